What follows belongs to an exercise in optimizing a design on an open flow for small area and a short achievable clock period; a production flow would make more cautious choices.
Function was checked by simulation only, so behaviour that the tests miss may differ from the original.
The runs stand in the order in which they began. Some may have run side by side, so a run need not build on the results above it, and the first need not be the original design.
Not every run is shown, and edits may drop behaviour that the tests do not exercise.
Power figures rest on the tool's default switching activity, not on a simulated workload.

==> flow/run.sh <==
#!/bin/bash
# synth_recipe.tcl (not shown) runs the flow's synth.tcl, then flattens the netlist and writes it again
# the make line also repeats each setting of config.mk as NAME=value (left out here)
make -C /OpenROAD-flow-scripts/flow DESIGN_CONFIG=/design/flow/config.mk WORK_HOME=/design/flow/orfs CLKGATE_MAP_FILE= SYNTH_SCRIPT=/design/flow/synth_recipe.tcl finish
==> flow/constraint.sdc <==
create_clock -name core_clock -period 6.0 [get_ports {clk}]
set_input_delay 1.2000 -clock core_clock [delete_from_list [all_inputs] [get_ports {clk}]]
set_output_delay 1.2000 -clock core_clock [all_outputs]
set_load 0.01 [all_outputs]
==> flow/config.mk <==
export PLATFORM = sky130hd
export DESIGN_NAME = pe_mac_array
export DESIGN_NICKNAME = pe_mac_array
export VERILOG_FILES = /design/flow/design.v
export SDC_FILE = /design/flow/constraint.sdc
export NUM_CORES = 4
export LEC_CHECK = 0
export CAP_MARGIN = 20
export CORE_MARGIN = 2
export CORE_UTILIZATION = 40
export SLEW_MARGIN = 20
==> flow/design.v <==
package nmcu_pkg;
  localparam int DATA_WIDTH = 8;
  localparam int ACC_WIDTH  = 32;
  typedef enum logic [1:0] {
    IDLE  = 2'd0,
    ACCUM = 2'd1,
    FLUSH = 2'd2,
    DRAIN = 2'd3
  } pe_mac_state_e;
endpackage
module pe_mac_lane
#(
  parameter int DATA_WIDTH = nmcu_pkg::DATA_WIDTH,
  parameter int ACC_WIDTH  = nmcu_pkg::ACC_WIDTH
) (
  input  logic                  clk,
  input  logic                  rst_n,
  input  logic                  load_en,   
  input  logic                  acc_en,    
  input  logic                  acc_clr,   
  input  logic                  out_en,    
  input  logic [DATA_WIDTH-1:0] a,
  input  logic [DATA_WIDTH-1:0] b,
  output logic [ACC_WIDTH-1:0]  acc,
  output logic [DATA_WIDTH-1:0] result,
  output logic                  sat
);
  localparam int PW = 2 * DATA_WIDTH;
  localparam logic signed [ACC_WIDTH-1:0] MAX_V = ACC_WIDTH'((2 ** (DATA_WIDTH - 1)) - 1);
  localparam logic signed [ACC_WIDTH-1:0] MIN_V = ACC_WIDTH'(-(2 ** (DATA_WIDTH - 1)));
  logic signed [PW-1:0]        a_ext;
  logic signed [PW-1:0]        b_ext;
  logic signed [PW-1:0]        prod_q;
  logic signed [ACC_WIDTH-1:0] prod_ext;
  logic signed [ACC_WIDTH-1:0] acc_q;
  logic signed [ACC_WIDTH-1:0] acc_base;
  logic signed [ACC_WIDTH-1:0] acc_next;
  logic [DATA_WIDTH-1:0]       res_d;
  logic                        sat_d;
  assign a_ext    = PW'($signed(a));
  assign b_ext    = PW'($signed(b));
  assign prod_ext = ACC_WIDTH'(prod_q);
  assign acc_base = acc_clr ? '0 : acc_q;
  assign acc_next = acc_base + prod_ext;   
  always_comb begin
    res_d = acc_next[DATA_WIDTH-1:0];
    sat_d = 1'b0;
    if (acc_next > MAX_V) begin
      res_d = MAX_V[DATA_WIDTH-1:0];
      sat_d = 1'b1;
    end else if (acc_next < MIN_V) begin
      res_d = MIN_V[DATA_WIDTH-1:0];
      sat_d = 1'b1;
    end
  end
  always_ff @(posedge clk or negedge rst_n) begin
    if (!rst_n) begin
      prod_q <= '0;
      acc_q  <= '0;
      acc    <= '0;
      result <= '0;
      sat    <= 1'b0;
    end else begin
      if (load_en) prod_q <= a_ext * b_ext;
      if (acc_en)  acc_q  <= acc_next;
      if (out_en) begin
        acc    <= acc_next;
        result <= res_d;
        sat    <= sat_d;
      end
    end
  end
endmodule
module pe_mac_array
#(
  parameter int DATA_WIDTH = nmcu_pkg::DATA_WIDTH,
  parameter int ACC_WIDTH  = nmcu_pkg::ACC_WIDTH,
  parameter int NUM_LANES  = 8
) (
  input  logic                            clk,
  input  logic                            rst_n,
  input  logic                            in_valid_i,
  output logic                            in_ready_o,
  input  logic [NUM_LANES*DATA_WIDTH-1:0] a_i,
  input  logic [NUM_LANES*DATA_WIDTH-1:0] b_i,
  input  logic                            first_i,
  input  logic                            last_i,
  output logic                            out_valid_o,
  input  logic                            out_ready_i,
  output logic [NUM_LANES*DATA_WIDTH-1:0] result_o,
  output logic [NUM_LANES*ACC_WIDTH-1:0]  acc_o,
  output logic [NUM_LANES-1:0]            sat_o,
  output logic                            busy_o,
  output nmcu_pkg::pe_mac_state_e        state_o
);
  nmcu_pkg::pe_mac_state_e state_q;
  logic          accept;
  logic          s2_valid_q;
  logic          s2_first_q;
  logic          s2_last_q;
  assign in_ready_o  = rst_n && ((state_q == nmcu_pkg::IDLE) || (state_q == nmcu_pkg::ACCUM));
  assign accept      = in_valid_i && in_ready_o;
  assign out_valid_o = (state_q == nmcu_pkg::DRAIN);
  assign busy_o      = (state_q != nmcu_pkg::IDLE);
  assign state_o     = state_q;
  always_ff @(posedge clk or negedge rst_n) begin
    if (!rst_n) begin
      state_q    <= nmcu_pkg::IDLE;
      s2_valid_q <= 1'b0;
      s2_first_q <= 1'b0;
      s2_last_q  <= 1'b0;
    end else begin
      s2_valid_q <= accept;
      s2_first_q <= accept && (first_i || (state_q == nmcu_pkg::IDLE));
      s2_last_q  <= accept && last_i;
      case (state_q)
        nmcu_pkg::IDLE, nmcu_pkg::ACCUM: if (accept) state_q <= last_i ? nmcu_pkg::FLUSH : nmcu_pkg::ACCUM;
        nmcu_pkg::FLUSH:       state_q <= nmcu_pkg::DRAIN;
        nmcu_pkg::DRAIN:       if (out_ready_i) state_q <= nmcu_pkg::IDLE;
        default:     state_q <= nmcu_pkg::IDLE;
      endcase
    end
  end
  for (genvar n = 0; n < NUM_LANES; n++) begin : g_lane
    pe_mac_lane #(
      .DATA_WIDTH(DATA_WIDTH),
      .ACC_WIDTH (ACC_WIDTH)
    ) u_lane (
      .clk    (clk),
      .rst_n  (rst_n),
      .load_en(accept),
      .acc_en (s2_valid_q),
      .acc_clr(s2_first_q),
      .out_en (s2_valid_q && s2_last_q),
      .a      (a_i[n*DATA_WIDTH +: DATA_WIDTH]),
      .b      (b_i[n*DATA_WIDTH +: DATA_WIDTH]),
      .acc    (acc_o[n*ACC_WIDTH +: ACC_WIDTH]),
      .result (result_o[n*DATA_WIDTH +: DATA_WIDTH]),
      .sat    (sat_o[n])
    );
  end
endmodule
==> flow_summary.toml, run 1 <==
[cts]
post_cts_resize_count = 0
cts.reportedPaths.clkPinSlew_ns = 0.06
clockBufferDepth = 3
cts_num_sinks = 717
cts.root.buffer_cell = "clkbuf_16"
clock_insertion_delay_worst_skew_ns = 0.72
tritoncts = "done"
postCtsSetupBuffers = 0
cts-buffers-inserted = 89
cts.htree.levels = 3
post_cts_hold_buffer_count = 0

[cells_and_area]
nets = 9023
fillCellCount = 15400
seq_area_um2 = 17900
antenna_cells = 0
multiInputGateArea_um2 = 42800
final_cell_area_um2 = 76300
synthToLayoutAreaGrowth_pct = 17.9
post_route_cells_drive_above_1_share_pct = 8.62

[floorplanning]
die-width_um = 406
die-area_um2 = 165000
floorplan.initialDensity_pct = 40.3
rows = 147
floorplan.io_pins = 467
die_h_um = 406
core_area_um2 = 161000

[grt]
grt_antenna_before_repair = 4
grt.met1_usage_pct = 32.8
grt_max_degree = 144
use_met3_pct = 2.61
layer_with_the_highest_usage_after_global_routing = "met2"
via_count_of_the_first_global_routing_pass = 54800
grt-ovfl-total = 0
grt_first_pass_wirelength_um = 306000
use_met2_pct = 38.1
grt_usage_pct = 23.2

[run_status]
outcome = "finished clean"

[synth]
syn_avg_cell_area_um2 = 8.74
synth.yosys.warnings = 2
synthArstFlopShare_pct = 100
ys_top_cells_by_count = "nand2_1, inv_1, dfrtp_1"
postSynth.topFlopCell = "dfrtp_1"
sequential_to_total_area_share_from_yosys_stat_pct = 27.7
synth_most_common_cell = "nand2_1"
yosysTopAreaCellShare_pct = 27.7
post_synth_num_cell_types = 112
ys_seq_elements = 717
synth_nets = 8468
synthCells = 7406
synth.top_cells.by_area = "dfrtp_1, fa_1, ha_1"
synth_enable_flop_cells = 0
syn_area_um2 = 64700
synth_top_cell_by_area = "dfrtp_1"

[timing]
setup_viol = 0
final_period_minus_worst_setup_slack_ns = 5.56
layout_worst_path_cycle_share_pct = 92.7
report.final.slew_viol_count = 0
report.final.hold_viol_count = 0
worst_pin_slew_ns = 0.978
worst_clock_skew_ns = 0.0453
maxClockFrequency_mhz = 180
worst_slew_margin_rel_pct = 34.8
setup_repair_after_global_routing_missed_its_margin = "no"

[route]
totalWireLength_um = 191000
number_of_violations_reported_at_the_end_of_detailed_routing_iteration_0 = 3422
wl_per_cell_um = 18.8
routed-via-count = 54100
drc_violation_count_after_routing = 0
drtAntennaViolNets = 0
drt_first_pass_iters = 5
vias_per_cell = 5.31

[critical_path]
worst-path-max-fanout = 8
worst-endpoint-required_ns = 6.54
crit_path_end_kind = "flip-flop"
r2r_slack_ns = 0.80
setup.worst_path.start_class = "input port"
timing.setup.critical_path_class = "in2reg"
critical_path_arrival_ns = 6.10

[placement]
placement.cell_area_um2 = 73300
globalplace.congestion = 0.900
io_buffer_count = 466
detailed_place_hpwl_um = 150000

[worst_hold_path]
hold_path.class = "in2async"

[flow_run]
timing.max_cap.violations = 0
worst paths after layout:
kind,depth (start not counted),start,to
worst max-delay path,20,b_i[27],g_lane[3].u_lane.prod_q[13]$_DFFE_PN0P_
max in group asynchronous,3,rst_n,g_lane[6].u_lane.prod_q[10]$_DFFE_PN0P_
min in group core_clock,2,g_lane[4].u_lane.acc[3]$_DFFE_PN0P_,g_lane[4].u_lane.acc[3]$_DFFE_PN0P_
worst min register to register,2,g_lane[4].u_lane.acc[3]$_DFFE_PN0P_,g_lane[4].u_lane.acc[3]$_DFFE_PN0P_
worst max register to register,13,s2_first_q$_DFF_PN0_,g_lane[4].u_lane.sat$_DFFE_PN0P_
worst min-delay path,1,rst_n,g_lane[2].u_lane.prod_q[15]$_DFFE_PN0P_
sequential cells by signal, summed over array words and instances (netlist names):
name and count:
g_lane.u_lane.result 64, g_lane.u_lane.acc 256, g_lane.u_lane.acc_q 256, state_q 2
s2_last_q 1, g_lane.u_lane.sat 8, s2_first_q 1, s2_valid_q 1
g_lane.u_lane.prod_q 128
cell type report:
| cell class | instances | share of cell area [%] |
|---|---|---|
| inverters | 769 | 3.79 |
| flip-flops and latches | 717 | 23.5 |
| multi-input cells | 5638 | 56.0 |
| clock inverters | 44 | 0.738 |
| well taps | 2160 | 3.54 |
| clock buffers | 116 | 3.25 |
| repair buffers | 746 | 9.11 |
logic make-up (layout without fill, tap and decap cells):
group | Yosys count | in the layout | share of synthesized area (%)
AND/OR/NAND/NOR | 2786 | 2786 | 21.0
flip-flops | 717 | 717 | 27.7
buffers and inverters | 1051 | 1675 | 6.23
AO/OA/AOI/OAI | 1449 | 1449 | 14.7
XOR/XNOR | 283 | 283 | 3.84
adder cells (fa/ha/maj) | 928 | 928 | 23.1
multiplexers | 192 | 192 | 3.32
layer usage:
| metal | vias up | share of wire (%) |
|---|---|---|
| met5 | - | 0 |
| met4 | 0 | 1.9 |
| met3 | 202 | 4.2 |
| met2 | 1116 | 46 |
| met1 | 26700 | 48 |
| li1 | 26100 | - |
cell usage in the layout (no fill, tap or decap), types with 35 or more instances in the layout:
cell             synthesis  routed
a211oi_1                45      45
a21boi_0                35      35
a21o_1                 112     112
a21oi_1                329     329
a31oi_1                 47      47
and2_1                 373     373
and3_1                  75      75
buf_4                   10     266
clkbuf_16                0      90
clkdlybuf4s50_1          0     465
dfrtp_1                717     715
fa_1                   448     448
ha_1                   480     480
inv_1                  768     767
mux2_2                 179     179
nand2_1               1189    1187
nand2b_1                74      74
nand3_1                116     116
nand4_1                 79      79
nor2_1                 334     332
nor2b_1                273     273
nor3_1                  93      93
o211ai_1                75      75
o21a_1                  47      47
o21ai_0                402     402
o31ai_1                 40      40
xnor2_1                180     180
xor2_1                 102     102
worst max-delay path, stage by stage:
cell	delay, ns
clkdlybuf4s50_1	0.67
nand2_1	0.13
fa_1	0.48
fa_1	0.49
inv_1	0.06
fa_1	0.52
inv_1	0.05
fa_1	0.53
inv_1	0.05
ha_1	0.30
inv_1	0.08
o21ai_0	0.09
a21oi_1	0.19
nand2b_1	0.13
a21boi_0	0.13
o31a_1	0.28
nor2_1	0.12
xor2_1	0.35
buf_4	0.18
o21ai_0	0.06
per-stage QoR:
| stage | setup slack (ns) | setup TNS, ns | utilization, % | instances | hold slack (ns) |
|---|---|---|---|---|---|
| after floorplan | 0.711 | 0 | - | 7406 | 0.441 |
| after global placement | -0.164 | -0.233 | 45.6 | 10000 | 0.454 |
| after detailed placement | -0.194 | -1.13 | 45.6 | 10000 | 0.459 |
| after CTS | 0.554 | 0 | 47.5 | 10200 | 0.393 |
| after global routing | 0.212 | 0 | 47.5 | 10200 | 0.417 |
| final | 0.439 | 0 | 47.5 | 10200 | 0.425 |
Power of run 1 is not shown: the default activity estimate is doubtful for this run.
==> run 2, diff against run 1 <==
==> flow/design.v (replaced) <==
package nmcu_pkg;
  localparam int DATA_WIDTH = 8;
  localparam int ACC_WIDTH  = 32;
  typedef enum logic [1:0] {
    IDLE  = 2'd0,
    ACCUM = 2'd1,
    FLUSH = 2'd2,
    DRAIN = 2'd3
  } pe_mac_state_e;
endpackage
module pe_mac_lane
#(
  parameter int DATA_WIDTH = nmcu_pkg::DATA_WIDTH,
  parameter int ACC_WIDTH  = nmcu_pkg::ACC_WIDTH
) (
  input  logic                  clk,
  input  logic                  acc_en,    
  input  logic                  acc_clr,   
  input  logic [DATA_WIDTH-1:0] a,
  input  logic [DATA_WIDTH-1:0] b,
  output logic [ACC_WIDTH-1:0]  acc,
  output logic [DATA_WIDTH-1:0] result,
  output logic                  sat
);
  localparam int PW = 2 * DATA_WIDTH;
  logic signed [PW-1:0]        prod_q;
  logic signed [ACC_WIDTH-1:0] acc_q;
  logic signed [ACC_WIDTH-1:0] acc_base;
  logic signed [ACC_WIDTH-1:0] prod_ext;
  logic                        in_range;
  always_ff @(posedge clk) prod_q <= $signed(a) * $signed(b);
  assign acc_base = acc_clr ? '0 : acc_q;
  assign prod_ext = acc_en ? ACC_WIDTH'(prod_q) : '0;
  always_ff @(posedge clk) acc_q <= acc_base + prod_ext;   
  assign in_range = (acc_q[ACC_WIDTH-1:DATA_WIDTH-1] == '0) ||
                    (acc_q[ACC_WIDTH-1:DATA_WIDTH-1] == '1);
  assign acc    = acc_q;
  assign sat    = !in_range;
  assign result = in_range ? acc_q[DATA_WIDTH-1:0]
                           : {acc_q[ACC_WIDTH-1], {(DATA_WIDTH-1){!acc_q[ACC_WIDTH-1]}}};
endmodule
module pe_mac_array
#(
  parameter int DATA_WIDTH = nmcu_pkg::DATA_WIDTH,
  parameter int ACC_WIDTH  = nmcu_pkg::ACC_WIDTH,
  parameter int NUM_LANES  = 8
) (
  input  logic                            clk,
  input  logic                            rst_n,
  input  logic                            in_valid_i,
  output logic                            in_ready_o,
  input  logic [NUM_LANES*DATA_WIDTH-1:0] a_i,
  input  logic [NUM_LANES*DATA_WIDTH-1:0] b_i,
  input  logic                            first_i,
  input  logic                            last_i,
  output logic                            out_valid_o,
  input  logic                            out_ready_i,
  output logic [NUM_LANES*DATA_WIDTH-1:0] result_o,
  output logic [NUM_LANES*ACC_WIDTH-1:0]  acc_o,
  output logic [NUM_LANES-1:0]            sat_o,
  output logic                            busy_o,
  output nmcu_pkg::pe_mac_state_e        state_o
);
  nmcu_pkg::pe_mac_state_e state_q;
  logic          accept;
  logic          s2_valid_q;
  logic          s2_first_q;
  assign in_ready_o  = rst_n && ((state_q == nmcu_pkg::IDLE) || (state_q == nmcu_pkg::ACCUM));
  assign accept      = in_valid_i && in_ready_o;
  assign out_valid_o = (state_q == nmcu_pkg::DRAIN);
  assign busy_o      = (state_q != nmcu_pkg::IDLE);
  assign state_o     = state_q;
  always_ff @(posedge clk or negedge rst_n) begin
    if (!rst_n) begin
      state_q    <= nmcu_pkg::IDLE;
      s2_valid_q <= 1'b0;
      s2_first_q <= 1'b0;
    end else begin
      s2_valid_q <= accept;
      s2_first_q <= accept && (first_i || (state_q == nmcu_pkg::IDLE));
      case (state_q)
        nmcu_pkg::IDLE, nmcu_pkg::ACCUM: if (accept) state_q <= last_i ? nmcu_pkg::FLUSH : nmcu_pkg::ACCUM;
        nmcu_pkg::FLUSH:       state_q <= nmcu_pkg::DRAIN;
        nmcu_pkg::DRAIN:       if (out_ready_i) state_q <= nmcu_pkg::IDLE;
        default:     state_q <= nmcu_pkg::IDLE;
      endcase
    end
  end
  for (genvar n = 0; n < NUM_LANES; n++) begin : g_lane
    pe_mac_lane #(
      .DATA_WIDTH(DATA_WIDTH),
      .ACC_WIDTH (ACC_WIDTH)
    ) u_lane (
      .clk    (clk),
      .acc_en (s2_valid_q),
      .acc_clr(s2_first_q),
      .a      (a_i[n*DATA_WIDTH +: DATA_WIDTH]),
      .b      (b_i[n*DATA_WIDTH +: DATA_WIDTH]),
      .acc    (acc_o[n*ACC_WIDTH +: ACC_WIDTH]),
      .result (result_o[n*DATA_WIDTH +: DATA_WIDTH]),
      .sat    (sat_o[n])
    );
  end
endmodule
==> flow_summary.toml, run 2 <==
[floorplanning]
floorplan.io_pins = 467
die-width_um = 335
floorplan.initialDensity_pct = 40.3
rows = 121
die-area_um2 = 112000
core_area_um2 = 109000
die_h_um = 335

[synth]
yosysTopAreaCellShare_pct = 20.5
synthCells = 5077
synth_top_cell_by_area = "fa_1"
synth_nets = 6139
post_synth_num_cell_types = 83
synthArstFlopShare_pct = 1.03
ys_top_cells_by_count = "inv_1, ha_1, and2_1"
synth_enable_flop_cells = 0
synth_most_common_cell = "inv_1"
synth-xor-area-share_pct = 6.15
synth.yosys.warnings = 2
synth_comb_area_leader = "adder cells"
syn_avg_cell_area_um2 = 8.63
sequential_to_total_area_share_from_yosys_stat_pct = 17.8
postSynth.topFlopCell = "dfxtp_1"
synth_simple_gate_area_share_pct = 20.9
synth.area.mux_share_pct = 1.53
synth.top_cells.by_area = "fa_1, dfxtp_1, ha_1"
synth-adder-area-share_pct = 34.2
ys_seq_elements = 388
synth_compound_gate_area_share_pct = 11.7
syn_area_um2 = 43800

[cts]
cts_num_sinks = 388
cts.reportedPaths.clkPinSlew_ns = 0.06
post_cts_hold_buffer_count = 0
clockBufferDepth = 3
tritoncts = "done"
cts-buffers-inserted = 52
clock_insertion_delay_worst_skew_ns = 0.66
postCtsSetupBuffers = 0
cts.htree.levels = 2
post_cts_resize_count = 0
cts.root.buffer_cell = "clkbuf_16"

[critical_path]
critical_path_arrival_ns = 5.89
critical_path.slowest_cell = "clkdlybuf4s50_1"
worst-path-max-fanout = 8
crit_path_end_kind = "flip-flop"
worst-endpoint-required_ns = 6.57
timing.setup.critical_path_class = "in2reg"
worstPathCellList = "clkdlybuf4s50_1 -> and2_1 -> fa_1 -> inv_1 -> fa_1 -> inv_1 -> fa_1 -> inv_1 -> fa_1 -> inv_1 -> ha_1 -> o21ai_1 -> a21boi_1 -> o21ai_1 -> a21boi_1 -> o21ai_1 -> a21boi_1 -> or4b_1 -> nand3_1"
crit-reg2reg-launch = "s2_valid_q$_DFF_PN0_"
cpPeakStageDelay_ns = 0.57
critical-path-top-delay-family = "adder cells"
worst_setup_path_startpoint = "b_i[28]"
critical_path.n_buffers_inverters = 5
setup.worst_path.start_class = "input port"

[timing]
report.final.hold_viol_count = 0
report.final.slew_viol_count = 0
setup-tns-final_ns = 0
setup_viol = 0
final_period_minus_worst_setup_slack_ns = 5.33
worst_clock_skew_ns = 0.0342
setup_slack_ns = 0.674
layout_worst_path_cycle_share_pct = 88.8
setup_repair_after_global_routing_missed_its_margin = "no"
worst_pin_slew_ns = 1.02
maxClockFrequency_mhz = 188
worst_slew_margin_rel_pct = 31.8

[placement]
detailed_place_hpwl_um = 91900
io_buffer_count = 466
post-place-cells = 6946
placement.setup.worst_slack_ns = 0.0759
globalplace.congestion = 0.875
placement.cell_area_um2 = 50500

[grt]
grt-ovfl-total = 0
via_count_of_the_first_global_routing_pass = 35100
grt_usage_pct = 19.8
grt_max_degree = 98
grt_antenna_before_repair = 2
grt_first_pass_wirelength_um = 181000

[cells_and_area]
mostFrequentLayoutCell = "inv_1"
post-route-util_pct = 48.1
largest_registers = "g_lane.u_lane.acc_q x256, g_lane.u_lane.prod_q x128, state_q x2"
synthToLayoutAreaGrowth_pct = 19.2
final_cell_area_um2 = 52200
largest_register_ffs = 256
nets = 6648
fillCellCount = 10600
post_route_cells_drive_above_1_share_pct = 3.30
antenna_cells = 0
largest_register = "g_lane.u_lane.acc_q"
commonest_cells_after_routing_fill_and_taps_aside = "inv_1, ha_1, and2_1, clkdlybuf4s50_1, fa_1"
final-instance-count-excl-fill = 7044

[worst_hold_path]
min-delay-start = "g_lane[6].u_lane.prod_q[0]$_DFF_P_"
hold_path.class = "reg2reg"

[route]
routed-via-count = 34900
drtAntennaViolNets = 0
drt_first_pass_iters = 5
vias_per_cell = 4.95
number_of_violations_reported_at_the_end_of_detailed_routing_iteration_0 = 1412
wl_per_cell_um = 15.7
drc_violation_count_after_routing = 0
totalWireLength_um = 111000

[power_and_ir_drop]
p_comb_share_pct = 63.8
leakagePower_nw = 25.5
p_switching_w = 0.0102
power.share.switching_pct = 43.8
cellPowerDensity_nw_per_um2 = 447
clkPwrFrac_pct = 13.9
share_seq_of_total_power_pct = 22.3
ir_drop_mv = 0.262
power_report.internal_total_w = 0.0131

[run_status]
outcome = "finished clean"

[flow_run]
timing.max_cap.violations = 0
==> run 2: cell count changes in the layout (fill, tap and decap cells not counted), moves of 96 or more <==
cell and delta:
mux2_2 -172, buf_4 -193, o21ai_0 -321, and2_1 +96
nand2_1 -923, dfxtp_1 +384, dfrtp_1 -713
==> run 2: worst paths after layout <==
path | cells past startpoint | slack (ns) | end
worst max-delay path | 19 | 0.67 | g_lane[3].u_lane.prod_q[14]$_DFF_P_
worst min-delay path | 2 | 0.54 | g_lane[6].u_lane.acc_q[0]$_DFF_P_
worst max register to register | 12 | 1.55 | g_lane[2].u_lane.acc_q[31]$_DFF_P_
worst min register to register | 2 | 0.54 | g_lane[6].u_lane.acc_q[0]$_DFF_P_
max in group asynchronous | 1 | 4.80 | s2_first_q$_DFF_PN0_
min in group asynchronous | 1 | 0.85 | s2_valid_q$_DFF_PN0_
==> run 2: power groups by stage <==
stage	Combinational, W	Sequential [W]	Clock [W]
floorplan	0.0100	0.00509	0
global placement	0.0148	0.00524	0
detailed placement	0.0150	0.00526	0
CTS	0.0151	0.00522	0.00335
global route	0.0169	0.00538	0.00345
finish	0.0149	0.00521	0.00324
==> run 2: cells by family (layout without fill, tap and decap cells) <==
group | count (synthesis) | in the layout
flip-flops | 388 | 388
AO/OA/AOI/OAI | 786 | 786
buffers and inverters | 897 | 1450
AND/OR/NAND/NOR | 1704 | 1704
multiplexers | 66 | 66
adder cells (fa/ha/maj) | 928 | 928
XOR/XNOR | 308 | 308
==> run 2: worst reg2reg max path, cell delays in order, from the launching register on <==
cell,delay (ns)
dfrtp_4,1.02
nand2_1,0.33
inv_1,0.52
ha_1,0.41
a21oi_1,0.27
o21bai_1,0.10
a21o_1,0.18
a21o_1,0.17
a21oi_1,0.24
o2bb2ai_1,0.13
o41ai_1,0.69
nor2_1,0.12
a211oi_1,0.18
==> run 2: final cells by class <==
class / count / area (µm²) / share of cell area, %
Timing Repair Buffer: 539 / 5210 / 9.98
Clock inverter: 27 / 290 / 0.556
Inverter: 813 / 3050 / 5.84
Tap cell: 1414 / 1770 / 3.39
Sequential cell: 388 / 7790 / 14.9
Clock buffer: 71 / 1480 / 2.84
Multi-Input combinational cell: 3792 / 32600 / 62.5
==> run 2: through the flow <==
stage / power [W] / hold WS [ns]
2_1_floorplan: 0.0151 / 0.517
3_3_place_gp: 0.0200 / 0.536
3_5_place_dp: 0.0202 / 0.536
4_1_cts: 0.0236 / 0.549
5_1_grt: 0.0257 / 0.578
6_report: 0.0233 / 0.543
==> run 2: metal layers <==
metal	vias to the layer above	part of all wire (%)	track usage [%]
met5	-	0.012	0
met4	2	2.7	5.79
met3	129	4.5	2.71
met2	610	46	32.7
met1	16500	47	26.9
li1	17600	-	-
==> run 3, diff against run 2 <==
--- a/flow/design.v
+++ b/flow/design.v
@@ -14,6 +14,7 @@
   parameter int ACC_WIDTH  = nmcu_pkg::ACC_WIDTH
 ) (
   input  logic                  clk,
+  input  logic                  load_en,   
   input  logic                  acc_en,    
   input  logic                  acc_clr,   
   input  logic [DATA_WIDTH-1:0] a,
@@ -22,16 +23,336 @@
   output logic [DATA_WIDTH-1:0] result,
   output logic                  sat
 );
-  localparam int PW = 2 * DATA_WIDTH;
-  logic signed [PW-1:0]        prod_q;
-  logic signed [ACC_WIDTH-1:0] acc_q;
-  logic signed [ACC_WIDTH-1:0] acc_base;
-  logic signed [ACC_WIDTH-1:0] prod_ext;
-  logic                        in_range;
-  always_ff @(posedge clk) prod_q <= $signed(a) * $signed(b);
-  assign acc_base = acc_clr ? '0 : acc_q;
-  assign prod_ext = acc_en ? ACC_WIDTH'(prod_q) : '0;
-  always_ff @(posedge clk) acc_q <= acc_base + prod_ext;   
+  logic pp0_0;
+  logic pp0_1;
+  logic pp0_2;
+  logic pp0_3;
+  logic pp0_4;
+  logic pp0_5;
+  logic pp0_6;
+  logic pp0_7;
+  logic pp1_0;
+  logic pp1_1;
+  logic pp1_2;
+  logic pp1_3;
+  logic pp1_4;
+  logic pp1_5;
+  logic pp1_6;
+  logic pp1_7;
+  logic pp2_0;
+  logic pp2_1;
+  logic pp2_2;
+  logic pp2_3;
+  logic pp2_4;
+  logic pp2_5;
+  logic pp2_6;
+  logic pp2_7;
+  logic pp3_0;
+  logic pp3_1;
+  logic pp3_2;
+  logic pp3_3;
+  logic pp3_4;
+  logic pp3_5;
+  logic pp3_6;
+  logic pp3_7;
+  logic pp4_0;
+  logic pp4_1;
+  logic pp4_2;
+  logic pp4_3;
+  logic pp4_4;
+  logic pp4_5;
+  logic pp4_6;
+  logic pp4_7;
+  logic pp5_0;
+  logic pp5_1;
+  logic pp5_2;
+  logic pp5_3;
+  logic pp5_4;
+  logic pp5_5;
+  logic pp5_6;
+  logic pp5_7;
+  logic pp6_0;
+  logic pp6_1;
+  logic pp6_2;
+  logic pp6_3;
+  logic pp6_4;
+  logic pp6_5;
+  logic pp6_6;
+  logic pp6_7;
+  logic pp7_0;
+  logic pp7_1;
+  logic pp7_2;
+  logic pp7_3;
+  logic pp7_4;
+  logic pp7_5;
+  logic pp7_6;
+  logic pp7_7;
+  logic hs1;
+  logic hc2;
+  logic fs3;
+  logic fc4;
+  logic hs5;
+  logic hc6;
+  logic fs7;
+  logic fc8;
+  logic fs9;
+  logic fc10;
+  logic fs11;
+  logic fc12;
+  logic hs13;
+  logic hc14;
+  logic fs15;
+  logic fc16;
+  logic hs17;
+  logic hc18;
+  logic fs19;
+  logic fc20;
+  logic fs21;
+  logic fc22;
+  logic fs23;
+  logic fc24;
+  logic fs25;
+  logic fc26;
+  logic fs27;
+  logic fc28;
+  logic fs29;
+  logic fc30;
+  logic fs31;
+  logic fc32;
+  logic fs33;
+  logic fc34;
+  logic fs35;
+  logic fc36;
+  logic fs37;
+  logic fc38;
+  logic fs39;
+  logic fc40;
+  logic hs41;
+  logic hc42;
+  logic fs43;
+  logic fc44;
+  logic fs45;
+  logic fc46;
+  logic fs47;
+  logic fc48;
+  logic fs49;
+  logic fc50;
+  logic fs51;
+  logic fc52;
+  logic fs53;
+  logic fc54;
+  logic fs55;
+  logic fc56;
+  logic fs57;
+  logic fc58;
+  logic fs59;
+  logic fc60;
+  logic hs61;
+  logic hc62;
+  logic fs63;
+  logic fc64;
+  logic fs65;
+  logic fc66;
+  logic fs67;
+  logic fc68;
+  logic fs69;
+  logic fc70;
+  logic fs71;
+  logic fc72;
+  logic fs73;
+  logic fc74;
+  logic fs75;
+  logic fc76;
+  logic fs77;
+  logic fc78;
+  logic fs79;
+  logic fc80;
+  logic fs81;
+  logic fc82;
+  logic fs83;
+  logic fc84;
+  assign pp0_0 = a[0] & b[0];
+  assign pp0_1 = a[0] & b[1];
+  assign pp0_2 = a[0] & b[2];
+  assign pp0_3 = a[0] & b[3];
+  assign pp0_4 = a[0] & b[4];
+  assign pp0_5 = a[0] & b[5];
+  assign pp0_6 = a[0] & b[6];
+  assign pp0_7 = ~(a[0] & b[7]);
+  assign pp1_0 = a[1] & b[0];
+  assign pp1_1 = a[1] & b[1];
+  assign pp1_2 = a[1] & b[2];
+  assign pp1_3 = a[1] & b[3];
+  assign pp1_4 = a[1] & b[4];
+  assign pp1_5 = a[1] & b[5];
+  assign pp1_6 = a[1] & b[6];
+  assign pp1_7 = ~(a[1] & b[7]);
+  assign pp2_0 = a[2] & b[0];
+  assign pp2_1 = a[2] & b[1];
+  assign pp2_2 = a[2] & b[2];
+  assign pp2_3 = a[2] & b[3];
+  assign pp2_4 = a[2] & b[4];
+  assign pp2_5 = a[2] & b[5];
+  assign pp2_6 = a[2] & b[6];
+  assign pp2_7 = ~(a[2] & b[7]);
+  assign pp3_0 = a[3] & b[0];
+  assign pp3_1 = a[3] & b[1];
+  assign pp3_2 = a[3] & b[2];
+  assign pp3_3 = a[3] & b[3];
+  assign pp3_4 = a[3] & b[4];
+  assign pp3_5 = a[3] & b[5];
+  assign pp3_6 = a[3] & b[6];
+  assign pp3_7 = ~(a[3] & b[7]);
+  assign pp4_0 = a[4] & b[0];
+  assign pp4_1 = a[4] & b[1];
+  assign pp4_2 = a[4] & b[2];
+  assign pp4_3 = a[4] & b[3];
+  assign pp4_4 = a[4] & b[4];
+  assign pp4_5 = a[4] & b[5];
+  assign pp4_6 = a[4] & b[6];
+  assign pp4_7 = ~(a[4] & b[7]);
+  assign pp5_0 = a[5] & b[0];
+  assign pp5_1 = a[5] & b[1];
+  assign pp5_2 = a[5] & b[2];
+  assign pp5_3 = a[5] & b[3];
+  assign pp5_4 = a[5] & b[4];
+  assign pp5_5 = a[5] & b[5];
+  assign pp5_6 = a[5] & b[6];
+  assign pp5_7 = ~(a[5] & b[7]);
+  assign pp6_0 = a[6] & b[0];
+  assign pp6_1 = a[6] & b[1];
+  assign pp6_2 = a[6] & b[2];
+  assign pp6_3 = a[6] & b[3];
+  assign pp6_4 = a[6] & b[4];
+  assign pp6_5 = a[6] & b[5];
+  assign pp6_6 = a[6] & b[6];
+  assign pp6_7 = ~(a[6] & b[7]);
+  assign pp7_0 = ~(a[7] & b[0]);
+  assign pp7_1 = ~(a[7] & b[1]);
+  assign pp7_2 = ~(a[7] & b[2]);
+  assign pp7_3 = ~(a[7] & b[3]);
+  assign pp7_4 = ~(a[7] & b[4]);
+  assign pp7_5 = ~(a[7] & b[5]);
+  assign pp7_6 = ~(a[7] & b[6]);
+  assign pp7_7 = a[7] & b[7];
+  assign hs1 = pp0_6 ^ pp1_5;
+  assign hc2 = pp0_6 & pp1_5;
+  assign fs3 = pp0_7 ^ pp1_6 ^ pp2_5;
+  assign fc4 = (pp0_7 & pp1_6) | (pp0_7 & pp2_5) | (pp1_6 & pp2_5);
+  assign hs5 = pp3_4 ^ pp4_3;
+  assign hc6 = pp3_4 & pp4_3;
+  assign fs7 = 1'b1 ^ pp1_7 ^ pp2_6;
+  assign fc8 = (1'b1 & pp1_7) | (1'b1 & pp2_6) | (pp1_7 & pp2_6);
+  assign fs9 = pp3_5 ^ pp4_4 ^ pp5_3;
+  assign fc10 = (pp3_5 & pp4_4) | (pp3_5 & pp5_3) | (pp4_4 & pp5_3);
+  assign fs11 = pp2_7 ^ pp3_6 ^ pp4_5;
+  assign fc12 = (pp2_7 & pp3_6) | (pp2_7 & pp4_5) | (pp3_6 & pp4_5);
+  assign hs13 = pp0_4 ^ pp1_3;
+  assign hc14 = pp0_4 & pp1_3;
+  assign fs15 = pp0_5 ^ pp1_4 ^ pp2_3;
+  assign fc16 = (pp0_5 & pp1_4) | (pp0_5 & pp2_3) | (pp1_4 & pp2_3);
+  assign hs17 = pp3_2 ^ pp4_1;
+  assign hc18 = pp3_2 & pp4_1;
+  assign fs19 = pp2_4 ^ pp3_3 ^ pp4_2;
+  assign fc20 = (pp2_4 & pp3_3) | (pp2_4 & pp4_2) | (pp3_3 & pp4_2);
+  assign fs21 = pp5_1 ^ pp6_0 ^ hs1;
+  assign fc22 = (pp5_1 & pp6_0) | (pp5_1 & hs1) | (pp6_0 & hs1);
+  assign fs23 = pp5_2 ^ pp6_1 ^ pp7_0;
+  assign fc24 = (pp5_2 & pp6_1) | (pp5_2 & pp7_0) | (pp6_1 & pp7_0);
+  assign fs25 = hc2 ^ hs5 ^ fs3;
+  assign fc26 = (hc2 & hs5) | (hc2 & fs3) | (hs5 & fs3);
+  assign fs27 = pp6_2 ^ pp7_1 ^ hc6;
+  assign fc28 = (pp6_2 & pp7_1) | (pp6_2 & hc6) | (pp7_1 & hc6);
+  assign fs29 = fc4 ^ fs7 ^ fs9;
+  assign fc30 = (fc4 & fs7) | (fc4 & fs9) | (fs7 & fs9);
+  assign fs31 = pp5_4 ^ pp6_3 ^ pp7_2;
+  assign fc32 = (pp5_4 & pp6_3) | (pp5_4 & pp7_2) | (pp6_3 & pp7_2);
+  assign fs33 = fc8 ^ fc10 ^ fs11;
+  assign fc34 = (fc8 & fc10) | (fc8 & fs11) | (fc10 & fs11);
+  assign fs35 = pp3_7 ^ pp4_6 ^ pp5_5;
+  assign fc36 = (pp3_7 & pp4_6) | (pp3_7 & pp5_5) | (pp4_6 & pp5_5);
+  assign fs37 = pp6_4 ^ pp7_3 ^ fc12;
+  assign fc38 = (pp6_4 & pp7_3) | (pp6_4 & fc12) | (pp7_3 & fc12);
+  assign fs39 = pp4_7 ^ pp5_6 ^ pp6_5;
+  assign fc40 = (pp4_7 & pp5_6) | (pp4_7 & pp6_5) | (pp5_6 & pp6_5);
+  assign hs41 = pp0_3 ^ pp1_2;
+  assign hc42 = pp0_3 & pp1_2;
+  assign fs43 = pp2_2 ^ pp3_1 ^ pp4_0;
+  assign fc44 = (pp2_2 & pp3_1) | (pp2_2 & pp4_0) | (pp3_1 & pp4_0);
+  assign fs45 = pp5_0 ^ hc14 ^ hs17;
+  assign fc46 = (pp5_0 & hc14) | (pp5_0 & hs17) | (hc14 & hs17);
+  assign fs47 = hc18 ^ fc16 ^ fs19;
+  assign fc48 = (hc18 & fc16) | (hc18 & fs19) | (fc16 & fs19);
+  assign fs49 = fc20 ^ fs23 ^ fc22;
+  assign fc50 = (fc20 & fs23) | (fc20 & fc22) | (fs23 & fc22);
+  assign fs51 = fc24 ^ fs27 ^ fc26;
+  assign fc52 = (fc24 & fs27) | (fc24 & fc26) | (fs27 & fc26);
+  assign fs53 = fs31 ^ fc28 ^ fc30;
+  assign fc54 = (fs31 & fc28) | (fs31 & fc30) | (fc28 & fc30);
+  assign fs55 = fc32 ^ fs35 ^ fs37;
+  assign fc56 = (fc32 & fs35) | (fc32 & fs37) | (fs35 & fs37);
+  assign fs57 = pp7_4 ^ fc36 ^ fs39;
+  assign fc58 = (pp7_4 & fc36) | (pp7_4 & fs39) | (fc36 & fs39);
+  assign fs59 = pp5_7 ^ pp6_6 ^ pp7_5;
+  assign fc60 = (pp5_7 & pp6_6) | (pp5_7 & pp7_5) | (pp6_6 & pp7_5);
+  assign hs61 = pp0_2 ^ pp1_1;
+  assign hc62 = pp0_2 & pp1_1;
+  assign fs63 = pp2_1 ^ pp3_0 ^ hs41;
+  assign fc64 = (pp2_1 & pp3_0) | (pp2_1 & hs41) | (pp3_0 & hs41);
+  assign fs65 = hc42 ^ hs13 ^ fs43;
+  assign fc66 = (hc42 & hs13) | (hc42 & fs43) | (hs13 & fs43);
+  assign fs67 = fc44 ^ fs15 ^ fs45;
+  assign fc68 = (fc44 & fs15) | (fc44 & fs45) | (fs15 & fs45);
+  assign fs69 = fc46 ^ fs21 ^ fs47;
+  assign fc70 = (fc46 & fs21) | (fc46 & fs47) | (fs21 & fs47);
+  assign fs71 = fc48 ^ fs25 ^ fs49;
+  assign fc72 = (fc48 & fs25) | (fc48 & fs49) | (fs25 & fs49);
+  assign fs73 = fs29 ^ fc50 ^ fs51;
+  assign fc74 = (fs29 & fc50) | (fs29 & fs51) | (fc50 & fs51);
+  assign fs75 = fs33 ^ fc52 ^ fs53;
+  assign fc76 = (fs33 & fc52) | (fs33 & fs53) | (fc52 & fs53);
+  assign fs77 = fc34 ^ fc54 ^ fs55;
+  assign fc78 = (fc34 & fc54) | (fc34 & fs55) | (fc54 & fs55);
+  assign fs79 = fc38 ^ fs57 ^ fc56;
+  assign fc80 = (fc38 & fs57) | (fc38 & fc56) | (fs57 & fc56);
+  assign fs81 = fc40 ^ fs59 ^ fc58;
+  assign fc82 = (fc40 & fs59) | (fc40 & fc58) | (fs59 & fc58);
+  assign fs83 = pp6_7 ^ pp7_6 ^ fc60;
+  assign fc84 = (pp6_7 & pp7_6) | (pp6_7 & fc60) | (pp7_6 & fc60);
+  logic [15:0] row0_d, row0_q;
+  assign row0_d = {1'b1, pp7_7, fs83, fs81, fs79, fs77, fs75, fs73, fs71, fs69, fs67, fs65, fs63, pp2_0, pp0_1, pp0_0};
+  logic [15:0] row1_d, row1_q;
+  assign row1_d = {1'b0, fc84, fc82, fc80, fc78, fc76, fc74, fc72, fc70, fc68, fc66, fc64, hc62, hs61, pp1_0, 1'b0};
+  always_ff @(posedge clk) begin
+    row0_q <= load_en ? row0_d : 16'd0;
+    row1_q <= load_en ? row1_d : 16'd0;
+  end
+  logic [31:0] acc_q;
+  logic [15:0] lo_base;
+  logic [15:0] fsum;
+  logic [16:0] fcar;
+  logic [17:0] lo_sum;
+  logic        inc, dec;
+  logic [15:0] hi_base, hi_next;
+  assign lo_base = acc_clr ? 16'd0 : acc_q[15:0];
+  assign fsum = lo_base ^ row0_q[15:0] ^ row1_q[15:0];
+  assign fcar = {(lo_base & row0_q[15:0]) | (lo_base & row1_q[15:0]) | (row0_q[15:0] & row1_q[15:0]), 1'b0};
+  assign lo_sum = {2'b0, fsum} + {1'b0, fcar};
+  assign inc = lo_sum[17];
+  assign dec = acc_en & !lo_sum[17] & !lo_sum[16];
+  logic [15:0] all1, all0;
+  assign hi_base = acc_clr ? 16'd0 : acc_q[31:16];
+  always_comb begin
+    all1[0] = 1'b1;
+    all0[0] = 1'b1;
+    for (int i = 1; i < 16; i++) begin
+      all1[i] = all1[i-1] & hi_base[i-1];
+      all0[i] = all0[i-1] & !hi_base[i-1];
+    end
+  end
+  assign hi_next = hi_base ^ (({16{inc}} & all1) | ({16{dec}} & all0));
+  always_ff @(posedge clk) acc_q <= {hi_next, lo_sum[15:0]};
+  logic in_range;
   assign in_range = (acc_q[ACC_WIDTH-1:DATA_WIDTH-1] == '0) ||
                     (acc_q[ACC_WIDTH-1:DATA_WIDTH-1] == '1);
   assign acc    = acc_q;
@@ -92,6 +413,7 @@
       .ACC_WIDTH (ACC_WIDTH)
     ) u_lane (
       .clk    (clk),
+      .load_en(accept),
       .acc_en (s2_valid_q),
       .acc_clr(s2_first_q),
       .a      (a_i[n*DATA_WIDTH +: DATA_WIDTH]),
==> flow_summary.toml, run 3 <==
[cells_and_area]
antenna_cells = 0
final_cell_area_um2 = 46400
commonest_cells_after_routing_fill_and_taps_aside = "inv_1, dfxtp_1, nand2_1, clkdlybuf4s50_1, fa_1"
mostFrequentLayoutCell = "inv_1"
synthToLayoutAreaGrowth_pct = 20.8
largest_registers = "g_lane.u_lane.acc_q x256, g_lane.u_lane.row0_q x121, g_lane.u_lane.row1_q x112"
multiInputGateArea_um2 = 25100
seq_area_um2 = 9890
final-instance-count-excl-fill = 6210
nets = 5620
fillCellCount = 9282
largest_register_ffs = 256
post_route_cells_drive_above_1_share_pct = 3.84
largest_register = "g_lane.u_lane.acc_q"

[route]
routed-via-count = 31800
wl_per_cell_um = 17.3
vias_per_cell = 5.11
totalWireLength_um = 107000
drt_first_pass_iters = 5
number_of_violations_reported_at_the_end_of_detailed_routing_iteration_0 = 1839
drtAntennaViolNets = 0
drc_violation_count_after_routing = 0

[critical_path]
setup.worst_path.start_class = "flip-flop"
r2r_slack_ns = 0.98
timing.setup.critical_path_class = "reg2out"
worstPathCellList = "or4_4 -> nor3_2 -> and3_1 -> nand2_1 -> or3_1 -> nor3_1 -> nand4_1 -> nand2_2 -> mux2i_1 -> clkdlybuf4s50_1"
worst-path-max-fanout = 12
critical_path_arrival_ns = 4.18
cpPeakStageDelay_ns = 0.57
r2r_end = "g_lane[1].u_lane.acc_q[21]$_DFF_P_"
worst-path-stages = 10
critical_path.n_buffers_inverters = 1
crit_path_end_kind = "output port"
crit-reg2reg-launch = "s2_first_q$_DFF_PN0_"
critical_path.slowest_cell = "or4_4"
worst_r2r_path_depth = 15
worst-endpoint-required_ns = 4.80
critical-path-top-delay-family = "simple AND/OR/NAND/NOR gates"

[synth]
synth_nets = 5228
sequential_to_total_area_share_from_yosys_stat_pct = 25.7
synth_top_cell_by_area = "dfxtp_1"
synth.yosys.warnings = 2
synth_enable_flop_cells = 0
synth-xor-area-share_pct = 3.28
synth.top_cells.by_area = "dfxtp_1, fa_1, inv_1"
postSynth.topFlopCell = "dfxtp_1"
synthArstFlopShare_pct = 0.811
ys_seq_elements = 493
synth_simple_gate_area_share_pct = 22.1
syn_area_um2 = 38400
post_synth_num_cell_types = 100
ys_top_cells_by_count = "inv_1, dfxtp_1, nand2_1"
synth_compound_gate_area_share_pct = 11.6
synth-adder-area-share_pct = 27.1
synth_most_common_cell = "inv_1"
synth.area.mux_share_pct = 1.17
yosysTopAreaCellShare_pct = 25.5
synthCells = 4502
syn_avg_cell_area_um2 = 8.54
synth_comb_area_leader = "adder cells"

[cts]
cts_num_sinks = 493
postCtsSetupBuffers = 0
cts.htree.levels = 2
tritoncts = "done"
post_cts_resize_count = 0
post_cts_hold_buffer_count = 0
cts.root.buffer_cell = "clkbuf_16"
clockBufferDepth = 3
clock_insertion_delay_worst_skew_ns = 0.63
cts.reportedPaths.clkPinSlew_ns = 0.07
cts-buffers-inserted = 59

[worst_hold_path]
min-delay-start = "g_lane[5].u_lane.row0_q[0]$_SDFF_PN0_"
hold-path-endpoint = "g_lane[5].u_lane.acc_q[0]$_DFF_P_"
hold_path.class = "reg2reg"
timing.hold.worst_path_depth = 1

[grt]
use_met3_pct = 4.05
grt_first_pass_wirelength_um = 172000
grt-ovfl-total = 0
grt.met1_usage_pct = 26.9
grt_antenna_before_repair = 0
grt_usage_pct = 21.5
use_met2_pct = 38.1
layer_with_the_highest_usage_after_global_routing = "met2"
grt_max_degree = 96
via_count_of_the_first_global_routing_pass = 31800

[floorplanning]
core_area_um2 = 95200
rows = 113
floorplan.io_pins = 467
die-area_um2 = 98600
floorplan.initialDensity_pct = 40.4
die_h_um = 314
die-width_um = 314

[power_and_ir_drop]
power_report.internal_total_w = 0.0112
clkPwrFrac_pct = 20.6
power.share.switching_pct = 41.3
cellPowerDensity_nw_per_um2 = 412
p_switching_w = 0.00789
leakagePower_nw = 21.4
p_comb_share_pct = 49.2
share_seq_of_total_power_pct = 30.2
ir_drop_mv = 0.259

[placement]
globalplace.congestion = 0.856
placement.cell_area_um2 = 44300
post-place-cells = 6098
io_buffer_count = 466
detailed_place_hpwl_um = 83700

[timing]
layout_worst_path_cycle_share_pct = 89.6
worst_clock_skew_ns = 0.0263
setup_repair_after_global_routing_missed_its_margin = "no"
final_period_minus_worst_setup_slack_ns = 5.38
worst_pin_slew_ns = 0.918
report.final.slew_viol_count = 0
fin_worst_hold_slack_ns = 0.450
worst_slew_margin_rel_pct = 38.6
report.final.hold_viol_count = 0
maxClockFrequency_mhz = 186
setup-tns-final_ns = 0
setup_viol = 0

[flow_run]
timing.max_cap.violations = 0

[run_status]
outcome = "finished clean"
[run 3: changes by cell type after synthesis, moves of 58 or more]
cell,change
and3_1,+216
nor2b_1,-223
dfxtp_1,+105
clkbuf_1,+58
a21oi_1,-73
nand2_1,+202
inv_1,-60
and2_1,-187
ha_1,-288
xnor2_1,-130
[run 3: power by group through the flow]
stage | combinational, W | sequential, W | clock (W)
6_report | 0.00941 | 0.00578 | 0.00393
5_1_grt | 0.0106 | 0.00595 | 0.00417
4_1_cts | 0.00951 | 0.00579 | 0.00404
3_5_place_dp | 0.00945 | 0.00585 | 0
3_3_place_gp | 0.00936 | 0.00586 | 0
2_1_floorplan | 0.00569 | 0.00549 | 0
[run 3: worst max path at each step]
stage | start | to | slack (ns)
floorplan | s2_first_q$_DFF_PN0_ | g_lane[3].u_lane.acc_q[26]$_DFF_P_ | 0.79
CTS | g_lane[1].u_lane.acc_q[17]$_DFF_P_ | result_o[8] | 0.50
detailed placement | s2_first_q$_DFF_PN0_ | g_lane[1].u_lane.acc_q[21]$_DFF_P_ | 0.94
global placement | s2_first_q$_DFF_PN0_ | g_lane[1].u_lane.acc_q[21]$_DFF_P_ | 1.10
global route | g_lane[1].u_lane.acc_q[17]$_DFF_P_ | result_o[9] | 0.31
finish | g_lane[1].u_lane.acc_q[17]$_DFF_P_ | result_o[9] | 0.62
[run 3: cell families after synthesis]
logic type                 after synthesis
AOI/OAI and AO/OA                      666
xor gates and xnor gates               144
adders and majority gates              592
buffers and inverters                  912
DFF                                    493
muxes                                   43
and+or+nand+nor                       1652
[run 3: cell type report]
type / count / area share [%]
multi-input combinational: 3097 / 54.0
sequential: 493 / 21.3
timing repair buffer: 490 / 10.5
inverter: 753 / 6.10
clock buffer: 77 / 3.61
tap: 1265 / 3.41
clock inverter: 35 / 1.02
[run 3: per-layer routing]
layer  routed length, µm  up-vias
met1               45000    15500
met4                2480        0
met5                   0        -
met3                6110      126
li1                    -    15500
met2               53600      685
[run 3: through the flow]
step | utilization (%) | total power, W | worst slack [ns]
5_1_grt | 48.8 | 0.0207 | 0.309
3_3_place_gp | 46.5 | 0.0152 | 1.10
4_1_cts | 48.8 | 0.0193 | 0.496
3_5_place_dp | 46.5 | 0.0153 | 0.942
6_report | 48.8 | 0.0191 | 0.624
2_1_floorplan | - | 0.0112 | 0.791
==> run 4, diff against run 3 <==
--- a/flow/config.mk
+++ b/flow/config.mk
@@ -8,4 +8,5 @@
 export CAP_MARGIN = 20
 export CORE_MARGIN = 2
 export CORE_UTILIZATION = 40
+export SETUP_SLACK_MARGIN = 2.0
 export SLEW_MARGIN = 20
==> flow_summary.toml, run 4 <==
[floorplanning]
floorplan.io_pins = 467
rows = 113
die-width_um = 314
core_area_um2 = 95200
die-area_um2 = 98600
floorplan.initialDensity_pct = 40.4
die_h_um = 314

[synth]
synth_enable_flop_cells = 0
synthCells = 4502
ys_seq_elements = 493
synth_nets = 5228
syn_area_um2 = 38400
synth.top_cells.by_area = "dfxtp_1, fa_1, inv_1"
syn_avg_cell_area_um2 = 8.54
yosysTopAreaCellShare_pct = 25.5
ys_top_cells_by_count = "inv_1, dfxtp_1, nand2_1"
sequential_to_total_area_share_from_yosys_stat_pct = 25.7
synth_comb_area_leader = "adder cells"
synth_most_common_cell = "inv_1"
synth-xor-area-share_pct = 3.28
synth.area.mux_share_pct = 1.17
post_synth_num_cell_types = 100
synth_simple_gate_area_share_pct = 22.1
synthArstFlopShare_pct = 0.811
synth.yosys.warnings = 2
postSynth.topFlopCell = "dfxtp_1"
synth_compound_gate_area_share_pct = 11.6
synth_top_cell_by_area = "dfxtp_1"
synth-adder-area-share_pct = 27.1

[timing]
report.final.slew_viol_count = 0
worst_clock_skew_ns = 0.0224
final_period_minus_worst_setup_slack_ns = 4.54
layout_worst_path_cycle_share_pct = 75.7
setup_repair_after_global_routing_missed_its_margin = "yes"
setup-tns-final_ns = 0
worst_pin_slew_ns = 0.856
report.final.hold_viol_count = 0
maxClockFrequency_mhz = 220
setup_viol = 0
worst_slew_margin_rel_pct = 42.3

[power_and_ir_drop]
p_switching_w = 0.00893
p_comb_share_pct = 53.6
clkPwrFrac_pct = 18.7
share_seq_of_total_power_pct = 27.6
cellPowerDensity_nw_per_um2 = 405
ir_drop_mv = 0.294
power_report.internal_total_w = 0.0124
leakagePower_nw = 23.9
power.share.switching_pct = 41.8

[critical_path]
r2r_end = "g_lane[3].u_lane.acc_q[26]$_DFF_P_"
worst_r2r_path_depth = 18
r2r_slack_ns = 1.79
worstPathCellList = "or4_4 -> or3_4 -> or3_4 -> nor2_4 -> nand2_4 -> o31ai_4 -> buf_4 -> nor2_4 -> buf_4 -> a21oi_2 -> buf_2"
cpPeakStageDelay_ns = 0.54
worst-path-max-fanout = 7
critical_path_arrival_ns = 3.34
crit-reg2reg-launch = "s2_first_q$_DFF_PN0_"
crit_path_end_kind = "output port"
worst-endpoint-required_ns = 4.80
critical_path.slowest_cell = "or4_4"
timing.setup.critical_path_class = "reg2out"
setup.worst_path.start_class = "flip-flop"

[cts]
cts-buffers-inserted = 59
tritoncts = "done"
cts.reportedPaths.clkPinSlew_ns = 0.06
cts.root.buffer_cell = "clkbuf_16"
post_cts_hold_buffer_count = 0
cts.htree.levels = 2
clock_insertion_delay_worst_skew_ns = 0.65
cts_num_sinks = 493
clockBufferDepth = 3

[grt]
grt-ovfl-total = 0
via_count_of_the_first_global_routing_pass = 33200
grt_first_pass_wirelength_um = 184000
grt_usage_pct = 23.4
grt_max_degree = 90
grt_antenna_before_repair = 0

[run_status]
outcome = "finished clean"

[flow_run]
timing.max_cap.violations = 0

[worst_hold_path]
hold-path-endpoint = "g_lane[4].u_lane.acc_q[0]$_DFF_P_"
timing.hold.worst_path_depth = 1
hold_path.class = "reg2reg"
min-delay-start = "g_lane[4].u_lane.row0_q[0]$_SDFF_PN0_"

[route]
drc_violation_count_after_routing = 0
drt_first_pass_iters = 8
routed-via-count = 34000
totalWireLength_um = 119000
drtAntennaViolNets = 0
number_of_violations_reported_at_the_end_of_detailed_routing_iteration_0 = 2129
wl_per_cell_um = 18.2
vias_per_cell = 5.18

[cells_and_area]
mostFrequentLayoutCell = "inv_1"
final_cell_area_um2 = 52700
nets = 5977
synthToLayoutAreaGrowth_pct = 37.2
largest_register_ffs = 256
largest_registers = "g_lane.u_lane.acc_q x256, g_lane.u_lane.row0_q x121, g_lane.u_lane.row1_q x112"
post_route_cells_drive_above_1_share_pct = 19.6
antenna_cells = 0
commonest_cells_after_routing_fill_and_taps_aside = "inv_1, dfxtp_1, nand2_1, clkdlybuf4s50_1, fa_1"
largest_register = "g_lane.u_lane.acc_q"

[placement]
placement.cell_area_um2 = 44500
io_buffer_count = 466
globalplace.congestion = 0.875
detailed_place_hpwl_um = 83100
[run 4: per-layer routing]
layer  vias up  GRT usage (%)  share of wire, %
met2       894           40.3                49
met3       215           3.27               5.2
met4         0           8.55               3.7
li1      16200              -                 -
met1     16700           29.8                42
met5         -              0                 0
[run 4: layout make-up]
type,count,area (µm²)
fill,8642,42400
multi-input combinational,3105,28000
sequential,493,9990
timing repair buffer,835,8060
inverter,753,2850
clock buffer,76,1650
tap,1265,1580
clock inverter,35,513
timing repair inverter,4,52.6
[run 4: power groups by stage]
stage	logic, W	registers, W	clock network, W
6_report	0.0114	0.00590	0.00400
5_1_grt	0.0127	0.00605	0.00422
4_1_cts	0.0106	0.00581	0.00410
3_5_place_dp	0.00948	0.00582	0
3_3_place_gp	0.00938	0.00583	0
2_1_floorplan	0.00577	0.00549	0
[run 4: kinds of logic after synthesis]
group	count (synthesis)
fa+ha+maj	592
buf+inv	912
flops	493
compound gates	666
mux	43
xor+xnor	144
simple gates	1652
[run 4: timing repair]
action,CTS,global route
setup endpoints to repair,199,188
gates cloned,17,1
setup buffers,233,105
resized for setup,577,442
pin swaps,157,264
[run 4: worst max-delay path by stage]
stage / endpoint / slack, ns / cells past startpoint / start
after global placement: result_o[56] / 1.08 / 9 / g_lane[7].u_lane.acc_q[17]$_DFF_P_
after floorplan: g_lane[3].u_lane.acc_q[26]$_DFF_P_ / 1.70 / 19 / s2_first_q$_DFF_PN0_
after CTS: result_o[9] / 1.30 / 12 / g_lane[1].u_lane.acc_q[17]$_DFF_P_
after global routing: result_o[9] / 1.34 / 12 / g_lane[1].u_lane.acc_q[17]$_DFF_P_
after detailed placement: g_lane[1].u_lane.acc_q[21]$_DFF_P_ / 1.01 / 14 / s2_first_q$_DFF_PN0_
final: result_o[24] / 1.46 / 11 / g_lane[3].u_lane.acc_q[17]$_DFF_P_
[run 4: per-stage QoR]
stage / std cells / setup slack, ns / power (W) / util, % / hold slack, ns
5_1_grt: 6566 / 1.34 / 0.0229 / 55.4 / 0.471
2_1_floorplan: 4502 / 1.70 / 0.0113 / - / 0.432
3_5_place_dp: 6099 / 1.01 / 0.0153 / 46.7 / 0.445
4_1_cts: 6460 / 1.30 / 0.0205 / 52.8 / 0.464
3_3_place_gp: 6099 / 1.08 / 0.0152 / 46.7 / 0.446
6_report: 6566 / 1.46 / 0.0214 / 55.4 / 0.459
[run 4: critical path: cells and delay by family, from the launching register on]
family / cells / cell delay (ns)
buf+inv: 3 / 0.44
flops: 1 / 0.34
simple gates: 6 / 1.62
compound gates: 2 / 0.31
==> run 5, diff against run 4 <==
--- a/flow/design.v
+++ b/flow/design.v
@@ -337,7 +337,110 @@
   assign lo_base = acc_clr ? 16'd0 : acc_q[15:0];
   assign fsum = lo_base ^ row0_q[15:0] ^ row1_q[15:0];
   assign fcar = {(lo_base & row0_q[15:0]) | (lo_base & row1_q[15:0]) | (row0_q[15:0] & row1_q[15:0]), 1'b0};
-  assign lo_sum = {2'b0, fsum} + {1'b0, fcar};
+  logic [16:0] ax, ay, pg_p, pg_g;
+  assign ax = {1'b0, fsum};
+  assign ay = fcar;
+  assign pg_p = ax ^ ay;
+  assign pg_g = ax & ay;
+  logic cg1, cp1;
+  assign cg1 = pg_g[1] | (pg_p[1] & pg_g[0]);
+  assign cp1 = pg_p[1] & pg_p[0];
+  logic cg2, cp2;
+  assign cg2 = pg_g[3] | (pg_p[3] & pg_g[2]);
+  assign cp2 = pg_p[3] & pg_p[2];
+  logic cg3, cp3;
+  assign cg3 = pg_g[5] | (pg_p[5] & pg_g[4]);
+  assign cp3 = pg_p[5] & pg_p[4];
+  logic cg4, cp4;
+  assign cg4 = pg_g[7] | (pg_p[7] & pg_g[6]);
+  assign cp4 = pg_p[7] & pg_p[6];
+  logic cg5, cp5;
+  assign cg5 = pg_g[9] | (pg_p[9] & pg_g[8]);
+  assign cp5 = pg_p[9] & pg_p[8];
+  logic cg6, cp6;
+  assign cg6 = pg_g[11] | (pg_p[11] & pg_g[10]);
+  assign cp6 = pg_p[11] & pg_p[10];
+  logic cg7, cp7;
+  assign cg7 = pg_g[13] | (pg_p[13] & pg_g[12]);
+  assign cp7 = pg_p[13] & pg_p[12];
+  logic cg8, cp8;
+  assign cg8 = pg_g[15] | (pg_p[15] & pg_g[14]);
+  assign cp8 = pg_p[15] & pg_p[14];
+  logic cg9, cp9;
+  assign cg9 = cg2 | (cp2 & cg1);
+  assign cp9 = cp2 & cp1;
+  logic cg10, cp10;
+  assign cg10 = cg4 | (cp4 & cg3);
+  assign cp10 = cp4 & cp3;
+  logic cg11, cp11;
+  assign cg11 = cg6 | (cp6 & cg5);
+  assign cp11 = cp6 & cp5;
+  logic cg12, cp12;
+  assign cg12 = cg8 | (cp8 & cg7);
+  assign cp12 = cp8 & cp7;
+  logic cg13, cp13;
+  assign cg13 = cg10 | (cp10 & cg9);
+  assign cp13 = cp10 & cp9;
+  logic cg14, cp14;
+  assign cg14 = cg12 | (cp12 & cg11);
+  assign cp14 = cp12 & cp11;
+  logic cg15, cp15;
+  assign cg15 = cg14 | (cp14 & cg13);
+  assign cp15 = cp14 & cp13;
+  logic cg16, cp16;
+  assign cg16 = cg11 | (cp11 & cg13);
+  assign cp16 = cp11 & cp13;
+  logic cg17, cp17;
+  assign cg17 = cg3 | (cp3 & cg9);
+  assign cp17 = cp3 & cp9;
+  logic cg18, cp18;
+  assign cg18 = cg5 | (cp5 & cg13);
+  assign cp18 = cp5 & cp13;
+  logic cg19, cp19;
+  assign cg19 = cg7 | (cp7 & cg16);
+  assign cp19 = cp7 & cp16;
+  logic cg20, cp20;
+  assign cg20 = pg_g[2] | (pg_p[2] & cg1);
+  assign cp20 = pg_p[2] & cp1;
+  logic cg21, cp21;
+  assign cg21 = pg_g[4] | (pg_p[4] & cg9);
+  assign cp21 = pg_p[4] & cp9;
+  logic cg22, cp22;
+  assign cg22 = pg_g[6] | (pg_p[6] & cg17);
+  assign cp22 = pg_p[6] & cp17;
+  logic cg23, cp23;
+  assign cg23 = pg_g[8] | (pg_p[8] & cg13);
+  assign cp23 = pg_p[8] & cp13;
+  logic cg24, cp24;
+  assign cg24 = pg_g[10] | (pg_p[10] & cg18);
+  assign cp24 = pg_p[10] & cp18;
+  logic cg25, cp25;
+  assign cg25 = pg_g[12] | (pg_p[12] & cg16);
+  assign cp25 = pg_p[12] & cp16;
+  logic cg26, cp26;
+  assign cg26 = pg_g[14] | (pg_p[14] & cg19);
+  assign cp26 = pg_p[14] & cp19;
+  logic cg27, cp27;
+  assign cg27 = pg_g[16] | (pg_p[16] & cg15);
+  assign cp27 = pg_p[16] & cp15;
+  assign lo_sum[0] = pg_p[0];
+  assign lo_sum[1] = pg_p[1] ^ pg_g[0];
+  assign lo_sum[2] = pg_p[2] ^ cg1;
+  assign lo_sum[3] = pg_p[3] ^ cg20;
+  assign lo_sum[4] = pg_p[4] ^ cg9;
+  assign lo_sum[5] = pg_p[5] ^ cg21;
+  assign lo_sum[6] = pg_p[6] ^ cg17;
+  assign lo_sum[7] = pg_p[7] ^ cg22;
+  assign lo_sum[8] = pg_p[8] ^ cg13;
+  assign lo_sum[9] = pg_p[9] ^ cg23;
+  assign lo_sum[10] = pg_p[10] ^ cg18;
+  assign lo_sum[11] = pg_p[11] ^ cg24;
+  assign lo_sum[12] = pg_p[12] ^ cg16;
+  assign lo_sum[13] = pg_p[13] ^ cg25;
+  assign lo_sum[14] = pg_p[14] ^ cg19;
+  assign lo_sum[15] = pg_p[15] ^ cg26;
+  assign lo_sum[16] = pg_p[16] ^ cg15;
+  assign lo_sum[17] = cg27;
   assign inc = lo_sum[17];
   assign dec = acc_en & !lo_sum[17] & !lo_sum[16];
   logic [15:0] all1, all0;
@@ -351,10 +454,23 @@
     end
   end
   assign hi_next = hi_base ^ (({16{inc}} & all1) | ({16{dec}} & all0));
-  always_ff @(posedge clk) acc_q <= {hi_next, lo_sum[15:0]};
+  logic hz_q, ho_q, hz_next, ho_next, z15, o15;
+  assign z15 = (hi_base[15:1] == '0);
+  assign o15 = (hi_base[15:1] == '1);
+  assign hz_next = inc ? (o15 & hi_base[0])
+                 : dec ? (z15 & hi_base[0])
+                 :       (z15 & !hi_base[0]);
+  assign ho_next = inc ? (o15 & !hi_base[0])
+                 : dec ? (z15 & !hi_base[0])
+                 :       (o15 & hi_base[0]);
+  always_ff @(posedge clk) begin
+    acc_q <= {hi_next, lo_sum[15:0]};
+    hz_q  <= hz_next;
+    ho_q  <= ho_next;
+  end
   logic in_range;
-  assign in_range = (acc_q[ACC_WIDTH-1:DATA_WIDTH-1] == '0) ||
-                    (acc_q[ACC_WIDTH-1:DATA_WIDTH-1] == '1);
+  assign in_range = (hz_q & (acc_q[15:DATA_WIDTH-1] == '0)) ||
+                    (ho_q & (acc_q[15:DATA_WIDTH-1] == '1));
   assign acc    = acc_q;
   assign sat    = !in_range;
   assign result = in_range ? acc_q[DATA_WIDTH-1:0]
--- a/flow/config.mk
+++ b/flow/config.mk
@@ -8,5 +8,5 @@
 export CAP_MARGIN = 20
 export CORE_MARGIN = 2
 export CORE_UTILIZATION = 40
-export SETUP_SLACK_MARGIN = 2.0
+export SETUP_SLACK_MARGIN = 2.5
 export SLEW_MARGIN = 20
==> flow_summary.toml, run 5 <==
[run_status]
outcome = "finished clean"

[synth]
synthArstFlopShare_pct = 0.786
synth_compound_gate_area_share_pct = 9.74
synth.yosys.warnings = 2
syn_avg_cell_area_um2 = 8.93
synth_most_common_cell = "inv_1"
post_synth_num_cell_types = 89
synth.area.mux_share_pct = 0.541
synth.top_cells.by_area = "dfxtp_1, fa_1, inv_1"
postSynth.topFlopCell = "dfxtp_1"
ys_top_cells_by_count = "inv_1, dfxtp_1, and2_1"
ys_seq_elements = 509
syn_area_um2 = 38400
yosysTopAreaCellShare_pct = 26.3
synth_top_cell_by_area = "dfxtp_1"
synth_enable_flop_cells = 0
synth_nets = 5085
synthCells = 4303
synth-xor-area-share_pct = 2.39
synth_comb_area_leader = "adder cells"
sequential_to_total_area_share_from_yosys_stat_pct = 26.6
synth_simple_gate_area_share_pct = 21.6
synth-adder-area-share_pct = 29.9

[placement]
post-place-cells = 5908
detailed_place_hpwl_um = 78700
placement.setup.worst_slack_ns = 0.977
globalplace.congestion = 0.852
io_buffer_count = 466

[cts]
post_cts_hold_buffer_count = 0
cts_num_sinks = 509
cts.root.buffer_cell = "clkbuf_16"
cts.htree.levels = 2
cts.reportedPaths.clkPinSlew_ns = 0.06
cts-buffers-inserted = 60
tritoncts = "done"
clock_insertion_delay_worst_skew_ns = 0.64
clockBufferDepth = 3

[grt]
grt_usage_pct = 22.1
grt_max_degree = 182
grt_antenna_before_repair = 0
grt-ovfl-total = 0
grt_first_pass_wirelength_um = 175000
via_count_of_the_first_global_routing_pass = 31700

[timing]
maxClockFrequency_mhz = 234
final_period_minus_worst_setup_slack_ns = 4.27
setup-tns-final_ns = 0
report.final.hold_viol_count = 0
worst_slew_margin_rel_pct = 16.6
worst_pin_slew_ns = 1.25
setup_slack_ns = 1.73
layout_worst_path_cycle_share_pct = 71.2
setup_repair_after_global_routing_missed_its_margin = "yes"
report.final.slew_viol_count = 0
setup_viol = 0
worst_clock_skew_ns = 0.0164

[critical_path]
r2r_slack_ns = 1.73
critical_path_arrival_ns = 4.79
crit_path_end_kind = "flip-flop"
timing.setup.critical_path_class = "reg2reg"
cpPeakStageDelay_ns = 0.55
worstPathCellList = "buf_16 -> buf_12 -> clkinv_16 -> nand2_4 -> fa_1 -> inv_1 -> ha_2 -> a21o_1 -> a21o_1 -> a21o_1 -> a31oi_4 -> a21oi_4 -> ha_4 -> or3b_4 -> or3_1 -> o22ai_1 -> mux2_2"
crit-reg2reg-launch = "s2_first_q$_DFF_PN0_"
worst-path-max-fanout = 7
setup.worst_path.start_class = "flip-flop"
r2r_end = "g_lane[4].u_lane.acc_q[30]$_DFF_P_"
worst_r2r_path_depth = 17
critical_path.slowest_cell = "dfrtp_4"
critical-path-top-delay-family = "compound AO/OA/AOI/OAI gates"
timing.critical_path.mode_cell = "a21o_1"
worst-endpoint-required_ns = 6.52
critical_path.n_buffers_inverters = 4

[route]
drt_first_pass_iters = 6
number_of_violations_reported_at_the_end_of_detailed_routing_iteration_0 = 1593
routed-via-count = 31300
vias_per_cell = 4.96
drtAntennaViolNets = 0
wl_per_cell_um = 17.6
drc_violation_count_after_routing = 0
totalWireLength_um = 111000

[floorplanning]
rows = 113
floorplan.io_pins = 467
core_area_um2 = 95200
die-width_um = 314
die_h_um = 314
die-area_um2 = 98600
floorplan.initialDensity_pct = 40.4

[flow_run]
timing.max_cap.violations = 0

[cells_and_area]
largest_registers = "g_lane.u_lane.acc_q x256, g_lane.u_lane.row0_q x121, g_lane.u_lane.row1_q x112"
post_route_cells_drive_above_1_share_pct = 18.7
nets = 5777
final-instance-count-excl-fill = 6308
mostFrequentLayoutCell = "inv_1"
largest_register = "g_lane.u_lane.acc_q"
commonest_cells_after_routing_fill_and_taps_aside = "inv_1, and2_1, dfxtp_1, fa_1, nand2_1"
synthToLayoutAreaGrowth_pct = 35.7
largest_register_ffs = 256

[power_and_ir_drop]
cellPowerDensity_nw_per_um2 = 408
finalPower_w = 0.0213
leakagePower_nw = 23.6
ir_drop_mv = 0.263

[worst_hold_path]
hold-path-endpoint = "g_lane[4].u_lane.acc_q[0]$_DFF_P_"
min-delay-start = "g_lane[4].u_lane.row0_q[0]$_SDFF_PN0_"
timing.hold.worst_path_depth = 1
hold_path.class = "reg2reg"
run 5: layout make-up:
class | count | area, µm²
fill | 8500 | 43000
multi-input combinational | 2866 | 27400
sequential | 509 | 10300
timing repair buffer | 765 | 7590
inverter | 788 | 2980
clock buffer | 85 | 1720
tap | 1265 | 1580
clock inverter | 24 | 370
timing repair inverter | 5 | 136
antenna | 1 | 2.50
run 5: stage by stage:
step	instance area [µm²]	hold slack [ns]	util, %
floorplan	39600	0.432	-
global placement	45100	0.436	47.4
detailed placement	45100	0.443	47.4
CTS	50100	0.448	52.7
global route	52100	0.468	54.8
finish	52100	0.451	54.8
run 5: worst max-delay path by stage:
stage	slack, ns	startpoint	to	depth (start not counted)
finish	1.73	s2_first_q$_DFF_PN0_	g_lane[4].u_lane.acc_q[30]$_DFF_P_	17
global route	1.55	s2_first_q$_DFF_PN0_	g_lane[5].u_lane.acc_q[31]$_DFF_P_	20
CTS	1.73	s2_first_q$_DFF_PN0_	g_lane[5].u_lane.acc_q[26]$_DFF_P_	18
detailed placement	0.98	s2_first_q$_DFF_PN0_	g_lane[1].u_lane.acc_q[31]$_DFF_P_	17
global placement	1.04	s2_first_q$_DFF_PN0_	g_lane[6].u_lane.acc_q[27]$_DFF_P_	17
floorplan	1.67	s2_first_q$_DFF_PN0_	g_lane[5].u_lane.acc_q[30]$_DFF_P_	20
run 5: power breakdown:
part | total, W | switching [W] | internal, W
logic | 0.0112 | 0.00555 | 0.00560
clock network | 0.00389 | 0.00153 | 0.00237
registers | 0.00624 | 0.00172 | 0.00452
run 5: what timing repair did:
item	in CTS	in global routing
setup buffers	183	94
gates cloned	13	0
setup endpoints to repair	269	253
resized for setup	402	440
pin swaps	124	136
run 5: cell families after synthesis:
kind of cell | after synthesis
XOR/XNOR | 105
flip-flops | 509
multiplexers | 19
adder cells (fa/ha/maj) | 648
AO/OA/AOI/OAI | 542
buffers and inverters | 928
AND/OR/NAND/NOR | 1552
run 5: layer usage:
metal	share of wire (%)	routed length (µm)	track usage (%)
met5	0	0	0
met4	2.2	2450	5.60
met3	4.6	5140	3.25
met2	48	53000	36.9
met1	46	50700	30.0
==> run 6, diff against run 5 <==
--- a/flow/config.mk
+++ b/flow/config.mk
@@ -7,6 +7,7 @@
 export LEC_CHECK = 0
 export CAP_MARGIN = 20
 export CORE_MARGIN = 2
-export CORE_UTILIZATION = 40
+export CORE_UTILIZATION = 60
+export PLACE_DENSITY = 0.7
 export SETUP_SLACK_MARGIN = 2.5
 export SLEW_MARGIN = 20
==> flow_summary.toml, run 6 <==
[critical_path]
critical-path-top-delay-family = "compound AO/OA/AOI/OAI gates"
worst-path-max-fanout = 8
crit_path_end_kind = "flip-flop"
critical_path.n_buffers_inverters = 3
timing.critical_path.mode_cell = "o211ai_1"
cpPeakStageDelay_ns = 0.57
critical_path_arrival_ns = 4.82
critical_path.slowest_cell = "dfrtp_4"
worstPathCellList = "clkinv_16 -> buf_12 -> nand2_1 -> fa_1 -> inv_1 -> ha_1 -> o21ai_4 -> o211ai_1 -> o211ai_1 -> o31a_1 -> a21oi_2 -> ha_4 -> nor3b_4 -> nand4_1 -> or4_4 -> a31oi_1 -> o21ai_1"
timing.setup.critical_path_class = "reg2reg"
setup.worst_path.start_class = "flip-flop"
worst-endpoint-required_ns = 6.50

[cells_and_area]
largest_register = "g_lane.u_lane.acc_q"
synthToLayoutAreaGrowth_pct = 32.6
mostFrequentLayoutCell = "inv_1"
post_route_cells_drive_above_1_share_pct = 16.9
largest_registers = "g_lane.u_lane.acc_q x256, g_lane.u_lane.row0_q x121, g_lane.u_lane.row1_q x112"
post-route-util_pct = 80.6
nets = 5733
largest_register_ffs = 256
commonest_cells_after_routing_fill_and_taps_aside = "inv_1, dfxtp_1, and2_1, fa_1, nand2_1"

[power_and_ir_drop]
finalPower_w = 0.0211
leakagePower_nw = 23.1
power_report.internal_total_w = 0.0122
p_switching_w = 0.00892
power.share.switching_pct = 42.2
cellPowerDensity_nw_per_um2 = 415
ir_drop_mv = 0.253
p_comb_share_pct = 53.3
share_seq_of_total_power_pct = 29.1
clkPwrFrac_pct = 17.6

[route]
totalWireLength_um = 110000
wl_per_cell_um = 18.9
routed-via-count = 32200
drt_first_pass_iters = 8
drtAntennaViolNets = 0
number_of_violations_reported_at_the_end_of_detailed_routing_iteration_0 = 2399
vias_per_cell = 5.51
drc_violation_count_after_routing = 0

[cts]
cts.htree.levels = 2
cts.reportedPaths.clkPinSlew_ns = 0.07
clockBufferDepth = 3
tritoncts = "done"
cts_num_sinks = 509
cts-buffers-inserted = 56
post_cts_hold_buffer_count = 0
cts.root.buffer_cell = "clkbuf_16"
clock_insertion_delay_worst_skew_ns = 0.63

[timing]
setup_viol = 0
maxClockFrequency_mhz = 232
final_period_minus_worst_setup_slack_ns = 4.32
setup_repair_after_global_routing_missed_its_margin = "yes"
report.final.hold_viol_count = 0
report.final.slew_viol_count = 0
setup-tns-final_ns = 0
worst_pin_slew_ns = 1.17
layout_worst_path_cycle_share_pct = 72.0
worst_slew_margin_rel_pct = 22.1
worst_clock_skew_ns = 0.0301

[synth]
yosysTopAreaCellShare_pct = 26.3
post_synth_num_cell_types = 89
ys_seq_elements = 509
synth.yosys.warnings = 2
synthArstFlopShare_pct = 0.786
synth_nets = 5085
synth_most_common_cell = "inv_1"
syn_area_um2 = 38400
syn_avg_cell_area_um2 = 8.93
ys_top_cells_by_count = "inv_1, dfxtp_1, and2_1"
postSynth.topFlopCell = "dfxtp_1"
synth_top_cell_by_area = "dfxtp_1"
sequential_to_total_area_share_from_yosys_stat_pct = 26.6
synth.top_cells.by_area = "dfxtp_1, fa_1, inv_1"
synthCells = 4303
synth_enable_flop_cells = 0

[run_status]
outcome = "finished clean"

[grt]
grt_antenna_before_repair = 2
grt-ovfl-total = 0
via_count_of_the_first_global_routing_pass = 32100
grt_first_pass_wirelength_um = 171000
grt_usage_pct = 32.2
grt_max_degree = 126

[floorplanning]
core_area_um2 = 63200
die-width_um = 257
die-area_um2 = 66100
floorplan.initialDensity_pct = 60.8
die_h_um = 257
floorplan.io_pins = 467
rows = 92

[flow_run]
timing.max_cap.violations = 0

[worst_hold_path]
hold_path.class = "reg2reg"

[placement]
globalplace.congestion = 0.906
io_buffer_count = 466
detailed_place_hpwl_um = 74500
## run 6: cell types whose count changed in the layout (fill, tap and decap cells not counted), sizes merged, moves of 2 or more
cell / before / now
buf: 296 / 256
clkbuf: 136 / 96
clkdlybuf4s15: 6 / 11
clkdlybuf4s50: 307 / 309
clkinv: 13 / 20
dlygate4sd2: 44 / 70
inv: 792 / 790
## run 6: stage by stage
step                instance area (µm²)  hold slack [ns]  cells  setup WS [ns]
finish                            51000            0.442   5846           1.68
global route                      51000            0.455   5846           1.55
CTS                               49600            0.438   5788           1.79
detailed placement                44600            0.442   5487          0.976
global placement                  44600            0.438   5487           1.08
floorplan                         39600            0.432   4303           1.67
## run 6: layout make-up
type                    count  area [µm²]
multi-input cells        2867       27300
fillers                  4085       12200
flip-flops and latches    509       10300
repair buffers            725        7280
inverters                 788        2990
clock buffers              76        1610
well taps                 846        1060
clock inverters            30         379
repair inverters            4        71.3
diodes                      1        2.50
## run 6: cells by family after synthesis
logic type	count (synthesis)	share of synthesized area [%]
mux	19	0.541
compound gates	542	9.74
flops	509	26.6
fa+ha+maj	648	29.9
buf+inv	928	9.32
xor+xnor	105	2.39
simple gates	1552	21.6
## run 6: path summary, 6_finish.rpt
check                                                      start                            endpoint  slack, ns  cells past startpoint
min in group asynchronous                                  rst_n                s2_first_q$_DFF_PN0_       0.49                      1
max reg2reg                                 s2_first_q$_DFF_PN0_  g_lane[5].u_lane.acc_q[30]$_DFF_P_       1.68                     17
max                                         s2_first_q$_DFF_PN0_  g_lane[5].u_lane.acc_q[30]$_DFF_P_       1.68                     17
max in group asynchronous                                  rst_n                s2_first_q$_DFF_PN0_       5.34                      1
min reg2reg                g_lane[2].u_lane.row0_q[0]$_SDFF_PN0_   g_lane[2].u_lane.acc_q[0]$_DFF_P_       0.44                      1
min                        g_lane[2].u_lane.row0_q[0]$_SDFF_PN0_   g_lane[2].u_lane.acc_q[0]$_DFF_P_       0.44                      1
## run 6: power groups by stage
stage                     Combinational [W]  Clock [W]  Sequential, W
after floorplan                     0.00597          0        0.00568
after global placement              0.00933          0        0.00597
after detailed placement            0.00962          0        0.00598
after CTS                            0.0104    0.00376        0.00600
after global routing                 0.0123    0.00389        0.00627
final                                0.0113    0.00372        0.00615
## run 6: worst register-to-register path: cells and delay by family, from the launching register on
kind            cells  cell delay (ns)
fa+ha+maj           3             1.04
flops               1             0.57
buf+inv             3             0.32
compound gates      7             1.28
simple gates        4             0.99
## run 6: routing by layer
metal  vias to the layer above  global-route usage [%]  share of wire (%)
met2                      1101                    53.3                 48
met4                         0                    10.9                3.5
met5                         -                       0                  0
met1                     15800                    41.8                 41
met3                       251                    6.97                7.2
li1                      15000                       -                  -
## run 6: what timing repair did
| item | CTS | global route |
|---|---|---|
| pin swaps | 133 | 131 |
| endpoints found under the setup margin | 264 | 255 |
| gates resized for setup | 406 | 298 |
| setup buffers | 182 | 57 |
| gates cloned | 13 | 0 |
==> run 7, diff against run 6 <==
==> flow/design.v (replaced) <==
package nmcu_pkg;
  localparam int DATA_WIDTH = 8;
  localparam int ACC_WIDTH  = 32;
  typedef enum logic [1:0] {
    IDLE  = 2'd0,
    ACCUM = 2'd1,
    FLUSH = 2'd2,
    DRAIN = 2'd3
  } pe_mac_state_e;
endpackage
module pe_mac_lane
#(
  parameter int DATA_WIDTH = nmcu_pkg::DATA_WIDTH,
  parameter int ACC_WIDTH  = nmcu_pkg::ACC_WIDTH
) (
  input  logic                  clk,
  input  logic                  load_en,   
  input  logic                  acc_clr,   
  input  logic [DATA_WIDTH-1:0] a,
  input  logic [DATA_WIDTH-1:0] b,
  output logic [ACC_WIDTH-1:0]  acc,
  output logic [DATA_WIDTH-1:0] result,
  output logic                  sat
);
  logic pp0_0;
  logic pp0_1;
  logic pp0_2;
  logic pp0_3;
  logic pp0_4;
  logic pp0_5;
  logic pp0_6;
  logic pp0_7;
  logic pp1_0;
  logic pp1_1;
  logic pp1_2;
  logic pp1_3;
  logic pp1_4;
  logic pp1_5;
  logic pp1_6;
  logic pp1_7;
  logic pp2_0;
  logic pp2_1;
  logic pp2_2;
  logic pp2_3;
  logic pp2_4;
  logic pp2_5;
  logic pp2_6;
  logic pp2_7;
  logic pp3_0;
  logic pp3_1;
  logic pp3_2;
  logic pp3_3;
  logic pp3_4;
  logic pp3_5;
  logic pp3_6;
  logic pp3_7;
  logic pp4_0;
  logic pp4_1;
  logic pp4_2;
  logic pp4_3;
  logic pp4_4;
  logic pp4_5;
  logic pp4_6;
  logic pp4_7;
  logic pp5_0;
  logic pp5_1;
  logic pp5_2;
  logic pp5_3;
  logic pp5_4;
  logic pp5_5;
  logic pp5_6;
  logic pp5_7;
  logic pp6_0;
  logic pp6_1;
  logic pp6_2;
  logic pp6_3;
  logic pp6_4;
  logic pp6_5;
  logic pp6_6;
  logic pp6_7;
  logic pp7_0;
  logic pp7_1;
  logic pp7_2;
  logic pp7_3;
  logic pp7_4;
  logic pp7_5;
  logic pp7_6;
  logic pp7_7;
  logic ms1;
  logic mc1;
  logic ms2;
  logic mc2;
  logic ms3;
  logic mc3;
  logic ms4;
  logic mc4;
  logic ms5;
  logic mc5;
  logic ms6;
  logic mc6;
  logic ms7;
  logic mc7;
  logic ms8;
  logic mc8;
  logic ms9;
  logic mc9;
  logic ms10;
  logic mc10;
  logic ms11;
  logic mc11;
  logic ms12;
  logic mc12;
  logic ms13;
  logic mc13;
  logic ms14;
  logic mc14;
  logic ms15;
  logic mc15;
  logic ms16;
  logic mc16;
  logic ms17;
  logic mc17;
  logic ms18;
  logic mc18;
  logic ms19;
  logic mc19;
  logic ms20;
  logic mc20;
  logic ms21;
  logic mc21;
  logic ms22;
  logic mc22;
  logic ms23;
  logic mc23;
  logic ms24;
  logic mc24;
  logic ms25;
  logic mc25;
  logic ms26;
  logic mc26;
  logic ms27;
  logic mc27;
  logic ms28;
  logic mc28;
  logic ms29;
  logic mc29;
  logic ms30;
  logic mc30;
  logic ms31;
  logic mc31;
  logic ms32;
  logic mc32;
  logic ms33;
  logic mc33;
  logic ms34;
  logic mc34;
  logic ms35;
  logic mc35;
  logic ms36;
  logic mc36;
  logic ms37;
  logic mc37;
  logic ms38;
  logic mc38;
  logic ms39;
  logic mc39;
  logic ms40;
  logic mc40;
  logic ms41;
  logic mc41;
  logic ms42;
  logic mc42;
  assign pp0_0 = a[0] & b[0];
  assign pp0_1 = a[0] & b[1];
  assign pp0_2 = a[0] & b[2];
  assign pp0_3 = a[0] & b[3];
  assign pp0_4 = a[0] & b[4];
  assign pp0_5 = a[0] & b[5];
  assign pp0_6 = a[0] & b[6];
  assign pp0_7 = ~(a[0] & b[7]);
  assign pp1_0 = a[1] & b[0];
  assign pp1_1 = a[1] & b[1];
  assign pp1_2 = a[1] & b[2];
  assign pp1_3 = a[1] & b[3];
  assign pp1_4 = a[1] & b[4];
  assign pp1_5 = a[1] & b[5];
  assign pp1_6 = a[1] & b[6];
  assign pp1_7 = ~(a[1] & b[7]);
  assign pp2_0 = a[2] & b[0];
  assign pp2_1 = a[2] & b[1];
  assign pp2_2 = a[2] & b[2];
  assign pp2_3 = a[2] & b[3];
  assign pp2_4 = a[2] & b[4];
  assign pp2_5 = a[2] & b[5];
  assign pp2_6 = a[2] & b[6];
  assign pp2_7 = ~(a[2] & b[7]);
  assign pp3_0 = a[3] & b[0];
  assign pp3_1 = a[3] & b[1];
  assign pp3_2 = a[3] & b[2];
  assign pp3_3 = a[3] & b[3];
  assign pp3_4 = a[3] & b[4];
  assign pp3_5 = a[3] & b[5];
  assign pp3_6 = a[3] & b[6];
  assign pp3_7 = ~(a[3] & b[7]);
  assign pp4_0 = a[4] & b[0];
  assign pp4_1 = a[4] & b[1];
  assign pp4_2 = a[4] & b[2];
  assign pp4_3 = a[4] & b[3];
  assign pp4_4 = a[4] & b[4];
  assign pp4_5 = a[4] & b[5];
  assign pp4_6 = a[4] & b[6];
  assign pp4_7 = ~(a[4] & b[7]);
  assign pp5_0 = a[5] & b[0];
  assign pp5_1 = a[5] & b[1];
  assign pp5_2 = a[5] & b[2];
  assign pp5_3 = a[5] & b[3];
  assign pp5_4 = a[5] & b[4];
  assign pp5_5 = a[5] & b[5];
  assign pp5_6 = a[5] & b[6];
  assign pp5_7 = ~(a[5] & b[7]);
  assign pp6_0 = a[6] & b[0];
  assign pp6_1 = a[6] & b[1];
  assign pp6_2 = a[6] & b[2];
  assign pp6_3 = a[6] & b[3];
  assign pp6_4 = a[6] & b[4];
  assign pp6_5 = a[6] & b[5];
  assign pp6_6 = a[6] & b[6];
  assign pp6_7 = ~(a[6] & b[7]);
  assign pp7_0 = ~(a[7] & b[0]);
  assign pp7_1 = ~(a[7] & b[1]);
  assign pp7_2 = ~(a[7] & b[2]);
  assign pp7_3 = ~(a[7] & b[3]);
  assign pp7_4 = ~(a[7] & b[4]);
  assign pp7_5 = ~(a[7] & b[5]);
  assign pp7_6 = ~(a[7] & b[6]);
  assign pp7_7 = a[7] & b[7];
  assign ms1 = pp0_6 ^ pp1_5;
  assign mc1 = pp0_6 & pp1_5;
  assign ms2 = pp0_7 ^ pp1_6 ^ pp2_5;
  assign mc2 = (pp0_7 & pp1_6) | (pp0_7 & pp2_5) | (pp1_6 & pp2_5);
  assign ms3 = pp3_4 ^ pp4_3;
  assign mc3 = pp3_4 & pp4_3;
  assign ms4 = 1'b1 ^ pp1_7 ^ pp2_6;
  assign mc4 = (1'b1 & pp1_7) | (1'b1 & pp2_6) | (pp1_7 & pp2_6);
  assign ms5 = pp3_5 ^ pp4_4 ^ pp5_3;
  assign mc5 = (pp3_5 & pp4_4) | (pp3_5 & pp5_3) | (pp4_4 & pp5_3);
  assign ms6 = pp2_7 ^ pp3_6 ^ pp4_5;
  assign mc6 = (pp2_7 & pp3_6) | (pp2_7 & pp4_5) | (pp3_6 & pp4_5);
  assign ms7 = pp0_4 ^ pp1_3;
  assign mc7 = pp0_4 & pp1_3;
  assign ms8 = pp0_5 ^ pp1_4 ^ pp2_3;
  assign mc8 = (pp0_5 & pp1_4) | (pp0_5 & pp2_3) | (pp1_4 & pp2_3);
  assign ms9 = pp3_2 ^ pp4_1;
  assign mc9 = pp3_2 & pp4_1;
  assign ms10 = pp2_4 ^ pp3_3 ^ pp4_2;
  assign mc10 = (pp2_4 & pp3_3) | (pp2_4 & pp4_2) | (pp3_3 & pp4_2);
  assign ms11 = pp5_1 ^ pp6_0 ^ ms1;
  assign mc11 = (pp5_1 & pp6_0) | (pp5_1 & ms1) | (pp6_0 & ms1);
  assign ms12 = pp5_2 ^ pp6_1 ^ pp7_0;
  assign mc12 = (pp5_2 & pp6_1) | (pp5_2 & pp7_0) | (pp6_1 & pp7_0);
  assign ms13 = mc1 ^ ms3 ^ ms2;
  assign mc13 = (mc1 & ms3) | (mc1 & ms2) | (ms3 & ms2);
  assign ms14 = pp6_2 ^ pp7_1 ^ mc3;
  assign mc14 = (pp6_2 & pp7_1) | (pp6_2 & mc3) | (pp7_1 & mc3);
  assign ms15 = mc2 ^ ms4 ^ ms5;
  assign mc15 = (mc2 & ms4) | (mc2 & ms5) | (ms4 & ms5);
  assign ms16 = pp5_4 ^ pp6_3 ^ pp7_2;
  assign mc16 = (pp5_4 & pp6_3) | (pp5_4 & pp7_2) | (pp6_3 & pp7_2);
  assign ms17 = mc4 ^ mc5 ^ ms6;
  assign mc17 = (mc4 & mc5) | (mc4 & ms6) | (mc5 & ms6);
  assign ms18 = pp3_7 ^ pp4_6 ^ pp5_5;
  assign mc18 = (pp3_7 & pp4_6) | (pp3_7 & pp5_5) | (pp4_6 & pp5_5);
  assign ms19 = pp6_4 ^ pp7_3 ^ mc6;
  assign mc19 = (pp6_4 & pp7_3) | (pp6_4 & mc6) | (pp7_3 & mc6);
  assign ms20 = pp4_7 ^ pp5_6 ^ pp6_5;
  assign mc20 = (pp4_7 & pp5_6) | (pp4_7 & pp6_5) | (pp5_6 & pp6_5);
  assign ms21 = pp0_3 ^ pp1_2;
  assign mc21 = pp0_3 & pp1_2;
  assign ms22 = pp2_2 ^ pp3_1 ^ pp4_0;
  assign mc22 = (pp2_2 & pp3_1) | (pp2_2 & pp4_0) | (pp3_1 & pp4_0);
  assign ms23 = pp5_0 ^ mc7 ^ ms9;
  assign mc23 = (pp5_0 & mc7) | (pp5_0 & ms9) | (mc7 & ms9);
  assign ms24 = mc9 ^ mc8 ^ ms10;
  assign mc24 = (mc9 & mc8) | (mc9 & ms10) | (mc8 & ms10);
  assign ms25 = mc10 ^ ms12 ^ mc11;
  assign mc25 = (mc10 & ms12) | (mc10 & mc11) | (ms12 & mc11);
  assign ms26 = mc12 ^ ms14 ^ mc13;
  assign mc26 = (mc12 & ms14) | (mc12 & mc13) | (ms14 & mc13);
  assign ms27 = ms16 ^ mc14 ^ mc15;
  assign mc27 = (ms16 & mc14) | (ms16 & mc15) | (mc14 & mc15);
  assign ms28 = mc16 ^ ms18 ^ ms19;
  assign mc28 = (mc16 & ms18) | (mc16 & ms19) | (ms18 & ms19);
  assign ms29 = pp7_4 ^ mc18 ^ ms20;
  assign mc29 = (pp7_4 & mc18) | (pp7_4 & ms20) | (mc18 & ms20);
  assign ms30 = pp5_7 ^ pp6_6 ^ pp7_5;
  assign mc30 = (pp5_7 & pp6_6) | (pp5_7 & pp7_5) | (pp6_6 & pp7_5);
  assign ms31 = pp0_2 ^ pp1_1;
  assign mc31 = pp0_2 & pp1_1;
  assign ms32 = pp2_1 ^ pp3_0 ^ ms21;
  assign mc32 = (pp2_1 & pp3_0) | (pp2_1 & ms21) | (pp3_0 & ms21);
  assign ms33 = mc21 ^ ms7 ^ ms22;
  assign mc33 = (mc21 & ms7) | (mc21 & ms22) | (ms7 & ms22);
  assign ms34 = mc22 ^ ms8 ^ ms23;
  assign mc34 = (mc22 & ms8) | (mc22 & ms23) | (ms8 & ms23);
  assign ms35 = mc23 ^ ms11 ^ ms24;
  assign mc35 = (mc23 & ms11) | (mc23 & ms24) | (ms11 & ms24);
  assign ms36 = mc24 ^ ms13 ^ ms25;
  assign mc36 = (mc24 & ms13) | (mc24 & ms25) | (ms13 & ms25);
  assign ms37 = ms15 ^ mc25 ^ ms26;
  assign mc37 = (ms15 & mc25) | (ms15 & ms26) | (mc25 & ms26);
  assign ms38 = ms17 ^ mc26 ^ ms27;
  assign mc38 = (ms17 & mc26) | (ms17 & ms27) | (mc26 & ms27);
  assign ms39 = mc17 ^ mc27 ^ ms28;
  assign mc39 = (mc17 & mc27) | (mc17 & ms28) | (mc27 & ms28);
  assign ms40 = mc19 ^ ms29 ^ mc28;
  assign mc40 = (mc19 & ms29) | (mc19 & mc28) | (ms29 & mc28);
  assign ms41 = mc20 ^ ms30 ^ mc29;
  assign mc41 = (mc20 & ms30) | (mc20 & mc29) | (ms30 & mc29);
  assign ms42 = pp6_7 ^ pp7_6 ^ mc30;
  assign mc42 = (pp6_7 & pp7_6) | (pp6_7 & mc30) | (pp7_6 & mc30);
  logic [15:0] row0_d, row0_q;
  assign row0_d = {1'b1, pp7_7, ms42, ms41, ms40, ms39, ms38, ms37, ms36, ms35, ms34, ms33, ms32, pp2_0, pp0_1, pp0_0};
  logic [15:0] row1_d, row1_q;
  assign row1_d = {1'b0, mc42, mc41, mc40, mc39, mc38, mc37, mc36, mc35, mc34, mc33, mc32, mc31, ms31, pp1_0, 1'b0};
  always_ff @(posedge clk) begin
    row0_q <= load_en ? row0_d : 16'hfffe;
    row1_q <= load_en ? row1_d : 16'h0002;
  end
  logic [31:0] acc_q;
  logic        hz_q, ho_q;
  logic ls43;
  logic lc43;
  logic ls44;
  logic lc44;
  logic ls45;
  logic lc45;
  logic ls46;
  logic lc46;
  logic ls47;
  logic lc47;
  logic ls48;
  logic lc48;
  logic ls49;
  logic lc49;
  logic ls50;
  logic lc50;
  logic ls51;
  logic lc51;
  logic ls52;
  logic lc52;
  logic ls53;
  logic lc53;
  logic ls54;
  logic lc54;
  logic ls55;
  logic lc55;
  logic ls56;
  logic lc56;
  logic ls57;
  logic lc57;
  assign ls43 = acc_q[1] ^ row0_q[1];
  assign lc43 = acc_q[1] & row0_q[1];
  assign ls44 = acc_q[2] ^ row0_q[2] ^ row1_q[2];
  assign lc44 = (acc_q[2] & row0_q[2]) | (acc_q[2] & row1_q[2]) | (row0_q[2] & row1_q[2]);
  assign ls45 = acc_q[3] ^ row0_q[3] ^ row1_q[3];
  assign lc45 = (acc_q[3] & row0_q[3]) | (acc_q[3] & row1_q[3]) | (row0_q[3] & row1_q[3]);
  assign ls46 = acc_q[4] ^ row0_q[4] ^ row1_q[4];
  assign lc46 = (acc_q[4] & row0_q[4]) | (acc_q[4] & row1_q[4]) | (row0_q[4] & row1_q[4]);
  assign ls47 = acc_q[5] ^ row0_q[5] ^ row1_q[5];
  assign lc47 = (acc_q[5] & row0_q[5]) | (acc_q[5] & row1_q[5]) | (row0_q[5] & row1_q[5]);
  assign ls48 = acc_q[6] ^ row0_q[6] ^ row1_q[6];
  assign lc48 = (acc_q[6] & row0_q[6]) | (acc_q[6] & row1_q[6]) | (row0_q[6] & row1_q[6]);
  assign ls49 = acc_q[7] ^ row0_q[7] ^ row1_q[7];
  assign lc49 = (acc_q[7] & row0_q[7]) | (acc_q[7] & row1_q[7]) | (row0_q[7] & row1_q[7]);
  assign ls50 = acc_q[8] ^ row0_q[8] ^ row1_q[8];
  assign lc50 = (acc_q[8] & row0_q[8]) | (acc_q[8] & row1_q[8]) | (row0_q[8] & row1_q[8]);
  assign ls51 = acc_q[9] ^ row0_q[9] ^ row1_q[9];
  assign lc51 = (acc_q[9] & row0_q[9]) | (acc_q[9] & row1_q[9]) | (row0_q[9] & row1_q[9]);
  assign ls52 = acc_q[10] ^ row0_q[10] ^ row1_q[10];
  assign lc52 = (acc_q[10] & row0_q[10]) | (acc_q[10] & row1_q[10]) | (row0_q[10] & row1_q[10]);
  assign ls53 = acc_q[11] ^ row0_q[11] ^ row1_q[11];
  assign lc53 = (acc_q[11] & row0_q[11]) | (acc_q[11] & row1_q[11]) | (row0_q[11] & row1_q[11]);
  assign ls54 = acc_q[12] ^ row0_q[12] ^ row1_q[12];
  assign lc54 = (acc_q[12] & row0_q[12]) | (acc_q[12] & row1_q[12]) | (row0_q[12] & row1_q[12]);
  assign ls55 = acc_q[13] ^ row0_q[13] ^ row1_q[13];
  assign lc55 = (acc_q[13] & row0_q[13]) | (acc_q[13] & row1_q[13]) | (row0_q[13] & row1_q[13]);
  assign ls56 = acc_q[14] ^ row0_q[14] ^ row1_q[14];
  assign lc56 = (acc_q[14] & row0_q[14]) | (acc_q[14] & row1_q[14]) | (row0_q[14] & row1_q[14]);
  assign ls57 = acc_q[15] ^ row0_q[15];
  assign lc57 = acc_q[15] & row0_q[15];
  logic [17:0] pg_p, pg_g, lo_sum;
  assign pg_p = {1'b0 ^ 1'b0, lc57 ^ 1'b0, ls57 ^ lc56, ls56 ^ lc55, ls55 ^ lc54, ls54 ^ lc53, ls53 ^ lc52, ls52 ^ lc51, ls51 ^ lc50, ls50 ^ lc49, ls49 ^ lc48, ls48 ^ lc47, ls47 ^ lc46, ls46 ^ lc45, ls45 ^ lc44, ls44 ^ lc43, row1_q[1] ^ ls43, acc_q[0] ^ row0_q[0]};
  assign pg_g = {1'b0 & 1'b0, lc57 & 1'b0, ls57 & lc56, ls56 & lc55, ls55 & lc54, ls54 & lc53, ls53 & lc52, ls52 & lc51, ls51 & lc50, ls50 & lc49, ls49 & lc48, ls48 & lc47, ls47 & lc46, ls46 & lc45, ls45 & lc44, ls44 & lc43, row1_q[1] & ls43, acc_q[0] & row0_q[0]};
  logic bg1, bp1;
  assign bg1 = pg_g[1] | (pg_p[1] & pg_g[0]);
  assign bp1 = pg_p[1] & pg_p[0];
  logic bg2, bp2;
  assign bg2 = pg_g[3] | (pg_p[3] & pg_g[2]);
  assign bp2 = pg_p[3] & pg_p[2];
  logic bg3, bp3;
  assign bg3 = pg_g[5] | (pg_p[5] & pg_g[4]);
  assign bp3 = pg_p[5] & pg_p[4];
  logic bg4, bp4;
  assign bg4 = pg_g[7] | (pg_p[7] & pg_g[6]);
  assign bp4 = pg_p[7] & pg_p[6];
  logic bg5, bp5;
  assign bg5 = pg_g[9] | (pg_p[9] & pg_g[8]);
  assign bp5 = pg_p[9] & pg_p[8];
  logic bg6, bp6;
  assign bg6 = pg_g[11] | (pg_p[11] & pg_g[10]);
  assign bp6 = pg_p[11] & pg_p[10];
  logic bg7, bp7;
  assign bg7 = pg_g[13] | (pg_p[13] & pg_g[12]);
  assign bp7 = pg_p[13] & pg_p[12];
  logic bg8, bp8;
  assign bg8 = pg_g[15] | (pg_p[15] & pg_g[14]);
  assign bp8 = pg_p[15] & pg_p[14];
  logic bg9, bp9;
  assign bg9 = pg_g[17] | (pg_p[17] & pg_g[16]);
  assign bp9 = pg_p[17] & pg_p[16];
  logic bg10, bp10;
  assign bg10 = bg2 | (bp2 & bg1);
  assign bp10 = bp2 & bp1;
  logic bg11, bp11;
  assign bg11 = bg4 | (bp4 & bg3);
  assign bp11 = bp4 & bp3;
  logic bg12, bp12;
  assign bg12 = bg6 | (bp6 & bg5);
  assign bp12 = bp6 & bp5;
  logic bg13, bp13;
  assign bg13 = bg8 | (bp8 & bg7);
  assign bp13 = bp8 & bp7;
  logic bg14, bp14;
  assign bg14 = bg11 | (bp11 & bg10);
  assign bp14 = bp11 & bp10;
  logic bg15, bp15;
  assign bg15 = bg13 | (bp13 & bg12);
  assign bp15 = bp13 & bp12;
  logic bg16, bp16;
  assign bg16 = bg15 | (bp15 & bg14);
  assign bp16 = bp15 & bp14;
  logic bg17, bp17;
  assign bg17 = bg12 | (bp12 & bg14);
  assign bp17 = bp12 & bp14;
  logic bg18, bp18;
  assign bg18 = bg3 | (bp3 & bg10);
  assign bp18 = bp3 & bp10;
  logic bg19, bp19;
  assign bg19 = bg5 | (bp5 & bg14);
  assign bp19 = bp5 & bp14;
  logic bg20, bp20;
  assign bg20 = bg7 | (bp7 & bg17);
  assign bp20 = bp7 & bp17;
  logic bg21, bp21;
  assign bg21 = bg9 | (bp9 & bg16);
  assign bp21 = bp9 & bp16;
  logic bg22, bp22;
  assign bg22 = pg_g[2] | (pg_p[2] & bg1);
  assign bp22 = pg_p[2] & bp1;
  logic bg23, bp23;
  assign bg23 = pg_g[4] | (pg_p[4] & bg10);
  assign bp23 = pg_p[4] & bp10;
  logic bg24, bp24;
  assign bg24 = pg_g[6] | (pg_p[6] & bg18);
  assign bp24 = pg_p[6] & bp18;
  logic bg25, bp25;
  assign bg25 = pg_g[8] | (pg_p[8] & bg14);
  assign bp25 = pg_p[8] & bp14;
  logic bg26, bp26;
  assign bg26 = pg_g[10] | (pg_p[10] & bg19);
  assign bp26 = pg_p[10] & bp19;
  logic bg27, bp27;
  assign bg27 = pg_g[12] | (pg_p[12] & bg17);
  assign bp27 = pg_p[12] & bp17;
  logic bg28, bp28;
  assign bg28 = pg_g[14] | (pg_p[14] & bg20);
  assign bp28 = pg_p[14] & bp20;
  logic bg29, bp29;
  assign bg29 = pg_g[16] | (pg_p[16] & bg16);
  assign bp29 = pg_p[16] & bp16;
  assign lo_sum[0] = pg_p[0];
  assign lo_sum[1] = pg_p[1] ^ pg_g[0];
  assign lo_sum[2] = pg_p[2] ^ bg1;
  assign lo_sum[3] = pg_p[3] ^ bg22;
  assign lo_sum[4] = pg_p[4] ^ bg10;
  assign lo_sum[5] = pg_p[5] ^ bg23;
  assign lo_sum[6] = pg_p[6] ^ bg18;
  assign lo_sum[7] = pg_p[7] ^ bg24;
  assign lo_sum[8] = pg_p[8] ^ bg14;
  assign lo_sum[9] = pg_p[9] ^ bg25;
  assign lo_sum[10] = pg_p[10] ^ bg19;
  assign lo_sum[11] = pg_p[11] ^ bg26;
  assign lo_sum[12] = pg_p[12] ^ bg17;
  assign lo_sum[13] = pg_p[13] ^ bg27;
  assign lo_sum[14] = pg_p[14] ^ bg20;
  assign lo_sum[15] = pg_p[15] ^ bg28;
  assign lo_sum[16] = pg_p[16] ^ bg16;
  assign lo_sum[17] = pg_p[17] ^ bg29;
  logic        inc, dec;
  logic [15:0] hi, hi_next, all1, all0;
  assign inc = lo_sum[17];
  assign dec = !lo_sum[17] && !lo_sum[16];
  assign hi  = acc_q[31:16];
  always_comb begin
    all1[0] = 1'b1;
    all0[0] = 1'b1;
    for (int i = 1; i < 16; i++) begin
      all1[i] = all1[i-1] & hi[i-1];
      all0[i] = all0[i-1] & !hi[i-1];
    end
  end
  assign hi_next = hi ^ (({16{inc}} & all1) | ({16{dec}} & all0));
  logic hz_next, ho_next, z15, o15;
  assign z15 = (hi[15:1] == '0);
  assign o15 = (hi[15:1] == '1);
  assign hz_next = inc ? (o15 & hi[0])
                 : dec ? (z15 & hi[0])
                 :       (z15 & !hi[0]);
  assign ho_next = inc ? (o15 & !hi[0])
                 : dec ? (z15 & !hi[0])
                 :       (o15 & hi[0]);
  always_ff @(posedge clk) begin
    if (load_en && acc_clr) begin
      acc_q <= '0;
      hz_q  <= 1'b1;
      ho_q  <= 1'b0;
    end else begin
      acc_q <= {hi_next, lo_sum[15:0]};
      hz_q  <= hz_next;
      ho_q  <= ho_next;
    end
  end
  logic in_range;
  assign in_range = (hz_q & (acc_q[15:DATA_WIDTH-1] == '0)) ||
                    (ho_q & (acc_q[15:DATA_WIDTH-1] == '1));
  assign acc    = acc_q;
  assign sat    = !in_range;
  assign result = in_range ? acc_q[DATA_WIDTH-1:0]
                           : {acc_q[ACC_WIDTH-1], {(DATA_WIDTH-1){!acc_q[ACC_WIDTH-1]}}};
endmodule
module pe_mac_array
#(
  parameter int DATA_WIDTH = nmcu_pkg::DATA_WIDTH,
  parameter int ACC_WIDTH  = nmcu_pkg::ACC_WIDTH,
  parameter int NUM_LANES  = 8
) (
  input  logic                            clk,
  input  logic                            rst_n,
  input  logic                            in_valid_i,
  output logic                            in_ready_o,
  input  logic [NUM_LANES*DATA_WIDTH-1:0] a_i,
  input  logic [NUM_LANES*DATA_WIDTH-1:0] b_i,
  input  logic                            first_i,
  input  logic                            last_i,
  output logic                            out_valid_o,
  input  logic                            out_ready_i,
  output logic [NUM_LANES*DATA_WIDTH-1:0] result_o,
  output logic [NUM_LANES*ACC_WIDTH-1:0]  acc_o,
  output logic [NUM_LANES-1:0]            sat_o,
  output logic                            busy_o,
  output nmcu_pkg::pe_mac_state_e        state_o
);
  nmcu_pkg::pe_mac_state_e state_q;
  logic          accept;
  logic          open_group;
  assign in_ready_o  = rst_n && ((state_q == nmcu_pkg::IDLE) || (state_q == nmcu_pkg::ACCUM));
  assign accept      = in_valid_i && in_ready_o;
  assign out_valid_o = (state_q == nmcu_pkg::DRAIN);
  assign busy_o      = (state_q != nmcu_pkg::IDLE);
  assign state_o     = state_q;
  assign open_group  = first_i || (state_q == nmcu_pkg::IDLE);
  always_ff @(posedge clk or negedge rst_n) begin
    if (!rst_n) begin
      state_q <= nmcu_pkg::IDLE;
    end else begin
      case (state_q)
        nmcu_pkg::IDLE, nmcu_pkg::ACCUM: if (accept) state_q <= last_i ? nmcu_pkg::FLUSH : nmcu_pkg::ACCUM;
        nmcu_pkg::FLUSH:       state_q <= nmcu_pkg::DRAIN;
        nmcu_pkg::DRAIN:       if (out_ready_i) state_q <= nmcu_pkg::IDLE;
        default:     state_q <= nmcu_pkg::IDLE;
      endcase
    end
  end
  for (genvar n = 0; n < NUM_LANES; n++) begin : g_lane
    pe_mac_lane #(
      .DATA_WIDTH(DATA_WIDTH),
      .ACC_WIDTH (ACC_WIDTH)
    ) u_lane (
      .clk    (clk),
      .load_en(accept),
      .acc_clr(open_group),
      .a      (a_i[n*DATA_WIDTH +: DATA_WIDTH]),
      .b      (b_i[n*DATA_WIDTH +: DATA_WIDTH]),
      .acc    (acc_o[n*ACC_WIDTH +: ACC_WIDTH]),
      .result (result_o[n*DATA_WIDTH +: DATA_WIDTH]),
      .sat    (sat_o[n])
    );
  end
endmodule
==> flow/flow/run.sh (new file) <==
#!/bin/bash
# Own layout flow: the standard flow (standard.sh, all steps) with
# the port buffers made from buf_2 cells instead of ORFS's default choice.
# Each tool's output goes to the ORFS logs under orfs/logs; this script's
# own output goes to run.log.
set -e
{
  echo "== standard.sh"; cat standard.sh
  echo "== config.mk"; cat config.mk
  export BUFFER_PORTS_ARGS="-buffer_cell sky130_fd_sc_hd__buf_2"
  bash standard.sh
} > run.log 2>&1
==> flow/standard.sh (new file) <==
#!/bin/bash
# synth_recipe.tcl (not shown) runs the flow's synth.tcl, then flattens the netlist and writes it again
# the make line also repeats each setting of config.mk as NAME=value (left out here)
make -C /OpenROAD-flow-scripts/flow DESIGN_CONFIG=/design/flow/config.mk WORK_HOME=/design/flow/orfs CLKGATE_MAP_FILE= SYNTH_SCRIPT=/design/flow/synth_recipe.tcl "${@:-finish}"
--- a/flow/config.mk
+++ b/flow/config.mk
@@ -7,7 +7,6 @@
 export LEC_CHECK = 0
 export CAP_MARGIN = 20
 export CORE_MARGIN = 2
-export CORE_UTILIZATION = 60
-export PLACE_DENSITY = 0.7
+export CORE_UTILIZATION = 40
 export SETUP_SLACK_MARGIN = 2.5
 export SLEW_MARGIN = 20
removed: flow/run.sh
==> flow_summary.toml, run 7 <==
[run_status]
outcome = "finished clean"

[cts]
post_cts_hold_buffer_count = 0
cts.reportedPaths.clkPinSlew_ns = 0.06
cts.root.buffer_cell = "clkbuf_16"
cts.htree.levels = 3
tritoncts = "done"
clockBufferDepth = 3
clock_insertion_delay_worst_skew_ns = 0.61
cts_num_sinks = 506
cts-buffers-inserted = 67

[power_and_ir_drop]
p_comb_share_pct = 56.6
leakagePower_nw = 19.4
clkPwrFrac_pct = 17.7
power_report.internal_total_w = 0.0136
ir_drop_mv = 0.315
power.share.switching_pct = 42.6
cellPowerDensity_nw_per_um2 = 545
share_seq_of_total_power_pct = 25.7
finalPower_w = 0.0236
p_switching_w = 0.0101

[timing]
final_period_minus_worst_setup_slack_ns = 3.74
worst_slew_margin_rel_pct = 33.0
layout_worst_path_cycle_share_pct = 62.4
setup_viol = 0
maxClockFrequency_mhz = 267
fin_worst_hold_slack_ns = 0.380
setup_slack_ns = 2.26
worst_pin_slew_ns = 1.01
report.final.hold_viol_count = 0
setup-tns-final_ns = 0
worst_clock_skew_ns = 0.0269
setup_repair_after_global_routing_missed_its_margin = "yes"
report.final.slew_viol_count = 0

[placement]
io_buffer_count = 466
globalplace.congestion = 0.875
placement.setup.worst_slack_ns = 1.92
detailed_place_hpwl_um = 70600

[critical_path]
worst-endpoint-required_ns = 6.49
critical_path_arrival_ns = 4.24
worst-path-max-fanout = 3
timing.setup.critical_path_class = "reg2reg"
setup.worst_path.start_class = "flip-flop"
crit_path_end_kind = "flip-flop"

[floorplanning]
floorplan.initialDensity_pct = 40.5
die_h_um = 301
core_area_um2 = 87200
floorplan.io_pins = 467
die-width_um = 301
die-area_um2 = 90700
rows = 108

[synth]
synthCells = 3675
ys_top_cells_by_count = "dfxtp_1, fa_1, and2_1"
synth_top_cell_by_area = "dfxtp_1"
synth.yosys.warnings = 2
synth.top_cells.by_area = "dfxtp_1, fa_1, and2_1"
synth_enable_flop_cells = 0
synth_nets = 4457
ys_seq_elements = 506
syn_avg_cell_area_um2 = 9.61
syn_area_um2 = 35300
synth_most_common_cell = "dfxtp_1"
postSynth.topFlopCell = "dfxtp_1"
post_synth_num_cell_types = 67
sequential_to_total_area_share_from_yosys_stat_pct = 28.7
synthArstFlopShare_pct = 0.395
yosysTopAreaCellShare_pct = 28.6

[grt]
use_met2_pct = 33.4
grt_usage_pct = 20.3
via_count_of_the_first_global_routing_pass = 26700
grt_max_degree = 159
grt-ovfl-total = 0
grt.met1_usage_pct = 26.0
layer_with_the_highest_usage_after_global_routing = "met2"
use_met3_pct = 5.37
grt_antenna_before_repair = 23
grt_first_pass_wirelength_um = 147000

[route]
drt_first_pass_iters = 5
drc_violation_count_after_routing = 0
number_of_violations_reported_at_the_end_of_detailed_routing_iteration_0 = 1143
wl_per_cell_um = 17.1
routed-via-count = 26600
drtAntennaViolNets = 0
totalWireLength_um = 92400
vias_per_cell = 4.91

[cells_and_area]
mostFrequentLayoutCell = "buf_2"
multiInputGateArea_um2 = 24700
largest_registers = "g_lane.u_lane.acc_q x256, g_lane.u_lane.row0_q x120, g_lane.u_lane.row1_q x112"
post_route_cells_drive_above_1_share_pct = 22.2
largest_register_ffs = 256
fillCellCount = 8135
seq_area_um2 = 10200
largest_register = "g_lane.u_lane.acc_q"
commonest_cells_after_routing_fill_and_taps_aside = "buf_2, dfxtp_1, fa_1, and2_1, inv_1"
nets = 4976
synthToLayoutAreaGrowth_pct = 22.8

[worst_hold_path]
hold_path.class = "in2async"

[flow_run]
timing.max_cap.violations = 0
## run 7: final timing paths
| check | from | to | slack (ns) | depth (start not counted) |
|---|---|---|---|---|
| worst max-delay path | g_lane[0].u_lane.row0_q[2]$_SDFF_PN1_ | g_lane[0].u_lane.acc_q[27]$_SDFF_PP0_ | 2.26 | 13 |
| worst min-delay path | rst_n | state_q[1]$_DFFE_PN0P_ | 0.38 | 1 |
| worst max register to register | g_lane[0].u_lane.row0_q[2]$_SDFF_PN1_ | g_lane[0].u_lane.acc_q[27]$_SDFF_PP0_ | 2.26 | 13 |
| worst min register to register | g_lane[7].u_lane.acc_q[28]$_SDFF_PP0_ | g_lane[7].u_lane.acc_q[28]$_SDFF_PP0_ | 0.53 | 2 |
| max in group asynchronous | rst_n | state_q[0]$_DFFE_PN0P_ | 5.51 | 1 |
| min in group core_clock | g_lane[7].u_lane.acc_q[28]$_SDFF_PP0_ | g_lane[7].u_lane.acc_q[28]$_SDFF_PP0_ | 0.53 | 2 |
## run 7: timing repair
item                                    in CTS  in global routing
endpoints found under the setup margin     132                159
pin swaps                                   79                108
endpoints found under the hold margin        0                  0
gates resized for setup                    115                164
setup buffers                               54                 36
cloned                                       1                  0
## run 7: stage by stage
step                      instance area (µm²)  std cells  util, %
after floorplan                         35600       3675        -
after global placement                  39000       5188     44.7
after detailed placement                39000       5189     44.7
after CTS                               42300       5367     48.5
after global routing                    43400       5410     49.7
final                                   43400       5413     49.8
## run 7: cell type report
class,instances,share of cell area (%)
repair buffers,563,7.31
clock buffers,96,4.50
flip-flops and latches,506,23.5
diodes,10,0.0577
multi-input cells,2650,56.9
inverters,406,3.51
clock inverters,27,0.874
well taps,1155,3.33
## run 7: cells by family after synthesis
group / Yosys count / share of synthesized area (%)
fa+ha+maj: 648 / 32.5
compound gates: 330 / 6.37
xor+xnor: 175 / 4.34
simple gates: 1470 / 21.6
flops: 506 / 28.7
buf+inv: 520 / 5.73
mux: 26 / 0.747
## run 7: layer usage
| metal | vias up | share of wire, % |
|---|---|---|
| met3 | 158 | 6.1 |
| met5 | - | 0.21 |
| met4 | 30 | 2.5 |
| met1 | 13000 | 44 |
| met2 | 476 | 47 |
| li1 | 12900 | - |
## run 7: critical path, cell delays in order (launching register included)
cell and delay (ns):
dfxtp_2 0.32, fa_1 0.55, ha_1 0.23, nor2b_4 0.13, o2111ai_2 0.22, a21boi_2 0.10, o31a_1 0.29, a221oi_2 0.25
ha_2 0.21, or4b_4 0.47, or4_4 0.47, o31ai_4 0.19, xnor2_1 0.14, nor2_1 0.05
## run 7: power by group through the flow
stage          combinational, W  sequential, W  clock (W)
6_report                 0.0134        0.00607    0.00417
5_1_grt                  0.0153        0.00627    0.00444
3_3_place_gp             0.0117        0.00603          0
3_5_place_dp             0.0119        0.00605          0
4_1_cts                  0.0127        0.00601    0.00431
2_1_floorplan           0.00870        0.00585          0
==> run 8, diff against run 7 <==
--- a/flow/config.mk
+++ b/flow/config.mk
@@ -5,8 +5,9 @@
 export SDC_FILE = /design/flow/constraint.sdc
 export NUM_CORES = 4
 export LEC_CHECK = 0
+export ABC_AREA = 1
 export CAP_MARGIN = 20
 export CORE_MARGIN = 2
 export CORE_UTILIZATION = 40
-export SETUP_SLACK_MARGIN = 2.5
+export SETUP_SLACK_MARGIN = 2.6
 export SLEW_MARGIN = 20
==> flow_summary.toml, run 8 <==
[synth]
postSynth.topFlopCell = "dfxtp_1"
yosysTopAreaCellShare_pct = 27.6
post_synth_num_cell_types = 58
synth_enable_flop_cells = 0
syn_avg_cell_area_um2 = 8.00
sequential_to_total_area_share_from_yosys_stat_pct = 27.7
synth.yosys.warnings = 2
synth_most_common_cell = "nand2_1"
syn_area_um2 = 36600
synth_nets = 5353
synthCells = 4571
ys_seq_elements = 506
synth.top_cells.by_area = "dfxtp_1, fa_1, nand2_1"
ys_top_cells_by_count = "nand2_1, inv_1, dfxtp_1"
synthArstFlopShare_pct = 0.395
synth_top_cell_by_area = "dfxtp_1"

[critical_path]
worst-path-max-fanout = 9
setup.worst_path.start_class = "flip-flop"
crit-reg2reg-launch = "g_lane[0].u_lane.acc_q[2]$_SDFF_PP0_"
critical_path_arrival_ns = 2.08
r2r_slack_ns = 2.77
worst_setup_path_startpoint = "g_lane[0].u_lane.acc_q[14]$_SDFF_PP0_"
worst_r2r_path_depth = 20
crit_path_end_kind = "output port"
r2r_end = "g_lane[0].u_lane.acc_q[21]$_SDFF_PP0_"
worst-endpoint-required_ns = 4.80
timing.setup.critical_path_class = "reg2out"

[cts]
cts.root.buffer_cell = "clkbuf_16"
cts_num_sinks = 506
cts.reportedPaths.clkPinSlew_ns = 0.06
clockBufferDepth = 3
cts.htree.levels = 3
clock_insertion_delay_worst_skew_ns = 0.60
tritoncts = "done"
cts-buffers-inserted = 66

[route]
wl_per_cell_um = 15.3
drt_first_pass_iters = 7
drc_violation_count_after_routing = 0
totalWireLength_um = 94200
drtAntennaViolNets = 0
number_of_violations_reported_at_the_end_of_detailed_routing_iteration_0 = 1794
routed-via-count = 28800
vias_per_cell = 4.66

[cells_and_area]
post-route-util_pct = 48.0
largest_registers = "g_lane.u_lane.acc_q x256, g_lane.u_lane.row0_q x120, g_lane.u_lane.row1_q x112"
synthToLayoutAreaGrowth_pct = 18.7
commonest_cells_after_routing_fill_and_taps_aside = "nand2_1, inv_1, buf_2, dfxtp_1, nor2_1"
nets = 5726
largest_register_ffs = 256
post_route_cells_drive_above_1_share_pct = 21.6
largest_register = "g_lane.u_lane.acc_q"
mostFrequentLayoutCell = "nand2_1"

[timing]
fin_worst_hold_slack_ns = 0.394
layout_worst_path_cycle_share_pct = 54.7
final_period_minus_worst_setup_slack_ns = 3.28
report.final.hold_viol_count = 0
setup-tns-final_ns = 0
setup_viol = 0
worst_pin_slew_ns = 1.04
worst_clock_skew_ns = 0.0232
maxClockFrequency_mhz = 305
worst_slew_margin_rel_pct = 30.6
setup_slack_ns = 2.72
setup_repair_after_global_routing_missed_its_margin = "yes"
report.final.slew_viol_count = 0

[grt]
use_met3_pct = 4.89
layer_with_the_highest_usage_after_global_routing = "met2"
grt_first_pass_wirelength_um = 151000
grt_antenna_before_repair = 6
via_count_of_the_first_global_routing_pass = 28500
grt-ovfl-total = 0
grt.met1_usage_pct = 26.0
grt_max_degree = 182
use_met2_pct = 33.3
grt_usage_pct = 20.1

[power_and_ir_drop]
cellPowerDensity_nw_per_um2 = 546
leakagePower_nw = 22.4
ir_drop_mv = 0.351
finalPower_w = 0.0237

[placement]
io_buffer_count = 466
globalplace.congestion = 0.939
placement.setup.worst_slack_ns = 2.21
detailed_place_hpwl_um = 73800

[floorplanning]
core_area_um2 = 90300
rows = 110
die-area_um2 = 93800
floorplan.initialDensity_pct = 40.5
floorplan.io_pins = 467
die_h_um = 306
die-width_um = 306

[run_status]
outcome = "finished clean"

[flow_run]
timing.max_cap.violations = 0

[worst_hold_path]
hold_path.class = "in2async"
[run 8: what timing repair did]
action	in CTS	in global routing
hold buffers	0	0
endpoints found under the setup margin	136	154
setup buffers	8	29
pin swaps	17	67
resized for setup	90	193
[run 8: cell families (layout without fill, tap and decap cells)]
family,Yosys count,in the layout,synth area share (%)
flops,506,506,27.7
xor+xnor,79,79,1.89
other cells,0,4,0
compound gates,338,338,5.13
buf+inv,1195,1613,12.7
fa+ha+maj,648,648,31.4
simple gates,1805,1805,21.1
[run 8: worst max path at each step]
stage                                             endpoint  slack (ns)  depth (start not counted)
floorplan            g_lane[2].u_lane.row0_q[9]$_SDFF_PN1_        2.37                         10
global placement    g_lane[1].u_lane.row0_q[10]$_SDFF_PN1_        2.25                          8
detailed placement  g_lane[0].u_lane.row0_q[10]$_SDFF_PN1_        2.21                          8
CTS                                            result_o[1]        2.60                          7
global route         g_lane[4].u_lane.acc_q[28]$_SDFF_PP0_        2.56                         21
finish                                         result_o[1]        2.72                          7
[run 8: cell type report]
type	count	area [µm²]
Timing Repair Buffer	508	2680
Sequential cell	506	10300
Antenna cell	4	10.0
Clock inverter	17	278
Clock buffer	96	1960
Multi-Input combinational cell	2870	23000
Inverter	992	3720
Tap cell	1176	1470
Fill cell	8760	46900
[run 8: metrics by stage]
step                      instance area (µm²)  cells
after floorplan                         37500   4571
after global placement                  39700   6015
after detailed placement                39700   6015
after CTS                               42300   6136
after global routing                    43400   6168
final                                   43400   6169
[run 8: worst max-delay path, stage by stage (launching register included)]
cell and delay, ns:
dfxtp_4 0.39, nand4_1 0.09, or3_1 0.40, nand2_4 0.14
nor2_1 0.09, inv_2 0.16, nand2_1 0.07, buf_2 0.15
[run 8: routing by layer]
| layer | vias to the layer above | routed length, µm |
|---|---|---|
| li1 | 14300 | - |
| met1 | 13700 | 41400 |
| met2 | 632 | 44200 |
| met3 | 148 | 6260 |
| met4 | 6 | 2270 |
| met5 | - | 38 |
[run 8: report_power, final]
| group | internal [W] | total, W | switching, W |
|---|---|---|---|
| registers | 0.00470 | 0.00615 | 0.00145 |
| clock network | 0.00256 | 0.00411 | 0.00155 |
| logic | 0.00585 | 0.0134 | 0.00756 |
| total | 0.0131 | 0.0237 | 0.0106 |
==> run 9, diff against run 8 <==
--- a/flow/config.mk
+++ b/flow/config.mk
@@ -9,5 +9,6 @@
 export CAP_MARGIN = 20
 export CORE_MARGIN = 2
 export CORE_UTILIZATION = 40
+export CTS_BUF_LIST = sky130_fd_sc_hd__clkbuf_4 sky130_fd_sc_hd__clkbuf_8
 export SETUP_SLACK_MARGIN = 2.6
 export SLEW_MARGIN = 20
==> flow_summary.toml, run 9 <==
[power_and_ir_drop]
leakagePower_nw = 22.7
cellPowerDensity_nw_per_um2 = 540
ir_drop_mv = 0.351

[timing]
setup_viol = 0
fin_worst_hold_slack_ns = 0.263
report.final.hold_viol_count = 0
final_period_minus_worst_setup_slack_ns = 3.30
worst_slew_margin_rel_pct = 28.5
maxClockFrequency_mhz = 303
report.final.slew_viol_count = 0
setup_slack_ns = 2.70
worst_clock_skew_ns = 0.0301
layout_worst_path_cycle_share_pct = 55.0
worst_pin_slew_ns = 1.07
setup-tns-final_ns = 0
setup_repair_after_global_routing_missed_its_margin = "yes"

[grt]
grt_antenna_before_repair = 8
grt-ovfl-total = 0
grt_max_degree = 182
grt_first_pass_wirelength_um = 152000
grt_usage_pct = 20.2
via_count_of_the_first_global_routing_pass = 28900

[cells_and_area]
nets = 5786
largest_registers = "g_lane.u_lane.acc_q x256, g_lane.u_lane.row0_q x120, g_lane.u_lane.row1_q x112"
post_route_cells_drive_above_1_share_pct = 24.6
final_cell_area_um2 = 44000
largest_register = "g_lane.u_lane.acc_q"
synthToLayoutAreaGrowth_pct = 20.5
mostFrequentLayoutCell = "inv_1"
commonest_cells_after_routing_fill_and_taps_aside = "inv_1, nand2_1, buf_2, dfxtp_1, nor2_1"
largest_register_ffs = 256
post-route-util_pct = 48.8
fillCellCount = 8736

[route]
routed-via-count = 29200
drtAntennaViolNets = 0
wl_per_cell_um = 15.2
vias_per_cell = 4.65
number_of_violations_reported_at_the_end_of_detailed_routing_iteration_0 = 1596
totalWireLength_um = 95000
drc_violation_count_after_routing = 0
drt_first_pass_iters = 6

[synth]
syn_area_um2 = 36600
synth_top_cell_by_area = "dfxtp_1"
post_synth_num_cell_types = 58
postSynth.topFlopCell = "dfxtp_1"
syn_avg_cell_area_um2 = 8.00
synth_nets = 5353
synth_most_common_cell = "nand2_1"
yosysTopAreaCellShare_pct = 27.6
ys_seq_elements = 506
sequential_to_total_area_share_from_yosys_stat_pct = 27.7
synth.yosys.warnings = 2
ys_top_cells_by_count = "nand2_1, inv_1, dfxtp_1"
synthCells = 4571
synth_enable_flop_cells = 0
synthArstFlopShare_pct = 0.395
synth.top_cells.by_area = "dfxtp_1, fa_1, nand2_1"

[cts]
cts.htree.levels = 3
cts.reportedPaths.clkPinSlew_ns = 0.06
clockBufferDepth = 3
cts_num_sinks = 506
clock_insertion_delay_worst_skew_ns = 0.72
tritoncts = "done"
cts-buffers-inserted = 96
cts.root.buffer_cell = "clkbuf_8"

[worst_hold_path]
hold_path.class = "in2async"

[critical_path]
worst-path-max-fanout = 5
timing.setup.critical_path_class = "reg2out"
critical_path_arrival_ns = 2.10
r2r_slack_ns = 2.74
crit-reg2reg-launch = "g_lane[0].u_lane.acc_q[2]$_SDFF_PP0_"
crit_path_end_kind = "output port"
worst_r2r_path_depth = 19
critical_path.n_buffers_inverters = 2
critical_path.slowest_cell = "dfxtp_4"
worst-endpoint-required_ns = 4.80
critical-path-top-delay-family = "simple AND/OR/NAND/NOR gates"
worstPathCellList = "nor2_2 -> nand2_1 -> nor3_2 -> nand2_2 -> nand2_8 -> buf_6 -> nand2_2 -> nand2_1 -> buf_2"
cpPeakStageDelay_ns = 0.38
r2r_end = "g_lane[0].u_lane.acc_q[31]$_SDFF_PP0_"
setup.worst_path.start_class = "flip-flop"

[floorplanning]
floorplan.io_pins = 467
die-area_um2 = 93800
die-width_um = 306
rows = 110
floorplan.initialDensity_pct = 40.5
core_area_um2 = 90300
die_h_um = 306

[placement]
io_buffer_count = 466
detailed_place_hpwl_um = 73800
placement.setup.worst_slack_ns = 2.21
globalplace.congestion = 0.939
placement.cell_area_um2 = 39700

[run_status]
outcome = "finished clean"

[flow_run]
timing.max_cap.violations = 0
[run 9: worst max-delay path by stage]
stage                                                from                                      to  slack (ns)  cells past startpoint
floorplan                                         a_i[21]   g_lane[2].u_lane.row0_q[9]$_SDFF_PN1_        2.37                     10
global placement                                  a_i[12]  g_lane[1].u_lane.row0_q[10]$_SDFF_PN1_        2.25                      8
detailed placement                                 a_i[3]  g_lane[0].u_lane.row0_q[10]$_SDFF_PN1_        2.21                      8
CTS                 g_lane[2].u_lane.acc_q[13]$_SDFF_PP0_                            result_o[18]        2.57                      8
global route        g_lane[3].u_lane.acc_q[11]$_SDFF_PP0_                            result_o[26]        2.50                      9
finish               g_lane[3].u_lane.acc_q[9]$_SDFF_PP0_                            result_o[26]        2.70                      9
[run 9: final cells by class]
class                   count  area (µm²)  share of cell area [%]
clock inverters            30         368                   0.835
diodes                      7        17.5                  0.0398
clock buffers             148        1880                    4.27
repair buffers            538        2990                    6.79
multi-input cells        2870       23200                    52.8
well taps                1176        1470                    3.34
inverters                 992        3740                    8.49
flip-flops and latches    506       10300                    23.5
[run 9: cell families after synthesis]
logic type	after synthesis	synth area share [%]
adder cells (fa/ha/maj)	648	31.4
AND/OR/NAND/NOR	1805	21.1
XOR/XNOR	79	1.89
AO/OA/AOI/OAI	338	5.13
buffers and inverters	1195	12.7
flip-flops	506	27.7
[run 9: layer usage]
metal | routed length [µm] | vias up | track usage, %
met5 | 38 | - | 0
met4 | 2430 | 6 | 5.97
met3 | 6440 | 175 | 5.37
met2 | 44600 | 654 | 33.4
met1 | 41500 | 13900 | 25.9
li1 | - | 14500 | -
[run 9: power breakdown]
part | total (W) | leakage, nW | internal, W | switching, W
clock | 0.00391 | 1.17 | 0.00234 | 0.00157
combinational | 0.0137 | 17.4 | 0.00599 | 0.00766
sequential | 0.00621 | 4.21 | 0.00474 | 0.00147
total | 0.0238 | 22.7 | 0.0131 | 0.0107
[run 9: repair_timing]
action                     4_1_cts  5_1_grt
setup endpoints to repair      147      156
setup buffers                   15       52
hold buffers                     0        0
gates resized for setup        148      271
gates cloned                     0        0
pin swaps                       26      121
[run 9: worst reg2reg max path: cells and delay by family (launching register included)]
family | cells | cell delay [ns]
simple gates | 14 | 1.37
fa+ha+maj | 3 | 1.06
flops | 1 | 0.35
compound gates | 2 | 0.37
[run 9: stage by stage]
stage | total power [W] | instances
after floorplan | 0.0148 | 4571
after global placement | 0.0180 | 6015
after detailed placement | 0.0184 | 6015
after CTS | 0.0228 | 6208
after global routing | 0.0264 | 6266
final | 0.0238 | 6267
==> run 10, diff against run 9 <==
==> flow/design.v (replaced) <==
package nmcu_pkg;
  localparam int DATA_WIDTH = 8;
  localparam int ACC_WIDTH  = 32;
  typedef enum logic [1:0] {
    IDLE  = 2'd0,
    ACCUM = 2'd1,
    FLUSH = 2'd2,
    DRAIN = 2'd3
  } pe_mac_state_e;
endpackage
module pe_mac_lane
#(
  parameter int DATA_WIDTH = nmcu_pkg::DATA_WIDTH,
  parameter int ACC_WIDTH  = nmcu_pkg::ACC_WIDTH
) (
  input  logic                  clk,
  input  logic                  load_en,   
  input  logic                  acc_clr,   
  input  logic [DATA_WIDTH-1:0] a,
  input  logic [DATA_WIDTH-1:0] b,
  output logic [ACC_WIDTH-1:0]  acc,
  output logic [DATA_WIDTH-1:0] result,
  output logic                  sat
);
  logic bo0;
  logic bt0;
  logic bn0;
  logic pp0_0;
  logic pp0_1;
  logic pp0_2;
  logic pp0_3;
  logic pp0_4;
  logic pp0_5;
  logic pp0_6;
  logic pp0_7;
  logic pp0_8;
  logic ppn0;
  logic bo1;
  logic bt1;
  logic bn1;
  logic pp1_0;
  logic pp1_1;
  logic pp1_2;
  logic pp1_3;
  logic pp1_4;
  logic pp1_5;
  logic pp1_6;
  logic pp1_7;
  logic pp1_8;
  logic ppn1;
  logic bo2;
  logic bt2;
  logic bn2;
  logic pp2_0;
  logic pp2_1;
  logic pp2_2;
  logic pp2_3;
  logic pp2_4;
  logic pp2_5;
  logic pp2_6;
  logic pp2_7;
  logic pp2_8;
  logic ppn2;
  logic bo3;
  logic bt3;
  logic bn3;
  logic pp3_0;
  logic pp3_1;
  logic pp3_2;
  logic pp3_3;
  logic pp3_4;
  logic pp3_5;
  logic pp3_6;
  logic pp3_7;
  logic pp3_8;
  logic ppn3;
  logic ms1;
  logic mc1;
  logic ms2;
  logic mc2;
  logic ms3;
  logic mc3;
  logic ms4;
  logic mc4;
  logic ms5;
  logic mc5;
  logic ms6;
  logic mc6;
  logic ms7;
  logic mc7;
  logic ms8;
  logic mc8;
  logic ms9;
  logic mc9;
  logic ms10;
  logic mc10;
  logic ms11;
  logic mc11;
  logic ms12;
  logic mc12;
  logic ms13;
  logic mc13;
  logic ms14;
  logic mc14;
  logic ms15;
  logic mc15;
  logic ms16;
  logic mc16;
  logic ms17;
  logic mc17;
  logic ms18;
  logic mc18;
  logic ms19;
  logic mc19;
  logic ms20;
  logic mc20;
  logic ms21;
  logic mc21;
  logic ms22;
  logic mc22;
  logic ms23;
  logic mc23;
  logic ms24;
  logic mc24;
  assign bo0 = b[0] & load_en;
  assign bt0 = (b[1] & ~b[0]) & load_en;
  assign bn0 = b[1] & load_en;
  assign pp0_0 = (bo0 & a[0]) ^ bn0;
  assign pp0_1 = ((bo0 & a[1]) | (bt0 & a[0])) ^ bn0;
  assign pp0_2 = ((bo0 & a[2]) | (bt0 & a[1])) ^ bn0;
  assign pp0_3 = ((bo0 & a[3]) | (bt0 & a[2])) ^ bn0;
  assign pp0_4 = ((bo0 & a[4]) | (bt0 & a[3])) ^ bn0;
  assign pp0_5 = ((bo0 & a[5]) | (bt0 & a[4])) ^ bn0;
  assign pp0_6 = ((bo0 & a[6]) | (bt0 & a[5])) ^ bn0;
  assign pp0_7 = ((bo0 & a[7]) | (bt0 & a[6])) ^ bn0;
  assign pp0_8 = ((bo0 & a[7]) | (bt0 & a[7])) ^ bn0;
  assign ppn0 = ~pp0_8;
  assign bo1 = (b[2] ^ b[1]) & load_en;
  assign bt1 = ((b[3] & ~b[2] & ~b[1]) | (~b[3] & b[2] & b[1])) & load_en;
  assign bn1 = b[3] & load_en;
  assign pp1_0 = (bo1 & a[0]) ^ bn1;
  assign pp1_1 = ((bo1 & a[1]) | (bt1 & a[0])) ^ bn1;
  assign pp1_2 = ((bo1 & a[2]) | (bt1 & a[1])) ^ bn1;
  assign pp1_3 = ((bo1 & a[3]) | (bt1 & a[2])) ^ bn1;
  assign pp1_4 = ((bo1 & a[4]) | (bt1 & a[3])) ^ bn1;
  assign pp1_5 = ((bo1 & a[5]) | (bt1 & a[4])) ^ bn1;
  assign pp1_6 = ((bo1 & a[6]) | (bt1 & a[5])) ^ bn1;
  assign pp1_7 = ((bo1 & a[7]) | (bt1 & a[6])) ^ bn1;
  assign pp1_8 = ((bo1 & a[7]) | (bt1 & a[7])) ^ bn1;
  assign ppn1 = ~pp1_8;
  assign bo2 = (b[4] ^ b[3]) & load_en;
  assign bt2 = ((b[5] & ~b[4] & ~b[3]) | (~b[5] & b[4] & b[3])) & load_en;
  assign bn2 = b[5] & load_en;
  assign pp2_0 = (bo2 & a[0]) ^ bn2;
  assign pp2_1 = ((bo2 & a[1]) | (bt2 & a[0])) ^ bn2;
  assign pp2_2 = ((bo2 & a[2]) | (bt2 & a[1])) ^ bn2;
  assign pp2_3 = ((bo2 & a[3]) | (bt2 & a[2])) ^ bn2;
  assign pp2_4 = ((bo2 & a[4]) | (bt2 & a[3])) ^ bn2;
  assign pp2_5 = ((bo2 & a[5]) | (bt2 & a[4])) ^ bn2;
  assign pp2_6 = ((bo2 & a[6]) | (bt2 & a[5])) ^ bn2;
  assign pp2_7 = ((bo2 & a[7]) | (bt2 & a[6])) ^ bn2;
  assign pp2_8 = ((bo2 & a[7]) | (bt2 & a[7])) ^ bn2;
  assign ppn2 = ~pp2_8;
  assign bo3 = (b[6] ^ b[5]) & load_en;
  assign bt3 = ((b[7] & ~b[6] & ~b[5]) | (~b[7] & b[6] & b[5])) & load_en;
  assign bn3 = b[7] & load_en;
  assign pp3_0 = (bo3 & a[0]) ^ bn3;
  assign pp3_1 = ((bo3 & a[1]) | (bt3 & a[0])) ^ bn3;
  assign pp3_2 = ((bo3 & a[2]) | (bt3 & a[1])) ^ bn3;
  assign pp3_3 = ((bo3 & a[3]) | (bt3 & a[2])) ^ bn3;
  assign pp3_4 = ((bo3 & a[4]) | (bt3 & a[3])) ^ bn3;
  assign pp3_5 = ((bo3 & a[5]) | (bt3 & a[4])) ^ bn3;
  assign pp3_6 = ((bo3 & a[6]) | (bt3 & a[5])) ^ bn3;
  assign pp3_7 = ((bo3 & a[7]) | (bt3 & a[6])) ^ bn3;
  assign pp3_8 = ((bo3 & a[7]) | (bt3 & a[7])) ^ bn3;
  assign ppn3 = ~pp3_8;
  assign ms1 = bn3 ^ pp0_6;
  assign mc1 = bn3 & pp0_6;
  assign ms2 = pp0_7 ^ pp1_5;
  assign mc2 = pp0_7 & pp1_5;
  assign ms3 = 1'b1 ^ pp1_6 ^ pp2_4;
  assign mc3 = (1'b1 & pp1_6) | (1'b1 & pp2_4) | (pp1_6 & pp2_4);
  assign ms4 = 1'b1 ^ pp1_7;
  assign mc4 = 1'b1 & pp1_7;
  assign ms5 = bn2 ^ pp0_4;
  assign mc5 = bn2 & pp0_4;
  assign ms6 = pp0_5 ^ pp1_3;
  assign mc6 = pp0_5 & pp1_3;
  assign ms7 = pp1_4 ^ pp2_2 ^ pp3_0;
  assign mc7 = (pp1_4 & pp2_2) | (pp1_4 & pp3_0) | (pp2_2 & pp3_0);
  assign ms8 = pp2_3 ^ pp3_1 ^ mc1;
  assign mc8 = (pp2_3 & pp3_1) | (pp2_3 & mc1) | (pp3_1 & mc1);
  assign ms9 = pp3_2 ^ ppn0 ^ mc2;
  assign mc9 = (pp3_2 & ppn0) | (pp3_2 & mc2) | (ppn0 & mc2);
  assign ms10 = pp2_5 ^ pp3_3 ^ ms4;
  assign mc10 = (pp2_5 & pp3_3) | (pp2_5 & ms4) | (pp3_3 & ms4);
  assign ms11 = pp2_6 ^ pp3_4 ^ ppn1;
  assign mc11 = (pp2_6 & pp3_4) | (pp2_6 & ppn1) | (pp3_4 & ppn1);
  assign ms12 = 1'b1 ^ pp2_7;
  assign mc12 = 1'b1 & pp2_7;
  assign ms13 = bn1 ^ pp0_2;
  assign mc13 = bn1 & pp0_2;
  assign ms14 = pp0_3 ^ pp1_1;
  assign mc14 = pp0_3 & pp1_1;
  assign ms15 = pp1_2 ^ pp2_0 ^ ms5;
  assign mc15 = (pp1_2 & pp2_0) | (pp1_2 & ms5) | (pp2_0 & ms5);
  assign ms16 = pp2_1 ^ mc5 ^ ms6;
  assign mc16 = (pp2_1 & mc5) | (pp2_1 & ms6) | (mc5 & ms6);
  assign ms17 = mc6 ^ ms1 ^ ms7;
  assign mc17 = (mc6 & ms1) | (mc6 & ms7) | (ms1 & ms7);
  assign ms18 = ms2 ^ mc7 ^ ms8;
  assign mc18 = (ms2 & mc7) | (ms2 & ms8) | (mc7 & ms8);
  assign ms19 = ms3 ^ mc8 ^ ms9;
  assign mc19 = (ms3 & mc8) | (ms3 & ms9) | (mc8 & ms9);
  assign ms20 = mc3 ^ mc9 ^ ms10;
  assign mc20 = (mc3 & mc9) | (mc3 & ms10) | (mc9 & ms10);
  assign ms21 = mc4 ^ ms11 ^ mc10;
  assign mc21 = (mc4 & ms11) | (mc4 & mc10) | (ms11 & mc10);
  assign ms22 = pp3_5 ^ ms12 ^ mc11;
  assign mc22 = (pp3_5 & ms12) | (pp3_5 & mc11) | (ms12 & mc11);
  assign ms23 = pp3_6 ^ ppn2 ^ mc12;
  assign mc23 = (pp3_6 & ppn2) | (pp3_6 & mc12) | (ppn2 & mc12);
  assign ms24 = 1'b1 ^ pp3_7;
  assign mc24 = 1'b1 & pp3_7;
  logic [15:0] row0_d, row0_q;
  assign row0_d = {1'b1, ppn3, ms24, ms23, ms22, ms21, ms20, ms19, ms18, ms17, ms16, ms15, ms14, pp1_0, pp0_1, bn0};
  logic [15:0] row1_d, row1_q;
  assign row1_d = {1'b0, mc24, mc23, mc22, mc21, mc20, mc19, mc18, mc17, mc16, mc15, mc14, mc13, ms13, 1'b0, pp0_0};
  always_ff @(posedge clk) begin
    row0_q <= row0_d;
    row1_q <= row1_d;
  end
  logic [31:0] acc_q;
  logic        hz_q, ho_q;
  logic ls25;
  logic lc25;
  logic ls26;
  logic lc26;
  logic ls27;
  logic lc27;
  logic ls28;
  logic lc28;
  logic ls29;
  logic lc29;
  logic ls30;
  logic lc30;
  logic ls31;
  logic lc31;
  logic ls32;
  logic lc32;
  logic ls33;
  logic lc33;
  logic ls34;
  logic lc34;
  logic ls35;
  logic lc35;
  logic ls36;
  logic lc36;
  logic ls37;
  logic lc37;
  logic ls38;
  logic lc38;
  logic ls39;
  logic lc39;
  logic ls40;
  logic lc40;
  assign ls25 = acc_q[0] ^ row0_q[0];
  assign lc25 = acc_q[0] & row0_q[0];
  assign ls26 = acc_q[1] ^ row0_q[1];
  assign lc26 = acc_q[1] & row0_q[1];
  assign ls27 = acc_q[2] ^ row0_q[2] ^ row1_q[2];
  assign lc27 = (acc_q[2] & row0_q[2]) | (acc_q[2] & row1_q[2]) | (row0_q[2] & row1_q[2]);
  assign ls28 = acc_q[3] ^ row0_q[3] ^ row1_q[3];
  assign lc28 = (acc_q[3] & row0_q[3]) | (acc_q[3] & row1_q[3]) | (row0_q[3] & row1_q[3]);
  assign ls29 = acc_q[4] ^ row0_q[4] ^ row1_q[4];
  assign lc29 = (acc_q[4] & row0_q[4]) | (acc_q[4] & row1_q[4]) | (row0_q[4] & row1_q[4]);
  assign ls30 = acc_q[5] ^ row0_q[5] ^ row1_q[5];
  assign lc30 = (acc_q[5] & row0_q[5]) | (acc_q[5] & row1_q[5]) | (row0_q[5] & row1_q[5]);
  assign ls31 = acc_q[6] ^ row0_q[6] ^ row1_q[6];
  assign lc31 = (acc_q[6] & row0_q[6]) | (acc_q[6] & row1_q[6]) | (row0_q[6] & row1_q[6]);
  assign ls32 = acc_q[7] ^ row0_q[7] ^ row1_q[7];
  assign lc32 = (acc_q[7] & row0_q[7]) | (acc_q[7] & row1_q[7]) | (row0_q[7] & row1_q[7]);
  assign ls33 = acc_q[8] ^ row0_q[8] ^ row1_q[8];
  assign lc33 = (acc_q[8] & row0_q[8]) | (acc_q[8] & row1_q[8]) | (row0_q[8] & row1_q[8]);
  assign ls34 = acc_q[9] ^ row0_q[9] ^ row1_q[9];
  assign lc34 = (acc_q[9] & row0_q[9]) | (acc_q[9] & row1_q[9]) | (row0_q[9] & row1_q[9]);
  assign ls35 = acc_q[10] ^ row0_q[10] ^ row1_q[10];
  assign lc35 = (acc_q[10] & row0_q[10]) | (acc_q[10] & row1_q[10]) | (row0_q[10] & row1_q[10]);
  assign ls36 = acc_q[11] ^ row0_q[11] ^ row1_q[11];
  assign lc36 = (acc_q[11] & row0_q[11]) | (acc_q[11] & row1_q[11]) | (row0_q[11] & row1_q[11]);
  assign ls37 = acc_q[12] ^ row0_q[12] ^ row1_q[12];
  assign lc37 = (acc_q[12] & row0_q[12]) | (acc_q[12] & row1_q[12]) | (row0_q[12] & row1_q[12]);
  assign ls38 = acc_q[13] ^ row0_q[13] ^ row1_q[13];
  assign lc38 = (acc_q[13] & row0_q[13]) | (acc_q[13] & row1_q[13]) | (row0_q[13] & row1_q[13]);
  assign ls39 = acc_q[14] ^ row0_q[14] ^ row1_q[14];
  assign lc39 = (acc_q[14] & row0_q[14]) | (acc_q[14] & row1_q[14]) | (row0_q[14] & row1_q[14]);
  assign ls40 = acc_q[15] ^ row0_q[15];
  assign lc40 = acc_q[15] & row0_q[15];
  logic [17:0] pg_p, pg_g, lo_sum;
  assign pg_p = {1'b0 ^ 1'b0, lc40 ^ 1'b0, ls40 ^ lc39, ls39 ^ lc38, ls38 ^ lc37, ls37 ^ lc36, ls36 ^ lc35, ls35 ^ lc34, ls34 ^ lc33, ls33 ^ lc32, ls32 ^ lc31, ls31 ^ lc30, ls30 ^ lc29, ls29 ^ lc28, ls28 ^ lc27, ls27 ^ lc26, ls26 ^ lc25, row1_q[0] ^ ls25};
  assign pg_g = {1'b0 & 1'b0, lc40 & 1'b0, ls40 & lc39, ls39 & lc38, ls38 & lc37, ls37 & lc36, ls36 & lc35, ls35 & lc34, ls34 & lc33, ls33 & lc32, ls32 & lc31, ls31 & lc30, ls30 & lc29, ls29 & lc28, ls28 & lc27, ls27 & lc26, ls26 & lc25, row1_q[0] & ls25};
  logic bg1, bp1;
  assign bg1 = pg_g[1] | (pg_p[1] & pg_g[0]);
  assign bp1 = pg_p[1] & pg_p[0];
  logic bg2, bp2;
  assign bg2 = pg_g[3] | (pg_p[3] & pg_g[2]);
  assign bp2 = pg_p[3] & pg_p[2];
  logic bg3, bp3;
  assign bg3 = pg_g[5] | (pg_p[5] & pg_g[4]);
  assign bp3 = pg_p[5] & pg_p[4];
  logic bg4, bp4;
  assign bg4 = pg_g[7] | (pg_p[7] & pg_g[6]);
  assign bp4 = pg_p[7] & pg_p[6];
  logic bg5, bp5;
  assign bg5 = pg_g[9] | (pg_p[9] & pg_g[8]);
  assign bp5 = pg_p[9] & pg_p[8];
  logic bg6, bp6;
  assign bg6 = pg_g[11] | (pg_p[11] & pg_g[10]);
  assign bp6 = pg_p[11] & pg_p[10];
  logic bg7, bp7;
  assign bg7 = pg_g[13] | (pg_p[13] & pg_g[12]);
  assign bp7 = pg_p[13] & pg_p[12];
  logic bg8, bp8;
  assign bg8 = pg_g[15] | (pg_p[15] & pg_g[14]);
  assign bp8 = pg_p[15] & pg_p[14];
  logic bg9, bp9;
  assign bg9 = pg_g[17] | (pg_p[17] & pg_g[16]);
  assign bp9 = pg_p[17] & pg_p[16];
  logic bg10, bp10;
  assign bg10 = bg2 | (bp2 & bg1);
  assign bp10 = bp2 & bp1;
  logic bg11, bp11;
  assign bg11 = bg4 | (bp4 & bg3);
  assign bp11 = bp4 & bp3;
  logic bg12, bp12;
  assign bg12 = bg6 | (bp6 & bg5);
  assign bp12 = bp6 & bp5;
  logic bg13, bp13;
  assign bg13 = bg8 | (bp8 & bg7);
  assign bp13 = bp8 & bp7;
  logic bg14, bp14;
  assign bg14 = bg11 | (bp11 & bg10);
  assign bp14 = bp11 & bp10;
  logic bg15, bp15;
  assign bg15 = bg13 | (bp13 & bg12);
  assign bp15 = bp13 & bp12;
  logic bg16, bp16;
  assign bg16 = bg15 | (bp15 & bg14);
  assign bp16 = bp15 & bp14;
  logic bg17, bp17;
  assign bg17 = bg12 | (bp12 & bg14);
  assign bp17 = bp12 & bp14;
  logic bg18, bp18;
  assign bg18 = bg3 | (bp3 & bg10);
  assign bp18 = bp3 & bp10;
  logic bg19, bp19;
  assign bg19 = bg5 | (bp5 & bg14);
  assign bp19 = bp5 & bp14;
  logic bg20, bp20;
  assign bg20 = bg7 | (bp7 & bg17);
  assign bp20 = bp7 & bp17;
  logic bg21, bp21;
  assign bg21 = bg9 | (bp9 & bg16);
  assign bp21 = bp9 & bp16;
  logic bg22, bp22;
  assign bg22 = pg_g[2] | (pg_p[2] & bg1);
  assign bp22 = pg_p[2] & bp1;
  logic bg23, bp23;
  assign bg23 = pg_g[4] | (pg_p[4] & bg10);
  assign bp23 = pg_p[4] & bp10;
  logic bg24, bp24;
  assign bg24 = pg_g[6] | (pg_p[6] & bg18);
  assign bp24 = pg_p[6] & bp18;
  logic bg25, bp25;
  assign bg25 = pg_g[8] | (pg_p[8] & bg14);
  assign bp25 = pg_p[8] & bp14;
  logic bg26, bp26;
  assign bg26 = pg_g[10] | (pg_p[10] & bg19);
  assign bp26 = pg_p[10] & bp19;
  logic bg27, bp27;
  assign bg27 = pg_g[12] | (pg_p[12] & bg17);
  assign bp27 = pg_p[12] & bp17;
  logic bg28, bp28;
  assign bg28 = pg_g[14] | (pg_p[14] & bg20);
  assign bp28 = pg_p[14] & bp20;
  logic bg29, bp29;
  assign bg29 = pg_g[16] | (pg_p[16] & bg16);
  assign bp29 = pg_p[16] & bp16;
  assign lo_sum[0] = pg_p[0];
  assign lo_sum[1] = pg_p[1] ^ pg_g[0];
  assign lo_sum[2] = pg_p[2] ^ bg1;
  assign lo_sum[3] = pg_p[3] ^ bg22;
  assign lo_sum[4] = pg_p[4] ^ bg10;
  assign lo_sum[5] = pg_p[5] ^ bg23;
  assign lo_sum[6] = pg_p[6] ^ bg18;
  assign lo_sum[7] = pg_p[7] ^ bg24;
  assign lo_sum[8] = pg_p[8] ^ bg14;
  assign lo_sum[9] = pg_p[9] ^ bg25;
  assign lo_sum[10] = pg_p[10] ^ bg19;
  assign lo_sum[11] = pg_p[11] ^ bg26;
  assign lo_sum[12] = pg_p[12] ^ bg17;
  assign lo_sum[13] = pg_p[13] ^ bg27;
  assign lo_sum[14] = pg_p[14] ^ bg20;
  assign lo_sum[15] = pg_p[15] ^ bg28;
  assign lo_sum[16] = pg_p[16] ^ bg16;
  assign lo_sum[17] = pg_p[17] ^ bg29;
  logic        inc, dec;
  logic [15:0] hi, hi_next, all1, all0;
  assign inc = lo_sum[17];
  assign dec = !lo_sum[17] && !lo_sum[16];
  assign hi  = acc_q[31:16];
  always_comb begin
    all1[0] = 1'b1;
    all0[0] = 1'b1;
    for (int i = 1; i < 16; i++) begin
      all1[i] = all1[i-1] & hi[i-1];
      all0[i] = all0[i-1] & !hi[i-1];
    end
  end
  assign hi_next = hi ^ (({16{inc}} & all1) | ({16{dec}} & all0));
  logic hz_next, ho_next, z15, o15;
  assign z15 = (hi[15:1] == '0);
  assign o15 = (hi[15:1] == '1);
  assign hz_next = inc ? (o15 & hi[0])
                 : dec ? (z15 & hi[0])
                 :       (z15 & !hi[0]);
  assign ho_next = inc ? (o15 & !hi[0])
                 : dec ? (z15 & !hi[0])
                 :       (o15 & hi[0]);
  always_ff @(posedge clk) begin
    if (load_en && acc_clr) begin
      acc_q <= '0;
      hz_q  <= 1'b1;
      ho_q  <= 1'b0;
    end else begin
      acc_q <= {hi_next, lo_sum[15:0]};
      hz_q  <= hz_next;
      ho_q  <= ho_next;
    end
  end
  logic in_range;
  assign in_range = (hz_q & (acc_q[15:DATA_WIDTH-1] == '0)) ||
                    (ho_q & (acc_q[15:DATA_WIDTH-1] == '1));
  assign acc    = acc_q;
  assign sat    = !in_range;
  assign result = in_range ? acc_q[DATA_WIDTH-1:0]
                           : {acc_q[ACC_WIDTH-1], {(DATA_WIDTH-1){!acc_q[ACC_WIDTH-1]}}};
endmodule
module pe_mac_array
#(
  parameter int DATA_WIDTH = nmcu_pkg::DATA_WIDTH,
  parameter int ACC_WIDTH  = nmcu_pkg::ACC_WIDTH,
  parameter int NUM_LANES  = 8
) (
  input  logic                            clk,
  input  logic                            rst_n,
  input  logic                            in_valid_i,
  output logic                            in_ready_o,
  input  logic [NUM_LANES*DATA_WIDTH-1:0] a_i,
  input  logic [NUM_LANES*DATA_WIDTH-1:0] b_i,
  input  logic                            first_i,
  input  logic                            last_i,
  output logic                            out_valid_o,
  input  logic                            out_ready_i,
  output logic [NUM_LANES*DATA_WIDTH-1:0] result_o,
  output logic [NUM_LANES*ACC_WIDTH-1:0]  acc_o,
  output logic [NUM_LANES-1:0]            sat_o,
  output logic                            busy_o,
  output nmcu_pkg::pe_mac_state_e        state_o
);
  nmcu_pkg::pe_mac_state_e state_q;
  logic          accept;
  logic          open_group;
  assign in_ready_o  = rst_n && ((state_q == nmcu_pkg::IDLE) || (state_q == nmcu_pkg::ACCUM));
  assign accept      = in_valid_i && in_ready_o;
  assign out_valid_o = (state_q == nmcu_pkg::DRAIN);
  assign busy_o      = (state_q != nmcu_pkg::IDLE);
  assign state_o     = state_q;
  assign open_group  = first_i || (state_q == nmcu_pkg::IDLE);
  always_ff @(posedge clk or negedge rst_n) begin
    if (!rst_n) begin
      state_q <= nmcu_pkg::IDLE;
    end else begin
      case (state_q)
        nmcu_pkg::IDLE, nmcu_pkg::ACCUM: if (accept) state_q <= last_i ? nmcu_pkg::FLUSH : nmcu_pkg::ACCUM;
        nmcu_pkg::FLUSH:       state_q <= nmcu_pkg::DRAIN;
        nmcu_pkg::DRAIN:       if (out_ready_i) state_q <= nmcu_pkg::IDLE;
        default:     state_q <= nmcu_pkg::IDLE;
      endcase
    end
  end
  for (genvar n = 0; n < NUM_LANES; n++) begin : g_lane
    pe_mac_lane #(
      .DATA_WIDTH(DATA_WIDTH),
      .ACC_WIDTH (ACC_WIDTH)
    ) u_lane (
      .clk    (clk),
      .load_en(accept),
      .acc_clr(open_group),
      .a      (a_i[n*DATA_WIDTH +: DATA_WIDTH]),
      .b      (b_i[n*DATA_WIDTH +: DATA_WIDTH]),
      .acc    (acc_o[n*ACC_WIDTH +: ACC_WIDTH]),
      .result (result_o[n*DATA_WIDTH +: DATA_WIDTH]),
      .sat    (sat_o[n])
    );
  end
endmodule
--- a/flow/config.mk
+++ b/flow/config.mk
@@ -9,6 +9,5 @@
 export CAP_MARGIN = 20
 export CORE_MARGIN = 2
 export CORE_UTILIZATION = 40
-export CTS_BUF_LIST = sky130_fd_sc_hd__clkbuf_4 sky130_fd_sc_hd__clkbuf_8
 export SETUP_SLACK_MARGIN = 2.6
 export SLEW_MARGIN = 20
==> flow_summary.toml, run 10 <==
[synth]
synth_top_cell_by_area = "dfxtp_1"
syn_avg_cell_area_um2 = 8.39
synth.yosys.warnings = 2
postSynth.topFlopCell = "dfxtp_1"
ys_seq_elements = 506
post_synth_num_cell_types = 47
synth_most_common_cell = "nand2_1"
synth_nets = 4638
synth_enable_flop_cells = 0
syn_area_um2 = 33700
synthArstFlopShare_pct = 0.395
synth.top_cells.by_area = "dfxtp_1, fa_1, xor2_1"
sequential_to_total_area_share_from_yosys_stat_pct = 30.1
synthCells = 4016
yosysTopAreaCellShare_pct = 29.9
ys_top_cells_by_count = "nand2_1, inv_1, dfxtp_1"

[grt]
grt_first_pass_wirelength_um = 142000
grt_antenna_before_repair = 5
via_count_of_the_first_global_routing_pass = 26900
grt_max_degree = 127
grt-ovfl-total = 0
grt_usage_pct = 20.3

[cts]
cts.root.buffer_cell = "clkbuf_16"
cts.reportedPaths.clkPinSlew_ns = 0.06
cts.htree.levels = 2
clock_insertion_delay_worst_skew_ns = 0.64
cts-buffers-inserted = 61
cts_num_sinks = 506
tritoncts = "done"
clockBufferDepth = 3

[route]
routed-via-count = 28200
drtAntennaViolNets = 0
totalWireLength_um = 90400
wl_per_cell_um = 15.8
drt_first_pass_iters = 5
drc_violation_count_after_routing = 0
vias_per_cell = 4.93
number_of_violations_reported_at_the_end_of_detailed_routing_iteration_0 = 1223

[placement]
io_buffer_count = 466
placement.cell_area_um2 = 37200
detailed_place_hpwl_um = 68300
globalplace.congestion = 0.893

[critical_path]
cpPeakStageDelay_ns = 0.47
critical-path-top-delay-family = "adder cells"
critical_path_arrival_ns = 3.85
crit_path_end_kind = "flip-flop"
r2r_slack_ns = 2.74
timing.setup.critical_path_class = "in2reg"
worstPathCellList = "clkbuf_4 -> inv_8 -> nor2_4 -> buf_12 -> nand2_8 -> inv_2 -> buf_12 -> nand2_2 -> o22ai_1 -> xor2_1 -> ha_1 -> inv_1 -> fa_1 -> inv_1 -> fa_1"
setup.worst_path.start_class = "input port"
worst-endpoint-required_ns = 6.50
worst-path-max-fanout = 20
critical_path.slowest_cell = "fa_1"
critical_path.n_buffers_inverters = 7

[floorplanning]
core_area_um2 = 83600
die-area_um2 = 86600
rows = 106
die-width_um = 294
floorplan.io_pins = 467
floorplan.initialDensity_pct = 40.3
die_h_um = 294

[cells_and_area]
post_route_cells_drive_above_1_share_pct = 23.7
commonest_cells_after_routing_fill_and_taps_aside = "inv_1, nand2_1, buf_2, dfxtp_1, nor2_1"
synthToLayoutAreaGrowth_pct = 23.5
largest_register = "g_lane.u_lane.acc_q"
fillCellCount = 7969
largest_registers = "g_lane.u_lane.acc_q x256, g_lane.u_lane.row0_q x120, g_lane.u_lane.row1_q x112"
largest_register_ffs = 256
nets = 5202
mostFrequentLayoutCell = "inv_1"
final_cell_area_um2 = 41600

[flow_run]
timing.max_cap.violations = 0

[timing]
final_period_minus_worst_setup_slack_ns = 3.35
worst_slew_margin_rel_pct = 47.9
setup_repair_after_global_routing_missed_its_margin = "yes"
worst_pin_slew_ns = 0.782
fin_worst_hold_slack_ns = 0.394
setup_viol = 0
layout_worst_path_cycle_share_pct = 55.9
report.final.slew_viol_count = 0
worst_clock_skew_ns = 0.0261
maxClockFrequency_mhz = 298
setup-tns-final_ns = 0
report.final.hold_viol_count = 0

[run_status]
outcome = "finished clean"

[power_and_ir_drop]
leakagePower_nw = 20.5
cellPowerDensity_nw_per_um2 = 591
ir_drop_mv = 0.379

[worst_hold_path]
hold_path.class = "in2async"
run 10: cell count changes in the layout (fill, tap and decap cells not counted), moves of 43 or more:
| cell | delta |
|---|---|
| clkbuf_8 | -116 |
| fa_1 | -125 |
| clkbuf_16 | +62 |
| or2_2 | -58 |
| xor2_1 | +267 |
| nand2_1 | -358 |
| fa_2 | -43 |
| inv_1 | -371 |
| o22ai_1 | +185 |
run 10: routing by layer:
metal	up-vias	track usage (%)	routed length (µm)	part of all wire [%]
met5	-	0	36	0.040
met4	6	6.23	2530	2.8
met3	137	4.31	5970	6.6
met2	656	33.7	42500	47
met1	13300	26.4	39400	44
li1	14100	-	-	-
run 10: kinds of logic after synthesis:
group	synth area share, %
AOI/OAI and AO/OA	10.8
buffers and inverters	7.87
DFF	30.1
xor gates and xnor gates	9.02
adders and majority gates	24.4
and+or+nand+nor	17.9
run 10: final cells by class:
type,instances,area (µm²),area share (%)
Sequential cell,506,10300,24.7
Clock buffer,73,1660,3.99
Timing Repair Buffer,561,3160,7.60
Multi-Input combinational cell,2845,22300,53.6
Inverter,605,2290,5.50
Tap cell,1080,1350,3.25
Antenna cell,2,5.00,0.0120
Clock inverter,42,559,1.34
run 10: path summary, 6_finish.rpt:
kind / cells after the start / endpoint / start
max in group asynchronous: 1 / state_q[0]$_DFFE_PN0P_ / rst_n
setup / recovery: 15 / g_lane[1].u_lane.row0_q[8]$_DFF_P_ / rst_n
min in group core_clock: 2 / g_lane[0].u_lane.acc_q[19]$_SDFF_PP0_ / g_lane[0].u_lane.acc_q[19]$_SDFF_PP0_
hold reg to reg: 2 / g_lane[0].u_lane.acc_q[19]$_SDFF_PP0_ / g_lane[0].u_lane.acc_q[19]$_SDFF_PP0_
hold / removal: 1 / state_q[1]$_DFFE_PN0P_ / rst_n
setup reg to reg: 20 / g_lane[0].u_lane.acc_q[27]$_SDFF_PP0_ / g_lane[0].u_lane.acc_q[0]$_SDFF_PP0_
run 10: repair_timing:
item	4_1_cts	5_1_grt
endpoints found under the setup margin	256	214
cloned	2	1
gates resized for setup	153	262
setup buffers	22	61
hold buffers	0	0
pin swaps	23	92
run 10: report_power, final:
part | internal (W) | total, W | switching [W]
Sequential | 0.00502 | 0.00657 | 0.00155
Combinational | 0.00606 | 0.0140 | 0.00795
Clock | 0.00243 | 0.00404 | 0.00162
Total | 0.0135 | 0.0246 | 0.0111
run 10: metrics by stage:
step                setup slack, ns  power [W]  utilization [%]  std cells
floorplan                      2.55     0.0157                -       4016
global placement               1.23     0.0190             44.5       5511
detailed placement             1.16     0.0193             44.5       5511
CTS                            2.60     0.0239             48.0       5650
global route                   2.53     0.0273             49.8       5713
finish                         2.65     0.0246             49.8       5714
==> run 11, diff against run 10 <==
--- a/flow/config.mk
+++ b/flow/config.mk
@@ -9,5 +9,5 @@
 export CAP_MARGIN = 20
 export CORE_MARGIN = 2
 export CORE_UTILIZATION = 40
-export SETUP_SLACK_MARGIN = 2.6
+export SETUP_SLACK_MARGIN = 2.9
 export SLEW_MARGIN = 20
==> flow_summary.toml, run 11 <==
[synth]
synth_enable_flop_cells = 0
syn_area_um2 = 33700
synth.top_cells.by_area = "dfxtp_1, fa_1, xor2_1"
synthArstFlopShare_pct = 0.395
sequential_to_total_area_share_from_yosys_stat_pct = 30.1
synthCells = 4016
synth_most_common_cell = "nand2_1"
synth.yosys.warnings = 2
synth-adder-area-share_pct = 24.4
synth_top_cell_by_area = "dfxtp_1"
post_synth_num_cell_types = 47
synth_comb_area_leader = "adder cells"
postSynth.topFlopCell = "dfxtp_1"
syn_avg_cell_area_um2 = 8.39
synth_compound_gate_area_share_pct = 10.8
ys_seq_elements = 506
synth.area.mux_share_pct = 0
synth_simple_gate_area_share_pct = 17.9
ys_top_cells_by_count = "nand2_1, inv_1, dfxtp_1"
yosysTopAreaCellShare_pct = 29.9
synth_nets = 4638
synth-xor-area-share_pct = 9.02

[grt]
grt_usage_pct = 21.8
grt_first_pass_wirelength_um = 152000
grt_max_degree = 69
grt-ovfl-total = 0
via_count_of_the_first_global_routing_pass = 28600
grt_antenna_before_repair = 1

[critical_path]
setup.worst_path.start_class = "input port"
worst-path-max-fanout = 8
critical_path_arrival_ns = 3.82
crit_path_end_kind = "flip-flop"
worst-endpoint-required_ns = 6.56
timing.setup.critical_path_class = "in2reg"

[placement]
globalplace.congestion = 0.899
io_buffer_count = 466
detailed_place_hpwl_um = 69600

[timing]
layout_worst_path_cycle_share_pct = 54.4
setup_viol = 0
worst_slew_margin_rel_pct = 55.9
report.final.hold_viol_count = 0
worst_clock_skew_ns = 0.0181
worst_pin_slew_ns = 0.661
setup-tns-final_ns = 0
report.final.slew_viol_count = 0
setup_repair_after_global_routing_missed_its_margin = "yes"
final_period_minus_worst_setup_slack_ns = 3.26
maxClockFrequency_mhz = 306

[route]
totalWireLength_um = 101000
number_of_violations_reported_at_the_end_of_detailed_routing_iteration_0 = 1419
vias_per_cell = 5.00
drtAntennaViolNets = 0
drt_first_pass_iters = 5
drc_violation_count_after_routing = 0
wl_per_cell_um = 16.9
routed-via-count = 29800

[power_and_ir_drop]
p_comb_share_pct = 61.9
cellPowerDensity_nw_per_um2 = 584
p_switching_w = 0.0122
finalPower_w = 0.0272
share_seq_of_total_power_pct = 24.6
leakagePower_nw = 22.4
power.share.switching_pct = 44.9
clkPwrFrac_pct = 13.5
ir_drop_mv = 0.450
power_report.internal_total_w = 0.0150

[floorplanning]
floorplan.io_pins = 467
core_area_um2 = 83600
die_h_um = 294
floorplan.initialDensity_pct = 40.3
die-area_um2 = 86600
rows = 106
die-width_um = 294

[cts]
clockBufferDepth = 3
cts.reportedPaths.clkPinSlew_ns = 0.06
clock_insertion_delay_worst_skew_ns = 0.62
cts-buffers-inserted = 59
cts.htree.levels = 2
cts.root.buffer_cell = "clkbuf_16"
tritoncts = "done"
cts_num_sinks = 506
post_cts_hold_buffer_count = 0

[cells_and_area]
commonest_cells_after_routing_fill_and_taps_aside = "inv_1, nand2_1, buf_2, dfxtp_1, nor2_1"
largest_registers = "g_lane.u_lane.acc_q x256, g_lane.u_lane.row0_q x120, g_lane.u_lane.row1_q x112"
mostFrequentLayoutCell = "inv_1"
synthToLayoutAreaGrowth_pct = 37.9
nets = 5457
largest_register_ffs = 256
antenna_cells = 0
post_route_cells_drive_above_1_share_pct = 37.3
largest_register = "g_lane.u_lane.acc_q"

[worst_hold_path]
hold_path.class = "reg2reg"

[run_status]
outcome = "finished clean"

[flow_run]
timing.max_cap.violations = 0
## run 11: cell counts after synthesis
No cell type changed its count.
## run 11: path summary, 6_finish.rpt
check,cells past startpoint,slack [ns],endpoint,from
worst max-delay path,15,2.74,g_lane[1].u_lane.row0_q[8]$_DFF_P_,rst_n
worst min-delay path,1,0.49,g_lane[6].u_lane.acc_q[26]$_SDFF_PP0_,g_lane[6].u_lane.acc_q[26]$_SDFF_PP0_
min in group asynchronous,3,0.56,state_q[1]$_DFFE_PN0P_,rst_n
worst min register to register,1,0.49,g_lane[6].u_lane.acc_q[26]$_SDFF_PP0_,g_lane[6].u_lane.acc_q[26]$_SDFF_PP0_
max in group asynchronous,3,5.35,state_q[0]$_DFFE_PN0P_,rst_n
worst max register to register,18,2.82,g_lane[1].u_lane.acc_q[29]$_SDFF_PP0_,g_lane[1].u_lane.acc_q[5]$_SDFF_PP0_
## run 11: power groups by stage
stage | Clock [W] | Combinational (W) | Sequential, W
after floorplan | 0 | 0.00944 | 0.00642
after global placement | 0 | 0.0127 | 0.00652
after detailed placement | 0 | 0.0130 | 0.00653
after CTS | 0.00377 | 0.0148 | 0.00658
after global routing | 0.00390 | 0.0191 | 0.00690
final | 0.00365 | 0.0168 | 0.00668
## run 11: kinds of logic (layout without fill, tap and decap cells)
group / after synthesis / in the layout
compound gates: 594 / 594
xor+xnor: 347 / 347
fa+ha+maj: 488 / 488
buf+inv: 667 / 1529
flops: 506 / 506
simple gates: 1414 / 1416
## run 11: area by class of cell
| type | count | area (µm²) |
|---|---|---|
| timing repair inverter | 1 | 30.0 |
| timing repair buffer | 817 | 5530 |
| tap | 1080 | 1350 |
| sequential | 506 | 10400 |
| fill | 7375 | 37100 |
| clock buffer | 83 | 1690 |
| inverter | 605 | 2330 |
| multi-input combinational | 2845 | 24800 |
| clock inverter | 23 | 285 |
## run 11: repair_timing
action | CTS | global route
pin swaps | 214 | 305
resized for setup | 531 | 566
endpoints found under the setup margin | 378 | 236
setup buffers | 184 | 158
gates cloned | 5 | 0
## run 11: layer usage
metal / GRT usage (%) / wire length, µm / vias to the layer above / part of all wire (%)
met1: 26.4 / 40900 / 14300 / 41
met2: 38.7 / 50200 / 745 / 50
met5: 0 / 11 / - / 0.011
met3: 4.60 / 5870 / 175 / 5.8
met4: 6.68 / 3630 / 2 / 3.6
li1: - / - / 14600 / -
## run 11: metrics by stage
step	hold slack [ns]	worst slack [ns]	std cells	util [%]	cell area [µm²]
2_1_floorplan	0.496	2.54	4016	-	34200
3_3_place_gp	0.472	1.30	5507	45.0	37600
3_5_place_dp	0.477	1.24	5507	45.0	37600
4_1_cts	0.403	2.68	5802	51.5	43100
5_1_grt	0.515	2.60	5960	55.6	46500
6_report	0.490	2.74	5960	55.6	46500
## run 11: worst max-delay path, cell delays in order
cell and delay (ns):
buf_8 0.09, inv_8 0.03, nor2_4 0.15, nand2_8 0.13
buf_12 0.17, inv_16 0.06, buf_16 0.21, nand2_8 0.09
o22ai_4 0.18, xor2_1 0.18, ha_2 0.20, inv_2 0.04
fa_2 0.52, inv_2 0.04, fa_2 0.50
==> run 12, diff against run 11 <==
==> flow/flow/run.sh (replaced) <==
#!/bin/bash
# Own layout flow: the standard flow (standard.sh, all steps) with
# the port buffers made from buf_1 cells instead of ORFS's default choice.
# Each tool's output goes to the ORFS logs under orfs/logs; this script's
# own output goes to run.log.
set -e
{
  echo "== standard.sh"; cat standard.sh
  echo "== config.mk"; cat config.mk
  export BUFFER_PORTS_ARGS="-buffer_cell sky130_fd_sc_hd__buf_1"
  bash standard.sh
} > run.log 2>&1
--- a/flow/config.mk
+++ b/flow/config.mk
@@ -9,5 +9,5 @@
 export CAP_MARGIN = 20
 export CORE_MARGIN = 2
 export CORE_UTILIZATION = 40
-export SETUP_SLACK_MARGIN = 2.9
+export SETUP_SLACK_MARGIN = 2.6
 export SLEW_MARGIN = 20
==> flow_summary.toml, run 12 <==
[run_status]
outcome = "finished clean"

[synth]
synth_top_cell_by_area = "dfxtp_1"
synth_enable_flop_cells = 0
synth_nets = 4638
ys_seq_elements = 506
sequential_to_total_area_share_from_yosys_stat_pct = 30.1
synthCells = 4016
synthArstFlopShare_pct = 0.395
syn_avg_cell_area_um2 = 8.39
yosysTopAreaCellShare_pct = 29.9
synth.yosys.warnings = 2
ys_top_cells_by_count = "nand2_1, inv_1, dfxtp_1"
synth_most_common_cell = "nand2_1"
synth.top_cells.by_area = "dfxtp_1, fa_1, xor2_1"
postSynth.topFlopCell = "dfxtp_1"
post_synth_num_cell_types = 47
syn_area_um2 = 33700

[cells_and_area]
largest_register_ffs = 256
commonest_cells_after_routing_fill_and_taps_aside = "inv_1, nand2_1, buf_1, dfxtp_1, nor2_1"
fillCellCount = 8071
largest_register = "g_lane.u_lane.acc_q"
synthToLayoutAreaGrowth_pct = 20.9
antenna_cells = 0
post_route_cells_drive_above_1_share_pct = 12.6
post-route-util_pct = 48.8
nets = 5183
mostFrequentLayoutCell = "inv_1"
largest_registers = "g_lane.u_lane.acc_q x256, g_lane.u_lane.row0_q x120, g_lane.u_lane.row1_q x112"

[critical_path]
critical_path_arrival_ns = 3.81
critical_path.n_buffers_inverters = 5
cpPeakStageDelay_ns = 0.48
setup.worst_path.start_class = "input port"
critical-path-top-delay-family = "adder cells"
worst_r2r_path_depth = 18
critical_path.slowest_cell = "fa_1"
crit_path_end_kind = "flip-flop"
worst-path-max-fanout = 11
worst-path-stages = 13
timing.setup.critical_path_class = "in2reg"
worstPathCellList = "buf_2 -> nand2_8 -> buf_12 -> nor2_1 -> buf_6 -> nand2_2 -> o22ai_2 -> xor2_1 -> ha_1 -> inv_1 -> fa_1 -> inv_1 -> fa_1"
worst-endpoint-required_ns = 6.46

[floorplanning]
rows = 106
core_area_um2 = 83600
floorplan.io_pins = 467
die-area_um2 = 86600
floorplan.initialDensity_pct = 40.3
die-width_um = 294
die_h_um = 294

[power_and_ir_drop]
share_seq_of_total_power_pct = 27.1
leakagePower_nw = 19.1
p_switching_w = 0.0111
p_comb_share_pct = 56.5
power_report.internal_total_w = 0.0131
power.share.switching_pct = 45.9
finalPower_w = 0.0243
clkPwrFrac_pct = 16.4
cellPowerDensity_nw_per_um2 = 596
ir_drop_mv = 0.329

[route]
drt_first_pass_iters = 6
totalWireLength_um = 92100
drtAntennaViolNets = 0
vias_per_cell = 4.98
routed-via-count = 28300
number_of_violations_reported_at_the_end_of_detailed_routing_iteration_0 = 1272
drc_violation_count_after_routing = 0
wl_per_cell_um = 16.2

[grt]
grt_first_pass_wirelength_um = 143000
grt_usage_pct = 20.6
grt_max_degree = 114
grt-ovfl-total = 0
via_count_of_the_first_global_routing_pass = 26900
grt_antenna_before_repair = 2

[cts]
cts_num_sinks = 506
clockBufferDepth = 3
cts.htree.levels = 3
clock_insertion_delay_worst_skew_ns = 0.61
tritoncts = "done"
cts.root.buffer_cell = "clkbuf_16"
cts-buffers-inserted = 66
cts.reportedPaths.clkPinSlew_ns = 0.06
post_cts_hold_buffer_count = 0

[timing]
worst_clock_skew_ns = 0.0362
worst_pin_slew_ns = 0.922
fin_worst_hold_slack_ns = 0.407
final_period_minus_worst_setup_slack_ns = 3.35
setup_viol = 0
setup_slack_ns = 2.65
maxClockFrequency_mhz = 298
layout_worst_path_cycle_share_pct = 55.9
worst_slew_margin_rel_pct = 38.6
setup_repair_after_global_routing_missed_its_margin = "yes"
report.final.slew_viol_count = 0
setup-tns-final_ns = 0
report.final.hold_viol_count = 0

[placement]
io_buffer_count = 466
detailed_place_hpwl_um = 68400
globalplace.congestion = 0.913
placement.setup.worst_slack_ns = 1.26

[worst_hold_path]
hold_path.class = "in2async"

[flow_run]
timing.max_cap.violations = 0
-- run 12: stage by stage --
step	std cells	cell area (µm²)
global route	5691	40700
detailed placement	5509	36600
floorplan	4016	33800
CTS	5645	39600
global placement	5509	36600
finish	5691	40700
-- run 12: repair_timing --
| item | CTS | global route |
|---|---|---|
| resized for setup | 154 | 218 |
| cloned | 3 | 1 |
| endpoints found under the setup margin | 253 | 208 |
| hold endpoints to repair | 0 | 0 |
| setup buffers | 15 | 45 |
| pin swaps | 18 | 83 |
-- run 12: final timing paths --
check	start	end	slack, ns
worst max-delay path	in_valid_i	g_lane[1].u_lane.row0_q[7]$_DFF_P_	2.65
worst min-delay path	rst_n	state_q[1]$_DFFE_PN0P_	0.41
worst max register to register	g_lane[3].u_lane.acc_q[0]$_SDFF_PP0_	g_lane[3].u_lane.acc_q[23]$_SDFF_PP0_	2.75
worst min register to register	g_lane[4].u_lane.acc_q[21]$_SDFF_PP0_	g_lane[4].u_lane.acc_q[21]$_SDFF_PP0_	0.50
max in group asynchronous	rst_n	state_q[0]$_DFFE_PN0P_	5.47
min in group core_clock	g_lane[4].u_lane.acc_q[21]$_SDFF_PP0_	g_lane[4].u_lane.acc_q[21]$_SDFF_PP0_	0.50
-- run 12: routing by layer --
layer / track usage, % / vias up / part of all wire [%]
li1: - / 14100 / -
met3: 4.50 / 174 / 6.8
met1: 26.7 / 13300 / 43
met2: 33.6 / 742 / 46
met5: 0 / - / 0.025
met4: 8.08 / 4 / 3.7
-- run 12: cells by family (layout without fill, tap and decap cells) --
logic type	after synthesis	in the layout	share of synthesized area [%]
AO/OA/AOI/OAI	594	594	10.8
XOR/XNOR	347	347	9.02
adder cells (fa/ha/maj)	488	488	24.4
buffers and inverters	667	1261	7.87
flip-flops	506	506	30.1
AND/OR/NAND/NOR	1414	1415	17.9
-- run 12: final cells by class --
type,count,area (µm²),share of cell area (%)
well taps,1080,1350,3.32
multi-input cells,2844,22200,54.5
clock buffers,97,1980,4.86
clock inverters,21,208,0.510
flip-flops and latches,506,10200,25.1
repair buffers,538,2470,6.06
inverters,605,2300,5.65
-- run 12: power groups by stage --
stage	combinational [W]	sequential, W	clock, W
after floorplan	0.00932	0.00642	0
after global placement	0.0122	0.00656	0
after detailed placement	0.0126	0.00657	0
after CTS	0.0130	0.00655	0.00411
after global routing	0.0159	0.00681	0.00423
final	0.0137	0.00659	0.00398
-- run 12: worst reg2reg max path: stages (launching register included) --
cell and delay (ns):
dfxtp_2 0.33, ha_1 0.29, ha_1 0.20, fa_2 0.35
nand3_1 0.10, nand3_2 0.13, nand3_2 0.12, nand3_2 0.09
nand2_2 0.09, nand3_4 0.07, a21oi_2 0.15, ha_2 0.18
inv_1 0.08, nor2_4 0.13, nand4_1 0.16, nor2_4 0.24
nor2_1 0.08, or2_2 0.28, a21oi_1 0.11
==> run 13, diff against run 12 <==
--- a/flow/design.v
+++ b/flow/design.v
@@ -417,7 +417,10 @@
       all0[i] = all0[i-1] & !hi[i-1];
     end
   end
-  assign hi_next = hi ^ (({16{inc}} & all1) | ({16{dec}} & all0));
+  logic [15:0] hi_inc, hi_dec;
+  assign hi_inc  = hi ^ all1;
+  assign hi_dec  = hi ^ all0;
+  assign hi_next = inc ? hi_inc : dec ? hi_dec : hi;
   logic hz_next, ho_next, z15, o15;
   assign z15 = (hi[15:1] == '0);
   assign o15 = (hi[15:1] == '1);
@@ -469,10 +472,14 @@
   output nmcu_pkg::pe_mac_state_e        state_o
 );
   nmcu_pkg::pe_mac_state_e state_q;
+  logic          ready;
   logic          accept;
+  logic          load;
   logic          open_group;
-  assign in_ready_o  = rst_n && ((state_q == nmcu_pkg::IDLE) || (state_q == nmcu_pkg::ACCUM));
+  assign ready       = (state_q == nmcu_pkg::IDLE) || (state_q == nmcu_pkg::ACCUM);
+  assign in_ready_o  = rst_n && ready;
   assign accept      = in_valid_i && in_ready_o;
+  assign load        = in_valid_i && ready;
   assign out_valid_o = (state_q == nmcu_pkg::DRAIN);
   assign busy_o      = (state_q != nmcu_pkg::IDLE);
   assign state_o     = state_q;
@@ -495,7 +502,7 @@
       .ACC_WIDTH (ACC_WIDTH)
     ) u_lane (
       .clk    (clk),
-      .load_en(accept),
+      .load_en(load),
       .acc_clr(open_group),
       .a      (a_i[n*DATA_WIDTH +: DATA_WIDTH]),
       .b      (b_i[n*DATA_WIDTH +: DATA_WIDTH]),
==> flow/flow/run.sh (replaced) <==
#!/bin/bash
# Own layout flow: the standard flow (standard.sh, all steps) with
# the port buffers made from buf_2 cells instead of ORFS's default choice.
# Each tool's output goes to the ORFS logs under orfs/logs; this script's
# own output goes to run.log.
set -e
{
  echo "== standard.sh"; cat standard.sh
  echo "== config.mk"; cat config.mk
  export BUFFER_PORTS_ARGS="-buffer_cell sky130_fd_sc_hd__buf_2"
  bash standard.sh
} > run.log 2>&1
==> flow_summary.toml, run 13 <==
[cells_and_area]
mostFrequentLayoutCell = "nand2_1"
synthToLayoutAreaGrowth_pct = 21.3
commonest_cells_after_routing_fill_and_taps_aside = "nand2_1, inv_1, buf_2, nor2_1, dfxtp_1"
largest_registers = "g_lane.u_lane.acc_q x256, g_lane.u_lane.row0_q x120, g_lane.u_lane.row1_q x112"
fillCellCount = 8242
largest_register_ffs = 256
final-instance-count-excl-fill = 5842
post_route_cells_drive_above_1_share_pct = 22.8
nets = 5260
largest_register = "g_lane.u_lane.acc_q"

[cts]
tritoncts = "done"
cts.htree.levels = 2
clockBufferDepth = 3
cts.root.buffer_cell = "clkbuf_16"
post_cts_hold_buffer_count = 0
cts.reportedPaths.clkPinSlew_ns = 0.06
cts_num_sinks = 506
clock_insertion_delay_worst_skew_ns = 0.63
cts-buffers-inserted = 60

[run_status]
outcome = "finished clean"

[synth]
ys_top_cells_by_count = "nand2_1, inv_1, dfxtp_1"
sequential_to_total_area_share_from_yosys_stat_pct = 29.4
synth_top_cell_by_area = "dfxtp_1"
synth_enable_flop_cells = 0
synth.yosys.warnings = 2
synth_comb_area_leader = "adder cells"
post_synth_num_cell_types = 49
syn_avg_cell_area_um2 = 8.38
synth_compound_gate_area_share_pct = 10.9
syn_area_um2 = 34500
synth_nets = 4734
synth.area.mux_share_pct = 0
postSynth.topFlopCell = "dfxtp_1"
synth-xor-area-share_pct = 9.25
ys_seq_elements = 506
synthArstFlopShare_pct = 0.395
synth_simple_gate_area_share_pct = 18.9
synth.top_cells.by_area = "dfxtp_1, fa_1, ha_1"
synth-adder-area-share_pct = 23.8
yosysTopAreaCellShare_pct = 29.3
synthCells = 4112
synth_most_common_cell = "nand2_1"

[timing]
layout_worst_path_cycle_share_pct = 55.3
report.final.hold_viol_count = 0
worst_clock_skew_ns = 0.0293
maxClockFrequency_mhz = 301
fin_worst_hold_slack_ns = 0.356
worst_slew_margin_rel_pct = 33.9
report.final.slew_viol_count = 0
setup_viol = 0
worst_pin_slew_ns = 0.992
final_period_minus_worst_setup_slack_ns = 3.32
setup-tns-final_ns = 0
setup_repair_after_global_routing_missed_its_margin = "yes"

[route]
vias_per_cell = 4.89
number_of_violations_reported_at_the_end_of_detailed_routing_iteration_0 = 1498
totalWireLength_um = 92800
drtAntennaViolNets = 0
drc_violation_count_after_routing = 0
wl_per_cell_um = 15.9
drt_first_pass_iters = 5
routed-via-count = 28600

[floorplanning]
core_area_um2 = 85300
rows = 107
floorplan.initialDensity_pct = 40.4
floorplan.io_pins = 467
die-width_um = 297
die-area_um2 = 88500
die_h_um = 297

[critical_path]
crit_path_end_kind = "output port"
timing.critical_path.mode_cell = "nand2_1"
setup.worst_path.start_class = "flip-flop"
critical_path.slowest_cell = "dfxtp_4"
worst-path-max-fanout = 7
critical_path_arrival_ns = 2.12
worst-endpoint-required_ns = 4.80
timing.setup.critical_path_class = "reg2out"
cpPeakStageDelay_ns = 0.35
worstPathCellList = "or2_2 -> nor3_2 -> inv_1 -> nand2_4 -> buf_12 -> nand2_1 -> nand2_1 -> buf_2"

[placement]
globalplace.congestion = 0.906
io_buffer_count = 466
detailed_place_hpwl_um = 70300
post-place-cells = 5653

[grt]
grt_antenna_before_repair = 17
grt_usage_pct = 20.4
grt_first_pass_wirelength_um = 148000
grt_max_degree = 82
grt-ovfl-total = 0
via_count_of_the_first_global_routing_pass = 27700

[worst_hold_path]
hold_path.class = "in2async"

[flow_run]
timing.max_cap.violations = 0
==> run 13: final timing paths <==
kind,startpoint,end,slack [ns],cells after the start
max reg2reg,g_lane[0].u_lane.acc_q[0]$_SDFF_PP0_,g_lane[0].u_lane.acc_q[23]$_SDFFE_PP0P_,2.73,20
min,rst_n,state_q[1]$_DFFE_PN0P_,0.36,1
min in group core_clock,g_lane[0].u_lane.acc_q[20]$_SDFFE_PP0P_,g_lane[0].u_lane.acc_q[20]$_SDFFE_PP0P_,0.51,2
max in group asynchronous,rst_n,state_q[0]$_DFFE_PN0P_,5.53,1
min reg2reg,g_lane[0].u_lane.acc_q[20]$_SDFFE_PP0P_,g_lane[0].u_lane.acc_q[20]$_SDFFE_PP0P_,0.51,2
max,g_lane[7].u_lane.acc_q[13]$_SDFF_PP0_,result_o[59],2.68,8
==> run 13: cells by family after synthesis <==
kind of cell / after synthesis
AO/OA/AOI/OAI: 625
XOR/XNOR: 357
adder cells (fa/ha/maj): 488
buffers and inverters: 655
flip-flops: 506
AND/OR/NAND/NOR: 1481
==> run 13: final cells by class <==
type,count,area (µm²),area share (%)
multi-input combinational,2954,22700,54.2
sequential,506,10300,24.6
timing repair buffer,536,2930,7.00
inverter,580,2200,5.27
clock buffer,71,1630,3.91
tap,1144,1430,3.42
clock inverter,41,654,1.57
antenna,10,25.0,0.0599
==> run 13: stage by stage <==
step	cell area [µm²]	util, %	worst slack (ns)
floorplan	34500	-	2.59
global placement	37800	44.3	1.72
detailed placement	37800	44.3	1.65
CTS	40800	47.9	2.59
global route	41800	49.0	2.55
finish	41800	49.0	2.68
==> run 13: worst max-delay path: cells and delay by family (launching register included) <==
family        cells  cell delay, ns
simple gates      5            0.75
buf+inv           3            0.37
flops             1            0.35
==> run 13: timing repair <==
action,4_1_cts,5_1_grt
gates cloned,2,1
resized for setup,143,166
hold endpoints to repair,0,0
pin swaps,18,58
endpoints found under the setup margin,246,177
setup buffers,26,38
==> run 13: layer usage <==
| metal | up-vias | routed length [µm] | track usage (%) |
|---|---|---|---|
| met5 | - | 103 | 0 |
| met4 | 16 | 2600 | 7.35 |
| met3 | 147 | 4900 | 3.99 |
| met2 | 662 | 43900 | 33.8 |
| met1 | 13400 | 41300 | 26.5 |
| li1 | 14300 | - | - |
Power of run 13 is not shown: the default activity estimate is doubtful for this run.
==> run 14, diff against run 13 <==
==> flow/flow/run.sh (replaced) <==
#!/bin/bash
# Own layout flow: the standard flow (standard.sh, all steps) with
# the port buffers made from buf_1 cells instead of ORFS's default choice.
# Each tool's output goes to the ORFS logs under orfs/logs; this script's
# own output goes to run.log.
set -e
{
  echo "== standard.sh"; cat standard.sh
  echo "== config.mk"; cat config.mk
  export BUFFER_PORTS_ARGS="-buffer_cell sky130_fd_sc_hd__buf_1"
  bash standard.sh
} > run.log 2>&1
==> flow_summary.toml, run 14 <==
[grt]
grt_usage_pct = 20.2
via_count_of_the_first_global_routing_pass = 27400
grt_antenna_before_repair = 16
grt_max_degree = 83
grt_first_pass_wirelength_um = 145000
grt-ovfl-total = 0

[worst_hold_path]
hold_path.class = "in2async"

[cts]
cts-buffers-inserted = 61
tritoncts = "done"
cts.root.buffer_cell = "clkbuf_16"
post_cts_hold_buffer_count = 0
cts.reportedPaths.clkPinSlew_ns = 0.06
cts_num_sinks = 506
cts.htree.levels = 2
clockBufferDepth = 3
clock_insertion_delay_worst_skew_ns = 0.63

[floorplanning]
rows = 107
die-width_um = 297
core_area_um2 = 85300
die_h_um = 297
floorplan.io_pins = 467
floorplan.initialDensity_pct = 40.4
die-area_um2 = 88500

[cells_and_area]
largest_register_ffs = 256
largest_registers = "g_lane.u_lane.acc_q x256, g_lane.u_lane.row0_q x120, g_lane.u_lane.row1_q x112"
synthToLayoutAreaGrowth_pct = 19.8
post_route_cells_drive_above_1_share_pct = 13.6
fillCellCount = 8298
nets = 5277
largest_register = "g_lane.u_lane.acc_q"
commonest_cells_after_routing_fill_and_taps_aside = "nand2_1, inv_1, buf_1, nor2_1, dfxtp_1"
mostFrequentLayoutCell = "nand2_1"
final_cell_area_um2 = 41300
final-instance-count-excl-fill = 5855

[timing]
final_period_minus_worst_setup_slack_ns = 3.33
report.final.slew_viol_count = 0
layout_worst_path_cycle_share_pct = 55.4
worst_clock_skew_ns = 0.0206
setup-tns-final_ns = 0
report.final.hold_viol_count = 0
worst_pin_slew_ns = 0.905
setup_viol = 0
maxClockFrequency_mhz = 301
setup_repair_after_global_routing_missed_its_margin = "yes"
worst_slew_margin_rel_pct = 39.7
fin_worst_hold_slack_ns = 0.379

[synth]
synth_simple_gate_area_share_pct = 18.9
synth-xor-area-share_pct = 9.25
synth.top_cells.by_area = "dfxtp_1, fa_1, ha_1"
post_synth_num_cell_types = 49
synth_nets = 4734
ys_top_cells_by_count = "nand2_1, inv_1, dfxtp_1"
synth_compound_gate_area_share_pct = 10.9
synth.area.mux_share_pct = 0
synth_most_common_cell = "nand2_1"
syn_avg_cell_area_um2 = 8.38
yosysTopAreaCellShare_pct = 29.3
syn_area_um2 = 34500
postSynth.topFlopCell = "dfxtp_1"
sequential_to_total_area_share_from_yosys_stat_pct = 29.4
synthArstFlopShare_pct = 0.395
synthCells = 4112
synth_comb_area_leader = "adder cells"
synth-adder-area-share_pct = 23.8
synth_enable_flop_cells = 0
ys_seq_elements = 506
synth_top_cell_by_area = "dfxtp_1"
synth.yosys.warnings = 2

[route]
drtAntennaViolNets = 0
routed-via-count = 28600
number_of_violations_reported_at_the_end_of_detailed_routing_iteration_0 = 1433
drt_first_pass_iters = 5
vias_per_cell = 4.89
wl_per_cell_um = 15.7
totalWireLength_um = 91800
drc_violation_count_after_routing = 0

[placement]
detailed_place_hpwl_um = 69000
globalplace.congestion = 0.888
post-place-cells = 5652
io_buffer_count = 466
placement.cell_area_um2 = 37200

[critical_path]
worst-endpoint-required_ns = 4.80
critical_path.slowest_cell = "or3_4"
worstPathCellList = "nand4_1 -> or3_4 -> nand2_4 -> clkinvlp_4 -> nand2_8 -> nand2_1 -> buf_4"
setup.worst_path.start_class = "flip-flop"
r2r_slack_ns = 2.72
crit_path_end_kind = "output port"
cpPeakStageDelay_ns = 0.40
worst-path-max-fanout = 7
critical_path_arrival_ns = 2.13
timing.setup.critical_path_class = "reg2out"

[run_status]
outcome = "finished clean"

[flow_run]
timing.max_cap.violations = 0
run 14: cell counts after synthesis:
Identical to the previous run, type by type.
run 14: kinds of logic (layout without fill, tap and decap cells):
kind of cell             count (synthesis)  after routing
adder cells (fa/ha/maj)                488            488
other                                    0              6
AO/OA/AOI/OAI                          625            625
flip-flops                             506            506
buffers and inverters                  655           1245
XOR/XNOR                               357            357
AND/OR/NAND/NOR                       1481           1484
run 14: critical path: cells and delay by family (launching register included):
family | cells | cell delay (ns)
buffers and inverters | 2 | 0.28
flip-flops | 1 | 0.38
AND/OR/NAND/NOR | 5 | 0.82
run 14: path summary, 6_finish.rpt:
| check | startpoint | endpoint | cells past startpoint |
|---|---|---|---|
| setup / recovery | g_lane[7].u_lane.acc_q[7]$_SDFF_PP0_ | result_o[56] | 7 |
| hold / removal | rst_n | state_q[0]$_DFFE_PN0P_ | 1 |
| setup reg to reg | g_lane[0].u_lane.row0_q[3]$_DFF_P_ | g_lane[0].u_lane.acc_q[29]$_SDFFE_PP0P_ | 20 |
| hold reg to reg | g_lane[1].u_lane.acc_q[22]$_SDFFE_PP0P_ | g_lane[1].u_lane.acc_q[22]$_SDFFE_PP0P_ | 2 |
| max in group asynchronous | rst_n | state_q[1]$_DFFE_PN0P_ | 1 |
| min in group core_clock | g_lane[1].u_lane.acc_q[22]$_SDFFE_PP0P_ | g_lane[1].u_lane.acc_q[22]$_SDFFE_PP0P_ | 2 |
run 14: final cells by class:
class / instances / area (µm²) / area share [%]
inverter: 580 / 2210 / 5.36
sequential: 506 / 10300 / 24.9
timing repair buffer: 552 / 2480 / 6.02
tap: 1144 / 1430 / 3.47
multi-input combinational: 2954 / 22800 / 55.1
clock inverter: 30 / 363 / 0.879
antenna: 6 / 15.0 / 0.0364
clock buffer: 83 / 1740 / 4.22
run 14: stage by stage:
step / utilization (%) / setup slack, ns
after CTS: 46.9 / 2.57
after detailed placement: 43.6 / 1.48
after floorplan: - / 2.59
after global placement: 43.6 / 1.55
final: 48.4 / 2.67
after global routing: 48.4 / 2.47
run 14: what timing repair did:
| action | 4_1_cts | 5_1_grt |
|---|---|---|
| setup endpoints to repair | 279 | 182 |
| pin swaps | 16 | 75 |
| setup buffers | 28 | 53 |
| endpoints found under the hold margin | 0 | 0 |
| resized for setup | 146 | 205 |
| cloned | 2 | 1 |
run 14: per-layer routing:
layer	vias up	routed length, µm	GRT usage, %
met5	-	109	0
li1	14400	-	-
met3	187	5160	4.18
met2	686	42500	33.0
met1	13400	40800	26.1
met4	16	3190	7.64
Power of run 14 is not shown: the default activity estimate is doubtful for this run.
==> run 15, diff against run 14 <==
--- a/flow/config.mk
+++ b/flow/config.mk
@@ -11,3 +11,4 @@
 export CORE_UTILIZATION = 40
 export SETUP_SLACK_MARGIN = 2.6
 export SLEW_MARGIN = 20
+export TNS_END_PERCENT = 10
==> flow_summary.toml, run 15 <==
[cts]
cts.reportedPaths.clkPinSlew_ns = 0.06
clockBufferDepth = 3
cts.htree.levels = 2
cts-buffers-inserted = 61
clock_insertion_delay_worst_skew_ns = 0.62
cts_num_sinks = 506
cts.root.buffer_cell = "clkbuf_16"
tritoncts = "done"
post_cts_hold_buffer_count = 0

[synth]
sequential_to_total_area_share_from_yosys_stat_pct = 29.4
ys_top_cells_by_count = "nand2_1, inv_1, dfxtp_1"
synth.yosys.warnings = 2
yosysTopAreaCellShare_pct = 29.3
post_synth_num_cell_types = 49
postSynth.topFlopCell = "dfxtp_1"
synthArstFlopShare_pct = 0.395
ys_seq_elements = 506
syn_avg_cell_area_um2 = 8.38
synth_nets = 4734
syn_area_um2 = 34500
synth_enable_flop_cells = 0
synth.top_cells.by_area = "dfxtp_1, fa_1, ha_1"
synthCells = 4112
synth_top_cell_by_area = "dfxtp_1"
synth_most_common_cell = "nand2_1"

[critical_path]
worst-path-max-fanout = 7
worst-endpoint-required_ns = 4.80
crit-reg2reg-launch = "state_q[1]$_DFFE_PN0P_"
setup.worst_path.start_class = "flip-flop"
timing.setup.critical_path_class = "reg2out"
critical_path_arrival_ns = 2.13
critical_path.slowest_cell = "dfxtp_1"
cpPeakStageDelay_ns = 0.46
critical-path-top-delay-family = "simple AND/OR/NAND/NOR gates"
crit_path_end_kind = "output port"
worst-path-stages = 7
critical_path.n_buffers_inverters = 2
cp-endpoint = "result_o[3]"
r2r_end = "g_lane[5].u_lane.row0_q[8]$_DFF_P_"
r2r_slack_ns = 2.76
worst_setup_path_startpoint = "g_lane[0].u_lane.acc_q[12]$_SDFF_PP0_"
worst_r2r_path_depth = 8
worstPathCellList = "nand2_1 -> or3_1 -> nand2_4 -> inv_1 -> nand2_4 -> nand2_1 -> buf_1"

[floorplanning]
die_h_um = 297
floorplan.initialDensity_pct = 40.4
rows = 107
core_area_um2 = 85300
die-width_um = 297
die-area_um2 = 88500
floorplan.io_pins = 467

[route]
wl_per_cell_um = 15.6
vias_per_cell = 4.86
drc_violation_count_after_routing = 0
routed-via-count = 28400
number_of_violations_reported_at_the_end_of_detailed_routing_iteration_0 = 1307
drt_first_pass_iters = 5
totalWireLength_um = 91200
drtAntennaViolNets = 0

[timing]
final_period_minus_worst_setup_slack_ns = 3.33
setup_slack_ns = 2.67
layout_worst_path_cycle_share_pct = 55.5
worst_pin_slew_ns = 0.771
setup_repair_after_global_routing_missed_its_margin = "yes"
worst_clock_skew_ns = 0.0149
setup_viol = 0
report.final.hold_viol_count = 0
maxClockFrequency_mhz = 300
setup-tns-final_ns = 0
report.final.slew_viol_count = 0
worst_slew_margin_rel_pct = 48.6

[placement]
post-place-cells = 5653
detailed_place_hpwl_um = 68900
globalplace.congestion = 0.893
io_buffer_count = 466
placement.setup.worst_slack_ns = 1.60

[worst_hold_path]
hold_path.class = "in2async"

[cells_and_area]
fillCellCount = 8314
post_route_cells_drive_above_1_share_pct = 12.8
commonest_cells_after_routing_fill_and_taps_aside = "nand2_1, inv_1, buf_1, nor2_1, dfxtp_1"
mostFrequentLayoutCell = "nand2_1"
seq_area_um2 = 10300
nets = 5259
largest_register = "g_lane.u_lane.acc_q"
largest_registers = "g_lane.u_lane.acc_q x256, g_lane.u_lane.row0_q x120, g_lane.u_lane.row1_q x112"
largest_register_ffs = 256
final-instance-count-excl-fill = 5837
post-route-util_pct = 48.1
multiInputGateArea_um2 = 22600
synthToLayoutAreaGrowth_pct = 19.0

[flow_run]
timing.max_cap.violations = 0

[grt]
grt_max_degree = 76
grt-ovfl-total = 0
grt_usage_pct = 20.0
via_count_of_the_first_global_routing_pass = 26900
grt_first_pass_wirelength_um = 144000
grt_antenna_before_repair = 7

[run_status]
outcome = "finished clean"
[run 15: cell types whose count changed in the layout (fill, tap and decap cells not counted), sizes merged]
cell      delta
clkinvlp     -1
clkbuf       +3
clkinv       -2
buf         -18
[run 15: logic make-up (layout without fill, tap and decap cells)]
| family | count (synthesis) | after routing | synth area share (%) |
|---|---|---|---|
| AOI/OAI and AO/OA | 625 | 625 | 10.9 |
| DFF | 506 | 506 | 29.4 |
| adders and majority gates | 488 | 488 | 23.8 |
| xor gates and xnor gates | 357 | 357 | 9.25 |
| buffers and inverters | 655 | 1227 | 7.74 |
| and+or+nand+nor | 1481 | 1484 | 18.9 |
| other | 0 | 6 | 0 |
[run 15: final cells by class]
type / instances / area share (%)
diodes: 6 / 0.0366
clock buffers: 86 / 4.35
clock inverters: 27 / 0.809
inverters: 580 / 5.37
multi-input cells: 2954 / 55.1
flip-flops and latches: 506 / 25.0
well taps: 1144 / 3.49
repair buffers: 534 / 5.80
[run 15: how the worst min path moves through the flow]
stage | to | from | depth (start not counted)
CTS | state_q[1]$_DFFE_PN0P_ | rst_n | 1
detailed placement | g_lane[0].u_lane.acc_q[20]$_SDFFE_PP0P_ | g_lane[0].u_lane.acc_q[20]$_SDFFE_PP0P_ | 2
global route | state_q[1]$_DFFE_PN0P_ | rst_n | 1
finish | state_q[1]$_DFFE_PN0P_ | rst_n | 1
floorplan | g_lane[0].u_lane.acc_q[20]$_SDFFE_PP0P_ | g_lane[0].u_lane.acc_q[20]$_SDFFE_PP0P_ | 2
global placement | g_lane[0].u_lane.acc_q[20]$_SDFFE_PP0P_ | g_lane[0].u_lane.acc_q[20]$_SDFFE_PP0P_ | 2
[run 15: per-stage QoR]
stage / hold slack, ns / instance area, µm²
finish: 0.385 / 41000
global route: 0.378 / 41000
CTS: 0.331 / 40000
detailed placement: 0.496 / 37300
global placement: 0.488 / 37300
floorplan: 0.507 / 34500
[run 15: worst reg2reg max path: stages (launching register included)]
cell and delay (ns):
dfrtp_1 0.45, inv_2 0.28, nand2_4 0.47, nor2_2 0.52
inv_2 0.17, xor2_1 0.22, fa_1 0.54, inv_1 0.05
fa_1 0.42
[run 15: per-layer routing]
| metal | track usage, % | share of wire (%) | vias up |
|---|---|---|---|
| met5 | 0 | 0 | - |
| met4 | 6.11 | 2.8 | 0 |
| met2 | 32.3 | 46 | 652 |
| li1 | - | - | 14300 |
| met1 | 27.4 | 47 | 13200 |
| met3 | 3.10 | 4.7 | 149 |
[run 15: what timing repair did]
action,in CTS,in global routing
gates resized for setup,120,187
endpoints found under the setup margin,264,200
pin swaps,14,55
gates cloned,3,0
setup buffers,19,43
Power of run 15 is not shown: the default activity estimate is doubtful for this run.
==> run 16, diff against run 15 <==
--- a/flow/design.v
+++ b/flow/design.v
@@ -122,57 +122,59 @@
   logic mc23;
   logic ms24;
   logic mc24;
-  assign bo0 = b[0] & load_en;
-  assign bt0 = (b[1] & ~b[0]) & load_en;
-  assign bn0 = b[1] & load_en;
-  assign pp0_0 = (bo0 & a[0]) ^ bn0;
-  assign pp0_1 = ((bo0 & a[1]) | (bt0 & a[0])) ^ bn0;
-  assign pp0_2 = ((bo0 & a[2]) | (bt0 & a[1])) ^ bn0;
-  assign pp0_3 = ((bo0 & a[3]) | (bt0 & a[2])) ^ bn0;
-  assign pp0_4 = ((bo0 & a[4]) | (bt0 & a[3])) ^ bn0;
-  assign pp0_5 = ((bo0 & a[5]) | (bt0 & a[4])) ^ bn0;
-  assign pp0_6 = ((bo0 & a[6]) | (bt0 & a[5])) ^ bn0;
-  assign pp0_7 = ((bo0 & a[7]) | (bt0 & a[6])) ^ bn0;
-  assign pp0_8 = ((bo0 & a[7]) | (bt0 & a[7])) ^ bn0;
+  logic [7:0] ag;
+  assign ag = a & {8{load_en}};
+  assign bo0 = b[0];
+  assign bt0 = (b[1] & ~b[0]);
+  assign bn0 = b[1];
+  assign pp0_0 = (bo0 & ag[0]) ^ bn0;
+  assign pp0_1 = ((bo0 & ag[1]) | (bt0 & ag[0])) ^ bn0;
+  assign pp0_2 = ((bo0 & ag[2]) | (bt0 & ag[1])) ^ bn0;
+  assign pp0_3 = ((bo0 & ag[3]) | (bt0 & ag[2])) ^ bn0;
+  assign pp0_4 = ((bo0 & ag[4]) | (bt0 & ag[3])) ^ bn0;
+  assign pp0_5 = ((bo0 & ag[5]) | (bt0 & ag[4])) ^ bn0;
+  assign pp0_6 = ((bo0 & ag[6]) | (bt0 & ag[5])) ^ bn0;
+  assign pp0_7 = ((bo0 & ag[7]) | (bt0 & ag[6])) ^ bn0;
+  assign pp0_8 = ((bo0 & ag[7]) | (bt0 & ag[7])) ^ bn0;
   assign ppn0 = ~pp0_8;
-  assign bo1 = (b[2] ^ b[1]) & load_en;
-  assign bt1 = ((b[3] & ~b[2] & ~b[1]) | (~b[3] & b[2] & b[1])) & load_en;
-  assign bn1 = b[3] & load_en;
-  assign pp1_0 = (bo1 & a[0]) ^ bn1;
-  assign pp1_1 = ((bo1 & a[1]) | (bt1 & a[0])) ^ bn1;
-  assign pp1_2 = ((bo1 & a[2]) | (bt1 & a[1])) ^ bn1;
-  assign pp1_3 = ((bo1 & a[3]) | (bt1 & a[2])) ^ bn1;
-  assign pp1_4 = ((bo1 & a[4]) | (bt1 & a[3])) ^ bn1;
-  assign pp1_5 = ((bo1 & a[5]) | (bt1 & a[4])) ^ bn1;
-  assign pp1_6 = ((bo1 & a[6]) | (bt1 & a[5])) ^ bn1;
-  assign pp1_7 = ((bo1 & a[7]) | (bt1 & a[6])) ^ bn1;
-  assign pp1_8 = ((bo1 & a[7]) | (bt1 & a[7])) ^ bn1;
+  assign bo1 = (b[2] ^ b[1]);
+  assign bt1 = ((b[3] & ~b[2] & ~b[1]) | (~b[3] & b[2] & b[1]));
+  assign bn1 = b[3];
+  assign pp1_0 = (bo1 & ag[0]) ^ bn1;
+  assign pp1_1 = ((bo1 & ag[1]) | (bt1 & ag[0])) ^ bn1;
+  assign pp1_2 = ((bo1 & ag[2]) | (bt1 & ag[1])) ^ bn1;
+  assign pp1_3 = ((bo1 & ag[3]) | (bt1 & ag[2])) ^ bn1;
+  assign pp1_4 = ((bo1 & ag[4]) | (bt1 & ag[3])) ^ bn1;
+  assign pp1_5 = ((bo1 & ag[5]) | (bt1 & ag[4])) ^ bn1;
+  assign pp1_6 = ((bo1 & ag[6]) | (bt1 & ag[5])) ^ bn1;
+  assign pp1_7 = ((bo1 & ag[7]) | (bt1 & ag[6])) ^ bn1;
+  assign pp1_8 = ((bo1 & ag[7]) | (bt1 & ag[7])) ^ bn1;
   assign ppn1 = ~pp1_8;
-  assign bo2 = (b[4] ^ b[3]) & load_en;
-  assign bt2 = ((b[5] & ~b[4] & ~b[3]) | (~b[5] & b[4] & b[3])) & load_en;
-  assign bn2 = b[5] & load_en;
-  assign pp2_0 = (bo2 & a[0]) ^ bn2;
-  assign pp2_1 = ((bo2 & a[1]) | (bt2 & a[0])) ^ bn2;
-  assign pp2_2 = ((bo2 & a[2]) | (bt2 & a[1])) ^ bn2;
-  assign pp2_3 = ((bo2 & a[3]) | (bt2 & a[2])) ^ bn2;
-  assign pp2_4 = ((bo2 & a[4]) | (bt2 & a[3])) ^ bn2;
-  assign pp2_5 = ((bo2 & a[5]) | (bt2 & a[4])) ^ bn2;
-  assign pp2_6 = ((bo2 & a[6]) | (bt2 & a[5])) ^ bn2;
-  assign pp2_7 = ((bo2 & a[7]) | (bt2 & a[6])) ^ bn2;
-  assign pp2_8 = ((bo2 & a[7]) | (bt2 & a[7])) ^ bn2;
+  assign bo2 = (b[4] ^ b[3]);
+  assign bt2 = ((b[5] & ~b[4] & ~b[3]) | (~b[5] & b[4] & b[3]));
+  assign bn2 = b[5];
+  assign pp2_0 = (bo2 & ag[0]) ^ bn2;
+  assign pp2_1 = ((bo2 & ag[1]) | (bt2 & ag[0])) ^ bn2;
+  assign pp2_2 = ((bo2 & ag[2]) | (bt2 & ag[1])) ^ bn2;
+  assign pp2_3 = ((bo2 & ag[3]) | (bt2 & ag[2])) ^ bn2;
+  assign pp2_4 = ((bo2 & ag[4]) | (bt2 & ag[3])) ^ bn2;
+  assign pp2_5 = ((bo2 & ag[5]) | (bt2 & ag[4])) ^ bn2;
+  assign pp2_6 = ((bo2 & ag[6]) | (bt2 & ag[5])) ^ bn2;
+  assign pp2_7 = ((bo2 & ag[7]) | (bt2 & ag[6])) ^ bn2;
+  assign pp2_8 = ((bo2 & ag[7]) | (bt2 & ag[7])) ^ bn2;
   assign ppn2 = ~pp2_8;
-  assign bo3 = (b[6] ^ b[5]) & load_en;
-  assign bt3 = ((b[7] & ~b[6] & ~b[5]) | (~b[7] & b[6] & b[5])) & load_en;
-  assign bn3 = b[7] & load_en;
-  assign pp3_0 = (bo3 & a[0]) ^ bn3;
-  assign pp3_1 = ((bo3 & a[1]) | (bt3 & a[0])) ^ bn3;
-  assign pp3_2 = ((bo3 & a[2]) | (bt3 & a[1])) ^ bn3;
-  assign pp3_3 = ((bo3 & a[3]) | (bt3 & a[2])) ^ bn3;
-  assign pp3_4 = ((bo3 & a[4]) | (bt3 & a[3])) ^ bn3;
-  assign pp3_5 = ((bo3 & a[5]) | (bt3 & a[4])) ^ bn3;
-  assign pp3_6 = ((bo3 & a[6]) | (bt3 & a[5])) ^ bn3;
-  assign pp3_7 = ((bo3 & a[7]) | (bt3 & a[6])) ^ bn3;
-  assign pp3_8 = ((bo3 & a[7]) | (bt3 & a[7])) ^ bn3;
+  assign bo3 = (b[6] ^ b[5]);
+  assign bt3 = ((b[7] & ~b[6] & ~b[5]) | (~b[7] & b[6] & b[5]));
+  assign bn3 = b[7];
+  assign pp3_0 = (bo3 & ag[0]) ^ bn3;
+  assign pp3_1 = ((bo3 & ag[1]) | (bt3 & ag[0])) ^ bn3;
+  assign pp3_2 = ((bo3 & ag[2]) | (bt3 & ag[1])) ^ bn3;
+  assign pp3_3 = ((bo3 & ag[3]) | (bt3 & ag[2])) ^ bn3;
+  assign pp3_4 = ((bo3 & ag[4]) | (bt3 & ag[3])) ^ bn3;
+  assign pp3_5 = ((bo3 & ag[5]) | (bt3 & ag[4])) ^ bn3;
+  assign pp3_6 = ((bo3 & ag[6]) | (bt3 & ag[5])) ^ bn3;
+  assign pp3_7 = ((bo3 & ag[7]) | (bt3 & ag[6])) ^ bn3;
+  assign pp3_8 = ((bo3 & ag[7]) | (bt3 & ag[7])) ^ bn3;
   assign ppn3 = ~pp3_8;
   assign ms1 = bn3 ^ pp0_6;
   assign mc1 = bn3 & pp0_6;
==> flow_summary.toml, run 16 <==
[critical_path]
worstPathCellList = "buf_1 -> inv_1 -> nor2_4 -> buf_12 -> buf_6 -> nand2_1 -> inv_1 -> nand2_1 -> xor2_1 -> fa_1 -> inv_1 -> fa_1"
r2r_end = "g_lane[4].u_lane.acc_q[24]$_SDFFE_PP0P_"
crit_path_end_kind = "flip-flop"
timing.setup.critical_path_class = "in2reg"
timing.critical_path.mode_cell = "inv_1"
worst-path-max-fanout = 29
setup.worst_path.start_class = "input port"
cpPeakStageDelay_ns = 0.51
critical_path.slowest_cell = "fa_1"
r2r_slack_ns = 2.64
crit-reg2reg-launch = "g_lane[4].u_lane.acc_q[0]$_SDFF_PP0_"
critical_path_arrival_ns = 3.87
worst-endpoint-required_ns = 6.48
worst_r2r_path_depth = 20

[route]
routed-via-count = 28200
vias_per_cell = 4.90
drc_violation_count_after_routing = 0
met2RoutedLength_um = 44300
number_of_violations_reported_at_the_end_of_detailed_routing_iteration_0 = 1299
drt_first_pass_iters = 7
m1WireLength_um = 40000
totalWireLength_um = 92500
top_routing_layer_used = "met5"
drtAntennaViolNets = 0
wl_per_cell_um = 16.0
wl_met3_um = 5740

[cells_and_area]
multiInputGateArea_um2 = 21800
post_route_cells_drive_above_1_share_pct = 10.9
largest_register = "g_lane.u_lane.acc_q"
commonest_cells_after_routing_fill_and_taps_aside = "nand2_1, inv_1, buf_1, dfxtp_1, nor2_1"
largest_registers = "g_lane.u_lane.acc_q x256, g_lane.u_lane.row0_q x120, g_lane.u_lane.row1_q x112"
fillCellCount = 8176
synthToLayoutAreaGrowth_pct = 18.7
mostFrequentLayoutCell = "nand2_1"
seq_area_um2 = 10200
nets = 5206
largest_register_ffs = 256

[synth]
yosysTopAreaCellShare_pct = 29.8
synth_most_common_cell = "nand2_1"
syn_area_um2 = 33800
sequential_to_total_area_share_from_yosys_stat_pct = 30.0
synth_enable_flop_cells = 0
synth.top_cells.by_area = "dfxtp_1, fa_1, xor2_1"
synthCells = 4051
ys_top_cells_by_count = "nand2_1, inv_1, dfxtp_1"
synth_top_cell_by_area = "dfxtp_1"
ys_seq_elements = 506
postSynth.topFlopCell = "dfxtp_1"
post_synth_num_cell_types = 48
syn_avg_cell_area_um2 = 8.35
synth.yosys.warnings = 2
synthArstFlopShare_pct = 0.395
synth_nets = 4673

[timing]
setup_viol = 0
final_period_minus_worst_setup_slack_ns = 3.39
layout_worst_path_cycle_share_pct = 56.6
worst_pin_slew_ns = 0.919
report.final.hold_viol_count = 0
setup_slack_ns = 2.61
maxClockFrequency_mhz = 295
setup-tns-final_ns = 0
worst_slew_margin_rel_pct = 38.7
setup_repair_after_global_routing_missed_its_margin = "yes"
report.final.slew_viol_count = 0
worst_clock_skew_ns = 0.0162

[placement]
globalplace.congestion = 0.916
detailed_place_hpwl_um = 69800
placement.setup.worst_slack_ns = 1.63
io_buffer_count = 466

[cts]
cts.htree.levels = 2
cts-buffers-inserted = 60
cts.root.buffer_cell = "clkbuf_16"
clockBufferDepth = 3
tritoncts = "done"
post_cts_hold_buffer_count = 0
cts.reportedPaths.clkPinSlew_ns = 0.06
cts_num_sinks = 506
clock_insertion_delay_worst_skew_ns = 0.62

[run_status]
outcome = "finished clean"

[grt]
via_count_of_the_first_global_routing_pass = 26700
grt_first_pass_wirelength_um = 142000
grt-ovfl-total = 0
grt_usage_pct = 20.2
grt_antenna_before_repair = 5
grt_max_degree = 98

[floorplanning]
die-area_um2 = 86900
core_area_um2 = 83700
rows = 106
floorplan.initialDensity_pct = 40.4
die_h_um = 295
die-width_um = 295
floorplan.io_pins = 467

[worst_hold_path]
hold_path.class = "in2async"

[flow_run]
timing.max_cap.violations = 0
[run 16: critical path, delay by kind of cell]
| kind | cells | cell delay, ns |
|---|---|---|
| buffers and inverters | 6 | 0.98 |
| adders and majority gates | 2 | 0.93 |
| and+or+nand+nor | 3 | 0.59 |
| xor gates and xnor gates | 1 | 0.16 |
[run 16: what timing repair did]
item	in CTS	in global routing
setup buffers	32	63
endpoints found under the hold margin	0	0
pin swaps	21	79
resized for setup	83	187
endpoints found under the setup margin	233	240
cloned	0	2
[run 16: final cells by class]
cell class                 instances  area share [%]
inverter                         567            5.37
timing repair buffer             573            6.62
antenna                            3          0.0187
sequential                       506            25.4
clock buffer                      89            4.36
tap                             1134            3.53
clock inverter                    16           0.352
multi-input combinational       2876            54.3
[run 16: logic make-up (layout without fill, tap and decap cells)]
| kind of cell | Yosys count | after routing | share of synthesized area, % |
|---|---|---|---|
| adder cells (fa/ha/maj) | 488 | 488 | 24.3 |
| buffers and inverters | 669 | 1245 | 8.13 |
| other | 0 | 3 | 0 |
| AO/OA/AOI/OAI | 684 | 684 | 11.7 |
| XOR/XNOR | 360 | 360 | 9.32 |
| AND/OR/NAND/NOR | 1344 | 1344 | 16.6 |
| flip-flops | 506 | 506 | 30.0 |
[run 16: through the flow]
step / hold WS, ns / std cells / area [µm²] / util, %
floorplan: 0.496 / 4051 / 33800 / -
global placement: 0.480 / 5559 / 36500 / 43.6
detailed placement: 0.490 / 5559 / 36500 / 43.6
CTS: 0.349 / 5696 / 39000 / 46.6
global route: 0.369 / 5762 / 40200 / 48.0
finish: 0.402 / 5764 / 40200 / 48.0
[run 16: routing by layer]
layer  vias to the layer above  GRT usage (%)
li1                      14100              -
met2                       619           34.6
met5                         -              0
met3                       146           4.34
met4                         8           5.62
met1                     13300           25.7
[run 16: worst max-delay path by stage]
stage	to	depth (start not counted)	from	slack, ns
3_5_place_dp	g_lane[6].u_lane.row0_q[8]$_DFF_P_	15	in_valid_i	1.63
4_1_cts	g_lane[2].u_lane.row0_q[8]$_DFF_P_	10	b_i[19]	2.47
5_1_grt	g_lane[7].u_lane.acc_q[31]$_SDFFE_PP0P_	16	g_lane[7].u_lane.acc_q[5]$_SDFF_PP0_	2.49
6_report	g_lane[2].u_lane.row0_q[6]$_DFF_P_	12	in_valid_i	2.61
2_1_floorplan	g_lane[1].u_lane.row0_q[8]$_DFF_P_	10	b_i[11]	2.60
3_3_place_gp	g_lane[5].u_lane.row0_q[8]$_DFF_P_	15	in_valid_i	1.64
Power of run 16 is not shown: the default activity estimate is doubtful for this run.
==> run 17, diff against run 16 <==
==> flow/design.v: back to that of run 13 <==
--- a/flow/config.mk
+++ b/flow/config.mk
@@ -9,6 +9,8 @@
 export CAP_MARGIN = 20
 export CORE_MARGIN = 2
 export CORE_UTILIZATION = 40
+export CTS_CLUSTER_DIAMETER = 100
+export CTS_CLUSTER_SIZE = 22
 export SETUP_SLACK_MARGIN = 2.6
 export SLEW_MARGIN = 20
 export TNS_END_PERCENT = 10
==> flow_summary.toml, run 17 <==
[cts]
cts_num_sinks = 506
clock_insertion_delay_worst_skew_ns = 0.57
clockBufferDepth = 3
post_cts_hold_buffer_count = 0
cts.root.buffer_cell = "clkbuf_16"
cts-buffers-inserted = 36
cts.reportedPaths.clkPinSlew_ns = 0.09
cts.htree.levels = 2
tritoncts = "done"

[placement]
placement.cell_area_um2 = 37300
detailed_place_hpwl_um = 68900
globalplace.congestion = 0.893
io_buffer_count = 466
placement.setup.worst_slack_ns = 1.60

[cells_and_area]
commonest_cells_after_routing_fill_and_taps_aside = "nand2_1, inv_1, buf_1, nor2_1, dfxtp_1"
largest_register = "g_lane.u_lane.acc_q"
mostFrequentLayoutCell = "nand2_1"
synthToLayoutAreaGrowth_pct = 15.6
largest_registers = "g_lane.u_lane.acc_q x256, g_lane.u_lane.row0_q x120, g_lane.u_lane.row1_q x112"
nets = 5228
final_cell_area_um2 = 39800
post_route_cells_drive_above_1_share_pct = 11.2
largest_register_ffs = 256

[grt]
grt_first_pass_wirelength_um = 142000
grt_max_degree = 76
grt_usage_pct = 19.7
grt-ovfl-total = 0
via_count_of_the_first_global_routing_pass = 26600
grt_antenna_before_repair = 6

[critical_path]
timing.setup.critical_path_class = "reg2out"
worst-endpoint-required_ns = 4.80
crit_path_end_kind = "output port"
worst_r2r_path_depth = 16
crit-reg2reg-launch = "g_lane[4].u_lane.acc_q[11]$_SDFF_PP0_"
r2r_slack_ns = 2.73
critical_path_arrival_ns = 2.16
r2r_end = "g_lane[4].u_lane.acc_q[24]$_SDFFE_PP0P_"
setup.worst_path.start_class = "flip-flop"
worst-path-max-fanout = 7

[synth]
synthArstFlopShare_pct = 0.395
synth_simple_gate_area_share_pct = 18.9
synth_comb_area_leader = "adder cells"
synth.area.mux_share_pct = 0
syn_area_um2 = 34500
synth_most_common_cell = "nand2_1"
synth_nets = 4734
postSynth.topFlopCell = "dfxtp_1"
post_synth_num_cell_types = 49
synth_enable_flop_cells = 0
synth_compound_gate_area_share_pct = 10.9
sequential_to_total_area_share_from_yosys_stat_pct = 29.4
synth-xor-area-share_pct = 9.25
syn_avg_cell_area_um2 = 8.38
yosysTopAreaCellShare_pct = 29.3
ys_seq_elements = 506
synth-adder-area-share_pct = 23.8
synth_top_cell_by_area = "dfxtp_1"
ys_top_cells_by_count = "nand2_1, inv_1, dfxtp_1"
synth.top_cells.by_area = "dfxtp_1, fa_1, ha_1"
synthCells = 4112
synth.yosys.warnings = 2

[timing]
setup-tns-final_ns = 0
worst_clock_skew_ns = 0.0227
setup_repair_after_global_routing_missed_its_margin = "yes"
setup_viol = 0
layout_worst_path_cycle_share_pct = 56.0
report.final.slew_viol_count = 0
maxClockFrequency_mhz = 298
setup_slack_ns = 2.64
worst_pin_slew_ns = 0.799
final_period_minus_worst_setup_slack_ns = 3.36
worst_slew_margin_rel_pct = 46.8
report.final.hold_viol_count = 0

[route]
routed-via-count = 28200
wl_per_cell_um = 15.6
vias_per_cell = 4.89
number_of_violations_reported_at_the_end_of_detailed_routing_iteration_0 = 1216
drc_violation_count_after_routing = 0
totalWireLength_um = 90000
drtAntennaViolNets = 0
drt_first_pass_iters = 6

[flow_run]
timing.max_cap.violations = 0

[floorplanning]
die-width_um = 297
core_area_um2 = 85300
floorplan.io_pins = 467
floorplan.initialDensity_pct = 40.4
die-area_um2 = 88500
rows = 107
die_h_um = 297

[worst_hold_path]
hold_path.class = "in2async"

[run_status]
outcome = "finished clean"
run 17: routing by layer:
layer / GRT usage (%) / part of all wire, % / routed length [µm]
met3: 2.50 / 4.6 / 4180
met2: 32.1 / 46 / 41500
met4: 5.60 / 2.5 / 2240
met5: 0 / 0 / 0
met1: 27.4 / 47 / 42000
run 17: worst max-delay path by stage:
| stage | start | end | slack (ns) |
|---|---|---|---|
| CTS | g_lane[1].u_lane.acc_q[0]$_SDFF_PP0_ | g_lane[1].u_lane.acc_q[29]$_SDFFE_PP0P_ | 2.48 |
| finish | g_lane[7].u_lane.acc_q[15]$_SDFF_PP0_ | result_o[62] | 2.64 |
| floorplan | in_valid_i | g_lane[7].u_lane.row0_q[8]$_DFF_P_ | 2.59 |
| global placement | in_valid_i | g_lane[3].u_lane.row0_q[10]$_DFF_P_ | 1.68 |
| detailed placement | in_valid_i | g_lane[4].u_lane.row0_q[7]$_DFF_P_ | 1.60 |
| global route | g_lane[7].u_lane.acc_q[14]$_SDFF_PP0_ | result_o[60] | 2.52 |
run 17: worst max-delay path, stage by stage (launching register included):
cell and delay [ns]:
dfxtp_4 0.44, nand4_1 0.11, or3_1 0.42, nand2_4 0.14
inv_1 0.09, nand2_4 0.18, nand2_1 0.08, buf_1 0.13
run 17: cell type report:
type | count | area, µm²
multi-input combinational | 2954 | 22500
fill | 8448 | 45400
sequential | 506 | 10200
timing repair buffer | 528 | 2260
tap | 1144 | 1430
clock buffer | 38 | 940
antenna | 5 | 12.5
clock inverter | 19 | 218
inverter | 580 | 2200
run 17: logic make-up (layout without fill, tap and decap cells):
group / count (synthesis) / count (layout)
other: 0 / 5
AO/OA/AOI/OAI: 625 / 625
AND/OR/NAND/NOR: 1481 / 1484
adder cells (fa/ha/maj): 488 / 488
flip-flops: 506 / 506
XOR/XNOR: 357 / 357
buffers and inverters: 655 / 1165
run 17: what timing repair did:
item                                    in CTS  in global routing
setup buffers                               17                 39
pin swaps                                   11                 49
cloned                                       3                  0
gates resized for setup                     91                181
endpoints found under the setup margin     267                213
run 17: per-stage QoR:
step                      cells  util (%)  hold WS (ns)
after floorplan            4112         -         0.507
after global placement     5653      43.7         0.488
after detailed placement   5653      43.7         0.496
after CTS                  5730      45.6         0.384
after global routing       5772      46.7         0.418
final                      5774      46.7         0.423
Power of run 17 is not shown: the default activity estimate is doubtful for this run.
==> run 18, diff against run 17 <==
--- a/flow/design.v
+++ b/flow/design.v
@@ -122,9 +122,9 @@
   logic mc23;
   logic ms24;
   logic mc24;
-  assign bo0 = b[0] & load_en;
-  assign bt0 = (b[1] & ~b[0]) & load_en;
-  assign bn0 = b[1] & load_en;
+  assign bo0 = b[0];
+  assign bt0 = (b[1] & ~b[0]);
+  assign bn0 = b[1];
   assign pp0_0 = (bo0 & a[0]) ^ bn0;
   assign pp0_1 = ((bo0 & a[1]) | (bt0 & a[0])) ^ bn0;
   assign pp0_2 = ((bo0 & a[2]) | (bt0 & a[1])) ^ bn0;
@@ -135,9 +135,9 @@
   assign pp0_7 = ((bo0 & a[7]) | (bt0 & a[6])) ^ bn0;
   assign pp0_8 = ((bo0 & a[7]) | (bt0 & a[7])) ^ bn0;
   assign ppn0 = ~pp0_8;
-  assign bo1 = (b[2] ^ b[1]) & load_en;
-  assign bt1 = ((b[3] & ~b[2] & ~b[1]) | (~b[3] & b[2] & b[1])) & load_en;
-  assign bn1 = b[3] & load_en;
+  assign bo1 = (b[2] ^ b[1]);
+  assign bt1 = ((b[3] & ~b[2] & ~b[1]) | (~b[3] & b[2] & b[1]));
+  assign bn1 = b[3];
   assign pp1_0 = (bo1 & a[0]) ^ bn1;
   assign pp1_1 = ((bo1 & a[1]) | (bt1 & a[0])) ^ bn1;
   assign pp1_2 = ((bo1 & a[2]) | (bt1 & a[1])) ^ bn1;
@@ -148,9 +148,9 @@
   assign pp1_7 = ((bo1 & a[7]) | (bt1 & a[6])) ^ bn1;
   assign pp1_8 = ((bo1 & a[7]) | (bt1 & a[7])) ^ bn1;
   assign ppn1 = ~pp1_8;
-  assign bo2 = (b[4] ^ b[3]) & load_en;
-  assign bt2 = ((b[5] & ~b[4] & ~b[3]) | (~b[5] & b[4] & b[3])) & load_en;
-  assign bn2 = b[5] & load_en;
+  assign bo2 = (b[4] ^ b[3]);
+  assign bt2 = ((b[5] & ~b[4] & ~b[3]) | (~b[5] & b[4] & b[3]));
+  assign bn2 = b[5];
   assign pp2_0 = (bo2 & a[0]) ^ bn2;
   assign pp2_1 = ((bo2 & a[1]) | (bt2 & a[0])) ^ bn2;
   assign pp2_2 = ((bo2 & a[2]) | (bt2 & a[1])) ^ bn2;
@@ -161,9 +161,9 @@
   assign pp2_7 = ((bo2 & a[7]) | (bt2 & a[6])) ^ bn2;
   assign pp2_8 = ((bo2 & a[7]) | (bt2 & a[7])) ^ bn2;
   assign ppn2 = ~pp2_8;
-  assign bo3 = (b[6] ^ b[5]) & load_en;
-  assign bt3 = ((b[7] & ~b[6] & ~b[5]) | (~b[7] & b[6] & b[5])) & load_en;
-  assign bn3 = b[7] & load_en;
+  assign bo3 = (b[6] ^ b[5]);
+  assign bt3 = ((b[7] & ~b[6] & ~b[5]) | (~b[7] & b[6] & b[5]));
+  assign bn3 = b[7];
   assign pp3_0 = (bo3 & a[0]) ^ bn3;
   assign pp3_1 = ((bo3 & a[1]) | (bt3 & a[0])) ^ bn3;
   assign pp3_2 = ((bo3 & a[2]) | (bt3 & a[1])) ^ bn3;
@@ -227,8 +227,8 @@
   logic [15:0] row1_d, row1_q;
   assign row1_d = {1'b0, mc24, mc23, mc22, mc21, mc20, mc19, mc18, mc17, mc16, mc15, mc14, mc13, ms13, 1'b0, pp0_0};
   always_ff @(posedge clk) begin
-    row0_q <= row0_d;
-    row1_q <= row1_d;
+    row0_q <= load_en ? row0_d : 16'hffff;
+    row1_q <= load_en ? row1_d : 16'h0001;
   end
   logic [31:0] acc_q;
   logic        hz_q, ho_q;
--- a/flow/config.mk
+++ b/flow/config.mk
@@ -9,8 +9,6 @@
 export CAP_MARGIN = 20
 export CORE_MARGIN = 2
 export CORE_UTILIZATION = 40
-export CTS_CLUSTER_DIAMETER = 100
-export CTS_CLUSTER_SIZE = 22
 export SETUP_SLACK_MARGIN = 2.6
 export SLEW_MARGIN = 20
 export TNS_END_PERCENT = 10
==> flow_summary.toml, run 18 <==
[cts]
cts_num_sinks = 506
cts.root.buffer_cell = "clkbuf_16"
tritoncts = "done"
cts-buffers-inserted = 61
clockBufferDepth = 3
post_cts_hold_buffer_count = 0
cts.reportedPaths.clkPinSlew_ns = 0.06
cts.htree.levels = 2
clock_insertion_delay_worst_skew_ns = 0.63

[route]
totalWireLength_um = 95300
drtAntennaViolNets = 0
number_of_violations_reported_at_the_end_of_detailed_routing_iteration_0 = 1607
wl_per_cell_um = 15.9
routed-via-count = 29700
drc_violation_count_after_routing = 0
vias_per_cell = 4.95
drt_first_pass_iters = 6

[critical_path]
r2r_slack_ns = 2.69
crit-reg2reg-launch = "g_lane[7].u_lane.acc_q[13]$_SDFF_PP0_"
crit_path_end_kind = "flip-flop"
worstPathCellList = "buf_1 -> nor2_1 -> inv_1 -> nand2_1 -> o22ai_1 -> xor2_1 -> fa_1 -> fa_1 -> or2_2"
worst_r2r_path_depth = 15
setup.worst_path.start_class = "input port"
critical-path-top-delay-family = "adder cells"
cpPeakStageDelay_ns = 0.50
critical_path.n_buffers_inverters = 2
worst-path-max-fanout = 11
critical_path_arrival_ns = 3.90
critical_path.slowest_cell = "fa_1"
timing.setup.critical_path_class = "in2reg"
r2r_end = "g_lane[7].u_lane.acc_q[30]$_SDFFE_PP0P_"
timing.critical_path.mode_cell = "fa_1"
worst-endpoint-required_ns = 6.48

[grt]
grt_max_degree = 88
grt_antenna_before_repair = 0
via_count_of_the_first_global_routing_pass = 27800
grt-ovfl-total = 0
grt_usage_pct = 20.7
grt_first_pass_wirelength_um = 150000

[synth]
synth_top_cell_by_area = "dfxtp_1"
synth-xor-area-share_pct = 7.41
yosysTopAreaCellShare_pct = 29.0
ys_seq_elements = 506
synth.yosys.warnings = 2
synth_enable_flop_cells = 0
synthCells = 4300
synth-adder-area-share_pct = 23.6
postSynth.topFlopCell = "dfxtp_1"
synthArstFlopShare_pct = 0.395
synth_simple_gate_area_share_pct = 19.0
synth_nets = 4922
synth_comb_area_leader = "adder cells"
syn_area_um2 = 34800
synth.top_cells.by_area = "dfxtp_1, fa_1, ha_1"
syn_avg_cell_area_um2 = 8.10
post_synth_num_cell_types = 54
synth_most_common_cell = "nand2_1"
sequential_to_total_area_share_from_yosys_stat_pct = 29.1
synth_compound_gate_area_share_pct = 12.4
synth.area.mux_share_pct = 0
ys_top_cells_by_count = "nand2_1, inv_1, nor2_1"

[cells_and_area]
final-instance-count-excl-fill = 5997
largest_register_ffs = 256
antenna_cells = 0
mostFrequentLayoutCell = "nand2_1"
synthToLayoutAreaGrowth_pct = 18.1
nets = 5413
largest_register = "g_lane.u_lane.acc_q"
largest_registers = "g_lane.u_lane.acc_q x256, g_lane.u_lane.row0_q x120, g_lane.u_lane.row1_q x112"
commonest_cells_after_routing_fill_and_taps_aside = "nand2_1, inv_1, nor2_1, dfxtp_1, buf_1"
final_cell_area_um2 = 41100
post_route_cells_drive_above_1_share_pct = 11.0

[timing]
setup_repair_after_global_routing_missed_its_margin = "yes"
final_period_minus_worst_setup_slack_ns = 3.43
worst_slew_margin_rel_pct = 34.6
worst_pin_slew_ns = 0.982
report.final.hold_viol_count = 0
report.final.slew_viol_count = 0
maxClockFrequency_mhz = 292
setup_viol = 0
worst_clock_skew_ns = 0.0386
setup-tns-final_ns = 0
layout_worst_path_cycle_share_pct = 57.2

[placement]
io_buffer_count = 466
detailed_place_hpwl_um = 73200
post-place-cells = 5809
globalplace.congestion = 0.893
placement.cell_area_um2 = 37600

[flow_run]
timing.max_cap.violations = 0

[floorplanning]
die-width_um = 299
floorplan.io_pins = 467
rows = 108
core_area_um2 = 86500
floorplan.initialDensity_pct = 40.3
die-area_um2 = 89500
die_h_um = 299

[run_status]
outcome = "finished clean"

[worst_hold_path]
hold_path.class = "in2async"
run 18: cell types whose count changed after synthesis, sizes merged, moves of 18 or more:
cell	change
xnor2	-21
or2	+57
o211ai	+18
clkbuf	+18
inv	+33
buf	+26
xor2	-41
nand2	-43
a21oi	-18
o21ai	+85
run 18: per-layer routing:
layer | vias to the layer above | GRT usage, % | share of wire [%]
met4 | 0 | 6.30 | 3.1
met2 | 717 | 32.3 | 44
met3 | 155 | 3.73 | 5.4
met5 | - | 0 | 0
li1 | 14900 | - | -
met1 | 13900 | 29.0 | 47
run 18: worst max path at each step:
stage                                         endpoint                                   from  cells after the start  slack, ns
5_1_grt        g_lane[7].u_lane.acc_q[26]$_SDFFE_PP0P_  g_lane[7].u_lane.row0_q[2]$_SDFF_PN1_                     19       2.42
2_1_floorplan    g_lane[3].u_lane.row0_q[8]$_SDFF_PN1_                                b_i[25]                      9       2.59
3_3_place_gp   g_lane[6].u_lane.acc_q[28]$_SDFFE_PP0P_   g_lane[6].u_lane.acc_q[3]$_SDFF_PP0_                     18       1.97
4_1_cts                                    result_o[3]  g_lane[0].u_lane.acc_q[15]$_SDFF_PP0_                      9       2.44
3_5_place_dp   g_lane[6].u_lane.acc_q[28]$_SDFFE_PP0P_   g_lane[6].u_lane.acc_q[2]$_SDFF_PP0_                     18       1.87
6_report         g_lane[3].u_lane.row0_q[9]$_SDFF_PN1_                                b_i[25]                      9       2.57
run 18: per-stage QoR:
step	utilization [%]	setup WS, ns	hold slack, ns
floorplan	-	2.59	0.507
global placement	43.5	1.97	0.490
detailed placement	43.5	1.87	0.498
CTS	46.5	2.44	0.361
global route	47.6	2.42	0.386
finish	47.6	2.57	0.403
run 18: timing repair:
action,4_1_cts,5_1_grt
setup buffers,24,50
gates resized for setup,77,148
pin swaps,15,53
endpoints found under the setup margin,175,208
run 18: final cells by class:
class	count	area (µm²)
inverters	620	2390
clock inverters	32	418
clock buffers	82	1740
repair buffers	547	2420
fillers	8579	45300
multi-input cells	3055	22500
flip-flops and latches	506	10200
well taps	1155	1450
run 18: cells by family after synthesis:
family | Yosys count
flip-flops | 506
AO/OA/AOI/OAI | 727
adder cells (fa/ha/maj) | 488
XOR/XNOR | 295
AND/OR/NAND/NOR | 1545
buffers and inverters | 739
run 18: worst register-to-register path: stages (launching register included):
cell	delay, ns
dfxtp_1	0.50
fa_1	0.45
ha_1	0.36
a21o_1	0.19
a221oi_1	0.35
nand2_2	0.13
ha_4	0.22
nor2_4	0.12
nand3_2	0.09
nand2_2	0.10
nand2_4	0.08
nor3_4	0.25
nand4_1	0.18
nand2_1	0.09
nand2_1	0.05
nor2_1	0.09
Power of run 18 is not shown: the default activity estimate is doubtful for this run.
==> run 19, diff against run 18 <==
==> flow/design.v: back to that of run 13 <==
--- a/flow/config.mk
+++ b/flow/config.mk
@@ -9,6 +9,8 @@
 export CAP_MARGIN = 20
 export CORE_MARGIN = 2
 export CORE_UTILIZATION = 40
+export CTS_CLUSTER_DIAMETER = 60
+export CTS_CLUSTER_SIZE = 30
 export SETUP_SLACK_MARGIN = 2.6
 export SLEW_MARGIN = 20
 export TNS_END_PERCENT = 10
==> flow_summary.toml, run 19 <==
[cts]
cts.reportedPaths.clkPinSlew_ns = 0.06
clock_insertion_delay_worst_skew_ns = 0.60
cts_num_sinks = 506
cts.root.buffer_cell = "clkbuf_16"
cts-buffers-inserted = 66
cts.htree.levels = 3
tritoncts = "done"
clockBufferDepth = 3

[worst_hold_path]
hold_path.class = "in2async"

[floorplanning]
floorplan.initialDensity_pct = 40.4
die-area_um2 = 88500
die-width_um = 297
floorplan.io_pins = 467
core_area_um2 = 85300
die_h_um = 297
rows = 107

[route]
drc_violation_count_after_routing = 0
wl_per_cell_um = 15.6
number_of_violations_reported_at_the_end_of_detailed_routing_iteration_0 = 1221
vias_per_cell = 4.88
totalWireLength_um = 91100
drt_first_pass_iters = 7
routed-via-count = 28600
drtAntennaViolNets = 0

[synth]
synth_enable_flop_cells = 0
synthArstFlopShare_pct = 0.395
synth_nets = 4734
syn_area_um2 = 34500
post_synth_num_cell_types = 49
synth_most_common_cell = "nand2_1"
postSynth.topFlopCell = "dfxtp_1"
syn_avg_cell_area_um2 = 8.38
synthCells = 4112
ys_seq_elements = 506
synth.top_cells.by_area = "dfxtp_1, fa_1, ha_1"
sequential_to_total_area_share_from_yosys_stat_pct = 29.4
synth_top_cell_by_area = "dfxtp_1"
ys_top_cells_by_count = "nand2_1, inv_1, dfxtp_1"
synth.yosys.warnings = 2
yosysTopAreaCellShare_pct = 29.3

[grt]
grt_usage_pct = 20.1
use_met3_pct = 3.40
layer_with_the_highest_usage_after_global_routing = "met2"
use_met2_pct = 31.8
grt_antenna_before_repair = 7
via_count_of_the_first_global_routing_pass = 27000
grt_first_pass_wirelength_um = 144000
grt-ovfl-total = 0
grt.met1_usage_pct = 27.2
grt_max_degree = 76

[cells_and_area]
largest_registers = "g_lane.u_lane.acc_q x256, g_lane.u_lane.row0_q x120, g_lane.u_lane.row1_q x112"
post_route_cells_drive_above_1_share_pct = 12.7
nets = 5270
final_cell_area_um2 = 41100
largest_register_ffs = 256
commonest_cells_after_routing_fill_and_taps_aside = "nand2_1, inv_1, buf_1, nor2_1, dfxtp_1"
largest_register = "g_lane.u_lane.acc_q"
mostFrequentLayoutCell = "nand2_1"
synthToLayoutAreaGrowth_pct = 19.2

[flow_run]
timing.max_cap.violations = 0

[timing]
worst_pin_slew_ns = 0.774
final_period_minus_worst_setup_slack_ns = 3.36
report.final.hold_viol_count = 0
setup-tns-final_ns = 0
maxClockFrequency_mhz = 298
setup_viol = 0
worst_slew_margin_rel_pct = 48.4
worst_clock_skew_ns = 0.0307
report.final.slew_viol_count = 0
layout_worst_path_cycle_share_pct = 55.9
setup_repair_after_global_routing_missed_its_margin = "yes"

[placement]
detailed_place_hpwl_um = 68900
globalplace.congestion = 0.893
io_buffer_count = 466
placement.cell_area_um2 = 37300

[critical_path]
r2r_slack_ns = 2.73
worst_r2r_path_depth = 17
worstPathCellList = "nand2_1 -> or3_1 -> nand2_4 -> inv_1 -> nand2_4 -> nand2_1 -> buf_1"
cpPeakStageDelay_ns = 0.47
critical_path_arrival_ns = 2.16
crit-reg2reg-launch = "g_lane[0].u_lane.acc_q[9]$_SDFF_PP0_"
critical_path.slowest_cell = "dfxtp_1"
crit_path_end_kind = "output port"
timing.setup.critical_path_class = "reg2out"
worst-endpoint-required_ns = 4.80
r2r_end = "g_lane[0].u_lane.acc_q[31]$_SDFFE_PP0P_"
worst-path-max-fanout = 8
setup.worst_path.start_class = "flip-flop"

[run_status]
outcome = "finished clean"
[run 19: cell count changes in the layout (fill, tap and decap cells not counted), moves of 33 or more]
| cell | previous run | this run |
|---|---|---|
| dfxtp_2 | 40 | 74 |
| inv_1 | 582 | 530 |
| nor2_1 | 504 | 447 |
| o21ai_0 | 154 | 107 |
| or2_2 | 81 | 34 |
| xor2_1 | 249 | 282 |
[run 19: routing by layer]
| metal | share of wire (%) | vias to the layer above |
|---|---|---|
| li1 | - | 14400 |
| met1 | 46 | 13400 |
| met2 | 46 | 690 |
| met3 | 5.1 | 141 |
| met4 | 3.1 | 0 |
| met5 | 0 | - |
[run 19: cell type report]
| type | instances | area, µm² |
|---|---|---|
| tap | 1144 | 1430 |
| multi-input combinational | 2954 | 22500 |
| sequential | 506 | 10200 |
| inverter | 580 | 2210 |
| clock buffer | 80 | 1850 |
| fill | 8339 | 44200 |
| antenna | 5 | 12.5 |
| timing repair buffer | 540 | 2380 |
| clock inverter | 38 | 403 |
[run 19: kinds of logic after synthesis]
logic type	Yosys count	share of synthesized area, %
simple gates	1481	18.9
buf+inv	655	7.74
compound gates	625	10.9
flops	506	29.4
fa+ha+maj	488	23.8
xor+xnor	357	9.25
[run 19: worst max-delay path by stage]
| stage | start | endpoint | slack (ns) | cells after the start |
|---|---|---|---|---|
| after floorplan | in_valid_i | g_lane[7].u_lane.row0_q[8]$_DFF_P_ | 2.59 | 13 |
| after global placement | in_valid_i | g_lane[3].u_lane.row0_q[10]$_DFF_P_ | 1.68 | 8 |
| after detailed placement | in_valid_i | g_lane[4].u_lane.row0_q[7]$_DFF_P_ | 1.60 | 9 |
| after CTS | g_lane[2].u_lane.acc_q[8]$_SDFF_PP0_ | result_o[17] | 2.48 | 7 |
| after global routing | g_lane[0].u_lane.acc_q[3]$_SDFF_PP0_ | g_lane[0].u_lane.acc_q[30]$_SDFFE_PP0P_ | 2.51 | 19 |
| final | g_lane[0].u_lane.acc_q[12]$_SDFF_PP0_ | result_o[0] | 2.65 | 7 |
[run 19: per-stage QoR]
step / hold WS [ns] / instances / worst slack, ns / utilization [%]
after floorplan: 0.507 / 4112 / 2.59 / -
after global routing: 0.408 / 5846 / 2.51 / 48.2
after detailed placement: 0.496 / 5653 / 1.60 / 43.7
after CTS: 0.352 / 5794 / 2.48 / 47.0
final: 0.407 / 5847 / 2.65 / 48.2
after global placement: 0.488 / 5653 / 1.68 / 43.7
[run 19: worst max-delay path: cells and delay by family, from the launching register on]
| kind | cells | cell delay, ns |
|---|---|---|
| and+or+nand+nor | 5 | 0.87 |
| DFF | 1 | 0.47 |
| buffers and inverters | 2 | 0.23 |
[run 19: timing repair]
item                                    CTS  global route
pin swaps                                13            42
setup buffers                            20            48
hold buffers                              0             0
endpoints found under the setup margin  267           194
cloned                                    3             0
resized for setup                        98           188
Power of run 19 is not shown: the default activity estimate is doubtful for this run.
==> run 20, diff against run 19 <==
--- a/flow/design.v
+++ b/flow/design.v
@@ -231,7 +231,6 @@
     row1_q <= row1_d;
   end
   logic [31:0] acc_q;
-  logic        hz_q, ho_q;
   logic ls25;
   logic lc25;
   logic ls26;
@@ -430,20 +429,22 @@
   assign ho_next = inc ? (o15 & !hi[0])
                  : dec ? (z15 & !hi[0])
                  :       (o15 & hi[0]);
+  logic lz_next, lo_next;
+  assign lz_next = (lo_sum[15:7] == '0);
+  assign lo_next = (lo_sum[15:7] == '1);
+  logic inr_q, inr_next;
+  assign inr_next = (hz_next & lz_next) | (ho_next & lo_next);
   always_ff @(posedge clk) begin
     if (load_en && acc_clr) begin
       acc_q <= '0;
-      hz_q  <= 1'b1;
-      ho_q  <= 1'b0;
+      inr_q <= 1'b1;
     end else begin
       acc_q <= {hi_next, lo_sum[15:0]};
-      hz_q  <= hz_next;
-      ho_q  <= ho_next;
+      inr_q <= inr_next;
     end
   end
   logic in_range;
-  assign in_range = (hz_q & (acc_q[15:DATA_WIDTH-1] == '0)) ||
-                    (ho_q & (acc_q[15:DATA_WIDTH-1] == '1));
+  assign in_range = inr_q;
   assign acc    = acc_q;
   assign sat    = !in_range;
   assign result = in_range ? acc_q[DATA_WIDTH-1:0]
--- a/flow/config.mk
+++ b/flow/config.mk
@@ -9,8 +9,8 @@
 export CAP_MARGIN = 20
 export CORE_MARGIN = 2
 export CORE_UTILIZATION = 40
-export CTS_CLUSTER_DIAMETER = 60
-export CTS_CLUSTER_SIZE = 30
+export CTS_CLUSTER_DIAMETER = 100
+export CTS_CLUSTER_SIZE = 22
 export SETUP_SLACK_MARGIN = 2.6
 export SLEW_MARGIN = 20
 export TNS_END_PERCENT = 10
==> flow_summary.toml, run 20 <==
[grt]
grt.met1_usage_pct = 26.0
grt-ovfl-total = 0
use_met2_pct = 32.6
grt_first_pass_wirelength_um = 143000
layer_with_the_highest_usage_after_global_routing = "met2"
via_count_of_the_first_global_routing_pass = 27100
use_met3_pct = 3.07
grt_max_degree = 70
grt_usage_pct = 19.5
grt_antenna_before_repair = 7

[cells_and_area]
fillCellCount = 8507
multiInputGateArea_um2 = 22100
largest_registers = "g_lane.u_lane.acc_q x256, g_lane.u_lane.row0_q x120, g_lane.u_lane.row1_q x112"
mostFrequentLayoutCell = "nand2_1"
commonest_cells_after_routing_fill_and_taps_aside = "nand2_1, inv_1, dfxtp_1, buf_1, nor2_1"
nets = 5301
post_route_cells_drive_above_1_share_pct = 7.48
seq_area_um2 = 10000
largest_register = "g_lane.u_lane.acc_q"
largest_register_ffs = 256
synthToLayoutAreaGrowth_pct = 14.0

[floorplanning]
floorplan.initialDensity_pct = 40.4
die-width_um = 298
die-area_um2 = 88600
die_h_um = 298
rows = 107
floorplan.io_pins = 467
core_area_um2 = 85300

[synth]
synth_enable_flop_cells = 0
sequential_to_total_area_share_from_yosys_stat_pct = 28.9
synth_top_cell_by_area = "dfxtp_1"
ys_seq_elements = 498
synth.yosys.warnings = 2
yosysTopAreaCellShare_pct = 28.8
post_synth_num_cell_types = 52
synthCells = 4199
synth.top_cells.by_area = "dfxtp_1, fa_1, ha_1"
syn_avg_cell_area_um2 = 8.21
synth_most_common_cell = "nand2_1"
synthArstFlopShare_pct = 0.402
ys_top_cells_by_count = "nand2_1, inv_1, dfxtp_1"
postSynth.topFlopCell = "dfxtp_1"
syn_area_um2 = 34500
synth_nets = 4821

[route]
drt_first_pass_iters = 5
drtAntennaViolNets = 0
routed-via-count = 28600
vias_per_cell = 4.89
drc_violation_count_after_routing = 0
totalWireLength_um = 89600
wl_per_cell_um = 15.3
number_of_violations_reported_at_the_end_of_detailed_routing_iteration_0 = 1605

[critical_path]
crit_path_end_kind = "output port"
worst-path-max-fanout = 9
setup.worst_path.start_class = "flip-flop"
r2r_end = "g_lane[7].u_lane.inr_q$_SDFF_PP1_"
crit-reg2reg-launch = "g_lane[7].u_lane.acc_q[0]$_SDFF_PP0_"
worst-endpoint-required_ns = 4.80
r2r_slack_ns = 2.75
worst_r2r_path_depth = 15
critical_path_arrival_ns = 2.12
timing.setup.critical_path_class = "reg2out"

[worst_hold_path]
hold_path.class = "reg2reg"
timing.hold.worst_path_depth = 2
hold-path-endpoint = "g_lane[2].u_lane.acc_q[26]$_SDFFE_PP0P_"
min-delay-start = "g_lane[2].u_lane.acc_q[26]$_SDFFE_PP0P_"

[timing]
worst_clock_skew_ns = 0.0400
fin_worst_hold_slack_ns = 0.495
report.final.hold_viol_count = 0
setup_repair_after_global_routing_missed_its_margin = "yes"
layout_worst_path_cycle_share_pct = 55.3
report.final.slew_viol_count = 0
maxClockFrequency_mhz = 301
setup_viol = 0
setup-tns-final_ns = 0
worst_pin_slew_ns = 0.662
final_period_minus_worst_setup_slack_ns = 3.32
worst_slew_margin_rel_pct = 55.9

[placement]
globalplace.congestion = 0.912
io_buffer_count = 466
detailed_place_hpwl_um = 70800

[flow_run]
timing.max_cap.violations = 0

[cts]
tritoncts = "done"
cts_num_sinks = 498
clockBufferDepth = 3
cts.root.buffer_cell = "clkbuf_16"
cts-buffers-inserted = 31
clock_insertion_delay_worst_skew_ns = 0.64
cts.reportedPaths.clkPinSlew_ns = 0.09
cts.htree.levels = 1

[run_status]
outcome = "finished clean"
[run 20: changes by cell type after synthesis, sizes merged, moves of 8 or more]
cell   before  now
a21o       29   16
a21oi     189  209
a31oi      22   13
dfxtp     504  496
inv       579  655
nand2     691  664
nand3     150  209
nand4      54   71
nor2      508  483
o21ai     127  140
xnor2      67   49
[run 20: kinds of logic (layout without fill, tap and decap cells)]
family          count (synthesis)  after routing  share of synthesized area (%)
xor+xnor                      340            340                           8.64
compound gates                634            634                           10.8
fa+ha+maj                     488            488                           23.8
flops                         498            498                           28.9
simple gates                 1497           1499                           19.3
buf+inv                       742           1235                           8.58
other cells                     0              5                              0
[run 20: critical path, cell delays in order, from the launching register on]
cell and delay, ns:
dfxtp_1 0.68, nor2_1 0.12, inv_1 0.32, nand2_1 0.17
buf_1 0.18
[run 20: how the worst max path moves through the flow]
stage                                            from                                   to  slack [ns]
floorplan                                  in_valid_i   g_lane[5].u_lane.row0_q[8]$_DFF_P_        2.67
global placement                           in_valid_i  g_lane[2].u_lane.row0_q[10]$_DFF_P_        1.35
detailed placement                         in_valid_i  g_lane[2].u_lane.row0_q[10]$_DFF_P_        1.31
CTS                                        in_valid_i   g_lane[5].u_lane.row0_q[8]$_DFF_P_        2.50
global route        g_lane[2].u_lane.inr_q$_SDFF_PP1_                         result_o[20]        2.52
finish              g_lane[2].u_lane.inr_q$_SDFF_PP1_                         result_o[21]        2.68
[run 20: per-stage QoR]
step	area (µm²)	util [%]	instances	worst slack, ns
5_1_grt	39300	46.1	5843	2.52
6_report	39300	46.1	5843	2.68
4_1_cts	38500	45.1	5787	2.50
2_1_floorplan	34500	-	4199	2.67
3_5_place_dp	37200	43.7	5731	1.31
3_3_place_gp	37200	43.7	5731	1.35
[run 20: timing repair]
action,4_1_cts,5_1_grt
gates cloned,1,1
pin swaps,3,36
setup endpoints to repair,222,169
hold buffers,0,0
gates resized for setup,40,112
setup buffers,7,50
[run 20: layer usage]
layer | vias to the layer above | part of all wire (%)
met5 | - | 0.026
met4 | 4 | 2.7
met3 | 111 | 5.0
met2 | 665 | 47
met1 | 13400 | 45
li1 | 14400 | -
[run 20: final cells by class]
class | instances | share of cell area (%)
repair buffers | 530 | 5.84
diodes | 5 | 0.0318
clock buffers | 35 | 2.04
well taps | 1144 | 3.64
clock inverters | 13 | 0.503
flip-flops and latches | 498 | 25.4
inverters | 657 | 6.38
multi-input cells | 2961 | 56.1
Power of run 20 is not shown: the default activity estimate is doubtful for this run.
==> run 21, diff against run 20 <==
--- a/flow/config.mk
+++ b/flow/config.mk
@@ -11,6 +11,6 @@
 export CORE_UTILIZATION = 40
 export CTS_CLUSTER_DIAMETER = 100
 export CTS_CLUSTER_SIZE = 22
-export SETUP_SLACK_MARGIN = 2.6
+export SETUP_SLACK_MARGIN = 2.4
 export SLEW_MARGIN = 20
 export TNS_END_PERCENT = 10
==> flow_summary.toml, run 21 <==
[cells_and_area]
largest_register_ffs = 256
fillCellCount = 8556
synthToLayoutAreaGrowth_pct = 12.7
largest_registers = "g_lane.u_lane.acc_q x256, g_lane.u_lane.row0_q x120, g_lane.u_lane.row1_q x112"
multiInputGateArea_um2 = 21800
post_route_cells_drive_above_1_share_pct = 5.69
seq_area_um2 = 9980
commonest_cells_after_routing_fill_and_taps_aside = "nand2_1, inv_1, dfxtp_1, buf_1, nor2_1"
mostFrequentLayoutCell = "nand2_1"
largest_register = "g_lane.u_lane.acc_q"
nets = 5283

[critical_path]
crit_path_end_kind = "flip-flop"
worst-path-max-fanout = 25
worst-endpoint-required_ns = 6.51
setup.worst_path.start_class = "input port"
worst_r2r_path_depth = 13
critical_path_arrival_ns = 4.07
timing.setup.critical_path_class = "in2reg"

[synth]
synth.yosys.warnings = 2
ys_top_cells_by_count = "nand2_1, inv_1, dfxtp_1"
synth_enable_flop_cells = 0
postSynth.topFlopCell = "dfxtp_1"
yosysTopAreaCellShare_pct = 28.8
synth_nets = 4821
synth.top_cells.by_area = "dfxtp_1, fa_1, ha_1"
ys_seq_elements = 498
synthCells = 4199
synthArstFlopShare_pct = 0.402
synth_most_common_cell = "nand2_1"
sequential_to_total_area_share_from_yosys_stat_pct = 28.9
post_synth_num_cell_types = 52
synth_top_cell_by_area = "dfxtp_1"
syn_avg_cell_area_um2 = 8.21
syn_area_um2 = 34500

[cts]
clockBufferDepth = 3
clock_insertion_delay_worst_skew_ns = 0.64
cts.reportedPaths.clkPinSlew_ns = 0.09
post_cts_hold_buffer_count = 0
cts.root.buffer_cell = "clkbuf_16"
cts.htree.levels = 1
tritoncts = "done"
cts-buffers-inserted = 31
cts_num_sinks = 498

[grt]
grt_max_degree = 70
grt_first_pass_wirelength_um = 142000
via_count_of_the_first_global_routing_pass = 27000
grt-ovfl-total = 0
grt_usage_pct = 19.5
grt_antenna_before_repair = 7

[route]
vias_per_cell = 4.87
routed-via-count = 28400
drc_violation_count_after_routing = 0
drtAntennaViolNets = 0
drt_first_pass_iters = 5
wl_per_cell_um = 15.2
number_of_violations_reported_at_the_end_of_detailed_routing_iteration_0 = 1644
totalWireLength_um = 88600

[floorplanning]
rows = 107
die-width_um = 298
floorplan.initialDensity_pct = 40.4
die_h_um = 298
core_area_um2 = 85300
floorplan.io_pins = 467
die-area_um2 = 88600

[timing]
report.final.hold_viol_count = 0
setup_repair_after_global_routing_missed_its_margin = "yes"
worst_pin_slew_ns = 0.659
report.final.slew_viol_count = 0
setup_viol = 0
layout_worst_path_cycle_share_pct = 59.5
final_period_minus_worst_setup_slack_ns = 3.57
worst_clock_skew_ns = 0.0405
maxClockFrequency_mhz = 280
setup-tns-final_ns = 0
worst_slew_margin_rel_pct = 56.1

[worst_hold_path]
hold_path.class = "reg2reg"
timing.hold.worst_path_depth = 2

[placement]
detailed_place_hpwl_um = 70800
io_buffer_count = 466
globalplace.congestion = 0.912

[flow_run]
timing.max_cap.violations = 0

[run_status]
outcome = "finished clean"
## run 21: cell counts after synthesis
Identical to the previous run, type by type.
## run 21: worst max-delay path, cell delays in order
cell and delay [ns]:
clkbuf_2 0.21, nand2_8 0.24, buf_6 0.30, nor2_4 0.28
inv_1 0.13, o21ai_1 0.29, nand2_1 0.08, o21ai_0 0.12
ha_1 0.20, inv_1 0.05, fa_1 0.47, inv_1 0.05
fa_1 0.42
## run 21: cell type report
type	count	area share (%)
Clock inverter	13	0.509
Clock buffer	35	2.06
Tap cell	1144	3.68
Inverter	657	6.43
Antenna cell	5	0.0322
Multi-Input combinational cell	2959	56.1
Sequential cell	498	25.7
Timing Repair Buffer	514	5.52
## run 21: final timing paths
path                                                         start                                       to  slack, ns
setup / recovery                                        in_valid_i       g_lane[0].u_lane.row0_q[8]$_DFF_P_       2.43
hold / removal             g_lane[2].u_lane.acc_q[26]$_SDFFE_PP0P_  g_lane[2].u_lane.acc_q[26]$_SDFFE_PP0P_       0.50
setup reg to reg                            state_q[1]$_DFFE_PN0P_       g_lane[0].u_lane.row0_q[8]$_DFF_P_       2.52
hold reg to reg            g_lane[2].u_lane.acc_q[26]$_SDFFE_PP0P_  g_lane[2].u_lane.acc_q[26]$_SDFFE_PP0P_       0.50
max in group asynchronous                                    rst_n                   state_q[0]$_DFFE_PN0P_       5.07
min in group asynchronous                                    rst_n                   state_q[1]$_DFFE_PN0P_       0.57
## run 21: through the flow
stage	hold slack [ns]	area (µm²)	std cells	util (%)	setup slack (ns)
2_1_floorplan	0.500	34500	4199	-	2.67
3_5_place_dp	0.484	37200	5731	43.7	1.31
3_3_place_gp	0.479	37200	5731	43.7	1.35
5_1_grt	0.527	38800	5825	45.6	2.34
4_1_cts	0.488	38300	5779	44.9	2.18
6_report	0.497	38800	5825	45.6	2.43
## run 21: cell families (layout without fill, tap and decap cells)
logic type / count (synthesis) / after routing / share of synthesized area, %
AOI/OAI and AO/OA: 634 / 634 / 10.8
and+or+nand+nor: 1497 / 1497 / 19.3
DFF: 498 / 498 / 28.9
xor gates and xnor gates: 340 / 340 / 8.64
adders and majority gates: 488 / 488 / 23.8
buffers and inverters: 742 / 1219 / 8.58
other: 0 / 5 / 0
## run 21: what timing repair did
| item | in CTS | in global routing |
|---|---|---|
| setup buffers | 0 | 41 |
| setup endpoints to repair | 168 | 173 |
| hold endpoints to repair | 0 | 0 |
| gates resized for setup | 16 | 45 |
| pin swaps | 0 | 13 |
## run 21: per-layer routing
metal / GRT usage (%) / part of all wire, %
met1: 26.0 / 46
met2: 32.5 / 46
met3: 3.07 / 5.0
met4: 5.45 / 2.8
met5: 0 / 0.026
Power of run 21 is not shown: the default activity estimate is doubtful for this run.
==> run 22, diff against run 21 <==
--- a/flow/config.mk
+++ b/flow/config.mk
@@ -11,6 +11,6 @@
 export CORE_UTILIZATION = 40
 export CTS_CLUSTER_DIAMETER = 100
 export CTS_CLUSTER_SIZE = 22
-export SETUP_SLACK_MARGIN = 2.4
+export SETUP_SLACK_MARGIN = 2.8
 export SLEW_MARGIN = 20
 export TNS_END_PERCENT = 10
==> flow_summary.toml, run 22 <==
[run_status]
outcome = "finished clean"

[synth]
ys_seq_elements = 498
post_synth_num_cell_types = 52
synth_compound_gate_area_share_pct = 10.8
synth_nets = 4821
syn_area_um2 = 34500
synthArstFlopShare_pct = 0.402
synthCells = 4199
synth_most_common_cell = "nand2_1"
synth_enable_flop_cells = 0
synth_top_cell_by_area = "dfxtp_1"
synth.top_cells.by_area = "dfxtp_1, fa_1, ha_1"
ys_top_cells_by_count = "nand2_1, inv_1, dfxtp_1"
yosysTopAreaCellShare_pct = 28.8
syn_avg_cell_area_um2 = 8.21
synth_simple_gate_area_share_pct = 19.3
postSynth.topFlopCell = "dfxtp_1"
synth-xor-area-share_pct = 8.64
synth_comb_area_leader = "adder cells"
synth.yosys.warnings = 2
synth.area.mux_share_pct = 0
sequential_to_total_area_share_from_yosys_stat_pct = 28.9
synth-adder-area-share_pct = 23.8

[grt]
grt_first_pass_wirelength_um = 146000
grt-ovfl-total = 0
grt_antenna_before_repair = 3
grt_max_degree = 76
via_count_of_the_first_global_routing_pass = 27700
grt_usage_pct = 20.1

[timing]
worst_clock_skew_ns = 0.0181
setup_viol = 0
report.final.slew_viol_count = 0
maxClockFrequency_mhz = 318
worst_pin_slew_ns = 0.917
worst_slew_margin_rel_pct = 38.9
setup-tns-final_ns = 0
final_period_minus_worst_setup_slack_ns = 3.15
report.final.hold_viol_count = 0
setup_slack_ns = 2.85
fin_worst_hold_slack_ns = 0.391
setup_repair_after_global_routing_missed_its_margin = "yes"
layout_worst_path_cycle_share_pct = 52.4

[cells_and_area]
post_route_cells_drive_above_1_share_pct = 11.9
largest_register = "g_lane.u_lane.acc_q"
nets = 5328
largest_register_ffs = 256
final_cell_area_um2 = 40500
largest_registers = "g_lane.u_lane.acc_q x256, g_lane.u_lane.row0_q x120, g_lane.u_lane.row1_q x112"
fillCellCount = 8421
commonest_cells_after_routing_fill_and_taps_aside = "nand2_1, inv_1, buf_1, dfxtp_1, nor2_1"
antenna_cells = 0
mostFrequentLayoutCell = "nand2_1"
synthToLayoutAreaGrowth_pct = 17.4

[route]
wl_per_cell_um = 15.9
routed-via-count = 28800
met2RoutedLength_um = 44600
number_of_violations_reported_at_the_end_of_detailed_routing_iteration_0 = 1485
totalWireLength_um = 93000
drtAntennaViolNets = 0
vias_per_cell = 4.91
wl_met3_um = 5380
drc_violation_count_after_routing = 0
top_routing_layer_used = "met5"
m1WireLength_um = 41200
drt_first_pass_iters = 7

[floorplanning]
floorplan.io_pins = 467
floorplan.initialDensity_pct = 40.4
die-width_um = 298
core_area_um2 = 85300
die-area_um2 = 88600
rows = 107
die_h_um = 298

[placement]
placement.cell_area_um2 = 37400
placement.setup.worst_slack_ns = 1.53
detailed_place_hpwl_um = 71200
io_buffer_count = 466
globalplace.congestion = 0.911

[cts]
cts.reportedPaths.clkPinSlew_ns = 0.09
clockBufferDepth = 3
cts-buffers-inserted = 29
tritoncts = "done"
clock_insertion_delay_worst_skew_ns = 0.62
cts.root.buffer_cell = "clkbuf_16"
cts_num_sinks = 498
cts.htree.levels = 1

[critical_path]
critical_path_arrival_ns = 3.63
timing.setup.critical_path_class = "in2reg"
crit_path_end_kind = "flip-flop"
setup.worst_path.start_class = "input port"
worst-path-max-fanout = 18
worst-endpoint-required_ns = 6.48

[worst_hold_path]
hold_path.class = "in2async"

[flow_run]
timing.max_cap.violations = 0
[run 22: cell types whose count changed in the layout (fill, tap and decap cells not counted), sizes merged]
cell | before | now
buf | 513 | 553
diode | 5 | 0
bufinv | 2 | 3
nor2 | 483 | 486
clkinv | 6 | 8
nand2 | 664 | 666
clkbuf | 36 | 34
clkinvlp | 6 | 7
inv | 656 | 653
[run 22: cells by family (layout without fill, tap and decap cells)]
family,count (synthesis),after routing
adders and majority gates,488,488
xor gates and xnor gates,340,340
and+or+nand+nor,1497,1502
buffers and inverters,742,1258
AOI/OAI and AO/OA,634,634
DFF,498,498
[run 22: path summary, 6_finish.rpt]
check	start	slack, ns	to	depth (start not counted)
max	in_valid_i	2.85	g_lane[1].u_lane.row0_q[8]$_DFF_P_	13
min in group core_clock	g_lane[3].u_lane.acc_q[26]$_SDFFE_PP0P_	0.50	g_lane[3].u_lane.acc_q[26]$_SDFFE_PP0P_	2
min	rst_n	0.39	state_q[0]$_DFFE_PN0P_	1
max in group asynchronous	rst_n	5.44	state_q[1]$_DFFE_PN0P_	1
min reg2reg	g_lane[3].u_lane.acc_q[26]$_SDFFE_PP0P_	0.50	g_lane[3].u_lane.acc_q[26]$_SDFFE_PP0P_	2
max reg2reg	g_lane[7].u_lane.row0_q[0]$_DFF_P_	2.86	g_lane[7].u_lane.inr_q$_SDFF_PP1_	15
[run 22: what timing repair did]
action / CTS / global route
hold buffers: 0 / 0
pin swaps: 26 / 126
setup buffers: 31 / 45
endpoints found under the setup margin: 238 / 169
cloned: 6 / 2
gates resized for setup: 121 / 253
[run 22: layout make-up]
class / count / area, µm² / share of cell area, %
Sequential cell: 498 / 10100 / 24.9
Inverter: 657 / 2520 / 6.22
Clock inverter: 12 / 170 / 0.420
Multi-Input combinational cell: 2964 / 23000 / 56.9
Timing Repair Buffer: 554 / 2490 / 6.15
Tap cell: 1144 / 1430 / 3.54
Clock buffer: 33 / 761 / 1.88
Timing Repair inverter: 2 / 16.3 / 0.0402
[run 22: critical path, cell delays in order]
cell and delay [ns]:
buf_6 0.15, nand2_8 0.15, buf_12 0.22, nor2_1 0.12, buf_6 0.18, nand2_2 0.11
o22ai_1 0.16, xor2_1 0.19, ha_1 0.16, inv_1 0.05, fa_1 0.47, inv_1 0.04
fa_1 0.42
[run 22: per-stage QoR]
stage	cells	utilization, %
after floorplan	4199	-
after global placement	5735	43.9
after detailed placement	5735	43.9
after CTS	5817	45.9
after global routing	5864	47.5
final	5864	47.5
[run 22: routing by layer]
metal  vias up  GRT usage [%]
met5         -              0
met4         6           4.59
met3       115           4.05
met2       638           34.3
met1     13500           26.1
li1      14500              -
Power of run 22 is not shown: the default activity estimate is doubtful for this run.
==> run 23, diff against run 22 <==
--- a/flow/config.mk
+++ b/flow/config.mk
@@ -11,6 +11,6 @@
 export CORE_UTILIZATION = 40
 export CTS_CLUSTER_DIAMETER = 100
 export CTS_CLUSTER_SIZE = 22
-export SETUP_SLACK_MARGIN = 2.8
+export SETUP_SLACK_MARGIN = 3.0
 export SLEW_MARGIN = 20
 export TNS_END_PERCENT = 10
==> flow_summary.toml, run 23 <==
[flow_run]
timing.max_cap.violations = 0

[synth]
syn_avg_cell_area_um2 = 8.21
synth.top_cells.by_area = "dfxtp_1, fa_1, ha_1"
postSynth.topFlopCell = "dfxtp_1"
synth.yosys.warnings = 2
synth_nets = 4821
sequential_to_total_area_share_from_yosys_stat_pct = 28.9
syn_area_um2 = 34500
synth_enable_flop_cells = 0
post_synth_num_cell_types = 52
synth_top_cell_by_area = "dfxtp_1"
ys_top_cells_by_count = "nand2_1, inv_1, dfxtp_1"
synthCells = 4199
yosysTopAreaCellShare_pct = 28.8
synth_most_common_cell = "nand2_1"
ys_seq_elements = 498
synthArstFlopShare_pct = 0.402

[grt]
grt_first_pass_wirelength_um = 146000
via_count_of_the_first_global_routing_pass = 27600
grt_max_degree = 91
grt_usage_pct = 20.2
grt_antenna_before_repair = 10
grt-ovfl-total = 0

[cells_and_area]
largest_register_ffs = 256
post_route_cells_drive_above_1_share_pct = 14.4
largest_register = "g_lane.u_lane.acc_q"
fillCellCount = 8352
nets = 5354
largest_registers = "g_lane.u_lane.acc_q x256, g_lane.u_lane.row0_q x120, g_lane.u_lane.row1_q x112"
synthToLayoutAreaGrowth_pct = 20.1
seq_area_um2 = 10100
mostFrequentLayoutCell = "nand2_1"
multiInputGateArea_um2 = 23500
commonest_cells_after_routing_fill_and_taps_aside = "nand2_1, inv_1, buf_1, dfxtp_1, nor2_1"

[route]
vias_per_cell = 4.90
drc_violation_count_after_routing = 0
wl_per_cell_um = 15.8
routed-via-count = 28900
drtAntennaViolNets = 0
totalWireLength_um = 93400
drt_first_pass_iters = 5
number_of_violations_reported_at_the_end_of_detailed_routing_iteration_0 = 1480

[cts]
cts.root.buffer_cell = "clkbuf_16"
tritoncts = "done"
cts_num_sinks = 498
cts.reportedPaths.clkPinSlew_ns = 0.09
clock_insertion_delay_worst_skew_ns = 0.63
cts-buffers-inserted = 30
clockBufferDepth = 3
cts.htree.levels = 1

[timing]
setup-tns-final_ns = 0
report.final.hold_viol_count = 0
layout_worst_path_cycle_share_pct = 52.5
maxClockFrequency_mhz = 317
worst_slew_margin_rel_pct = 44.2
setup_repair_after_global_routing_missed_its_margin = "yes"
worst_clock_skew_ns = 0.0297
final_period_minus_worst_setup_slack_ns = 3.15
report.final.slew_viol_count = 0
setup_viol = 0
worst_pin_slew_ns = 0.837

[critical_path]
timing.setup.critical_path_class = "in2reg"
cpPeakStageDelay_ns = 0.49
critical_path.slowest_cell = "fa_1"
setup.worst_path.start_class = "input port"
worst-path-max-fanout = 21
crit_path_end_kind = "flip-flop"
critical_path_arrival_ns = 3.67
worstPathCellList = "buf_4 -> nand2_8 -> buf_8 -> nor2_4 -> buf_4 -> nand2_1 -> o22ai_1 -> xor2_1 -> ha_1 -> fa_1 -> fa_1"
worst-endpoint-required_ns = 6.52

[placement]
detailed_place_hpwl_um = 70900
globalplace.congestion = 0.891
io_buffer_count = 466

[floorplanning]
floorplan.initialDensity_pct = 40.4
floorplan.io_pins = 467
rows = 107
die_h_um = 298
die-area_um2 = 88600
core_area_um2 = 85300
die-width_um = 298

[run_status]
outcome = "finished clean"

[worst_hold_path]
hold_path.class = "in2async"
## run 23: cell counts after synthesis
No cell type changed its count.
## run 23: final cells by class
class	instances	area share (%)
Multi-Input combinational cell	2963	56.9
Sequential cell	498	24.4
Timing Repair Buffer	580	6.51
Inverter	657	6.10
Tap cell	1144	3.46
Clock buffer	35	1.93
Clock inverter	14	0.632
Timing Repair inverter	2	0.0786
Antenna cell	7	0.0423
## run 23: layer usage
metal	share of wire (%)	global-route usage (%)	vias to the layer above	wire length, µm
li1	-	-	14600	-
met1	44	26.1	13600	41500
met2	47	34.0	598	44300
met3	5.1	3.53	125	4800
met4	2.9	6.61	6	2730
met5	0.028	0	-	26
## run 23: final timing paths
kind,depth (start not counted),end,slack [ns],startpoint
worst max-delay path,11,g_lane[6].u_lane.row0_q[7]$_DFF_P_,2.85,in_valid_i
worst min-delay path,1,state_q[1]$_DFFE_PN0P_,0.42,rst_n
worst max register to register,19,g_lane[0].u_lane.acc_q[31]$_SDFFE_PP0P_,2.88,g_lane[0].u_lane.acc_q[5]$_SDFF_PP0_
worst min register to register,2,g_lane[0].u_lane.acc_q[20]$_SDFFE_PP0P_,0.51,g_lane[0].u_lane.acc_q[20]$_SDFFE_PP0P_
max in group asynchronous,1,state_q[1]$_DFFE_PN0P_,5.39,rst_n
min in group core_clock,2,g_lane[0].u_lane.acc_q[20]$_SDFFE_PP0P_,0.51,g_lane[0].u_lane.acc_q[20]$_SDFFE_PP0P_
## run 23: critical path: cells and delay by family
| family | cells | cell delay, ns |
|---|---|---|
| adders and majority gates | 3 | 1.09 |
| xor gates and xnor gates | 1 | 0.18 |
| and+or+nand+nor | 3 | 0.41 |
| AOI/OAI and AO/OA | 1 | 0.11 |
| buffers and inverters | 3 | 0.61 |
## run 23: timing repair
item | 4_1_cts | 5_1_grt
setup buffers | 58 | 49
hold buffers | 0 | 0
pin swaps | 56 | 161
resized for setup | 221 | 287
endpoints found under the setup margin | 356 | 231
gates cloned | 7 | 0
## run 23: stage by stage
stage | cells | utilization (%) | worst slack, ns | cell area, µm² | hold slack (ns)
after floorplan | 4199 | - | 2.74 | 34700 | 0.500
after global placement | 5730 | 43.9 | 1.49 | 37400 | 0.478
after detailed placement | 5730 | 43.9 | 1.46 | 37400 | 0.491
after CTS | 5844 | 46.7 | 2.82 | 39800 | 0.373
after global routing | 5900 | 48.6 | 2.74 | 41400 | 0.378
final | 5900 | 48.6 | 2.85 | 41400 | 0.418
## run 23: kinds of logic after synthesis
group                    after synthesis  share of synthesized area (%)
buffers and inverters                742                           8.58
adder cells (fa/ha/maj)              488                           23.8
AO/OA/AOI/OAI                        634                           10.8
flip-flops                           498                           28.9
AND/OR/NAND/NOR                     1497                           19.3
XOR/XNOR                             340                           8.64
Power of run 23 is not shown: the default activity estimate is doubtful for this run.
==> run 24, diff against run 23 <==
--- a/flow/config.mk
+++ b/flow/config.mk
@@ -8,9 +8,10 @@
 export ABC_AREA = 1
 export CAP_MARGIN = 20
 export CORE_MARGIN = 2
-export CORE_UTILIZATION = 40
+export CORE_UTILIZATION = 50
 export CTS_CLUSTER_DIAMETER = 100
 export CTS_CLUSTER_SIZE = 22
-export SETUP_SLACK_MARGIN = 3.0
+export PLACE_DENSITY = 0.75
+export SETUP_SLACK_MARGIN = 2.8
 export SLEW_MARGIN = 20
 export TNS_END_PERCENT = 10
==> flow_summary.toml, run 24 <==
[run_status]
outcome = "finished clean"

[floorplanning]
floorplan.io_pins = 467
die-width_um = 267
die_h_um = 267
core_area_um2 = 68500
rows = 96
die-area_um2 = 71100
floorplan.initialDensity_pct = 50.4

[timing]
final_period_minus_worst_setup_slack_ns = 3.24
worst_slew_margin_rel_pct = 44.4
worst_clock_skew_ns = 0.0286
report.final.slew_viol_count = 0
worst_pin_slew_ns = 0.834
setup_viol = 0
report.final.hold_viol_count = 0
setup_slack_ns = 2.76
maxClockFrequency_mhz = 308
setup-tns-final_ns = 0
setup_repair_after_global_routing_missed_its_margin = "yes"
layout_worst_path_cycle_share_pct = 54.0
fin_worst_hold_slack_ns = 0.384

[cts]
cts_num_sinks = 498
tritoncts = "done"
cts.htree.levels = 1
clockBufferDepth = 3
post_cts_hold_buffer_count = 0
cts-buffers-inserted = 29
cts.reportedPaths.clkPinSlew_ns = 0.09
clock_insertion_delay_worst_skew_ns = 0.62
cts.root.buffer_cell = "clkbuf_16"

[synth]
synth_most_common_cell = "nand2_1"
sequential_to_total_area_share_from_yosys_stat_pct = 28.9
post_synth_num_cell_types = 52
synth_enable_flop_cells = 0
ys_top_cells_by_count = "nand2_1, inv_1, dfxtp_1"
postSynth.topFlopCell = "dfxtp_1"
ys_seq_elements = 498
synthCells = 4199
synthArstFlopShare_pct = 0.402
yosysTopAreaCellShare_pct = 28.8
synth_top_cell_by_area = "dfxtp_1"
syn_avg_cell_area_um2 = 8.21
syn_area_um2 = 34500
synth.yosys.warnings = 2
synth_nets = 4821
synth.top_cells.by_area = "dfxtp_1, fa_1, ha_1"

[route]
drt_first_pass_iters = 8
totalWireLength_um = 88800
wl_per_cell_um = 15.8
vias_per_cell = 5.23
number_of_violations_reported_at_the_end_of_detailed_routing_iteration_0 = 1706
drtAntennaViolNets = 0
drc_violation_count_after_routing = 0
routed-via-count = 29400

[critical_path]
crit-reg2reg-launch = "g_lane[0].u_lane.acc_q[9]$_SDFF_PP0_"
setup.worst_path.start_class = "flip-flop"
critical_path_arrival_ns = 3.80
worst_r2r_path_depth = 17
cp-endpoint = "g_lane[0].u_lane.acc_q[27]$_SDFFE_PP0P_"
r2r_slack_ns = 2.76
crit_path_end_kind = "flip-flop"
timing.setup.critical_path_class = "reg2reg"
worst_setup_path_startpoint = "g_lane[0].u_lane.acc_q[9]$_SDFF_PP0_"
worst-endpoint-required_ns = 6.56
worst-path-max-fanout = 5
r2r_end = "g_lane[0].u_lane.acc_q[27]$_SDFFE_PP0P_"

[cells_and_area]
nets = 5339
post-route-util_pct = 58.4
post_route_cells_drive_above_1_share_pct = 11.4
largest_register_ffs = 256
mostFrequentLayoutCell = "nand2_1"
fillCellCount = 5900
largest_registers = "g_lane.u_lane.acc_q x256, g_lane.u_lane.row0_q x120, g_lane.u_lane.row1_q x112"
largest_register = "g_lane.u_lane.acc_q"
multiInputGateArea_um2 = 22800
synthToLayoutAreaGrowth_pct = 16.0
seq_area_um2 = 10000
commonest_cells_after_routing_fill_and_taps_aside = "nand2_1, inv_1, buf_1, dfxtp_1, nor2_1"

[placement]
io_buffer_count = 466
placement.setup.worst_slack_ns = 1.24
globalplace.congestion = 0.907
detailed_place_hpwl_um = 67000

[flow_run]
timing.max_cap.violations = 0

[grt]
grt_usage_pct = 23.8
grt_first_pass_wirelength_um = 139000
grt-ovfl-total = 0
grt_max_degree = 85
grt_antenna_before_repair = 11
via_count_of_the_first_global_routing_pass = 27800

[worst_hold_path]
hold_path.class = "in2async"
-- run 24: cell types whose count changed in the layout (fill, tap and decap cells not counted), moves of 12 or more --
cell | previous run | this run
nand2_4 | 16 | 4
ha_4 | 51 | 30
nand2_1 | 605 | 634
ha_1 | 151 | 174
nand2_2 | 42 | 26
dfxtp_2 | 58 | 43
dfxtp_1 | 426 | 452
-- run 24: area by class of cell --
type | instances | share of cell area (%)
Antenna cell | 10 | 0.0626
Timing Repair Buffer | 568 | 6.41
Sequential cell | 498 | 25.1
Inverter | 657 | 6.29
Tap cell | 882 | 2.76
Clock buffer | 30 | 1.82
Multi-Input combinational cell | 2961 | 57.1
Clock inverter | 11 | 0.388
Timing Repair inverter | 2 | 0.0407
-- run 24: critical path: stages, from the launching register on --
cell and delay (ns):
dfxtp_2 0.37, fa_1 0.60, ha_4 0.24, a21oi_2 0.17
o21ai_1 0.12, a21oi_2 0.23, nand2_4 0.09, ha_4 0.27
inv_4 0.07, nand2_4 0.06, o21ai_4 0.16, nand2_2 0.10
nor2_4 0.20, buf_6 0.13, nand4_1 0.09, nand2_1 0.11
nand2_1 0.06, nor2_1 0.12
-- run 24: how the worst min path moves through the flow --
stage	slack [ns]	end	depth (start not counted)	start
3_3_place_gp	0.48	g_lane[3].u_lane.acc_q[26]$_SDFFE_PP0P_	2	g_lane[3].u_lane.acc_q[26]$_SDFFE_PP0P_
4_1_cts	0.36	state_q[1]$_DFFE_PN0P_	1	rst_n
5_1_grt	0.37	state_q[1]$_DFFE_PN0P_	1	rst_n
6_report	0.38	state_q[1]$_DFFE_PN0P_	1	rst_n
3_5_place_dp	0.49	g_lane[2].u_lane.acc_q[26]$_SDFFE_PP0P_	2	g_lane[2].u_lane.acc_q[26]$_SDFFE_PP0P_
2_1_floorplan	0.50	g_lane[1].u_lane.acc_q[26]$_SDFFE_PP0P_	2	g_lane[1].u_lane.acc_q[26]$_SDFFE_PP0P_
-- run 24: layer usage --
layer / vias up / GRT usage (%) / wire length [µm]
met2: 790 / 41.1 / 43400
li1: 14500 / - / -
met3: 172 / 4.08 / 5040
met1: 13900 / 30.1 / 37600
met4: 2 / 7.94 / 2790
met5: - / 0 / 13
-- run 24: per-stage QoR --
step	std cells	instance area, µm²
after global placement	5472	37100
after global routing	5619	40000
after floorplan	4199	34600
final	5619	40000
after detailed placement	5472	37100
after CTS	5545	38600
-- run 24: kinds of logic (layout without fill, tap and decap cells) --
group / Yosys count / in the layout / synth area share (%)
and+or+nand+nor: 1497 / 1499 / 19.3
buffers and inverters: 742 / 1268 / 8.58
AOI/OAI and AO/OA: 634 / 634 / 10.8
DFF: 498 / 498 / 28.9
adders and majority gates: 488 / 488 / 23.8
xor gates and xnor gates: 340 / 340 / 8.64
other: 0 / 10 / 0
-- run 24: timing repair --
item                                   in CTS  in global routing
gates resized for setup                    90                225
endpoints found under the hold margin       0                  0
setup endpoints to repair                 399                156
setup buffers                              29                 63
pin swaps                                  19                107
cloned                                      3                  1
Power of run 24 is not shown: the default activity estimate is doubtful for this run.
==> run 25, diff against run 24 <==
--- a/flow/design.v
+++ b/flow/design.v
@@ -419,16 +419,16 @@
   logic [15:0] hi_inc, hi_dec;
   assign hi_inc  = hi ^ all1;
   assign hi_dec  = hi ^ all0;
-  assign hi_next = inc ? hi_inc : dec ? hi_dec : hi;
+  assign hi_next = lo_sum[17] ? hi_inc : lo_sum[16] ? hi : hi_dec;
   logic hz_next, ho_next, z15, o15;
   assign z15 = (hi[15:1] == '0);
   assign o15 = (hi[15:1] == '1);
-  assign hz_next = inc ? (o15 & hi[0])
-                 : dec ? (z15 & hi[0])
-                 :       (z15 & !hi[0]);
-  assign ho_next = inc ? (o15 & !hi[0])
-                 : dec ? (z15 & !hi[0])
-                 :       (o15 & hi[0]);
+  assign hz_next = lo_sum[17] ? (o15 & hi[0])
+                 : lo_sum[16] ? (z15 & !hi[0])
+                 :              (z15 & hi[0]);
+  assign ho_next = lo_sum[17] ? (o15 & !hi[0])
+                 : lo_sum[16] ? (o15 & hi[0])
+                 :              (z15 & !hi[0]);
   logic lz_next, lo_next;
   assign lz_next = (lo_sum[15:7] == '0);
   assign lo_next = (lo_sum[15:7] == '1);
--- a/flow/config.mk
+++ b/flow/config.mk
@@ -8,10 +8,9 @@
 export ABC_AREA = 1
 export CAP_MARGIN = 20
 export CORE_MARGIN = 2
-export CORE_UTILIZATION = 50
+export CORE_UTILIZATION = 40
 export CTS_CLUSTER_DIAMETER = 100
 export CTS_CLUSTER_SIZE = 22
-export PLACE_DENSITY = 0.75
 export SETUP_SLACK_MARGIN = 2.8
 export SLEW_MARGIN = 20
 export TNS_END_PERCENT = 10
==> flow_summary.toml, run 25 <==
[run_status]
outcome = "finished clean"

[synth]
synth_most_common_cell = "nand2_1"
post_synth_num_cell_types = 52
ys_top_cells_by_count = "nand2_1, inv_1, dfxtp_1"
ys_seq_elements = 498
synth.yosys.warnings = 2
postSynth.topFlopCell = "dfxtp_1"
synth_enable_flop_cells = 0
synth_top_cell_by_area = "dfxtp_1"
sequential_to_total_area_share_from_yosys_stat_pct = 29.2
syn_area_um2 = 34200
synthCells = 4192
synthArstFlopShare_pct = 0.402
yosysTopAreaCellShare_pct = 29.0
syn_avg_cell_area_um2 = 8.16
synth.top_cells.by_area = "dfxtp_1, fa_1, nand2_1"
synth_nets = 4806

[floorplanning]
die_h_um = 296
rows = 107
die-width_um = 296
core_area_um2 = 84900
die-area_um2 = 87800
floorplan.initialDensity_pct = 40.3
floorplan.io_pins = 467

[cts]
cts.htree.levels = 1
post_cts_hold_buffer_count = 0
cts-buffers-inserted = 29
clockBufferDepth = 3
cts.root.buffer_cell = "clkbuf_16"
clock_insertion_delay_worst_skew_ns = 0.63
cts_num_sinks = 498
cts.reportedPaths.clkPinSlew_ns = 0.10
tritoncts = "done"

[route]
vias_per_cell = 4.89
wl_per_cell_um = 15.9
drc_violation_count_after_routing = 0
totalWireLength_um = 93200
number_of_violations_reported_at_the_end_of_detailed_routing_iteration_0 = 1342
drt_first_pass_iters = 5
drtAntennaViolNets = 0
routed-via-count = 28700

[cells_and_area]
mostFrequentLayoutCell = "nand2_1"
largest_register = "g_lane.u_lane.acc_q"
largest_registers = "g_lane.u_lane.acc_q x256, g_lane.u_lane.row0_q x120, g_lane.u_lane.row1_q x112"
synthToLayoutAreaGrowth_pct = 17.2
largest_register_ffs = 256
nets = 5312
post_route_cells_drive_above_1_share_pct = 12.1
commonest_cells_after_routing_fill_and_taps_aside = "nand2_1, inv_1, nor2_1, buf_1, dfxtp_1"

[placement]
globalplace.congestion = 0.897
io_buffer_count = 466
detailed_place_hpwl_um = 71100

[timing]
worst_slew_margin_rel_pct = 47.9
setup_viol = 0
setup-tns-final_ns = 0
report.final.slew_viol_count = 0
worst_clock_skew_ns = 0.0285
report.final.hold_viol_count = 0
final_period_minus_worst_setup_slack_ns = 3.19
setup_repair_after_global_routing_missed_its_margin = "yes"
worst_pin_slew_ns = 0.782
maxClockFrequency_mhz = 314
layout_worst_path_cycle_share_pct = 53.1

[grt]
grt_first_pass_wirelength_um = 144000
grt_usage_pct = 20.5
grt-ovfl-total = 0
grt_antenna_before_repair = 10
grt_max_degree = 67
via_count_of_the_first_global_routing_pass = 26800

[critical_path]
worst-endpoint-required_ns = 6.51
critical_path_arrival_ns = 3.70
timing.setup.critical_path_class = "in2reg"
crit_path_end_kind = "flip-flop"
setup.worst_path.start_class = "input port"
worst-path-max-fanout = 21

[flow_run]
timing.max_cap.violations = 0

[worst_hold_path]
hold_path.class = "in2async"
## run 25: changes by cell type after synthesis, moves of 9 or more
cell     previous run  this run
a31oi_1            13        26
o21ai_1             3        12
o21ai_0           135       105
nand2_1           660       722
inv_1             632       587
nand3_1           189       171
a21oi_1           209       154
nor2_1            445       489
inv_2              22        49
## run 25: critical path, stage by stage
cell	delay [ns]
buf_6	0.20
nand2_8	0.18
buf_8	0.25
nor2_1	0.18
nand3_1	0.08
o21ai_0	0.16
nand2_1	0.09
o31ai_1	0.10
ha_1	0.20
inv_1	0.05
fa_1	0.48
inv_1	0.05
fa_1	0.43
## run 25: through the flow
stage                     utilization, %  hold slack, ns  setup WS (ns)  cell area [µm²]  instances
after floorplan                        -           0.507           2.76            34400       4192
after global placement              43.8           0.492           1.59            37100       5723
after detailed placement            43.8           0.502           1.49            37100       5723
after CTS                           45.6           0.323           2.71            38700       5803
after global routing                47.2           0.347           2.65            40100       5858
final                               47.2           0.368           2.81            40100       5858
## run 25: worst paths after layout
kind / start / endpoint / slack (ns) / cells after the start
setup / recovery: in_valid_i / g_lane[6].u_lane.row0_q[8]$_DFF_P_ / 2.81 / 13
hold / removal: rst_n / state_q[0]$_DFFE_PN0P_ / 0.37 / 1
setup reg to reg: g_lane[7].u_lane.row0_q[5]$_DFF_P_ / g_lane[7].u_lane.inr_q$_SDFF_PP1_ / 2.84 / 16
hold reg to reg: g_lane[7].u_lane.acc_q[20]$_SDFFE_PP0P_ / g_lane[7].u_lane.acc_q[20]$_SDFFE_PP0P_ / 0.51 / 2
max in group asynchronous: rst_n / state_q[1]$_DFFE_PN0P_ / 5.45 / 1
min in group core_clock: g_lane[7].u_lane.acc_q[20]$_SDFFE_PP0P_ / g_lane[7].u_lane.acc_q[20]$_SDFFE_PP0P_ / 0.51 / 2
## run 25: logic make-up (layout without fill, tap and decap cells)
| logic type | Yosys count | after routing | share of synthesized area (%) |
|---|---|---|---|
| simple gates | 1580 | 1584 | 20.1 |
| xor+xnor | 339 | 339 | 8.68 |
| flops | 498 | 498 | 29.2 |
| compound gates | 569 | 569 | 9.92 |
| fa+ha+maj | 480 | 480 | 23.7 |
| other cells | 0 | 8 | 0 |
| buf+inv | 726 | 1236 | 8.43 |
## run 25: timing repair
action	4_1_cts	5_1_grt
cloned	5	0
gates resized for setup	104	234
setup endpoints to repair	253	198
setup buffers	36	47
pin swaps	31	115
## run 25: cell type report
class | instances | area (µm²)
Timing Repair Buffer | 557 | 2460
Clock buffer | 30 | 729
Inverter | 639 | 2440
Clock inverter | 9 | 123
Multi-Input combinational cell | 2972 | 22800
Fill cell | 8407 | 44800
Antenna cell | 8 | 20.0
Timing Repair inverter | 1 | 11.3
Tap cell | 1144 | 1430
Sequential cell | 498 | 10100
## run 25: routing by layer
layer	up-vias	share of wire (%)	global-route usage, %
met3	133	5.3	3.21
met1	13500	43	26.2
li1	14400	-	-
met2	615	48	35.2
met4	2	3.2	6.65
met5	-	0.012	0
Power of run 25 is not shown: the default activity estimate is doubtful for this run.
==> run 26, diff against run 25 <==
--- a/flow/design.v
+++ b/flow/design.v
@@ -122,57 +122,59 @@
   logic mc23;
   logic ms24;
   logic mc24;
-  assign bo0 = b[0] & load_en;
-  assign bt0 = (b[1] & ~b[0]) & load_en;
-  assign bn0 = b[1] & load_en;
-  assign pp0_0 = (bo0 & a[0]) ^ bn0;
-  assign pp0_1 = ((bo0 & a[1]) | (bt0 & a[0])) ^ bn0;
-  assign pp0_2 = ((bo0 & a[2]) | (bt0 & a[1])) ^ bn0;
-  assign pp0_3 = ((bo0 & a[3]) | (bt0 & a[2])) ^ bn0;
-  assign pp0_4 = ((bo0 & a[4]) | (bt0 & a[3])) ^ bn0;
-  assign pp0_5 = ((bo0 & a[5]) | (bt0 & a[4])) ^ bn0;
-  assign pp0_6 = ((bo0 & a[6]) | (bt0 & a[5])) ^ bn0;
-  assign pp0_7 = ((bo0 & a[7]) | (bt0 & a[6])) ^ bn0;
-  assign pp0_8 = ((bo0 & a[7]) | (bt0 & a[7])) ^ bn0;
+  logic [7:0] ag;
+  assign ag = a & {8{load_en}};
+  assign bo0 = b[0];
+  assign bt0 = (b[1] & ~b[0]);
+  assign bn0 = b[1];
+  assign pp0_0 = (bo0 & ag[0]) ^ bn0;
+  assign pp0_1 = ((bo0 & ag[1]) | (bt0 & ag[0])) ^ bn0;
+  assign pp0_2 = ((bo0 & ag[2]) | (bt0 & ag[1])) ^ bn0;
+  assign pp0_3 = ((bo0 & ag[3]) | (bt0 & ag[2])) ^ bn0;
+  assign pp0_4 = ((bo0 & ag[4]) | (bt0 & ag[3])) ^ bn0;
+  assign pp0_5 = ((bo0 & ag[5]) | (bt0 & ag[4])) ^ bn0;
+  assign pp0_6 = ((bo0 & ag[6]) | (bt0 & ag[5])) ^ bn0;
+  assign pp0_7 = ((bo0 & ag[7]) | (bt0 & ag[6])) ^ bn0;
+  assign pp0_8 = ((bo0 & ag[7]) | (bt0 & ag[7])) ^ bn0;
   assign ppn0 = ~pp0_8;
-  assign bo1 = (b[2] ^ b[1]) & load_en;
-  assign bt1 = ((b[3] & ~b[2] & ~b[1]) | (~b[3] & b[2] & b[1])) & load_en;
-  assign bn1 = b[3] & load_en;
-  assign pp1_0 = (bo1 & a[0]) ^ bn1;
-  assign pp1_1 = ((bo1 & a[1]) | (bt1 & a[0])) ^ bn1;
-  assign pp1_2 = ((bo1 & a[2]) | (bt1 & a[1])) ^ bn1;
-  assign pp1_3 = ((bo1 & a[3]) | (bt1 & a[2])) ^ bn1;
-  assign pp1_4 = ((bo1 & a[4]) | (bt1 & a[3])) ^ bn1;
-  assign pp1_5 = ((bo1 & a[5]) | (bt1 & a[4])) ^ bn1;
-  assign pp1_6 = ((bo1 & a[6]) | (bt1 & a[5])) ^ bn1;
-  assign pp1_7 = ((bo1 & a[7]) | (bt1 & a[6])) ^ bn1;
-  assign pp1_8 = ((bo1 & a[7]) | (bt1 & a[7])) ^ bn1;
+  assign bo1 = (b[2] ^ b[1]);
+  assign bt1 = ((b[3] & ~b[2] & ~b[1]) | (~b[3] & b[2] & b[1]));
+  assign bn1 = b[3];
+  assign pp1_0 = (bo1 & ag[0]) ^ bn1;
+  assign pp1_1 = ((bo1 & ag[1]) | (bt1 & ag[0])) ^ bn1;
+  assign pp1_2 = ((bo1 & ag[2]) | (bt1 & ag[1])) ^ bn1;
+  assign pp1_3 = ((bo1 & ag[3]) | (bt1 & ag[2])) ^ bn1;
+  assign pp1_4 = ((bo1 & ag[4]) | (bt1 & ag[3])) ^ bn1;
+  assign pp1_5 = ((bo1 & ag[5]) | (bt1 & ag[4])) ^ bn1;
+  assign pp1_6 = ((bo1 & ag[6]) | (bt1 & ag[5])) ^ bn1;
+  assign pp1_7 = ((bo1 & ag[7]) | (bt1 & ag[6])) ^ bn1;
+  assign pp1_8 = ((bo1 & ag[7]) | (bt1 & ag[7])) ^ bn1;
   assign ppn1 = ~pp1_8;
-  assign bo2 = (b[4] ^ b[3]) & load_en;
-  assign bt2 = ((b[5] & ~b[4] & ~b[3]) | (~b[5] & b[4] & b[3])) & load_en;
-  assign bn2 = b[5] & load_en;
-  assign pp2_0 = (bo2 & a[0]) ^ bn2;
-  assign pp2_1 = ((bo2 & a[1]) | (bt2 & a[0])) ^ bn2;
-  assign pp2_2 = ((bo2 & a[2]) | (bt2 & a[1])) ^ bn2;
-  assign pp2_3 = ((bo2 & a[3]) | (bt2 & a[2])) ^ bn2;
-  assign pp2_4 = ((bo2 & a[4]) | (bt2 & a[3])) ^ bn2;
-  assign pp2_5 = ((bo2 & a[5]) | (bt2 & a[4])) ^ bn2;
-  assign pp2_6 = ((bo2 & a[6]) | (bt2 & a[5])) ^ bn2;
-  assign pp2_7 = ((bo2 & a[7]) | (bt2 & a[6])) ^ bn2;
-  assign pp2_8 = ((bo2 & a[7]) | (bt2 & a[7])) ^ bn2;
+  assign bo2 = (b[4] ^ b[3]);
+  assign bt2 = ((b[5] & ~b[4] & ~b[3]) | (~b[5] & b[4] & b[3]));
+  assign bn2 = b[5];
+  assign pp2_0 = (bo2 & ag[0]) ^ bn2;
+  assign pp2_1 = ((bo2 & ag[1]) | (bt2 & ag[0])) ^ bn2;
+  assign pp2_2 = ((bo2 & ag[2]) | (bt2 & ag[1])) ^ bn2;
+  assign pp2_3 = ((bo2 & ag[3]) | (bt2 & ag[2])) ^ bn2;
+  assign pp2_4 = ((bo2 & ag[4]) | (bt2 & ag[3])) ^ bn2;
+  assign pp2_5 = ((bo2 & ag[5]) | (bt2 & ag[4])) ^ bn2;
+  assign pp2_6 = ((bo2 & ag[6]) | (bt2 & ag[5])) ^ bn2;
+  assign pp2_7 = ((bo2 & ag[7]) | (bt2 & ag[6])) ^ bn2;
+  assign pp2_8 = ((bo2 & ag[7]) | (bt2 & ag[7])) ^ bn2;
   assign ppn2 = ~pp2_8;
-  assign bo3 = (b[6] ^ b[5]) & load_en;
-  assign bt3 = ((b[7] & ~b[6] & ~b[5]) | (~b[7] & b[6] & b[5])) & load_en;
-  assign bn3 = b[7] & load_en;
-  assign pp3_0 = (bo3 & a[0]) ^ bn3;
-  assign pp3_1 = ((bo3 & a[1]) | (bt3 & a[0])) ^ bn3;
-  assign pp3_2 = ((bo3 & a[2]) | (bt3 & a[1])) ^ bn3;
-  assign pp3_3 = ((bo3 & a[3]) | (bt3 & a[2])) ^ bn3;
-  assign pp3_4 = ((bo3 & a[4]) | (bt3 & a[3])) ^ bn3;
-  assign pp3_5 = ((bo3 & a[5]) | (bt3 & a[4])) ^ bn3;
-  assign pp3_6 = ((bo3 & a[6]) | (bt3 & a[5])) ^ bn3;
-  assign pp3_7 = ((bo3 & a[7]) | (bt3 & a[6])) ^ bn3;
-  assign pp3_8 = ((bo3 & a[7]) | (bt3 & a[7])) ^ bn3;
+  assign bo3 = (b[6] ^ b[5]);
+  assign bt3 = ((b[7] & ~b[6] & ~b[5]) | (~b[7] & b[6] & b[5]));
+  assign bn3 = b[7];
+  assign pp3_0 = (bo3 & ag[0]) ^ bn3;
+  assign pp3_1 = ((bo3 & ag[1]) | (bt3 & ag[0])) ^ bn3;
+  assign pp3_2 = ((bo3 & ag[2]) | (bt3 & ag[1])) ^ bn3;
+  assign pp3_3 = ((bo3 & ag[3]) | (bt3 & ag[2])) ^ bn3;
+  assign pp3_4 = ((bo3 & ag[4]) | (bt3 & ag[3])) ^ bn3;
+  assign pp3_5 = ((bo3 & ag[5]) | (bt3 & ag[4])) ^ bn3;
+  assign pp3_6 = ((bo3 & ag[6]) | (bt3 & ag[5])) ^ bn3;
+  assign pp3_7 = ((bo3 & ag[7]) | (bt3 & ag[6])) ^ bn3;
+  assign pp3_8 = ((bo3 & ag[7]) | (bt3 & ag[7])) ^ bn3;
   assign ppn3 = ~pp3_8;
   assign ms1 = bn3 ^ pp0_6;
   assign mc1 = bn3 & pp0_6;
@@ -419,16 +421,16 @@
   logic [15:0] hi_inc, hi_dec;
   assign hi_inc  = hi ^ all1;
   assign hi_dec  = hi ^ all0;
-  assign hi_next = lo_sum[17] ? hi_inc : lo_sum[16] ? hi : hi_dec;
+  assign hi_next = inc ? hi_inc : dec ? hi_dec : hi;
   logic hz_next, ho_next, z15, o15;
   assign z15 = (hi[15:1] == '0);
   assign o15 = (hi[15:1] == '1);
-  assign hz_next = lo_sum[17] ? (o15 & hi[0])
-                 : lo_sum[16] ? (z15 & !hi[0])
-                 :              (z15 & hi[0]);
-  assign ho_next = lo_sum[17] ? (o15 & !hi[0])
-                 : lo_sum[16] ? (o15 & hi[0])
-                 :              (z15 & !hi[0]);
+  assign hz_next = inc ? (o15 & hi[0])
+                 : dec ? (z15 & hi[0])
+                 :       (z15 & !hi[0]);
+  assign ho_next = inc ? (o15 & !hi[0])
+                 : dec ? (z15 & !hi[0])
+                 :       (o15 & hi[0]);
   logic lz_next, lo_next;
   assign lz_next = (lo_sum[15:7] == '0);
   assign lo_next = (lo_sum[15:7] == '1);
==> flow_summary.toml, run 26 <==
[critical_path]
cpPeakStageDelay_ns = 0.51
critical-path-top-delay-family = "adder cells"
critical_path.n_buffers_inverters = 2
worst-endpoint-required_ns = 6.49
critical_path_arrival_ns = 3.75
critical_path.slowest_cell = "buf_1"
worstPathCellList = "buf_1 -> nor2_1 -> nor2_1 -> inv_1 -> o22ai_1 -> xor2_1 -> fa_1 -> fa_1"
worst-path-max-fanout = 11
crit_path_end_kind = "flip-flop"
timing.setup.critical_path_class = "in2reg"
setup.worst_path.start_class = "input port"

[cells_and_area]
largest_register_ffs = 256
nets = 5301
largest_registers = "g_lane.u_lane.acc_q x256, g_lane.u_lane.row0_q x120, g_lane.u_lane.row1_q x112"
multiInputGateArea_um2 = 22400
seq_area_um2 = 10000
post_route_cells_drive_above_1_share_pct = 10.3
commonest_cells_after_routing_fill_and_taps_aside = "nand2_1, inv_1, nor2_1, dfxtp_1, buf_1"
antenna_cells = 0
mostFrequentLayoutCell = "nand2_1"
fillCellCount = 8246
largest_register = "g_lane.u_lane.acc_q"
synthToLayoutAreaGrowth_pct = 17.2

[timing]
maxClockFrequency_mhz = 307
layout_worst_path_cycle_share_pct = 54.4
report.final.hold_viol_count = 0
setup_repair_after_global_routing_missed_its_margin = "yes"
worst_pin_slew_ns = 0.813
report.final.slew_viol_count = 0
setup-tns-final_ns = 0
setup_viol = 0
worst_clock_skew_ns = 0.0288
final_period_minus_worst_setup_slack_ns = 3.26
worst_slew_margin_rel_pct = 45.8

[flow_run]
timing.max_cap.violations = 0

[cts]
post_cts_hold_buffer_count = 0
cts_num_sinks = 498
clock_insertion_delay_worst_skew_ns = 0.63
cts.reportedPaths.clkPinSlew_ns = 0.09
clockBufferDepth = 3
tritoncts = "done"
cts-buffers-inserted = 31
cts.root.buffer_cell = "clkbuf_16"
cts.htree.levels = 1

[synth]
syn_area_um2 = 34000
synth_enable_flop_cells = 0
synth.area.mux_share_pct = 0
synth_nets = 4817
ys_seq_elements = 498
synth.top_cells.by_area = "dfxtp_1, fa_1, xor2_1"
synthArstFlopShare_pct = 0.402
synthCells = 4195
syn_avg_cell_area_um2 = 8.11
post_synth_num_cell_types = 40
synth.yosys.warnings = 2
synth_most_common_cell = "nand2_1"
synth-adder-area-share_pct = 24.1
ys_top_cells_by_count = "nand2_1, inv_1, nor2_1"
synth_top_cell_by_area = "dfxtp_1"
synth_compound_gate_area_share_pct = 10.0
sequential_to_total_area_share_from_yosys_stat_pct = 29.3
synth_comb_area_leader = "adder cells"
yosysTopAreaCellShare_pct = 29.2
synth-xor-area-share_pct = 9.32
synth_simple_gate_area_share_pct = 18.3
postSynth.topFlopCell = "dfxtp_1"

[route]
drtAntennaViolNets = 0
drc_violation_count_after_routing = 0
totalWireLength_um = 90200
drt_first_pass_iters = 7
number_of_violations_reported_at_the_end_of_detailed_routing_iteration_0 = 1424
routed-via-count = 28500
vias_per_cell = 4.89
wl_per_cell_um = 15.5

[placement]
io_buffer_count = 466
globalplace.congestion = 0.917
detailed_place_hpwl_um = 69600

[floorplanning]
core_area_um2 = 84000
die-area_um2 = 87400
die_h_um = 296
rows = 106
die-width_um = 296
floorplan.io_pins = 467
floorplan.initialDensity_pct = 40.5

[grt]
grt_first_pass_wirelength_um = 141000
grt_antenna_before_repair = 1
grt_max_degree = 82
via_count_of_the_first_global_routing_pass = 26900
grt_usage_pct = 19.9
grt-ovfl-total = 0

[worst_hold_path]
hold_path.class = "in2async"

[run_status]
outcome = "finished clean"
[run 26: cell count changes after synthesis, moves of 11 or more]
cell and delta:
o21ai_0 +50, buf_2 +22, nor2_1 +22, nand2_2 +29
inv_2 -42, xor2_1 +18, nand2_1 -67, a31oi_1 -12
or2_2 -22, nor2_2 -11, o22ai_2 -12, inv_1 +46
nand3_4 -12
[run 26: logic make-up (layout without fill, tap and decap cells)]
kind of cell,count (synthesis),after routing
fa+ha+maj,488,488
xor+xnor,362,362
simple gates,1496,1498
compound gates,600,600
buf+inv,751,1250
flops,498,498
[run 26: repair_timing]
action | in CTS | in global routing
pin swaps | 27 | 118
endpoints found under the hold margin | 0 | 0
endpoints found under the setup margin | 218 | 186
gates resized for setup | 149 | 212
setup buffers | 39 | 50
gates cloned | 2 | 0
[run 26: cell type report]
cell class | instances | share of cell area, %
Clock buffer | 34 | 2.00
Multi-Input combinational cell | 2948 | 56.3
Sequential cell | 498 | 25.2
Timing Repair Buffer | 560 | 6.36
Tap cell | 1134 | 3.56
Clock inverter | 16 | 0.499
Inverter | 640 | 6.14
[run 26: per-stage QoR]
| stage | worst slack [ns] | std cells | hold WS, ns | util [%] | instance area, µm² |
|---|---|---|---|---|---|
| 6_report | 2.74 | 5830 | 0.416 | 47.5 | 39900 |
| 5_1_grt | 2.63 | 5830 | 0.377 | 47.5 | 39900 |
| 4_1_cts | 2.74 | 5780 | 0.365 | 46.0 | 38600 |
| 3_5_place_dp | 1.50 | 5689 | 0.493 | 43.8 | 36700 |
| 3_3_place_gp | 1.63 | 5689 | 0.481 | 43.8 | 36700 |
| 2_1_floorplan | 2.69 | 4195 | 0.500 | - | 34100 |
[run 26: final timing paths]
check	depth (start not counted)	slack [ns]	start	endpoint
min in group core_clock	2	0.50	g_lane[1].u_lane.acc_q[26]$_SDFFE_PP0P_	g_lane[1].u_lane.acc_q[26]$_SDFFE_PP0P_
worst max-delay path	8	2.74	b_i[29]	g_lane[3].u_lane.row0_q[7]$_DFF_P_
worst min-delay path	1	0.42	rst_n	state_q[1]$_DFFE_PN0P_
worst min register to register	2	0.50	g_lane[1].u_lane.acc_q[26]$_SDFFE_PP0P_	g_lane[1].u_lane.acc_q[26]$_SDFFE_PP0P_
max in group asynchronous	1	5.37	rst_n	state_q[0]$_DFFE_PN0P_
worst max register to register	21	2.81	g_lane[0].u_lane.row1_q[10]$_DFF_P_	g_lane[0].u_lane.acc_q[29]$_SDFFE_PP0P_
[run 26: metal layers]
metal  up-vias  routed length, µm  GRT usage, %
met5         -                 10             0
met4         2               2440          5.63
met3       122               5780          4.39
met2       636              42600          33.4
met1     13400              39400          25.7
li1      14300                  -             -
[run 26: worst register-to-register path: stages, from the launching register on]
cell and delay, ns:
dfxtp_1 0.32, inv_1 0.05, fa_1 0.55, inv_1 0.05, ha_1 0.26, nand2_1 0.09
inv_2 0.05, a21oi_2 0.16, o211ai_1 0.13, a21oi_2 0.15, inv_2 0.06, ha_4 0.24
inv_4 0.07, nand2_2 0.06, o21ai_2 0.16, nand2_2 0.10, nor2_4 0.14, buf_6 0.12
nand4_1 0.09, nand2_1 0.10, nand2_1 0.05, nor2_1 0.12
Power of run 26 is not shown: the default activity estimate is doubtful for this run.
==> run 27, diff against run 26 <==
--- a/flow/design.v
+++ b/flow/design.v
@@ -122,59 +122,57 @@
   logic mc23;
   logic ms24;
   logic mc24;
-  logic [7:0] ag;
-  assign ag = a & {8{load_en}};
-  assign bo0 = b[0];
-  assign bt0 = (b[1] & ~b[0]);
+  assign bo0 = b[0] & load_en;
+  assign bt0 = (b[1] & ~b[0]) & load_en;
   assign bn0 = b[1];
-  assign pp0_0 = (bo0 & ag[0]) ^ bn0;
-  assign pp0_1 = ((bo0 & ag[1]) | (bt0 & ag[0])) ^ bn0;
-  assign pp0_2 = ((bo0 & ag[2]) | (bt0 & ag[1])) ^ bn0;
-  assign pp0_3 = ((bo0 & ag[3]) | (bt0 & ag[2])) ^ bn0;
-  assign pp0_4 = ((bo0 & ag[4]) | (bt0 & ag[3])) ^ bn0;
-  assign pp0_5 = ((bo0 & ag[5]) | (bt0 & ag[4])) ^ bn0;
-  assign pp0_6 = ((bo0 & ag[6]) | (bt0 & ag[5])) ^ bn0;
-  assign pp0_7 = ((bo0 & ag[7]) | (bt0 & ag[6])) ^ bn0;
-  assign pp0_8 = ((bo0 & ag[7]) | (bt0 & ag[7])) ^ bn0;
+  assign pp0_0 = (bo0 & a[0]) ^ bn0;
+  assign pp0_1 = ((bo0 & a[1]) | (bt0 & a[0])) ^ bn0;
+  assign pp0_2 = ((bo0 & a[2]) | (bt0 & a[1])) ^ bn0;
+  assign pp0_3 = ((bo0 & a[3]) | (bt0 & a[2])) ^ bn0;
+  assign pp0_4 = ((bo0 & a[4]) | (bt0 & a[3])) ^ bn0;
+  assign pp0_5 = ((bo0 & a[5]) | (bt0 & a[4])) ^ bn0;
+  assign pp0_6 = ((bo0 & a[6]) | (bt0 & a[5])) ^ bn0;
+  assign pp0_7 = ((bo0 & a[7]) | (bt0 & a[6])) ^ bn0;
+  assign pp0_8 = ((bo0 & a[7]) | (bt0 & a[7])) ^ bn0;
   assign ppn0 = ~pp0_8;
-  assign bo1 = (b[2] ^ b[1]);
-  assign bt1 = ((b[3] & ~b[2] & ~b[1]) | (~b[3] & b[2] & b[1]));
+  assign bo1 = (b[2] ^ b[1]) & load_en;
+  assign bt1 = ((b[3] & ~b[2] & ~b[1]) | (~b[3] & b[2] & b[1])) & load_en;
   assign bn1 = b[3];
-  assign pp1_0 = (bo1 & ag[0]) ^ bn1;
-  assign pp1_1 = ((bo1 & ag[1]) | (bt1 & ag[0])) ^ bn1;
-  assign pp1_2 = ((bo1 & ag[2]) | (bt1 & ag[1])) ^ bn1;
-  assign pp1_3 = ((bo1 & ag[3]) | (bt1 & ag[2])) ^ bn1;
-  assign pp1_4 = ((bo1 & ag[4]) | (bt1 & ag[3])) ^ bn1;
-  assign pp1_5 = ((bo1 & ag[5]) | (bt1 & ag[4])) ^ bn1;
-  assign pp1_6 = ((bo1 & ag[6]) | (bt1 & ag[5])) ^ bn1;
-  assign pp1_7 = ((bo1 & ag[7]) | (bt1 & ag[6])) ^ bn1;
-  assign pp1_8 = ((bo1 & ag[7]) | (bt1 & ag[7])) ^ bn1;
+  assign pp1_0 = (bo1 & a[0]) ^ bn1;
+  assign pp1_1 = ((bo1 & a[1]) | (bt1 & a[0])) ^ bn1;
+  assign pp1_2 = ((bo1 & a[2]) | (bt1 & a[1])) ^ bn1;
+  assign pp1_3 = ((bo1 & a[3]) | (bt1 & a[2])) ^ bn1;
+  assign pp1_4 = ((bo1 & a[4]) | (bt1 & a[3])) ^ bn1;
+  assign pp1_5 = ((bo1 & a[5]) | (bt1 & a[4])) ^ bn1;
+  assign pp1_6 = ((bo1 & a[6]) | (bt1 & a[5])) ^ bn1;
+  assign pp1_7 = ((bo1 & a[7]) | (bt1 & a[6])) ^ bn1;
+  assign pp1_8 = ((bo1 & a[7]) | (bt1 & a[7])) ^ bn1;
   assign ppn1 = ~pp1_8;
-  assign bo2 = (b[4] ^ b[3]);
-  assign bt2 = ((b[5] & ~b[4] & ~b[3]) | (~b[5] & b[4] & b[3]));
+  assign bo2 = (b[4] ^ b[3]) & load_en;
+  assign bt2 = ((b[5] & ~b[4] & ~b[3]) | (~b[5] & b[4] & b[3])) & load_en;
   assign bn2 = b[5];
-  assign pp2_0 = (bo2 & ag[0]) ^ bn2;
-  assign pp2_1 = ((bo2 & ag[1]) | (bt2 & ag[0])) ^ bn2;
-  assign pp2_2 = ((bo2 & ag[2]) | (bt2 & ag[1])) ^ bn2;
-  assign pp2_3 = ((bo2 & ag[3]) | (bt2 & ag[2])) ^ bn2;
-  assign pp2_4 = ((bo2 & ag[4]) | (bt2 & ag[3])) ^ bn2;
-  assign pp2_5 = ((bo2 & ag[5]) | (bt2 & ag[4])) ^ bn2;
-  assign pp2_6 = ((bo2 & ag[6]) | (bt2 & ag[5])) ^ bn2;
-  assign pp2_7 = ((bo2 & ag[7]) | (bt2 & ag[6])) ^ bn2;
-  assign pp2_8 = ((bo2 & ag[7]) | (bt2 & ag[7])) ^ bn2;
+  assign pp2_0 = (bo2 & a[0]) ^ bn2;
+  assign pp2_1 = ((bo2 & a[1]) | (bt2 & a[0])) ^ bn2;
+  assign pp2_2 = ((bo2 & a[2]) | (bt2 & a[1])) ^ bn2;
+  assign pp2_3 = ((bo2 & a[3]) | (bt2 & a[2])) ^ bn2;
+  assign pp2_4 = ((bo2 & a[4]) | (bt2 & a[3])) ^ bn2;
+  assign pp2_5 = ((bo2 & a[5]) | (bt2 & a[4])) ^ bn2;
+  assign pp2_6 = ((bo2 & a[6]) | (bt2 & a[5])) ^ bn2;
+  assign pp2_7 = ((bo2 & a[7]) | (bt2 & a[6])) ^ bn2;
+  assign pp2_8 = ((bo2 & a[7]) | (bt2 & a[7])) ^ bn2;
   assign ppn2 = ~pp2_8;
-  assign bo3 = (b[6] ^ b[5]);
-  assign bt3 = ((b[7] & ~b[6] & ~b[5]) | (~b[7] & b[6] & b[5]));
+  assign bo3 = (b[6] ^ b[5]) & load_en;
+  assign bt3 = ((b[7] & ~b[6] & ~b[5]) | (~b[7] & b[6] & b[5])) & load_en;
   assign bn3 = b[7];
-  assign pp3_0 = (bo3 & ag[0]) ^ bn3;
-  assign pp3_1 = ((bo3 & ag[1]) | (bt3 & ag[0])) ^ bn3;
-  assign pp3_2 = ((bo3 & ag[2]) | (bt3 & ag[1])) ^ bn3;
-  assign pp3_3 = ((bo3 & ag[3]) | (bt3 & ag[2])) ^ bn3;
-  assign pp3_4 = ((bo3 & ag[4]) | (bt3 & ag[3])) ^ bn3;
-  assign pp3_5 = ((bo3 & ag[5]) | (bt3 & ag[4])) ^ bn3;
-  assign pp3_6 = ((bo3 & ag[6]) | (bt3 & ag[5])) ^ bn3;
-  assign pp3_7 = ((bo3 & ag[7]) | (bt3 & ag[6])) ^ bn3;
-  assign pp3_8 = ((bo3 & ag[7]) | (bt3 & ag[7])) ^ bn3;
+  assign pp3_0 = (bo3 & a[0]) ^ bn3;
+  assign pp3_1 = ((bo3 & a[1]) | (bt3 & a[0])) ^ bn3;
+  assign pp3_2 = ((bo3 & a[2]) | (bt3 & a[1])) ^ bn3;
+  assign pp3_3 = ((bo3 & a[3]) | (bt3 & a[2])) ^ bn3;
+  assign pp3_4 = ((bo3 & a[4]) | (bt3 & a[3])) ^ bn3;
+  assign pp3_5 = ((bo3 & a[5]) | (bt3 & a[4])) ^ bn3;
+  assign pp3_6 = ((bo3 & a[6]) | (bt3 & a[5])) ^ bn3;
+  assign pp3_7 = ((bo3 & a[7]) | (bt3 & a[6])) ^ bn3;
+  assign pp3_8 = ((bo3 & a[7]) | (bt3 & a[7])) ^ bn3;
   assign ppn3 = ~pp3_8;
   assign ms1 = bn3 ^ pp0_6;
   assign mc1 = bn3 & pp0_6;
==> flow_summary.toml, run 27 <==
[run_status]
outcome = "finished clean"

[synth]
synthArstFlopShare_pct = 0.402
ys_top_cells_by_count = "nand2_1, inv_1, nor2_1"
synth_most_common_cell = "nand2_1"
synth_nets = 4842
synth_simple_gate_area_share_pct = 18.7
post_synth_num_cell_types = 42
synth_top_cell_by_area = "dfxtp_1"
synth_comb_area_leader = "adder cells"
syn_area_um2 = 34400
synth.area.mux_share_pct = 0
sequential_to_total_area_share_from_yosys_stat_pct = 29.0
ys_seq_elements = 498
syn_avg_cell_area_um2 = 8.14
synth-adder-area-share_pct = 23.9
synth.yosys.warnings = 2
synth.top_cells.by_area = "dfxtp_1, fa_1, xor2_1"
synth_enable_flop_cells = 0
synthCells = 4220
yosysTopAreaCellShare_pct = 28.9
synth_compound_gate_area_share_pct = 10.4
synth-xor-area-share_pct = 9.40
postSynth.topFlopCell = "dfxtp_1"

[grt]
grt_max_degree = 72
grt-ovfl-total = 0
grt_usage_pct = 20.2
via_count_of_the_first_global_routing_pass = 27300
grt_first_pass_wirelength_um = 146000
grt_antenna_before_repair = 0

[worst_hold_path]
hold_path.class = "in2async"

[cells_and_area]
mostFrequentLayoutCell = "nand2_1"
synthToLayoutAreaGrowth_pct = 16.2
post-route-util_pct = 46.9
final_cell_area_um2 = 39900
largest_register = "g_lane.u_lane.acc_q"
post_route_cells_drive_above_1_share_pct = 9.91
commonest_cells_after_routing_fill_and_taps_aside = "nand2_1, inv_1, nor2_1, dfxtp_1, buf_1"
largest_registers = "g_lane.u_lane.acc_q x256, g_lane.u_lane.row0_q x120, g_lane.u_lane.row1_q x112"
antenna_cells = 0
largest_register_ffs = 256
nets = 5301

[route]
vias_per_cell = 4.90
drt_first_pass_iters = 5
number_of_violations_reported_at_the_end_of_detailed_routing_iteration_0 = 1446
drtAntennaViolNets = 0
drc_violation_count_after_routing = 0
wl_per_cell_um = 15.6
totalWireLength_um = 91500
routed-via-count = 28600

[placement]
placement.cell_area_um2 = 37100
globalplace.congestion = 0.906
detailed_place_hpwl_um = 70100
io_buffer_count = 466

[timing]
report.final.hold_viol_count = 0
worst_slew_margin_rel_pct = 46.1
setup_viol = 0
layout_worst_path_cycle_share_pct = 55.9
maxClockFrequency_mhz = 298
worst_pin_slew_ns = 0.808
worst_clock_skew_ns = 0.0255
setup_repair_after_global_routing_missed_its_margin = "yes"
report.final.slew_viol_count = 0
setup-tns-final_ns = 0
fin_worst_hold_slack_ns = 0.425
final_period_minus_worst_setup_slack_ns = 3.36

[critical_path]
worst-path-max-fanout = 10
timing.setup.critical_path_class = "in2reg"
worst-endpoint-required_ns = 6.46
worst_r2r_path_depth = 17
setup.worst_path.start_class = "input port"
crit_path_end_kind = "flip-flop"
critical_path_arrival_ns = 3.81

[floorplanning]
floorplan.io_pins = 467
floorplan.initialDensity_pct = 40.4
die_h_um = 297
core_area_um2 = 85100
rows = 107
die-width_um = 297
die-area_um2 = 88300

[cts]
clockBufferDepth = 3
post_cts_hold_buffer_count = 0
cts-buffers-inserted = 34
clock_insertion_delay_worst_skew_ns = 0.58
cts.root.buffer_cell = "clkbuf_16"
cts_num_sinks = 498
cts.htree.levels = 2
cts.reportedPaths.clkPinSlew_ns = 0.09
tritoncts = "done"

[flow_run]
timing.max_cap.violations = 0
==> run 27: per-layer routing <==
| metal | global-route usage, % | vias up | wire length [µm] |
|---|---|---|---|
| met2 | 33.4 | 609 | 42600 |
| met1 | 26.5 | 13500 | 41000 |
| met3 | 3.68 | 122 | 5040 |
| met4 | 6.69 | 0 | 2810 |
| met5 | 0 | - | 0 |
| li1 | - | 14500 | - |
==> run 27: layout make-up <==
type | count | area, µm²
Timing Repair inverter | 1 | 8.76
Clock buffer | 43 | 998
Multi-Input combinational cell | 2993 | 22500
Sequential cell | 498 | 10000
Fill cell | 8390 | 45200
Inverter | 616 | 2360
Tap cell | 1144 | 1430
Clock inverter | 16 | 208
Timing Repair Buffer | 535 | 2350
==> run 27: logic make-up (layout without fill, tap and decap cells) <==
| family | after synthesis | count (layout) |
|---|---|---|
| xor+xnor | 369 | 369 |
| fa+ha+maj | 488 | 488 |
| simple gates | 1508 | 1509 |
| compound gates | 627 | 627 |
| buf+inv | 730 | 1211 |
| flops | 498 | 498 |
==> run 27: worst max-delay path: stages <==
cell and delay (ns):
buf_1 0.50, clkinv_2 0.28, a21oi_1 0.23, nand2_2 0.15, o22ai_2 0.13, xor2_1 0.16
ha_1 0.17, inv_1 0.05, fa_1 0.47, inv_1 0.05, fa_1 0.42
==> run 27: path summary, 6_finish.rpt <==
path / startpoint / to / slack, ns
hold / removal: rst_n / state_q[1]$_DFFE_PN0P_ / 0.42
max in group asynchronous: rst_n / state_q[0]$_DFFE_PN0P_ / 5.41
min in group core_clock: g_lane[7].u_lane.acc_q[28]$_SDFFE_PP0P_ / g_lane[7].u_lane.acc_q[28]$_SDFFE_PP0P_ / 0.51
setup reg to reg: g_lane[0].u_lane.acc_q[5]$_SDFF_PP0_ / g_lane[0].u_lane.acc_q[31]$_SDFFE_PP0P_ / 2.82
setup / recovery: b_i[11] / g_lane[1].u_lane.row0_q[8]$_DFF_P_ / 2.64
hold reg to reg: g_lane[7].u_lane.acc_q[28]$_SDFFE_PP0P_ / g_lane[7].u_lane.acc_q[28]$_SDFFE_PP0P_ / 0.51
==> run 27: what timing repair did <==
action	4_1_cts	5_1_grt
pin swaps	21	86
resized for setup	142	161
gates cloned	2	0
endpoints found under the setup margin	341	206
setup buffers	22	40
==> run 27: metrics by stage <==
stage / instances / worst slack, ns
finish: 5846 / 2.64
global route: 5846 / 2.59
CTS: 5806 / 2.70
detailed placement: 5723 / 1.46
global placement: 5723 / 1.53
floorplan: 4220 / 2.70
Power of run 27 is not shown: the default activity estimate is doubtful for this run.
==> run 28, diff against run 27 <==
--- a/flow/design.v
+++ b/flow/design.v
@@ -124,7 +124,7 @@
   logic mc24;
   assign bo0 = b[0] & load_en;
   assign bt0 = (b[1] & ~b[0]) & load_en;
-  assign bn0 = b[1];
+  assign bn0 = b[1] & load_en;
   assign pp0_0 = (bo0 & a[0]) ^ bn0;
   assign pp0_1 = ((bo0 & a[1]) | (bt0 & a[0])) ^ bn0;
   assign pp0_2 = ((bo0 & a[2]) | (bt0 & a[1])) ^ bn0;
@@ -137,7 +137,7 @@
   assign ppn0 = ~pp0_8;
   assign bo1 = (b[2] ^ b[1]) & load_en;
   assign bt1 = ((b[3] & ~b[2] & ~b[1]) | (~b[3] & b[2] & b[1])) & load_en;
-  assign bn1 = b[3];
+  assign bn1 = b[3] & load_en;
   assign pp1_0 = (bo1 & a[0]) ^ bn1;
   assign pp1_1 = ((bo1 & a[1]) | (bt1 & a[0])) ^ bn1;
   assign pp1_2 = ((bo1 & a[2]) | (bt1 & a[1])) ^ bn1;
@@ -150,7 +150,7 @@
   assign ppn1 = ~pp1_8;
   assign bo2 = (b[4] ^ b[3]) & load_en;
   assign bt2 = ((b[5] & ~b[4] & ~b[3]) | (~b[5] & b[4] & b[3])) & load_en;
-  assign bn2 = b[5];
+  assign bn2 = b[5] & load_en;
   assign pp2_0 = (bo2 & a[0]) ^ bn2;
   assign pp2_1 = ((bo2 & a[1]) | (bt2 & a[0])) ^ bn2;
   assign pp2_2 = ((bo2 & a[2]) | (bt2 & a[1])) ^ bn2;
@@ -163,7 +163,7 @@
   assign ppn2 = ~pp2_8;
   assign bo3 = (b[6] ^ b[5]) & load_en;
   assign bt3 = ((b[7] & ~b[6] & ~b[5]) | (~b[7] & b[6] & b[5])) & load_en;
-  assign bn3 = b[7];
+  assign bn3 = b[7] & load_en;
   assign pp3_0 = (bo3 & a[0]) ^ bn3;
   assign pp3_1 = ((bo3 & a[1]) | (bt3 & a[0])) ^ bn3;
   assign pp3_2 = ((bo3 & a[2]) | (bt3 & a[1])) ^ bn3;
--- a/flow/config.mk
+++ b/flow/config.mk
@@ -10,7 +10,7 @@
 export CORE_MARGIN = 2
 export CORE_UTILIZATION = 40
 export CTS_CLUSTER_DIAMETER = 100
-export CTS_CLUSTER_SIZE = 22
+export CTS_CLUSTER_SIZE = 25
 export SETUP_SLACK_MARGIN = 2.8
 export SLEW_MARGIN = 20
 export TNS_END_PERCENT = 10
==> flow_summary.toml, run 28 <==
[route]
drtAntennaViolNets = 0
totalWireLength_um = 93200
drc_violation_count_after_routing = 0
vias_per_cell = 4.92
drt_first_pass_iters = 5
routed-via-count = 28900
number_of_violations_reported_at_the_end_of_detailed_routing_iteration_0 = 1447
wl_per_cell_um = 15.9

[grt]
grt_usage_pct = 20.1
via_count_of_the_first_global_routing_pass = 27600
grt_antenna_before_repair = 3
grt_max_degree = 76
grt-ovfl-total = 0
grt_first_pass_wirelength_um = 146000

[cells_and_area]
largest_register_ffs = 256
final-instance-count-excl-fill = 5873
largest_register = "g_lane.u_lane.acc_q"
seq_area_um2 = 10100
synthToLayoutAreaGrowth_pct = 17.7
commonest_cells_after_routing_fill_and_taps_aside = "nand2_1, inv_1, buf_1, dfxtp_1, nor2_1"
nets = 5333
mostFrequentLayoutCell = "nand2_1"
multiInputGateArea_um2 = 23000
post_route_cells_drive_above_1_share_pct = 12.3
antenna_cells = 0
fillCellCount = 8406
largest_registers = "g_lane.u_lane.acc_q x256, g_lane.u_lane.row0_q x120, g_lane.u_lane.row1_q x112"

[synth]
synthArstFlopShare_pct = 0.402
yosysTopAreaCellShare_pct = 28.8
synth.yosys.warnings = 2
syn_area_um2 = 34500
post_synth_num_cell_types = 52
postSynth.topFlopCell = "dfxtp_1"
synth_enable_flop_cells = 0
synth_most_common_cell = "nand2_1"
synth_top_cell_by_area = "dfxtp_1"
ys_top_cells_by_count = "nand2_1, inv_1, dfxtp_1"
syn_avg_cell_area_um2 = 8.21
synthCells = 4199
sequential_to_total_area_share_from_yosys_stat_pct = 28.9
ys_seq_elements = 498
synth.top_cells.by_area = "dfxtp_1, fa_1, ha_1"
synth_nets = 4821

[floorplanning]
die-width_um = 298
die_h_um = 298
rows = 107
floorplan.io_pins = 467
core_area_um2 = 85300
floorplan.initialDensity_pct = 40.4
die-area_um2 = 88600

[critical_path]
worst-path-max-fanout = 14
crit_path_end_kind = "flip-flop"
worst-endpoint-required_ns = 6.52
critical_path_arrival_ns = 3.72
timing.setup.critical_path_class = "in2reg"
setup.worst_path.start_class = "input port"

[cts]
cts-buffers-inserted = 28
post_cts_hold_buffer_count = 0
cts.htree.levels = 1
tritoncts = "done"
cts.root.buffer_cell = "clkbuf_16"
clock_insertion_delay_worst_skew_ns = 0.62
cts_num_sinks = 498
clockBufferDepth = 3
cts.reportedPaths.clkPinSlew_ns = 0.10

[timing]
layout_worst_path_cycle_share_pct = 53.3
setup-tns-final_ns = 0
maxClockFrequency_mhz = 313
report.final.slew_viol_count = 0
final_period_minus_worst_setup_slack_ns = 3.20
setup_viol = 0
worst_pin_slew_ns = 0.903
setup_repair_after_global_routing_missed_its_margin = "yes"
setup_slack_ns = 2.80
report.final.hold_viol_count = 0
worst_slew_margin_rel_pct = 39.8
worst_clock_skew_ns = 0.0192

[placement]
placement.setup.worst_slack_ns = 1.53
detailed_place_hpwl_um = 71200
globalplace.congestion = 0.911
post-place-cells = 5735
io_buffer_count = 466

[run_status]
outcome = "finished clean"

[worst_hold_path]
hold_path.class = "in2async"

[flow_run]
timing.max_cap.violations = 0
[run 28: changes by cell type after synthesis, moves of 19 or more]
cell / delta
inv_1: +45
o22ai_1: -20
nor2_1: -76
clkinv_1: -21
nand3_1: +19
nor2_4: +19
[run 28: logic make-up after synthesis]
kind of cell	share of synthesized area, %
AO/OA/AOI/OAI	10.8
XOR/XNOR	8.64
adder cells (fa/ha/maj)	23.8
buffers and inverters	8.58
flip-flops	28.9
AND/OR/NAND/NOR	19.3
[run 28: worst max-delay path: stages]
cell and delay (ns):
buf_6 0.14, nand2_8 0.15, buf_12 0.20, clkbuf_16 0.22
a21oi_1 0.13, nand2_1 0.22, o22ai_1 0.21, xor2_1 0.12
fa_1 0.54, inv_1 0.05, fa_1 0.49, inv_1 0.03
[run 28: metrics by stage]
| stage | utilization, % | hold slack (ns) | area (µm²) |
|---|---|---|---|
| finish | 47.6 | 0.377 | 40600 |
| global placement | 43.9 | 0.475 | 37400 |
| detailed placement | 43.9 | 0.487 | 37400 |
| global route | 47.6 | 0.349 | 40600 |
| floorplan | - | 0.500 | 34600 |
| CTS | 45.9 | 0.340 | 39100 |
[run 28: per-layer routing]
metal	routed length (µm)	share of wire (%)	vias up	GRT usage, %
li1	-	-	14500	-
met1	41200	44	13600	26.1
met2	44500	48	642	34.4
met3	5550	6.0	123	3.98
met4	1950	2.1	6	4.57
met5	31	0.033	-	0
[run 28: final timing paths]
path                                                         startpoint                                 endpoint  slack, ns  cells past startpoint
worst min-delay path                                              rst_n                   state_q[0]$_DFFE_PN0P_       0.38                      1
worst max-delay path                                         in_valid_i      g_lane[4].u_lane.row0_q[10]$_DFF_P_       2.80                     12
worst max register to register       g_lane[7].u_lane.row0_q[2]$_DFF_P_        g_lane[7].u_lane.inr_q$_SDFF_PP1_       2.85                     14
min in group core_clock         g_lane[7].u_lane.acc_q[23]$_SDFFE_PP0P_  g_lane[7].u_lane.acc_q[23]$_SDFFE_PP0P_       0.50                      2
max in group asynchronous                                         rst_n                   state_q[1]$_DFFE_PN0P_       5.44                      1
worst min register to register  g_lane[7].u_lane.acc_q[23]$_SDFFE_PP0P_  g_lane[7].u_lane.acc_q[23]$_SDFFE_PP0P_       0.50                      2
[run 28: layout make-up]
type                       count  area share [%]
multi-input combinational   2963            56.8
sequential                   498            24.8
timing repair buffer         561            6.30
inverter                     657            6.20
tap                         1144            3.53
clock buffer                  33            1.87
clock inverter                15           0.447
timing repair inverter         2          0.0616
[run 28: what timing repair did]
action	CTS	global route
cloned	6	1
endpoints found under the hold margin	0	0
setup endpoints to repair	238	168
pin swaps	25	127
gates resized for setup	120	266
setup buffers	30	53
Power of run 28 is not shown: the default activity estimate is doubtful for this run.
==> run 29, diff against run 28 <==
--- a/flow/config.mk
+++ b/flow/config.mk
@@ -6,11 +6,11 @@
 export NUM_CORES = 4
 export LEC_CHECK = 0
 export ABC_AREA = 1
-export CAP_MARGIN = 20
+export CAP_MARGIN = 10
 export CORE_MARGIN = 2
 export CORE_UTILIZATION = 40
 export CTS_CLUSTER_DIAMETER = 100
-export CTS_CLUSTER_SIZE = 25
+export CTS_CLUSTER_SIZE = 22
 export SETUP_SLACK_MARGIN = 2.8
-export SLEW_MARGIN = 20
+export SLEW_MARGIN = 10
 export TNS_END_PERCENT = 10
==> flow_summary.toml, run 29 <==
[run_status]
outcome = "finished clean"

[cells_and_area]
post_route_cells_drive_above_1_share_pct = 11.9
fillCellCount = 8421
antenna_cells = 0
synthToLayoutAreaGrowth_pct = 17.4
largest_registers = "g_lane.u_lane.acc_q x256, g_lane.u_lane.row0_q x120, g_lane.u_lane.row1_q x112"
largest_register = "g_lane.u_lane.acc_q"
commonest_cells_after_routing_fill_and_taps_aside = "nand2_1, inv_1, buf_1, dfxtp_1, nor2_1"
final-instance-count-excl-fill = 5864
largest_register_ffs = 256
mostFrequentLayoutCell = "nand2_1"
nets = 5328

[floorplanning]
floorplan.io_pins = 467
rows = 107
floorplan.initialDensity_pct = 40.4
die-width_um = 298
core_area_um2 = 85300
die_h_um = 298
die-area_um2 = 88600

[critical_path]
worst_r2r_path_depth = 15
worst-path-max-fanout = 18
setup.worst_path.start_class = "input port"
r2r_slack_ns = 2.86
crit-reg2reg-launch = "g_lane[7].u_lane.row0_q[0]$_DFF_P_"
crit_path_end_kind = "flip-flop"
critical_path_arrival_ns = 3.63
timing.setup.critical_path_class = "in2reg"
worst-endpoint-required_ns = 6.48
cp-endpoint = "g_lane[1].u_lane.row0_q[8]$_DFF_P_"
worst_setup_path_startpoint = "in_valid_i"
r2r_end = "g_lane[7].u_lane.inr_q$_SDFF_PP1_"

[synth]
synthCells = 4199
synth_enable_flop_cells = 0
syn_avg_cell_area_um2 = 8.21
synthArstFlopShare_pct = 0.402
synth.top_cells.by_area = "dfxtp_1, fa_1, ha_1"
yosysTopAreaCellShare_pct = 28.8
syn_area_um2 = 34500
synth_top_cell_by_area = "dfxtp_1"
post_synth_num_cell_types = 52
ys_top_cells_by_count = "nand2_1, inv_1, dfxtp_1"
synth_nets = 4821
postSynth.topFlopCell = "dfxtp_1"
sequential_to_total_area_share_from_yosys_stat_pct = 28.9
synth_most_common_cell = "nand2_1"
synth.yosys.warnings = 2
ys_seq_elements = 498

[worst_hold_path]
hold_path.class = "in2async"

[grt]
grt-ovfl-total = 0
via_count_of_the_first_global_routing_pass = 27700
grt_max_degree = 76
grt_usage_pct = 20.1
grt_first_pass_wirelength_um = 146000
grt_antenna_before_repair = 3

[placement]
post-place-cells = 5735
globalplace.congestion = 0.911
detailed_place_hpwl_um = 71200
io_buffer_count = 466

[cts]
tritoncts = "done"
clock_insertion_delay_worst_skew_ns = 0.62
cts_num_sinks = 498
post_cts_hold_buffer_count = 0
cts.htree.levels = 1
cts.root.buffer_cell = "clkbuf_16"
clockBufferDepth = 3
cts-buffers-inserted = 29
cts.reportedPaths.clkPinSlew_ns = 0.09

[route]
number_of_violations_reported_at_the_end_of_detailed_routing_iteration_0 = 1485
routed-via-count = 28800
vias_per_cell = 4.91
drt_first_pass_iters = 7
totalWireLength_um = 93000
wl_per_cell_um = 15.9
drtAntennaViolNets = 0
drc_violation_count_after_routing = 0

[timing]
report.final.hold_viol_count = 0
worst_clock_skew_ns = 0.0181
setup-tns-final_ns = 0
maxClockFrequency_mhz = 318
worst_pin_slew_ns = 0.917
final_period_minus_worst_setup_slack_ns = 3.15
worst_slew_margin_rel_pct = 38.9
setup_viol = 0
report.final.slew_viol_count = 0
setup_repair_after_global_routing_missed_its_margin = "yes"
layout_worst_path_cycle_share_pct = 52.4

[flow_run]
timing.max_cap.violations = 0
==> run 29: layout make-up <==
| cell class | count | area, µm² | area share (%) |
|---|---|---|---|
| clock inverter | 12 | 170 | 0.420 |
| inverter | 657 | 2520 | 6.22 |
| tap | 1144 | 1430 | 3.54 |
| multi-input combinational | 2964 | 23000 | 56.9 |
| timing repair buffer | 554 | 2490 | 6.15 |
| timing repair inverter | 2 | 16.3 | 0.0402 |
| sequential | 498 | 10100 | 24.9 |
| clock buffer | 33 | 761 | 1.88 |
==> run 29: worst max-delay path, stage by stage <==
cell and delay, ns:
buf_6 0.15, nand2_8 0.15, buf_12 0.22, nor2_1 0.12, buf_6 0.18, nand2_2 0.11, o22ai_1 0.16, xor2_1 0.19
ha_1 0.16, inv_1 0.05, fa_1 0.47, inv_1 0.04, fa_1 0.42
==> run 29: worst min path at each step <==
stage | end | start | cells past startpoint
3_5_place_dp | g_lane[3].u_lane.acc_q[26]$_SDFFE_PP0P_ | g_lane[3].u_lane.acc_q[26]$_SDFFE_PP0P_ | 2
5_1_grt | state_q[0]$_DFFE_PN0P_ | rst_n | 1
3_3_place_gp | g_lane[1].u_lane.acc_q[26]$_SDFFE_PP0P_ | g_lane[1].u_lane.acc_q[26]$_SDFFE_PP0P_ | 2
4_1_cts | state_q[0]$_DFFE_PN0P_ | rst_n | 1
2_1_floorplan | g_lane[1].u_lane.acc_q[26]$_SDFFE_PP0P_ | g_lane[1].u_lane.acc_q[26]$_SDFFE_PP0P_ | 2
6_report | state_q[0]$_DFFE_PN0P_ | rst_n | 1
==> run 29: metal layers <==
metal  global-route usage [%]  vias up  wire (µm)
met2                     34.3      638      44600
met4                     4.59        6       1740
li1                         -    14500          -
met1                     26.1    13500      41200
met5                        0        -         31
met3                     4.05      115       5380
==> run 29: what timing repair did <==
item,in CTS,in global routing
gates resized for setup,121,253
setup buffers,31,45
gates cloned,6,2
endpoints found under the setup margin,238,169
pin swaps,26,126
==> run 29: kinds of logic after synthesis <==
group,count (synthesis),share of synthesized area (%)
AND/OR/NAND/NOR,1497,19.3
buffers and inverters,742,8.58
AO/OA/AOI/OAI,634,10.8
flip-flops,498,28.9
adder cells (fa/ha/maj),488,23.8
XOR/XNOR,340,8.64
==> run 29: stage by stage <==
step	hold slack, ns	setup slack, ns	instance area, µm²	util (%)
floorplan	0.500	2.74	34600	-
global placement	0.475	1.56	37400	43.9
global route	0.355	2.72	40500	47.5
detailed placement	0.487	1.53	37400	43.9
finish	0.391	2.85	40500	47.5
CTS	0.344	2.72	39100	45.9
Power of run 29 is not shown: the default activity estimate is doubtful for this run.
==> run 30, diff against run 29 <==
--- a/flow/config.mk
+++ b/flow/config.mk
@@ -6,11 +6,12 @@
 export NUM_CORES = 4
 export LEC_CHECK = 0
 export ABC_AREA = 1
-export CAP_MARGIN = 10
+export CAP_MARGIN = 20
 export CORE_MARGIN = 2
 export CORE_UTILIZATION = 40
 export CTS_CLUSTER_DIAMETER = 100
 export CTS_CLUSTER_SIZE = 22
+export GPL_ROUTABILITY_DRIVEN = 0
 export SETUP_SLACK_MARGIN = 2.8
-export SLEW_MARGIN = 10
+export SLEW_MARGIN = 20
 export TNS_END_PERCENT = 10
==> flow_summary.toml, run 30 <==
[cells_and_area]
fillCellCount = 8421
synthToLayoutAreaGrowth_pct = 17.4
post_route_cells_drive_above_1_share_pct = 11.9
nets = 5328
largest_registers = "g_lane.u_lane.acc_q x256, g_lane.u_lane.row0_q x120, g_lane.u_lane.row1_q x112"
largest_register = "g_lane.u_lane.acc_q"
largest_register_ffs = 256
antenna_cells = 0
commonest_cells_after_routing_fill_and_taps_aside = "nand2_1, inv_1, buf_1, dfxtp_1, nor2_1"
mostFrequentLayoutCell = "nand2_1"

[synth]
ys_seq_elements = 498
sequential_to_total_area_share_from_yosys_stat_pct = 28.9
yosysTopAreaCellShare_pct = 28.8
syn_area_um2 = 34500
syn_avg_cell_area_um2 = 8.21
post_synth_num_cell_types = 52
synth_top_cell_by_area = "dfxtp_1"
synth.yosys.warnings = 2
synth_nets = 4821
postSynth.topFlopCell = "dfxtp_1"
synthArstFlopShare_pct = 0.402
synth.top_cells.by_area = "dfxtp_1, fa_1, ha_1"
synth_enable_flop_cells = 0
synthCells = 4199
ys_top_cells_by_count = "nand2_1, inv_1, dfxtp_1"
synth_most_common_cell = "nand2_1"

[timing]
final_period_minus_worst_setup_slack_ns = 3.15
report.final.hold_viol_count = 0
setup_viol = 0
layout_worst_path_cycle_share_pct = 52.4
worst_clock_skew_ns = 0.0181
setup_repair_after_global_routing_missed_its_margin = "yes"
maxClockFrequency_mhz = 318
worst_pin_slew_ns = 0.917
worst_slew_margin_rel_pct = 38.9
setup-tns-final_ns = 0
report.final.slew_viol_count = 0

[critical_path]
setup.worst_path.start_class = "input port"
worstPathCellList = "buf_6 -> nand2_8 -> buf_12 -> nor2_1 -> buf_6 -> nand2_2 -> o22ai_1 -> xor2_1 -> ha_1 -> inv_1 -> fa_1 -> inv_1 -> fa_1"
critical_path.slowest_cell = "fa_1"
worst_r2r_path_depth = 15
r2r_slack_ns = 2.86
r2r_end = "g_lane[7].u_lane.inr_q$_SDFF_PP1_"
cpPeakStageDelay_ns = 0.47
crit-reg2reg-launch = "g_lane[7].u_lane.row0_q[0]$_DFF_P_"
timing.setup.critical_path_class = "in2reg"
critical-path-top-delay-family = "adder cells"
critical_path.n_buffers_inverters = 5
crit_path_end_kind = "flip-flop"
worst-endpoint-required_ns = 6.48
worst-path-max-fanout = 18
critical_path_arrival_ns = 3.63

[grt]
grt_max_degree = 76
grt_usage_pct = 20.1
grt-ovfl-total = 0
grt_first_pass_wirelength_um = 146000
via_count_of_the_first_global_routing_pass = 27700
grt_antenna_before_repair = 3

[flow_run]
timing.max_cap.violations = 0

[route]
totalWireLength_um = 93000
number_of_violations_reported_at_the_end_of_detailed_routing_iteration_0 = 1485
vias_per_cell = 4.91
routed-via-count = 28800
wl_per_cell_um = 15.9
drtAntennaViolNets = 0
drc_violation_count_after_routing = 0
drt_first_pass_iters = 7

[floorplanning]
rows = 107
floorplan.initialDensity_pct = 40.4
die-area_um2 = 88600
die_h_um = 298
die-width_um = 298
core_area_um2 = 85300
floorplan.io_pins = 467

[cts]
cts.root.buffer_cell = "clkbuf_16"
cts-buffers-inserted = 29
post_cts_hold_buffer_count = 0
clock_insertion_delay_worst_skew_ns = 0.62
clockBufferDepth = 3
tritoncts = "done"
cts.htree.levels = 1
cts_num_sinks = 498
cts.reportedPaths.clkPinSlew_ns = 0.09

[run_status]
outcome = "finished clean"

[placement]
detailed_place_hpwl_um = 71200
io_buffer_count = 466

[worst_hold_path]
hold_path.class = "in2async"
run 30: cell counts after synthesis:
No cell type changed its count.
run 30: layout make-up:
| cell class | count | area, µm² | area share (%) |
|---|---|---|---|
| clock buffers | 33 | 761 | 1.88 |
| clock inverters | 12 | 170 | 0.420 |
| inverters | 657 | 2520 | 6.22 |
| multi-input cells | 2964 | 23000 | 56.9 |
| flip-flops and latches | 498 | 10100 | 24.9 |
| well taps | 1144 | 1430 | 3.54 |
| repair buffers | 554 | 2490 | 6.15 |
| repair inverters | 2 | 16.3 | 0.0402 |
run 30: worst reg2reg max path, cell delays in order (launching register included):
cell and delay [ns]:
dfxtp_1 0.37, ha_4 0.22, ha_4 0.16, fa_2 0.38
nand3_2 0.09, nand3_2 0.11, nand4_1 0.12, nand3_2 0.16
a21oi_2 0.22, o21ai_2 0.10, fa_2 0.41, xnor2_2 0.22
nand4_1 0.13, nor3_2 0.19, a21oi_1 0.08, nand2_1 0.13
run 30: cell families (layout without fill, tap and decap cells):
logic type / Yosys count / in the layout / share of synthesized area (%)
xor+xnor: 340 / 340 / 8.64
buf+inv: 742 / 1258 / 8.58
compound gates: 634 / 634 / 10.8
simple gates: 1497 / 1502 / 19.3
flops: 498 / 498 / 28.9
fa+ha+maj: 488 / 488 / 23.8
run 30: layer usage:
| metal | track usage (%) | share of wire (%) | vias up |
|---|---|---|---|
| li1 | - | - | 14500 |
| met1 | 26.1 | 44 | 13500 |
| met2 | 34.3 | 48 | 638 |
| met3 | 4.05 | 5.8 | 115 |
| met4 | 4.59 | 1.9 | 6 |
| met5 | 0 | 0.033 | - |
run 30: how the worst max path moves through the flow:
stage                     slack, ns                             startpoint                                       to  depth (start not counted)
final                          2.85                             in_valid_i       g_lane[1].u_lane.row0_q[8]$_DFF_P_                         13
after global routing           2.72  g_lane[0].u_lane.acc_q[13]$_SDFF_PP0_  g_lane[0].u_lane.acc_q[25]$_SDFFE_PP0P_                         19
after CTS                      2.72   g_lane[0].u_lane.acc_q[0]$_SDFF_PP0_        g_lane[0].u_lane.inr_q$_SDFF_PP1_                         19
after detailed placement       1.53                             in_valid_i       g_lane[0].u_lane.row0_q[8]$_DFF_P_                         12
after global placement         1.56                             in_valid_i       g_lane[0].u_lane.row0_q[8]$_DFF_P_                         12
after floorplan                2.74                             in_valid_i       g_lane[3].u_lane.row0_q[8]$_DFF_P_                         11
run 30: repair_timing:
action / 4_1_cts / 5_1_grt
resized for setup: 121 / 253
cloned: 6 / 2
setup buffers: 31 / 45
endpoints found under the hold margin: 0 / 0
endpoints found under the setup margin: 238 / 169
pin swaps: 26 / 126
run 30: stage by stage:
stage                     instance area [µm²]  cells  worst slack, ns  hold slack (ns)  utilization (%)
after floorplan                         34600   4199             2.74            0.500                -
after global placement                  37400   5735             1.56            0.475             43.9
after detailed placement                37400   5735             1.53            0.487             43.9
after CTS                               39100   5817             2.72            0.344             45.9
after global routing                    40500   5864             2.72            0.355             47.5
final                                   40500   5864             2.85            0.391             47.5
Power of run 30 is not shown: the default activity estimate is doubtful for this run.
==> run 31, diff against run 30 <==
--- a/flow/design.v
+++ b/flow/design.v
@@ -124,7 +124,7 @@
   logic mc24;
   assign bo0 = b[0] & load_en;
   assign bt0 = (b[1] & ~b[0]) & load_en;
-  assign bn0 = b[1] & load_en;
+  assign bn0 = b[1];
   assign pp0_0 = (bo0 & a[0]) ^ bn0;
   assign pp0_1 = ((bo0 & a[1]) | (bt0 & a[0])) ^ bn0;
   assign pp0_2 = ((bo0 & a[2]) | (bt0 & a[1])) ^ bn0;
@@ -137,7 +137,7 @@
   assign ppn0 = ~pp0_8;
   assign bo1 = (b[2] ^ b[1]) & load_en;
   assign bt1 = ((b[3] & ~b[2] & ~b[1]) | (~b[3] & b[2] & b[1])) & load_en;
-  assign bn1 = b[3] & load_en;
+  assign bn1 = b[3];
   assign pp1_0 = (bo1 & a[0]) ^ bn1;
   assign pp1_1 = ((bo1 & a[1]) | (bt1 & a[0])) ^ bn1;
   assign pp1_2 = ((bo1 & a[2]) | (bt1 & a[1])) ^ bn1;
@@ -150,7 +150,7 @@
   assign ppn1 = ~pp1_8;
   assign bo2 = (b[4] ^ b[3]) & load_en;
   assign bt2 = ((b[5] & ~b[4] & ~b[3]) | (~b[5] & b[4] & b[3])) & load_en;
-  assign bn2 = b[5] & load_en;
+  assign bn2 = b[5];
   assign pp2_0 = (bo2 & a[0]) ^ bn2;
   assign pp2_1 = ((bo2 & a[1]) | (bt2 & a[0])) ^ bn2;
   assign pp2_2 = ((bo2 & a[2]) | (bt2 & a[1])) ^ bn2;
@@ -163,7 +163,7 @@
   assign ppn2 = ~pp2_8;
   assign bo3 = (b[6] ^ b[5]) & load_en;
   assign bt3 = ((b[7] & ~b[6] & ~b[5]) | (~b[7] & b[6] & b[5])) & load_en;
-  assign bn3 = b[7] & load_en;
+  assign bn3 = b[7];
   assign pp3_0 = (bo3 & a[0]) ^ bn3;
   assign pp3_1 = ((bo3 & a[1]) | (bt3 & a[0])) ^ bn3;
   assign pp3_2 = ((bo3 & a[2]) | (bt3 & a[1])) ^ bn3;
@@ -419,16 +419,16 @@
   logic [15:0] hi_inc, hi_dec;
   assign hi_inc  = hi ^ all1;
   assign hi_dec  = hi ^ all0;
-  assign hi_next = inc ? hi_inc : dec ? hi_dec : hi;
+  assign hi_next = lo_sum[17] ? hi_inc : lo_sum[16] ? hi : hi_dec;
   logic hz_next, ho_next, z15, o15;
   assign z15 = (hi[15:1] == '0);
   assign o15 = (hi[15:1] == '1);
-  assign hz_next = inc ? (o15 & hi[0])
-                 : dec ? (z15 & hi[0])
-                 :       (z15 & !hi[0]);
-  assign ho_next = inc ? (o15 & !hi[0])
-                 : dec ? (z15 & !hi[0])
-                 :       (o15 & hi[0]);
+  assign hz_next = lo_sum[17] ? (o15 & hi[0])
+                 : lo_sum[16] ? (z15 & !hi[0])
+                 :              (z15 & hi[0]);
+  assign ho_next = lo_sum[17] ? (o15 & !hi[0])
+                 : lo_sum[16] ? (o15 & hi[0])
+                 :              (z15 & !hi[0]);
   logic lz_next, lo_next;
   assign lz_next = (lo_sum[15:7] == '0);
   assign lo_next = (lo_sum[15:7] == '1);
--- a/flow/config.mk
+++ b/flow/config.mk
@@ -11,7 +11,6 @@
 export CORE_UTILIZATION = 40
 export CTS_CLUSTER_DIAMETER = 100
 export CTS_CLUSTER_SIZE = 22
-export GPL_ROUTABILITY_DRIVEN = 0
 export SETUP_SLACK_MARGIN = 2.8
 export SLEW_MARGIN = 20
 export TNS_END_PERCENT = 10
==> flow_summary.toml, run 31 <==
[grt]
grt_usage_pct = 19.5
grt_first_pass_wirelength_um = 139000
grt_max_degree = 65
grt-ovfl-total = 0
via_count_of_the_first_global_routing_pass = 26700
grt_antenna_before_repair = 1

[timing]
maxClockFrequency_mhz = 309
final_period_minus_worst_setup_slack_ns = 3.24
worst_slew_margin_rel_pct = 53.1
report.final.slew_viol_count = 0
setup_viol = 0
worst_pin_slew_ns = 0.703
setup_repair_after_global_routing_missed_its_margin = "yes"
worst_clock_skew_ns = 0.0310
setup-tns-final_ns = 0
report.final.hold_viol_count = 0
layout_worst_path_cycle_share_pct = 54.0

[placement]
detailed_place_hpwl_um = 68100
post-place-cells = 5644
io_buffer_count = 466
placement.cell_area_um2 = 37000
globalplace.congestion = 0.892

[synth]
sequential_to_total_area_share_from_yosys_stat_pct = 29.1
ys_top_cells_by_count = "nand2_1, inv_1, dfxtp_1"
syn_avg_cell_area_um2 = 8.27
synth.yosys.warnings = 2
yosysTopAreaCellShare_pct = 29.0
synth_enable_flop_cells = 0
ys_seq_elements = 498
post_synth_num_cell_types = 51
synthCells = 4138
synth.top_cells.by_area = "dfxtp_1, fa_1, xor2_1"
synthArstFlopShare_pct = 0.402
postSynth.topFlopCell = "dfxtp_1"
synth_nets = 4752
synth_most_common_cell = "nand2_1"
syn_area_um2 = 34200
synth_top_cell_by_area = "dfxtp_1"

[critical_path]
worst-path-max-fanout = 41
critical_path_arrival_ns = 3.69
crit_path_end_kind = "flip-flop"
cpPeakStageDelay_ns = 0.50
critical_path.n_buffers_inverters = 3
critical-path-top-delay-family = "adder cells"
worst-endpoint-required_ns = 6.45
timing.critical_path.mode_cell = "fa_1"
critical_path.slowest_cell = "fa_1"
setup.worst_path.start_class = "input port"
timing.setup.critical_path_class = "in2reg"
worstPathCellList = "buf_1 -> nand2_4 -> buf_6 -> nor2_1 -> inv_1 -> o22ai_1 -> xor2_1 -> ha_1 -> fa_1 -> fa_1"

[cells_and_area]
post_route_cells_drive_above_1_share_pct = 11.6
largest_register_ffs = 256
mostFrequentLayoutCell = "nand2_1"
synthToLayoutAreaGrowth_pct = 16.3
final_cell_area_um2 = 39800
final-instance-count-excl-fill = 5773
nets = 5224
post-route-util_pct = 46.8
seq_area_um2 = 10000
largest_register = "g_lane.u_lane.acc_q"
fillCellCount = 8329
multiInputGateArea_um2 = 22400
commonest_cells_after_routing_fill_and_taps_aside = "nand2_1, inv_1, dfxtp_1, buf_1, nor2_1"
largest_registers = "g_lane.u_lane.acc_q x256, g_lane.u_lane.row0_q x120, g_lane.u_lane.row1_q x112"

[route]
number_of_violations_reported_at_the_end_of_detailed_routing_iteration_0 = 1384
vias_per_cell = 4.89
drtAntennaViolNets = 0
wl_per_cell_um = 15.2
drt_first_pass_iters = 6
totalWireLength_um = 88000
drc_violation_count_after_routing = 0
routed-via-count = 28200

[cts]
clockBufferDepth = 3
post_cts_hold_buffer_count = 0
cts.htree.levels = 2
cts-buffers-inserted = 34
tritoncts = "done"
clock_insertion_delay_worst_skew_ns = 0.58
cts.reportedPaths.clkPinSlew_ns = 0.09
cts.root.buffer_cell = "clkbuf_16"
cts_num_sinks = 498

[floorplanning]
die-area_um2 = 87900
floorplan.initialDensity_pct = 40.3
die-width_um = 297
rows = 107
die_h_um = 297
core_area_um2 = 85000
floorplan.io_pins = 467

[run_status]
outcome = "finished clean"

[worst_hold_path]
hold_path.class = "in2async"

[flow_run]
timing.max_cap.violations = 0
==> run 31: worst paths after layout <==
path | from | end | slack, ns | cells past startpoint
worst max-delay path | in_valid_i | g_lane[2].u_lane.row0_q[7]$_DFF_P_ | 2.76 | 10
worst min register to register | g_lane[3].u_lane.acc_q[19]$_SDFFE_PP0P_ | g_lane[3].u_lane.acc_q[19]$_SDFFE_PP0P_ | 0.52 | 2
worst max register to register | g_lane[0].u_lane.acc_q[0]$_SDFF_PP0_ | g_lane[0].u_lane.inr_q$_SDFF_PP1_ | 2.82 | 17
min in group core_clock | g_lane[3].u_lane.acc_q[19]$_SDFFE_PP0P_ | g_lane[3].u_lane.acc_q[19]$_SDFFE_PP0P_ | 0.52 | 2
worst min-delay path | rst_n | state_q[1]$_DFFE_PN0P_ | 0.43 | 1
max in group asynchronous | rst_n | state_q[0]$_DFFE_PN0P_ | 5.40 | 1
==> run 31: kinds of logic after synthesis <==
family                     after synthesis  synth area share (%)
AOI/OAI and AO/OA                      575                  9.96
xor gates and xnor gates               358                  9.40
adders and majority gates              480                  23.7
buffers and inverters                  733                  8.82
DFF                                    498                  29.1
and+or+nand+nor                       1494                  19.0
==> run 31: final cells by class <==
class	instances	area share, %
antenna	1	0.00629
timing repair buffer	545	6.05
inverter	623	5.98
clock inverter	15	0.528
clock buffer	39	2.29
multi-input combinational	2908	56.4
sequential	498	25.2
tap	1144	3.60
==> run 31: metal layers <==
layer | GRT usage, % | share of wire (%)
met1 | 25.2 | 44
met2 | 33.2 | 48
met3 | 4.00 | 6.1
met4 | 4.74 | 2.1
met5 | 0 | 0
==> run 31: stage by stage <==
step	worst slack [ns]	hold WS [ns]
floorplan	2.75	0.508
global placement	1.71	0.499
detailed placement	1.65	0.506
CTS	2.69	0.386
global route	2.64	0.407
finish	2.76	0.434
==> run 31: timing repair <==
action | in CTS | in global routing
setup endpoints to repair | 213 | 192
gates cloned | 1 | 0
pin swaps | 29 | 93
setup buffers | 23 | 50
resized for setup | 105 | 182
==> run 31: worst reg2reg max path: stages, from the launching register on <==
cell	delay (ns)
dfxtp_2	0.34
ha_1	0.29
ha_2	0.20
fa_2	0.41
nand3_2	0.11
nand3_4	0.09
nand2_2	0.07
nand2_2	0.06
buf_4	0.14
a31oi_1	0.20
fa_1	0.50
nor2_1	0.12
nand4_1	0.08
nor3_1	0.16
nand2_1	0.10
nor2_1	0.09
nand2_1	0.06
nand2_1	0.08
Power of run 31 is not shown: the default activity estimate is doubtful for this run.
==> run 32, diff against run 31 <==
--- a/flow/design.v
+++ b/flow/design.v
@@ -124,7 +124,7 @@
   logic mc24;
   assign bo0 = b[0] & load_en;
   assign bt0 = (b[1] & ~b[0]) & load_en;
-  assign bn0 = b[1];
+  assign bn0 = b[1] & load_en;
   assign pp0_0 = (bo0 & a[0]) ^ bn0;
   assign pp0_1 = ((bo0 & a[1]) | (bt0 & a[0])) ^ bn0;
   assign pp0_2 = ((bo0 & a[2]) | (bt0 & a[1])) ^ bn0;
@@ -137,7 +137,7 @@
   assign ppn0 = ~pp0_8;
   assign bo1 = (b[2] ^ b[1]) & load_en;
   assign bt1 = ((b[3] & ~b[2] & ~b[1]) | (~b[3] & b[2] & b[1])) & load_en;
-  assign bn1 = b[3];
+  assign bn1 = b[3] & load_en;
   assign pp1_0 = (bo1 & a[0]) ^ bn1;
   assign pp1_1 = ((bo1 & a[1]) | (bt1 & a[0])) ^ bn1;
   assign pp1_2 = ((bo1 & a[2]) | (bt1 & a[1])) ^ bn1;
@@ -150,7 +150,7 @@
   assign ppn1 = ~pp1_8;
   assign bo2 = (b[4] ^ b[3]) & load_en;
   assign bt2 = ((b[5] & ~b[4] & ~b[3]) | (~b[5] & b[4] & b[3])) & load_en;
-  assign bn2 = b[5];
+  assign bn2 = b[5] & load_en;
   assign pp2_0 = (bo2 & a[0]) ^ bn2;
   assign pp2_1 = ((bo2 & a[1]) | (bt2 & a[0])) ^ bn2;
   assign pp2_2 = ((bo2 & a[2]) | (bt2 & a[1])) ^ bn2;
@@ -163,7 +163,7 @@
   assign ppn2 = ~pp2_8;
   assign bo3 = (b[6] ^ b[5]) & load_en;
   assign bt3 = ((b[7] & ~b[6] & ~b[5]) | (~b[7] & b[6] & b[5])) & load_en;
-  assign bn3 = b[7];
+  assign bn3 = b[7] & load_en;
   assign pp3_0 = (bo3 & a[0]) ^ bn3;
   assign pp3_1 = ((bo3 & a[1]) | (bt3 & a[0])) ^ bn3;
   assign pp3_2 = ((bo3 & a[2]) | (bt3 & a[1])) ^ bn3;
--- a/flow/config.mk
+++ b/flow/config.mk
@@ -11,6 +11,6 @@
 export CORE_UTILIZATION = 40
 export CTS_CLUSTER_DIAMETER = 100
 export CTS_CLUSTER_SIZE = 22
-export SETUP_SLACK_MARGIN = 2.8
+export SETUP_SLACK_MARGIN = 2.9
 export SLEW_MARGIN = 20
 export TNS_END_PERCENT = 10
==> flow_summary.toml, run 32 <==
[cells_and_area]
final_cell_area_um2 = 40500
post-route-util_pct = 47.7
largest_register_ffs = 256
nets = 5325
post_route_cells_drive_above_1_share_pct = 13.2
largest_registers = "g_lane.u_lane.acc_q x256, g_lane.u_lane.row0_q x120, g_lane.u_lane.row1_q x112"
mostFrequentLayoutCell = "nand2_1"
largest_register = "g_lane.u_lane.acc_q"
synthToLayoutAreaGrowth_pct = 18.3
commonest_cells_after_routing_fill_and_taps_aside = "nand2_1, inv_1, buf_1, nor2_1, dfxtp_1"

[grt]
grt_antenna_before_repair = 4
grt_first_pass_wirelength_um = 142000
grt_max_degree = 67
grt_usage_pct = 20.1
via_count_of_the_first_global_routing_pass = 27100
grt-ovfl-total = 0

[synth]
postSynth.topFlopCell = "dfxtp_1"
synth_nets = 4806
synthArstFlopShare_pct = 0.402
post_synth_num_cell_types = 52
synth_enable_flop_cells = 0
sequential_to_total_area_share_from_yosys_stat_pct = 29.2
syn_avg_cell_area_um2 = 8.16
yosysTopAreaCellShare_pct = 29.0
syn_area_um2 = 34200
synth_most_common_cell = "nand2_1"
ys_top_cells_by_count = "nand2_1, inv_1, dfxtp_1"
ys_seq_elements = 498
synth_top_cell_by_area = "dfxtp_1"
synthCells = 4192
synth.yosys.warnings = 2
synth.top_cells.by_area = "dfxtp_1, fa_1, nand2_1"

[flow_run]
timing.max_cap.violations = 0

[critical_path]
critical_path_arrival_ns = 3.71
critical_path.slowest_cell = "fa_1"
setup.worst_path.start_class = "input port"
cpPeakStageDelay_ns = 0.51
timing.setup.critical_path_class = "in2reg"
crit_path_end_kind = "flip-flop"
worstPathCellList = "buf_4 -> nand2_8 -> buf_12 -> buf_4 -> a21oi_2 -> nand2_2 -> o22ai_2 -> xor2_1 -> ha_1 -> inv_1 -> fa_1 -> inv_1 -> fa_1"
worst-endpoint-required_ns = 6.50
worst-path-max-fanout = 8

[route]
routed-via-count = 28700
wl_per_cell_um = 15.6
drtAntennaViolNets = 0
number_of_violations_reported_at_the_end_of_detailed_routing_iteration_0 = 1412
drt_first_pass_iters = 6
totalWireLength_um = 91800
vias_per_cell = 4.88
drc_violation_count_after_routing = 0

[worst_hold_path]
hold_path.class = "in2async"

[floorplanning]
rows = 107
die_h_um = 296
die-area_um2 = 87800
core_area_um2 = 84900
die-width_um = 296
floorplan.io_pins = 467
floorplan.initialDensity_pct = 40.3

[placement]
io_buffer_count = 466
placement.cell_area_um2 = 37200
detailed_place_hpwl_um = 69400
globalplace.congestion = 0.895

[timing]
worst_slew_margin_rel_pct = 44.3
setup_viol = 0
maxClockFrequency_mhz = 311
worst_pin_slew_ns = 0.836
layout_worst_path_cycle_share_pct = 53.6
report.final.hold_viol_count = 0
setup-tns-final_ns = 0
setup_repair_after_global_routing_missed_its_margin = "yes"
report.final.slew_viol_count = 0
final_period_minus_worst_setup_slack_ns = 3.22
worst_clock_skew_ns = 0.0246

[cts]
cts_num_sinks = 498
clock_insertion_delay_worst_skew_ns = 0.62
cts.reportedPaths.clkPinSlew_ns = 0.08
cts.htree.levels = 1
cts-buffers-inserted = 30
cts.root.buffer_cell = "clkbuf_16"
post_cts_hold_buffer_count = 0
tritoncts = "done"
clockBufferDepth = 3

[run_status]
outcome = "finished clean"
[run 32: cell types whose count changed in the layout (fill, tap and decap cells not counted), sizes merged, moves of 4 or more]
cell and delta:
nor2 +45, nor3 -5, o31ai +7, clkinv -9, nand3 +18, o22ai -6, inv +21, clkbuf -15
a21oi -11, xor2 -22, nand2 +32, o211ai +8, buf +37, nand4 -4
[run 32: layout make-up]
cell class | instances | area (µm²)
multi-input cells | 2971 | 23000
clock inverters | 10 | 111
diodes | 1 | 2.50
well taps | 1144 | 1430
flip-flops and latches | 498 | 10100
repair inverters | 2 | 16.3
fillers | 8353 | 44400
repair buffers | 569 | 2570
clock buffers | 37 | 828
inverters | 639 | 2450
[run 32: repair_timing]
item                       in CTS  in global routing
setup buffers                  41                 54
resized for setup             166                202
pin swaps                      64                131
setup endpoints to repair     295                198
gates cloned                    4                  1
[run 32: critical path: cells and delay by family]
family                   cells  cell delay (ns)
XOR/XNOR                     1             0.17
AND/OR/NAND/NOR              2             0.34
buffers and inverters        5             0.65
adder cells (fa/ha/maj)      3             1.10
AO/OA/AOI/OAI                2             0.24
[run 32: stage by stage]
step | hold WS [ns] | setup slack, ns | std cells
finish | 0.401 | 2.78 | 5871
global route | 0.370 | 2.65 | 5871
CTS | 0.344 | 2.78 | 5815
detailed placement | 0.502 | 1.59 | 5723
global placement | 0.489 | 1.65 | 5723
floorplan | 0.507 | 2.80 | 4192
[run 32: kinds of logic after synthesis]
logic type      count (synthesis)  share of synthesized area (%)
simple gates                 1580                           20.1
buf+inv                       726                           8.43
compound gates                569                           9.92
xor+xnor                      339                           8.68
flops                         498                           29.2
fa+ha+maj                     480                           23.7
[run 32: final timing paths]
check | depth (start not counted) | to | slack, ns | start
max in group asynchronous | 1 | state_q[0]$_DFFE_PN0P_ | 5.43 | rst_n
worst max register to register | 18 | g_lane[7].u_lane.inr_q$_SDFF_PP1_ | 2.84 | g_lane[7].u_lane.acc_q[0]$_SDFF_PP0_
worst min-delay path | 1 | state_q[1]$_DFFE_PN0P_ | 0.40 | rst_n
worst min register to register | 2 | g_lane[3].u_lane.acc_q[20]$_SDFFE_PP0P_ | 0.51 | g_lane[3].u_lane.acc_q[20]$_SDFFE_PP0P_
worst max-delay path | 13 | g_lane[6].u_lane.row0_q[8]$_DFF_P_ | 2.78 | in_valid_i
min in group core_clock | 2 | g_lane[3].u_lane.acc_q[20]$_SDFFE_PP0P_ | 0.51 | g_lane[3].u_lane.acc_q[20]$_SDFFE_PP0P_
[run 32: routing by layer]
layer	track usage [%]	part of all wire [%]	vias to the layer above
met3	3.92	5.8	109
met2	35.1	49	633
li1	-	-	14400
met4	5.54	2.4	6
met1	25.3	43	13500
met5	0	0.041	-
Power of run 32 is not shown: the default activity estimate is doubtful for this run.

-- what the ideal ports hide --
Ports are ideal in the flow. The routed layouts listed here were re-timed in OpenROAD.
Step 1: set_driving_cell puts a clkbuf_16 on clk and a buf_2 on each other input, an assumption about the parent block.
Step 2 adds t to the input delays and takes it off the output delays; t is the mean of the earliest and latest rising clock arrival at the registers after step 1. Input paths then give back, and output paths get back, about the clock's delay inside the block.
a / b / c = ideal / step 1 / step 2; a / b = the first two.
run | t, ns | setup slack, ns | slew at the worst register clock pin (ns)
run 1 | 0.773 | 0.439 / 0.493 / -0.280 | 0.07 / 0.07
run 2 | 0.702 | 0.674 / 0.717 / 0.015 | 0.07 / 0.07
run 3 | 0.689 | 0.624 / 0.555 / 0.982 | 0.07 / 0.07
run 4 | 0.710 | 1.458 / 1.389 / 1.592 | 0.07 / 0.07
run 5 | 0.695 | 1.729 / 1.729 / 1.729 | 0.07 / 0.07
run 6 | 0.687 | 1.681 / 1.681 / 1.681 | 0.07 / 0.07
run 7 | 0.668 | 2.257 / 2.257 / 2.170 | 0.06 / 0.06
run 8 | 0.656 | 2.717 / 2.653 / 2.179 | 0.06 / 0.06
run 9 | 0.774 | 2.700 / 2.632 / 2.202 | 0.07 / 0.07
run 10 | 0.696 | 2.646 / 2.644 / 1.992 | 0.07 / 0.07
run 11 | 0.680 | 2.737 / 2.681 / 2.068 | 0.06 / 0.06
run 12 | 0.660 | 2.647 / 2.622 / 2.028 | 0.06 / 0.06
run 13 | 0.678 | 2.681 / 2.620 / 2.105 | 0.07 / 0.07
run 14 | 0.678 | 2.675 / 2.618 / 2.079 | 0.07 / 0.07
run 15 | 0.674 | 2.668 / 2.609 / 2.054 | 0.07 / 0.07
run 16 | 0.669 | 2.606 / 2.621 / 1.966 | 0.06 / 0.06
run 17 | 0.619 | 2.641 / 2.581 / 2.066 | 0.09 / 0.09
run 18 | 0.671 | 2.571 / 2.526 / 1.929 | 0.07 / 0.07
run 19 | 0.643 | 2.645 / 2.584 / 2.082 | 0.07 / 0.07
run 20 | 0.681 | 2.681 / 2.617 / 2.079 | 0.10 / 0.10
run 21 | 0.680 | 2.432 / 2.473 / 1.793 | 0.10 / 0.10
run 22 | 0.675 | 2.854 / 2.859 / 2.207 | 0.10 / 0.10
run 23 | 0.682 | 2.847 / 2.866 / 2.201 | 0.09 / 0.09
run 24 | 0.676 | 2.758 / 2.758 / 2.144 | 0.10 / 0.10
run 25 | 0.684 | 2.812 / 2.745 / 2.147 | 0.10 / 0.10
run 26 | 0.684 | 2.739 / 2.781 / 2.096 | 0.10 / 0.10
run 27 | 0.627 | 2.644 / 2.683 / 2.056 | 0.10 / 0.10
run 28 | 0.673 | 2.801 / 2.825 / 2.152 | 0.11 / 0.11
run 29 | 0.675 | 2.854 / 2.859 / 2.207 | 0.10 / 0.10
run 30 | 0.675 | 2.854 / 2.859 / 2.207 | 0.10 / 0.10
run 31 | 0.631 | 2.761 / 2.805 / 2.174 | 0.10 / 0.10
run 32 | 0.674 | 2.782 / 2.815 / 2.141 | 0.10 / 0.10
With both steps, setup timing fails in run 1, where it was met with ideal ports. The setup slack of run 1, which loses most, moves by +0.054 ns with the drivers and by -0.719 ns with both steps.
